Context: an optimization exercise on an open-source flow, tuned for small area, a short achievable clock period and few clock cycles per item. The choices shown serve that exercise and are no tape-out recipe.
RTL that was checked went through simulation tests only; none was proved equivalent to the original.
Runs are listed by start time; runs that overlapped did not see each other's results, and the first one shown may already differ from the original design.
Not every run is shown, and edits may drop behaviour that the tests do not exercise.
No functional check of the RTL was part of runs 2 to 5, 8 to 11, 15, 18 and 20 to 23.
Power and IR drop assume default switching activity.

==> flow/config.mk <==
export PLATFORM = sky130hd
export DESIGN_NAME = tc_dot_product
export DESIGN_NICKNAME = tc_dot_product
export VERILOG_FILES = /design/flow/design.v
export SDC_FILE = /design/flow/constraint.sdc
export NUM_CORES = 4
export LEC_CHECK = 0
export CAP_MARGIN = 20
export CORE_MARGIN = 2
export CORE_UTILIZATION = 40
export SLEW_MARGIN = 20
==> flow/constraint.sdc <==
create_clock -name core_clock -period 5.5 [get_ports {clk}]
set_input_delay 1.1000 -clock core_clock [delete_from_list [all_inputs] [get_ports {clk}]]
set_output_delay 1.1000 -clock core_clock [all_outputs]
set_load 0.01 [all_outputs]
==> flow/design.v <==
package tc_pkg;
    typedef enum logic [0:0] {
        OP_SIGNED   = 1'b0,
        OP_UNSIGNED = 1'b1
    } tc_op_e;
    localparam int C_WIDTH = 16;
    localparam int IDXW_WIDTH = 8;
    localparam int SHAPE_K_DEF    = 8;
    localparam int IN_WIDTH_DEF   = 8;
    localparam int DEPTH_WARP_DEF = 3;
    localparam int FIFO_DEPTH_DEF = 4;
endpackage
`timescale 1ns/1ps
import tc_pkg::*;
module tc_tag_pipe #(
    parameter int shape_k    = SHAPE_K_DEF,
    parameter int depth_warp = DEPTH_WARP_DEF
) (
    input  logic                  clk,
    input  logic                  reset_i,
    input  logic                  in_valid_i,
    input  tc_pkg::tc_op_e                op_i,
    input  logic [C_WIDTH-1:0]    c_i,
    input  logic [IDXW_WIDTH-1:0] ctrl_reg_idxw_i,
    input  logic [depth_warp-1:0] ctrl_warpid_i,
    input  logic                  fifo_full_i,
    output logic                  adv_o,
    output logic                  push_o,
    output tc_pkg::tc_op_e                op_aligned_o,
    output logic [C_WIDTH-1:0]    c_aligned_o,
    output logic [IDXW_WIDTH-1:0] ctrl_reg_idxw_o,
    output logic [depth_warp-1:0] ctrl_warpid_o
);
    localparam int lat = 1 + $clog2(shape_k / 2);
    logic [lat:0]          valid_q;
    tc_pkg::tc_op_e                op_q     [lat];
    logic [C_WIDTH-1:0]    c_q      [lat];
    logic [IDXW_WIDTH-1:0] idxw_q   [lat+1];
    logic [depth_warp-1:0] warpid_q [lat+1];
    assign adv_o  = !(valid_q[lat] && fifo_full_i);
    assign push_o = valid_q[lat] && adv_o;
    always_ff @(posedge clk) begin
        if (reset_i) begin
            valid_q <= '0;
        end else if (adv_o) begin
            valid_q <= {valid_q[lat-1:0], in_valid_i};
        end
    end
    always_ff @(posedge clk) begin
        if (adv_o) begin
            op_q[0]     <= op_i;
            c_q[0]      <= c_i;
            idxw_q[0]   <= ctrl_reg_idxw_i;
            warpid_q[0] <= ctrl_warpid_i;
            for (int i = 1; i < lat; i++) begin
                op_q[i] <= op_q[i-1];
                c_q[i]  <= c_q[i-1];
            end
            for (int i = 1; i <= lat; i++) begin
                idxw_q[i]   <= idxw_q[i-1];
                warpid_q[i] <= warpid_q[i-1];
            end
        end
    end
    assign op_aligned_o = op_q[lat-1];
    assign c_aligned_o  = c_q[lat-1];
    assign ctrl_reg_idxw_o = idxw_q[lat];
    assign ctrl_warpid_o   = warpid_q[lat];
endmodule
`timescale 1ns/1ps
import tc_pkg::*;
module tc_half_tree #(
    parameter int shape_k  = SHAPE_K_DEF,
    parameter int in_width = IN_WIDTH_DEF
) (
    input  logic                                 clk,
    input  logic                                 reset_i,
    input  logic                                 adv_i,
    input  tc_pkg::tc_op_e                               op_i,
    input  logic [(shape_k/2)*in_width-1:0]      a_i,
    input  logic [(shape_k/2)*in_width-1:0]      b_i,
    output logic [2*in_width+$clog2(shape_k/2)-1:0] sum_o
);
    localparam int half_k = shape_k / 2;
    localparam int levels = $clog2(half_k);
    localparam int prod_w = 2 * in_width;
    tc_pkg::tc_op_e op_q [levels];
    always_ff @(posedge clk) begin
        if (reset_i) begin
            for (int i = 0; i < levels; i++) begin
                op_q[i] <= OP_SIGNED;
            end
        end else if (adv_i) begin
            op_q[0] <= op_i;
            for (int i = 1; i < levels; i++) begin
                op_q[i] <= op_q[i-1];
            end
        end
    end
    genvar l;
    generate
        for (l = 0; l <= levels; l++) begin : g_lvl
            localparam int node_w = prod_w + l;
            localparam int nodes  = half_k >> l;
            logic [node_w-1:0] node_q [nodes];
            if (l == 0) begin : g_mul
                always_ff @(posedge clk) begin
                    if (adv_i) begin
                        for (int n = 0; n < nodes; n++) begin
                            if (op_i == OP_SIGNED) begin
                                node_q[n] <= $signed(a_i[n*in_width +: in_width]) *
                                             $signed(b_i[n*in_width +: in_width]);
                            end else begin
                                node_q[n] <= a_i[n*in_width +: in_width] *
                                             b_i[n*in_width +: in_width];
                            end
                        end
                    end
                end
            end else begin : g_add
                logic sign_ext;
                assign sign_ext = (op_q[l-1] == OP_SIGNED);
                always_ff @(posedge clk) begin
                    if (adv_i) begin
                        for (int n = 0; n < nodes; n++) begin
                            node_q[n] <=
                                {sign_ext & g_lvl[l-1].node_q[n][node_w-2],
                                 g_lvl[l-1].node_q[n]} +
                                {sign_ext & g_lvl[l-1].node_q[n+nodes][node_w-2],
                                 g_lvl[l-1].node_q[n+nodes]};
                        end
                    end
                end
            end
        end
    endgenerate
    assign sum_o = g_lvl[levels].node_q[0];
endmodule
`timescale 1ns/1ps
import tc_pkg::*;
module tc_combine #(
    parameter int shape_k  = SHAPE_K_DEF,
    parameter int in_width = IN_WIDTH_DEF
) (
    input  logic                                    clk,
    input  logic                                    adv_i,
    input  tc_pkg::tc_op_e                                  op_i,
    input  logic [2*in_width+$clog2(shape_k/2)-1:0] sum_lo_i,
    input  logic [2*in_width+$clog2(shape_k/2)-1:0] sum_hi_i,
    input  logic [C_WIDTH-1:0]                      c_i,
    output logic [C_WIDTH-1:0]                      result_o,
    output logic                                    ovf_o
);
    localparam int sum_w = 2 * in_width + $clog2(shape_k / 2);
    localparam int tot_w = ((sum_w > C_WIDTH) ? sum_w : C_WIDTH) + 3;
    localparam logic signed [tot_w-1:0] s_max = tot_w'(2 ** (C_WIDTH - 1) - 1);
    localparam logic signed [tot_w-1:0] s_min = tot_w'(-(2 ** (C_WIDTH - 1)));
    localparam logic signed [tot_w-1:0] u_max = tot_w'(2 ** C_WIDTH - 1);
    logic                     is_signed;
    logic signed [tot_w-1:0]  lo_ext;
    logic signed [tot_w-1:0]  hi_ext;
    logic signed [tot_w-1:0]  c_ext;
    logic signed [tot_w-1:0]  total;
    logic [C_WIDTH-1:0]       sat_val;
    logic                     sat_ovf;
    assign is_signed = (op_i == OP_SIGNED);
    assign lo_ext = {{(tot_w-sum_w){is_signed & sum_lo_i[sum_w-1]}}, sum_lo_i};
    assign hi_ext = {{(tot_w-sum_w){is_signed & sum_hi_i[sum_w-1]}}, sum_hi_i};
    assign c_ext  = {{(tot_w-C_WIDTH){is_signed & c_i[C_WIDTH-1]}}, c_i};
    assign total = lo_ext + hi_ext + c_ext;
    always_comb begin
        sat_val = total[C_WIDTH-1:0];
        sat_ovf = 1'b0;
        if (is_signed) begin
            if (total > s_max) begin
                sat_val = s_max[C_WIDTH-1:0];
                sat_ovf = 1'b1;
            end else if (total < s_min) begin
                sat_val = s_min[C_WIDTH-1:0];
                sat_ovf = 1'b1;
            end
        end else if (total > u_max) begin
            sat_val = u_max[C_WIDTH-1:0];
            sat_ovf = 1'b1;
        end
    end
    always_ff @(posedge clk) begin
        if (adv_i) begin
            result_o <= sat_val;
            ovf_o    <= sat_ovf;
        end
    end
endmodule
`timescale 1ns/1ps
import tc_pkg::*;
module tc_out_fifo #(
    parameter int depth_warp = DEPTH_WARP_DEF,
    parameter int fifo_depth = FIFO_DEPTH_DEF
) (
    input  logic                  clk,
    input  logic                  reset_i,
    input  logic                  push_i,
    input  logic [C_WIDTH-1:0]    result_i,
    input  logic                  ovf_i,
    input  logic [IDXW_WIDTH-1:0] ctrl_reg_idxw_i,
    input  logic [depth_warp-1:0] ctrl_warpid_i,
    input  logic                  out_ready_i,
    output logic                  full_o,
    output logic                  out_valid_o,
    output logic [C_WIDTH-1:0]    result_o,
    output logic                  ovf_o,
    output logic [IDXW_WIDTH-1:0] ctrl_reg_idxw_o,
    output logic [depth_warp-1:0] ctrl_warpid_o
);
    localparam int ptr_w = (fifo_depth > 1) ? $clog2(fifo_depth) : 1;
    localparam int cnt_w = $clog2(fifo_depth + 1);
    logic [C_WIDTH-1:0]    result_mem [fifo_depth];
    logic [fifo_depth-1:0] ovf_mem;
    logic [IDXW_WIDTH-1:0] idxw_mem   [fifo_depth];
    logic [depth_warp-1:0] warpid_mem [fifo_depth];
    logic [ptr_w-1:0]      wr_ptr_q;
    logic [ptr_w-1:0]      rd_ptr_q;
    logic [cnt_w-1:0]      count_q;
    logic                  pop;
    function automatic logic [ptr_w-1:0] next_ptr(input logic [ptr_w-1:0] ptr);
        next_ptr = (ptr == ptr_w'(fifo_depth - 1)) ? '0 : ptr + 1'b1;
    endfunction
    assign out_valid_o = (count_q != '0);
    assign full_o      = (count_q == cnt_w'(fifo_depth));
    assign pop         = out_valid_o && out_ready_i;
    always_ff @(posedge clk) begin
        if (reset_i) begin
            wr_ptr_q <= '0;
            rd_ptr_q <= '0;
            count_q  <= '0;
        end else begin
            if (push_i) begin
                wr_ptr_q <= next_ptr(wr_ptr_q);
            end
            if (pop) begin
                rd_ptr_q <= next_ptr(rd_ptr_q);
            end
            if (push_i && !pop) begin
                count_q <= count_q + 1'b1;
            end else if (pop && !push_i) begin
                count_q <= count_q - 1'b1;
            end
        end
    end
    always_ff @(posedge clk) begin
        if (push_i) begin
            result_mem[wr_ptr_q] <= result_i;
            ovf_mem[wr_ptr_q]    <= ovf_i;
            idxw_mem[wr_ptr_q]   <= ctrl_reg_idxw_i;
            warpid_mem[wr_ptr_q] <= ctrl_warpid_i;
        end
    end
    assign result_o        = result_mem[rd_ptr_q];
    assign ovf_o           = ovf_mem[rd_ptr_q];
    assign ctrl_reg_idxw_o = idxw_mem[rd_ptr_q];
    assign ctrl_warpid_o   = warpid_mem[rd_ptr_q];
endmodule
`timescale 1ns/1ps
import tc_pkg::*;
module tc_dot_product #(
    parameter int shape_k    = SHAPE_K_DEF,
    parameter int in_width   = IN_WIDTH_DEF,
    parameter int depth_warp = DEPTH_WARP_DEF,
    parameter int fifo_depth = FIFO_DEPTH_DEF
) (
    input  logic                          clk,
    input  logic                          reset_i,
    input  logic [shape_k*in_width-1:0]   a_i,
    input  logic [shape_k*in_width-1:0]   b_i,
    input  logic [C_WIDTH-1:0]            c_i,
    input  tc_pkg::tc_op_e                        op_i,
    input  logic [IDXW_WIDTH-1:0]         ctrl_reg_idxw_i,
    input  logic [depth_warp-1:0]         ctrl_warpid_i,
    input  logic                          in_valid_i,
    input  logic                          out_ready_i,
    output logic                          in_ready_o,
    output logic                          out_valid_o,
    output logic [C_WIDTH-1:0]            result_o,
    output logic                          ovf_o,
    output logic [IDXW_WIDTH-1:0]         ctrl_reg_idxw_o,
    output logic [depth_warp-1:0]         ctrl_warpid_o
);
    localparam int half_w = (shape_k / 2) * in_width;
    localparam int sum_w  = 2 * in_width + $clog2(shape_k / 2);
    logic                  adv;
    logic                  push;
    logic                  fifo_full;
    tc_pkg::tc_op_e                op_aligned;
    logic [C_WIDTH-1:0]    c_aligned;
    logic [IDXW_WIDTH-1:0] pipe_idxw;
    logic [depth_warp-1:0] pipe_warpid;
    logic [sum_w-1:0]      sum_lo;
    logic [sum_w-1:0]      sum_hi;
    logic [C_WIDTH-1:0]    comb_result;
    logic                  comb_ovf;
    assign in_ready_o = adv;
    tc_tag_pipe #(
        .shape_k    (shape_k),
        .depth_warp (depth_warp)
    ) u_tag_pipe (
        .clk             (clk),
        .reset_i         (reset_i),
        .in_valid_i      (in_valid_i),
        .op_i            (op_i),
        .c_i             (c_i),
        .ctrl_reg_idxw_i (ctrl_reg_idxw_i),
        .ctrl_warpid_i   (ctrl_warpid_i),
        .fifo_full_i     (fifo_full),
        .adv_o           (adv),
        .push_o          (push),
        .op_aligned_o    (op_aligned),
        .c_aligned_o     (c_aligned),
        .ctrl_reg_idxw_o (pipe_idxw),
        .ctrl_warpid_o   (pipe_warpid)
    );
    tc_half_tree #(
        .shape_k  (shape_k),
        .in_width (in_width)
    ) u_half_lo (
        .clk     (clk),
        .reset_i (reset_i),
        .adv_i   (adv),
        .op_i    (op_i),
        .a_i     (a_i[half_w-1:0]),
        .b_i     (b_i[half_w-1:0]),
        .sum_o   (sum_lo)
    );
    tc_half_tree #(
        .shape_k  (shape_k),
        .in_width (in_width)
    ) u_half_hi (
        .clk     (clk),
        .reset_i (reset_i),
        .adv_i   (adv),
        .op_i    (op_i),
        .a_i     (a_i[shape_k*in_width-1:half_w]),
        .b_i     (b_i[shape_k*in_width-1:half_w]),
        .sum_o   (sum_hi)
    );
    tc_combine #(
        .shape_k  (shape_k),
        .in_width (in_width)
    ) u_combine (
        .clk      (clk),
        .adv_i    (adv),
        .op_i     (op_aligned),
        .sum_lo_i (sum_lo),
        .sum_hi_i (sum_hi),
        .c_i      (c_aligned),
        .result_o (comb_result),
        .ovf_o    (comb_ovf)
    );
    tc_out_fifo #(
        .depth_warp (depth_warp),
        .fifo_depth (fifo_depth)
    ) u_out_fifo (
        .clk             (clk),
        .reset_i         (reset_i),
        .push_i          (push),
        .result_i        (comb_result),
        .ovf_i           (comb_ovf),
        .ctrl_reg_idxw_i (pipe_idxw),
        .ctrl_warpid_i   (pipe_warpid),
        .out_ready_i     (out_ready_i),
        .full_o          (fifo_full),
        .out_valid_o     (out_valid_o),
        .result_o        (result_o),
        .ovf_o           (ovf_o),
        .ctrl_reg_idxw_o (ctrl_reg_idxw_o),
        .ctrl_warpid_o   (ctrl_warpid_o)
    );
endmodule
==> flow/run.sh <==
#!/bin/bash
# synth_recipe.tcl (not shown) runs the flow's synth.tcl, then flattens the netlist and writes it again
# the make line also repeats each setting of config.mk as NAME=value (left out here)
make -C /OpenROAD-flow-scripts/flow DESIGN_CONFIG=/design/flow/config.mk WORK_HOME=/design/flow/orfs CLKGATE_MAP_FILE= SYNTH_SCRIPT=/design/flow/synth_recipe.tcl finish
==> notes.md, run 1 <==
Status:
- The run finished with no timing, DRC or antenna violations.

Placed design:
- The last weighted congestion value of the routability-driven placer is 0.850.
- The sum of net half-perimeters after detailed placement is 100 mm.
- During placement, the flow inserted port buffers numbering 189.
- The placed instances occupy a cell area of 62600 sq um.

Synth:
- By area the synthesized netlist is led by fa_1 (26%), edfxtp_1 (25%), ha_1 (14%).
- For this run, the number of Yosys warnings is 12.
- The count of distinct cell types in the synthesized netlist is 75.
- Sequential elements use 26.0% of the synthesized area.
- The number of enable flip-flop cells after synthesis is 456.
- The number of register bits inferred by synthesis is 471.
- Averaged over all synthesized cells, the footprint is 10.5 sq um.
- The cell taking the most area after synthesis is fa_1.
- The cell area that synthesis handed to floorplanning was 53800 sq um.
- The portion of synthesized cell area occupied by the leading cell type is 26.3%.
- The cell count after synthesis came out at 5099.
- In the synthesized netlist the dominant register cell turns out to be edfxtp_1.
- Of all flip-flops after synthesis, the portion carrying an async set or reset was 0%.

Floorplanning:
- The standard-cell row count is 134.
- For this configuration, the core starts out at a cell density of 40.3%.
- The core region is 133000 sq um.
- 190 I/O pins were placed.
- The die area is 137000 sq um.
- The floorplan step set the die width to 371 microns.
- From bottom edge to top edge, the die measures 371 microns.

Global route:
- The initial antenna violation count is 17.
- The number of global-route vias before repair is 39200.
- The maximum number of pins on one net before global-route repair is 114.
- The combined global-route utilization of all metal layers is 17.7%.
- The total overflow left after global routing is 0.
- The first global-routing pass estimated 197 mm of wire.

Setup path:
- The critical path endpoint category is a register.
- The number of buffers and inverters on the critical path is 3.
- The type of the worst setup path is in -> reg.
- The worst endpoint data arrival time is 5.60 ns.
- The kind of start point of the critical path is an input port.
- The critical path goes through clkdlybuf4s50_1 > buf_4 > nand2_1 > fa_1 > fa_1 > inv_1 > ha_1 > fa_1 > ha_1 > nor2b_1 > o21ai_0 > a21oi_1 > o211ai_1 > a21oi_1 > nor3_1 > xor2_1 > a21oi_1.
- The worst register-to-register path begins at u_tag_pipe.c_q[2][1].
- The endpoint required time on the critical path is 5.83 ns.
- Along the worst path, the maximum fanout reaches 5.
- In this design, the stage delay of the slowest critical-path cell is 0.60 ns.
- The category of cells accounting for the largest share of critical-path delay is adder cells.
- The slowest cell on the critical path is clkdlybuf4s50_1.
- The critical path starts at b_i[18].

Clocking:
- Once the clock tree was built, the resizer swapped 0 gates to a different size.
- CTS placed an instance of clkbuf_16 at the clock tree root.
- TritonCTS created 49 clock buffers.
- The number of setup buffers added after CTS is 0.
- In this run, post-CTS hold repair placed 0 buffers.
- TritonCTS built the clock tree.
- Clock-pin slew was measured on the worst setup and hold paths at 0.06 ns.
- The maximum level of the CTS H-tree is 2.
- The total number of clock tree sinks is 471.
- The worst-case clock buffer depth is 3.
- The clock reaches the later pin of the worst-skew pair after 0.60 ns.

Pwr:
- The share of total power consumed by net switching is 42.6%.
- For this design the total switching power over the nets is 13.7 mW.
- The post-layout total power is 32.2 mW.
- The power density normalized to cell area is 499 nW/um^2.
- The relative contribution of sequential cells to total power is 20.0%.
- The combinational share of power is 69.2%.
- In this run, the clock network consumes 10.8% of the power.
- Across the VDD grid, the largest voltage drop is 0.283 mV.
- The analysis attributes to cell leakage a power of 30.8 nW.
- The internal power of the cells totals 18.4 mW.

STA:
- Setup repair after global routing left no endpoint under its margin.
- The worst clock skew is 0.0200 ns.
- The hold violation count in the final report was 0.
- For the final routed database, the setup TNS stands at 0 ns.
- For the pin with the worst max-slew slack, the measured transition is 1.01 ns.
- The share of the clock period used by the worst path after layout is 95.9%.
- The final setup violation count is 0.
- The peak clock frequency supported by timing is 190 MHz.
- Measured against its own limit, the worst slew margin works out to 32.5%.
- The worst path needs 5.27 ns of the cycle, external delays included.
- The number of slew-limit violations in the final report is 0.

Finish:
- For this run, the post-layout net count is 7388.
- The number of filler cells placed in the layout is 12400.
- The share of cells above drive strength 1 is 14.2%.
- After routing the design area is 64400 sq um.
- The synthesis-to-layout area growth is 19.8%.

Route:
- The count of unresolved DRC violations after routing is 0.
- The detailed-router iteration count before antenna repair is 5.
- Dividing the detail-routed wire length by the instance count gives 15.2 microns.
- The met2 wirelength from detailed routing is 55.7 mm.
- The routed via count divided by cell count is 4.79.
- The routed wire length is 118 mm.
- The routed length on met1 is 55.6 mm.
- The number of antenna-violating nets in the routed design is 0.
- The met3 wire length is 4.53 mm.
- The violation count after the first detailed-routing iteration is 1701.
- The total via count in the routed design is 37100.
- The highest metal layer carrying signal wires in the routed design is met5.

Hold path:
- The type of the worst min-delay path is reg -> reg.
- The worst hold path begins at u_tag_pipe.c_q[1][8].

Run:
- Across the run, the number of max-cap violations was 0.
-- final cells by class --
cell class | instances | area [sq um] | share of cell area [%]
Antenna cell | 11 | 27.5 | 0.0427
Clock inverter | 30 | 425 | 0.661
Inverter | 1036 | 3890 | 6.05
Tap cell | 1768 | 2210 | 3.44
Clock buffer | 59 | 1270 | 1.98
Sequential cell | 471 | 14000 | 21.7
Multi-Input combinational cell | 3524 | 35700 | 55.4
Timing Repair Buffer | 850 | 6900 | 10.7
-- cell usage in the layout, fill, tap and decap left out, drive strengths merged, types with 10 or more instances in the layout --
cell / netlist / layout
or2: 14 / 14
o211ai: 17 / 17
and2: 342 / 342
nor3: 65 / 65
xor2: 79 / 79
edfxtp: 456 / 456
dfxtp: 15 / 15
nand3: 44 / 44
mux2i: 19 / 19
a211oi: 49 / 49
mux4: 28 / 28
clkbuf: 58 / 59
a311oi: 10 / 10
o21bai: 32 / 32
clkdlybuf4s50: 0 / 186
o211a: 18 / 18
o21a: 28 / 28
a31oi: 16 / 16
a21o: 61 / 61
nand2: 321 / 321
a21oi: 253 / 253
clkinv: 0 / 15
inv: 1036 / 1037
nor2b: 64 / 64
nor2: 189 / 189
fa: 707 / 707
and3: 25 / 25
diode: 0 / 11
o21ai: 124 / 124
o31ai: 15 / 15
mux2: 25 / 25
buf: 10 / 662
xnor2: 220 / 220
or3: 43 / 43
ha: 589 / 589
nand2b: 57 / 57
-- through the flow --
stage | instances | setup slack [ns] | hold slack (ns) | utilization, %
floorplan | 5099 | -0.843 | 0.400 | -
global placement | 7649 | -0.339 | 0.402 | 46.9
detailed placement | 7649 | -0.398 | 0.405 | 46.9
CTS | 7738 | 0.224 | 0.412 | 48.2
global route | 7748 | 0.00318 | 0.427 | 48.2
finish | 7749 | 0.226 | 0.413 | 48.2
-- worst reg2reg max path: cells and delay by family, from the launching register on --
kind / cells / cell delay (ns)
compound gates: 4 / 1.19
xor+xnor: 1 / 0.30
fa+ha+maj: 3 / 1.19
buf+inv: 2 / 0.33
flops: 1 / 0.42
simple gates: 3 / 0.49
-- registers in the layout, summed over array words and instances (netlist names), 3 cells and up, named ones only --
register and cells:
u_half_lo.g_lvl.node_q 116, u_out_fifo.ovf_mem 4, u_tag_pipe.warpid_q 12, u_combine.result_o 16, u_tag_pipe.idxw_q 32, u_out_fifo.result_mem 64, u_tag_pipe.valid_q 4, u_out_fifo.warpid_mem 12
u_half_hi.g_lvl.node_q 116, u_out_fifo.count_q 3, u_tag_pipe.op_q 3, u_tag_pipe.c_q 48, u_out_fifo.idxw_mem 32
-- synth_stat cells (4+ instances only) --
| master | number |
|---|---|
| inv_1 | 1035 |
| fa_1 | 707 |
| ha_1 | 589 |
| edfxtp_1 | 456 |
| and2_1 | 342 |
| nand2_1 | 321 |
| a21oi_1 | 252 |
| xnor2_1 | 220 |
| nor2_1 | 189 |
| o21ai_0 | 108 |
| xor2_1 | 79 |
| nor2b_1 | 64 |
| nor3_1 | 64 |
| a21o_1 | 61 |
| clkbuf_1 | 58 |
| nand2b_1 | 57 |
| a211oi_1 | 48 |
| nand3_1 | 44 |
| or3_1 | 43 |
| o21bai_1 | 32 |
| mux4_2 | 28 |
| o21a_1 | 28 |
| and3_1 | 25 |
| mux2_2 | 25 |
| mux2i_1 | 19 |
| o211a_1 | 18 |
| o211ai_1 | 17 |
| a31oi_1 | 15 |
| dfxtp_1 | 15 |
| o31ai_1 | 14 |
| or2_2 | 13 |
| o21ai_2 | 10 |
| a311oi_1 | 9 |
| nand4_1 | 9 |
| buf_1 | 7 |
| o21ai_1 | 6 |
| a2111o_1 | 5 |
| a31o_2 | 5 |
| o31a_1 | 5 |
| a211o_1 | 4 |
| a21boi_0 | 4 |
| a22o_1 | 4 |
| o41ai_1 | 4 |
-- worst paths after layout --
check | to | slack [ns] | cells after the start
max | u_half_lo.g_lvl[0].node_q[2][13] | 0.23 | 17
min | u_tag_pipe.c_q[2][8] | 0.41 | 0
max reg2reg | u_combine.result_o[3] | 1.32 | 13
min reg2reg | u_tag_pipe.c_q[2][8] | 0.41 | 0
-- metal layers --
layer	vias up	GRT usage (%)
li1	18300	-
met1	18100	24.5
met2	524	29.5
met3	143	2.46
met4	12	3.58
met5	-	0
-- power by group through the flow --
stage,Combinational (mW),Clock (mW),Sequential (mW)
2_1_floorplan,15.8,0,6.06
3_3_place_gp,21.9,0,6.50
3_5_place_dp,22.2,0,6.51
4_1_cts,22.4,3.59,6.45
5_1_grt,25.3,3.71,6.53
6_report,22.2,3.48,6.43
-- cells by family after synthesis --
kind of cell             Yosys count  synth area share (%)
buffers and inverters           1104                  7.74
flip-flops                       471                  26.0
AO/OA/AOI/OAI                    679                  8.14
adder cells (fa/ha/maj)         1296                  40.0
multiplexers                      72                  2.05
XOR/XNOR                         299                  4.87
AND/OR/NAND/NOR                 1178                  11.1
Testbench counts, summed over its fixed seeds: cycles 3,240, items 3,200.
--- run 2: outline of the changes from run 1 ---
flow/design.v: 377 -> 3232 lines; modules unchanged: 0
  tc_dot_product: edited, 113 -> 3218 lines, shown in part
  removed: tc_tag_pipe, tc_half_tree, tc_combine, tc_out_fifo
  code outside the modules changed too, not shown
==> module tc_dot_product, changes in run 2, first 52 of 3287 lines <==
@@ -21,93 +21,3198 @@
     output logic [IDXW_WIDTH-1:0]         ctrl_reg_idxw_o,
     output logic [depth_warp-1:0]         ctrl_warpid_o
 );
-    localparam int half_w = (shape_k / 2) * in_width;
-    localparam int sum_w  = 2 * in_width + $clog2(shape_k / 2);
-    logic                  adv;
-    logic                  push;
-    logic                  fifo_full;
-    tc_pkg::tc_op_e                op_aligned;
-    logic [C_WIDTH-1:0]    c_aligned;
-    logic [IDXW_WIDTH-1:0] pipe_idxw;
-    logic [depth_warp-1:0] pipe_warpid;
-    logic [sum_w-1:0]      sum_lo;
-    logic [sum_w-1:0]      sum_hi;
-    logic [C_WIDTH-1:0]    comb_result;
-    logic                  comb_ovf;
+    logic sgn;
+    assign sgn = (op_i == OP_SIGNED);
+    logic adv;
+    logic v1_q, v2_q;
+    assign adv        = !v2_q || out_ready_i;
     assign in_ready_o = adv;
-    tc_tag_pipe #(
-        .shape_k    (shape_k),
-        .depth_warp (depth_warp)
-    ) u_tag_pipe (
-        .clk             (clk),
-        .reset_i         (reset_i),
-        .in_valid_i      (in_valid_i),
-        .op_i            (op_i),
-        .c_i             (c_i),
-        .ctrl_reg_idxw_i (ctrl_reg_idxw_i),
-        .ctrl_warpid_i   (ctrl_warpid_i),
-        .fifo_full_i     (fifo_full),
-        .adv_o           (adv),
-        .push_o          (push),
-        .op_aligned_o    (op_aligned),
-        .c_aligned_o     (c_aligned),
-        .ctrl_reg_idxw_o (pipe_idxw),
-        .ctrl_warpid_o   (pipe_warpid)
-    );
-    tc_half_tree #(
-        .shape_k  (shape_k),
-        .in_width (in_width)
-    ) u_half_lo (
-        .clk     (clk),
-        .reset_i (reset_i),
-        .adv_i   (adv),
-        .op_i    (op_i),
-        .a_i     (a_i[half_w-1:0]),
-        .b_i     (b_i[half_w-1:0]),
==> run 2 against run 1 <==
Compared with the run above:
- still clean
- worst hold slack improved by 0.0041 ns
- global-route usage up 9.1 points
- first-iteration DRC count down 38%
- combinational power decreased by about 60%
- register-to-register slack improved by 0.31 ns
- utilization decreased by 0.91 points
- non-clock buffer count is 623 lower
- fmax is 8.2% higher
- clock power shrank 68%
- synthesized area shrank 61%
- count of clock-buffer cells in the layout is 40 lower
- synthesized cell count decreased by 62%
- critical endpoint is now result_o[12]
- largest cell class unchanged
==> notes.md, run 2 <==
Synth:
- The top flip-flop cell by instance count after synthesis was edfxtp_1 (unchanged).
- The Yosys warning count is 1 (was 12).
- The number of enable flip-flop cells after synthesis is 138 (was 456).
- The portion of synthesized cell area occupied by the leading cell type is 48.2% (was 26.3%).
- The number of standard cells after synthesis is 1935 (was 5099).
- The post-synthesis instance area is 21000 sq um (was 53800 sq um).
- The number of register bits inferred by synthesis came to 140 (was 471).
- Ranking of synthesized cells by instance count: inv_1 (531), fa_1 (505), and2_1 (305), nand2_1 (214), edfxtp_1 (138) (was inv_1 (1035), fa_1 (707), ha_1 (589), edfxtp_1 (456), and2_1 (342)).
- The per-instance average area after synthesis is 10.8 sq um (was 10.5 sq um).
- The most frequent cell after synthesis is inv_1 (unchanged).
- The cell taking the most area after synthesis is fa_1 (unchanged).
- The async set-or-reset flop fraction in the synthesized netlist is 0% (unchanged).
- The count of distinct cell types in the synthesized netlist came to 53 (was 75).
- Cell types with the largest area share after synthesis: fa_1 (48%), edfxtp_1 (20%), inv_1 (9.5%) (was fa_1 (26%), edfxtp_1 (25%), ha_1 (14%)).
- The share of the yosys chip area belonging to registers is 19.9% (was 26.0%).

Setup path:
- The startpoint of the worst setup timing path is r2_q[11] (was b_i[18]).
- The type of the worst setup path is reg -> out (was in -> reg).
- The total stage count of the critical path is 9 (was 17).
- The kind of start point of the critical path was a register (was input port).
- The flop-to-flop setup slack is 1.63 ns (was 1.32 ns).
- The count of cells along the worst register-to-register path is 10 (was 13).
- The maximum fanout along the worst path is 15 (was 5).
- The critical path endpoint category is a primary output (was register).
- The capture point of the worst reg-to-reg path is r2_q[10] (was u_combine.result_o[3]).
- The endpoint required time on the critical path is 4.40 ns (was 5.83 ns).
- The capturing instance or port of the critical path was result_o[12] (was u_half_lo.g_lvl[0].node_q[2][13]).
- The sum of buffers and inverters on the critical path is 1 (was 3).
- The category of cells accounting for the largest share of critical-path delay is compound AO/OA/AOI/OAI gates (was adder cells).
- The worst endpoint data arrival time is 3.78 ns (was 5.60 ns).
- The launching point of the worst reg2reg path was r1_q[7] (was u_tag_pipe.c_q[2][1]).
- The slowest cell on the critical path is or2_1 (was clkdlybuf4s50_1).
- The longest individual stage delay on the worst path came to 0.63 ns (was 0.60 ns).
- Worst-path cell chain: ha_1 > nand4_1 > o21ai_1 > nand2_1 > o31a_1 > a2bb2oi_2 > or2_1 > o211ai_1 > clkdlybuf4s50_1 (was clkdlybuf4s50_1 > buf_4 > nand2_1 > fa_1 > fa_1 > inv_1 > ha_1 > fa_1 > ha_1 > nor2b_1 > o21ai_0 > a21oi_1 > o211ai_1 > a21oi_1 > nor3_1 > xor2_1 > a21oi_1).

Clocking:
- The number of buffers added by the clock tree synthesis step was 17 (was 49).
- The insertion delay of the later-clocked pin in the worst-skew pair is 0.43 ns (was 0.60 ns).
- The maximum level of the CTS H-tree is 4 (was 2).
- The number of setup buffers added after CTS was 0 (unchanged).
- The total of hold buffers inserted after clock tree synthesis is 0 (unchanged).
- The root buffer selected by CTS is clkbuf_16 (unchanged).
- The clock transition at the register clock pins on the worst setup and hold paths after CTS is 0.07 ns (was 0.06 ns).
- The CTS tree is built (unchanged).
- The total number of clock tree sinks is 140 (was 471).
- The worst-case clock buffer depth is 2 (was 3).
- The count of cells resized by post-cts repair was 0 (unchanged).

Pwr:
- The largest vdd supply drop was 0.295 mV (was 0.283 mV).
- The net switching power figure is 5.74 mW (was 13.7 mW).
- The leakage power summed over all cells is 11.0 nW (was 30.8 nW).
- The combinational share of power is 69.7% (was 69.2%).
- The relative contribution of sequential cells to total power was 21.4% (was 20.0%).
- The share of total power consumed by net switching was 45.4% (was 42.6%).
- The power density normalized to cell area was 517 nW/um^2 (was 499 nW/um^2).
- The internal power component was 6.89 mW (was 18.4 mW).
- The fraction of power consumed by the clock network is 8.9% (was 10.8%).

STA:
- The worst clock skew was 0.0131 ns (was 0.0200 ns).
- The share of the clock period used by the worst path after layout came to 88.7% (was 95.9%).
- The peak clock frequency supported by timing is 205 MHz (was 190 MHz).
- The number of slew-limit violations in the final report came to 0 (unchanged).
- The total negative slack for setup checks came to 0 ns (unchanged).
- Setup repair after global routing missed its margin: false (unchanged).
- The worst setup slack after layout is 0.624 ns (was 0.226 ns).
- The worst hold slack after final layout is 0.417 ns (was 0.413 ns).
- The worst-case headroom to the max-slew limit is 40.4% (was 32.5%).
- The clock period minus worst slack is 4.88 ns (was 5.27 ns).
- The hold violation count in the final report is 0 (unchanged).
- The slew at the pin closest to its max-slew limit is 0.895 ns (was 1.01 ns).
- The final setup violation count is 0 (unchanged).

Finish:
- The most frequent standard cell in the layout excluding fill and tap cells is inv_1 (unchanged).
- More flip-flops sit in one register than any other, and that register is r1_q.
- The synthesis-to-layout area growth came to 16.4% (was 19.8%).
- The sequential cell area was 4180 sq um (was 14000 sq um).
- The antenna diode count came to 0 (was 11).
- Commonest cells after routing, fill and taps aside: inv_1 (531), fa_1 (505), and2_1 (305) (was inv_1 (1034), fa_1 (707), buf_4 (658)).
- The register with the most flip-flops in the layout has 88 of them.
- The end-of-flow core utilization is 47.3% (was 48.2%).
- The number of filler cells placed in the layout is 4802 (was 12400).
- The final non-filler cell total came to 2841 (was 7749).
- The number of nets in the finished design is 2822 (was 7388).
- Top Registers: r1_q: 88 flops, r2_q: 27 flops (was u_half_hi.g_lvl.node_q: 116 flops, u_half_lo.g_lvl.node_q: 116 flops, u_out_fifo.result_mem: 64 flops).
- The share of cells above drive strength 1 is 4.40% (was 14.2%).
- The multi-input combinational cell area is 14600 sq um (was 35700 sq um).

Route:
- The number of antenna-violating nets in the routed design came to 0 (unchanged).
- The per-cell routed wire length is 24.2 microns (was 15.2 microns).
- The count of unresolved DRC violations after routing is 0 (unchanged).
- The detailed-router iteration count before antenna repair came to 8 (was 5).
- The violation count after the first detailed-routing iteration is 1062 (was 1701).
- The total via count in the routed design is 13900 (was 37100).
- The routed wire length was 68.9 mm (was 118 mm).
- The routed via count divided by cell count was 4.88 (was 4.79).

Placed design:
- The placed instance count is 2809 (was 7649).
- The worst slack after detailed placement is 0.338 ns (was -0.398 ns).
- The sum of net half-perimeters after detailed placement is 60.6 mm (was 100 mm).
- The last weighted congestion value of the routability-driven placer is 0.974 (was 0.850).
- The number of input and output port buffers inserted was 189 (unchanged).

Hold path:
- The worst hold path depth is 0 (unchanged).
- The type of the worst min-delay path was reg -> reg (unchanged).

Global route:
- The overflow left after global routing is 0 (unchanged).
- The maximum number of pins on one net before global-route repair came to 71 (was 114).
- The first-pass GRT wire length came to 103 mm (was 197 mm).
- The combined global-route utilization of all metal layers is 26.8% (was 17.7%).
- The initial antenna violation count was 0 (was 17).
- The number of global-route vias before repair is 15300 (was 39200).

Floorplanning:
- The initial core utilization is 40.7% (was 40.3%).
- The count of boundary I/O pins is 190 (unchanged).
- The die area is 54300 sq um (was 137000 sq um).
- The placeable core region is 51600 sq um (was 133000 sq um).
- The chip height was 233 microns (was 371 microns).
- The standard-cell row count is 83 (was 134).
- The overall die width is 233 microns (was 371 microns).

Status:
- Result of the run: finished clean (unchanged).

Run:
- The max-cap check violation count is 0 (unchanged).
-- run 2: cell types whose count changed in the layout (fill, tap and decap cells not counted), sizes merged, moves of 103 or more --
cell    previous run  this run
edfxtp           456       138
buf              662        39
xnor2            220       117
nand2            321       214
o21ai            124         3
inv             1037       534
fa               707       505
ha               589         9
a21oi            253         6
nor2             189         7
-- run 2: power groups by stage --
stage,clock (mW),sequential [mW],combinational [mW]
finish,1.12,2.71,8.80
CTS,1.14,2.72,8.95
global placement,0,2.73,8.61
detailed placement,0,2.74,8.94
global route,1.19,2.77,10.2
floorplan,0,2.67,5.55
-- run 2: layer usage --
metal | wire length (microns) | vias up | global-route usage [%]
li1 | - | 5935 | -
met1 | 29600 | 7287 | 37.3
met2 | 32700 | 558 | 44.0
met3 | 5070 | 78 | 4.80
met4 | 1520 | 0 | 5.99
met5 | 0 | - | 0
-- run 2: kinds of logic (layout without fill, tap and decap cells) --
family                   Yosys count  after routing  synth area share, %
AO/OA/AOI/OAI                     44             44                 1.97
AND/OR/NAND/NOR                  548            548                 13.9
flip-flops                       140            140                 19.9
multiplexers                       1              1               0.0477
buffers and inverters            565            791                 10.3
adder cells (fa/ha/maj)          514            514                 48.7
XOR/XNOR                         123            123                 5.13
-- run 2: area by class of cell --
type,count,area share [%]
Timing Repair Buffer,227,8.95
Sequential cell,140,17.1
Multi-Input combinational cell,1230,59.9
Tap cell,680,3.48
Clock buffer,19,1.77
Inverter,532,8.17
Clock inverter,13,0.579
-- run 2: metrics by stage --
stage / power (mW) / cell area [sq um]
global placement: 11.3 / 23900
floorplan: 8.22 / 21000
finish: 12.6 / 24400
CTS: 12.8 / 24400
detailed placement: 11.7 / 23900
global route: 14.1 / 24400
-- run 2: how the worst min path moves through the flow --
stage / startpoint / end / slack, ns
finish: sgn1_q / r2_q[19] / 0.42
global route: warp1_q[2] / warp2_q[2] / 0.42
CTS: sgn1_q / r2_q[19] / 0.42
detailed placement: idxw1_q[6] / idxw2_q[6] / 0.40
global placement: idxw1_q[1] / idxw2_q[1] / 0.40
floorplan: idxw1_q[0] / idxw2_q[0] / 0.40
## Run 3: large edit since run 2, in outline
flow/design.v: 3232 -> 3157 lines; modules unchanged: 0
  tc_dot_product: edited, 3218 -> 3143 lines, shown in part
==> module tc_dot_product, changes in run 3, first 65 of 2251 lines <==
@@ -21,20 +21,34 @@
     output logic [IDXW_WIDTH-1:0]         ctrl_reg_idxw_o,
     output logic [depth_warp-1:0]         ctrl_warpid_o
 );
+    localparam int S = 3;    
     logic sgn;
     assign sgn = (op_i == OP_SIGNED);
-    logic adv;
-    logic v1_q, v2_q;
-    assign adv        = !v2_q || out_ready_i;
-    assign in_ready_o = adv;
-    assign out_valid_o = v2_q;
+    logic         adv;
+    logic [S-1:0] vld_q;
+    assign adv         = !vld_q[S-1] || out_ready_i;
+    assign in_ready_o  = adv;
+    assign out_valid_o = vld_q[S-1];
     always_ff @(posedge clk) begin
         if (reset_i) begin
-            v1_q <= 1'b0;
-            v2_q <= 1'b0;
+            vld_q <= '0;
         end else if (adv) begin
-            v1_q <= in_valid_i;
-            v2_q <= v1_q;
+            vld_q <= {vld_q[S-2:0], in_valid_i};
+        end
+    end
+    logic [IDXW_WIDTH-1:0] idxw_q [S];
+    logic [depth_warp-1:0] warp_q [S];
+    logic [S-1:0]          sgn_q;
+    always_ff @(posedge clk) begin
+        if (adv) begin
+            idxw_q[0] <= ctrl_reg_idxw_i;
+            warp_q[0] <= ctrl_warpid_i;
+            sgn_q[0]  <= sgn;
+            for (int i = 1; i < S; i++) begin
+                idxw_q[i] <= idxw_q[i-1];
+                warp_q[i] <= warp_q[i-1];
+                sgn_q[i]  <= sgn_q[i-1];
+            end
         end
     end
     logic pp1;
@@ -1270,6 +1284,7 @@
     logic c1231;
     logic s1232;
     logic c1233;
+    logic [172:0] t1_q;
     logic s1234;
     logic c1235;
     logic s1236;
@@ -1440,7 +1455,6 @@
     logic c1401;
     logic s1402;
     logic c1403;
-    logic [88:0] r1_d, r1_q;
     logic s1404;
     logic c1405;
     logic s1406;
@@ -1531,6 +1545,7 @@
     logic c1491;
     logic s1492;
     logic c1493;
+    logic [53:0] t2_q;
--- a/flow/config.mk
+++ b/flow/config.mk
@@ -8,4 +8,5 @@
 export CAP_MARGIN = 20
 export CORE_MARGIN = 2
 export CORE_UTILIZATION = 40
+export SETUP_SLACK_MARGIN = 2.8
 export SLEW_MARGIN = 20
==> run 3 against run 2 <==
Compared with the run above:
- still clean
- first-iteration DRC count is 6.6% lower
- worst setup slack better by 1.4 ns
- worst hold slack hardly changed
- power is 56% higher
- global-route usage is 2.5 points lower
- routed wire length is 9.1% higher
- non-clock buffer count is 17 higher
- combinational power is 48% higher
- critical path type is now reg -> reg
==> notes.md, run 3 <==
Global route:
- The maximum number of pins on one net before global-route repair is 160 (was 71).
- The overflow left after global routing was 0 (unchanged).
- The initial antenna violation count is 3 (was 0).
- The first-pass GRT wire length is 113 mm (was 103 mm).
- The combined global-route utilization of all metal layers is 24.4% (was 26.8%).
- The number of global-route vias before repair is 17900 (was 15300).

Synth:
- The cell taking the most area after synthesis is fa_1 (unchanged).
- The Yosys warning count is 3 (was 1).
- The number of register bits inferred by synthesis is 276 (was 140).
- The async set-or-reset flop fraction in the synthesized netlist came to 0% (unchanged).
- Cell types with the largest area share after synthesis: fa_1 (40%), edfxtp_1 (33%), and2_1 (7.1%) (was fa_1 (48%), edfxtp_1 (20%), inv_1 (9.5%)).
- The per-instance average area after synthesis was 12.2 sq um (was 10.8 sq um).
- Ranking of synthesized cells by instance count: fa_1 (496), inv_1 (460), and2_1 (285), edfxtp_1 (273), nand2_1 (237) (was inv_1 (531), fa_1 (505), and2_1 (305), nand2_1 (214), edfxtp_1 (138)).
- The count of distinct cell types in the synthesized netlist is 58 (was 53).
- The portion of synthesized cell area occupied by the leading cell type is 39.7% (was 48.2%).
- The number of enable flip-flop cells after synthesis came to 273 (was 138).
- The share of the yosys chip area belonging to registers is 33.0% (was 19.9%).
- The top flip-flop cell by instance count after synthesis is edfxtp_1 (unchanged).
- The most frequent cell after synthesis is fa_1 (was inv_1).
- The post-synthesis instance area is 25000 sq um (was 21000 sq um).
- The number of standard cells after synthesis is 2057 (was 1935).

STA:
- The clock period minus worst slack is 3.44 ns (was 4.88 ns).
- The slew at the pin closest to its max-slew limit is 1.04 ns (was 0.895 ns).
- The worst clock skew is 0.0180 ns (was 0.0131 ns).
- The worst-case headroom to the max-slew limit is 30.7% (was 40.4%).
- The number of slew-limit violations in the final report is 0 (unchanged).
- The final setup violation count is 0 (unchanged).
- Setup repair after global routing missed its margin: true (was false).
- The peak clock frequency supported by timing is 291 MHz (was 205 MHz).
- The share of the clock period used by the worst path after layout is 62.5% (was 88.7%).
- The hold violation count in the final report is 0 (unchanged).

Finish:
- The number of nets in the finished design is 3000 (was 2822).
- The number of flip-flops in the largest register was 169 (was 88).
- The cell area after layout was 32500 sq um (was 24400 sq um).
- The synthesis-to-layout area growth was 29.9% (was 16.4%).
- The register with the most flip-flops is t1_q (was r1_q).
- The share of cells above drive strength 1 was 37.3% (was 4.40%).
- Top Registers: t1_q: 169 flops, t2_q: 54 flops, idxw_q: 24 flops (was r1_q: 88 flops, r2_q: 27 flops).
- The most frequent standard cell in the layout excluding fill and tap cells was inv_1 (unchanged).
- Commonest cells after routing, fill and taps aside: inv_1 (339), edfxtp_1 (273), fa_1 (257) (was inv_1 (531), fa_1 (505), and2_1 (305)).
- The antenna diode count came to 0 (unchanged).

Clocking:
- The clock transition at the register clock pins on the worst setup and hold paths after CTS is 0.05 ns (was 0.07 ns).
- The CTS tree was built (unchanged).
- The number of buffers added by the clock tree synthesis step is 34 (was 17).
- The maximum level of the CTS H-tree was 2 (was 4).
- The worst-case clock buffer depth is 3 (was 2).
- The total number of clock tree sinks is 276 (was 140).
- The insertion delay of the later-clocked pin in the worst-skew pair is 0.55 ns (was 0.43 ns).
- The root buffer selected by CTS is clkbuf_16 (unchanged).

Status:
- Result of the run: finished clean (unchanged).

Hold path:
- The type of the worst min-delay path was reg -> reg (unchanged).

Pwr:
- The power density normalized to cell area is 606 nW/um^2 (was 517 nW/um^2).
- The relative contribution of sequential cells to total power came to 22.7% (was 21.4%).
- The fraction of power consumed by the clock network was 11.3% (was 8.9%).
- The combinational share of power was 66.0% (was 69.7%).
- The largest vdd supply drop was 0.498 mV (was 0.295 mV).
- The leakage power summed over all cells is 13.8 nW (was 11.0 nW).
- The net switching power figure came to 8.33 mW (was 5.74 mW).
- The internal power component is 11.4 mW (was 6.89 mW).
- The share of total power consumed by net switching was 42.3% (was 45.4%).
- The post-layout total power is 19.7 mW (was 12.6 mW).

Floorplanning:
- The die area is 64600 sq um (was 54300 sq um).
- The chip height is 254 microns (was 233 microns).
- The initial core utilization is 40.5% (was 40.7%).
- The count of boundary I/O pins is 190 (unchanged).
- The overall die width came to 254 microns (was 233 microns).
- The standard-cell row count is 91 (was 83).
- The placeable core region is 61800 sq um (was 51600 sq um).

Route:
- The violation count after the first detailed-routing iteration is 992 (was 1062).
- The routed wire length is 75.1 mm (was 68.9 mm).
- The count of unresolved DRC violations after routing is 0 (unchanged).
- The total via count in the routed design is 15700 (was 13900).
- The routed via count divided by cell count came to 4.96 (was 4.88).
- The per-cell routed wire length is 23.7 microns (was 24.2 microns).
- The detailed-router iteration count before antenna repair is 5 (was 8).
- The number of antenna-violating nets in the routed design is 0 (unchanged).

Placed design:
- The number of input and output port buffers inserted is 189 (unchanged).
- The area of placed instances is 29300 sq um (was 23900 sq um).
- The sum of net half-perimeters after detailed placement is 59.2 mm (was 60.6 mm).
- The last weighted congestion value of the routability-driven placer is 0.945 (was 0.974).

Setup path:
- The kind of start point of the critical path is a register (unchanged).
- The critical path endpoint category is a register (was primary output).
- The count of cells along the worst register-to-register path is 12 (was 10).
- The startpoint of the worst setup timing path is t2_q[9] (was r2_q[11]).
- The launching point of the worst reg2reg path is t2_q[9] (was r1_q[7]).
- Worst-path cell chain: fa_1 > ha_4 > nor2b_4 > o31a_1 > a31o_4 > a2111o_1 > nand3_2 > nand2_2 > o32ai_4 > buf_6 > buf_16 > a21oi_2 (was ha_1 > nand4_1 > o21ai_1 > nand2_1 > o31a_1 > a2bb2oi_2 > or2_1 > o211ai_1 > clkdlybuf4s50_1).
- The maximum fanout along the worst path is 7 (was 15).
- The capture point of the worst reg-to-reg path is result_o[3] (was r2_q[10]).
- The longest individual stage delay on the worst path came to 0.59 ns (was 0.63 ns).
- The type of the worst setup path is reg -> reg (was reg -> out).
- The capturing instance or port of the critical path is result_o[3] (was result_o[12]).
- The slowest cell on the critical path is fa_1 (was or2_1).
- The worst endpoint data arrival time came to 3.72 ns (was 3.78 ns).
- The endpoint required time on the critical path is 5.78 ns (was 4.40 ns).
- The flop-to-flop setup slack is 2.06 ns (was 1.63 ns).

Run:
- The max-cap check violation count is 0 (unchanged).
[run 3: cell count changes after synthesis, sizes merged, moves of 5 or more]
cell | previous run | this run
o21ai | 3 | 11
nand2 | 214 | 237
edfxtp | 138 | 273
nand3 | 3 | 8
nor2b | 0 | 5
fa | 505 | 496
and2 | 305 | 286
a21o | 1 | 8
a21oi | 6 | 27
ha | 9 | 30
inv | 532 | 461
o211ai | 15 | 0
[run 3: logic make-up after synthesis]
family | share of synthesized area [%]
AOI/OAI and AO/OA | 2.00
buffers and inverters | 7.50
and+or+nand+nor | 11.9
DFF | 33.0
adders and majority gates | 41.2
muxes | 0.0400
xor gates and xnor gates | 4.41
[run 3: worst max-delay path: cells and delay by family, from the launching register on]
family	cells	cell delay [ns]
AO/OA/AOI/OAI	5	1.35
adder cells (fa/ha/maj)	2	0.80
buffers and inverters	2	0.30
flip-flops	1	0.39
AND/OR/NAND/NOR	3	0.32
[run 3: metal layers]
metal,GRT usage [%],vias to the layer above,wire (microns),share of wire [%]
met5,0,-,20,0.027
met4,10.1,4,3190,4.2
met3,4.92,200,4890,6.5
met2,40.9,590,37000,49
met1,30.9,8257,30000,40
li1,-,6688,-,-
[run 3: area by class of cell]
class | instances | area, sq um
Timing Repair Buffer | 244 | 2750
Clock buffer | 42 | 902
Sequential cell | 276 | 8260
Clock inverter | 16 | 164
Tap cell | 837 | 1050
Fill cell | 5242 | 29300
Inverter | 461 | 1750
Timing Repair inverter | 11 | 206
Multi-Input combinational cell | 1286 | 17400
[run 3: per-stage QoR]
step,hold slack (ns),worst slack (ns),std cells,setup TNS [ns],utilization [%]
after floorplan,0.400,-0.282,2057,-76.87,-
after global placement,0.401,1.32,3054,0,47.4
after detailed placement,0.405,1.30,3054,0,47.4
after CTS,0.418,2.06,3162,0,51.6
after global routing,0.425,1.90,3173,0,52.6
final,0.418,2.06,3173,0,52.6
[run 3: worst min path at each step]
stage / depth (start not counted) / slack [ns] / end / start
6_report: 0 / 0.42 / warp_q[2][2] / warp_q[1][2]
4_1_cts: 0 / 0.42 / idxw_q[2][3] / idxw_q[1][3]
3_5_place_dp: 0 / 0.40 / idxw_q[2][3] / idxw_q[1][3]
3_3_place_gp: 0 / 0.40 / idxw_q[1][6] / idxw_q[0][6]
2_1_floorplan: 0 / 0.40 / idxw_q[1][0] / idxw_q[0][0]
5_1_grt: 0 / 0.42 / idxw_q[2][2] / idxw_q[1][2]
[run 3: repair_timing]
| item | in CTS | in global routing |
|---|---|---|
| pin swaps | 145 | 95 |
| hold buffers | 0 | 0 |
| cloned | 20 | 0 |
| endpoints found under the setup margin | 429 | 114 |
| setup buffers | 30 | 11 |
| resized for setup | 1129 | 142 |
[run 3: power by group through the flow]
stage / Combinational (mW) / Clock, mW / Sequential [mW]
finish: 13.0 / 2.22 / 4.48
global route: 14.7 / 2.35 / 4.57
CTS: 12.7 / 2.28 / 4.48
detailed placement: 11.3 / 0 / 4.52
global placement: 10.9 / 0 / 4.49
floorplan: 7.97 / 0 / 4.39
==> run 4: too many edits to list; what changed since run 3 <==
flow/design.v: 3157 -> 3159 lines; modules unchanged: 0
  tc_dot_product: edited, 3143 -> 3145 lines, shown in part
==> module tc_dot_product, changes in run 4, first 55 of 654 lines <==
@@ -21,7 +21,7 @@
     output logic [IDXW_WIDTH-1:0]         ctrl_reg_idxw_o,
     output logic [depth_warp-1:0]         ctrl_warpid_o
 );
-    localparam int S = 3;    
+    localparam int S = 2;    
     logic sgn;
     assign sgn = (op_i == OP_SIGNED);
     logic         adv;
@@ -1284,7 +1284,6 @@
     logic c1231;
     logic s1232;
     logic c1233;
-    logic [172:0] t1_q;
     logic s1234;
     logic c1235;
     logic s1236;
@@ -1453,6 +1452,7 @@
     logic c1399;
     logic s1400;
     logic c1401;
+    logic [88:0] t1_q;
     logic s1402;
     logic c1403;
     logic s1404;
@@ -1545,7 +1545,6 @@
     logic c1491;
     logic s1492;
     logic c1493;
-    logic [53:0] t2_q;
     logic s1494;
     logic c1495;
     logic s1496;
@@ -1580,6 +1579,8 @@
     logic c1525;
     logic s1526;
     logic c1527;
+    logic s1528;
+    logic c1529;
     assign pp1 = a_i[0] & b_i[0];
     assign pp2 = a_i[0] & b_i[1];
     assign pp3 = a_i[0] & b_i[2];
@@ -2813,312 +2814,313 @@
     assign c1231 = (s1080 & s852) | (s1080 & s854) | (s852 & s854);
     assign s1232 = c1079 ^ c1081 ^ s1082;
     assign c1233 = (c1079 & c1081) | (c1079 & s1082) | (c1081 & s1082);
-    assign s1234 = t1_q[36] ^ t1_q[37] ^ t1_q[38];
-    assign c1235 = (t1_q[36] & t1_q[37]) | (t1_q[36] & t1_q[38]) | (t1_q[37] & t1_q[38]);
-    assign s1236 = t1_q[51] ^ t1_q[52] ^ t1_q[53];
-    assign c1237 = (t1_q[51] & t1_q[52]) | (t1_q[51] & t1_q[53]) | (t1_q[52] & t1_q[53]);
-    assign s1238 = t1_q[54] ^ t1_q[55] ^ t1_q[56];
-    assign c1239 = (t1_q[54] & t1_q[55]) | (t1_q[54] & t1_q[56]) | (t1_q[55] & t1_q[56]);
-    assign s1240 = t1_q[67] ^ t1_q[68] ^ t1_q[69];
-    assign c1241 = (t1_q[67] & t1_q[68]) | (t1_q[67] & t1_q[69]) | (t1_q[68] & t1_q[69]);
-    assign s1242 = t1_q[70] ^ t1_q[71] ^ t1_q[72];
--- a/flow/config.mk
+++ b/flow/config.mk
@@ -8,5 +8,5 @@
 export CAP_MARGIN = 20
 export CORE_MARGIN = 2
 export CORE_UTILIZATION = 40
-export SETUP_SLACK_MARGIN = 2.8
+export SETUP_SLACK_MARGIN = 2.0
 export SLEW_MARGIN = 20
==> run 4 against run 3 <==
Compared with the run above:
- count of clock-buffer cells in the layout down 24
- first-iteration DRC count down 28%
- highest routed layer unchanged
- global-route usage down 0.17 points
- utilization up 1.0 points
- synthesized cell count down 4.8%
- worst setup slack worse by 1.3 ns
- flip-flop and latch count down 148
- worst hold slack worse by 0.00093 ns
- critical endpoint is now result_o[11]
- final area down 16%
- via count down 11%
- critical path depth unchanged
==> notes.md, run 4 <==
Status:
- Result of the run: finished clean (unchanged).

Synth:
- The parity-gate share of the synthesized area counting xor and xnor cells is 5.25% (was 4.41%).
- The cell taking the most area after synthesis is fa_1 (unchanged).
- Cell types with the largest area share after synthesis: fa_1 (48%), edfxtp_1 (18%), inv_1 (9.5%) (was fa_1 (40%), edfxtp_1 (33%), and2_1 (7.1%)).
- The most frequent cell after synthesis was inv_1 (was fa_1).
- The number of register bits inferred by synthesis was 128 (was 276).
- The async set-or-reset flop fraction in the synthesized netlist is 0% (unchanged).
- The basic-gate share of the synthesized area counting and, or, nand and nor cells came to 14.2% (was 11.9%).
- The number of enable flip-flop cells after synthesis is 126 (was 273).
- The count of distinct cell types in the synthesized netlist is 50 (was 58).
- The portion of synthesized cell area occupied by the leading cell type is 48.1% (was 39.7%).
- The share of the yosys chip area belonging to registers was 18.5% (was 33.0%).
- The multiplexer area fraction after synthesis was 0.193% (was 0.0400%).
- The top flip-flop cell by instance count after synthesis is edfxtp_1 (unchanged).
- The largest family of logic cells by synthesized area was adder cells (unchanged).
- The number of standard cells after synthesis is 1958 (was 2057).
- The per-instance average area after synthesis came to 10.6 sq um (was 12.2 sq um).
- The post-synthesis adder-cell area fraction is 49.7% (was 41.2%).
- The post-synthesis instance area is 20700 sq um (was 25000 sq um).
- Ranking of synthesized cells by instance count: inv_1 (522), fa_1 (497), and2_1 (297), nand2_1 (228), edfxtp_1 (126) (was fa_1 (496), inv_1 (460), and2_1 (285), edfxtp_1 (273), nand2_1 (237)).
- The share of the synthesized area in compound gates (AO/OA/AOI/OAI) was 2.08% (was 2.00%).
- The Yosys warning count is 3 (unchanged).

Setup path:
- The type of the worst setup path is reg -> reg (unchanged).
- The longest individual stage delay on the worst path is 0.55 ns (was 0.59 ns).
- The critical path endpoint category is a register (unchanged).
- The cell seen most often among critical-path stages is fa_1.
- The kind of start point of the critical path is a register (unchanged).
- The endpoint required time on the critical path came to 5.79 ns (was 5.78 ns).
- The sum of buffers and inverters on the critical path is 0 (was 2).
- Worst-path cell chain: fa_1 > fa_1 > fa_1 > fa_1 > ha_4 > o21a_1 > nand2_2 > and3_1 > or4_4 > or4_4 > nor2b_4 > a21oi_2 (was fa_1 > ha_4 > nor2b_4 > o31a_1 > a31o_4 > a2111o_1 > nand3_2 > nand2_2 > o32ai_4 > buf_6 > buf_16 > a21oi_2).
- The worst endpoint data arrival time is 5.06 ns (was 3.72 ns).
- The slowest cell on the critical path is fa_1 (unchanged).
- The count of cells along the worst register-to-register path is 12 (unchanged).
- The total stage count of the critical path is 12 (unchanged).
- The category of cells accounting for the largest share of critical-path delay was adder cells (was compound AO/OA/AOI/OAI gates).
- The maximum fanout along the worst path is 7 (unchanged).

Clocking:
- The CTS tree is built (unchanged).
- The maximum level of the CTS H-tree is 4 (was 2).
- The total number of clock tree sinks is 128 (was 276).
- The clock transition at the register clock pins on the worst setup and hold paths after CTS is 0.06 ns (was 0.05 ns).
- The root buffer selected by CTS is clkbuf_16 (unchanged).
- The total of hold buffers inserted after clock tree synthesis is 0 (unchanged).
- The insertion delay of the later-clocked pin in the worst-skew pair came to 0.44 ns (was 0.55 ns).
- The worst-case clock buffer depth came to 2 (was 3).
- The number of buffers added by the clock tree synthesis step was 17 (was 34).

Placed design:
- The number of input and output port buffers inserted came to 189 (unchanged).
- The placed instance count came to 2818 (was 3054).
- The sum of net half-perimeters after detailed placement is 53.7 mm (was 59.2 mm).
- The last weighted congestion value of the routability-driven placer is 0.925 (was 0.945).

Route:
- The violation count after the first detailed-routing iteration came to 718 (was 992).
- The number of antenna-violating nets in the routed design is 0 (unchanged).
- The met3 wire length is 3.32 mm (was 4.89 mm).
- The routed length on met1 is 25.2 mm (was 30.0 mm).
- The routed wire length is 62.3 mm (was 75.1 mm).
- The count of unresolved DRC violations after routing is 0 (unchanged).
- The per-cell routed wire length is 21.4 microns (was 23.7 microns).
- The highest signal layer in the routed design is met5 (unchanged).
- The routed via count divided by cell count is 4.83 (was 4.96).
- The met2 wirelength from detailed routing is 32.1 mm (was 37.0 mm).
- The total via count in the routed design was 14000 (was 15700).
- The detailed-router iteration count before antenna repair is 8 (was 5).

STA:
- The slew at the pin closest to its max-slew limit was 0.874 ns (was 1.04 ns).
- The worst clock skew is 0.00991 ns (was 0.0180 ns).
- The total negative slack for setup checks is 0 ns (unchanged).
- The peak clock frequency supported by timing is 210 MHz (was 291 MHz).
- The clock period minus worst slack is 4.77 ns (was 3.44 ns).
- The share of the clock period used by the worst path after layout was 86.7% (was 62.5%).
- The worst-case headroom to the max-slew limit is 41.7% (was 30.7%).
- The final setup violation count was 0 (unchanged).
- The hold violation count in the final report is 0 (unchanged).
- The number of slew-limit violations in the final report is 0 (unchanged).
- Setup repair after global routing missed its margin: true (unchanged).
- The worst hold slack after final layout is 0.417 ns (was 0.418 ns).

Finish:
- The number of filler cells placed in the layout came to 4484 (was 5242).
- The multi-input combinational cell area was 17300 sq um (was 17400 sq um).
- The share of cells above drive strength 1 is 39.9% (was 37.3%).
- The antenna diode count is 0 (unchanged).
- The synthesis-to-layout area growth is 32.5% (was 29.9%).
- Top Registers: t1_q: 87 flops, idxw_q: 16 flops, result_o: 16 flops (was t1_q: 169 flops, t2_q: 54 flops, idxw_q: 24 flops).
- The end-of-flow core utilization is 53.6% (was 52.6%).
- The number of nets in the finished design came to 2898 (was 3000).
- Commonest cells after routing, fill and taps aside: inv_1 (374), fa_1 (256), fa_2 (241) (was inv_1 (339), edfxtp_1 (273), fa_1 (257)).
- The sequential cell area is 3820 sq um (was 8260 sq um).
- The final non-filler cell total is 2907 (was 3173).
- The number of flip-flops in the largest register is 87 (was 169).
- The most frequent standard cell in the layout excluding fill and tap cells is inv_1 (unchanged).
- The register with the most flip-flops was t1_q (unchanged).

Floorplanning:
- The count of boundary I/O pins is 190 (unchanged).
- The overall die width was 232 microns (was 254 microns).
- The die area is 53600 sq um (was 64600 sq um).
- The chip height came to 232 microns (was 254 microns).
- The standard-cell row count is 83 (was 91).
- The placeable core region is 51200 sq um (was 61800 sq um).
- The initial core utilization is 40.4% (was 40.5%).

Hold path:
- The type of the worst min-delay path is reg -> reg (unchanged).
- The worst hold path depth was 0 (unchanged).

Global route:
- The first-pass GRT wire length is 94.6 mm (was 113 mm).
- The number of global-route vias before repair is 15800 (was 17900).
- The overflow left after global routing is 0 (unchanged).
- The combined global-route utilization of all metal layers is 24.2% (was 24.4%).
- The maximum number of pins on one net before global-route repair is 69 (was 160).
- The initial antenna violation count is 1 (was 3).

Run:
- The max-cap check violation count is 0 (unchanged).
## run 4: cell types whose count changed in the layout (fill, tap and decap cells not counted), sizes merged, moves of 4 or more
cell,before,now
o21ai,11,7
buf,182,199
inv,471,524
nor2,10,15
edfxtp,273,126
a31oi,5,1
nand3,8,4
clkbuf,46,24
and2,286,297
o211ai,0,5
xor2,9,5
nand2,237,229
a21o,8,4
## run 4: kinds of logic (layout without fill, tap and decap cells)
| logic type | after synthesis | count (layout) |
|---|---|---|
| AOI/OAI and AO/OA | 57 | 57 |
| muxes | 4 | 4 |
| buffers and inverters | 556 | 823 |
| DFF | 128 | 128 |
| xor gates and xnor gates | 124 | 124 |
| adders and majority gates | 524 | 524 |
| and+or+nand+nor | 565 | 567 |
## run 4: what timing repair did
action | in CTS | in global routing
setup buffers | 34 | 13
gates cloned | 9 | 1
gates resized for setup | 1091 | 186
pin swaps | 185 | 122
endpoints found under the hold margin | 0 | 0
setup endpoints to repair | 98 | 88
## run 4: stage by stage
stage	setup slack (ns)	area, sq um
after floorplan	0.845	22300
after global placement	0.419	24800
after detailed placement	0.397	24800
after CTS	0.635	26600
after global routing	0.581	27400
final	0.729	27400
## run 4: worst paths after layout
check / start / slack, ns / to
min: idxw_q[0][2] / 0.42 / idxw_q[1][2]
min reg2reg: idxw_q[0][2] / 0.42 / idxw_q[1][2]
max: t1_q[66] / 0.73 / result_o[11]
max reg2reg: t1_q[66] / 0.73 / result_o[11]
## run 4: cell type report
class	count	area share (%)
multi-input combinational	1276	62.9
timing repair buffer	266	10.4
timing repair inverter	3	0.205
sequential	128	13.9
inverter	522	7.25
tap	680	3.10
clock buffer	18	1.56
clock inverter	14	0.625
## run 4: per-layer routing
layer	track usage (%)	vias to the layer above
met2	42.5	397
li1	-	6142
met3	3.69	115
met5	0	-
met1	31.1	7373
met4	6.57	2
Power of run 4 is not shown: default switching activity piles up to over one toggle a cycle in this logic, so the estimate is an artifact.
==> run 5: too many edits to list; what changed since run 4 <==
flow/design.v: 3159 -> 2814 lines; modules unchanged: 0
  tc_fa: new, 10 lines
  tc_ao21: new, 8 lines
  tc_dot_product: edited, 3145 -> 2781 lines, shown in part
  code outside the modules changed too, not shown
==> module tc_fa as of run 5 <==
module tc_fa (
    input  logic a,
    input  logic b,
    input  logic ci,
    output logic s,
    output logic co
);
    assign s  = a ^ b ^ ci;
    assign co = (a & b) | (a & ci) | (b & ci);
endmodule
==> module tc_ao21 as of run 5 <==
module tc_ao21 (
    input  logic g,
    input  logic p,
    input  logic gl,
    output logic y
);
    assign y = g | (p & gl);
endmodule
==> module tc_dot_product as of run 5, first 46 of 2781 lines <==
module tc_dot_product #(
    parameter int shape_k    = SHAPE_K_DEF,
    parameter int in_width   = IN_WIDTH_DEF,
    parameter int depth_warp = DEPTH_WARP_DEF,
    parameter int fifo_depth = FIFO_DEPTH_DEF
) (
    input  logic                          clk,
    input  logic                          reset_i,
    input  logic [shape_k*in_width-1:0]   a_i,
    input  logic [shape_k*in_width-1:0]   b_i,
    input  logic [C_WIDTH-1:0]            c_i,
    input  tc_pkg::tc_op_e                        op_i,
    input  logic [IDXW_WIDTH-1:0]         ctrl_reg_idxw_i,
    input  logic [depth_warp-1:0]         ctrl_warpid_i,
    input  logic                          in_valid_i,
    input  logic                          out_ready_i,
    output logic                          in_ready_o,
    output logic                          out_valid_o,
    output logic [C_WIDTH-1:0]            result_o,
    output logic                          ovf_o,
    output logic [IDXW_WIDTH-1:0]         ctrl_reg_idxw_o,
    output logic [depth_warp-1:0]         ctrl_warpid_o
);
    localparam int S = 2;    
    logic sgn, uns;
    assign sgn = (op_i == OP_SIGNED);
    assign uns = !sgn;
    logic         adv;
    logic [S-1:0] vld_q;
    assign adv         = !vld_q[S-1] || out_ready_i;
    assign in_ready_o  = adv;
    assign out_valid_o = vld_q[S-1];
    always_ff @(posedge clk) begin
        if (reset_i) begin
            vld_q <= '0;
        end else if (adv) begin
            vld_q <= {vld_q[S-2:0], in_valid_i};
        end
    end
    logic [IDXW_WIDTH-1:0] idxw_q [S];
    logic [depth_warp-1:0] warp_q [S];
    logic [S-1:0]          sgn_q;
    always_ff @(posedge clk) begin
        if (adv) begin
            idxw_q[0] <= ctrl_reg_idxw_i;
            warp_q[0] <= ctrl_warpid_i;
--- a/flow/config.mk
+++ b/flow/config.mk
@@ -8,5 +8,7 @@
 export CAP_MARGIN = 20
 export CORE_MARGIN = 2
 export CORE_UTILIZATION = 40
-export SETUP_SLACK_MARGIN = 2.0
+export SETUP_SLACK_MARGIN = 1.5
 export SLEW_MARGIN = 20
+export SYNTH_HIERARCHICAL = 1
+export SYNTH_MINIMUM_KEEP_SIZE = 0
==> run 5 against run 4 <==
Compared with the run above:
- still clean on timing, DRC and antenna
- die area fell by 9.1%
- non-clock buffer count is 17 lower
- count of clock-buffer cells in the layout up 2
- final area is 16% lower
- fmax grew 10%
- register-to-register slack better by 0.44 ns
- cell count down 18%
- sequential share of layout area is 2.7 points higher
==> notes.md, run 5 <==
Status:
- Result of the run: finished clean (unchanged).

Global route:
- The maximum number of pins on one net before global-route repair was 77 (was 69).
- The number of global-route vias before repair is 13800 (was 15800).
- The overflow left after global routing is 0 (unchanged).
- The first-pass GRT wire length came to 84.0 mm (was 94.6 mm).
- The combined global-route utilization of all metal layers is 24.2% (about the same).
- The initial antenna violation count is 0 (was 1).

Finish:
- The sequential cell area was 3850 sq um (was 3820 sq um).
- The number of nets in the finished design was 2436 (was 2898).
- The synthesis-to-layout area growth is 23.2% (was 32.5%).
- The number of flip-flops in the largest register is 87 (unchanged).
- The share of cells above drive strength 1 is 26.7% (was 39.9%).
- Top Registers: t1_q: 87 flops, idxw_q: 16 flops, result_o: 16 flops (unchanged).
- The register with the most flip-flops is t1_q (unchanged).
- The most frequent standard cell in the layout excluding fill and tap cells is nand2_1 (was inv_1).
- The multi-input combinational cell area came to 15400 sq um (was 17300 sq um).
- Commonest cells after routing, fill and taps aside: nand2_1 (506), fa_1 (341), fa_2 (156) (was inv_1 (374), fa_1 (256), fa_2 (241)).
- The number of filler cells placed in the layout was 4152 (was 4484).
- The antenna diode count was 0 (unchanged).

STA:
- The worst-case headroom to the max-slew limit is 35.7% (was 41.7%).
- The hold violation count in the final report is 0 (unchanged).
- The final setup violation count is 0 (unchanged).
- The total negative slack for setup checks is 0 ns (unchanged).
- The clock period minus worst slack is 4.33 ns (was 4.77 ns).
- The slew at the pin closest to its max-slew limit is 0.965 ns (was 0.874 ns).
- The number of slew-limit violations in the final report is 0 (unchanged).
- Setup repair after global routing missed its margin: true (unchanged).
- The worst clock skew came to 0.00978 ns (was 0.00991 ns).
- The peak clock frequency supported by timing is 231 MHz (was 210 MHz).
- The share of the clock period used by the worst path after layout is 78.8% (was 86.7%).

Synth:
- The count of distinct cell types in the synthesized netlist is 31 (was 50).
- The most frequent cell after synthesis is nand2_1 (was inv_1).
- The basic-gate share of the synthesized area counting and, or, nand and nor cells is 11.2% (was 14.2%).
- The parity-gate share of the synthesized area counting xor and xnor cells is 6.24% (was 5.25%).
- The largest family of logic cells by synthesized area is adder cells (unchanged).
- The cell taking the most area after synthesis was fa_1 (unchanged).
- The portion of synthesized cell area occupied by the leading cell type is 52.9% (was 48.1%).
- The number of enable flip-flop cells after synthesis was 127 (was 126).
- The post-synthesis adder-cell area fraction is 54.8% (was 49.7%).
- The async set-or-reset flop fraction in the synthesized netlist was 0% (unchanged).
- Ranking of synthesized cells by instance count: nand2_1 (516), fa_1 (497), clkbuf_1 (134), edfxtp_1 (127), xnor2_1 (126) (was inv_1 (522), fa_1 (497), and2_1 (297), nand2_1 (228), edfxtp_1 (126)).
- The share of the yosys chip area belonging to registers is 20.5% (was 18.5%).
- The post-synthesis instance area is 18800 sq um (was 20700 sq um).
- The top flip-flop cell by instance count after synthesis is edfxtp_1 (unchanged).
- The per-instance average area after synthesis is 11.6 sq um (was 10.6 sq um).
- The number of standard cells after synthesis came to 1623 (was 1958).
- The multiplexer area fraction after synthesis was 0.912% (was 0.193%).
- The number of register bits inferred by synthesis is 129 (was 128).
- The share of the synthesized area in compound gates (AO/OA/AOI/OAI) was 1.66% (was 2.08%).
- The Yosys warning count is 9 (was 3).
- Cell types with the largest area share after synthesis: fa_1 (53%), edfxtp_1 (20%), nand2_1 (10%) (was fa_1 (48%), edfxtp_1 (18%), inv_1 (9.5%)).

Route:
- The routed wire length is 56.3 mm (was 62.3 mm).
- The detailed-router iteration count before antenna repair came to 5 (was 8).
- The per-cell routed wire length was 23.7 microns (was 21.4 microns).
- The routed via count divided by cell count is 5.10 (was 4.83).
- The number of antenna-violating nets in the routed design is 0 (unchanged).
- The total via count in the routed design is 12100 (was 14000).
- The violation count after the first detailed-routing iteration is 681 (was 718).
- The count of unresolved DRC violations after routing is 0 (unchanged).

Setup path:
- The total stage count of the critical path is 16 (was 12).
- The endpoint required time on the critical path is 5.67 ns (was 5.79 ns).
- Worst-path cell chain: fa_2 > fa_1 > fa_1 > fa_1 > inv_1 > ha_4 > and2_4 > a21o_1 > a21o_1 > a21o_4 > nand2_1 > o21bai_1 > xor2_1 > nor2b_2 > buf_6 > mux2i_1 (was fa_1 > fa_1 > fa_1 > fa_1 > ha_4 > o21a_1 > nand2_2 > and3_1 > or4_4 > or4_4 > nor2b_4 > a21oi_2).
- The kind of start point of the critical path is a register (unchanged).
- The maximum fanout along the worst path is 15 (was 7).
- The flop-to-flop setup slack came to 1.17 ns (was 0.73 ns).
- The cell seen most often among critical-path stages is fa_1 (unchanged).
- The worst endpoint data arrival time came to 4.50 ns (was 5.06 ns).
- The capture point of the worst reg-to-reg path is result_o[13] (was result_o[11]).
- The launching point of the worst reg2reg path is t1_q[37] (was t1_q[66]).
- The slowest cell on the critical path is fa_1 (unchanged).
- The longest individual stage delay on the worst path was 0.52 ns (was 0.55 ns).
- The sum of buffers and inverters on the critical path came to 2 (was 0).
- The category of cells accounting for the largest share of critical-path delay is adder cells (unchanged).
- The startpoint of the worst setup timing path is t1_q[37] (was t1_q[66]).
- The count of cells along the worst register-to-register path is 16 (was 12).
- The capturing instance or port of the critical path is result_o[13] (was result_o[11]).
- The critical path endpoint category is a register (unchanged).
- The type of the worst setup path is reg -> reg (unchanged).

Clocking:
- The CTS tree is built (unchanged).
- The maximum level of the CTS H-tree is 4 (unchanged).
- The total number of clock tree sinks is 129 (was 128).
- The worst-case clock buffer depth was 2 (unchanged).
- The root buffer selected by CTS is clkbuf_16 (unchanged).
- The insertion delay of the later-clocked pin in the worst-skew pair came to 0.43 ns (was 0.44 ns).
- The number of buffers added by the clock tree synthesis step is 17 (unchanged).
- The clock transition at the register clock pins on the worst setup and hold paths after CTS is 0.05 ns (was 0.06 ns).
- The total of hold buffers inserted after clock tree synthesis was 0 (unchanged).

Floorplanning:
- The standard-cell row count is 79 (was 83).
- The overall die width is 221 microns (was 232 microns).
- The count of boundary I/O pins was 190 (unchanged).
- The chip height is 221 microns (was 232 microns).
- The die area is 48700 sq um (was 53600 sq um).
- The placeable core region was 46500 sq um (was 51200 sq um).
- The initial core utilization is 40.5% (was 40.4%).

Run:
- The max-cap check violation count is 0 (unchanged).

Placed design:
- The last weighted congestion value of the routability-driven placer is 0.955 (was 0.925).
- The sum of net half-perimeters after detailed placement came to 49.8 mm (was 53.7 mm).
- The number of input and output port buffers inserted is 189 (unchanged).

Hold path:
- The type of the worst min-delay path is reg -> reg (unchanged).
[run 5: changes by cell type in the layout (fill, tap and decap cells not counted), sizes merged, moves of 6 or more]
| cell | before | now |
|---|---|---|
| a21oi | 24 | 3 |
| nand2 | 229 | 516 |
| inv | 524 | 88 |
| buf | 199 | 126 |
| nor2 | 15 | 2 |
| a21o | 4 | 32 |
| clkdlybuf4s18 | 0 | 7 |
| o21ai | 7 | 1 |
| clkdlybuf4s15 | 1 | 48 |
| xnor2 | 119 | 126 |
| and2 | 297 | 8 |
| mux2i | 4 | 16 |
[run 5: what timing repair did]
item,in CTS,in global routing
setup buffers,7,11
gates cloned,2,2
resized for setup,475,148
setup endpoints to repair,88,43
pin swaps,8,35
[run 5: how the worst min path moves through the flow]
stage | start | to | slack, ns | cells after the start
2_1_floorplan | idxw_q[0][0] | idxw_q[1][0] | 0.40 | 0
3_3_place_gp | warp_q[0][1] | warp_q[1][1] | 0.40 | 0
3_5_place_dp | idxw_q[0][2] | idxw_q[1][2] | 0.40 | 0
4_1_cts | warp_q[0][1] | warp_q[1][1] | 0.42 | 0
5_1_grt | warp_q[0][1] | warp_q[1][1] | 0.42 | 0
6_report | warp_q[0][2] | warp_q[1][2] | 0.42 | 0
[run 5: routing by layer]
metal  share of wire (%)  track usage, %  wire length [microns]  vias to the layer above
met3                 4.5            2.90                   2540                      111
met5                   0               0                      0                        -
met2                  52            42.8                  29400                      355
met4                 3.3            8.98                   1870                        0
met1                  40            30.6                  22500                     6481
li1                    -               -                      -                     5149
[run 5: cell families after synthesis]
family                   count (synthesis)
flip-flops                             129
other                                    1
adder cells (fa/ha/maj)                525
AO/OA/AOI/OAI                           42
AND/OR/NAND/NOR                        544
buffers and inverters                  231
XOR/XNOR                               134
multiplexers                            17
[run 5: worst register-to-register path, cell delays in order, from the launching register on]
cell	delay, ns
edfxtp_1	0.41
fa_2	0.42
fa_1	0.53
fa_1	0.43
fa_1	0.50
inv_1	0.06
ha_4	0.23
and2_4	0.17
a21o_1	0.22
a21o_1	0.17
a21o_4	0.22
nand2_1	0.06
o21bai_1	0.09
xor2_1	0.17
nor2b_2	0.14
buf_6	0.17
mux2i_1	0.11
[run 5: cell type report]
cell class / instances / area share (%)
repair buffers: 249 / 9.91
clock inverters: 11 / 0.502
clock buffers: 20 / 1.89
flip-flops and latches: 129 / 16.6
inverters: 88 / 1.43
multi-input cells: 1266 / 66.4
well taps: 607 / 3.28
[run 5: per-module statistics from Yosys (local to each module, per instance)]
module | cells inside | copies in the design
tc_fa | 1 | 497
tc_dot_product | 1094 | 1
tc_ao21 | 1 | 32
[run 5: per-stage QoR]
step / worst slack (ns) / hold slack [ns] / std cells / utilization, % / instance area [sq um]
2_1_floorplan: 1.05 / 0.400 / 1626 / - / 20100
3_3_place_gp: 0.488 / 0.401 / 2317 / 47.8 / 22200
3_5_place_dp: 0.442 / 0.405 / 2317 / 47.8 / 22200
4_1_cts: 1.09 / 0.418 / 2357 / 49.5 / 23000
5_1_grt: 0.977 / 0.423 / 2370 / 49.9 / 23200
6_report: 1.17 / 0.417 / 2370 / 49.9 / 23200
Power of run 5 is left out for the same reason.
==> run 6: changes to the inputs <==
--- a/flow/design.v
+++ b/flow/design.v
@@ -54,7 +54,7 @@
     output logic [IDXW_WIDTH-1:0]         ctrl_reg_idxw_o,
     output logic [depth_warp-1:0]         ctrl_warpid_o
 );
-    localparam int S = 2;    
+    localparam int S = 3;    
     logic sgn, uns;
     assign sgn = (op_i == OP_SIGNED);
     assign uns = !sgn;
@@ -1318,6 +1318,7 @@
     logic c1231;
     logic s1232;
     logic c1233;
+    logic [172:0] t1_q;
     logic s1234;
     logic c1235;
     logic s1236;
@@ -1486,7 +1487,6 @@
     logic c1399;
     logic s1400;
     logic c1401;
-    logic [88:0] t1_q;
     logic s1402;
     logic c1403;
     logic s1404;
@@ -1579,6 +1579,7 @@
     logic c1491;
     logic s1492;
     logic c1493;
+    logic [53:0] t2_q;
     logic s1494;
     logic c1495;
     logic s1496;
@@ -1613,8 +1614,6 @@
     logic c1525;
     logic s1526;
     logic c1527;
-    logic s1528;
-    logic c1529;
     assign pp1 = ~(a_i[0] & b_i[0]);
     assign pp2 = ~(a_i[0] & b_i[1]);
     assign pp3 = ~(a_i[0] & b_i[2]);
@@ -2488,168 +2487,169 @@
     tc_fa u_fa357 (.a(c1075), .b(c1077), .ci(s1078), .s(s1228), .co(c1229));
     tc_fa u_fa358 (.a(s1080), .b(s852), .ci(s854), .s(s1230), .co(c1231));
     tc_fa u_fa359 (.a(c1079), .b(c1081), .ci(s1082), .s(s1232), .co(c1233));
-    tc_fa u_fa360 (.a(s1084), .b(s862), .ci(~c_i[1]), .s(s1234), .co(c1235));
-    tc_fa u_fa361 (.a(c1085), .b(s1086), .ci(s1088), .s(s1236), .co(c1237));
-    tc_fa u_fa362 (.a(c1087), .b(c1089), .ci(c1091), .s(s1238), .co(c1239));
-    tc_fa u_fa363 (.a(s1092), .b(s1094), .ci(s1096), .s(s1240), .co(c1241));
-    tc_fa u_fa364 (.a(c1093), .b(c1095), .ci(c1097), .s(s1242), .co(c1243));
-    tc_fa u_fa365 (.a(s1098), .b(s1100), .ci(s1102), .s(s1244), .co(c1245));
-    tc_fa u_fa366 (.a(s1104), .b(s1106), .ci(~c_i[4]), .s(s1246), .co(c1247));
-    tc_fa u_fa367 (.a(c1099), .b(c1101), .ci(c1103), .s(s1248), .co(c1249));
-    tc_fa u_fa368 (.a(c1105), .b(c1107), .ci(s1108), .s(s1250), .co(c1251));
-    tc_fa u_fa369 (.a(s1110), .b(s1112), .ci(s1114), .s(s1252), .co(c1253));
-    tc_fa u_fa370 (.a(c1109), .b(c1111), .ci(c1113), .s(s1254), .co(c1255));
-    tc_fa u_fa371 (.a(c1115), .b(c1117), .ci(c1119), .s(s1256), .co(c1257));
-    tc_fa u_fa372 (.a(s1120), .b(s1122), .ci(s1124), .s(s1258), .co(c1259));
-    tc_fa u_fa373 (.a(s1126), .b(s1128), .ci(s1130), .s(s1260), .co(c1261));
-    tc_fa u_fa374 (.a(s1132), .b(s660), .ci(s662), .s(s1262), .co(c1263));
-    tc_fa u_fa375 (.a(c1121), .b(c1123), .ci(c1125), .s(s1264), .co(c1265));
-    tc_fa u_fa376 (.a(c1127), .b(c1129), .ci(c1131), .s(s1266), .co(c1267));
-    tc_fa u_fa377 (.a(c1133), .b(s1134), .ci(s1136), .s(s1268), .co(c1269));
-    tc_fa u_fa378 (.a(s1138), .b(s1140), .ci(s1142), .s(s1270), .co(c1271));
-    tc_fa u_fa379 (.a(s1144), .b(s1146), .ci(s1148), .s(s1272), .co(c1273));
-    tc_fa u_fa380 (.a(c1135), .b(c1137), .ci(c1139), .s(s1274), .co(c1275));
-    tc_fa u_fa381 (.a(c1141), .b(c1143), .ci(c1145), .s(s1276), .co(c1277));
-    tc_fa u_fa382 (.a(c1147), .b(c1149), .ci(s1150), .s(s1278), .co(c1279));
-    tc_fa u_fa383 (.a(s1152), .b(s1154), .ci(s1156), .s(s1280), .co(c1281));
-    tc_fa u_fa384 (.a(s1158), .b(s1160), .ci(s1162), .s(s1282), .co(c1283));
-    tc_fa u_fa385 (.a(s1164), .b(s1166), .ci(s742), .s(s1284), .co(c1285));
-    tc_fa u_fa386 (.a(c1151), .b(c1153), .ci(c1155), .s(s1286), .co(c1287));
-    tc_fa u_fa387 (.a(c1157), .b(c1159), .ci(c1161), .s(s1288), .co(c1289));
-    tc_fa u_fa388 (.a(c1163), .b(c1165), .ci(c1167), .s(s1290), .co(c1291));
-    tc_fa u_fa389 (.a(s1168), .b(s1170), .ci(s1172), .s(s1292), .co(c1293));
-    tc_fa u_fa390 (.a(s1174), .b(s1176), .ci(s1178), .s(s1294), .co(c1295));
-    tc_fa u_fa391 (.a(s1180), .b(s1182), .ci(s1018), .s(s1296), .co(c1297));
-    tc_fa u_fa392 (.a(c1169), .b(c1171), .ci(c1173), .s(s1298), .co(c1299));
-    tc_fa u_fa393 (.a(c1175), .b(c1177), .ci(c1179), .s(s1300), .co(c1301));
-    tc_fa u_fa394 (.a(c1181), .b(c1183), .ci(s1184), .s(s1302), .co(c1303));
-    tc_fa u_fa395 (.a(s1186), .b(s1188), .ci(s1190), .s(s1304), .co(c1305));
-    tc_fa u_fa396 (.a(s1192), .b(s1194), .ci(s1196), .s(s1306), .co(c1307));
-    tc_fa u_fa397 (.a(c1185), .b(c1187), .ci(c1189), .s(s1308), .co(c1309));
-    tc_fa u_fa398 (.a(c1191), .b(c1193), .ci(c1195), .s(s1310), .co(c1311));
-    tc_fa u_fa399 (.a(c1197), .b(s1198), .ci(s1200), .s(s1312), .co(c1313));
-    tc_fa u_fa400 (.a(s1202), .b(s1204), .ci(s1206), .s(s1314), .co(c1315));
-    tc_fa u_fa401 (.a(c1199), .b(c1201), .ci(c1203), .s(s1316), .co(c1317));
-    tc_fa u_fa402 (.a(c1205), .b(c1207), .ci(c1209), .s(s1318), .co(c1319));
-    tc_fa u_fa403 (.a(s1210), .b(s1212), .ci(s1214), .s(s1320), .co(c1321));
-    tc_fa u_fa404 (.a(s1216), .b(s1218), .ci(~c_i[12]), .s(s1322), .co(c1323));
-    tc_fa u_fa405 (.a(c1211), .b(c1213), .ci(c1215), .s(s1324), .co(c1325));
-    tc_fa u_fa406 (.a(c1217), .b(c1219), .ci(s1220), .s(s1326), .co(c1327));
-    tc_fa u_fa407 (.a(s1222), .b(s1224), .ci(s1074), .s(s1328), .co(c1329));
-    tc_fa u_fa408 (.a(c1221), .b(c1223), .ci(c1225), .s(s1330), .co(c1331));
-    tc_fa u_fa409 (.a(s1226), .b(s1228), .ci(s1230), .s(s1332), .co(c1333));
-    tc_fa u_fa410 (.a(c1227), .b(c1229), .ci(c1231), .s(s1334), .co(c1335));
-    tc_fa u_fa411 (.a(s1232), .b(cb513), .ci(uns), .s(s1336), .co(c1337));
-    tc_fa u_fa412 (.a(c1233), .b(c1083), .ci(uns), .s(s1338), .co(c1339));
-    tc_fa u_fa413 (.a(c1235), .b(s1236), .ci(s1090), .s(s1340), .co(c1341));
-    tc_fa u_fa414 (.a(c1237), .b(s1238), .ci(s1240), .s(s1342), .co(c1343));
-    tc_fa u_fa415 (.a(c1239), .b(c1241), .ci(s1242), .s(s1344), .co(c1345));
-    tc_fa u_fa416 (.a(c1243), .b(c1245), .ci(c1247), .s(s1346), .co(c1347));
-    tc_fa u_fa417 (.a(s1248), .b(s1250), .ci(s1252), .s(s1348), .co(c1349));
-    tc_fa u_fa418 (.a(c1249), .b(c1251), .ci(c1253), .s(s1350), .co(c1351));
-    tc_fa u_fa419 (.a(s1254), .b(s1256), .ci(s1258), .s(s1352), .co(c1353));
-    tc_fa u_fa420 (.a(c1255), .b(c1257), .ci(c1259), .s(s1354), .co(c1355));
-    tc_fa u_fa421 (.a(c1261), .b(c1263), .ci(s1264), .s(s1356), .co(c1357));
-    tc_fa u_fa422 (.a(s1266), .b(s1268), .ci(s1270), .s(s1358), .co(c1359));
-    tc_fa u_fa423 (.a(c1265), .b(c1267), .ci(c1269), .s(s1360), .co(c1361));
-    tc_fa u_fa424 (.a(c1271), .b(c1273), .ci(s1274), .s(s1362), .co(c1363));
-    tc_fa u_fa425 (.a(s1276), .b(s1278), .ci(s1280), .s(s1364), .co(c1365));
-    tc_fa u_fa426 (.a(c1275), .b(c1277), .ci(c1279), .s(s1366), .co(c1367));
-    tc_fa u_fa427 (.a(c1281), .b(c1283), .ci(c1285), .s(s1368), .co(c1369));
-    tc_fa u_fa428 (.a(s1286), .b(s1288), .ci(s1290), .s(s1370), .co(c1371));
-    tc_fa u_fa429 (.a(s1292), .b(s1294), .ci(s1296), .s(s1372), .co(c1373));
-    tc_fa u_fa430 (.a(c1287), .b(c1289), .ci(c1291), .s(s1374), .co(c1375));
-    tc_fa u_fa431 (.a(c1293), .b(c1295), .ci(c1297), .s(s1376), .co(c1377));
-    tc_fa u_fa432 (.a(s1298), .b(s1300), .ci(s1302), .s(s1378), .co(c1379));
-    tc_fa u_fa433 (.a(s1304), .b(s1306), .ci(s1038), .s(s1380), .co(c1381));
-    tc_fa u_fa434 (.a(c1299), .b(c1301), .ci(c1303), .s(s1382), .co(c1383));
-    tc_fa u_fa435 (.a(c1305), .b(c1307), .ci(s1308), .s(s1384), .co(c1385));
-    tc_fa u_fa436 (.a(s1310), .b(s1312), .ci(s1314), .s(s1386), .co(c1387));
-    tc_fa u_fa437 (.a(c1309), .b(c1311), .ci(c1313), .s(s1388), .co(c1389));
-    tc_fa u_fa438 (.a(c1315), .b(s1316), .ci(s1318), .s(s1390), .co(c1391));
-    tc_fa u_fa439 (.a(c1317), .b(c1319), .ci(c1321), .s(s1392), .co(c1393));
-    tc_fa u_fa440 (.a(c1323), .b(s1324), .ci(s1326), .s(s1394), .co(c1395));
-    tc_fa u_fa441 (.a(c1325), .b(c1327), .ci(c1329), .s(s1396), .co(c1397));
-    tc_fa u_fa442 (.a(c1331), .b(c1333), .ci(s1334), .s(s1398), .co(c1399));
-    tc_fa u_fa443 (.a(c1335), .b(c1337), .ci(s1338), .s(s1400), .co(c1401));
-    assign s1402 = ~(t1_q[22] ^ t1_q[23]);
-    assign c1403 = t1_q[22] | t1_q[23];
-    tc_fa u_fa444 (.a(t1_q[29]), .b(t1_q[30]), .ci(t1_q[31]), .s(s1404), .co(c1405));
-    assign s1406 = ~(t1_q[32] ^ t1_q[33]);
-    assign c1407 = t1_q[32] | t1_q[33];
-    tc_fa u_fa445 (.a(t1_q[37]), .b(t1_q[38]), .ci(t1_q[39]), .s(s1408), .co(c1409));
-    assign s1410 = ~(t1_q[40] ^ t1_q[41]);
-    assign c1411 = t1_q[40] | t1_q[41];
-    tc_fa u_fa446 (.a(t1_q[44]), .b(t1_q[45]), .ci(t1_q[46]), .s(s1412), .co(c1413));
-    tc_fa u_fa447 (.a(t1_q[47]), .b(t1_q[48]), .ci(t1_q[49]), .s(s1414), .co(c1415));
-    assign s1416 = ~(t1_q[50] ^ t1_q[51]);
-    assign c1417 = t1_q[50] | t1_q[51];
-    tc_fa u_fa448 (.a(t1_q[53]), .b(t1_q[54]), .ci(t1_q[55]), .s(s1418), .co(c1419));
-    tc_fa u_fa449 (.a(t1_q[56]), .b(t1_q[57]), .ci(t1_q[58]), .s(s1420), .co(c1421));
-    tc_fa u_fa450 (.a(t1_q[59]), .b(t1_q[60]), .ci(t1_q[61]), .s(s1422), .co(c1423));
-    tc_fa u_fa451 (.a(t1_q[62]), .b(t1_q[63]), .ci(t1_q[64]), .s(s1424), .co(c1425));
-    tc_fa u_fa452 (.a(t1_q[65]), .b(t1_q[66]), .ci(t1_q[67]), .s(s1426), .co(c1427));
-    tc_fa u_fa453 (.a(t1_q[69]), .b(t1_q[70]), .ci(t1_q[71]), .s(s1428), .co(c1429));
-    assign s1430 = ~(t1_q[11] ^ t1_q[12]);
-    assign c1431 = t1_q[11] | t1_q[12];
-    tc_fa u_fa454 (.a(t1_q[16]), .b(t1_q[17]), .ci(t1_q[18]), .s(s1432), .co(c1433));
-    assign s1434 = ~(t1_q[19] ^ t1_q[20]);
-    assign c1435 = t1_q[19] | t1_q[20];
-    tc_fa u_fa455 (.a(t1_q[24]), .b(t1_q[25]), .ci(t1_q[26]), .s(s1436), .co(c1437));
-    tc_fa u_fa456 (.a(t1_q[27]), .b(t1_q[28]), .ci(s1402), .s(s1438), .co(c1439));
-    tc_fa u_fa457 (.a(t1_q[34]), .b(t1_q[35]), .ci(t1_q[36]), .s(s1440), .co(c1441));
-    tc_fa u_fa458 (.a(c1403), .b(s1404), .ci(s1406), .s(s1442), .co(c1443));
-    tc_fa u_fa459 (.a(t1_q[42]), .b(t1_q[43]), .ci(c1405), .s(s1444), .co(c1445));
-    tc_fa u_fa460 (.a(c1407), .b(s1408), .ci(s1410), .s(s1446), .co(c1447));
-    tc_fa u_fa461 (.a(t1_q[52]), .b(c1409), .ci(c1411), .s(s1448), .co(c1449));
-    tc_fa u_fa462 (.a(s1412), .b(s1414), .ci(s1416), .s(s1450), .co(c1451));
-    tc_fa u_fa463 (.a(c1413), .b(c1415), .ci(c1417), .s(s1452), .co(c1453));
-    tc_fa u_fa464 (.a(s1418), .b(s1420), .ci(s1422), .s(s1454), .co(c1455));
-    tc_fa u_fa465 (.a(t1_q[68]), .b(c1419), .ci(c1421), .s(s1456), .co(c1457));
-    tc_fa u_fa466 (.a(c1423), .b(s1424), .ci(s1426), .s(s1458), .co(c1459));
-    tc_fa u_fa467 (.a(t1_q[72]), .b(t1_q[73]), .ci(t1_q[74]), .s(s1460), .co(c1461));
-    tc_fa u_fa468 (.a(c1425), .b(c1427), .ci(s1428), .s(s1462), .co(c1463));
-    tc_fa u_fa469 (.a(t1_q[75]), .b(t1_q[76]), .ci(t1_q[77]), .s(s1464), .co(c1465));
-    tc_fa u_fa470 (.a(t1_q[78]), .b(t1_q[79]), .ci(c1429), .s(s1466), .co(c1467));
-    assign s1468 = ~(t1_q[80] ^ t1_q[81]);
-    assign c1469 = t1_q[80] | t1_q[81];
-    assign s1470 = ~(t1_q[3] ^ t1_q[4]);
-    assign c1471 = t1_q[3] | t1_q[4];
-    tc_fa u_fa471 (.a(t1_q[7]), .b(t1_q[8]), .ci(t1_q[9]), .s(s1472), .co(c1473));
-    tc_fa u_fa472 (.a(t1_q[13]), .b(t1_q[14]), .ci(t1_q[15]), .s(s1474), .co(c1475));
-    tc_fa u_fa473 (.a(t1_q[21]), .b(c1431), .ci(s1432), .s(s1476), .co(c1477));
-    tc_fa u_fa474 (.a(c1433), .b(c1435), .ci(s1436), .s(s1478), .co(c1479));
-    tc_fa u_fa475 (.a(c1437), .b(c1439), .ci(s1440), .s(s1480), .co(c1481));
-    tc_fa u_fa476 (.a(c1441), .b(c1443), .ci(s1444), .s(s1482), .co(c1483));
-    tc_fa u_fa477 (.a(c1445), .b(c1447), .ci(s1448), .s(s1484), .co(c1485));
-    tc_fa u_fa478 (.a(c1449), .b(c1451), .ci(s1452), .s(s1486), .co(c1487));
-    tc_fa u_fa479 (.a(c1453), .b(c1455), .ci(s1456), .s(s1488), .co(c1489));
-    tc_fa u_fa480 (.a(c1457), .b(c1459), .ci(s1460), .s(s1490), .co(c1491));
-    tc_fa u_fa481 (.a(c1461), .b(c1463), .ci(s1464), .s(s1492), .co(c1493));
-    tc_fa u_fa482 (.a(t1_q[82]), .b(c1465), .ci(c1467), .s(s1494), .co(c1495));
-    assign s1496 = ~(t1_q[83] ^ t1_q[84]);
-    assign c1497 = t1_q[83] | t1_q[84];
-    assign s1498 = ~(t1_q[85] ^ t1_q[86]);
-    assign c1499 = t1_q[85] | t1_q[86];
-    assign s1500 = ~(t1_q[5] ^ t1_q[6]);
-    assign c1501 = t1_q[5] | t1_q[6];
-    tc_fa u_fa483 (.a(t1_q[10]), .b(c1471), .ci(s1472), .s(s1502), .co(c1503));
-    tc_fa u_fa484 (.a(s1430), .b(c1473), .ci(s1474), .s(s1504), .co(c1505));
-    tc_fa u_fa485 (.a(s1434), .b(c1475), .ci(s1476), .s(s1506), .co(c1507));
-    tc_fa u_fa486 (.a(s1438), .b(c1477), .ci(s1478), .s(s1508), .co(c1509));
-    tc_fa u_fa487 (.a(s1442), .b(c1479), .ci(s1480), .s(s1510), .co(c1511));
-    tc_fa u_fa488 (.a(s1446), .b(c1481), .ci(s1482), .s(s1512), .co(c1513));
-    tc_fa u_fa489 (.a(s1450), .b(c1483), .ci(s1484), .s(s1514), .co(c1515));
-    tc_fa u_fa490 (.a(s1454), .b(c1485), .ci(s1486), .s(s1516), .co(c1517));
-    tc_fa u_fa491 (.a(s1458), .b(c1487), .ci(s1488), .s(s1518), .co(c1519));
-    tc_fa u_fa492 (.a(s1462), .b(c1489), .ci(s1490), .s(s1520), .co(c1521));
-    tc_fa u_fa493 (.a(s1466), .b(c1491), .ci(s1492), .s(s1522), .co(c1523));
-    tc_fa u_fa494 (.a(s1468), .b(c1493), .ci(s1494), .s(s1524), .co(c1525));
-    tc_fa u_fa495 (.a(c1469), .b(c1495), .ci(s1496), .s(s1526), .co(c1527));
-    tc_fa u_fa496 (.a(t1_q[87]), .b(c1497), .ci(s1498), .s(s1528), .co(c1529));
+    tc_fa u_fa360 (.a(t1_q[36]), .b(t1_q[37]), .ci(t1_q[38]), .s(s1234), .co(c1235));
+    tc_fa u_fa361 (.a(t1_q[51]), .b(t1_q[52]), .ci(t1_q[53]), .s(s1236), .co(c1237));
+    tc_fa u_fa362 (.a(t1_q[54]), .b(t1_q[55]), .ci(t1_q[56]), .s(s1238), .co(c1239));
+    tc_fa u_fa363 (.a(t1_q[67]), .b(t1_q[68]), .ci(t1_q[69]), .s(s1240), .co(c1241));
+    tc_fa u_fa364 (.a(t1_q[70]), .b(t1_q[71]), .ci(t1_q[72]), .s(s1242), .co(c1243));
+    tc_fa u_fa365 (.a(t1_q[73]), .b(t1_q[74]), .ci(t1_q[75]), .s(s1244), .co(c1245));
+    assign s1246 = ~(t1_q[76] ^ t1_q[77]);
+    assign c1247 = t1_q[76] | t1_q[77];
+    tc_fa u_fa366 (.a(t1_q[85]), .b(t1_q[86]), .ci(t1_q[87]), .s(s1248), .co(c1249));
+    tc_fa u_fa367 (.a(t1_q[88]), .b(t1_q[89]), .ci(t1_q[90]), .s(s1250), .co(c1251));
+    tc_fa u_fa368 (.a(t1_q[91]), .b(t1_q[92]), .ci(t1_q[93]), .s(s1252), .co(c1253));
+    tc_fa u_fa369 (.a(t1_q[94]), .b(t1_q[95]), .ci(t1_q[96]), .s(s1254), .co(c1255));
+    assign s1256 = ~(t1_q[97] ^ t1_q[98]);
+    assign c1257 = t1_q[97] | t1_q[98];
+    tc_fa u_fa370 (.a(t1_q[103]), .b(t1_q[104]), .ci(t1_q[105]), .s(s1258), .co(c1259));
+    tc_fa u_fa371 (.a(t1_q[106]), .b(t1_q[107]), .ci(t1_q[108]), .s(s1260), .co(c1261));
+    tc_fa u_fa372 (.a(t1_q[109]), .b(t1_q[110]), .ci(t1_q[111]), .s(s1262), .co(c1263));
+    tc_fa u_fa373 (.a(t1_q[112]), .b(t1_q[113]), .ci(t1_q[114]), .s(s1264), .co(c1265));
+    assign s1266 = ~(t1_q[115] ^ t1_q[116]);
+    assign c1267 = t1_q[115] | t1_q[116];
+    tc_fa u_fa374 (.a(t1_q[120]), .b(t1_q[121]), .ci(t1_q[122]), .s(s1268), .co(c1269));
+    tc_fa u_fa375 (.a(t1_q[123]), .b(t1_q[124]), .ci(t1_q[125]), .s(s1270), .co(c1271));
+    tc_fa u_fa376 (.a(t1_q[126]), .b(t1_q[127]), .ci(t1_q[128]), .s(s1272), .co(c1273));
+    tc_fa u_fa377 (.a(t1_q[134]), .b(t1_q[135]), .ci(t1_q[136]), .s(s1274), .co(c1275));
+    tc_fa u_fa378 (.a(t1_q[25]), .b(t1_q[26]), .ci(t1_q[27]), .s(s1276), .co(c1277));
+    tc_fa u_fa379 (.a(t1_q[39]), .b(t1_q[40]), .ci(t1_q[41]), .s(s1278), .co(c1279));
+    tc_fa u_fa380 (.a(t1_q[42]), .b(t1_q[43]), .ci(t1_q[44]), .s(s1280), .co(c1281));
+    assign s1282 = ~(t1_q[45] ^ t1_q[46]);
+    assign c1283 = t1_q[45] | t1_q[46];
+    tc_fa u_fa381 (.a(t1_q[57]), .b(t1_q[58]), .ci(t1_q[59]), .s(s1284), .co(c1285));
+    tc_fa u_fa382 (.a(t1_q[60]), .b(t1_q[61]), .ci(t1_q[62]), .s(s1286), .co(c1287));
+    tc_fa u_fa383 (.a(t1_q[63]), .b(t1_q[64]), .ci(t1_q[65]), .s(s1288), .co(c1289));
+    assign s1290 = ~(t1_q[66] ^ c1235);
+    assign c1291 = t1_q[66] | c1235;
+    tc_fa u_fa384 (.a(t1_q[78]), .b(t1_q[79]), .ci(t1_q[80]), .s(s1292), .co(c1293));
+    tc_fa u_fa385 (.a(t1_q[81]), .b(t1_q[82]), .ci(t1_q[83]), .s(s1294), .co(c1295));
+    tc_fa u_fa386 (.a(t1_q[84]), .b(c1237), .ci(c1239), .s(s1296), .co(c1297));
+    tc_fa u_fa387 (.a(s1240), .b(s1242), .ci(s1244), .s(s1298), .co(c1299));
+    tc_fa u_fa388 (.a(t1_q[99]), .b(t1_q[100]), .ci(t1_q[101]), .s(s1300), .co(c1301));
+    tc_fa u_fa389 (.a(t1_q[102]), .b(c1241), .ci(c1243), .s(s1302), .co(c1303));
+    tc_fa u_fa390 (.a(c1245), .b(c1247), .ci(s1248), .s(s1304), .co(c1305));
+    tc_fa u_fa391 (.a(s1250), .b(s1252), .ci(s1254), .s(s1306), .co(c1307));
+    tc_fa u_fa392 (.a(t1_q[117]), .b(t1_q[118]), .ci(t1_q[119]), .s(s1308), .co(c1309));
+    tc_fa u_fa393 (.a(c1249), .b(c1251), .ci(c1253), .s(s1310), .co(c1311));
+    tc_fa u_fa394 (.a(c1255), .b(c1257), .ci(s1258), .s(s1312), .co(c1313));
+    tc_fa u_fa395 (.a(s1260), .b(s1262), .ci(s1264), .s(s1314), .co(c1315));
+    tc_fa u_fa396 (.a(t1_q[129]), .b(t1_q[130]), .ci(t1_q[131]), .s(s1316), .co(c1317));
+    tc_fa u_fa397 (.a(t1_q[132]), .b(t1_q[133]), .ci(c1259), .s(s1318), .co(c1319));
+    tc_fa u_fa398 (.a(c1261), .b(c1263), .ci(c1265), .s(s1320), .co(c1321));
+    tc_fa u_fa399 (.a(c1267), .b(s1268), .ci(s1270), .s(s1322), .co(c1323));
+    tc_fa u_fa400 (.a(t1_q[137]), .b(t1_q[138]), .ci(t1_q[139]), .s(s1324), .co(c1325));
+    tc_fa u_fa401 (.a(t1_q[140]), .b(t1_q[141]), .ci(t1_q[142]), .s(s1326), .co(c1327));
+    tc_fa u_fa402 (.a(t1_q[143]), .b(t1_q[144]), .ci(t1_q[145]), .s(s1328), .co(c1329));
+    tc_fa u_fa403 (.a(c1269), .b(c1271), .ci(c1273), .s(s1330), .co(c1331));
+    tc_fa u_fa404 (.a(t1_q[146]), .b(t1_q[147]), .ci(t1_q[148]), .s(s1332), .co(c1333));
+    tc_fa u_fa405 (.a(t1_q[149]), .b(t1_q[150]), .ci(t1_q[151]), .s(s1334), .co(c1335));
+    tc_fa u_fa406 (.a(t1_q[152]), .b(t1_q[153]), .ci(t1_q[154]), .s(s1336), .co(c1337));
+    tc_fa u_fa407 (.a(t1_q[8]), .b(t1_q[9]), .ci(t1_q[10]), .s(s1338), .co(c1339));
+    tc_fa u_fa408 (.a(t1_q[16]), .b(t1_q[17]), .ci(t1_q[18]), .s(s1340), .co(c1341));
+    tc_fa u_fa409 (.a(t1_q[19]), .b(t1_q[20]), .ci(t1_q[21]), .s(s1342), .co(c1343));
+    tc_fa u_fa410 (.a(t1_q[28]), .b(t1_q[29]), .ci(t1_q[30]), .s(s1344), .co(c1345));
+    tc_fa u_fa411 (.a(t1_q[31]), .b(t1_q[32]), .ci(t1_q[33]), .s(s1346), .co(c1347));
+    assign s1348 = ~(t1_q[34] ^ t1_q[35]);
+    assign c1349 = t1_q[34] | t1_q[35];
+    tc_fa u_fa412 (.a(t1_q[47]), .b(t1_q[48]), .ci(t1_q[49]), .s(s1350), .co(c1351));
+    tc_fa u_fa413 (.a(t1_q[50]), .b(s1234), .ci(c1277), .s(s1352), .co(c1353));
+    tc_fa u_fa414 (.a(s1278), .b(s1280), .ci(s1282), .s(s1354), .co(c1355));
+    tc_fa u_fa415 (.a(s1236), .b(s1238), .ci(c1279), .s(s1356), .co(c1357));
+    tc_fa u_fa416 (.a(c1281), .b(c1283), .ci(s1284), .s(s1358), .co(c1359));
+    tc_fa u_fa417 (.a(s1286), .b(s1288), .ci(s1290), .s(s1360), .co(c1361));
+    tc_fa u_fa418 (.a(s1246), .b(c1285), .ci(c1287), .s(s1362), .co(c1363));
+    tc_fa u_fa419 (.a(c1289), .b(c1291), .ci(s1292), .s(s1364), .co(c1365));
+    tc_fa u_fa420 (.a(s1294), .b(s1296), .ci(s1298), .s(s1366), .co(c1367));
+    tc_fa u_fa421 (.a(s1256), .b(c1293), .ci(c1295), .s(s1368), .co(c1369));
+    tc_fa u_fa422 (.a(c1297), .b(c1299), .ci(s1300), .s(s1370), .co(c1371));
+    tc_fa u_fa423 (.a(s1302), .b(s1304), .ci(s1306), .s(s1372), .co(c1373));
+    tc_fa u_fa424 (.a(s1266), .b(c1301), .ci(c1303), .s(s1374), .co(c1375));
+    tc_fa u_fa425 (.a(c1305), .b(c1307), .ci(s1308), .s(s1376), .co(c1377));
+    tc_fa u_fa426 (.a(s1310), .b(s1312), .ci(s1314), .s(s1378), .co(c1379));
+    tc_fa u_fa427 (.a(s1272), .b(c1309), .ci(c1311), .s(s1380), .co(c1381));
+    tc_fa u_fa428 (.a(c1313), .b(c1315), .ci(s1316), .s(s1382), .co(c1383));
+    tc_fa u_fa429 (.a(s1318), .b(s1320), .ci(s1322), .s(s1384), .co(c1385));
+    tc_fa u_fa430 (.a(s1274), .b(c1317), .ci(c1319), .s(s1386), .co(c1387));
+    tc_fa u_fa431 (.a(c1321), .b(c1323), .ci(s1324), .s(s1388), .co(c1389));
+    tc_fa u_fa432 (.a(s1326), .b(s1328), .ci(s1330), .s(s1390), .co(c1391));
+    tc_fa u_fa433 (.a(t1_q[155]), .b(c1275), .ci(c1325), .s(s1392), .co(c1393));
+    tc_fa u_fa434 (.a(c1327), .b(c1329), .ci(c1331), .s(s1394), .co(c1395));
+    tc_fa u_fa435 (.a(s1332), .b(s1334), .ci(s1336), .s(s1396), .co(c1397));
+    tc_fa u_fa436 (.a(t1_q[156]), .b(t1_q[157]), .ci(t1_q[158]), .s(s1398), .co(c1399));
+    tc_fa u_fa437 (.a(t1_q[159]), .b(t1_q[160]), .ci(t1_q[161]), .s(s1400), .co(c1401));
+    tc_fa u_fa438 (.a(c1333), .b(c1335), .ci(c1337), .s(s1402), .co(c1403));
+    tc_fa u_fa439 (.a(t1_q[162]), .b(t1_q[163]), .ci(t1_q[164]), .s(s1404), .co(c1405));
+    assign s1406 = ~(t1_q[165] ^ t1_q[166]);
+    assign c1407 = t1_q[165] | t1_q[166];
+    tc_fa u_fa440 (.a(t1_q[11]), .b(t1_q[12]), .ci(t1_q[13]), .s(s1408), .co(c1409));
+    tc_fa u_fa441 (.a(t1_q[22]), .b(t1_q[23]), .ci(t1_q[24]), .s(s1410), .co(c1411));
+    assign s1412 = ~(c1339 ^ s1340);
+    assign c1413 = c1339 | s1340;
+    tc_fa u_fa442 (.a(s1276), .b(c1341), .ci(c1343), .s(s1414), .co(c1415));
+    tc_fa u_fa443 (.a(s1344), .b(s1346), .ci(s1348), .s(s1416), .co(c1417));
+    tc_fa u_fa444 (.a(c1345), .b(c1347), .ci(c1349), .s(s1418), .co(c1419));
+    tc_fa u_fa445 (.a(s1350), .b(s1352), .ci(s1354), .s(s1420), .co(c1421));
+    tc_fa u_fa446 (.a(c1351), .b(c1353), .ci(c1355), .s(s1422), .co(c1423));
+    tc_fa u_fa447 (.a(s1356), .b(s1358), .ci(s1360), .s(s1424), .co(c1425));
+    tc_fa u_fa448 (.a(c1357), .b(c1359), .ci(c1361), .s(s1426), .co(c1427));
+    tc_fa u_fa449 (.a(s1362), .b(s1364), .ci(s1366), .s(s1428), .co(c1429));
+    tc_fa u_fa450 (.a(c1363), .b(c1365), .ci(c1367), .s(s1430), .co(c1431));
+    tc_fa u_fa451 (.a(s1368), .b(s1370), .ci(s1372), .s(s1432), .co(c1433));
+    tc_fa u_fa452 (.a(c1369), .b(c1371), .ci(c1373), .s(s1434), .co(c1435));
+    tc_fa u_fa453 (.a(s1374), .b(s1376), .ci(s1378), .s(s1436), .co(c1437));
+    tc_fa u_fa454 (.a(c1375), .b(c1377), .ci(c1379), .s(s1438), .co(c1439));
+    tc_fa u_fa455 (.a(s1380), .b(s1382), .ci(s1384), .s(s1440), .co(c1441));
+    tc_fa u_fa456 (.a(c1381), .b(c1383), .ci(c1385), .s(s1442), .co(c1443));
+    tc_fa u_fa457 (.a(s1386), .b(s1388), .ci(s1390), .s(s1444), .co(c1445));
+    tc_fa u_fa458 (.a(c1387), .b(c1389), .ci(c1391), .s(s1446), .co(c1447));
+    tc_fa u_fa459 (.a(s1392), .b(s1394), .ci(s1396), .s(s1448), .co(c1449));
+    tc_fa u_fa460 (.a(c1393), .b(c1395), .ci(c1397), .s(s1450), .co(c1451));
+    tc_fa u_fa461 (.a(s1398), .b(s1400), .ci(s1402), .s(s1452), .co(c1453));
+    tc_fa u_fa462 (.a(t1_q[167]), .b(c1399), .ci(c1401), .s(s1454), .co(c1455));
+    tc_fa u_fa463 (.a(c1403), .b(s1404), .ci(s1406), .s(s1456), .co(c1457));
+    tc_fa u_fa464 (.a(t1_q[168]), .b(t1_q[169]), .ci(t1_q[170]), .s(s1458), .co(c1459));
+    assign s1460 = ~(c1405 ^ c1407);
+    assign c1461 = c1405 | c1407;
+    assign s1462 = ~(t1_q[4] ^ t1_q[5]);
+    assign c1463 = t1_q[4] | t1_q[5];
+    tc_fa u_fa465 (.a(t1_q[14]), .b(t1_q[15]), .ci(s1338), .s(s1464), .co(c1465));
+    tc_fa u_fa466 (.a(s1342), .b(c1409), .ci(s1410), .s(s1466), .co(c1467));
+    tc_fa u_fa467 (.a(c1411), .b(c1413), .ci(s1414), .s(s1468), .co(c1469));
+    tc_fa u_fa468 (.a(c1415), .b(c1417), .ci(s1418), .s(s1470), .co(c1471));
+    tc_fa u_fa469 (.a(c1419), .b(c1421), .ci(s1422), .s(s1472), .co(c1473));
+    tc_fa u_fa470 (.a(c1423), .b(c1425), .ci(s1426), .s(s1474), .co(c1475));
+    tc_fa u_fa471 (.a(c1427), .b(c1429), .ci(s1430), .s(s1476), .co(c1477));
+    tc_fa u_fa472 (.a(c1431), .b(c1433), .ci(s1434), .s(s1478), .co(c1479));
+    tc_fa u_fa473 (.a(c1435), .b(c1437), .ci(s1438), .s(s1480), .co(c1481));
+    tc_fa u_fa474 (.a(c1439), .b(c1441), .ci(s1442), .s(s1482), .co(c1483));
+    tc_fa u_fa475 (.a(c1443), .b(c1445), .ci(s1446), .s(s1484), .co(c1485));
+    tc_fa u_fa476 (.a(c1447), .b(c1449), .ci(s1450), .s(s1486), .co(c1487));
+    tc_fa u_fa477 (.a(c1451), .b(c1453), .ci(s1454), .s(s1488), .co(c1489));
+    tc_fa u_fa478 (.a(c1455), .b(c1457), .ci(s1458), .s(s1490), .co(c1491));
+    assign s1492 = ~(t1_q[171] ^ c1459);
+    assign c1493 = t1_q[171] | c1459;
+    assign s1494 = ~(t2_q[1] ^ t2_q[2]);
+    assign c1495 = t2_q[1] | t2_q[2];
+    tc_fa u_fa479 (.a(t2_q[4]), .b(t2_q[5]), .ci(t2_q[6]), .s(s1496), .co(c1497));
+    tc_fa u_fa480 (.a(t2_q[7]), .b(t2_q[8]), .ci(t2_q[9]), .s(s1498), .co(c1499));
+    tc_fa u_fa481 (.a(t2_q[10]), .b(t2_q[11]), .ci(t2_q[12]), .s(s1500), .co(c1501));
+    tc_fa u_fa482 (.a(t2_q[13]), .b(t2_q[14]), .ci(t2_q[15]), .s(s1502), .co(c1503));
+    tc_fa u_fa483 (.a(t2_q[16]), .b(t2_q[17]), .ci(t2_q[18]), .s(s1504), .co(c1505));
+    tc_fa u_fa484 (.a(t2_q[19]), .b(t2_q[20]), .ci(t2_q[21]), .s(s1506), .co(c1507));
+    tc_fa u_fa485 (.a(t2_q[22]), .b(t2_q[23]), .ci(t2_q[24]), .s(s1508), .co(c1509));
+    tc_fa u_fa486 (.a(t2_q[25]), .b(t2_q[26]), .ci(t2_q[27]), .s(s1510), .co(c1511));
+    tc_fa u_fa487 (.a(t2_q[28]), .b(t2_q[29]), .ci(t2_q[30]), .s(s1512), .co(c1513));
+    tc_fa u_fa488 (.a(t2_q[31]), .b(t2_q[32]), .ci(t2_q[33]), .s(s1514), .co(c1515));
+    tc_fa u_fa489 (.a(t2_q[34]), .b(t2_q[35]), .ci(t2_q[36]), .s(s1516), .co(c1517));
+    tc_fa u_fa490 (.a(t2_q[37]), .b(t2_q[38]), .ci(t2_q[39]), .s(s1518), .co(c1519));
+    tc_fa u_fa491 (.a(t2_q[40]), .b(t2_q[41]), .ci(t2_q[42]), .s(s1520), .co(c1521));
+    tc_fa u_fa492 (.a(t2_q[43]), .b(t2_q[44]), .ci(t2_q[45]), .s(s1522), .co(c1523));
+    tc_fa u_fa493 (.a(t2_q[46]), .b(t2_q[47]), .ci(t2_q[48]), .s(s1524), .co(c1525));
+    tc_fa u_fa494 (.a(t2_q[49]), .b(t2_q[50]), .ci(t2_q[51]), .s(s1526), .co(c1527));
     always_ff @(posedge clk) begin
         if (adv) begin
-            t1_q <= {uns, uns, c1339, c1401, s1400, c1399, s1336, s1398, c1397, s1332, s1330, s1396, c1395, c1393, s1076, s1328, s1394, s1392, c1391, c1389, s1322, s1320, s1390, s1388, c1387, c1385, c1383, uns, s1208, s1386, s1384, s1382, c1381, c1379, c1377, c1375, ~c_i[10], s1380, s1378, s1376, s1374, c1373, c1371, c1369, c1367, s1372, s1370, s1368, s1366, c1365, c1363, c1361, s1284, s1282, s1364, s1362, s1360, c1359, c1357, c1355, s968, s1272, s1358, s1356, s1354, c1353, c1351, s1262, s1260, s1352, s1350, c1349, c1347, s1118, s1116, s1348, s1346, c1345, s1246, s1244, s1344, c1343, s566, s882, s1342, c1341, s1340, s1234, s856};
+            t1_q <= {uns, uns, uns, c1083, c1233, uns, cb513, s1232, c1231, c1229, c1227, s1230, s1228, s1226, c1225, c1223, c1221, s1076, s1074, s1224, s1222, s1220, c1219, c1217, c1215, c1213, c1211, ~c_i[12], s1218, s1216, s1214, s1212, s1210, c1209, c1207, c1205, c1203, c1201, c1199, uns, s1208, s1206, s1204, s1202, s1200, s1198, c1197, c1195, c1193, c1191, c1189, c1187, c1185, ~c_i[10], s1038, s1196, s1194, s1192, s1190, s1188, s1186, s1184, c1183, c1181, c1179, c1177, c1175, c1173, c1171, c1169, s1018, s1182, s1180, s1178, s1176, s1174, s1172, s1170, s1168, c1167, c1165, c1163, c1161, c1159, c1157, c1155, c1153, c1151, s742, s1166, s1164, s1162, s1160, s1158, s1156, s1154, s1152, s1150, c1149, c1147, c1145, c1143, c1141, c1139, c1137, c1135, s968, s1148, s1146, s1144, s1142, s1140, s1138, s1136, s1134, c1133, c1131, c1129, c1127, c1125, c1123, c1121, s662, s660, s1132, s1130, s1128, s1126, s1124, s1122, s1120, c1119, c1117, c1115, c1113, c1111, c1109, s1118, s1116, s1114, s1112, s1110, s1108, c1107, c1105, c1103, c1101, c1099, ~c_i[4], s1106, s1104, s1102, s1100, s1098, c1097, c1095, c1093, s566, s882, s1096, s1094, s1092, c1091, c1089, c1087, s1090, s1088, s1086, c1085, ~c_i[1], s862, s1084, s856};
+            t2_q <= {t1_q[172], c1493, s1492, c1491, c1461, s1490, c1489, s1460, s1488, c1487, s1456, s1486, c1485, s1452, s1484, c1483, s1448, s1482, c1481, s1444, s1480, c1479, s1440, s1478, c1477, s1436, s1476, c1475, s1432, s1474, c1473, s1428, s1472, c1471, s1424, s1470, c1469, s1420, s1468, c1467, s1416, s1466, c1465, s1412, s1464, c1463, s1408, s1462, t1_q[7], t1_q[6], t1_q[3], t1_q[2], t1_q[1], t1_q[0]};
         end
     end
     logic          sgn_t;
@@ -2659,9 +2659,9 @@
     logic          ovf0, ovf1;
     logic [15:0]   sat_val;
     logic          sat_ovf;
-    assign sgn_t = sgn_q[0];
-    assign ra  = ~{t1_q[88], c1499, c1527, c1525, c1523, c1521, c1519, c1517, c1515, c1513, c1511, c1509, c1507, c1505, c1503, c1501, s1470, t1_q[2], t1_q[1], t1_q[0]};
-    assign rb  = ~{1'b1, c1529, s1528, s1526, s1524, s1522, s1520, s1518, s1516, s1514, s1512, s1510, s1508, s1506, s1504, s1502, s1500, 1'b1, 1'b1, 1'b1};
+    assign sgn_t = sgn_q[1];
+    assign ra  = ~{t2_q[53], t2_q[52], c1525, c1523, c1521, c1519, c1517, c1515, c1513, c1511, c1509, c1507, c1505, c1503, c1501, c1499, c1497, c1495, t2_q[3], t2_q[0]};
+    assign rb  = ~{1'b1, c1527, s1526, s1524, s1522, s1520, s1518, s1516, s1514, s1512, s1510, s1508, s1506, s1504, s1502, s1500, s1498, s1496, s1494, 1'b1};
     logic [19:0] pg_g, pg_p;
     assign pg_g = ra & rb;
     assign pg_p = ra ^ rb;
--- a/flow/config.mk
+++ b/flow/config.mk
@@ -8,7 +8,7 @@
 export CAP_MARGIN = 20
 export CORE_MARGIN = 2
 export CORE_UTILIZATION = 40
-export SETUP_SLACK_MARGIN = 1.5
+export SETUP_SLACK_MARGIN = 2.6
 export SLEW_MARGIN = 20
 export SYNTH_HIERARCHICAL = 1
 export SYNTH_MINIMUM_KEEP_SIZE = 0
==> run 6 against run 5 <==
Compared with the run above:
- register-to-register slack improved by 1.1 ns
- via count increased by 16%
- still clean
- sequential share of layout area increased by 12 points
- utilization increased by 0.19 points
- critical path type unchanged
- largest cell class unchanged
- critical path depth decreased by 3
- synthesized cell count increased by 11%
==> notes.md, run 6 <==
Synth:
- The async set-or-reset flop fraction in the synthesized netlist is 0% (unchanged).
- The post-synthesis instance area is 23400 sq um (was 18800 sq um).
- The Yosys warning count is 9 (unchanged).
- The number of register bits inferred by synthesis is 278 (was 129).
- The parity-gate share of the synthesized area counting xor and xnor cells is 5.09% (was 6.24%).
- The most frequent cell after synthesis is nand2_1 (unchanged).
- The basic-gate share of the synthesized area counting and, or, nand and nor cells is 9.08% (was 11.2%).
- The count of distinct cell types in the synthesized netlist is 42 (was 31).
- The number of standard cells after synthesis was 1800 (was 1623).
- Ranking of synthesized cells by instance count: nand2_1 (518), fa_1 (495), edfxtp_1 (275), xnor2_1 (130), clkbuf_1 (127) (was nand2_1 (516), fa_1 (497), clkbuf_1 (134), edfxtp_1 (127), xnor2_1 (126)).
- The number of enable flip-flop cells after synthesis came to 275 (was 127).
- The multiplexer area fraction after synthesis is 0.0856% (was 0.912%).
- The share of the synthesized area in compound gates (AO/OA/AOI/OAI) came to 1.98% (was 1.66%).
- The post-synthesis adder-cell area fraction came to 44.0% (was 54.8%).
- The largest family of logic cells by synthesized area is adder cells (unchanged).
- The portion of synthesized cell area occupied by the leading cell type is 42.4% (was 52.9%).
- The share of the yosys chip area belonging to registers is 35.6% (was 20.5%).
- The cell taking the most area after synthesis was fa_1 (unchanged).
- Cell types with the largest area share after synthesis: fa_1 (42%), edfxtp_1 (35%), nand2_1 (8.3%) (was fa_1 (53%), edfxtp_1 (20%), nand2_1 (10%)).
- The top flip-flop cell by instance count after synthesis is edfxtp_1 (unchanged).
- The per-instance average area after synthesis was 13.0 sq um (was 11.6 sq um).

Pwr:
- For this design the total switching power over the nets is 7.64 mW.
- The share of total power consumed by net switching is 40.2%.
- The internal power component is 11.3 mW.
- The leakage power summed over all cells is 10.6 nW.
- The fraction of power consumed by the clock network is 11.1%.
- The worst-case IR drop observed on VDD is 0.548 mV.
- The post-layout total power is 19.0 mW.
- Registers are responsible for 23.9% of the overall power.
- The power density normalized to cell area is 657 nW/um^2.
- The combinational share of power is 65.0%.

Global route:
- The first-pass GRT wire length is 103 mm (was 84.0 mm).
- The initial antenna violation count is 5 (was 0).
- The combined global-route utilization of all metal layers was 23.9% (was 24.2%).
- The maximum number of pins on one net before global-route repair is 96 (was 77).
- The overflow left after global routing was 0 (unchanged).
- The number of global-route vias before repair is 15900 (was 13800).

Finish:
- Top Registers: t1_q: 169 flops, t2_q: 54 flops, idxw_q: 24 flops (was t1_q: 87 flops, idxw_q: 16 flops, result_o: 16 flops).
- The synthesis-to-layout area growth came to 23.7% (was 23.2%).
- The multi-input combinational cell area is 16100 sq um (was 15400 sq um).
- Commonest cells after routing, fill and taps aside: nand2_1 (466), fa_1 (310), edfxtp_1 (275) (was nand2_1 (506), fa_1 (341), fa_2 (156)).
- The end-of-flow core utilization came to 50.0% (was 49.9%).
- The sequential cell area was 8320 sq um (was 3850 sq um).
- The most frequent standard cell in the layout excluding fill and tap cells is nand2_1 (unchanged).
- The number of nets in the finished design is 2613 (was 2436).
- The final non-filler cell total is 2718 (was 2370).
- The share of cells above drive strength 1 is 31.2% (was 26.7%).
- The cell area after layout is 28900 sq um (was 23200 sq um).
- The number of filler cells placed in the layout is 5009 (was 4152).
- The register with the most flip-flops is t1_q (unchanged).
- The number of flip-flops in the largest register is 169 (was 87).

Setup path:
- The endpoint required time on the critical path is 5.79 ns (was 5.67 ns).
- The kind of start point of the critical path is a register (unchanged).
- The type of the worst setup path was reg -> reg (unchanged).
- The worst endpoint data arrival time is 3.52 ns (was 4.50 ns).
- The maximum fanout along the worst path is 7 (was 15).
- The critical path endpoint category is a register (unchanged).

STA:
- The final setup violation count is 0 (unchanged).
- The hold violation count in the final report was 0 (unchanged).
- The peak clock frequency supported by timing is 310 MHz (was 231 MHz).
- The total negative slack for setup checks came to 0 ns (unchanged).
- The number of slew-limit violations in the final report is 0 (unchanged).
- The worst hold slack after final layout was 0.415 ns (was 0.417 ns).
- The worst-case headroom to the max-slew limit was 49.7% (was 35.7%).
- Setup repair after global routing missed its margin: true (unchanged).
- The clock period minus worst slack was 3.23 ns (was 4.33 ns).
- The share of the clock period used by the worst path after layout is 58.7% (was 78.8%).
- The slew at the pin closest to its max-slew limit came to 0.754 ns (was 0.965 ns).
- The worst clock skew is 0.0174 ns (was 0.00978 ns).
- The worst setup slack after layout is 2.27 ns (was 1.17 ns).

Route:
- The routed via count divided by cell count is 5.17 (was 5.10).
- The violation count after the first detailed-routing iteration is 1024 (was 681).
- The total via count in the routed design is 14000 (was 12100).
- The per-cell routed wire length was 25.7 microns (was 23.7 microns).
- The count of unresolved DRC violations after routing is 0 (unchanged).
- The routed wire length came to 69.7 mm (was 56.3 mm).
- The number of antenna-violating nets in the routed design is 0 (unchanged).
- The detailed-router iteration count before antenna repair is 5 (unchanged).

Hold path:
- The type of the worst min-delay path is reg -> reg (unchanged).

Placed design:
- The worst slack after detailed placement is 1.40 ns (was 0.442 ns).
- The last weighted congestion value of the routability-driven placer is 0.970 (was 0.955).
- The placed instance count is 2621 (was 2317).
- The number of input and output port buffers inserted came to 189 (unchanged).
- The sum of net half-perimeters after detailed placement is 57.0 mm (was 49.8 mm).
- The area of placed instances is 27200 sq um (was 22200 sq um).

Clocking:
- The worst-case clock buffer depth is 3 (was 2).
- The number of buffers added by the clock tree synthesis step is 34 (was 17).
- The root buffer selected by CTS is clkbuf_16 (unchanged).
- The total number of clock tree sinks was 278 (was 129).
- The clock transition at the register clock pins on the worst setup and hold paths after CTS is 0.06 ns (was 0.05 ns).
- The insertion delay of the later-clocked pin in the worst-skew pair is 0.55 ns (was 0.43 ns).
- The CTS tree was built (unchanged).
- The maximum level of the CTS H-tree is 2 (was 4).

Run:
- The max-cap check violation count came to 0 (unchanged).

Floorplanning:
- The chip height is 246 microns (was 221 microns).
- The overall die width was 246 microns (was 221 microns).
- The initial core utilization is 40.5% (about the same).
- The standard-cell row count was 88 (was 79).
- The count of boundary I/O pins is 190 (unchanged).
- The placeable core region is 57800 sq um (was 46500 sq um).
- The die area was 60400 sq um (was 48700 sq um).

Status:
- Result of the run: finished clean (unchanged).
run 6: changes by cell type after synthesis, sizes merged, moves of 6 or more:
cell / previous run / this run
edfxtp: 127 / 275
clkbuf: 134 / 128
inv: 88 / 99
mux2i: 16 / 2
buf: 9 / 19
a21oi: 3 / 20
run 6: layer usage:
metal  vias to the layer above  global-route usage, %  wire length [microns]
li1                       5868                      -                      -
met1                      7576                   32.0                  29000
met2                       495                   40.5                  34800
met3                       100                   4.26                   4360
met4                         2                   6.26                   1590
met5                         -                      0                     13
run 6: cell type report:
type                       instances  area share (%)
inverter                          99            1.28
tap                              765            3.31
clock buffer                      43            3.13
sequential                       278            28.8
clock inverter                    18           0.368
antenna                            1         0.00865
multi-input combinational       1276            55.7
timing repair buffer             238            7.43
run 6: path summary, 6_finish.rpt:
path / startpoint / end / slack (ns) / cells past startpoint
setup / recovery: t2_q[6] / result_o[2] / 2.27 / 13
hold / removal: t1_q[7] / t2_q[5] / 0.42 / 0
setup reg to reg: t2_q[6] / result_o[2] / 2.27 / 13
hold reg to reg: t1_q[7] / t2_q[5] / 0.42 / 0
run 6: power by group through the flow:
stage	logic, mW	registers [mW]	clock network [mW]
2_1_floorplan	7.50	4.45	0
3_3_place_gp	10.1	4.55	0
3_5_place_dp	10.5	4.59	0
4_1_cts	12.2	4.55	2.17
5_1_grt	13.9	4.63	2.25
6_report	12.3	4.54	2.10
run 6: repair_timing:
item,4_1_cts,5_1_grt
hold buffers,0,0
setup buffers,19,7
setup endpoints to repair,250,123
gates resized for setup,655,157
gates cloned,6,3
pin swaps,38,29
run 6: critical path: stages (launching register included):
cell      delay, ns
edfxtp_1       0.40
fa_1           0.56
inv_2          0.05
ha_4           0.21
and2_4         0.15
a21o_4         0.22
a21o_4         0.23
a21o_4         0.23
a311o_2        0.34
buf_6          0.14
a21oi_4        0.13
buf_6          0.14
buf_16         0.14
a21oi_2        0.03
run 6: kinds of logic after synthesis:
family | count (synthesis)
compound gates | 65
xor+xnor | 135
fa+ha+maj | 526
buf+inv | 246
flops | 278
mux | 2
other cells | 1
simple gates | 547
run 6: modules after synthesis, one instance, submodules excluded:
| module | flops+latches | cells |
|---|---|---|
| tc_ao21 | 0 | 1 |
| tc_fa | 0 | 1 |
| tc_dot_product | 278 | 1273 |
Testbench counts for the RTL of run 6, summed over its fixed seeds: cycles 3,224, items 3,200.
==> run 7: changes to the inputs <==
--- a/flow/config.mk
+++ b/flow/config.mk
@@ -8,7 +8,7 @@
 export CAP_MARGIN = 20
 export CORE_MARGIN = 2
 export CORE_UTILIZATION = 40
-export SETUP_SLACK_MARGIN = 2.6
+export SETUP_SLACK_MARGIN = 1.5
 export SLEW_MARGIN = 20
 export SYNTH_HIERARCHICAL = 1
 export SYNTH_MINIMUM_KEEP_SIZE = 0
==> run 7 against run 6 <==
Compared with the run above:
- cell count shrank 1.5%
- count of clock-buffer cells in the layout grew 1
- sequential share of layout area grew 2.2 points
- non-clock buffer count shrank 44
- sequential power is essentially flat
- final area shrank 7.1%
- worst setup slack lost 0.54 ns
- combinational power shrank 21%
- critical path type is now in -> out
- highest routed layer is now met4
==> notes.md, run 7 <==
Status:
- Result of the run: finished clean (unchanged).

Setup path:
- The startpoint of the worst setup timing path is out_ready_i (was t2_q[6]).
- The critical path endpoint category is a primary output (was register).
- Worst-path cell chain: clkdlybuf4s50_1 > nand2b_4 > clkdlybuf4s50_1 (was fa_1 > inv_2 > ha_4 > and2_4 > a21o_4 > a21o_4 > a21o_4 > a311o_2 > buf_6 > a21oi_4 > buf_6 > buf_16 > a21oi_2).
- The type of the worst setup path is in -> out (was reg -> reg).
- The maximum fanout along the worst path is 35 (was 7).
- The endpoint required time on the critical path came to 4.40 ns (was 5.79 ns).
- The worst endpoint data arrival time was 2.67 ns (was 3.52 ns).
- The cell seen most often among critical-path stages is clkdlybuf4s50_1 (was a21o_4).
- The longest individual stage delay on the worst path is 0.64 ns (was 0.56 ns).
- The category of cells accounting for the largest share of critical-path delay is buffers and inverters (was compound AO/OA/AOI/OAI gates).
- The kind of start point of the critical path was an input port (was register).
- The slowest cell on the critical path is clkdlybuf4s50_1 (was fa_1).
- The sum of buffers and inverters on the critical path was 2 (was 4).
- The flop-to-flop setup slack was 1.87 ns (was 2.27 ns).
- The launching point of the worst reg2reg path is t2_q[46] (was t2_q[6]).

Floorplanning:
- The initial core utilization is 40.5% (unchanged).
- The overall die width is 246 microns (unchanged).
- The standard-cell row count is 88 (unchanged).
- The placeable core region is 57800 sq um (unchanged).
- The count of boundary I/O pins is 190 (unchanged).
- The chip height is 246 microns (unchanged).
- The die area is 60400 sq um (unchanged).

Synth:
- The multiplexer area fraction after synthesis came to 0.0856% (unchanged).
- The post-synthesis adder-cell area fraction is 44.0% (unchanged).
- The portion of synthesized cell area occupied by the leading cell type was 42.4% (unchanged).
- The share of the synthesized area in compound gates (AO/OA/AOI/OAI) is 1.98% (unchanged).
- The count of distinct cell types in the synthesized netlist is 42 (unchanged).
- The basic-gate share of the synthesized area counting and, or, nand and nor cells is 9.08% (unchanged).
- The share of the yosys chip area belonging to registers is 35.6% (unchanged).
- The per-instance average area after synthesis is 13.0 sq um (unchanged).
- The top flip-flop cell by instance count after synthesis is edfxtp_1 (unchanged).
- Cell types with the largest area share after synthesis: fa_1 (42%), edfxtp_1 (35%), nand2_1 (8.3%) (unchanged).
- The most frequent cell after synthesis was nand2_1 (unchanged).
- The cell taking the most area after synthesis is fa_1 (unchanged).
- The post-synthesis instance area came to 23400 sq um (unchanged).
- The largest family of logic cells by synthesized area was adder cells (unchanged).
- Ranking of synthesized cells by instance count: nand2_1 (518), fa_1 (495), edfxtp_1 (275), xnor2_1 (130), clkbuf_1 (127) (unchanged).
- The Yosys warning count is 9 (unchanged).
- The number of enable flip-flop cells after synthesis is 275 (unchanged).
- The parity-gate share of the synthesized area counting xor and xnor cells came to 5.09% (unchanged).
- The number of register bits inferred by synthesis was 278 (unchanged).
- The number of standard cells after synthesis is 1800 (unchanged).
- The async set-or-reset flop fraction in the synthesized netlist is 0% (unchanged).

STA:
- The worst-case headroom to the max-slew limit is 27.9% (was 49.7%).
- The worst setup slack after layout is 1.73 ns (was 2.27 ns).
- The final setup violation count was 0 (unchanged).
- The clock period minus worst slack is 3.77 ns (was 3.23 ns).
- The number of slew-limit violations in the final report is 0 (unchanged).
- Setup repair after global routing missed its margin: false (was true).
- The slew at the pin closest to its max-slew limit is 1.08 ns (was 0.754 ns).
- The peak clock frequency supported by timing is 265 MHz (was 310 MHz).
- The share of the clock period used by the worst path after layout is 68.6% (was 58.7%).
- The total negative slack for setup checks is 0 ns (unchanged).
- The hold violation count in the final report is 0 (unchanged).
- The worst clock skew is 0.0222 ns (was 0.0174 ns).

Global route:
- The overflow left after global routing came to 0 (unchanged).
- The maximum number of pins on one net before global-route repair is 169 (was 96).
- The combined global-route utilization of all metal layers is 22.7% (was 23.9%).
- The number of global-route vias before repair is 15900 (about the same).
- The initial antenna violation count is 3 (was 5).
- The first-pass GRT wire length was 99.3 mm (was 103 mm).

Finish:
- The sequential cell area is 8320 sq um (unchanged).
- The share of cells above drive strength 1 is 3.35% (was 31.2%).
- The end-of-flow core utilization is 46.5% (was 50.0%).
- Commonest cells after routing, fill and taps aside: nand2_1 (518), fa_1 (495), edfxtp_1 (275) (was nand2_1 (466), fa_1 (310), edfxtp_1 (275)).
- The synthesis-to-layout area growth is 14.8% (was 23.7%).
- The number of flip-flops in the largest register came to 169 (unchanged).
- The most frequent standard cell in the layout excluding fill and tap cells was nand2_1 (unchanged).
- The multi-input combinational cell area is 14100 sq um (was 16100 sq um).
- The register with the most flip-flops is t1_q (unchanged).
- The number of filler cells placed in the layout is 5131 (was 5009).
- The number of nets in the finished design is 2570 (was 2613).
- Top Registers: t1_q: 169 flops, t2_q: 54 flops, idxw_q: 24 flops (unchanged).

Placed design:
- The worst slack after detailed placement came to 1.41 ns (was 1.40 ns).
- The last weighted congestion value of the routability-driven placer came to 0.964 (was 0.970).
- The sum of net half-perimeters after detailed placement was 54.7 mm (was 57.0 mm).
- The number of input and output port buffers inserted is 189 (unchanged).

Route:
- The total via count in the routed design is 13800 (was 14000).
- The routed via count divided by cell count is 5.16 (was 5.17).
- The per-cell routed wire length is 24.4 microns (was 25.7 microns).
- The count of unresolved DRC violations after routing came to 0 (unchanged).
- The detailed-router iteration count before antenna repair was 5 (unchanged).
- The violation count after the first detailed-routing iteration is 1214 (was 1024).
- The number of antenna-violating nets in the routed design is 0 (unchanged).
- The routed wire length is 65.3 mm (was 69.7 mm).

Clocking:
- The insertion delay of the later-clocked pin in the worst-skew pair came to 0.56 ns (was 0.55 ns).
- The total of hold buffers inserted after clock tree synthesis is 0 (unchanged).
- The total number of clock tree sinks was 278 (unchanged).
- The CTS tree is built (unchanged).
- The maximum level of the CTS H-tree was 2 (unchanged).
- The root buffer selected by CTS is clkbuf_16 (unchanged).
- The worst-case clock buffer depth was 3 (unchanged).
- The clock transition at the register clock pins on the worst setup and hold paths after CTS was 0.05 ns (was 0.06 ns).
- The number of buffers added by the clock tree synthesis step is 35 (was 34).

Hold path:
- The type of the worst min-delay path was reg -> reg (unchanged).
- The critical hold path startpoint is idxw_q[0][1] (was t1_q[7]).

Pwr:
- The power density normalized to cell area was 617 nW/um^2 (was 657 nW/um^2).
- The post-layout total power is 16.6 mW (was 19.0 mW).
- The leakage power summed over all cells is 9.74 nW (was 10.6 nW).
- The largest vdd supply drop is 0.371 mV (was 0.548 mV).

Run:
- The max-cap check violation count is 0 (unchanged).
==> run 7: cell count changes in the layout (fill, tap and decap cells not counted), moves of 54 or more <==
cell	before	now
xnor2_1	42	130
fa_2	185	0
fa_1	310	495
buf_2	86	0
clkdlybuf4s50_1	58	188
xnor2_2	54	0
==> run 7: layout make-up <==
cell class,count,share of cell area (%)
clock buffer,44,3.39
antenna,1,0.00932
tap,765,3.56
timing repair buffer,194,7.39
multi-input combinational,1276,52.5
inverter,99,1.38
sequential,278,31.0
clock inverter,19,0.769
==> run 7: what timing repair did <==
action / 4_1_cts / 5_1_grt
setup buffers: 0 / 1
endpoints found under the setup margin: 15 / 5
resized for setup: 1 / 0
hold endpoints to repair: 0 / 0
==> run 7: logic make-up (layout without fill, tap and decap cells) <==
group,after synthesis,count (layout)
AO/OA/AOI/OAI,65,65
XOR/XNOR,135,135
adder cells (fa/ha/maj),526,526
buffers and inverters,246,356
flip-flops,278,278
multiplexers,2,2
other,1,2
AND/OR/NAND/NOR,547,547
==> run 7: modules after synthesis, one instance, submodules excluded <==
module / cells inside / area, sq um / copies in the design / flip-flops and latches
tc_ao21: 1 / 7.51 / 32 / 0
tc_dot_product: 1273 / 13200 / 1 / 278
tc_fa: 1 / 20.0 / 495 / 0
==> run 7: worst reg2reg max path, cell delays in order (launching register included) <==
cell	delay [ns]
edfxtp_1	0.42
fa_1	0.54
inv_1	0.05
ha_1	0.38
a21o_1	0.30
a21o_1	0.23
xnor2_1	0.31
nand2_1	0.08
a2111oi_0	0.32
a311o_2	0.26
o211a_4	0.33
a21oi_1	0.14
==> run 7: per-stage QoR <==
| step | instances | hold WS (ns) | area, sq um |
|---|---|---|---|
| after floorplan | 1800 | 0.400 | 23400 |
| after global placement | 2611 | 0.401 | 25700 |
| after detailed placement | 2611 | 0.405 | 25700 |
| after CTS | 2674 | 0.417 | 26800 |
| after global routing | 2675 | 0.421 | 26900 |
| final | 2676 | 0.417 | 26900 |
==> run 7: where the power goes <==
| group | switching [mW] | internal [mW] |
|---|---|---|
| Combinational | 5.26 | 4.46 |
| Clock | 0.953 | 1.37 |
| Sequential | 0.459 | 4.08 |
==> run 7: layer usage <==
metal	up-vias	part of all wire, %	routed length, microns	global-route usage [%]
met5	-	0	0	0
met4	0	2.7	1740	6.35
met3	118	9.1	5930	5.88
met2	648	49	31700	37.7
met1	7275	40	25900	29.6
li1	5772	-	-	-
==> run 7: worst paths after layout <==
path	end	depth (start not counted)
setup / recovery	in_ready_o	3
hold reg to reg	idxw_q[1][1]	0
setup reg to reg	result_o[14]	11
hold / removal	idxw_q[1][1]	0
==> run 8: changes to the inputs <==
--- a/flow/design.v
+++ b/flow/design.v
@@ -21,13 +21,29 @@
     assign s  = a ^ b ^ ci;
     assign co = (a & b) | (a & ci) | (b & ci);
 endmodule
-module tc_ao21 (
+module tc_aoi21 (
     input  logic g,
     input  logic p,
     input  logic gl,
     output logic y
 );
-    assign y = g | (p & gl);
+    assign y = ~(g | (p & gl));
+endmodule
+module tc_oai21 (
+    input  logic gn,
+    input  logic pn,
+    input  logic gln,
+    output logic y
+);
+    assign y = ~(gn & (pn | gln));
+endmodule
+module tc_mux2 (
+    input  logic a,
+    input  logic b,
+    input  logic s,
+    output logic y
+);
+    assign y = s ? b : a;
 endmodule
 `timescale 1ns/1ps
 import tc_pkg::*;
@@ -2654,154 +2670,210 @@
     end
     logic          sgn_t;
     logic [19:0] ra, rb;
-    logic [15:0]   lo;
-    logic [4:0]    hi0, hi1, hi;
-    logic          ovf0, ovf1;
-    logic [15:0]   sat_val;
+    logic [15:1]   cy;
+    logic          neg0, neg1, neg;
+    logic [15:0]   sum;
     logic          sat_ovf;
+    logic [15:0]   sat_val;
+    logic [15:0]   clamp;
     assign sgn_t = sgn_q[1];
     assign ra  = ~{t2_q[53], t2_q[52], c1525, c1523, c1521, c1519, c1517, c1515, c1513, c1511, c1509, c1507, c1505, c1503, c1501, c1499, c1497, c1495, t2_q[3], t2_q[0]};
     assign rb  = ~{1'b1, c1527, s1526, s1524, s1522, s1520, s1518, s1516, s1514, s1512, s1510, s1508, s1506, s1504, s1502, s1500, s1498, s1496, s1494, 1'b1};
-    logic [19:0] pg_g, pg_p;
+    logic [19:0] pg_g, pg_p, pg_o;
     assign pg_g = ra & rb;
     assign pg_p = ra ^ rb;
-    logic lo_g0_1, lo_p0_1;
-    tc_ao21 u_lo_g0_1 (.g(pg_g[1]), .p(pg_p[1]), .gl(pg_g[0]), .y(lo_g0_1));
-    assign lo_p0_1 = pg_p[1] & pg_p[0];
-    logic lo_g0_3, lo_p0_3;
-    tc_ao21 u_lo_g0_3 (.g(pg_g[3]), .p(pg_p[3]), .gl(pg_g[2]), .y(lo_g0_3));
-    assign lo_p0_3 = pg_p[3] & pg_p[2];
-    logic lo_g0_5, lo_p0_5;
-    tc_ao21 u_lo_g0_5 (.g(pg_g[5]), .p(pg_p[5]), .gl(pg_g[4]), .y(lo_g0_5));
-    assign lo_p0_5 = pg_p[5] & pg_p[4];
-    logic lo_g0_7, lo_p0_7;
-    tc_ao21 u_lo_g0_7 (.g(pg_g[7]), .p(pg_p[7]), .gl(pg_g[6]), .y(lo_g0_7));
-    assign lo_p0_7 = pg_p[7] & pg_p[6];
-    logic lo_g0_9, lo_p0_9;
-    tc_ao21 u_lo_g0_9 (.g(pg_g[9]), .p(pg_p[9]), .gl(pg_g[8]), .y(lo_g0_9));
-    assign lo_p0_9 = pg_p[9] & pg_p[8];
-    logic lo_g0_11, lo_p0_11;
-    tc_ao21 u_lo_g0_11 (.g(pg_g[11]), .p(pg_p[11]), .gl(pg_g[10]), .y(lo_g0_11));
-    assign lo_p0_11 = pg_p[11] & pg_p[10];
-    logic lo_g0_13, lo_p0_13;
-    tc_ao21 u_lo_g0_13 (.g(pg_g[13]), .p(pg_p[13]), .gl(pg_g[12]), .y(lo_g0_13));
-    assign lo_p0_13 = pg_p[13] & pg_p[12];
-    logic lo_g1_2, lo_p1_2;
-    tc_ao21 u_lo_g1_2 (.g(pg_g[2]), .p(pg_p[2]), .gl(lo_g0_1), .y(lo_g1_2));
-    assign lo_p1_2 = pg_p[2] & lo_p0_1;
-    logic lo_g1_3, lo_p1_3;
-    tc_ao21 u_lo_g1_3 (.g(lo_g0_3), .p(lo_p0_3), .gl(lo_g0_1), .y(lo_g1_3));
-    assign lo_p1_3 = lo_p0_3 & lo_p0_1;
-    logic lo_g1_6, lo_p1_6;
-    tc_ao21 u_lo_g1_6 (.g(pg_g[6]), .p(pg_p[6]), .gl(lo_g0_5), .y(lo_g1_6));
-    assign lo_p1_6 = pg_p[6] & lo_p0_5;
-    logic lo_g1_7, lo_p1_7;
-    tc_ao21 u_lo_g1_7 (.g(lo_g0_7), .p(lo_p0_7), .gl(lo_g0_5), .y(lo_g1_7));
-    assign lo_p1_7 = lo_p0_7 & lo_p0_5;
-    logic lo_g1_10, lo_p1_10;
-    tc_ao21 u_lo_g1_10 (.g(pg_g[10]), .p(pg_p[10]), .gl(lo_g0_9), .y(lo_g1_10));
-    assign lo_p1_10 = pg_p[10] & lo_p0_9;
-    logic lo_g1_11, lo_p1_11;
-    tc_ao21 u_lo_g1_11 (.g(lo_g0_11), .p(lo_p0_11), .gl(lo_g0_9), .y(lo_g1_11));
-    assign lo_p1_11 = lo_p0_11 & lo_p0_9;
-    logic lo_g1_14, lo_p1_14;
-    tc_ao21 u_lo_g1_14 (.g(pg_g[14]), .p(pg_p[14]), .gl(lo_g0_13), .y(lo_g1_14));
-    assign lo_p1_14 = pg_p[14] & lo_p0_13;
-    logic lo_g2_4, lo_p2_4;
-    tc_ao21 u_lo_g2_4 (.g(pg_g[4]), .p(pg_p[4]), .gl(lo_g1_3), .y(lo_g2_4));
-    assign lo_p2_4 = pg_p[4] & lo_p1_3;
-    logic lo_g2_5, lo_p2_5;
-    tc_ao21 u_lo_g2_5 (.g(lo_g0_5), .p(lo_p0_5), .gl(lo_g1_3), .y(lo_g2_5));
-    assign lo_p2_5 = lo_p0_5 & lo_p1_3;
-    logic lo_g2_6, lo_p2_6;
-    tc_ao21 u_lo_g2_6 (.g(lo_g1_6), .p(lo_p1_6), .gl(lo_g1_3), .y(lo_g2_6));
-    assign lo_p2_6 = lo_p1_6 & lo_p1_3;
-    logic lo_g2_7, lo_p2_7;
-    tc_ao21 u_lo_g2_7 (.g(lo_g1_7), .p(lo_p1_7), .gl(lo_g1_3), .y(lo_g2_7));
-    assign lo_p2_7 = lo_p1_7 & lo_p1_3;
-    logic lo_g2_12, lo_p2_12;
-    tc_ao21 u_lo_g2_12 (.g(pg_g[12]), .p(pg_p[12]), .gl(lo_g1_11), .y(lo_g2_12));
-    assign lo_p2_12 = pg_p[12] & lo_p1_11;
-    logic lo_g2_13, lo_p2_13;
-    tc_ao21 u_lo_g2_13 (.g(lo_g0_13), .p(lo_p0_13), .gl(lo_g1_11), .y(lo_g2_13));
-    assign lo_p2_13 = lo_p0_13 & lo_p1_11;
-    logic lo_g2_14, lo_p2_14;
-    tc_ao21 u_lo_g2_14 (.g(lo_g1_14), .p(lo_p1_14), .gl(lo_g1_11), .y(lo_g2_14));
-    assign lo_p2_14 = lo_p1_14 & lo_p1_11;
-    logic lo_g3_8, lo_p3_8;
-    tc_ao21 u_lo_g3_8 (.g(pg_g[8]), .p(pg_p[8]), .gl(lo_g2_7), .y(lo_g3_8));
-    assign lo_p3_8 = pg_p[8] & lo_p2_7;
-    logic lo_g3_9, lo_p3_9;
-    tc_ao21 u_lo_g3_9 (.g(lo_g0_9), .p(lo_p0_9), .gl(lo_g2_7), .y(lo_g3_9));
-    assign lo_p3_9 = lo_p0_9 & lo_p2_7;
-    logic lo_g3_10, lo_p3_10;
-    tc_ao21 u_lo_g3_10 (.g(lo_g1_10), .p(lo_p1_10), .gl(lo_g2_7), .y(lo_g3_10));
-    assign lo_p3_10 = lo_p1_10 & lo_p2_7;
-    logic lo_g3_11, lo_p3_11;
-    tc_ao21 u_lo_g3_11 (.g(lo_g1_11), .p(lo_p1_11), .gl(lo_g2_7), .y(lo_g3_11));
-    assign lo_p3_11 = lo_p1_11 & lo_p2_7;
-    logic lo_g3_12, lo_p3_12;
-    tc_ao21 u_lo_g3_12 (.g(lo_g2_12), .p(lo_p2_12), .gl(lo_g2_7), .y(lo_g3_12));
-    assign lo_p3_12 = lo_p2_12 & lo_p2_7;
-    logic lo_g3_13, lo_p3_13;
-    tc_ao21 u_lo_g3_13 (.g(lo_g2_13), .p(lo_p2_13), .gl(lo_g2_7), .y(lo_g3_13));
-    assign lo_p3_13 = lo_p2_13 & lo_p2_7;
-    logic lo_g3_14, lo_p3_14;
-    tc_ao21 u_lo_g3_14 (.g(lo_g2_14), .p(lo_p2_14), .gl(lo_g2_7), .y(lo_g3_14));
-    assign lo_p3_14 = lo_p2_14 & lo_p2_7;
-    assign lo[0] = pg_p[0];
-    assign lo[1] = pg_p[1] ^ pg_g[0];
-    assign lo[2] = pg_p[2] ^ lo_g0_1;
-    assign lo[3] = pg_p[3] ^ lo_g1_2;
-    assign lo[4] = pg_p[4] ^ lo_g1_3;
-    assign lo[5] = pg_p[5] ^ lo_g2_4;
-    assign lo[6] = pg_p[6] ^ lo_g2_5;
-    assign lo[7] = pg_p[7] ^ lo_g2_6;
-    assign lo[8] = pg_p[8] ^ lo_g2_7;
-    assign lo[9] = pg_p[9] ^ lo_g3_8;
-    assign lo[10] = pg_p[10] ^ lo_g3_9;
-    assign lo[11] = pg_p[11] ^ lo_g3_10;
-    assign lo[12] = pg_p[12] ^ lo_g3_11;
-    assign lo[13] = pg_p[13] ^ lo_g3_12;
-    assign lo[14] = pg_p[14] ^ lo_g3_13;
-    assign lo[15] = lo_g3_14;
-    logic hi_g0_1, hi_p0_1;
-    tc_ao21 u_hi_g0_1 (.g(pg_g[16]), .p(pg_p[16]), .gl(pg_g[15]), .y(hi_g0_1));
-    assign hi_p0_1 = pg_p[16] & pg_p[15];
-    logic hi_g0_3, hi_p0_3;
-    tc_ao21 u_hi_g0_3 (.g(pg_g[18]), .p(pg_p[18]), .gl(pg_g[17]), .y(hi_g0_3));
-    assign hi_p0_3 = pg_p[18] & pg_p[17];
-    logic hi_g1_2, hi_p1_2;
-    tc_ao21 u_hi_g1_2 (.g(pg_g[17]), .p(pg_p[17]), .gl(hi_g0_1), .y(hi_g1_2));
-    assign hi_p1_2 = pg_p[17] & hi_p0_1;
-    logic hi_g1_3, hi_p1_3;
-    tc_ao21 u_hi_g1_3 (.g(hi_g0_3), .p(hi_p0_3), .gl(hi_g0_1), .y(hi_g1_3));
-    assign hi_p1_3 = hi_p0_3 & hi_p0_1;
-    logic hi_g2_4, hi_p2_4;
-    tc_ao21 u_hi_g2_4 (.g(pg_g[19]), .p(pg_p[19]), .gl(hi_g1_3), .y(hi_g2_4));
-    assign hi_p2_4 = pg_p[19] & hi_p1_3;
-    assign hi0[0] = pg_p[15];
-    assign hi1[0] = ~pg_p[15];
-    assign hi0[1] = pg_p[16] ^ pg_g[15];
-    assign hi1[1] = pg_p[16] ^ (pg_g[15] | pg_p[15]);
-    assign hi0[2] = pg_p[17] ^ hi_g0_1;
-    assign hi1[2] = pg_p[17] ^ (hi_g0_1 | hi_p0_1);
-    assign hi0[3] = pg_p[18] ^ hi_g1_2;
-    assign hi1[3] = pg_p[18] ^ (hi_g1_2 | hi_p1_2);
-    assign hi0[4] = pg_p[19] ^ hi_g1_3;
-    assign hi1[4] = pg_p[19] ^ (hi_g1_3 | hi_p1_3);
-    assign ovf0 = sgn_t ? (hi0 != 5'b00000 && hi0 != 5'b11111) : (hi0[4:1] != 4'b0000);
-    assign ovf1 = sgn_t ? (hi1 != 5'b00000 && hi1 != 5'b11111) : (hi1[4:1] != 4'b0000);
-    assign hi      = lo[15] ? hi1 : hi0;
-    assign sat_ovf = lo[15] ? ovf1 : ovf0;
-    always_comb begin
-        if (!sat_ovf) begin
-            sat_val = {hi[0], lo[14:0]};
-        end else if (sgn_t) begin
-            sat_val = hi[4] ? 16'h8000 : 16'h7fff;
-        end else begin
-            sat_val = 16'hffff;
-        end
+    assign pg_o = ra | rb;
+    logic kg1, kp1;
+    tc_aoi21 u_kg1 (.g(pg_g[1]), .p(pg_p[1]), .gl(pg_g[0]), .y(kg1));
+    assign kp1 = ~(pg_p[1] & pg_p[0]);
+    logic kg2, kp2;
+    tc_aoi21 u_kg2 (.g(pg_g[2]), .p(pg_p[2]), .gl(pg_g[1]), .y(kg2));
+    assign kp2 = ~(pg_p[2] & pg_p[1]);
+    logic kg3, kp3;
+    tc_aoi21 u_kg3 (.g(pg_g[3]), .p(pg_p[3]), .gl(pg_g[2]), .y(kg3));
+    assign kp3 = ~(pg_p[3] & pg_p[2]);
+    logic kg4, kp4;
+    tc_aoi21 u_kg4 (.g(pg_g[4]), .p(pg_p[4]), .gl(pg_g[3]), .y(kg4));
+    assign kp4 = ~(pg_p[4] & pg_p[3]);
+    logic kg5, kp5;
+    tc_aoi21 u_kg5 (.g(pg_g[5]), .p(pg_p[5]), .gl(pg_g[4]), .y(kg5));
+    assign kp5 = ~(pg_p[5] & pg_p[4]);
+    logic kg6, kp6;
+    tc_aoi21 u_kg6 (.g(pg_g[6]), .p(pg_p[6]), .gl(pg_g[5]), .y(kg6));
+    assign kp6 = ~(pg_p[6] & pg_p[5]);
+    logic kg7, kp7;
+    tc_aoi21 u_kg7 (.g(pg_g[7]), .p(pg_p[7]), .gl(pg_g[6]), .y(kg7));
+    assign kp7 = ~(pg_p[7] & pg_p[6]);
+    logic kg8, kp8;
+    tc_aoi21 u_kg8 (.g(pg_g[8]), .p(pg_p[8]), .gl(pg_g[7]), .y(kg8));
+    assign kp8 = ~(pg_p[8] & pg_p[7]);
+    logic kg9, kp9;
+    tc_aoi21 u_kg9 (.g(pg_g[9]), .p(pg_p[9]), .gl(pg_g[8]), .y(kg9));
+    assign kp9 = ~(pg_p[9] & pg_p[8]);
+    logic kg10, kp10;
+    tc_aoi21 u_kg10 (.g(pg_g[10]), .p(pg_p[10]), .gl(pg_g[9]), .y(kg10));
+    assign kp10 = ~(pg_p[10] & pg_p[9]);
+    logic kg11, kp11;
+    tc_aoi21 u_kg11 (.g(pg_g[11]), .p(pg_p[11]), .gl(pg_g[10]), .y(kg11));
+    assign kp11 = ~(pg_p[11] & pg_p[10]);
+    logic kg12, kp12;
+    tc_aoi21 u_kg12 (.g(pg_g[12]), .p(pg_p[12]), .gl(pg_g[11]), .y(kg12));
+    assign kp12 = ~(pg_p[12] & pg_p[11]);
+    logic kg13, kp13;
+    tc_aoi21 u_kg13 (.g(pg_g[13]), .p(pg_p[13]), .gl(pg_g[12]), .y(kg13));
+    assign kp13 = ~(pg_p[13] & pg_p[12]);
+    logic kg14, kp14;
+    tc_aoi21 u_kg14 (.g(pg_g[14]), .p(pg_p[14]), .gl(pg_g[13]), .y(kg14));
+    assign kp14 = ~(pg_p[14] & pg_p[13]);
+    logic kg15, kp15;
+    tc_oai21 u_kg15 (.gn(kg2), .pn(kp2), .gln(~pg_g[0]), .y(kg15));
+    assign kp15 = ~(kp2 | ~pg_p[0]);
+    logic kg16, kp16;
+    tc_oai21 u_kg16 (.gn(kg3), .pn(kp3), .gln(kg1), .y(kg16));
+    assign kp16 = ~(kp3 | kp1);
+    logic kg17, kp17;
+    tc_oai21 u_kg17 (.gn(kg4), .pn(kp4), .gln(kg2), .y(kg17));
+    assign kp17 = ~(kp4 | kp2);
+    logic kg18, kp18;
+    tc_oai21 u_kg18 (.gn(kg5), .pn(kp5), .gln(kg3), .y(kg18));
+    assign kp18 = ~(kp5 | kp3);
+    logic kg19, kp19;
+    tc_oai21 u_kg19 (.gn(kg6), .pn(kp6), .gln(kg4), .y(kg19));
+    assign kp19 = ~(kp6 | kp4);
+    logic kg20, kp20;
+    tc_oai21 u_kg20 (.gn(kg7), .pn(kp7), .gln(kg5), .y(kg20));
+    assign kp20 = ~(kp7 | kp5);
+    logic kg21, kp21;
+    tc_oai21 u_kg21 (.gn(kg8), .pn(kp8), .gln(kg6), .y(kg21));
+    assign kp21 = ~(kp8 | kp6);
+    logic kg22, kp22;
+    tc_oai21 u_kg22 (.gn(kg9), .pn(kp9), .gln(kg7), .y(kg22));
+    assign kp22 = ~(kp9 | kp7);
+    logic kg23, kp23;
+    tc_oai21 u_kg23 (.gn(kg10), .pn(kp10), .gln(kg8), .y(kg23));
+    assign kp23 = ~(kp10 | kp8);
+    logic kg24, kp24;
+    tc_oai21 u_kg24 (.gn(kg11), .pn(kp11), .gln(kg9), .y(kg24));
+    assign kp24 = ~(kp11 | kp9);
+    logic kg25, kp25;
+    tc_oai21 u_kg25 (.gn(kg12), .pn(kp12), .gln(kg10), .y(kg25));
+    assign kp25 = ~(kp12 | kp10);
+    logic kg26, kp26;
+    tc_oai21 u_kg26 (.gn(kg13), .pn(kp13), .gln(kg11), .y(kg26));
+    assign kp26 = ~(kp13 | kp11);
+    logic kg27, kp27;
+    tc_oai21 u_kg27 (.gn(kg14), .pn(kp14), .gln(kg12), .y(kg27));
+    assign kp27 = ~(kp14 | kp12);
+    logic kg28, kp28;
+    tc_aoi21 u_kg28 (.g(kg17), .p(kp17), .gl(pg_g[0]), .y(kg28));
+    assign kp28 = ~(kp17 & pg_p[0]);
+    logic kg29, kp29;
+    tc_aoi21 u_kg29 (.g(kg18), .p(kp18), .gl(~kg1), .y(kg29));
+    assign kp29 = ~(kp18 & ~kp1);
+    logic kg30, kp30;
+    tc_aoi21 u_kg30 (.g(kg19), .p(kp19), .gl(kg15), .y(kg30));
+    assign kp30 = ~(kp19 & kp15);
+    logic kg31, kp31;
+    tc_aoi21 u_kg31 (.g(kg20), .p(kp20), .gl(kg16), .y(kg31));
+    assign kp31 = ~(kp20 & kp16);
+    logic kg32, kp32;
+    tc_aoi21 u_kg32 (.g(kg21), .p(kp21), .gl(kg17), .y(kg32));
+    assign kp32 = ~(kp21 & kp17);
+    logic kg33, kp33;
+    tc_aoi21 u_kg33 (.g(kg22), .p(kp22), .gl(kg18), .y(kg33));
+    assign kp33 = ~(kp22 & kp18);
+    logic kg34, kp34;
+    tc_aoi21 u_kg34 (.g(kg23), .p(kp23), .gl(kg19), .y(kg34));
+    assign kp34 = ~(kp23 & kp19);
+    logic kg35, kp35;
+    tc_aoi21 u_kg35 (.g(kg24), .p(kp24), .gl(kg20), .y(kg35));
+    assign kp35 = ~(kp24 & kp20);
+    logic kg36, kp36;
+    tc_aoi21 u_kg36 (.g(kg25), .p(kp25), .gl(kg21), .y(kg36));
+    assign kp36 = ~(kp25 & kp21);
+    logic kg37, kp37;
+    tc_aoi21 u_kg37 (.g(kg26), .p(kp26), .gl(kg22), .y(kg37));
+    assign kp37 = ~(kp26 & kp22);
+    logic kg38, kp38;
+    tc_aoi21 u_kg38 (.g(kg27), .p(kp27), .gl(kg23), .y(kg38));
+    assign kp38 = ~(kp27 & kp23);
+    logic kg39, kp39;
+    tc_oai21 u_kg39 (.gn(kg32), .pn(kp32), .gln(~pg_g[0]), .y(kg39));
+    assign kp39 = ~(kp32 | ~pg_p[0]);
+    logic kg40, kp40;
+    tc_oai21 u_kg40 (.gn(kg33), .pn(kp33), .gln(kg1), .y(kg40));
+    assign kp40 = ~(kp33 | kp1);
+    logic kg41, kp41;
+    tc_oai21 u_kg41 (.gn(kg34), .pn(kp34), .gln(~kg15), .y(kg41));
+    assign kp41 = ~(kp34 | ~kp15);
+    logic kg42, kp42;
+    tc_oai21 u_kg42 (.gn(kg35), .pn(kp35), .gln(~kg16), .y(kg42));
+    assign kp42 = ~(kp35 | ~kp16);
+    logic kg43, kp43;
+    tc_oai21 u_kg43 (.gn(kg36), .pn(kp36), .gln(kg28), .y(kg43));
+    assign kp43 = ~(kp36 | kp28);
+    logic kg44, kp44;
+    tc_oai21 u_kg44 (.gn(kg37), .pn(kp37), .gln(kg29), .y(kg44));
+    assign kp44 = ~(kp37 | kp29);
+    logic kg45, kp45;
+    tc_oai21 u_kg45 (.gn(kg38), .pn(kp38), .gln(kg30), .y(kg45));
+    assign kp45 = ~(kp38 | kp30);
+    assign cy[1] = pg_g[0];
+    assign cy[2] = ~kg1;
+    assign cy[3] = kg15;
+    assign cy[4] = kg16;
+    assign cy[5] = ~kg28;
+    assign cy[6] = ~kg29;
+    assign cy[7] = ~kg30;
+    assign cy[8] = ~kg31;
+    assign cy[9] = kg39;
+    assign cy[10] = kg40;
+    assign cy[11] = kg41;
+    assign cy[12] = kg42;
+    assign cy[13] = kg43;
+    assign cy[14] = kg44;
+    assign cy[15] = kg45;
+    logic kg46, kp46;
+    tc_aoi21 u_kg46 (.g(pg_g[16]), .p(pg_p[16]), .gl(pg_g[15]), .y(kg46));
+    assign kp46 = ~(pg_p[16] & pg_p[15]);
+    logic kg47, kp47;
+    tc_aoi21 u_kg47 (.g(pg_g[17]), .p(pg_p[17]), .gl(pg_g[16]), .y(kg47));
+    assign kp47 = ~(pg_p[17] & pg_p[16]);
+    logic kg48, kp48;
+    tc_aoi21 u_kg48 (.g(pg_g[18]), .p(pg_p[18]), .gl(pg_g[17]), .y(kg48));
+    assign kp48 = ~(pg_p[18] & pg_p[17]);
+    logic kg49, kp49;
+    tc_aoi21 u_kg49 (.g(pg_g[19]), .p(pg_p[19]), .gl(pg_g[18]), .y(kg49));
+    assign kp49 = ~(pg_p[19] & pg_p[18]);
+    logic kg50, kp50;
+    tc_oai21 u_kg50 (.gn(kg47), .pn(kp47), .gln(~pg_g[15]), .y(kg50));
+    assign kp50 = ~(kp47 | ~pg_p[15]);
+    logic kg51, kp51;
+    tc_oai21 u_kg51 (.gn(kg48), .pn(kp48), .gln(kg46), .y(kg51));
+    assign kp51 = ~(kp48 | kp46);
+    logic kg52, kp52;
+    tc_oai21 u_kg52 (.gn(kg49), .pn(kp49), .gln(kg47), .y(kg52));
+    assign kp52 = ~(kp49 | kp47);
+    logic kg53, kp53;
+    tc_aoi21 u_kg53 (.g(kg52), .p(kp52), .gl(pg_g[15]), .y(kg53));
+    assign kp53 = ~(kp52 & pg_p[15]);
+    assign neg0 = pg_p[19] ^ kg51;
+    assign neg1 = pg_p[19] ^ (kg51 | kp51);
+    assign sum = pg_p[15:0] ^ {cy, 1'b0};
+    logic zr, z1, z31;        
+    logic ovf_c0, ovf_c1;     
+    assign zr  = (pg_p[17] == pg_o[16]) & (pg_p[18] == pg_o[17]) & (pg_p[19] == pg_o[18]);
+    assign z31 = (pg_p[16] != pg_g[15]) & (pg_p[17] != pg_g[16]) &
+                 (pg_p[18] != pg_g[17]) & (pg_p[19] != pg_g[18]);
+    assign ovf_c0 = sgn_t ? !((!pg_p[15] & (pg_p[16] == pg_o[15]) & zr) | (pg_p[15] & z31))
+                          : !(zr & ((!pg_p[15] & (pg_p[16] == pg_o[15])) | (pg_p[15] & (pg_p[16] == pg_g[15]))));
+    assign ovf_c1 = sgn_t ? !((pg_p[15] & (pg_p[16] == pg_o[15]) & zr) | (!pg_p[15] & z31))
+                          : !(zr & ((pg_p[15] & (pg_p[16] == pg_o[15])) | (!pg_p[15] & (pg_p[16] == pg_g[15]))));
+    tc_mux2 u_ovf (.a(ovf_c0), .b(ovf_c1), .s(cy[15]), .y(sat_ovf));
+    tc_mux2 u_neg (.a(neg0), .b(neg1), .s(cy[15]), .y(neg));
+    assign clamp = sgn_t ? {neg, {15{!neg}}} : 16'hffff;
+    for (genvar i = 0; i < 16; i++) begin : g_sat
+        tc_mux2 u_sat (.a(sum[i]), .b(clamp[i]), .s(sat_ovf), .y(sat_val[i]));
     end
     always_ff @(posedge clk) begin
         if (adv) begin
--- a/flow/config.mk
+++ b/flow/config.mk
@@ -8,7 +8,7 @@
 export CAP_MARGIN = 20
 export CORE_MARGIN = 2
 export CORE_UTILIZATION = 40
-export SETUP_SLACK_MARGIN = 1.5
+export SETUP_SLACK_MARGIN = 2.4
 export SLEW_MARGIN = 20
 export SYNTH_HIERARCHICAL = 1
 export SYNTH_MINIMUM_KEEP_SIZE = 0
==> run 8 against run 7 <==
Compared with the run above:
- still clean on timing, DRC and antenna
- non-clock buffer count increased by 20
- largest cell class unchanged
- power increased by 13%
- synthesized cell count grew 1.3%
- utilization up 2.4 points
- die area is 0.98% higher
- worst hold slack got worse by 0.0031 ns
- synthesized area rose by 1.0%
- via count up 2.0%
- largest power group unchanged
==> notes.md, run 8 <==
Finish:
- The number of nets in the finished design is 2627 (was 2570).
- The number of flip-flops in the largest register was 169 (unchanged).
- Top Registers: t1_q: 169 flops, t2_q: 54 flops, idxw_q: 24 flops (unchanged).
- The synthesis-to-layout area growth came to 21.5% (was 14.8%).
- The share of cells above drive strength 1 is 24.0% (was 3.35%).
- Commonest cells after routing, fill and taps aside: nand2_1 (522), fa_1 (355), edfxtp_1 (275) (was nand2_1 (518), fa_1 (495), edfxtp_1 (275)).
- The end-of-flow core utilization is 48.9% (was 46.5%).
- The multi-input combinational cell area came to 15800 sq um (was 14100 sq um).
- The cell area after layout is 28700 sq um (was 26900 sq um).
- The sequential cell area is 8320 sq um (unchanged).
- The number of filler cells placed in the layout was 5099 (was 5131).
- The most frequent standard cell in the layout excluding fill and tap cells is nand2_1 (unchanged).
- The register with the most flip-flops was t1_q (unchanged).

Synth:
- The post-synthesis instance area came to 23600 sq um (was 23400 sq um).
- The number of standard cells after synthesis is 1823 (was 1800).
- The per-instance average area after synthesis came to 13.0 sq um (about the same).
- The top flip-flop cell by instance count after synthesis was edfxtp_1 (unchanged).
- The number of register bits inferred by synthesis is 278 (unchanged).
- The most frequent cell after synthesis is nand2_1 (unchanged).
- The count of distinct cell types in the synthesized netlist is 34 (was 42).
- The number of enable flip-flop cells after synthesis is 275 (unchanged).
- The Yosys warning count was 9 (unchanged).
- The portion of synthesized cell area occupied by the leading cell type is 41.9% (was 42.4%).
- Ranking of synthesized cells by instance count: nand2_1 (534), fa_1 (495), edfxtp_1 (275), clkbuf_1 (127), xnor2_1 (120) (was nand2_1 (518), fa_1 (495), edfxtp_1 (275), xnor2_1 (130), clkbuf_1 (127)).
- The async set-or-reset flop fraction in the synthesized netlist was 0% (unchanged).
- Cell types with the largest area share after synthesis: fa_1 (42%), edfxtp_1 (35%), nand2_1 (8.5%) (was fa_1 (42%), edfxtp_1 (35%), nand2_1 (8.3%)).
- The cell taking the most area after synthesis is fa_1 (unchanged).
- The share of the yosys chip area belonging to registers is 35.2% (was 35.6%).

Clocking:
- The CTS tree is built (unchanged).
- The root buffer selected by CTS is clkbuf_16 (unchanged).
- The clock transition at the register clock pins on the worst setup and hold paths after CTS is 0.06 ns (was 0.05 ns).
- The total number of clock tree sinks is 278 (unchanged).
- The number of buffers added by the clock tree synthesis step was 36 (was 35).
- The maximum level of the CTS H-tree came to 2 (unchanged).
- The worst-case clock buffer depth is 3 (unchanged).
- The insertion delay of the later-clocked pin in the worst-skew pair was 0.56 ns (about the same).

STA:
- The worst-case headroom to the max-slew limit is 49.6% (was 27.9%).
- The final setup violation count is 0 (unchanged).
- The slew at the pin closest to its max-slew limit is 0.756 ns (was 1.08 ns).
- Setup repair after global routing missed its margin: true (was false).
- The worst setup slack after layout was 2.36 ns (was 1.73 ns).
- The share of the clock period used by the worst path after layout is 57.1% (was 68.6%).
- The hold violation count in the final report is 0 (unchanged).
- The clock period minus worst slack is 3.14 ns (was 3.77 ns).
- The number of slew-limit violations in the final report is 0 (unchanged).
- The total negative slack for setup checks is 0 ns (unchanged).
- The worst clock skew is 0.0222 ns (about the same).
- The peak clock frequency supported by timing came to 319 MHz (was 265 MHz).

Route:
- The count of unresolved DRC violations after routing is 0 (unchanged).
- The routed wire length is 69.3 mm (was 65.3 mm).
- The per-cell routed wire length is 25.3 microns (was 24.4 microns).
- The number of antenna-violating nets in the routed design came to 0 (unchanged).
- The total via count in the routed design is 14100 (was 13800).
- The routed via count divided by cell count was 5.14 (was 5.16).
- The detailed-router iteration count before antenna repair is 5 (unchanged).
- The violation count after the first detailed-routing iteration came to 993 (was 1214).

Global route:
- The overflow left after global routing came to 0 (unchanged).
- The first-pass GRT wire length is 103 mm (was 99.3 mm).
- The combined global-route utilization of all metal layers was 23.6% (was 22.7%).
- The number of global-route vias before repair is 16100 (was 15900).
- The initial antenna violation count is 2 (was 3).
- The maximum number of pins on one net before global-route repair is 127 (was 169).

Setup path:
- The flop-to-flop setup slack came to 2.36 ns (was 1.87 ns).
- The type of the worst setup path is reg -> reg (was in -> out).
- The critical path endpoint category is a register (was primary output).
- The worst endpoint data arrival time is 3.43 ns (was 2.67 ns).
- The slowest cell on the critical path is fa_2 (was clkdlybuf4s50_1).
- The count of cells along the worst register-to-register path came to 5 (was 11).
- The cell seen most often among critical-path stages is fa_2 (was clkdlybuf4s50_1).
- The kind of start point of the critical path was a register (was input port).
- Worst-path cell chain: fa_2 > fa_2 > fa_2 > fa_2 > fa_1 (was clkdlybuf4s50_1 > nand2b_4 > clkdlybuf4s50_1).
- The maximum fanout along the worst path came to 1 (was 35).
- The endpoint required time on the critical path is 5.79 ns (was 4.40 ns).
- The longest individual stage delay on the worst path came to 0.62 ns (was 0.64 ns).

Pwr:
- The leakage power summed over all cells was 10.4 nW (was 9.74 nW).
- The power density normalized to cell area is 653 nW/um^2 (was 617 nW/um^2).
- The post-layout total power is 18.7 mW (was 16.6 mW).
- The largest vdd supply drop came to 0.337 mV (was 0.371 mV).

Placed design:
- The number of input and output port buffers inserted is 189 (unchanged).
- The worst slack after detailed placement is 1.42 ns (was 1.41 ns).
- The last weighted congestion value of the routability-driven placer is 0.935 (was 0.964).
- The sum of net half-perimeters after detailed placement is 56.7 mm (was 54.7 mm).
- The area of placed instances came to 27100 sq um (was 25700 sq um).

Floorplanning:
- The count of boundary I/O pins is 190 (unchanged).
- The standard-cell row count is 89 (was 88).
- The die area is 61000 sq um (was 60400 sq um).
- The placeable core region came to 58700 sq um (was 57800 sq um).
- The chip height is 247 microns (was 246 microns).
- The overall die width is 247 microns (was 246 microns).
- The initial core utilization is 40.3% (was 40.5%).

Run:
- The max-cap check violation count was 0 (unchanged).

Hold path:
- The type of the worst min-delay path is reg -> reg (unchanged).
- The worst hold path depth is 0 (unchanged).

Status:
- Result of the run: finished clean (unchanged).
run 8: critical path, delay by kind of cell, from the launching register on:
kind                     cells  cell delay (ns)
adder cells (fa/ha/maj)      5             2.36
flip-flops                   1             0.51
run 8: report_power, final:
part	internal (mW)	total, mW	switching, mW
Sequential	4.02	4.51	0.485
Clock	1.55	2.55	0.999
Combinational	5.63	11.7	6.05
run 8: what timing repair did:
action	4_1_cts	5_1_grt
gates resized for setup	280	148
gates cloned	4	1
setup endpoints to repair	368	111
hold buffers	0	0
pin swaps	15	13
setup buffers	11	4
run 8: metrics by stage:
stage	instances	hold slack, ns
6_report	2739	0.414
2_1_floorplan	1825	0.400
3_3_place_gp	2653	0.402
5_1_grt	2738	0.423
4_1_cts	2733	0.418
3_5_place_dp	2653	0.405
run 8: per-layer routing:
layer	GRT usage [%]	wire, microns	vias to the layer above	part of all wire (%)
met5	0	13	-	0.019
met4	5.72	1630	2	2.4
met3	5.70	5500	117	7.9
met2	40.9	35200	573	51
met1	29.8	26900	7469	39
li1	-	-	5922	-
run 8: Yosys stat by module, one instance, submodules excluded:
module          cell area (sq um)  cells inside  times used  flip-flops and latches
tc_aoi21                     8.76             1          27                       0
tc_dot_product              13100          1262           1                     278
tc_fa                        20.0             1         495                       0
tc_mux2                      15.0             1          18                       0
tc_oai21                     5.00             1          21                       0
run 8: logic make-up after synthesis:
family                     Yosys count  share of synthesized area [%]
buffers and inverters              241                           3.97
DFF                                278                           35.2
and+or+nand+nor                    561                           9.07
other                                2                         0.0318
muxes                               20                           1.23
adders and majority gates          529                           43.7
xor gates and xnor gates           136                           5.04
AOI/OAI and AO/OA                   56                           1.71
run 8: path summary, 6_finish.rpt:
check,start,endpoint
setup / recovery,t1_q[120],t2_q[36]
hold / removal,warp_q[1][2],warp_q[2][2]
setup reg to reg,t1_q[120],t2_q[36]
hold reg to reg,warp_q[1][2],warp_q[2][2]
run 8: final cells by class:
cell class	count	share of cell area, %
timing repair buffer	214	6.71
tap	773	3.37
clock buffer	41	3.20
multi-input combinational	1309	55.2
inverter	99	1.30
clock inverter	24	1.22
sequential	278	29.0
antenna	1	0.00872
==> run 9: changes to the inputs <==
--- a/flow/config.mk
+++ b/flow/config.mk
@@ -7,8 +7,9 @@
 export LEC_CHECK = 0
 export CAP_MARGIN = 20
 export CORE_MARGIN = 2
-export CORE_UTILIZATION = 40
-export SETUP_SLACK_MARGIN = 2.4
+export CORE_UTILIZATION = 65
+export PLACE_DENSITY = 0.75
+export SETUP_SLACK_MARGIN = 2.6
 export SLEW_MARGIN = 20
 export SYNTH_HIERARCHICAL = 1
 export SYNTH_MINIMUM_KEEP_SIZE = 0
==> run 9 against run 8 <==
Compared with the run above:
- largest power group unchanged
- count of clock-buffer cells in the layout is 2 lower
- global-route usage is 16 points higher
- highest routed layer unchanged
- fmax is 1.5% lower
- critical path type unchanged
- critical endpoint is now result_o[2]
- synthesized cell count stayed put
==> notes.md, run 9 <==
STA:
- The peak clock frequency supported by timing is 314 MHz (was 319 MHz).
- The hold violation count in the final report is 0 (unchanged).
- The slew at the pin closest to its max-slew limit is 1.09 ns (was 0.756 ns).
- The share of the clock period used by the worst path after layout was 57.9% (was 57.1%).
- The number of slew-limit violations in the final report came to 0 (unchanged).
- The worst setup slack after layout is 2.31 ns (was 2.36 ns).
- The clock period minus worst slack is 3.19 ns (was 3.14 ns).
- The worst-case headroom to the max-slew limit came to 27.2% (was 49.6%).
- The final setup violation count is 0 (unchanged).
- The worst clock skew was 0.0214 ns (was 0.0222 ns).
- The total negative slack for setup checks came to 0 ns (unchanged).
- Setup repair after global routing missed its margin: true (unchanged).

Pwr:
- The post-layout total power was 19.2 mW (was 18.7 mW).
- The net switching power figure came to 8.10 mW (was 7.53 mW).
- The power density normalized to cell area is 675 nW/um^2 (was 653 nW/um^2).
- The internal power component is 11.1 mW (was 11.2 mW).
- The combinational share of power is 66.5% (was 62.3%).
- The relative contribution of sequential cells to total power is 23.5% (was 24.1%).
- The leakage power summed over all cells is 10.5 nW (was 10.4 nW).
- The share of total power consumed by net switching is 42.2% (was 40.2%).
- The fraction of power consumed by the clock network is 9.9% (was 13.6%).
- The largest vdd supply drop is 0.467 mV (was 0.337 mV).

Finish:
- Commonest cells after routing, fill and taps aside: nand2_1 (473), fa_1 (318), edfxtp_1 (275) (was nand2_1 (522), fa_1 (355), edfxtp_1 (275)).
- The share of cells above drive strength 1 was 31.1% (was 24.0%).
- The number of flip-flops in the largest register was 169 (unchanged).
- The most frequent standard cell in the layout excluding fill and tap cells is nand2_1 (unchanged).
- The synthesis-to-layout area growth is 20.5% (was 21.5%).
- The register with the most flip-flops is t1_q (unchanged).
- Top Registers: t1_q: 169 flops, t2_q: 54 flops, idxw_q: 24 flops (unchanged).
- The number of nets in the finished design is 2629 (was 2627).

Placed design:
- The sum of net half-perimeters after detailed placement came to 55.0 mm (was 56.7 mm).
- The worst slack after detailed placement is 1.38 ns (was 1.42 ns).
- The number of input and output port buffers inserted came to 189 (unchanged).
- The last weighted congestion value of the routability-driven placer is 0.947 (was 0.935).

Setup path:
- The endpoint required time on the critical path is 5.79 ns (about the same).
- The kind of start point of the critical path was a register (unchanged).
- The longest individual stage delay on the worst path is 0.62 ns (about the same).
- Worst-path cell chain: fa_1 > inv_2 > ha_4 > or3b_1 > a32o_2 > o32a_4 > mux2_4 > mux2_4 (was fa_2 > fa_2 > fa_2 > fa_2 > fa_1).
- The maximum fanout along the worst path is 8 (was 1).
- The cell seen most often among critical-path stages was mux2_4 (was fa_2).
- The type of the worst setup path is reg -> reg (unchanged).
- The worst endpoint data arrival time was 3.48 ns (was 3.43 ns).
- The critical path endpoint category is a register (unchanged).
- The slowest cell on the critical path is fa_1 (was fa_2).

Global route:
- The overflow left after global routing is 0 (unchanged).
- The initial antenna violation count is 3 (was 2).
- The maximum number of pins on one net before global-route repair was 76 (was 127).
- The first-pass GRT wire length is 106 mm (was 103 mm).
- The number of global-route vias before repair was 17000 (was 16100).
- The combined global-route utilization of all metal layers is 39.2% (was 23.6%).

Synth:
- Cell types with the largest area share after synthesis: fa_1 (42%), edfxtp_1 (35%), nand2_1 (8.5%) (unchanged).
- The number of standard cells after synthesis is 1823 (unchanged).
- The per-instance average area after synthesis is 13.0 sq um (unchanged).
- The share of the yosys chip area belonging to registers is 35.2% (unchanged).
- The portion of synthesized cell area occupied by the leading cell type came to 41.9% (unchanged).
- The most frequent cell after synthesis is nand2_1 (unchanged).
- The Yosys warning count was 9 (unchanged).
- Ranking of synthesized cells by instance count: nand2_1 (534), fa_1 (495), edfxtp_1 (275), clkbuf_1 (127), xnor2_1 (120) (unchanged).
- The count of distinct cell types in the synthesized netlist came to 34 (unchanged).
- The cell taking the most area after synthesis is fa_1 (unchanged).
- The post-synthesis instance area is 23600 sq um (unchanged).
- The async set-or-reset flop fraction in the synthesized netlist is 0% (unchanged).
- The number of enable flip-flop cells after synthesis came to 275 (unchanged).
- The top flip-flop cell by instance count after synthesis is edfxtp_1 (unchanged).
- The number of register bits inferred by synthesis is 278 (unchanged).

Route:
- The count of unresolved DRC violations after routing is 0 (unchanged).
- The routed via count divided by cell count is 6.27 (was 5.14).
- The total via count in the routed design is 15200 (was 14100).
- The violation count after the first detailed-routing iteration came to 1611 (was 993).
- The per-cell routed wire length is 29.9 microns (was 25.3 microns).
- The detailed-router iteration count before antenna repair came to 6 (was 5).
- The number of antenna-violating nets in the routed design is 0 (unchanged).
- The routed wire length is 72.4 mm (was 69.3 mm).

Floorplanning:
- The initial core utilization is 66.3% (was 40.3%).
- The count of boundary I/O pins was 190 (unchanged).
- The chip height is 195 microns (was 247 microns).
- The placeable core region was 35700 sq um (was 58700 sq um).
- The overall die width came to 195 microns (was 247 microns).
- The standard-cell row count is 69 (was 89).
- The die area is 37900 sq um (was 61000 sq um).

Run:
- The max-cap check violation count is 0 (unchanged).

Clocking:
- The CTS tree was built (unchanged).
- The insertion delay of the later-clocked pin in the worst-skew pair is 0.56 ns (about the same).
- The total of hold buffers inserted after clock tree synthesis was 0 (unchanged).
- The root buffer selected by CTS is clkbuf_16 (unchanged).
- The clock transition at the register clock pins on the worst setup and hold paths after CTS is 0.06 ns (about the same).
- The total number of clock tree sinks came to 278 (unchanged).
- The number of buffers added by the clock tree synthesis step is 29 (was 36).
- The maximum level of the CTS H-tree was 1 (was 2).
- The worst-case clock buffer depth is 3 (unchanged).

Status:
- Result of the run: finished clean (unchanged).

Hold path:
- The type of the worst min-delay path is reg -> reg (unchanged).
-- run 9: cell count changes in the layout (fill, tap and decap cells not counted), moves of 7 or more --
cell	before	now
nand2_1	522	473
buf_4	14	21
nand2_4	2	16
clkbuf_4	0	17
dlygate4sd2_1	15	1
fa_2	140	177
xnor2_1	53	29
nand2_2	10	45
buf_2	0	86
xnor2_2	43	61
clkdlybuf4s15_1	21	0
clkbuf_2	68	1
fa_1	355	318
-- run 9: path summary, 6_finish.rpt --
| check | start | end | slack [ns] | cells after the start |
|---|---|---|---|---|
| worst min register to register | warp_q[1][0] | warp_q[2][0] | 0.41 | 0 |
| worst min-delay path | warp_q[1][0] | warp_q[2][0] | 0.41 | 0 |
| worst max register to register | t2_q[43] | result_o[2] | 2.31 | 8 |
| worst max-delay path | t2_q[43] | result_o[2] | 2.31 | 8 |
-- run 9: modules after synthesis, one instance, submodules excluded --
module,copies in the design,flops+latches,cells,area (sq um)
tc_mux2,18,0,1,15.0
tc_dot_product,1,278,1262,13100
tc_aoi21,27,0,1,8.76
tc_fa,495,0,1,20.0
tc_oai21,21,0,1,5.00
-- run 9: per-stage QoR --
step,instances,instance area (sq um),utilization (%),hold slack (ns)
3_3_place_gp,2344,26900,75.5,0.402
6_report,2420,28500,79.8,0.415
2_1_floorplan,1825,26300,-,0.400
4_1_cts,2414,28200,79.0,0.416
3_5_place_dp,2344,26900,75.5,0.405
5_1_grt,2419,28500,79.8,0.425
-- run 9: final cells by class --
cell class | instances | area (sq um)
timing repair buffer | 223 | 1960
clock inverter | 10 | 106
antenna | 1 | 2.50
tap | 461 | 577
clock buffer | 39 | 793
sequential | 278 | 8320
fill | 1937 | 7190
multi-input combinational | 1309 | 16300
inverter | 99 | 372
-- run 9: what timing repair did --
item                                   in CTS  in global routing
gates cloned                                8                  2
gates resized for setup                   653                141
setup endpoints to repair                 255                 68
endpoints found under the hold margin       0                  0
setup buffers                              13                  3
pin swaps                                  25                 28
-- run 9: worst max-delay path, delay by kind of cell, from the launching register on --
family | cells | cell delay (ns)
buffers and inverters | 1 | 0.06
adders and majority gates | 2 | 0.87
DFF | 1 | 0.41
AOI/OAI and AO/OA | 2 | 0.52
and+or+nand+nor | 1 | 0.35
muxes | 2 | 0.70
-- run 9: per-layer routing --
layer	part of all wire, %	track usage, %	up-vias
li1	-	-	5923
met1	34	49.5	7902
met2	51	68.8	1098
met3	11	8.19	245
met4	4.0	12.0	2
met5	0.018	0	-
-- run 9: logic make-up after synthesis --
| family | count (synthesis) | synth area share, % |
|---|---|---|
| and+or+nand+nor | 561 | 9.07 |
| adders and majority gates | 529 | 43.7 |
| other | 2 | 0.0318 |
| xor gates and xnor gates | 136 | 5.04 |
| buffers and inverters | 241 | 3.97 |
| DFF | 278 | 35.2 |
| AOI/OAI and AO/OA | 56 | 1.71 |
| muxes | 20 | 1.23 |
-- run 9: power groups by stage --
stage,clock network [mW],logic [mW],registers [mW]
2_1_floorplan,0,7.35,4.38
3_3_place_gp,0,9.79,4.46
3_5_place_dp,0,10.5,4.51
4_1_cts,1.92,11.8,4.50
5_1_grt,1.99,13.8,4.59
6_report,1.91,12.8,4.52
==> run 10: changes to the inputs <==
==> flow/flow/run.sh (new file) <==
#!/bin/bash
# Layout flow: the standard flow unchanged, except that the port buffers
# are sky130_fd_sc_hd__buf_1 instead of the default delay-style buffer.
export BUFFER_PORTS_ARGS="-buffer_cell sky130_fd_sc_hd__buf_1"
bash standard.sh > standard.log 2>&1
==> flow/standard.sh (new file) <==
#!/bin/bash
# synth_recipe.tcl (not shown) runs the flow's synth.tcl, then flattens the netlist and writes it again
# the make line also repeats each setting of config.mk as NAME=value (left out here)
make -C /OpenROAD-flow-scripts/flow DESIGN_CONFIG=/design/flow/config.mk WORK_HOME=/design/flow/orfs CLKGATE_MAP_FILE= SYNTH_SCRIPT=/design/flow/synth_recipe.tcl "${@:-finish}"
--- a/flow/config.mk
+++ b/flow/config.mk
@@ -7,9 +7,8 @@
 export LEC_CHECK = 0
 export CAP_MARGIN = 20
 export CORE_MARGIN = 2
-export CORE_UTILIZATION = 65
-export PLACE_DENSITY = 0.75
-export SETUP_SLACK_MARGIN = 2.6
+export CORE_UTILIZATION = 40
+export SETUP_SLACK_MARGIN = 2.4
 export SLEW_MARGIN = 20
 export SYNTH_HIERARCHICAL = 1
 export SYNTH_MINIMUM_KEEP_SIZE = 0
removed: flow/run.sh
==> run 10 against run 9 <==
Compared with the run above:
- combinational power fell by 9%
- largest cell class unchanged
- via count fell by 6.4%
- sequential share of layout area rose by 0.66 points
- cell count rose by 13%
- clock skew rose by 0.00095 ns
- synthesized cell count did not move
- routed wire length fell by 5.2%
- utilization fell by 32 points
- non-clock buffer count fell by 2
- sequential power fell by 1%
- fmax rose by 1.0%
==> notes.md, run 10 <==
STA:
- The worst setup slack after layout is 2.35 ns (was 2.31 ns).
- The number of slew-limit violations in the final report is 0 (unchanged).
- The slew at the pin closest to its max-slew limit is 0.984 ns (was 1.09 ns).
- The total negative slack for setup checks is 0 ns (unchanged).
- The share of the clock period used by the worst path after layout was 57.3% (was 57.9%).
- The peak clock frequency supported by timing is 317 MHz (was 314 MHz).
- The worst hold slack after final layout is 0.419 ns (was 0.415 ns).
- The worst clock skew is 0.0223 ns (was 0.0214 ns).
- The hold violation count in the final report is 0 (unchanged).
- The worst-case headroom to the max-slew limit is 34.4% (was 27.2%).
- The clock period minus worst slack is 3.15 ns (was 3.19 ns).
- Setup repair after global routing missed its margin: true (unchanged).
- The final setup violation count is 0 (unchanged).

Finish:
- The share of cells above drive strength 1 was 23.8% (was 31.1%).
- The number of flip-flops in the largest register is 169 (unchanged).
- Top Registers: t1_q: 169 flops, t2_q: 54 flops, idxw_q: 24 flops (unchanged).
- The register with the most flip-flops is t1_q (unchanged).
- The most frequent standard cell in the layout excluding fill and tap cells is nand2_1 (unchanged).
- The synthesis-to-layout area growth was 17.8% (was 20.5%).
- Commonest cells after routing, fill and taps aside: nand2_1 (521), fa_1 (364), edfxtp_1 (275) (was nand2_1 (473), fa_1 (318), edfxtp_1 (275)).
- The antenna diode count is 0 (was 1).
- The end-of-flow core utilization is 47.4% (was 79.8%).
- The number of nets in the finished design is 2632 (was 2629).

Synth:
- The share of the yosys chip area belonging to registers is 35.2% (unchanged).
- The async set-or-reset flop fraction in the synthesized netlist came to 0% (unchanged).
- The portion of synthesized cell area occupied by the leading cell type is 41.9% (unchanged).
- The cell taking the most area after synthesis is fa_1 (unchanged).
- The top flip-flop cell by instance count after synthesis is edfxtp_1 (unchanged).
- The post-synthesis instance area is 23600 sq um (unchanged).
- The Yosys warning count is 9 (unchanged).
- The number of enable flip-flop cells after synthesis is 275 (unchanged).
- The most frequent cell after synthesis is nand2_1 (unchanged).
- Ranking of synthesized cells by instance count: nand2_1 (534), fa_1 (495), edfxtp_1 (275), clkbuf_1 (127), xnor2_1 (120) (unchanged).
- The per-instance average area after synthesis was 13.0 sq um (unchanged).
- The number of standard cells after synthesis is 1823 (unchanged).
- The number of register bits inferred by synthesis is 278 (unchanged).
- Cell types with the largest area share after synthesis: fa_1 (42%), edfxtp_1 (35%), nand2_1 (8.5%) (unchanged).
- The count of distinct cell types in the synthesized netlist is 34 (unchanged).

Route:
- The routed via count divided by cell count came to 5.19 (was 6.27).
- The number of antenna-violating nets in the routed design is 0 (unchanged).
- The routed wire length is 68.6 mm (was 72.4 mm).
- The total via count in the routed design is 14200 (was 15200).
- The per-cell routed wire length is 25.1 microns (was 29.9 microns).
- The violation count after the first detailed-routing iteration came to 978 (was 1611).
- The detailed-router iteration count before antenna repair is 6 (unchanged).
- The count of unresolved DRC violations after routing was 0 (unchanged).

Clocking:
- The total number of clock tree sinks is 278 (unchanged).
- The number of buffers added by the clock tree synthesis step was 34 (was 29).
- The clock transition at the register clock pins on the worst setup and hold paths after CTS is 0.06 ns (about the same).
- The insertion delay of the later-clocked pin in the worst-skew pair was 0.55 ns (was 0.56 ns).
- The worst-case clock buffer depth is 3 (unchanged).
- The CTS tree is built (unchanged).
- The maximum level of the CTS H-tree is 2 (was 1).
- The total of hold buffers inserted after clock tree synthesis is 0 (unchanged).
- The root buffer selected by CTS is clkbuf_16 (unchanged).

Global route:
- The first-pass GRT wire length is 101 mm (was 106 mm).
- The initial antenna violation count came to 6 (was 3).
- The number of global-route vias before repair is 16000 (was 17000).
- The maximum number of pins on one net before global-route repair is 149 (was 76).
- The combined global-route utilization of all metal layers is 23.2% (was 39.2%).
- The overflow left after global routing is 0 (unchanged).

Hold path:
- The worst hold endpoint is idxw_q[2][4] (was warp_q[2][0]).
- The type of the worst min-delay path is reg -> reg (unchanged).
- The worst hold path depth was 0 (unchanged).
- The critical hold path startpoint is idxw_q[1][4] (was warp_q[1][0]).

Floorplanning:
- The initial core utilization is 40.3% (was 66.3%).
- The die area is 61000 sq um (was 37900 sq um).
- The overall die width was 247 microns (was 195 microns).
- The count of boundary I/O pins came to 190 (unchanged).
- The placeable core region is 58700 sq um (was 35700 sq um).
- The standard-cell row count was 89 (was 69).
- The chip height came to 247 microns (was 195 microns).

Setup path:
- The critical path endpoint category is a register (unchanged).
- The type of the worst setup path is reg -> reg (unchanged).
- The kind of start point of the critical path is a register (unchanged).
- The count of cells along the worst register-to-register path came to 5 (was 8).
- The worst endpoint data arrival time is 3.43 ns (was 3.48 ns).
- The flop-to-flop setup slack is 2.35 ns (was 2.31 ns).
- The launching point of the worst reg2reg path is t1_q[85] (was t2_q[43]).
- The endpoint required time on the critical path is 5.78 ns (was 5.79 ns).
- The capture point of the worst reg-to-reg path is t2_q[30] (was result_o[2]).
- The maximum fanout along the worst path is 1 (was 8).

Status:
- Result of the run: finished clean (unchanged).

Pwr:
- The power density normalized to cell area was 661 nW/um^2 (was 675 nW/um^2).
- The net switching power figure is 7.45 mW (was 8.10 mW).
- The leakage power summed over all cells is 10.1 nW (was 10.5 nW).
- The combinational share of power came to 63.2% (was 66.5%).
- The relative contribution of sequential cells to total power is 24.3% (was 23.5%).
- The largest vdd supply drop is 0.351 mV (was 0.467 mV).
- The share of total power consumed by net switching was 40.5% (was 42.2%).
- The fraction of power consumed by the clock network came to 12.5% (was 9.9%).
- The internal power component is 10.9 mW (was 11.1 mW).

Placed design:
- The worst slack after detailed placement is 1.29 ns (was 1.38 ns).
- The last weighted congestion value of the routability-driven placer came to 0.934 (was 0.947).
- The sum of net half-perimeters after detailed placement is 56.7 mm (was 55.0 mm).
- The number of input and output port buffers inserted is 189 (unchanged).

Run:
- The max-cap check violation count came to 0 (unchanged).
-- run 10: cell counts after synthesis --
Identical to the previous run, type by type.
-- run 10: area by class of cell --
cell class,count,area (sq um)
clock buffers,40,893
clock inverters,18,220
fillers,5109,30800
inverters,99,372
multi-input cells,1309,15900
flip-flops and latches,278,8320
well taps,773,967
repair buffers,221,1190
-- run 10: power groups by stage --
stage	combinational (mW)	clock (mW)	sequential (mW)
finish	11.6	2.29	4.47
global route	13.0	2.42	4.56
CTS	11.0	2.35	4.48
detailed placement	10.3	0	4.52
global placement	9.95	0	4.50
floorplan	7.26	0	4.38
-- run 10: Yosys stat by module (local to each module, per instance) --
module | flip-flops and latches | cells inside | copies in the design
tc_mux2 | 0 | 1 | 18
tc_aoi21 | 0 | 1 | 27
tc_dot_product | 278 | 1262 | 1
tc_oai21 | 0 | 1 | 21
tc_fa | 0 | 1 | 495
-- run 10: cells by family after synthesis --
| group | after synthesis | share of synthesized area (%) |
|---|---|---|
| compound gates | 56 | 1.71 |
| xor+xnor | 136 | 5.04 |
| fa+ha+maj | 529 | 43.7 |
| buf+inv | 241 | 3.97 |
| flops | 278 | 35.2 |
| mux | 20 | 1.23 |
| other cells | 2 | 0.0318 |
| simple gates | 561 | 9.07 |
-- run 10: how the worst max path moves through the flow --
stage / start / end / slack (ns) / depth (start not counted)
CTS: t2_q[45] / result_o[15] / 2.35 / 8
detailed placement: op_i[0] / t1_q[153] / 1.29 / 6
global placement: op_i[0] / t1_q[153] / 1.35 / 6
global route: t2_q[44] / result_o[15] / 2.31 / 8
floorplan: out_ready_i / in_ready_o / 1.33 / 1
finish: t1_q[85] / t2_q[30] / 2.35 / 5
-- run 10: worst max-delay path, stage by stage (launching register included) --
cell and delay [ns]:
edfxtp_1 0.49, fa_2 0.62, fa_2 0.46, fa_2 0.37, fa_2 0.54, fa_1 0.40
-- run 10: what timing repair did --
item	4_1_cts	5_1_grt
gates cloned	2	2
gates resized for setup	94	88
setup endpoints to repair	116	48
setup buffers	5	10
pin swaps	14	15
-- run 10: per-stage QoR --
step / instances / area, sq um / power [mW]
after CTS: 2726 / 27400 / 17.9
after floorplan: 1825 / 25000 / 11.6
after global routing: 2738 / 27800 / 20.0
after detailed placement: 2661 / 26000 / 14.8
final: 2738 / 27800 / 18.4
after global placement: 2661 / 26000 / 14.4
-- run 10: metal layers --
metal	vias to the layer above	part of all wire (%)	global-route usage, %
met5	-	0.12	0
li1	5928	-	-
met3	150	6.7	4.16
met1	7553	39	29.2
met2	561	51	40.6
met4	12	3.1	7.25
==> run 11: changes to the inputs <==
--- a/flow/design.v
+++ b/flow/design.v
@@ -1563,6 +1563,7 @@
     logic c1459;
     logic s1460;
     logic c1461;
+    logic [67:0] t2_q;
     logic s1462;
     logic c1463;
     logic s1464;
@@ -1595,7 +1596,6 @@
     logic c1491;
     logic s1492;
     logic c1493;
-    logic [53:0] t2_q;
     logic s1494;
     logic c1495;
     logic s1496;
@@ -2626,46 +2626,46 @@
     tc_fa u_fa464 (.a(t1_q[168]), .b(t1_q[169]), .ci(t1_q[170]), .s(s1458), .co(c1459));
     assign s1460 = ~(c1405 ^ c1407);
     assign c1461 = c1405 | c1407;
-    assign s1462 = ~(t1_q[4] ^ t1_q[5]);
-    assign c1463 = t1_q[4] | t1_q[5];
-    tc_fa u_fa465 (.a(t1_q[14]), .b(t1_q[15]), .ci(s1338), .s(s1464), .co(c1465));
-    tc_fa u_fa466 (.a(s1342), .b(c1409), .ci(s1410), .s(s1466), .co(c1467));
-    tc_fa u_fa467 (.a(c1411), .b(c1413), .ci(s1414), .s(s1468), .co(c1469));
-    tc_fa u_fa468 (.a(c1415), .b(c1417), .ci(s1418), .s(s1470), .co(c1471));
-    tc_fa u_fa469 (.a(c1419), .b(c1421), .ci(s1422), .s(s1472), .co(c1473));
-    tc_fa u_fa470 (.a(c1423), .b(c1425), .ci(s1426), .s(s1474), .co(c1475));
-    tc_fa u_fa471 (.a(c1427), .b(c1429), .ci(s1430), .s(s1476), .co(c1477));
-    tc_fa u_fa472 (.a(c1431), .b(c1433), .ci(s1434), .s(s1478), .co(c1479));
-    tc_fa u_fa473 (.a(c1435), .b(c1437), .ci(s1438), .s(s1480), .co(c1481));
-    tc_fa u_fa474 (.a(c1439), .b(c1441), .ci(s1442), .s(s1482), .co(c1483));
-    tc_fa u_fa475 (.a(c1443), .b(c1445), .ci(s1446), .s(s1484), .co(c1485));
-    tc_fa u_fa476 (.a(c1447), .b(c1449), .ci(s1450), .s(s1486), .co(c1487));
-    tc_fa u_fa477 (.a(c1451), .b(c1453), .ci(s1454), .s(s1488), .co(c1489));
-    tc_fa u_fa478 (.a(c1455), .b(c1457), .ci(s1458), .s(s1490), .co(c1491));
-    assign s1492 = ~(t1_q[171] ^ c1459);
-    assign c1493 = t1_q[171] | c1459;
+    assign s1462 = ~(t2_q[4] ^ t2_q[5]);
+    assign c1463 = t2_q[4] | t2_q[5];
+    tc_fa u_fa465 (.a(t2_q[8]), .b(t2_q[9]), .ci(t2_q[10]), .s(s1464), .co(c1465));
+    tc_fa u_fa466 (.a(t2_q[12]), .b(t2_q[13]), .ci(t2_q[14]), .s(s1466), .co(c1467));
+    tc_fa u_fa467 (.a(t2_q[16]), .b(t2_q[17]), .ci(t2_q[18]), .s(s1468), .co(c1469));
+    tc_fa u_fa468 (.a(t2_q[20]), .b(t2_q[21]), .ci(t2_q[22]), .s(s1470), .co(c1471));
+    tc_fa u_fa469 (.a(t2_q[24]), .b(t2_q[25]), .ci(t2_q[26]), .s(s1472), .co(c1473));
+    tc_fa u_fa470 (.a(t2_q[28]), .b(t2_q[29]), .ci(t2_q[30]), .s(s1474), .co(c1475));
+    tc_fa u_fa471 (.a(t2_q[32]), .b(t2_q[33]), .ci(t2_q[34]), .s(s1476), .co(c1477));
+    tc_fa u_fa472 (.a(t2_q[36]), .b(t2_q[37]), .ci(t2_q[38]), .s(s1478), .co(c1479));
+    tc_fa u_fa473 (.a(t2_q[40]), .b(t2_q[41]), .ci(t2_q[42]), .s(s1480), .co(c1481));
+    tc_fa u_fa474 (.a(t2_q[44]), .b(t2_q[45]), .ci(t2_q[46]), .s(s1482), .co(c1483));
+    tc_fa u_fa475 (.a(t2_q[48]), .b(t2_q[49]), .ci(t2_q[50]), .s(s1484), .co(c1485));
+    tc_fa u_fa476 (.a(t2_q[52]), .b(t2_q[53]), .ci(t2_q[54]), .s(s1486), .co(c1487));
+    tc_fa u_fa477 (.a(t2_q[56]), .b(t2_q[57]), .ci(t2_q[58]), .s(s1488), .co(c1489));
+    tc_fa u_fa478 (.a(t2_q[60]), .b(t2_q[61]), .ci(t2_q[62]), .s(s1490), .co(c1491));
+    assign s1492 = ~(t2_q[64] ^ t2_q[65]);
+    assign c1493 = t2_q[64] | t2_q[65];
     assign s1494 = ~(t2_q[1] ^ t2_q[2]);
     assign c1495 = t2_q[1] | t2_q[2];
-    tc_fa u_fa479 (.a(t2_q[4]), .b(t2_q[5]), .ci(t2_q[6]), .s(s1496), .co(c1497));
-    tc_fa u_fa480 (.a(t2_q[7]), .b(t2_q[8]), .ci(t2_q[9]), .s(s1498), .co(c1499));
-    tc_fa u_fa481 (.a(t2_q[10]), .b(t2_q[11]), .ci(t2_q[12]), .s(s1500), .co(c1501));
-    tc_fa u_fa482 (.a(t2_q[13]), .b(t2_q[14]), .ci(t2_q[15]), .s(s1502), .co(c1503));
-    tc_fa u_fa483 (.a(t2_q[16]), .b(t2_q[17]), .ci(t2_q[18]), .s(s1504), .co(c1505));
-    tc_fa u_fa484 (.a(t2_q[19]), .b(t2_q[20]), .ci(t2_q[21]), .s(s1506), .co(c1507));
-    tc_fa u_fa485 (.a(t2_q[22]), .b(t2_q[23]), .ci(t2_q[24]), .s(s1508), .co(c1509));
-    tc_fa u_fa486 (.a(t2_q[25]), .b(t2_q[26]), .ci(t2_q[27]), .s(s1510), .co(c1511));
-    tc_fa u_fa487 (.a(t2_q[28]), .b(t2_q[29]), .ci(t2_q[30]), .s(s1512), .co(c1513));
-    tc_fa u_fa488 (.a(t2_q[31]), .b(t2_q[32]), .ci(t2_q[33]), .s(s1514), .co(c1515));
-    tc_fa u_fa489 (.a(t2_q[34]), .b(t2_q[35]), .ci(t2_q[36]), .s(s1516), .co(c1517));
-    tc_fa u_fa490 (.a(t2_q[37]), .b(t2_q[38]), .ci(t2_q[39]), .s(s1518), .co(c1519));
-    tc_fa u_fa491 (.a(t2_q[40]), .b(t2_q[41]), .ci(t2_q[42]), .s(s1520), .co(c1521));
-    tc_fa u_fa492 (.a(t2_q[43]), .b(t2_q[44]), .ci(t2_q[45]), .s(s1522), .co(c1523));
-    tc_fa u_fa493 (.a(t2_q[46]), .b(t2_q[47]), .ci(t2_q[48]), .s(s1524), .co(c1525));
-    tc_fa u_fa494 (.a(t2_q[49]), .b(t2_q[50]), .ci(t2_q[51]), .s(s1526), .co(c1527));
+    tc_fa u_fa479 (.a(t2_q[6]), .b(t2_q[7]), .ci(s1462), .s(s1496), .co(c1497));
+    tc_fa u_fa480 (.a(t2_q[11]), .b(c1463), .ci(s1464), .s(s1498), .co(c1499));
+    tc_fa u_fa481 (.a(t2_q[15]), .b(c1465), .ci(s1466), .s(s1500), .co(c1501));
+    tc_fa u_fa482 (.a(t2_q[19]), .b(c1467), .ci(s1468), .s(s1502), .co(c1503));
+    tc_fa u_fa483 (.a(t2_q[23]), .b(c1469), .ci(s1470), .s(s1504), .co(c1505));
+    tc_fa u_fa484 (.a(t2_q[27]), .b(c1471), .ci(s1472), .s(s1506), .co(c1507));
+    tc_fa u_fa485 (.a(t2_q[31]), .b(c1473), .ci(s1474), .s(s1508), .co(c1509));
+    tc_fa u_fa486 (.a(t2_q[35]), .b(c1475), .ci(s1476), .s(s1510), .co(c1511));
+    tc_fa u_fa487 (.a(t2_q[39]), .b(c1477), .ci(s1478), .s(s1512), .co(c1513));
+    tc_fa u_fa488 (.a(t2_q[43]), .b(c1479), .ci(s1480), .s(s1514), .co(c1515));
+    tc_fa u_fa489 (.a(t2_q[47]), .b(c1481), .ci(s1482), .s(s1516), .co(c1517));
+    tc_fa u_fa490 (.a(t2_q[51]), .b(c1483), .ci(s1484), .s(s1518), .co(c1519));
+    tc_fa u_fa491 (.a(t2_q[55]), .b(c1485), .ci(s1486), .s(s1520), .co(c1521));
+    tc_fa u_fa492 (.a(t2_q[59]), .b(c1487), .ci(s1488), .s(s1522), .co(c1523));
+    tc_fa u_fa493 (.a(t2_q[63]), .b(c1489), .ci(s1490), .s(s1524), .co(c1525));
+    tc_fa u_fa494 (.a(t2_q[66]), .b(c1491), .ci(s1492), .s(s1526), .co(c1527));
     always_ff @(posedge clk) begin
         if (adv) begin
             t1_q <= {uns, uns, uns, c1083, c1233, uns, cb513, s1232, c1231, c1229, c1227, s1230, s1228, s1226, c1225, c1223, c1221, s1076, s1074, s1224, s1222, s1220, c1219, c1217, c1215, c1213, c1211, ~c_i[12], s1218, s1216, s1214, s1212, s1210, c1209, c1207, c1205, c1203, c1201, c1199, uns, s1208, s1206, s1204, s1202, s1200, s1198, c1197, c1195, c1193, c1191, c1189, c1187, c1185, ~c_i[10], s1038, s1196, s1194, s1192, s1190, s1188, s1186, s1184, c1183, c1181, c1179, c1177, c1175, c1173, c1171, c1169, s1018, s1182, s1180, s1178, s1176, s1174, s1172, s1170, s1168, c1167, c1165, c1163, c1161, c1159, c1157, c1155, c1153, c1151, s742, s1166, s1164, s1162, s1160, s1158, s1156, s1154, s1152, s1150, c1149, c1147, c1145, c1143, c1141, c1139, c1137, c1135, s968, s1148, s1146, s1144, s1142, s1140, s1138, s1136, s1134, c1133, c1131, c1129, c1127, c1125, c1123, c1121, s662, s660, s1132, s1130, s1128, s1126, s1124, s1122, s1120, c1119, c1117, c1115, c1113, c1111, c1109, s1118, s1116, s1114, s1112, s1110, s1108, c1107, c1105, c1103, c1101, c1099, ~c_i[4], s1106, s1104, s1102, s1100, s1098, c1097, c1095, c1093, s566, s882, s1096, s1094, s1092, c1091, c1089, c1087, s1090, s1088, s1086, c1085, ~c_i[1], s862, s1084, s856};
-            t2_q <= {t1_q[172], c1493, s1492, c1491, c1461, s1490, c1489, s1460, s1488, c1487, s1456, s1486, c1485, s1452, s1484, c1483, s1448, s1482, c1481, s1444, s1480, c1479, s1440, s1478, c1477, s1436, s1476, c1475, s1432, s1474, c1473, s1428, s1472, c1471, s1424, s1470, c1469, s1420, s1468, c1467, s1416, s1466, c1465, s1412, s1464, c1463, s1408, s1462, t1_q[7], t1_q[6], t1_q[3], t1_q[2], t1_q[1], t1_q[0]};
+            t2_q <= {t1_q[172], c1461, c1459, t1_q[171], s1460, s1458, c1457, c1455, s1456, s1454, c1453, c1451, s1452, s1450, c1449, c1447, s1448, s1446, c1445, c1443, s1444, s1442, c1441, c1439, s1440, s1438, c1437, c1435, s1436, s1434, c1433, c1431, s1432, s1430, c1429, c1427, s1428, s1426, c1425, c1423, s1424, s1422, c1421, c1419, s1420, s1418, c1417, c1415, s1416, s1414, c1413, c1411, s1412, s1410, c1409, s1342, s1408, s1338, t1_q[15], t1_q[14], t1_q[7], t1_q[6], t1_q[5], t1_q[4], t1_q[3], t1_q[2], t1_q[1], t1_q[0]};
         end
     end
     logic          sgn_t;
@@ -2677,7 +2677,7 @@
     logic [15:0]   sat_val;
     logic [15:0]   clamp;
     assign sgn_t = sgn_q[1];
-    assign ra  = ~{t2_q[53], t2_q[52], c1525, c1523, c1521, c1519, c1517, c1515, c1513, c1511, c1509, c1507, c1505, c1503, c1501, c1499, c1497, c1495, t2_q[3], t2_q[0]};
+    assign ra  = ~{t2_q[67], c1493, c1525, c1523, c1521, c1519, c1517, c1515, c1513, c1511, c1509, c1507, c1505, c1503, c1501, c1499, c1497, c1495, t2_q[3], t2_q[0]};
     assign rb  = ~{1'b1, c1527, s1526, s1524, s1522, s1520, s1518, s1516, s1514, s1512, s1510, s1508, s1506, s1504, s1502, s1500, s1498, s1496, s1494, 1'b1};
     logic [19:0] pg_g, pg_p, pg_o;
     assign pg_g = ra & rb;
@@ -2871,16 +2871,17 @@
                           : !(zr & ((pg_p[15] & (pg_p[16] == pg_o[15])) | (!pg_p[15] & (pg_p[16] == pg_g[15]))));
     tc_mux2 u_ovf (.a(ovf_c0), .b(ovf_c1), .s(cy[15]), .y(sat_ovf));
     tc_mux2 u_neg (.a(neg0), .b(neg1), .s(cy[15]), .y(neg));
-    assign clamp = sgn_t ? {neg, {15{!neg}}} : 16'hffff;
-    for (genvar i = 0; i < 16; i++) begin : g_sat
-        tc_mux2 u_sat (.a(sum[i]), .b(clamp[i]), .s(sat_ovf), .y(sat_val[i]));
-    end
+    logic [15:0] sum_q;
+    logic        neg_q;
     always_ff @(posedge clk) begin
         if (adv) begin
-            result_o <= sat_val;
-            ovf_o    <= sat_ovf;
+            sum_q <= sum;
+            ovf_o <= sat_ovf;
+            neg_q <= neg;
         end
     end
+    assign clamp    = sgn_q[S-1] ? {neg_q, {15{!neg_q}}} : 16'hffff;
+    assign result_o = ovf_o ? clamp : sum_q;
     assign ctrl_reg_idxw_o = idxw_q[S-1];
     assign ctrl_warpid_o   = warp_q[S-1];
 endmodule
--- a/flow/config.mk
+++ b/flow/config.mk
@@ -8,7 +8,7 @@
 export CAP_MARGIN = 20
 export CORE_MARGIN = 2
 export CORE_UTILIZATION = 40
-export SETUP_SLACK_MARGIN = 2.4
+export SETUP_SLACK_MARGIN = 2.6
 export SLEW_MARGIN = 20
 export SYNTH_HIERARCHICAL = 1
 export SYNTH_MINIMUM_KEEP_SIZE = 0
==> run 11 against run 10 <==
Compared with the run above:
- routed wire length barely moved
- worst hold slack worse by 0.0020 ns
- utilization rose by 1.9 points
- highest routed layer unchanged
- first-iteration DRC count is 4.0% higher
- critical path depth increased by 4
- via count up 3.0%
- die area grew 1.5%
- still clean
==> notes.md, run 11 <==
Status:
- Result of the run: finished clean (unchanged).

Clocking:
- The worst-case clock buffer depth was 3 (unchanged).
- The clock transition at the register clock pins on the worst setup and hold paths after CTS is 0.06 ns (about the same).
- The CTS tree is built (unchanged).
- The root buffer selected by CTS is clkbuf_16 (unchanged).
- The maximum level of the CTS H-tree is 2 (unchanged).
- The total number of clock tree sinks was 293 (was 278).
- The number of buffers added by the clock tree synthesis step is 34 (unchanged).
- The insertion delay of the later-clocked pin in the worst-skew pair is 0.54 ns (was 0.55 ns).

Setup path:
- The kind of start point of the critical path was a register (unchanged).
- The startpoint of the worst setup timing path is t2_q[22] (was t1_q[85]).
- The capturing instance or port of the critical path is neg_q (was t2_q[30]).
- The worst endpoint data arrival time is 3.25 ns (was 3.43 ns).
- The launching point of the worst reg2reg path is t2_q[22] (was t1_q[85]).
- The critical path endpoint category is a register (unchanged).
- The maximum fanout along the worst path was 4 (was 1).
- The type of the worst setup path is reg -> reg (unchanged).
- The flop-to-flop setup slack came to 2.51 ns (was 2.35 ns).
- The count of cells along the worst register-to-register path is 9 (was 5).
- The endpoint required time on the critical path is 5.76 ns (was 5.78 ns).
- The capture point of the worst reg-to-reg path is neg_q (was t2_q[30]).

Finish:
- The most frequent standard cell in the layout excluding fill and tap cells is nand2_1 (unchanged).
- The register with the most flip-flops is t1_q (unchanged).
- The number of flip-flops in the largest register came to 169 (unchanged).
- The cell area after layout is 29200 sq um (was 27800 sq um).
- Top Registers: t1_q: 169 flops, t2_q: 67 flops, idxw_q: 24 flops (was t1_q: 169 flops, t2_q: 54 flops, idxw_q: 24 flops).
- The share of cells above drive strength 1 is 28.4% (was 23.8%).
- The synthesis-to-layout area growth is 21.7% (was 17.8%).
- The number of nets in the finished design is 2685 (was 2632).
- Commonest cells after routing, fill and taps aside: nand2_1 (479), fa_1 (362), edfxtp_1 (290) (was nand2_1 (521), fa_1 (364), edfxtp_1 (275)).

Floorplanning:
- The standard-cell row count is 89 (unchanged).
- The chip height was 249 microns (was 247 microns).
- The die area is 62000 sq um (was 61000 sq um).
- The overall die width was 249 microns (was 247 microns).
- The count of boundary I/O pins was 190 (unchanged).
- The initial core utilization is 40.6% (was 40.3%).
- The placeable core region came to 59100 sq um (was 58700 sq um).

Run:
- The max-cap check violation count is 0 (unchanged).

Synth:
- The number of enable flip-flop cells after synthesis is 290 (was 275).
- The most frequent cell after synthesis is nand2_1 (unchanged).
- The top flip-flop cell by instance count after synthesis is edfxtp_1 (unchanged).
- The share of the yosys chip area belonging to registers is 36.5% (was 35.2%).
- The number of register bits inferred by synthesis was 293 (was 278).
- The number of standard cells after synthesis is 1856 (was 1823).
- Ranking of synthesized cells by instance count: nand2_1 (534), fa_1 (495), edfxtp_1 (290), clkbuf_1 (127), xnor2_1 (123) (was nand2_1 (534), fa_1 (495), edfxtp_1 (275), clkbuf_1 (127), xnor2_1 (120)).
- The async set-or-reset flop fraction in the synthesized netlist is 0% (unchanged).
- The post-synthesis instance area is 24000 sq um (was 23600 sq um).
- The portion of synthesized cell area occupied by the leading cell type was 41.3% (was 41.9%).
- The Yosys warning count is 9 (unchanged).
- The cell taking the most area after synthesis is fa_1 (unchanged).
- Cell types with the largest area share after synthesis: fa_1 (41%), edfxtp_1 (36%), nand2_1 (8.4%) (was fa_1 (42%), edfxtp_1 (35%), nand2_1 (8.5%)).
- The count of distinct cell types in the synthesized netlist is 36 (was 34).
- The per-instance average area after synthesis came to 12.9 sq um (was 13.0 sq um).

Route:
- The routed wire length is 68.7 mm (was 68.6 mm).
- The detailed-router iteration count before antenna repair is 5 (was 6).
- The total via count in the routed design came to 14600 (was 14200).
- The routed via count divided by cell count is 5.23 (was 5.19).
- The count of unresolved DRC violations after routing was 0 (unchanged).
- The per-cell routed wire length is 24.6 microns (was 25.1 microns).
- The number of antenna-violating nets in the routed design is 0 (unchanged).
- The violation count after the first detailed-routing iteration was 1017 (was 978).

Hold path:
- The type of the worst min-delay path is reg -> reg (unchanged).

STA:
- The share of the clock period used by the worst path after layout is 54.3% (was 57.3%).
- Setup repair after global routing missed its margin: true (unchanged).
- The worst-case headroom to the max-slew limit is 31.6% (was 34.4%).
- The worst clock skew is 0.0342 ns (was 0.0223 ns).
- The final setup violation count is 0 (unchanged).
- The total negative slack for setup checks was 0 ns (unchanged).
- The peak clock frequency supported by timing came to 335 MHz (was 317 MHz).
- The hold violation count in the final report is 0 (unchanged).
- The number of slew-limit violations in the final report was 0 (unchanged).
- The slew at the pin closest to its max-slew limit is 1.03 ns (was 0.984 ns).
- The clock period minus worst slack is 2.99 ns (was 3.15 ns).

Global route:
- The first-pass GRT wire length came to 103 mm (was 101 mm).
- The initial antenna violation count came to 4 (was 6).
- The number of global-route vias before repair is 16700 (was 16000).
- The overflow left after global routing is 0 (unchanged).
- The combined global-route utilization of all metal layers is 22.5% (was 23.2%).
- The maximum number of pins on one net before global-route repair is 164 (was 149).

Placed design:
- The sum of net half-perimeters after detailed placement is 56.5 mm (was 56.7 mm).
- The area of placed instances is 26500 sq um (was 26000 sq um).
- The last weighted congestion value of the routability-driven placer was 0.942 (was 0.934).
- The number of input and output port buffers inserted is 189 (unchanged).
## run 11: worst min-delay path by stage
| stage | depth (start not counted) | slack (ns) | to | start |
|---|---|---|---|---|
| CTS | 0 | 0.42 | warp_q[1][0] | warp_q[0][0] |
| floorplan | 0 | 0.40 | idxw_q[1][0] | idxw_q[0][0] |
| finish | 0 | 0.42 | warp_q[1][1] | warp_q[0][1] |
| detailed placement | 0 | 0.40 | idxw_q[1][7] | idxw_q[0][7] |
| global placement | 0 | 0.40 | warp_q[2][0] | warp_q[1][0] |
| global route | 0 | 0.42 | warp_q[1][0] | warp_q[0][0] |
## run 11: stage by stage
step	util (%)	setup slack, ns	instances	hold slack (ns)
after global placement	44.9	1.41	2692	0.401
after floorplan	-	1.23	1858	0.400
after global routing	49.4	2.44	2794	0.422
after detailed placement	44.9	1.35	2692	0.405
final	49.4	2.51	2795	0.417
after CTS	48.5	2.52	2780	0.417
## run 11: kinds of logic (layout without fill, tap and decap cells)
| group | count (synthesis) | in the layout | synth area share, % |
|---|---|---|---|
| muxes | 4 | 4 | 0.209 |
| buffers and inverters | 258 | 421 | 4.21 |
| xor gates and xnor gates | 136 | 136 | 4.96 |
| DFF | 293 | 293 | 36.5 |
| AOI/OAI and AO/OA | 72 | 72 | 2.00 |
| other | 2 | 5 | 0.0313 |
| adders and majority gates | 529 | 529 | 43.1 |
| and+or+nand+nor | 562 | 562 | 8.97 |
## run 11: modules after synthesis (local to each module, per instance)
module	flops+latches	cell area [sq um]
tc_aoi21	0	8.76
tc_dot_product	293	13700
tc_fa	0	20.0
tc_mux2	0	15.0
tc_oai21	0	5.00
## run 11: area by class of cell
class                      count  area (sq um)
clock inverter                16           169
timing repair buffer         246          1770
clock buffer                  45           956
inverter                     114           428
multi-input combinational   1307         16100
sequential                   293          8770
fill                        5018         29900
tap                          773           967
antenna                        1          2.50
## run 11: critical path, stage by stage (launching register included)
cell and delay (ns):
edfxtp_1 0.39, fa_1 0.52, fa_1 0.53, inv_2 0.05
ha_4 0.30, nand2_4 0.07, o21ai_2 0.18, a21oi_2 0.08
o21ai_4 0.29, mux2_4 0.33
## run 11: layer usage
layer | wire length (microns) | global-route usage, % | part of all wire, % | up-vias
met5 | 28 | 0 | 0.041 | -
met4 | 2510 | 8.21 | 3.7 | 6
met3 | 4560 | 3.31 | 6.6 | 183
met2 | 34800 | 39.1 | 51 | 662
met1 | 26800 | 28.8 | 39 | 7719
li1 | - | - | - | 6056
## run 11: timing repair
item	in CTS	in global routing
endpoints found under the setup margin	155	26
gates resized for setup	207	95
hold buffers	0	0
cloned	10	1
setup buffers	17	13
pin swaps	37	62
Power of run 11 is not shown: the default activity estimate is doubtful for this run.
## Run 12: large edit since run 11, in outline
flow/design.v: 2887 -> 2971 lines; modules unchanged: 4
  tc_dot_product: edited, 2838 -> 2922 lines, shown in part
==> module tc_dot_product, changes in run 12, first 96 of 1728 lines <==
@@ -1269,49 +1269,49 @@
     logic c1215;
     logic s1216;
     logic c1217;
-    logic s1218;
-    logic c1219;
-    logic s1220;
-    logic c1221;
-    logic s1222;
-    logic c1223;
-    logic s1224;
-    logic c1225;
-    logic s1226;
-    logic c1227;
-    logic s1228;
-    logic c1229;
-    logic s1230;
-    logic c1231;
-    logic s1232;
-    logic c1233;
-    logic [172:0] t1_q;
-    logic s1234;
-    logic c1235;
-    logic s1236;
-    logic c1237;
-    logic s1238;
-    logic c1239;
-    logic s1240;
-    logic c1241;
-    logic s1242;
-    logic c1243;
-    logic s1244;
-    logic c1245;
-    logic s1246;
-    logic c1247;
-    logic s1248;
-    logic c1249;
-    logic s1250;
-    logic c1251;
-    logic s1252;
-    logic c1253;
-    logic s1254;
-    logic c1255;
-    logic s1256;
-    logic c1257;
-    logic s1258;
-    logic c1259;
+    logic [180:0] t1_q;
+    logic sx1218;
+    logic sx1219;
+    logic sx1220;
+    logic sx1221;
+    logic sx1222;
+    logic sx1223;
+    logic sx1224;
+    logic sx1225;
+    logic sx1226;
+    logic sx1227;
+    logic sx1228;
+    logic sx1229;
+    logic sx1230;
+    logic sx1231;
+    logic sx1232;
+    logic sx1233;
+    logic sx1234;
+    logic sx1235;
+    logic sx1236;
+    logic sx1237;
+    logic sx1238;
+    logic sx1239;
+    logic sx1240;
+    logic sx1241;
+    logic sx1242;
+    logic sx1243;
+    logic sx1244;
+    logic sx1245;
+    logic sx1246;
+    logic sx1247;
+    logic sx1248;
+    logic sx1249;
+    logic sx1250;
+    logic sx1251;
+    logic sx1252;
+    logic sx1253;
+    logic sx1254;
+    logic sx1255;
+    logic sx1256;
+    logic sx1257;
+    logic sx1258;
+    logic sx1259;
     logic s1260;
     logic c1261;
     logic s1262;
@@ -1514,7 +1514,6 @@
     logic c1459;
     logic s1460;
==> run 12 against run 11 <==
Compared with the run above:
- still clean
- sequential share of layout area increased by 3.0 points
- final area decreased by 6.3%
- flip-flop and latch count increased by 9
- clock skew decreased by 0.0045 ns
- register-to-register slack got worse by 0.07 ns
- worst setup slack got worse by 0.066 ns
- cell count decreased by 3.6%
- routed wire length decreased by 3.2%
- synthesized area decreased by 1.8%
==> notes.md, run 12 <==
Setup path:
- The critical path endpoint category is a register (unchanged).
- The worst endpoint data arrival time is 3.34 ns (was 3.25 ns).
- The kind of start point of the critical path is a register (unchanged).
- The maximum fanout along the worst path is 8 (was 4).
- The type of the worst setup path is reg -> reg (unchanged).
- The count of cells along the worst register-to-register path was 6 (was 9).
- The endpoint required time on the critical path is 5.78 ns (was 5.76 ns).

Clocking:
- The CTS tree is built (unchanged).
- The total of hold buffers inserted after clock tree synthesis is 0 (unchanged).
- The worst-case clock buffer depth was 3 (unchanged).
- The clock transition at the register clock pins on the worst setup and hold paths after CTS was 0.06 ns (about the same).
- The total number of clock tree sinks was 302 (was 293).
- The maximum level of the CTS H-tree is 2 (unchanged).
- The root buffer selected by CTS is clkbuf_16 (unchanged).
- The insertion delay of the later-clocked pin in the worst-skew pair is 0.56 ns (was 0.54 ns).
- The number of buffers added by the clock tree synthesis step is 35 (was 34).

STA:
- The peak clock frequency supported by timing came to 327 MHz (was 335 MHz).
- The worst clock skew came to 0.0297 ns (was 0.0342 ns).
- The share of the clock period used by the worst path after layout was 55.5% (was 54.3%).
- Setup repair after global routing missed its margin: true (unchanged).
- The slew at the pin closest to its max-slew limit came to 1.04 ns (was 1.03 ns).
- The final setup violation count was 0 (unchanged).
- The hold violation count in the final report is 0 (unchanged).
- The worst setup slack after layout is 2.44 ns (was 2.51 ns).
- The worst-case headroom to the max-slew limit is 30.9% (was 31.6%).
- The total negative slack for setup checks was 0 ns (unchanged).
- The clock period minus worst slack came to 3.06 ns (was 2.99 ns).
- The number of slew-limit violations in the final report is 0 (unchanged).

Finish:
- The cell area after layout is 27400 sq um (was 29200 sq um).
- The share of cells above drive strength 1 came to 26.0% (was 28.4%).
- Commonest cells after routing, fill and taps aside: nand2_1 (428), fa_1 (378), edfxtp_1 (299) (was nand2_1 (479), fa_1 (362), edfxtp_1 (290)).
- The number of flip-flops in the largest register came to 178 (was 169).
- The end-of-flow core utilization is 47.1% (was 49.4%).
- The most frequent standard cell in the layout excluding fill and tap cells is nand2_1 (unchanged).
- The register with the most flip-flops is t1_q (unchanged).
- The synthesis-to-layout area growth is 16.0% (was 21.7%).
- The number of filler cells placed in the layout is 5078 (was 5018).
- Top Registers: t1_q: 178 flops, t2_q: 67 flops, idxw_q: 24 flops (was t1_q: 169 flops, t2_q: 67 flops, idxw_q: 24 flops).
- The number of nets in the finished design is 2592 (was 2685).

Hold path:
- The type of the worst min-delay path is reg -> reg (unchanged).
- The worst hold path depth is 0 (unchanged).

Synth:
- The Yosys warning count was 9 (unchanged).
- The number of enable flip-flop cells after synthesis is 299 (was 290).
- The per-instance average area after synthesis came to 13.2 sq um (was 12.9 sq um).
- The number of standard cells after synthesis came to 1782 (was 1856).
- The number of register bits inferred by synthesis is 302 (was 293).
- The post-synthesis instance area is 23600 sq um (was 24000 sq um).
- The count of distinct cell types in the synthesized netlist is 34 (was 36).
- The most frequent cell after synthesis is nand2_1 (unchanged).
- Ranking of synthesized cells by instance count: nand2_1 (538), fa_1 (495), edfxtp_1 (299), clkbuf_1 (128), inv_1 (108) (was nand2_1 (534), fa_1 (495), edfxtp_1 (290), clkbuf_1 (127), xnor2_1 (123)).
- The async set-or-reset flop fraction in the synthesized netlist is 0% (unchanged).
- The share of the yosys chip area belonging to registers is 38.3% (was 36.5%).
- The cell taking the most area after synthesis is fa_1 (unchanged).
- Cell types with the largest area share after synthesis: fa_1 (42%), edfxtp_1 (38%), nand2_1 (8.6%) (was fa_1 (41%), edfxtp_1 (36%), nand2_1 (8.4%)).
- The top flip-flop cell by instance count after synthesis was edfxtp_1 (unchanged).
- The portion of synthesized cell area occupied by the leading cell type is 42.0% (was 41.3%).

Floorplanning:
- The count of boundary I/O pins is 190 (unchanged).
- The chip height was 247 microns (was 249 microns).
- The standard-cell row count is 88 (was 89).
- The overall die width is 247 microns (was 249 microns).
- The initial core utilization is 40.6% (about the same).
- The die area is 60900 sq um (was 62000 sq um).
- The placeable core region came to 58000 sq um (was 59100 sq um).

Route:
- The per-cell routed wire length is 24.7 microns (was 24.6 microns).
- The violation count after the first detailed-routing iteration was 983 (was 1017).
- The total via count in the routed design was 13700 (was 14600).
- The count of unresolved DRC violations after routing was 0 (unchanged).
- The number of antenna-violating nets in the routed design came to 0 (unchanged).
- The detailed-router iteration count before antenna repair came to 5 (unchanged).
- The routed via count divided by cell count is 5.07 (was 5.23).
- The routed wire length came to 66.5 mm (was 68.7 mm).

Placed design:
- The area of placed instances is 25500 sq um (was 26500 sq um).
- The last weighted congestion value of the routability-driven placer is 0.960 (was 0.942).
- The sum of net half-perimeters after detailed placement came to 55.9 mm (was 56.5 mm).
- The number of input and output port buffers inserted came to 189 (unchanged).
- The worst slack after detailed placement is 1.76 ns (was 1.35 ns).

Global route:
- The number of global-route vias before repair is 15700 (was 16700).
- The initial antenna violation count is 2 (was 4).
- The first-pass GRT wire length was 99.1 mm (was 103 mm).
- The overflow left after global routing is 0 (unchanged).
- The maximum number of pins on one net before global-route repair is 181 (was 164).
- The combined global-route utilization of all metal layers is 22.6% (was 22.5%).

Run:
- The max-cap check violation count is 0 (unchanged).

Status:
- Result of the run: finished clean (unchanged).
## run 12: cell types whose count changed after synthesis, moves of 4 or more
cell      previous run  this run
buf_4                7         0
inv_1              114       108
edfxtp_1           290       299
nand2_1            534       538
xnor2_1            123        17
xor2_1              13        49
## run 12: kinds of logic (layout without fill, tap and decap cells)
| logic type | count (synthesis) | after routing | synth area share, % |
|---|---|---|---|
| buf+inv | 244 | 388 | 3.94 |
| fa+ha+maj | 529 | 529 | 43.8 |
| flops | 302 | 302 | 38.3 |
| simple gates | 563 | 564 | 9.13 |
| mux | 4 | 4 | 0.212 |
| compound gates | 72 | 72 | 2.04 |
| xor+xnor | 66 | 66 | 2.45 |
| other cells | 2 | 5 | 0.0319 |
## run 12: modules after synthesis (local to each module, per instance)
module | copies in the design | flip-flops and latches | cells inside | area (sq um)
tc_aoi21 | 27 | 0 | 1 | 8.76
tc_mux2 | 2 | 0 | 1 | 15.0
tc_dot_product | 1 | 302 | 1237 | 13300
tc_fa | 495 | 0 | 1 | 20.0
tc_oai21 | 21 | 0 | 1 | 5.00
## run 12: final cells by class
class	count	area, sq um	area share [%]
diodes	1	2.50	0.00915
clock buffers	43	926	3.39
clock inverters	20	203	0.741
inverters	108	405	1.48
multi-input cells	1239	14700	53.8
flip-flops and latches	302	9040	33.0
well taps	765	957	3.50
repair buffers	217	1100	4.03
## run 12: worst paths after layout
kind | startpoint | end | slack (ns)
setup reg to reg | sgn_q[0] | t2_q[39] | 2.44
setup / recovery | sgn_q[0] | t2_q[39] | 2.44
hold reg to reg | idxw_q[1][1] | idxw_q[2][1] | 0.42
hold / removal | idxw_q[1][1] | idxw_q[2][1] | 0.42
## run 12: timing repair
item / CTS / global route
pin swaps: 17 / 16
cloned: 1 / 0
endpoints found under the hold margin: 0 / 0
setup buffers: 12 / 8
setup endpoints to repair: 156 / 66
gates resized for setup: 150 / 54
## run 12: stage by stage
step | hold slack (ns) | instances
after floorplan | 0.400 | 1784
after global placement | 0.401 | 2610
after detailed placement | 0.405 | 2610
after CTS | 0.410 | 2686
after global routing | 0.425 | 2694
final | 0.418 | 2695
## run 12: critical path, cell delays in order (launching register included)
cell and delay, ns:
edfxtp_1 0.41, buf_6 0.18, xor2_2 0.19, fa_2 0.63
fa_1 0.44, fa_1 0.51, fa_1 0.41
## run 12: layer usage
metal / routed length (microns) / GRT usage (%)
met1: 26700 / 28.5
met2: 34100 / 39.5
met3: 3660 / 4.12
met4: 2050 / 7.71
met5: 0 / 0
Testbench counts for the RTL of run 12, summed over its fixed seeds: cycles 3,224, items 3,200.
Power of run 12 is not shown: the default activity estimate is doubtful for this run.
==> run 13: changes to the inputs <==
==> flow/flow/run.sh (replaced) <==
#!/bin/bash
# Layout flow: the standard flow unchanged, except that the port buffers
# are sky130_fd_sc_hd__buf_2 instead of the default delay-style buffer.
export BUFFER_PORTS_ARGS="-buffer_cell sky130_fd_sc_hd__buf_2"
bash standard.sh > standard.log 2>&1
==> run 13 against run 12 <==
Compared with the run above:
- still clean on timing, DRC and antenna
- global-route usage about the same
- register-to-register slack improved by 0.03 ns
- utilization decreased by 0.25 points
- die area did not move
- critical path depth unchanged
==> notes.md, run 13 <==
Route:
- The total via count in the routed design is 13700 (about the same).
- The routed wire length is 66.4 mm (was 66.5 mm).
- The violation count after the first detailed-routing iteration is 803 (was 983).
- The per-cell routed wire length is 24.8 microns (was 24.7 microns).
- The detailed-router iteration count before antenna repair is 5 (unchanged).
- The routed via count divided by cell count is 5.11 (was 5.07).
- The number of antenna-violating nets in the routed design is 0 (unchanged).
- The count of unresolved DRC violations after routing is 0 (unchanged).

STA:
- The peak clock frequency supported by timing is 331 MHz (was 327 MHz).
- The clock period minus worst slack came to 3.02 ns (was 3.06 ns).
- Setup repair after global routing missed its margin: true (unchanged).
- The final setup violation count was 0 (unchanged).
- The total negative slack for setup checks was 0 ns (unchanged).
- The hold violation count in the final report is 0 (unchanged).
- The share of the clock period used by the worst path after layout is 55.0% (was 55.5%).
- The number of slew-limit violations in the final report is 0 (unchanged).
- The worst-case headroom to the max-slew limit is 20.6% (was 30.9%).
- The slew at the pin closest to its max-slew limit was 1.19 ns (was 1.04 ns).
- The worst clock skew was 0.0166 ns (was 0.0297 ns).

Finish:
- The number of filler cells placed in the layout is 5048 (was 5078).
- The synthesis-to-layout area growth came to 15.4% (was 16.0%).
- The number of nets in the finished design is 2580 (was 2592).
- The multi-input combinational cell area came to 14600 sq um (was 14700 sq um).
- The sequential cell area was 9040 sq um (unchanged).
- The share of cells above drive strength 1 was 28.4% (was 26.0%).
- The number of flip-flops in the largest register is 178 (unchanged).
- Commonest cells after routing, fill and taps aside: nand2_1 (432), fa_1 (378), edfxtp_1 (299) (was nand2_1 (428), fa_1 (378), edfxtp_1 (299)).
- The most frequent standard cell in the layout excluding fill and tap cells is nand2_1 (unchanged).
- The register with the most flip-flops is t1_q (unchanged).
- Top Registers: t1_q: 178 flops, t2_q: 67 flops, idxw_q: 24 flops (unchanged).

Synth:
- The cell taking the most area after synthesis is fa_1 (unchanged).
- The number of register bits inferred by synthesis is 302 (unchanged).
- The post-synthesis instance area is 23600 sq um (unchanged).
- The number of standard cells after synthesis is 1782 (unchanged).
- The async set-or-reset flop fraction in the synthesized netlist came to 0% (unchanged).
- The most frequent cell after synthesis is nand2_1 (unchanged).
- The Yosys warning count is 9 (unchanged).
- The share of the yosys chip area belonging to registers was 38.3% (unchanged).
- The number of enable flip-flop cells after synthesis is 299 (unchanged).
- The portion of synthesized cell area occupied by the leading cell type is 42.0% (unchanged).
- The top flip-flop cell by instance count after synthesis is edfxtp_1 (unchanged).
- Cell types with the largest area share after synthesis: fa_1 (42%), edfxtp_1 (38%), nand2_1 (8.6%) (unchanged).
- The per-instance average area after synthesis is 13.2 sq um (unchanged).
- Ranking of synthesized cells by instance count: nand2_1 (538), fa_1 (495), edfxtp_1 (299), clkbuf_1 (128), inv_1 (108) (unchanged).
- The count of distinct cell types in the synthesized netlist is 34 (unchanged).

Setup path:
- The startpoint of the worst setup timing path is sgn_q[0] (unchanged).
- The worst endpoint data arrival time is 3.31 ns (was 3.34 ns).
- The count of cells along the worst register-to-register path is 6 (unchanged).
- The capturing instance or port of the critical path is t2_q[39] (unchanged).
- The launching point of the worst reg2reg path is sgn_q[0] (unchanged).
- The endpoint required time on the critical path came to 5.78 ns (about the same).
- The critical path endpoint category is a register (unchanged).
- The flop-to-flop setup slack was 2.48 ns (was 2.44 ns).
- The maximum fanout along the worst path is 10 (was 8).
- The type of the worst setup path is reg -> reg (unchanged).
- The kind of start point of the critical path is a register (unchanged).
- The capture point of the worst reg-to-reg path is t2_q[39] (unchanged).

Placed design:
- The sum of net half-perimeters after detailed placement is 56.1 mm (was 55.9 mm).
- The last weighted congestion value of the routability-driven placer is 0.944 (was 0.960).
- The number of input and output port buffers inserted is 189 (unchanged).

Clocking:
- The number of buffers added by the clock tree synthesis step came to 35 (unchanged).
- The clock transition at the register clock pins on the worst setup and hold paths after CTS is 0.06 ns (about the same).
- The total number of clock tree sinks is 302 (unchanged).
- The root buffer selected by CTS is clkbuf_16 (unchanged).
- The worst-case clock buffer depth came to 3 (unchanged).
- The maximum level of the CTS H-tree was 2 (unchanged).
- The CTS tree is built (unchanged).
- The insertion delay of the later-clocked pin in the worst-skew pair came to 0.55 ns (was 0.56 ns).

Global route:
- The overflow left after global routing was 0 (unchanged).
- The global-route met1 utilization is 28.8% (was 28.5%).
- The met2 track demand over resource in global routing is 40.0% (was 39.5%).
- The first-pass GRT wire length was 98.9 mm (was 99.1 mm).
- The initial antenna violation count is 1 (was 2).
- The number of global-route vias before repair came to 15500 (was 15700).
- The maximum number of pins on one net before global-route repair was 192 (was 181).
- The combined global-route utilization of all metal layers is 22.6% (about the same).
- The met3 track utilization from global routing was 3.55% (was 4.12%).
- The busiest metal layer after global routing is met2 (unchanged).

Floorplanning:
- The chip height was 247 microns (unchanged).
- The placeable core region is 58000 sq um (unchanged).
- The standard-cell row count is 88 (unchanged).
- The overall die width is 247 microns (unchanged).
- The die area is 60900 sq um (unchanged).
- The initial core utilization came to 40.6% (unchanged).
- The count of boundary I/O pins is 190 (unchanged).

Status:
- Result of the run: finished clean (unchanged).

Hold path:
- The type of the worst min-delay path is reg -> reg (unchanged).
- The worst hold path depth is 0 (unchanged).
- The critical hold path startpoint is t1_q[0] (was idxw_q[1][1]).

Run:
- The max-cap check violation count came to 0 (unchanged).
run 13: cell counts after synthesis:
Identical to the previous run, type by type.
run 13: through the flow:
stage	setup WS, ns	area, sq um	util, %	hold slack, ns	instances
2_1_floorplan	1.17	26000	-	0.400	1784
3_3_place_gp	2.05	25700	44.3	0.401	2607
3_5_place_dp	1.96	25700	44.3	0.405	2607
4_1_cts	2.51	27100	46.7	0.418	2675
5_1_grt	2.41	27200	46.9	0.428	2680
6_report	2.48	27200	46.9	0.416	2682
run 13: layer usage:
layer | part of all wire, % | wire length [microns] | up-vias
met1 | 40 | 26800 | 7365
met2 | 52 | 34300 | 452
met4 | 2.9 | 1900 | 0
li1 | - | - | 5788
met3 | 5.3 | 3520 | 113
met5 | 0 | 0 | -
run 13: repair_timing:
| item | 4_1_cts | 5_1_grt |
|---|---|---|
| hold buffers | 0 | 0 |
| setup endpoints to repair | 53 | 22 |
| pin swaps | 13 | 16 |
| gates cloned | 0 | 0 |
| gates resized for setup | 40 | 17 |
| setup buffers | 7 | 5 |
run 13: worst max-delay path: stages (launching register included):
cell and delay (ns):
edfxtp_1 0.44, buf_12 0.18, xor2_2 0.18, fa_2 0.57, fa_2 0.44, fa_1 0.51
fa_2 0.43
run 13: logic make-up after synthesis:
logic type,share of synthesized area [%]
AO/OA/AOI/OAI,2.04
XOR/XNOR,2.45
adder cells (fa/ha/maj),43.8
buffers and inverters,3.94
flip-flops,38.3
multiplexers,0.212
other,0.0319
AND/OR/NAND/NOR,9.13
run 13: final cells by class:
| cell class | count | share of cell area [%] |
|---|---|---|
| diodes | 2 | 0.0184 |
| clock buffers | 41 | 3.30 |
| clock inverters | 20 | 0.671 |
| inverters | 108 | 1.49 |
| multi-input cells | 1238 | 53.7 |
| flip-flops and latches | 302 | 33.2 |
| well taps | 765 | 3.52 |
| repair buffers | 206 | 4.07 |
run 13: worst min path at each step:
stage | end | slack, ns
floorplan | idxw_q[1][0] | 0.40
global placement | idxw_q[2][1] | 0.40
detailed placement | t2_q[0] | 0.40
CTS | t2_q[0] | 0.42
global route | idxw_q[2][2] | 0.43
finish | t2_q[0] | 0.42
run 13: modules after synthesis, one instance, submodules excluded:
| module | flops+latches | times used | area, sq um | cells inside |
|---|---|---|---|---|
| tc_oai21 | 0 | 21 | 5.00 | 1 |
| tc_fa | 0 | 495 | 20.0 | 1 |
| tc_mux2 | 0 | 2 | 15.0 | 1 |
| tc_dot_product | 302 | 1 | 13300 | 1237 |
| tc_aoi21 | 0 | 27 | 8.76 | 1 |
Power of run 13 is not shown: the default activity estimate is doubtful for this run.
==> run 14: changes to the inputs <==
--- a/flow/config.mk
+++ b/flow/config.mk
@@ -8,6 +8,7 @@
 export CAP_MARGIN = 20
 export CORE_MARGIN = 2
 export CORE_UTILIZATION = 40
+export CTS_BUF_LIST = sky130_fd_sc_hd__clkbuf_4 sky130_fd_sc_hd__clkbuf_8
 export SETUP_SLACK_MARGIN = 2.6
 export SLEW_MARGIN = 20
 export SYNTH_HIERARCHICAL = 1
==> run 14 against run 13 <==
Compared with the run above:
- global-route usage rose by 0.11 points
- fmax fell by 0.54%
- critical path type unchanged
- sequential share of layout area barely moved
- non-clock buffer count did not move
- first-iteration DRC count rose by 11%
- highest routed layer unchanged
==> notes.md, run 14 <==
Hold path:
- The worst hold endpoint is t2_q[0] (unchanged).
- The worst hold path depth is 0 (unchanged).
- The critical hold path startpoint is t1_q[0] (unchanged).
- The type of the worst min-delay path is reg -> reg (unchanged).

Synth:
- The count of distinct cell types in the synthesized netlist is 34 (unchanged).
- The portion of synthesized cell area occupied by the leading cell type came to 42.0% (unchanged).
- The top flip-flop cell by instance count after synthesis is edfxtp_1 (unchanged).
- Cell types with the largest area share after synthesis: fa_1 (42%), edfxtp_1 (38%), nand2_1 (8.6%) (unchanged).
- The most frequent cell after synthesis is nand2_1 (unchanged).
- The number of enable flip-flop cells after synthesis came to 299 (unchanged).
- The async set-or-reset flop fraction in the synthesized netlist came to 0% (unchanged).
- Ranking of synthesized cells by instance count: nand2_1 (538), fa_1 (495), edfxtp_1 (299), clkbuf_1 (128), inv_1 (108) (unchanged).
- The share of the yosys chip area belonging to registers was 38.3% (unchanged).
- The cell taking the most area after synthesis is fa_1 (unchanged).
- The number of standard cells after synthesis is 1782 (unchanged).
- The post-synthesis instance area came to 23600 sq um (unchanged).
- The per-instance average area after synthesis was 13.2 sq um (unchanged).
- The Yosys warning count is 9 (unchanged).
- The number of register bits inferred by synthesis is 302 (unchanged).

Clocking:
- The total of hold buffers inserted after clock tree synthesis is 0 (unchanged).
- The insertion delay of the later-clocked pin in the worst-skew pair is 0.68 ns (was 0.55 ns).
- The clock transition at the register clock pins on the worst setup and hold paths after CTS is 0.06 ns (about the same).
- The maximum level of the CTS H-tree is 2 (unchanged).
- The total number of clock tree sinks is 302 (unchanged).
- The CTS tree is built (unchanged).
- The worst-case clock buffer depth is 3 (unchanged).
- The root buffer selected by CTS is clkbuf_8 (was clkbuf_16).
- The number of buffers added by the clock tree synthesis step came to 53 (was 35).

Finish:
- The number of nets in the finished design was 2598 (was 2580).
- The synthesis-to-layout area growth was 15.5% (was 15.4%).
- Commonest cells after routing, fill and taps aside: nand2_1 (430), fa_1 (376), edfxtp_1 (299) (was nand2_1 (432), fa_1 (378), edfxtp_1 (299)).
- Top Registers: t1_q: 178 flops, t2_q: 67 flops, idxw_q: 24 flops (unchanged).
- The share of cells above drive strength 1 is 29.9% (was 28.4%).
- The most frequent standard cell in the layout excluding fill and tap cells is nand2_1 (unchanged).
- The number of flip-flops in the largest register is 178 (unchanged).
- The number of filler cells placed in the layout is 5073 (was 5048).
- The register with the most flip-flops is t1_q (unchanged).
- The cell area after layout came to 27200 sq um (about the same).

Setup path:
- The maximum fanout along the worst path is 10 (unchanged).
- Worst-path cell chain: buf_12 > xor2_2 > fa_2 > fa_2 > fa_1 > fa_2 (unchanged).
- The endpoint required time on the critical path is 5.88 ns (was 5.78 ns).
- The longest individual stage delay on the worst path was 0.57 ns (about the same).
- The cell seen most often among critical-path stages is fa_2 (unchanged).
- The critical path endpoint category was a register (unchanged).
- The sum of buffers and inverters on the critical path is 1 (unchanged).
- The type of the worst setup path is reg -> reg (unchanged).
- The worst endpoint data arrival time came to 3.42 ns (was 3.31 ns).
- The category of cells accounting for the largest share of critical-path delay was adder cells (unchanged).
- The launching point of the worst reg2reg path is sgn_q[0] (unchanged).
- The capture point of the worst reg-to-reg path is t2_q[39] (unchanged).
- The slowest cell on the critical path is fa_2 (unchanged).
- The kind of start point of the critical path is a register (unchanged).
- The count of cells along the worst register-to-register path is 6 (unchanged).
- The flop-to-flop setup slack is 2.46 ns (was 2.48 ns).

STA:
- Setup repair after global routing missed its margin: true (unchanged).
- The slew at the pin closest to its max-slew limit is 1.05 ns (was 1.19 ns).
- The peak clock frequency supported by timing was 329 MHz (was 331 MHz).
- The worst clock skew was 0.0400 ns (was 0.0166 ns).
- The final setup violation count is 0 (unchanged).
- The hold violation count in the final report was 0 (unchanged).
- The clock period minus worst slack is 3.04 ns (was 3.02 ns).
- The total negative slack for setup checks is 0 ns (unchanged).
- The worst-case headroom to the max-slew limit is 29.9% (was 20.6%).
- The share of the clock period used by the worst path after layout is 55.3% (was 55.0%).
- The number of slew-limit violations in the final report is 0 (unchanged).
- The worst setup slack after layout is 2.46 ns (was 2.48 ns).

Global route:
- The first-pass GRT wire length is 99.2 mm (was 98.9 mm).
- The number of global-route vias before repair is 15700 (was 15500).
- The maximum number of pins on one net before global-route repair is 192 (unchanged).
- The initial antenna violation count is 3 (was 1).
- The overflow left after global routing came to 0 (unchanged).
- The combined global-route utilization of all metal layers is 22.7% (was 22.6%).

Route:
- The total via count in the routed design came to 13800 (was 13700).
- The routed via count divided by cell count is 5.06 (was 5.11).
- The detailed-router iteration count before antenna repair is 5 (unchanged).
- The routed wire length is 66.6 mm (was 66.4 mm).
- The violation count after the first detailed-routing iteration is 888 (was 803).
- The number of antenna-violating nets in the routed design is 0 (unchanged).
- The per-cell routed wire length is 24.5 microns (was 24.8 microns).
- The count of unresolved DRC violations after routing is 0 (unchanged).

Status:
- Result of the run: finished clean (unchanged).

Placed design:
- The area of placed instances was 25700 sq um (unchanged).
- The number of input and output port buffers inserted is 189 (unchanged).
- The last weighted congestion value of the routability-driven placer is 0.944 (unchanged).
- The sum of net half-perimeters after detailed placement came to 56.1 mm (unchanged).
- The worst slack after detailed placement was 1.96 ns (unchanged).

Floorplanning:
- The placeable core region is 58000 sq um (unchanged).
- The die area is 60900 sq um (unchanged).
- The count of boundary I/O pins is 190 (unchanged).
- The overall die width came to 247 microns (unchanged).
- The initial core utilization was 40.6% (unchanged).
- The standard-cell row count came to 88 (unchanged).
- The chip height is 247 microns (unchanged).

Run:
- The max-cap check violation count was 0 (unchanged).
## run 14: cell counts after synthesis
No cell type changed its count.
## run 14: layer usage
metal	wire, microns	vias to the layer above	GRT usage (%)
met3	3860	119	4.12
met5	0	-	0
met2	34300	456	40.1
met1	26500	7374	28.2
li1	-	5831	-
met4	2000	0	7.67
## run 14: Yosys stat by module, one instance, submodules excluded
module,copies in the design,flops+latches,cells
tc_mux2,2,0,1
tc_dot_product,1,302,1237
tc_oai21,21,0,1
tc_fa,495,0,1
tc_aoi21,27,0,1
## run 14: how the worst max path moves through the flow
stage	startpoint	endpoint	slack (ns)	cells past startpoint
6_report	sgn_q[0]	t2_q[39]	2.46	6
5_1_grt	t2_q[58]	ovf_o	2.39	8
4_1_cts	sgn_q[0]	t2_q[39]	2.52	6
3_5_place_dp	sgn_q[0]	t2_q[39]	1.96	5
3_3_place_gp	sgn_q[0]	t2_q[39]	2.05	5
2_1_floorplan	out_ready_i	in_ready_o	1.17	1
## run 14: cell type report
class	instances	area, sq um	area share [%]
multi-input combinational	1238	14600	53.8
sequential	302	9040	33.2
timing repair buffer	206	1110	4.06
tap	765	957	3.52
clock buffer	65	826	3.03
inverter	108	405	1.49
clock inverter	32	234	0.859
antenna	5	12.5	0.0460
## run 14: stage by stage
stage / hold WS, ns / instances / util, %
floorplan: 0.400 / 1784 / -
global placement: 0.401 / 2607 / 44.3
detailed placement: 0.405 / 2607 / 44.3
CTS: 0.417 / 2713 / 46.7
global route: 0.428 / 2717 / 46.9
finish: 0.416 / 2721 / 46.9
## run 14: what timing repair did
action                                  in CTS  in global routing
endpoints found under the setup margin      53                 24
setup buffers                                9                  3
resized for setup                           42                 22
pin swaps                                    9                 11
## run 14: cells by family (layout without fill, tap and decap cells)
| kind of cell | after synthesis | count (layout) | share of synthesized area [%] |
|---|---|---|---|
| AND/OR/NAND/NOR | 563 | 563 | 9.13 |
| adder cells (fa/ha/maj) | 529 | 529 | 43.8 |
| flip-flops | 302 | 302 | 38.3 |
| buffers and inverters | 244 | 411 | 3.94 |
| AO/OA/AOI/OAI | 72 | 72 | 2.04 |
| XOR/XNOR | 66 | 66 | 2.45 |
| multiplexers | 4 | 4 | 0.212 |
| other | 2 | 9 | 0.0319 |
Power of run 14 is not shown: the default activity estimate is doubtful for this run.
==> run 15: changes to the inputs <==
--- a/flow/design.v
+++ b/flow/design.v
@@ -1605,7 +1605,6 @@
     logic c1501;
     logic s1502;
     logic c1503;
-    logic [67:0] t2_q;
     logic s1504;
     logic c1505;
     logic s1506;
@@ -1614,6 +1613,7 @@
     logic c1509;
     logic s1510;
     logic c1511;
+    logic [62:0] t2_q;
     logic s1512;
     logic c1513;
     logic s1514;
@@ -1672,6 +1672,8 @@
     logic c1567;
     logic s1568;
     logic c1569;
+    logic s1570;
+    logic c1571;
     assign pp1 = ~(a_i[0] & b_i[0]);
     assign pp2 = ~(a_i[0] & b_i[1]);
     assign pp3 = ~(a_i[0] & b_i[2]);
@@ -2579,177 +2581,177 @@
     assign sx1257 = t1_q[173] ^ sgn_q[0];
     assign sx1258 = t1_q[174] ^ sgn_q[0];
     assign sx1259 = t1_q[175] ^ sgn_q[0];
-    tc_fa u_fa352 (.a(t1_q[36]), .b(t1_q[37]), .ci(t1_q[38]), .s(s1260), .co(c1261));
-    tc_fa u_fa353 (.a(t1_q[51]), .b(t1_q[52]), .ci(t1_q[53]), .s(s1262), .co(c1263));
-    tc_fa u_fa354 (.a(t1_q[54]), .b(t1_q[55]), .ci(t1_q[56]), .s(s1264), .co(c1265));
-    tc_fa u_fa355 (.a(t1_q[57]), .b(t1_q[58]), .ci(t1_q[59]), .s(s1266), .co(c1267));
-    tc_fa u_fa356 (.a(t1_q[69]), .b(t1_q[70]), .ci(t1_q[71]), .s(s1268), .co(c1269));
-    tc_fa u_fa357 (.a(t1_q[72]), .b(t1_q[73]), .ci(t1_q[74]), .s(s1270), .co(c1271));
-    tc_fa u_fa358 (.a(t1_q[75]), .b(t1_q[76]), .ci(t1_q[77]), .s(s1272), .co(c1273));
-    tc_fa u_fa359 (.a(t1_q[78]), .b(t1_q[79]), .ci(t1_q[80]), .s(s1274), .co(c1275));
-    assign s1276 = ~(t1_q[81] ^ t1_q[82]);
-    assign c1277 = t1_q[81] | t1_q[82];
-    tc_fa u_fa360 (.a(t1_q[88]), .b(t1_q[89]), .ci(t1_q[90]), .s(s1278), .co(c1279));
-    tc_fa u_fa361 (.a(t1_q[91]), .b(t1_q[92]), .ci(t1_q[93]), .s(s1280), .co(c1281));
-    tc_fa u_fa362 (.a(t1_q[94]), .b(t1_q[95]), .ci(t1_q[96]), .s(s1282), .co(c1283));
-    tc_fa u_fa363 (.a(t1_q[97]), .b(t1_q[98]), .ci(t1_q[99]), .s(s1284), .co(c1285));
-    tc_fa u_fa364 (.a(t1_q[100]), .b(sx1223), .ci(sx1224), .s(s1286), .co(c1287));
-    assign s1288 = ~(sx1225 ^ sx1226);
-    assign c1289 = sx1225 | sx1226;
-    tc_fa u_fa365 (.a(t1_q[107]), .b(t1_q[108]), .ci(t1_q[109]), .s(s1290), .co(c1291));
-    tc_fa u_fa366 (.a(t1_q[110]), .b(t1_q[111]), .ci(t1_q[112]), .s(s1292), .co(c1293));
-    tc_fa u_fa367 (.a(t1_q[113]), .b(t1_q[114]), .ci(t1_q[115]), .s(s1294), .co(c1295));
-    tc_fa u_fa368 (.a(t1_q[116]), .b(t1_q[117]), .ci(t1_q[118]), .s(s1296), .co(c1297));
-    tc_fa u_fa369 (.a(sx1229), .b(sx1230), .ci(sx1231), .s(s1298), .co(c1299));
-    assign s1300 = ~(sx1232 ^ sx1233);
-    assign c1301 = sx1232 | sx1233;
-    tc_fa u_fa370 (.a(t1_q[125]), .b(t1_q[126]), .ci(t1_q[127]), .s(s1302), .co(c1303));
-    tc_fa u_fa371 (.a(t1_q[128]), .b(t1_q[129]), .ci(t1_q[130]), .s(s1304), .co(c1305));
-    tc_fa u_fa372 (.a(t1_q[131]), .b(t1_q[132]), .ci(t1_q[133]), .s(s1306), .co(c1307));
-    tc_fa u_fa373 (.a(sx1235), .b(sx1236), .ci(sx1237), .s(s1308), .co(c1309));
-    tc_fa u_fa374 (.a(t1_q[140]), .b(t1_q[141]), .ci(t1_q[142]), .s(s1310), .co(c1311));
-    tc_fa u_fa375 (.a(t1_q[143]), .b(t1_q[144]), .ci(t1_q[145]), .s(s1312), .co(c1313));
-    tc_fa u_fa376 (.a(t1_q[25]), .b(t1_q[26]), .ci(t1_q[27]), .s(s1314), .co(c1315));
-    tc_fa u_fa377 (.a(t1_q[39]), .b(t1_q[40]), .ci(t1_q[41]), .s(s1316), .co(c1317));
-    tc_fa u_fa378 (.a(t1_q[42]), .b(t1_q[43]), .ci(t1_q[44]), .s(s1318), .co(c1319));
-    assign s1320 = ~(t1_q[45] ^ t1_q[46]);
-    assign c1321 = t1_q[45] | t1_q[46];
-    tc_fa u_fa379 (.a(t1_q[60]), .b(t1_q[61]), .ci(t1_q[62]), .s(s1322), .co(c1323));
-    tc_fa u_fa380 (.a(t1_q[63]), .b(t1_q[64]), .ci(t1_q[65]), .s(s1324), .co(c1325));
-    tc_fa u_fa381 (.a(t1_q[66]), .b(sx1218), .ci(sx1219), .s(s1326), .co(c1327));
-    assign s1328 = ~(c1261 ^ s1262);
-    assign c1329 = c1261 | s1262;
-    tc_fa u_fa382 (.a(t1_q[83]), .b(t1_q[84]), .ci(sx1220), .s(s1330), .co(c1331));
-    tc_fa u_fa383 (.a(sx1221), .b(sx1222), .ci(c1263), .s(s1332), .co(c1333));
-    tc_fa u_fa384 (.a(c1265), .b(c1267), .ci(s1268), .s(s1334), .co(c1335));
-    tc_fa u_fa385 (.a(s1270), .b(s1272), .ci(s1274), .s(s1336), .co(c1337));
-    tc_fa u_fa386 (.a(sx1227), .b(sx1228), .ci(c1269), .s(s1338), .co(c1339));
-    tc_fa u_fa387 (.a(c1271), .b(c1273), .ci(c1275), .s(s1340), .co(c1341));
-    tc_fa u_fa388 (.a(c1277), .b(s1278), .ci(s1280), .s(s1342), .co(c1343));
-    tc_fa u_fa389 (.a(s1282), .b(s1284), .ci(s1286), .s(s1344), .co(c1345));
-    tc_fa u_fa390 (.a(sx1234), .b(c1279), .ci(c1281), .s(s1346), .co(c1347));
-    tc_fa u_fa391 (.a(c1283), .b(c1285), .ci(c1287), .s(s1348), .co(c1349));
-    tc_fa u_fa392 (.a(c1289), .b(s1290), .ci(s1292), .s(s1350), .co(c1351));
-    tc_fa u_fa393 (.a(s1294), .b(s1296), .ci(s1298), .s(s1352), .co(c1353));
-    tc_fa u_fa394 (.a(sx1238), .b(sx1239), .ci(sx1240), .s(s1354), .co(c1355));
-    tc_fa u_fa395 (.a(c1291), .b(c1293), .ci(c1295), .s(s1356), .co(c1357));
-    tc_fa u_fa396 (.a(c1297), .b(c1299), .ci(c1301), .s(s1358), .co(c1359));
-    tc_fa u_fa397 (.a(s1302), .b(s1304), .ci(s1306), .s(s1360), .co(c1361));
-    tc_fa u_fa398 (.a(t1_q[146]), .b(sx1241), .ci(sx1242), .s(s1362), .co(c1363));
-    tc_fa u_fa399 (.a(sx1243), .b(sx1244), .ci(sx1245), .s(s1364), .co(c1365));
-    tc_fa u_fa400 (.a(sx1246), .b(c1303), .ci(c1305), .s(s1366), .co(c1367));
-    tc_fa u_fa401 (.a(c1307), .b(c1309), .ci(s1310), .s(s1368), .co(c1369));
-    tc_fa u_fa402 (.a(t1_q[153]), .b(t1_q[154]), .ci(t1_q[155]), .s(s1370), .co(c1371));
-    tc_fa u_fa403 (.a(t1_q[156]), .b(t1_q[157]), .ci(sx1247), .s(s1372), .co(c1373));
-    tc_fa u_fa404 (.a(sx1248), .b(sx1249), .ci(sx1250), .s(s1374), .co(c1375));
-    tc_fa u_fa405 (.a(sx1251), .b(sx1252), .ci(c1311), .s(s1376), .co(c1377));
-    tc_fa u_fa406 (.a(t1_q[164]), .b(t1_q[165]), .ci(t1_q[166]), .s(s1378), .co(c1379));
-    tc_fa u_fa407 (.a(t1_q[8]), .b(t1_q[9]), .ci(t1_q[10]), .s(s1380), .co(c1381));
-    tc_fa u_fa408 (.a(t1_q[16]), .b(t1_q[17]), .ci(t1_q[18]), .s(s1382), .co(c1383));
-    tc_fa u_fa409 (.a(t1_q[19]), .b(t1_q[20]), .ci(t1_q[21]), .s(s1384), .co(c1385));
-    tc_fa u_fa410 (.a(t1_q[28]), .b(t1_q[29]), .ci(t1_q[30]), .s(s1386), .co(c1387));
-    tc_fa u_fa411 (.a(t1_q[31]), .b(t1_q[32]), .ci(t1_q[33]), .s(s1388), .co(c1389));
-    assign s1390 = ~(t1_q[34] ^ t1_q[35]);
-    assign c1391 = t1_q[34] | t1_q[35];
-    tc_fa u_fa412 (.a(t1_q[47]), .b(t1_q[48]), .ci(t1_q[49]), .s(s1392), .co(c1393));
-    tc_fa u_fa413 (.a(t1_q[50]), .b(s1260), .ci(c1315), .s(s1394), .co(c1395));
-    tc_fa u_fa414 (.a(s1316), .b(s1318), .ci(s1320), .s(s1396), .co(c1397));
-    tc_fa u_fa415 (.a(s1264), .b(s1266), .ci(c1317), .s(s1398), .co(c1399));
-    tc_fa u_fa416 (.a(c1319), .b(c1321), .ci(s1322), .s(s1400), .co(c1401));
-    tc_fa u_fa417 (.a(s1324), .b(s1326), .ci(s1328), .s(s1402), .co(c1403));
-    tc_fa u_fa418 (.a(s1276), .b(c1323), .ci(c1325), .s(s1404), .co(c1405));
-    tc_fa u_fa419 (.a(c1327), .b(c1329), .ci(s1330), .s(s1406), .co(c1407));
-    tc_fa u_fa420 (.a(s1332), .b(s1334), .ci(s1336), .s(s1408), .co(c1409));
-    tc_fa u_fa421 (.a(s1288), .b(c1331), .ci(c1333), .s(s1410), .co(c1411));
-    tc_fa u_fa422 (.a(c1335), .b(c1337), .ci(s1338), .s(s1412), .co(c1413));
-    tc_fa u_fa423 (.a(s1340), .b(s1342), .ci(s1344), .s(s1414), .co(c1415));
-    tc_fa u_fa424 (.a(s1300), .b(c1339), .ci(c1341), .s(s1416), .co(c1417));
-    tc_fa u_fa425 (.a(c1343), .b(c1345), .ci(s1346), .s(s1418), .co(c1419));
-    tc_fa u_fa426 (.a(s1348), .b(s1350), .ci(s1352), .s(s1420), .co(c1421));
-    tc_fa u_fa427 (.a(s1308), .b(c1347), .ci(c1349), .s(s1422), .co(c1423));
-    tc_fa u_fa428 (.a(c1351), .b(c1353), .ci(s1354), .s(s1424), .co(c1425));
-    tc_fa u_fa429 (.a(s1356), .b(s1358), .ci(s1360), .s(s1426), .co(c1427));
-    tc_fa u_fa430 (.a(s1312), .b(c1355), .ci(c1357), .s(s1428), .co(c1429));
-    tc_fa u_fa431 (.a(c1359), .b(c1361), .ci(s1362), .s(s1430), .co(c1431));
-    tc_fa u_fa432 (.a(s1364), .b(s1366), .ci(s1368), .s(s1432), .co(c1433));
-    tc_fa u_fa433 (.a(c1313), .b(c1363), .ci(c1365), .s(s1434), .co(c1435));
-    tc_fa u_fa434 (.a(c1367), .b(c1369), .ci(s1370), .s(s1436), .co(c1437));
-    tc_fa u_fa435 (.a(s1372), .b(s1374), .ci(s1376), .s(s1438), .co(c1439));
-    tc_fa u_fa436 (.a(sx1253), .b(sx1254), .ci(sx1255), .s(s1440), .co(c1441));
-    tc_fa u_fa437 (.a(sx1256), .b(c1371), .ci(c1373), .s(s1442), .co(c1443));
-    tc_fa u_fa438 (.a(c1375), .b(c1377), .ci(s1378), .s(s1444), .co(c1445));
-    tc_fa u_fa439 (.a(t1_q[171]), .b(t1_q[172]), .ci(sx1257), .s(s1446), .co(c1447));
-    assign s1448 = ~(sx1258 ^ sx1259);
-    assign c1449 = sx1258 | sx1259;
-    tc_fa u_fa440 (.a(t1_q[11]), .b(t1_q[12]), .ci(t1_q[13]), .s(s1450), .co(c1451));
-    tc_fa u_fa441 (.a(t1_q[22]), .b(t1_q[23]), .ci(t1_q[24]), .s(s1452), .co(c1453));
-    assign s1454 = ~(c1381 ^ s1382);
-    assign c1455 = c1381 | s1382;
-    tc_fa u_fa442 (.a(s1314), .b(c1383), .ci(c1385), .s(s1456), .co(c1457));
-    tc_fa u_fa443 (.a(s1386), .b(s1388), .ci(s1390), .s(s1458), .co(c1459));
-    tc_fa u_fa444 (.a(c1387), .b(c1389), .ci(c1391), .s(s1460), .co(c1461));
-    tc_fa u_fa445 (.a(s1392), .b(s1394), .ci(s1396), .s(s1462), .co(c1463));
-    tc_fa u_fa446 (.a(c1393), .b(c1395), .ci(c1397), .s(s1464), .co(c1465));
-    tc_fa u_fa447 (.a(s1398), .b(s1400), .ci(s1402), .s(s1466), .co(c1467));
-    tc_fa u_fa448 (.a(c1399), .b(c1401), .ci(c1403), .s(s1468), .co(c1469));
-    tc_fa u_fa449 (.a(s1404), .b(s1406), .ci(s1408), .s(s1470), .co(c1471));
-    tc_fa u_fa450 (.a(c1405), .b(c1407), .ci(c1409), .s(s1472), .co(c1473));
-    tc_fa u_fa451 (.a(s1410), .b(s1412), .ci(s1414), .s(s1474), .co(c1475));
-    tc_fa u_fa452 (.a(c1411), .b(c1413), .ci(c1415), .s(s1476), .co(c1477));
-    tc_fa u_fa453 (.a(s1416), .b(s1418), .ci(s1420), .s(s1478), .co(c1479));
-    tc_fa u_fa454 (.a(c1417), .b(c1419), .ci(c1421), .s(s1480), .co(c1481));
-    tc_fa u_fa455 (.a(s1422), .b(s1424), .ci(s1426), .s(s1482), .co(c1483));
-    tc_fa u_fa456 (.a(c1423), .b(c1425), .ci(c1427), .s(s1484), .co(c1485));
-    tc_fa u_fa457 (.a(s1428), .b(s1430), .ci(s1432), .s(s1486), .co(c1487));
-    tc_fa u_fa458 (.a(c1429), .b(c1431), .ci(c1433), .s(s1488), .co(c1489));
-    tc_fa u_fa459 (.a(s1434), .b(s1436), .ci(s1438), .s(s1490), .co(c1491));
-    tc_fa u_fa460 (.a(c1435), .b(c1437), .ci(c1439), .s(s1492), .co(c1493));
-    tc_fa u_fa461 (.a(s1440), .b(s1442), .ci(s1444), .s(s1494), .co(c1495));
-    tc_fa u_fa462 (.a(c1379), .b(c1441), .ci(c1443), .s(s1496), .co(c1497));
-    tc_fa u_fa463 (.a(c1445), .b(s1446), .ci(s1448), .s(s1498), .co(c1499));
-    tc_fa u_fa464 (.a(t1_q[176]), .b(t1_q[177]), .ci(t1_q[178]), .s(s1500), .co(c1501));
-    assign s1502 = ~(c1447 ^ c1449);
-    assign c1503 = c1447 | c1449;
-    assign s1504 = ~(t2_q[4] ^ t2_q[5]);
-    assign c1505 = t2_q[4] | t2_q[5];
-    tc_fa u_fa465 (.a(t2_q[8]), .b(t2_q[9]), .ci(t2_q[10]), .s(s1506), .co(c1507));
-    tc_fa u_fa466 (.a(t2_q[12]), .b(t2_q[13]), .ci(t2_q[14]), .s(s1508), .co(c1509));
-    tc_fa u_fa467 (.a(t2_q[16]), .b(t2_q[17]), .ci(t2_q[18]), .s(s1510), .co(c1511));
-    tc_fa u_fa468 (.a(t2_q[20]), .b(t2_q[21]), .ci(t2_q[22]), .s(s1512), .co(c1513));
-    tc_fa u_fa469 (.a(t2_q[24]), .b(t2_q[25]), .ci(t2_q[26]), .s(s1514), .co(c1515));
-    tc_fa u_fa470 (.a(t2_q[28]), .b(t2_q[29]), .ci(t2_q[30]), .s(s1516), .co(c1517));
-    tc_fa u_fa471 (.a(t2_q[32]), .b(t2_q[33]), .ci(t2_q[34]), .s(s1518), .co(c1519));
-    tc_fa u_fa472 (.a(t2_q[36]), .b(t2_q[37]), .ci(t2_q[38]), .s(s1520), .co(c1521));
-    tc_fa u_fa473 (.a(t2_q[40]), .b(t2_q[41]), .ci(t2_q[42]), .s(s1522), .co(c1523));
-    tc_fa u_fa474 (.a(t2_q[44]), .b(t2_q[45]), .ci(t2_q[46]), .s(s1524), .co(c1525));
-    tc_fa u_fa475 (.a(t2_q[48]), .b(t2_q[49]), .ci(t2_q[50]), .s(s1526), .co(c1527));
-    tc_fa u_fa476 (.a(t2_q[52]), .b(t2_q[53]), .ci(t2_q[54]), .s(s1528), .co(c1529));
-    tc_fa u_fa477 (.a(t2_q[56]), .b(t2_q[57]), .ci(t2_q[58]), .s(s1530), .co(c1531));
-    tc_fa u_fa478 (.a(t2_q[60]), .b(t2_q[61]), .ci(t2_q[62]), .s(s1532), .co(c1533));
-    assign s1534 = ~(t2_q[64] ^ t2_q[65]);
-    assign c1535 = t2_q[64] | t2_q[65];
-    assign s1536 = ~(t2_q[1] ^ t2_q[2]);
-    assign c1537 = t2_q[1] | t2_q[2];
-    tc_fa u_fa479 (.a(t2_q[6]), .b(t2_q[7]), .ci(s1504), .s(s1538), .co(c1539));
-    tc_fa u_fa480 (.a(t2_q[11]), .b(c1505), .ci(s1506), .s(s1540), .co(c1541));
-    tc_fa u_fa481 (.a(t2_q[15]), .b(c1507), .ci(s1508), .s(s1542), .co(c1543));
-    tc_fa u_fa482 (.a(t2_q[19]), .b(c1509), .ci(s1510), .s(s1544), .co(c1545));
-    tc_fa u_fa483 (.a(t2_q[23]), .b(c1511), .ci(s1512), .s(s1546), .co(c1547));
-    tc_fa u_fa484 (.a(t2_q[27]), .b(c1513), .ci(s1514), .s(s1548), .co(c1549));
-    tc_fa u_fa485 (.a(t2_q[31]), .b(c1515), .ci(s1516), .s(s1550), .co(c1551));
-    tc_fa u_fa486 (.a(t2_q[35]), .b(c1517), .ci(s1518), .s(s1552), .co(c1553));
-    tc_fa u_fa487 (.a(t2_q[39]), .b(c1519), .ci(s1520), .s(s1554), .co(c1555));
-    tc_fa u_fa488 (.a(t2_q[43]), .b(c1521), .ci(s1522), .s(s1556), .co(c1557));
-    tc_fa u_fa489 (.a(t2_q[47]), .b(c1523), .ci(s1524), .s(s1558), .co(c1559));
-    tc_fa u_fa490 (.a(t2_q[51]), .b(c1525), .ci(s1526), .s(s1560), .co(c1561));
-    tc_fa u_fa491 (.a(t2_q[55]), .b(c1527), .ci(s1528), .s(s1562), .co(c1563));
-    tc_fa u_fa492 (.a(t2_q[59]), .b(c1529), .ci(s1530), .s(s1564), .co(c1565));
-    tc_fa u_fa493 (.a(t2_q[63]), .b(c1531), .ci(s1532), .s(s1566), .co(c1567));
-    tc_fa u_fa494 (.a(t2_q[66]), .b(c1533), .ci(s1534), .s(s1568), .co(c1569));
+    tc_fa u_fa352 (.a(t1_q[1]), .b(t1_q[2]), .ci(t1_q[3]), .s(s1260), .co(c1261));
+    tc_fa u_fa353 (.a(t1_q[4]), .b(t1_q[5]), .ci(t1_q[6]), .s(s1262), .co(c1263));
+    tc_fa u_fa354 (.a(t1_q[8]), .b(t1_q[9]), .ci(t1_q[10]), .s(s1264), .co(c1265));
+    tc_fa u_fa355 (.a(t1_q[11]), .b(t1_q[12]), .ci(t1_q[13]), .s(s1266), .co(c1267));
+    tc_fa u_fa356 (.a(t1_q[16]), .b(t1_q[17]), .ci(t1_q[18]), .s(s1268), .co(c1269));
+    tc_fa u_fa357 (.a(t1_q[19]), .b(t1_q[20]), .ci(t1_q[21]), .s(s1270), .co(c1271));
+    tc_fa u_fa358 (.a(t1_q[22]), .b(t1_q[23]), .ci(t1_q[24]), .s(s1272), .co(c1273));
+    tc_fa u_fa359 (.a(t1_q[25]), .b(t1_q[26]), .ci(t1_q[27]), .s(s1274), .co(c1275));
+    tc_fa u_fa360 (.a(t1_q[28]), .b(t1_q[29]), .ci(t1_q[30]), .s(s1276), .co(c1277));
+    tc_fa u_fa361 (.a(t1_q[31]), .b(t1_q[32]), .ci(t1_q[33]), .s(s1278), .co(c1279));
+    tc_fa u_fa362 (.a(t1_q[36]), .b(t1_q[37]), .ci(t1_q[38]), .s(s1280), .co(c1281));
+    tc_fa u_fa363 (.a(t1_q[39]), .b(t1_q[40]), .ci(t1_q[41]), .s(s1282), .co(c1283));
+    tc_fa u_fa364 (.a(t1_q[42]), .b(t1_q[43]), .ci(t1_q[44]), .s(s1284), .co(c1285));
+    tc_fa u_fa365 (.a(t1_q[45]), .b(t1_q[46]), .ci(t1_q[47]), .s(s1286), .co(c1287));
+    tc_fa u_fa366 (.a(t1_q[48]), .b(t1_q[49]), .ci(t1_q[50]), .s(s1288), .co(c1289));
+    tc_fa u_fa367 (.a(t1_q[51]), .b(t1_q[52]), .ci(t1_q[53]), .s(s1290), .co(c1291));
+    tc_fa u_fa368 (.a(t1_q[54]), .b(t1_q[55]), .ci(t1_q[56]), .s(s1292), .co(c1293));
+    tc_fa u_fa369 (.a(t1_q[57]), .b(t1_q[58]), .ci(t1_q[59]), .s(s1294), .co(c1295));
+    tc_fa u_fa370 (.a(t1_q[60]), .b(t1_q[61]), .ci(t1_q[62]), .s(s1296), .co(c1297));
+    tc_fa u_fa371 (.a(t1_q[63]), .b(t1_q[64]), .ci(t1_q[65]), .s(s1298), .co(c1299));
+    tc_fa u_fa372 (.a(t1_q[66]), .b(sx1218), .ci(sx1219), .s(s1300), .co(c1301));
+    tc_fa u_fa373 (.a(t1_q[69]), .b(t1_q[70]), .ci(t1_q[71]), .s(s1302), .co(c1303));
+    tc_fa u_fa374 (.a(t1_q[72]), .b(t1_q[73]), .ci(t1_q[74]), .s(s1304), .co(c1305));
+    tc_fa u_fa375 (.a(t1_q[75]), .b(t1_q[76]), .ci(t1_q[77]), .s(s1306), .co(c1307));
+    tc_fa u_fa376 (.a(t1_q[78]), .b(t1_q[79]), .ci(t1_q[80]), .s(s1308), .co(c1309));
+    tc_fa u_fa377 (.a(t1_q[81]), .b(t1_q[82]), .ci(t1_q[83]), .s(s1310), .co(c1311));
+    tc_fa u_fa378 (.a(t1_q[84]), .b(sx1220), .ci(sx1221), .s(s1312), .co(c1313));
+    tc_fa u_fa379 (.a(t1_q[88]), .b(t1_q[89]), .ci(t1_q[90]), .s(s1314), .co(c1315));
+    tc_fa u_fa380 (.a(t1_q[91]), .b(t1_q[92]), .ci(t1_q[93]), .s(s1316), .co(c1317));
+    tc_fa u_fa381 (.a(t1_q[94]), .b(t1_q[95]), .ci(t1_q[96]), .s(s1318), .co(c1319));
+    tc_fa u_fa382 (.a(t1_q[97]), .b(t1_q[98]), .ci(t1_q[99]), .s(s1320), .co(c1321));
+    tc_fa u_fa383 (.a(t1_q[100]), .b(sx1223), .ci(sx1224), .s(s1322), .co(c1323));
+    tc_fa u_fa384 (.a(sx1225), .b(sx1226), .ci(sx1227), .s(s1324), .co(c1325));
+    tc_fa u_fa385 (.a(t1_q[107]), .b(t1_q[108]), .ci(t1_q[109]), .s(s1326), .co(c1327));
+    tc_fa u_fa386 (.a(t1_q[110]), .b(t1_q[111]), .ci(t1_q[112]), .s(s1328), .co(c1329));
+    tc_fa u_fa387 (.a(t1_q[113]), .b(t1_q[114]), .ci(t1_q[115]), .s(s1330), .co(c1331));
+    tc_fa u_fa388 (.a(t1_q[116]), .b(t1_q[117]), .ci(t1_q[118]), .s(s1332), .co(c1333));
+    tc_fa u_fa389 (.a(sx1229), .b(sx1230), .ci(sx1231), .s(s1334), .co(c1335));
+    tc_fa u_fa390 (.a(sx1232), .b(sx1233), .ci(sx1234), .s(s1336), .co(c1337));
+    tc_fa u_fa391 (.a(t1_q[125]), .b(t1_q[126]), .ci(t1_q[127]), .s(s1338), .co(c1339));
+    tc_fa u_fa392 (.a(t1_q[128]), .b(t1_q[129]), .ci(t1_q[130]), .s(s1340), .co(c1341));
+    tc_fa u_fa393 (.a(t1_q[131]), .b(t1_q[132]), .ci(t1_q[133]), .s(s1342), .co(c1343));
+    tc_fa u_fa394 (.a(sx1235), .b(sx1236), .ci(sx1237), .s(s1344), .co(c1345));
+    tc_fa u_fa395 (.a(sx1238), .b(sx1239), .ci(sx1240), .s(s1346), .co(c1347));
+    tc_fa u_fa396 (.a(t1_q[140]), .b(t1_q[141]), .ci(t1_q[142]), .s(s1348), .co(c1349));
+    tc_fa u_fa397 (.a(t1_q[143]), .b(t1_q[144]), .ci(t1_q[145]), .s(s1350), .co(c1351));
+    tc_fa u_fa398 (.a(t1_q[146]), .b(sx1241), .ci(sx1242), .s(s1352), .co(c1353));
+    tc_fa u_fa399 (.a(sx1243), .b(sx1244), .ci(sx1245), .s(s1354), .co(c1355));
+    tc_fa u_fa400 (.a(t1_q[153]), .b(t1_q[154]), .ci(t1_q[155]), .s(s1356), .co(c1357));
+    tc_fa u_fa401 (.a(t1_q[156]), .b(t1_q[157]), .ci(sx1247), .s(s1358), .co(c1359));
+    tc_fa u_fa402 (.a(sx1248), .b(sx1249), .ci(sx1250), .s(s1360), .co(c1361));
+    tc_fa u_fa403 (.a(t1_q[164]), .b(t1_q[165]), .ci(t1_q[166]), .s(s1362), .co(c1363));
+    tc_fa u_fa404 (.a(sx1253), .b(sx1254), .ci(sx1255), .s(s1364), .co(c1365));
+    tc_fa u_fa405 (.a(t1_q[171]), .b(t1_q[172]), .ci(sx1257), .s(s1366), .co(c1367));
+    tc_fa u_fa406 (.a(t1_q[176]), .b(t1_q[177]), .ci(t1_q[178]), .s(s1368), .co(c1369));
+    tc_fa u_fa407 (.a(c1261), .b(s1262), .ci(t1_q[7]), .s(s1370), .co(c1371));
+    tc_fa u_fa408 (.a(c1263), .b(s1264), .ci(s1266), .s(s1372), .co(c1373));
+    tc_fa u_fa409 (.a(c1265), .b(c1267), .ci(s1268), .s(s1374), .co(c1375));
+    tc_fa u_fa410 (.a(c1269), .b(c1271), .ci(c1273), .s(s1376), .co(c1377));
+    tc_fa u_fa411 (.a(s1274), .b(s1276), .ci(s1278), .s(s1378), .co(c1379));
+    tc_fa u_fa412 (.a(c1275), .b(c1277), .ci(c1279), .s(s1380), .co(c1381));
+    tc_fa u_fa413 (.a(s1280), .b(s1282), .ci(s1284), .s(s1382), .co(c1383));
+    tc_fa u_fa414 (.a(c1281), .b(c1283), .ci(c1285), .s(s1384), .co(c1385));
+    tc_fa u_fa415 (.a(c1287), .b(c1289), .ci(s1290), .s(s1386), .co(c1387));
+    tc_fa u_fa416 (.a(s1292), .b(s1294), .ci(s1296), .s(s1388), .co(c1389));
+    tc_fa u_fa417 (.a(c1291), .b(c1293), .ci(c1295), .s(s1390), .co(c1391));
+    tc_fa u_fa418 (.a(c1297), .b(c1299), .ci(c1301), .s(s1392), .co(c1393));
+    tc_fa u_fa419 (.a(s1302), .b(s1304), .ci(s1306), .s(s1394), .co(c1395));
+    tc_fa u_fa420 (.a(s1308), .b(s1310), .ci(s1312), .s(s1396), .co(c1397));
+    tc_fa u_fa421 (.a(c1303), .b(c1305), .ci(c1307), .s(s1398), .co(c1399));
+    tc_fa u_fa422 (.a(c1309), .b(c1311), .ci(c1313), .s(s1400), .co(c1401));
+    tc_fa u_fa423 (.a(s1314), .b(s1316), .ci(s1318), .s(s1402), .co(c1403));
+    tc_fa u_fa424 (.a(s1320), .b(s1322), .ci(s1324), .s(s1404), .co(c1405));
+    tc_fa u_fa425 (.a(c1315), .b(c1317), .ci(c1319), .s(s1406), .co(c1407));
+    tc_fa u_fa426 (.a(c1321), .b(c1323), .ci(c1325), .s(s1408), .co(c1409));
+    tc_fa u_fa427 (.a(s1326), .b(s1328), .ci(s1330), .s(s1410), .co(c1411));
+    tc_fa u_fa428 (.a(s1332), .b(s1334), .ci(s1336), .s(s1412), .co(c1413));
+    tc_fa u_fa429 (.a(c1327), .b(c1329), .ci(c1331), .s(s1414), .co(c1415));
+    tc_fa u_fa430 (.a(c1333), .b(c1335), .ci(c1337), .s(s1416), .co(c1417));
+    tc_fa u_fa431 (.a(s1338), .b(s1340), .ci(s1342), .s(s1418), .co(c1419));
+    tc_fa u_fa432 (.a(c1339), .b(c1341), .ci(c1343), .s(s1420), .co(c1421));
+    tc_fa u_fa433 (.a(c1345), .b(c1347), .ci(s1348), .s(s1422), .co(c1423));
+    tc_fa u_fa434 (.a(s1350), .b(s1352), .ci(s1354), .s(s1424), .co(c1425));
+    tc_fa u_fa435 (.a(c1349), .b(c1351), .ci(c1353), .s(s1426), .co(c1427));
+    tc_fa u_fa436 (.a(c1355), .b(s1356), .ci(s1358), .s(s1428), .co(c1429));
+    tc_fa u_fa437 (.a(s1360), .b(sx1251), .ci(sx1252), .s(s1430), .co(c1431));
+    tc_fa u_fa438 (.a(c1357), .b(c1359), .ci(c1361), .s(s1432), .co(c1433));
+    tc_fa u_fa439 (.a(s1362), .b(s1364), .ci(sx1256), .s(s1434), .co(c1435));
+    tc_fa u_fa440 (.a(c1363), .b(c1365), .ci(s1366), .s(s1436), .co(c1437));
+    assign s1438 = ~(c1381 ^ c1383);
+    assign c1439 = c1381 | c1383;
+    tc_fa u_fa441 (.a(c1385), .b(c1387), .ci(c1389), .s(s1440), .co(c1441));
+    assign s1442 = ~(s1390 ^ s1392);
+    assign c1443 = s1390 | s1392;
+    tc_fa u_fa442 (.a(c1391), .b(c1393), .ci(c1395), .s(s1444), .co(c1445));
+    tc_fa u_fa443 (.a(c1397), .b(s1398), .ci(s1400), .s(s1446), .co(c1447));
+    assign s1448 = ~(s1402 ^ s1404);
+    assign c1449 = s1402 | s1404;
+    tc_fa u_fa444 (.a(c1399), .b(c1401), .ci(c1403), .s(s1450), .co(c1451));
+    tc_fa u_fa445 (.a(c1405), .b(s1406), .ci(s1408), .s(s1452), .co(c1453));
+    assign s1454 = ~(s1410 ^ s1412);
+    assign c1455 = s1410 | s1412;
+    tc_fa u_fa446 (.a(c1407), .b(c1409), .ci(c1411), .s(s1456), .co(c1457));
+    tc_fa u_fa447 (.a(c1413), .b(s1414), .ci(s1416), .s(s1458), .co(c1459));
+    tc_fa u_fa448 (.a(s1418), .b(s1344), .ci(s1346), .s(s1460), .co(c1461));
+    tc_fa u_fa449 (.a(c1415), .b(c1417), .ci(c1419), .s(s1462), .co(c1463));
+    tc_fa u_fa450 (.a(s1420), .b(s1422), .ci(s1424), .s(s1464), .co(c1465));
+    tc_fa u_fa451 (.a(c1421), .b(c1423), .ci(c1425), .s(s1466), .co(c1467));
+    assign s1468 = ~(c1375 ^ s1376);
+    assign c1469 = c1375 | s1376;
+    tc_fa u_fa452 (.a(c1377), .b(c1379), .ci(s1380), .s(s1470), .co(c1471));
+    assign s1472 = ~(s1382 ^ s1286);
+    assign c1473 = s1382 | s1286;
+    tc_fa u_fa453 (.a(s1384), .b(s1386), .ci(s1388), .s(s1474), .co(c1475));
+    tc_fa u_fa454 (.a(s1298), .b(s1300), .ci(s1438), .s(s1476), .co(c1477));
+    tc_fa u_fa455 (.a(s1394), .b(s1396), .ci(sx1222), .s(s1478), .co(c1479));
+    tc_fa u_fa456 (.a(c1439), .b(s1440), .ci(s1442), .s(s1480), .co(c1481));
+    tc_fa u_fa457 (.a(sx1228), .b(c1441), .ci(c1443), .s(s1482), .co(c1483));
+    tc_fa u_fa458 (.a(s1444), .b(s1446), .ci(s1448), .s(s1484), .co(c1485));
+    tc_fa u_fa459 (.a(c1445), .b(c1447), .ci(c1449), .s(s1486), .co(c1487));
+    tc_fa u_fa460 (.a(s1450), .b(s1452), .ci(s1454), .s(s1488), .co(c1489));
+    tc_fa u_fa461 (.a(c1451), .b(c1453), .ci(c1455), .s(s1490), .co(c1491));
+    tc_fa u_fa462 (.a(s1456), .b(s1458), .ci(s1460), .s(s1492), .co(c1493));
+    tc_fa u_fa463 (.a(sx1246), .b(c1457), .ci(c1459), .s(s1494), .co(c1495));
+    tc_fa u_fa464 (.a(c1461), .b(s1462), .ci(s1464), .s(s1496), .co(c1497));
+    tc_fa u_fa465 (.a(s1426), .b(s1428), .ci(s1430), .s(s1498), .co(c1499));
+    tc_fa u_fa466 (.a(c1463), .b(c1465), .ci(s1466), .s(s1500), .co(c1501));
+    tc_fa u_fa467 (.a(c1427), .b(c1429), .ci(c1431), .s(s1502), .co(c1503));
+    tc_fa u_fa468 (.a(s1432), .b(s1434), .ci(c1467), .s(s1504), .co(c1505));
+    tc_fa u_fa469 (.a(c1433), .b(c1435), .ci(s1436), .s(s1506), .co(c1507));
+    assign s1508 = ~(sx1258 ^ sx1259);
+    assign c1509 = sx1258 | sx1259;
+    assign s1510 = ~(c1437 ^ c1367);
+    assign c1511 = c1437 | c1367;
+    assign s1512 = ~(t2_q[3] ^ t2_q[4]);
+    assign c1513 = t2_q[3] | t2_q[4];
+    tc_fa u_fa470 (.a(t2_q[7]), .b(t2_q[8]), .ci(t2_q[9]), .s(s1514), .co(c1515));
+    tc_fa u_fa471 (.a(t2_q[11]), .b(t2_q[12]), .ci(t2_q[13]), .s(s1516), .co(c1517));
+    tc_fa u_fa472 (.a(t2_q[15]), .b(t2_q[16]), .ci(t2_q[17]), .s(s1518), .co(c1519));
+    tc_fa u_fa473 (.a(t2_q[19]), .b(t2_q[20]), .ci(t2_q[21]), .s(s1520), .co(c1521));
+    tc_fa u_fa474 (.a(t2_q[23]), .b(t2_q[24]), .ci(t2_q[25]), .s(s1522), .co(c1523));
+    tc_fa u_fa475 (.a(t2_q[27]), .b(t2_q[28]), .ci(t2_q[29]), .s(s1524), .co(c1525));
+    tc_fa u_fa476 (.a(t2_q[31]), .b(t2_q[32]), .ci(t2_q[33]), .s(s1526), .co(c1527));
+    tc_fa u_fa477 (.a(t2_q[35]), .b(t2_q[36]), .ci(t2_q[37]), .s(s1528), .co(c1529));
+    tc_fa u_fa478 (.a(t2_q[39]), .b(t2_q[40]), .ci(t2_q[41]), .s(s1530), .co(c1531));
+    tc_fa u_fa479 (.a(t2_q[43]), .b(t2_q[44]), .ci(t2_q[45]), .s(s1532), .co(c1533));
+    tc_fa u_fa480 (.a(t2_q[47]), .b(t2_q[48]), .ci(t2_q[49]), .s(s1534), .co(c1535));
+    tc_fa u_fa481 (.a(t2_q[51]), .b(t2_q[52]), .ci(t2_q[53]), .s(s1536), .co(c1537));
+    tc_fa u_fa482 (.a(t2_q[55]), .b(t2_q[56]), .ci(t2_q[57]), .s(s1538), .co(c1539));
+    assign s1540 = ~(t2_q[59] ^ t2_q[60]);
+    assign c1541 = t2_q[59] | t2_q[60];
+    assign s1542 = ~(t2_q[5] ^ t2_q[6]);
+    assign c1543 = t2_q[5] | t2_q[6];
+    tc_fa u_fa483 (.a(t2_q[10]), .b(c1513), .ci(s1514), .s(s1544), .co(c1545));
+    tc_fa u_fa484 (.a(t2_q[14]), .b(c1515), .ci(s1516), .s(s1546), .co(c1547));
+    tc_fa u_fa485 (.a(t2_q[18]), .b(c1517), .ci(s1518), .s(s1548), .co(c1549));
+    tc_fa u_fa486 (.a(t2_q[22]), .b(c1519), .ci(s1520), .s(s1550), .co(c1551));
+    tc_fa u_fa487 (.a(t2_q[26]), .b(c1521), .ci(s1522), .s(s1552), .co(c1553));
+    tc_fa u_fa488 (.a(t2_q[30]), .b(c1523), .ci(s1524), .s(s1554), .co(c1555));
+    tc_fa u_fa489 (.a(t2_q[34]), .b(c1525), .ci(s1526), .s(s1556), .co(c1557));
+    tc_fa u_fa490 (.a(t2_q[38]), .b(c1527), .ci(s1528), .s(s1558), .co(c1559));
+    tc_fa u_fa491 (.a(t2_q[42]), .b(c1529), .ci(s1530), .s(s1560), .co(c1561));
+    tc_fa u_fa492 (.a(t2_q[46]), .b(c1531), .ci(s1532), .s(s1562), .co(c1563));
+    tc_fa u_fa493 (.a(t2_q[50]), .b(c1533), .ci(s1534), .s(s1564), .co(c1565));
+    tc_fa u_fa494 (.a(t2_q[54]), .b(c1535), .ci(s1536), .s(s1566), .co(c1567));
+    tc_fa u_fa495 (.a(t2_q[58]), .b(c1537), .ci(s1538), .s(s1568), .co(c1569));
+    tc_fa u_fa496 (.a(t2_q[61]), .b(c1539), .ci(s1540), .s(s1570), .co(c1571));
     always_ff @(posedge clk) begin
         if (adv) begin
             t1_q <= {uns, uns, uns, c1031, c1189, c1073, c1217, c1215, uns, s1188, s1216, s1214, c1213, c1211, s1028, c1027, c1187, pp511, s852, s1212, s1210, c1209, c1207, ~c_i[13], s1026, s1186, c1185, c1183, pp510, s842, s1208, s1206, c1205, c1203, s1024, s1184, s1182, c1181, c1179, c1177, c1175, pp509, s832, s1204, s1202, c1201, c1199, s1180, s1178, s1176, s1174, c1173, c1171, c1169, c1167, c1165, pp508, s822, s1200, s1198, c1197, c1195, ~c_i[10], s1172, s1170, s1168, s1166, s1164, c1163, c1161, c1159, c1157, c1155, c1153, pp507, s812, s1196, s1194, c1193, c1191, s1162, s1160, s1158, s1156, s1154, s1152, c1151, c1149, c1147, c1145, c1143, c1141, c1139, pp506, s1192, s1190, ~c_i[8], s982, s1150, s1148, s1146, s1144, s1142, s1140, s1138, c1137, c1135, c1133, c1131, c1129, c1127, c1125, s1034, s1032, s962, s960, s1136, s1134, s1132, s1130, s1128, s1126, s1124, c1123, c1121, c1119, c1117, c1115, c1113, c1111, s662, s660, s1122, s1120, s1118, s1116, s1114, s1112, s1110, c1109, c1107, c1105, c1103, c1101, c1099, s1108, s1106, s1104, s1102, s1100, s1098, c1097, c1095, c1093, c1091, c1089, ~c_i[4], s1096, s1094, s1092, s1090, s1088, c1087, c1085, c1083, s566, s880, s1086, s1084, s1082, c1081, c1079, c1077, s1080, s1078, s1076, c1075, ~c_i[1], s860, s1074, s854};
-            t2_q <= {t1_q[180], c1503, c1501, t1_q[179], s1502, s1500, c1499, c1497, s1498, s1496, c1495, c1493, s1494, s1492, c1491, c1489, s1490, s1488, c1487, c1485, s1486, s1484, c1483, c1481, s1482, s1480, c1479, c1477, s1478, s1476, c1475, c1473, s1474, s1472, c1471, c1469, s1470, s1468, c1467, c1465, s1466, s1464, c1463, c1461, s1462, s1460, c1459, c1457, s1458, s1456, c1455, c1453, s1454, s1452, c1451, s1384, s1450, s1380, t1_q[15], t1_q[14], t1_q[7], t1_q[6], t1_q[5], t1_q[4], t1_q[3], t1_q[2], t1_q[1], t1_q[0]};
+            t2_q <= {t1_q[180], c1511, t1_q[179], c1369, s1510, c1509, c1507, s1368, s1508, s1506, c1505, c1503, s1504, s1502, c1501, c1499, s1500, s1498, c1497, c1495, s1496, s1494, c1493, c1491, s1492, s1490, c1489, c1487, s1488, s1486, c1485, c1483, s1484, s1482, c1481, c1479, s1480, s1478, c1477, c1475, s1476, s1474, c1473, c1471, s1472, s1470, c1469, s1288, s1468, t1_q[35], t1_q[34], s1378, s1272, s1270, s1374, c1373, t1_q[15], t1_q[14], s1372, c1371, s1370, s1260, t1_q[0]};
         end
     end
     logic          sgn_t;
@@ -2761,8 +2763,8 @@
     logic [15:0]   sat_val;
     logic [15:0]   clamp;
     assign sgn_t = sgn_q[1];
-    assign ra  = ~{t2_q[67], c1535, c1567, c1565, c1563, c1561, c1559, c1557, c1555, c1553, c1551, c1549, c1547, c1545, c1543, c1541, c1539, c1537, t2_q[3], t2_q[0]};
-    assign rb  = ~{1'b1, c1569, s1568, s1566, s1564, s1562, s1560, s1558, s1556, s1554, s1552, s1550, s1548, s1546, s1544, s1542, s1540, s1538, s1536, 1'b1};
+    assign ra  = ~{t2_q[62], c1541, c1569, c1567, c1565, c1563, c1561, c1559, c1557, c1555, c1553, c1551, c1549, c1547, c1545, c1543, s1512, t2_q[2], t2_q[1], t2_q[0]};
+    assign rb  = ~{1'b1, c1571, s1570, s1568, s1566, s1564, s1562, s1560, s1558, s1556, s1554, s1552, s1550, s1548, s1546, s1544, s1542, 1'b1, 1'b1, 1'b1};
     logic [19:0] pg_g, pg_p, pg_o;
     assign pg_g = ra & rb;
     assign pg_p = ra ^ rb;
--- a/flow/config.mk
+++ b/flow/config.mk
@@ -8,7 +8,6 @@
 export CAP_MARGIN = 20
 export CORE_MARGIN = 2
 export CORE_UTILIZATION = 40
-export CTS_BUF_LIST = sky130_fd_sc_hd__clkbuf_4 sky130_fd_sc_hd__clkbuf_8
 export SETUP_SLACK_MARGIN = 2.6
 export SLEW_MARGIN = 20
 export SYNTH_HIERARCHICAL = 1
==> run 15 against run 14 <==
Compared with the run above:
- final area is 1.4% higher
- critical path type unchanged
- critical endpoint is now t2_q[42]
- highest routed layer is now met5
- synthesized area down 0.63%
- still clean on timing, DRC and antenna
- critical path depth up 1
==> notes.md, run 15 <==
Route:
- The per-cell routed wire length is 24.7 microns (was 24.5 microns).
- The detailed-router iteration count before antenna repair is 5 (unchanged).
- The routed wire length is 66.4 mm (was 66.6 mm).
- The routed via count divided by cell count is 5.07 (was 5.06).
- The count of unresolved DRC violations after routing is 0 (unchanged).
- The violation count after the first detailed-routing iteration is 700 (was 888).
- The number of antenna-violating nets in the routed design came to 0 (unchanged).
- The total via count in the routed design is 13600 (was 13800).

STA:
- The peak clock frequency supported by timing is 316 MHz (was 329 MHz).
- The worst setup slack after layout is 2.33 ns (was 2.46 ns).
- Setup repair after global routing missed its margin: true (unchanged).
- The hold violation count in the final report is 0 (unchanged).
- The clock period minus worst slack is 3.17 ns (was 3.04 ns).
- The final setup violation count is 0 (unchanged).
- The slew at the pin closest to its max-slew limit is 0.929 ns (was 1.05 ns).
- The worst clock skew is 0.0326 ns (was 0.0400 ns).
- The total negative slack for setup checks is 0 ns (unchanged).
- The worst-case headroom to the max-slew limit is 38.1% (was 29.9%).
- The share of the clock period used by the worst path after layout is 57.6% (was 55.3%).
- The number of slew-limit violations in the final report came to 0 (unchanged).

Finish:
- The most frequent standard cell in the layout excluding fill and tap cells is nand2_1 (unchanged).
- The sequential cell area is 8890 sq um (was 9040 sq um).
- The register with the most flip-flops is t1_q (unchanged).
- Top Registers: t1_q: 178 flops, t2_q: 62 flops, idxw_q: 24 flops (was t1_q: 178 flops, t2_q: 67 flops, idxw_q: 24 flops).
- The synthesis-to-layout area growth is 17.8% (was 15.5%).
- The share of cells above drive strength 1 is 31.8% (was 29.9%).
- The number of filler cells placed in the layout is 5030 (was 5073).
- The multi-input combinational cell area is 14900 sq um (was 14600 sq um).
- The number of nets in the finished design is 2588 (was 2598).
- The number of flip-flops in the largest register is 178 (unchanged).
- Commonest cells after routing, fill and taps aside: nand2_1 (423), fa_1 (357), edfxtp_1 (294) (was nand2_1 (430), fa_1 (376), edfxtp_1 (299)).

Synth:
- The number of enable flip-flop cells after synthesis came to 294 (was 299).
- The per-instance average area after synthesis is 13.2 sq um (about the same).
- The Yosys warning count is 9 (unchanged).
- Cell types with the largest area share after synthesis: fa_1 (42%), edfxtp_1 (38%), nand2_1 (8.5%) (was fa_1 (42%), edfxtp_1 (38%), nand2_1 (8.6%)).
- The async set-or-reset flop fraction in the synthesized netlist is 0% (unchanged).
- The count of distinct cell types in the synthesized netlist came to 36 (was 34).
- The portion of synthesized cell area occupied by the leading cell type is 42.5% (was 42.0%).
- The most frequent cell after synthesis is nand2_1 (unchanged).
- The number of standard cells after synthesis came to 1773 (was 1782).
- The number of register bits inferred by synthesis is 297 (was 302).
- The share of the yosys chip area belonging to registers is 37.9% (was 38.3%).
- The post-synthesis instance area was 23400 sq um (was 23600 sq um).
- The top flip-flop cell by instance count after synthesis is edfxtp_1 (unchanged).
- Ranking of synthesized cells by instance count: nand2_1 (533), fa_1 (497), edfxtp_1 (294), clkbuf_1 (127), inv_1 (106) (was nand2_1 (538), fa_1 (495), edfxtp_1 (299), clkbuf_1 (128), inv_1 (108)).
- The cell taking the most area after synthesis is fa_1 (unchanged).

Global route:
- The first-pass GRT wire length was 98.8 mm (was 99.2 mm).
- The initial antenna violation count came to 3 (unchanged).
- The overflow left after global routing is 0 (unchanged).
- The number of global-route vias before repair is 15700 (about the same).
- The maximum number of pins on one net before global-route repair is 167 (was 192).
- The combined global-route utilization of all metal layers is 22.8% (was 22.7%).

Hold path:
- The type of the worst min-delay path is reg -> reg (unchanged).
- The worst hold endpoint is idxw_q[1][2] (was t2_q[0]).
- The worst hold path depth is 0 (unchanged).
- The critical hold path startpoint is idxw_q[0][2] (was t1_q[0]).

Setup path:
- The type of the worst setup path is reg -> reg (unchanged).
- The worst endpoint data arrival time came to 3.44 ns (was 3.42 ns).
- The launching point of the worst reg2reg path is sgn_q[0] (unchanged).
- The maximum fanout along the worst path is 6 (was 10).
- The endpoint required time on the critical path is 5.78 ns (was 5.88 ns).
- The count of cells along the worst register-to-register path is 7 (was 6).
- The critical path endpoint category is a register (unchanged).
- The capture point of the worst reg-to-reg path was t2_q[42] (was t2_q[39]).
- The kind of start point of the critical path is a register (unchanged).
- The flop-to-flop setup slack was 2.33 ns (was 2.46 ns).

Floorplanning:
- The die area is 60500 sq um (was 60900 sq um).
- The placeable core region is 57800 sq um (was 58000 sq um).
- The chip height is 246 microns (was 247 microns).
- The initial core utilization was 40.5% (was 40.6%).
- The count of boundary I/O pins was 190 (unchanged).
- The standard-cell row count is 88 (unchanged).
- The overall die width is 246 microns (was 247 microns).

Placed design:
- The sum of net half-perimeters after detailed placement is 55.0 mm (was 56.1 mm).
- The worst slack after detailed placement came to 2.02 ns (was 1.96 ns).
- The number of input and output port buffers inserted is 189 (unchanged).
- The last weighted congestion value of the routability-driven placer is 0.938 (was 0.944).

Clocking:
- The worst-case clock buffer depth was 3 (unchanged).
- The number of buffers added by the clock tree synthesis step is 35 (was 53).
- The maximum level of the CTS H-tree is 2 (unchanged).
- The insertion delay of the later-clocked pin in the worst-skew pair is 0.55 ns (was 0.68 ns).
- The CTS tree was built (unchanged).
- The total number of clock tree sinks came to 297 (was 302).
- The clock transition at the register clock pins on the worst setup and hold paths after CTS is 0.05 ns (was 0.06 ns).
- The root buffer selected by CTS is clkbuf_16 (was clkbuf_8).

Status:
- Result of the run: finished clean (unchanged).

Run:
- The max-cap check violation count is 0 (unchanged).
-- run 15: cell count changes in the layout (fill, tap and decap cells not counted), moves of 8 or more --
cell and change:
clkinv_1 -11, xor2_1 -8, fa_2 +21, fa_1 -19
inv_1 -9, clkbuf_16 +35, clkbuf_4 -11, xor2_2 +8
clkbuf_1 +8, clkbuf_8 -54
-- run 15: routing by layer --
layer | part of all wire, % | routed length, microns | global-route usage [%] | vias up
met2 | 52 | 34700 | 40.4 | 422
met1 | 39 | 25800 | 27.8 | 7322
met5 | 0.023 | 15 | 0 | -
met4 | 2.6 | 1740 | 6.31 | 2
li1 | - | - | - | 5779
met3 | 6.3 | 4210 | 5.14 | 117
-- run 15: worst max-delay path: stages (launching register included) --
cell	delay [ns]
edfxtp_1	0.37
buf_6	0.15
buf_12	0.15
xor2_4	0.15
fa_1	0.60
fa_1	0.48
fa_1	0.53
fa_2	0.45
-- run 15: worst max-delay path by stage --
stage	startpoint	to	slack (ns)	cells after the start
after floorplan	out_ready_i	in_ready_o	1.21	1
after global placement	sgn_q[0]	t2_q[42]	2.08	6
after detailed placement	sgn_q[0]	t2_q[42]	2.02	6
after CTS	sgn_q[0]	t2_q[42]	2.33	7
after global routing	sgn_q[0]	t2_q[42]	2.29	7
final	sgn_q[0]	t2_q[42]	2.33	7
-- run 15: cell families (layout without fill, tap and decap cells) --
logic type	count (synthesis)	in the layout	synth area share, %
AND/OR/NAND/NOR	562	563	9.22
XOR/XNOR	66	66	2.47
adder cells (fa/ha/maj)	528	528	44.1
other	2	10	0.0321
buffers and inverters	242	387	3.94
multiplexers	4	4	0.214
AO/OA/AOI/OAI	72	72	2.05
flip-flops	297	297	37.9
-- run 15: final cells by class --
type,count,share of cell area (%)
tap,765,3.47
sequential,297,32.2
clock buffer,43,3.28
inverter,106,1.44
clock inverter,19,0.648
antenna,2,0.0181
multi-input combinational,1241,54.2
timing repair buffer,219,4.77
-- run 15: what timing repair did --
item                       4_1_cts  5_1_grt
resized for setup               87       42
setup buffers                   13        9
hold endpoints to repair         0        0
setup endpoints to repair       50       28
gates cloned                     5        0
hold buffers                     0        0
pin swaps                       38       26
-- run 15: through the flow --
| step | area, sq um | std cells | hold slack (ns) | utilization (%) |
|---|---|---|---|---|
| after global placement | 25600 | 2601 | 0.401 | 44.3 |
| after floorplan | 25900 | 1779 | 0.400 | - |
| after detailed placement | 25600 | 2601 | 0.405 | 44.3 |
| after global routing | 27600 | 2691 | 0.426 | 47.7 |
| final | 27600 | 2692 | 0.417 | 47.7 |
| after CTS | 27300 | 2681 | 0.418 | 47.2 |
-- run 15: Yosys stat by module, one instance, submodules excluded --
| module | area, sq um | flops+latches | times used |
|---|---|---|---|
| tc_oai21 | 5.00 | 0 | 21 |
| tc_mux2 | 15.0 | 0 | 2 |
| tc_dot_product | 13100 | 297 | 1 |
| tc_aoi21 | 8.76 | 0 | 27 |
| tc_fa | 20.0 | 0 | 497 |
Power of run 15 is not shown: the default activity estimate is doubtful for this run.
==> run 16: changes to the inputs <==
==> flow/design.v: back to that of run 12 <==
--- a/flow/config.mk
+++ b/flow/config.mk
@@ -12,3 +12,4 @@
 export SLEW_MARGIN = 20
 export SYNTH_HIERARCHICAL = 1
 export SYNTH_MINIMUM_KEEP_SIZE = 0
+export TNS_END_PERCENT = 10
==> run 16 against run 15 <==
Compared with the run above:
- flip-flop and latch count is 5 higher
- still clean on timing, DRC and antenna
- cell count is 0.41% lower
- sequential share of layout area is 1.9 points higher
- die area is 0.63% higher
- synthesized area is 0.64% higher
- clock skew is 0.013 ns lower
- highest routed layer unchanged
- first-iteration DRC count is 28% higher
- count of clock-buffer cells in the layout is 2 lower
- worst hold slack worse by 0.0019 ns
- global-route usage is 0.19 points lower
==> notes.md, run 16 <==
Finish:
- The register with the most flip-flops is t1_q (unchanged).
- The number of filler cells placed in the layout is 5117 (was 5030).
- Top Registers: t1_q: 178 flops, t2_q: 67 flops, idxw_q: 24 flops (was t1_q: 178 flops, t2_q: 62 flops, idxw_q: 24 flops).
- The sequential cell area is 9040 sq um (was 8890 sq um).
- The most frequent standard cell in the layout excluding fill and tap cells was nand2_1 (unchanged).
- The share of cells above drive strength 1 is 17.1% (was 31.8%).
- The synthesis-to-layout area growth is 12.5% (was 17.8%).
- The number of nets in the finished design is 2581 (was 2588).
- The number of flip-flops in the largest register is 178 (unchanged).
- Commonest cells after routing, fill and taps aside: nand2_1 (532), fa_1 (491), edfxtp_1 (299) (was nand2_1 (423), fa_1 (357), edfxtp_1 (294)).
- The multi-input combinational cell area was 13900 sq um (was 14900 sq um).

Setup path:
- The launching point of the worst reg2reg path is sgn_q[0] (unchanged).
- The maximum fanout along the worst path is 11 (was 6).
- The capturing instance or port of the critical path is t2_q[39] (was t2_q[42]).
- The endpoint required time on the critical path was 5.78 ns (about the same).
- The worst endpoint data arrival time came to 3.28 ns (was 3.44 ns).
- The count of cells along the worst register-to-register path was 6 (was 7).
- The capture point of the worst reg-to-reg path was t2_q[39] (was t2_q[42]).
- The startpoint of the worst setup timing path was sgn_q[0] (unchanged).
- The flop-to-flop setup slack was 2.49 ns (was 2.33 ns).
- The critical path endpoint category is a register (unchanged).
- The kind of start point of the critical path is a register (unchanged).
- The type of the worst setup path is reg -> reg (unchanged).

Synth:
- The portion of synthesized cell area occupied by the leading cell type was 42.0% (was 42.5%).
- The most frequent cell after synthesis is nand2_1 (unchanged).
- The share of the yosys chip area belonging to registers was 38.3% (was 37.9%).
- The post-synthesis instance area is 23600 sq um (was 23400 sq um).
- The cell taking the most area after synthesis was fa_1 (unchanged).
- The number of enable flip-flop cells after synthesis is 299 (was 294).
- The number of standard cells after synthesis is 1782 (was 1773).
- The top flip-flop cell by instance count after synthesis is edfxtp_1 (unchanged).
- The post-synthesis adder-cell area fraction is 43.8% (was 44.1%).
- The per-instance average area after synthesis is 13.2 sq um (about the same).
- The largest family of logic cells by synthesized area is adder cells (unchanged).
- The multiplexer area fraction after synthesis came to 0.212% (was 0.214%).
- Ranking of synthesized cells by instance count: nand2_1 (538), fa_1 (495), edfxtp_1 (299), clkbuf_1 (128), inv_1 (108) (was nand2_1 (533), fa_1 (497), edfxtp_1 (294), clkbuf_1 (127), inv_1 (106)).
- The async set-or-reset flop fraction in the synthesized netlist was 0% (unchanged).
- The share of the synthesized area in compound gates (AO/OA/AOI/OAI) was 2.04% (was 2.05%).
- The parity-gate share of the synthesized area counting xor and xnor cells was 2.45% (was 2.47%).
- The number of register bits inferred by synthesis is 302 (was 297).
- Cell types with the largest area share after synthesis: fa_1 (42%), edfxtp_1 (38%), nand2_1 (8.6%) (was fa_1 (42%), edfxtp_1 (38%), nand2_1 (8.5%)).
- The basic-gate share of the synthesized area counting and, or, nand and nor cells was 9.13% (was 9.22%).
- The count of distinct cell types in the synthesized netlist came to 34 (was 36).
- The Yosys warning count is 9 (unchanged).

Global route:
- The number of global-route vias before repair is 15800 (was 15700).
- The maximum number of pins on one net before global-route repair was 163 (was 167).
- The overflow left after global routing is 0 (unchanged).
- The combined global-route utilization of all metal layers is 22.6% (was 22.8%).
- The initial antenna violation count is 2 (was 3).
- The first-pass GRT wire length came to 99.1 mm (was 98.8 mm).

STA:
- The clock period minus worst slack is 3.01 ns (was 3.17 ns).
- The worst-case headroom to the max-slew limit is 32.9% (was 38.1%).
- The share of the clock period used by the worst path after layout is 54.7% (was 57.6%).
- The slew at the pin closest to its max-slew limit is 1.01 ns (was 0.929 ns).
- The hold violation count in the final report is 0 (unchanged).
- The number of slew-limit violations in the final report is 0 (unchanged).
- The peak clock frequency supported by timing came to 333 MHz (was 316 MHz).
- The worst clock skew is 0.0194 ns (was 0.0326 ns).
- The final setup violation count is 0 (unchanged).
- The total negative slack for setup checks is 0 ns (unchanged).
- Setup repair after global routing missed its margin: true (unchanged).

Floorplanning:
- The placeable core region came to 58000 sq um (was 57800 sq um).
- The die area is 60900 sq um (was 60500 sq um).
- The initial core utilization is 40.6% (was 40.5%).
- The chip height is 247 microns (was 246 microns).
- The standard-cell row count was 88 (unchanged).
- The count of boundary I/O pins came to 190 (unchanged).
- The overall die width came to 247 microns (was 246 microns).

Clocking:
- The insertion delay of the later-clocked pin in the worst-skew pair is 0.54 ns (was 0.55 ns).
- The total number of clock tree sinks is 302 (was 297).
- The CTS tree is built (unchanged).
- The total of hold buffers inserted after clock tree synthesis came to 0 (unchanged).
- The number of buffers added by the clock tree synthesis step is 35 (unchanged).
- The maximum level of the CTS H-tree was 2 (unchanged).
- The clock transition at the register clock pins on the worst setup and hold paths after CTS was 0.06 ns (was 0.05 ns).
- The worst-case clock buffer depth came to 3 (unchanged).
- The root buffer selected by CTS is clkbuf_16 (unchanged).

Hold path:
- The type of the worst min-delay path is reg -> reg (unchanged).
- The worst hold path depth came to 0 (unchanged).

Route:
- The routed via count divided by cell count is 5.15 (was 5.07).
- The total via count in the routed design is 13800 (was 13600).
- The per-cell routed wire length is 24.6 microns (was 24.7 microns).
- The violation count after the first detailed-routing iteration is 896 (was 700).
- The routed wire length is 66.1 mm (was 66.4 mm).
- The number of antenna-violating nets in the routed design was 0 (unchanged).
- The count of unresolved DRC violations after routing is 0 (unchanged).
- The detailed-router iteration count before antenna repair is 5 (unchanged).

Placed design:
- The last weighted congestion value of the routability-driven placer is 0.938 (about the same).
- The sum of net half-perimeters after detailed placement is 56.1 mm (was 55.0 mm).
- The number of input and output port buffers inserted is 189 (unchanged).

Status:
- Result of the run: finished clean (unchanged).

Run:
- The max-cap check violation count is 0 (unchanged).
==> run 16: cells by family (layout without fill, tap and decap cells) <==
group	after synthesis	after routing
AND/OR/NAND/NOR	563	563
adder cells (fa/ha/maj)	529	529
flip-flops	302	302
buffers and inverters	244	375
AO/OA/AOI/OAI	72	72
XOR/XNOR	66	66
multiplexers	4	4
other	2	5
==> run 16: layout make-up <==
class	count	area share (%)
timing repair buffer	207	4.20
clock inverter	19	0.778
inverter	108	1.53
multi-input combinational	1238	52.3
antenna	1	0.00943
clock buffer	41	3.55
tap	765	3.61
sequential	302	34.1
==> run 16: worst min path at each step <==
stage                 startpoint      endpoint
detailed placement  idxw_q[0][1]  idxw_q[1][1]
CTS                      t1_q[4]       t2_q[4]
finish                   t1_q[4]       t2_q[4]
global route             t1_q[3]       t2_q[3]
global placement    warp_q[0][1]  warp_q[1][1]
floorplan           idxw_q[0][0]  idxw_q[1][0]
==> run 16: repair_timing <==
action                                  CTS  global route
endpoints found under the setup margin   52            28
gates resized for setup                   7            43
setup buffers                             4            10
pin swaps                                 0            12
endpoints found under the hold margin     0             0
==> run 16: per-layer routing <==
metal | vias up | wire, microns | GRT usage (%) | part of all wire, %
met2 | 501 | 33900 | 39.7 | 51
li1 | 5781 | - | - | -
met3 | 152 | 4010 | 4.28 | 6.1
met5 | - | 7 | 0 | 0.011
met4 | 2 | 2350 | 7.80 | 3.6
met1 | 7358 | 25800 | 27.8 | 39
==> run 16: per-module statistics from Yosys, one instance, submodules excluded <==
module | copies in the design | cell area (sq um)
tc_aoi21 | 27 | 8.76
tc_dot_product | 1 | 13300
tc_fa | 495 | 20.0
tc_mux2 | 2 | 15.0
tc_oai21 | 21 | 5.00
==> run 16: critical path, stage by stage (launching register included) <==
cell and delay, ns:
edfxtp_1 0.44, buf_12 0.19, xor2_2 0.18, fa_2 0.57, fa_1 0.45, fa_1 0.52, fa_1 0.41
==> run 16: per-stage QoR <==
step / cells / worst slack, ns / hold WS [ns] / cell area [sq um] / util, %
floorplan: 1784 / 1.17 / 0.400 / 23600 / -
global placement: 2606 / 2.09 / 0.402 / 25000 / 43.1
detailed placement: 2606 / 2.04 / 0.405 / 25000 / 43.1
CTS: 2670 / 2.34 / 0.412 / 26200 / 45.2
global route: 2680 / 2.40 / 0.425 / 26500 / 45.7
finish: 2681 / 2.49 / 0.415 / 26500 / 45.7
Testbench counts for the RTL of run 16, summed over its fixed seeds: cycles 3,224, items 3,200.
Power of run 16 is not shown: the default activity estimate is doubtful for this run.
==> run 17: changes to the inputs <==
--- a/flow/config.mk
+++ b/flow/config.mk
@@ -8,8 +8,7 @@
 export CAP_MARGIN = 20
 export CORE_MARGIN = 2
 export CORE_UTILIZATION = 40
-export SETUP_SLACK_MARGIN = 2.6
+export SETUP_SLACK_MARGIN = 2.8
 export SLEW_MARGIN = 20
 export SYNTH_HIERARCHICAL = 1
 export SYNTH_MINIMUM_KEEP_SIZE = 0
-export TNS_END_PERCENT = 10
==> run 17 against run 16 <==
Compared with the run above:
- routed wire length rose by 2.5%
- still clean on timing, DRC and antenna
- flip-flop and latch count did not move
- via count rose by 0.41%
- non-clock buffer count rose by 25
- synthesized area did not move
- fmax fell by 3.1%
- die area did not move
- critical endpoint is now t2_q[35]
- utilization rose by 3.0 points
==> notes.md, run 17 <==
Clocking:
- The worst-case clock buffer depth is 3 (unchanged).
- The clock transition at the register clock pins on the worst setup and hold paths after CTS is 0.06 ns (about the same).
- The total of hold buffers inserted after clock tree synthesis came to 0 (unchanged).
- The insertion delay of the later-clocked pin in the worst-skew pair is 0.55 ns (was 0.54 ns).
- The maximum level of the CTS H-tree is 2 (unchanged).
- The root buffer selected by CTS is clkbuf_16 (unchanged).
- The total number of clock tree sinks is 302 (unchanged).
- The CTS tree is built (unchanged).
- The number of buffers added by the clock tree synthesis step is 37 (was 35).

Setup path:
- The type of the worst setup path was reg -> reg (unchanged).
- The critical path endpoint category is a register (unchanged).
- The startpoint of the worst setup timing path is sgn_q[0] (unchanged).
- The maximum fanout along the worst path is 6 (was 11).
- The worst endpoint data arrival time came to 3.38 ns (was 3.28 ns).
- The kind of start point of the critical path was a register (unchanged).
- The launching point of the worst reg2reg path is sgn_q[0] (unchanged).
- The endpoint required time on the critical path came to 5.78 ns (about the same).

Placed design:
- The last weighted congestion value of the routability-driven placer was 0.952 (was 0.938).
- The area of placed instances came to 25700 sq um (was 25000 sq um).
- The number of input and output port buffers inserted is 189 (unchanged).
- The worst slack after detailed placement is 2.06 ns (was 2.04 ns).
- The sum of net half-perimeters after detailed placement is 56.1 mm (about the same).

STA:
- The total negative slack for setup checks is 0 ns (unchanged).
- The worst clock skew came to 0.0121 ns (was 0.0194 ns).
- The number of slew-limit violations in the final report was 0 (unchanged).
- The peak clock frequency supported by timing came to 322 MHz (was 333 MHz).
- The worst setup slack after layout is 2.40 ns (was 2.49 ns).
- The hold violation count in the final report was 0 (unchanged).
- The worst-case headroom to the max-slew limit is 23.4% (was 32.9%).
- Setup repair after global routing missed its margin: true (unchanged).
- The clock period minus worst slack is 3.10 ns (was 3.01 ns).
- The share of the clock period used by the worst path after layout was 56.4% (was 54.7%).
- The final setup violation count is 0 (unchanged).
- The slew at the pin closest to its max-slew limit is 1.15 ns (was 1.01 ns).

Synth:
- The share of the synthesized area in compound gates (AO/OA/AOI/OAI) is 2.04% (unchanged).
- The count of distinct cell types in the synthesized netlist is 34 (unchanged).
- The per-instance average area after synthesis is 13.2 sq um (unchanged).
- The post-synthesis instance area is 23600 sq um (unchanged).
- The portion of synthesized cell area occupied by the leading cell type is 42.0% (unchanged).
- Ranking of synthesized cells by instance count: nand2_1 (538), fa_1 (495), edfxtp_1 (299), clkbuf_1 (128), inv_1 (108) (unchanged).
- Cell types with the largest area share after synthesis: fa_1 (42%), edfxtp_1 (38%), nand2_1 (8.6%) (unchanged).
- The number of register bits inferred by synthesis is 302 (unchanged).
- The basic-gate share of the synthesized area counting and, or, nand and nor cells was 9.13% (unchanged).
- The share of the yosys chip area belonging to registers is 38.3% (unchanged).
- The async set-or-reset flop fraction in the synthesized netlist is 0% (unchanged).
- The top flip-flop cell by instance count after synthesis is edfxtp_1 (unchanged).
- The number of standard cells after synthesis is 1782 (unchanged).
- The post-synthesis adder-cell area fraction is 43.8% (unchanged).
- The parity-gate share of the synthesized area counting xor and xnor cells is 2.45% (unchanged).
- The number of enable flip-flop cells after synthesis is 299 (unchanged).
- The cell taking the most area after synthesis is fa_1 (unchanged).
- The most frequent cell after synthesis is nand2_1 (unchanged).
- The Yosys warning count came to 9 (unchanged).
- The largest family of logic cells by synthesized area was adder cells (unchanged).
- The multiplexer area fraction after synthesis came to 0.212% (unchanged).

Finish:
- The multi-input combinational cell area is 15100 sq um (was 13900 sq um).
- The number of filler cells placed in the layout is 4936 (was 5117).
- The register with the most flip-flops is t1_q (unchanged).
- Top Registers: t1_q: 178 flops, t2_q: 67 flops, idxw_q: 24 flops (unchanged).
- The synthesis-to-layout area growth is 20.0% (was 12.5%).
- The cell area after layout is 28300 sq um (was 26500 sq um).
- Commonest cells after routing, fill and taps aside: nand2_1 (418), fa_1 (367), edfxtp_1 (299) (was nand2_1 (532), fa_1 (491), edfxtp_1 (299)).
- The sequential cell area was 9040 sq um (unchanged).
- The most frequent standard cell in the layout excluding fill and tap cells is nand2_1 (unchanged).
- The number of flip-flops in the largest register is 178 (unchanged).
- The share of cells above drive strength 1 is 32.9% (was 17.1%).
- The antenna diode count came to 0 (was 1).
- The number of nets in the finished design was 2608 (was 2581).

Run:
- The max-cap check violation count is 0 (unchanged).

Floorplanning:
- The initial core utilization is 40.6% (unchanged).
- The die area is 60900 sq um (unchanged).
- The overall die width is 247 microns (unchanged).
- The chip height is 247 microns (unchanged).
- The standard-cell row count came to 88 (unchanged).
- The placeable core region is 58000 sq um (unchanged).
- The count of boundary I/O pins is 190 (unchanged).

Global route:
- The overflow left after global routing is 0 (unchanged).
- The first-pass GRT wire length is 100 mm (was 99.1 mm).
- The number of global-route vias before repair is 15800 (about the same).
- The combined global-route utilization of all metal layers was 23.0% (was 22.6%).
- The maximum number of pins on one net before global-route repair came to 192 (was 163).
- The initial antenna violation count is 1 (was 2).

Route:
- The routed via count divided by cell count is 5.11 (was 5.15).
- The detailed-router iteration count before antenna repair is 5 (unchanged).
- The number of antenna-violating nets in the routed design is 0 (unchanged).
- The violation count after the first detailed-routing iteration is 800 (was 896).
- The total via count in the routed design is 13900 (was 13800).
- The per-cell routed wire length is 25.0 microns (was 24.6 microns).
- The count of unresolved DRC violations after routing came to 0 (unchanged).
- The routed wire length is 67.7 mm (was 66.1 mm).

Hold path:
- The critical hold path startpoint is idxw_q[1][5] (was t1_q[4]).
- The type of the worst min-delay path was reg -> reg (unchanged).

Status:
- Result of the run: finished clean (unchanged).
-- run 17: cell types whose count changed in the layout (fill, tap and decap cells not counted), sizes merged --
cell / delta
buf: -13
bufinv: -4
clkbuf: +41
clkinv: +5
clkinvlp: -3
diode: -1
inv: +4
-- run 17: Yosys stat by module (local to each module, per instance) --
module          cells  cell area [sq um]  flip-flops and latches  times used
tc_aoi21            1               8.76                       0          27
tc_dot_product   1237              13300                     302           1
tc_fa               1               20.0                       0         495
tc_mux2             1               15.0                       0           2
tc_oai21            1               5.00                       0          21
-- run 17: cell type report --
cell class	count	share of cell area (%)
multi-input cells	1238	53.4
inverters	108	1.43
clock inverters	21	0.434
repair buffers	232	5.92
flip-flops and latches	302	32.0
clock buffers	44	3.52
well taps	765	3.38
-- run 17: cell families after synthesis --
| family | after synthesis |
|---|---|
| AO/OA/AOI/OAI | 72 |
| flip-flops | 302 |
| other | 2 |
| XOR/XNOR | 66 |
| adder cells (fa/ha/maj) | 529 |
| buffers and inverters | 244 |
| AND/OR/NAND/NOR | 563 |
| multiplexers | 4 |
-- run 17: worst paths after layout --
kind	end	slack, ns	cells past startpoint
setup / recovery	t2_q[35]	2.40	6
hold / removal	idxw_q[2][5]	0.42	0
setup reg to reg	t2_q[35]	2.40	6
hold reg to reg	idxw_q[2][5]	0.42	0
-- run 17: critical path, cell delays in order, from the launching register on --
cell,delay [ns]
edfxtp_1,0.47
buf_12,0.20
xor2_2,0.18
fa_1,0.53
fa_2,0.47
fa_2,0.55
fa_2,0.43
-- run 17: layer usage --
metal  track usage [%]  up-vias  share of wire [%]
met5                 0        -              0.019
met4              5.99        2                2.7
met3              4.12      125                6.5
met2              41.1      502                 52
met1              28.7     7384                 39
li1                  -     5838                  -
-- run 17: timing repair --
| action | in CTS | in global routing |
|---|---|---|
| pin swaps | 48 | 47 |
| gates cloned | 0 | 0 |
| setup buffers | 25 | 13 |
| setup endpoints to repair | 93 | 96 |
| gates resized for setup | 174 | 142 |
-- run 17: stage by stage --
step,util (%),instances,hold slack [ns]
finish,48.7,2710,0.418
floorplan,-,1784,0.400
CTS,47.6,2697,0.413
detailed placement,44.3,2607,0.405
global placement,44.3,2607,0.401
global route,48.7,2710,0.425
Power of run 17 is not shown: the default activity estimate is doubtful for this run.
==> run 18: changes to the inputs <==
--- a/flow/design.v
+++ b/flow/design.v
@@ -2356,37 +2356,37 @@
     tc_fa u_fa168 (.a(pp319), .b(pp376), .ci(pp383), .s(s850), .co(c851));
     tc_fa u_fa169 (.a(pp440), .b(pp447), .ci(pp504), .s(s852), .co(c853));
     tc_fa u_fa170 (.a(s514), .b(s516), .ci(s518), .s(s854), .co(c855));
-    tc_fa u_fa171 (.a(c515), .b(c517), .ci(c519), .s(s856), .co(c857));
-    tc_fa u_fa172 (.a(s520), .b(s522), .ci(s524), .s(s858), .co(c859));
-    tc_fa u_fa173 (.a(s526), .b(s528), .ci(pp457), .s(s860), .co(c861));
-    tc_fa u_fa174 (.a(c521), .b(c523), .ci(c525), .s(s862), .co(c863));
-    tc_fa u_fa175 (.a(c527), .b(c529), .ci(s530), .s(s864), .co(c865));
-    tc_fa u_fa176 (.a(s532), .b(s534), .ci(s536), .s(s866), .co(c867));
-    tc_fa u_fa177 (.a(s538), .b(s540), .ci(s542), .s(s868), .co(c869));
+    tc_fa u_fa171 (.a(pp457), .b(~c_i[1]), .ci(c515), .s(s856), .co(c857));
+    tc_fa u_fa172 (.a(c517), .b(c519), .ci(s520), .s(s858), .co(c859));
+    tc_fa u_fa173 (.a(s522), .b(s524), .ci(s526), .s(s860), .co(c861));
+    tc_fa u_fa174 (.a(~c_i[2]), .b(c521), .ci(c523), .s(s862), .co(c863));
+    tc_fa u_fa175 (.a(c525), .b(c527), .ci(c529), .s(s864), .co(c865));
+    tc_fa u_fa176 (.a(s530), .b(s532), .ci(s534), .s(s866), .co(c867));
+    tc_fa u_fa177 (.a(s536), .b(s538), .ci(s540), .s(s868), .co(c869));
     tc_fa u_fa178 (.a(c531), .b(c533), .ci(c535), .s(s870), .co(c871));
     tc_fa u_fa179 (.a(c537), .b(c539), .ci(c541), .s(s872), .co(c873));
     tc_fa u_fa180 (.a(c543), .b(c545), .ci(s546), .s(s874), .co(c875));
     tc_fa u_fa181 (.a(s548), .b(s550), .ci(s552), .s(s876), .co(c877));
     tc_fa u_fa182 (.a(s554), .b(s556), .ci(s558), .s(s878), .co(c879));
     tc_fa u_fa183 (.a(s560), .b(s562), .ci(s564), .s(s880), .co(c881));
-    tc_fa u_fa184 (.a(c547), .b(c549), .ci(c551), .s(s882), .co(c883));
-    tc_fa u_fa185 (.a(c553), .b(c555), .ci(c557), .s(s884), .co(c885));
-    tc_fa u_fa186 (.a(c559), .b(c561), .ci(c563), .s(s886), .co(c887));
-    tc_fa u_fa187 (.a(c565), .b(c567), .ci(s568), .s(s888), .co(c889));
-    tc_fa u_fa188 (.a(s570), .b(s572), .ci(s574), .s(s890), .co(c891));
-    tc_fa u_fa189 (.a(s576), .b(s578), .ci(s580), .s(s892), .co(c893));
-    tc_fa u_fa190 (.a(s582), .b(s584), .ci(s586), .s(s894), .co(c895));
-    tc_fa u_fa191 (.a(s588), .b(s590), .ci(s592), .s(s896), .co(c897));
-    tc_fa u_fa192 (.a(c569), .b(c571), .ci(c573), .s(s898), .co(c899));
-    tc_fa u_fa193 (.a(c575), .b(c577), .ci(c579), .s(s900), .co(c901));
-    tc_fa u_fa194 (.a(c581), .b(c583), .ci(c585), .s(s902), .co(c903));
-    tc_fa u_fa195 (.a(c587), .b(c589), .ci(c591), .s(s904), .co(c905));
-    tc_fa u_fa196 (.a(c593), .b(s594), .ci(s596), .s(s906), .co(c907));
-    tc_fa u_fa197 (.a(s598), .b(s600), .ci(s602), .s(s908), .co(c909));
-    tc_fa u_fa198 (.a(s604), .b(s606), .ci(s608), .s(s910), .co(c911));
-    tc_fa u_fa199 (.a(s610), .b(s612), .ci(s614), .s(s912), .co(c913));
-    tc_fa u_fa200 (.a(s616), .b(s618), .ci(s620), .s(s914), .co(c915));
-    tc_fa u_fa201 (.a(s622), .b(s624), .ci(~c_i[5]), .s(s916), .co(c917));
+    tc_fa u_fa184 (.a(pp481), .b(~c_i[4]), .ci(c547), .s(s882), .co(c883));
+    tc_fa u_fa185 (.a(c549), .b(c551), .ci(c553), .s(s884), .co(c885));
+    tc_fa u_fa186 (.a(c555), .b(c557), .ci(c559), .s(s886), .co(c887));
+    tc_fa u_fa187 (.a(c561), .b(c563), .ci(c565), .s(s888), .co(c889));
+    tc_fa u_fa188 (.a(c567), .b(s568), .ci(s570), .s(s890), .co(c891));
+    tc_fa u_fa189 (.a(s572), .b(s574), .ci(s576), .s(s892), .co(c893));
+    tc_fa u_fa190 (.a(s578), .b(s580), .ci(s582), .s(s894), .co(c895));
+    tc_fa u_fa191 (.a(s584), .b(s586), .ci(s588), .s(s896), .co(c897));
+    tc_fa u_fa192 (.a(~c_i[5]), .b(c569), .ci(c571), .s(s898), .co(c899));
+    tc_fa u_fa193 (.a(c573), .b(c575), .ci(c577), .s(s900), .co(c901));
+    tc_fa u_fa194 (.a(c579), .b(c581), .ci(c583), .s(s902), .co(c903));
+    tc_fa u_fa195 (.a(c585), .b(c587), .ci(c589), .s(s904), .co(c905));
+    tc_fa u_fa196 (.a(c591), .b(c593), .ci(s594), .s(s906), .co(c907));
+    tc_fa u_fa197 (.a(s596), .b(s598), .ci(s600), .s(s908), .co(c909));
+    tc_fa u_fa198 (.a(s602), .b(s604), .ci(s606), .s(s910), .co(c911));
+    tc_fa u_fa199 (.a(s608), .b(s610), .ci(s612), .s(s912), .co(c913));
+    tc_fa u_fa200 (.a(s614), .b(s616), .ci(s618), .s(s914), .co(c915));
+    tc_fa u_fa201 (.a(s620), .b(s622), .ci(s624), .s(s916), .co(c917));
     tc_fa u_fa202 (.a(c595), .b(c597), .ci(c599), .s(s918), .co(c919));
     tc_fa u_fa203 (.a(c601), .b(c603), .ci(c605), .s(s920), .co(c921));
     tc_fa u_fa204 (.a(c607), .b(c609), .ci(c611), .s(s922), .co(c923));
@@ -2398,28 +2398,28 @@
     tc_fa u_fa210 (.a(s642), .b(s644), .ci(s646), .s(s934), .co(c935));
     tc_fa u_fa211 (.a(s648), .b(s650), .ci(s652), .s(s936), .co(c937));
     tc_fa u_fa212 (.a(s654), .b(s656), .ci(s658), .s(s938), .co(c939));
-    tc_fa u_fa213 (.a(c627), .b(c629), .ci(c631), .s(s940), .co(c941));
-    tc_fa u_fa214 (.a(c633), .b(c635), .ci(c637), .s(s942), .co(c943));
-    tc_fa u_fa215 (.a(c639), .b(c641), .ci(c643), .s(s944), .co(c945));
-    tc_fa u_fa216 (.a(c645), .b(c647), .ci(c649), .s(s946), .co(c947));
-    tc_fa u_fa217 (.a(c651), .b(c653), .ci(c655), .s(s948), .co(c949));
-    tc_fa u_fa218 (.a(c657), .b(c659), .ci(c661), .s(s950), .co(c951));
-    tc_fa u_fa219 (.a(c663), .b(s664), .ci(s666), .s(s952), .co(c953));
-    tc_fa u_fa220 (.a(s668), .b(s670), .ci(s672), .s(s954), .co(c955));
-    tc_fa u_fa221 (.a(s674), .b(s676), .ci(s678), .s(s956), .co(c957));
-    tc_fa u_fa222 (.a(s680), .b(s682), .ci(s684), .s(s958), .co(c959));
-    tc_fa u_fa223 (.a(s686), .b(s688), .ci(s690), .s(s960), .co(c961));
-    tc_fa u_fa224 (.a(s692), .b(s694), .ci(~c_i[7]), .s(s962), .co(c963));
-    tc_fa u_fa225 (.a(c665), .b(c667), .ci(c669), .s(s964), .co(c965));
-    tc_fa u_fa226 (.a(c671), .b(c673), .ci(c675), .s(s966), .co(c967));
-    tc_fa u_fa227 (.a(c677), .b(c679), .ci(c681), .s(s968), .co(c969));
-    tc_fa u_fa228 (.a(c683), .b(c685), .ci(c687), .s(s970), .co(c971));
-    tc_fa u_fa229 (.a(c689), .b(c691), .ci(c693), .s(s972), .co(c973));
-    tc_fa u_fa230 (.a(c695), .b(s696), .ci(s698), .s(s974), .co(c975));
-    tc_fa u_fa231 (.a(s700), .b(s702), .ci(s704), .s(s976), .co(c977));
-    tc_fa u_fa232 (.a(s706), .b(s708), .ci(s710), .s(s978), .co(c979));
-    tc_fa u_fa233 (.a(s712), .b(s714), .ci(s716), .s(s980), .co(c981));
-    tc_fa u_fa234 (.a(s718), .b(s720), .ci(pp499), .s(s982), .co(c983));
+    tc_fa u_fa213 (.a(~c_i[7]), .b(c627), .ci(c629), .s(s940), .co(c941));
+    tc_fa u_fa214 (.a(c631), .b(c633), .ci(c635), .s(s942), .co(c943));
+    tc_fa u_fa215 (.a(c637), .b(c639), .ci(c641), .s(s944), .co(c945));
+    tc_fa u_fa216 (.a(c643), .b(c645), .ci(c647), .s(s946), .co(c947));
+    tc_fa u_fa217 (.a(c649), .b(c651), .ci(c653), .s(s948), .co(c949));
+    tc_fa u_fa218 (.a(c655), .b(c657), .ci(c659), .s(s950), .co(c951));
+    tc_fa u_fa219 (.a(c661), .b(c663), .ci(s664), .s(s952), .co(c953));
+    tc_fa u_fa220 (.a(s666), .b(s668), .ci(s670), .s(s954), .co(c955));
+    tc_fa u_fa221 (.a(s672), .b(s674), .ci(s676), .s(s956), .co(c957));
+    tc_fa u_fa222 (.a(s678), .b(s680), .ci(s682), .s(s958), .co(c959));
+    tc_fa u_fa223 (.a(s684), .b(s686), .ci(s688), .s(s960), .co(c961));
+    tc_fa u_fa224 (.a(s690), .b(s692), .ci(s694), .s(s962), .co(c963));
+    tc_fa u_fa225 (.a(pp499), .b(~c_i[8]), .ci(c665), .s(s964), .co(c965));
+    tc_fa u_fa226 (.a(c667), .b(c669), .ci(c671), .s(s966), .co(c967));
+    tc_fa u_fa227 (.a(c673), .b(c675), .ci(c677), .s(s968), .co(c969));
+    tc_fa u_fa228 (.a(c679), .b(c681), .ci(c683), .s(s970), .co(c971));
+    tc_fa u_fa229 (.a(c685), .b(c687), .ci(c689), .s(s972), .co(c973));
+    tc_fa u_fa230 (.a(c691), .b(c693), .ci(c695), .s(s974), .co(c975));
+    tc_fa u_fa231 (.a(s696), .b(s698), .ci(s700), .s(s976), .co(c977));
+    tc_fa u_fa232 (.a(s702), .b(s704), .ci(s706), .s(s978), .co(c979));
+    tc_fa u_fa233 (.a(s708), .b(s710), .ci(s712), .s(s980), .co(c981));
+    tc_fa u_fa234 (.a(s714), .b(s716), .ci(s718), .s(s982), .co(c983));
     tc_fa u_fa235 (.a(c697), .b(c699), .ci(c701), .s(s984), .co(c985));
     tc_fa u_fa236 (.a(c703), .b(c705), .ci(c707), .s(s986), .co(c987));
     tc_fa u_fa237 (.a(c709), .b(c711), .ci(c713), .s(s988), .co(c989));
@@ -2428,12 +2428,12 @@
     tc_fa u_fa240 (.a(s726), .b(s728), .ci(s730), .s(s994), .co(c995));
     tc_fa u_fa241 (.a(s732), .b(s734), .ci(s736), .s(s996), .co(c997));
     tc_fa u_fa242 (.a(s738), .b(s740), .ci(s742), .s(s998), .co(c999));
-    tc_fa u_fa243 (.a(c723), .b(c725), .ci(c727), .s(s1000), .co(c1001));
-    tc_fa u_fa244 (.a(c729), .b(c731), .ci(c733), .s(s1002), .co(c1003));
-    tc_fa u_fa245 (.a(c735), .b(c737), .ci(c739), .s(s1004), .co(c1005));
-    tc_fa u_fa246 (.a(c741), .b(c743), .ci(s744), .s(s1006), .co(c1007));
-    tc_fa u_fa247 (.a(s746), .b(s748), .ci(s750), .s(s1008), .co(c1009));
-    tc_fa u_fa248 (.a(s752), .b(s754), .ci(s756), .s(s1010), .co(c1011));
+    tc_fa u_fa243 (.a(~c_i[10]), .b(c723), .ci(c725), .s(s1000), .co(c1001));
+    tc_fa u_fa244 (.a(c727), .b(c729), .ci(c731), .s(s1002), .co(c1003));
+    tc_fa u_fa245 (.a(c733), .b(c735), .ci(c737), .s(s1004), .co(c1005));
+    tc_fa u_fa246 (.a(c739), .b(c741), .ci(c743), .s(s1006), .co(c1007));
+    tc_fa u_fa247 (.a(s744), .b(s746), .ci(s748), .s(s1008), .co(c1009));
+    tc_fa u_fa248 (.a(s750), .b(s752), .ci(s754), .s(s1010), .co(c1011));
     tc_fa u_fa249 (.a(c745), .b(c747), .ci(c749), .s(s1012), .co(c1013));
     tc_fa u_fa250 (.a(c751), .b(c753), .ci(c755), .s(s1014), .co(c1015));
     tc_fa u_fa251 (.a(c757), .b(c759), .ci(s760), .s(s1016), .co(c1017));
@@ -2441,102 +2441,102 @@
     tc_fa u_fa253 (.a(c761), .b(c763), .ci(c765), .s(s1020), .co(c1021));
     tc_fa u_fa254 (.a(c767), .b(c769), .ci(c771), .s(s1022), .co(c1023));
     tc_fa u_fa255 (.a(s772), .b(s774), .ci(s776), .s(s1024), .co(c1025));
-    tc_fa u_fa256 (.a(c773), .b(c775), .ci(c777), .s(s1026), .co(c1027));
+    tc_fa u_fa256 (.a(~c_i[13]), .b(c773), .ci(c775), .s(s1026), .co(c1027));
     tc_fa u_fa257 (.a(s778), .b(s780), .ci(s782), .s(s1028), .co(c1029));
-    tc_fa u_fa258 (.a(c779), .b(c781), .ci(c783), .s(s1030), .co(c1031));
-    tc_fa u_fa259 (.a(s784), .b(s786), .ci(s788), .s(s1032), .co(c1033));
-    tc_fa u_fa260 (.a(s790), .b(s792), .ci(pp505), .s(s1034), .co(c1035));
-    tc_fa u_fa261 (.a(c785), .b(c787), .ci(c789), .s(s1036), .co(c1037));
-    tc_fa u_fa262 (.a(c791), .b(c793), .ci(s794), .s(s1038), .co(c1039));
-    tc_fa u_fa263 (.a(s796), .b(s798), .ci(s800), .s(s1040), .co(c1041));
-    tc_fa u_fa264 (.a(c795), .b(c797), .ci(c799), .s(s1042), .co(c1043));
-    tc_fa u_fa265 (.a(c801), .b(c803), .ci(s804), .s(s1044), .co(c1045));
-    tc_fa u_fa266 (.a(s806), .b(s808), .ci(s810), .s(s1046), .co(c1047));
-    tc_fa u_fa267 (.a(c805), .b(c807), .ci(c809), .s(s1048), .co(c1049));
-    tc_fa u_fa268 (.a(c811), .b(c813), .ci(s814), .s(s1050), .co(c1051));
-    tc_fa u_fa269 (.a(s816), .b(s818), .ci(s820), .s(s1052), .co(c1053));
-    tc_fa u_fa270 (.a(c815), .b(c817), .ci(c819), .s(s1054), .co(c1055));
-    tc_fa u_fa271 (.a(c821), .b(c823), .ci(s824), .s(s1056), .co(c1057));
-    tc_fa u_fa272 (.a(s826), .b(s828), .ci(s830), .s(s1058), .co(c1059));
-    tc_fa u_fa273 (.a(c825), .b(c827), .ci(c829), .s(s1060), .co(c1061));
-    tc_fa u_fa274 (.a(c831), .b(c833), .ci(s834), .s(s1062), .co(c1063));
-    tc_fa u_fa275 (.a(s836), .b(s838), .ci(s840), .s(s1064), .co(c1065));
-    tc_fa u_fa276 (.a(c835), .b(c837), .ci(c839), .s(s1066), .co(c1067));
-    tc_fa u_fa277 (.a(c841), .b(c843), .ci(s844), .s(s1068), .co(c1069));
-    tc_fa u_fa278 (.a(s846), .b(s848), .ci(s850), .s(s1070), .co(c1071));
+    tc_fa u_fa258 (.a(cb513), .b(uns), .ci(c779), .s(s1030), .co(c1031));
+    tc_fa u_fa259 (.a(pp505), .b(s784), .ci(s786), .s(s1032), .co(c1033));
+    tc_fa u_fa260 (.a(s788), .b(s790), .ci(s792), .s(s1034), .co(c1035));
+    tc_fa u_fa261 (.a(pp506), .b(c785), .ci(c787), .s(s1036), .co(c1037));
+    tc_fa u_fa262 (.a(c789), .b(c791), .ci(c793), .s(s1038), .co(c1039));
+    tc_fa u_fa263 (.a(s794), .b(s796), .ci(s798), .s(s1040), .co(c1041));
+    tc_fa u_fa264 (.a(pp507), .b(c795), .ci(c797), .s(s1042), .co(c1043));
+    tc_fa u_fa265 (.a(c799), .b(c801), .ci(c803), .s(s1044), .co(c1045));
+    tc_fa u_fa266 (.a(s804), .b(s806), .ci(s808), .s(s1046), .co(c1047));
+    tc_fa u_fa267 (.a(pp508), .b(c805), .ci(c807), .s(s1048), .co(c1049));
+    tc_fa u_fa268 (.a(c809), .b(c811), .ci(c813), .s(s1050), .co(c1051));
+    tc_fa u_fa269 (.a(s814), .b(s816), .ci(s818), .s(s1052), .co(c1053));
+    tc_fa u_fa270 (.a(pp509), .b(c815), .ci(c817), .s(s1054), .co(c1055));
+    tc_fa u_fa271 (.a(c819), .b(c821), .ci(c823), .s(s1056), .co(c1057));
+    tc_fa u_fa272 (.a(s824), .b(s826), .ci(s828), .s(s1058), .co(c1059));
+    tc_fa u_fa273 (.a(pp510), .b(c825), .ci(c827), .s(s1060), .co(c1061));
+    tc_fa u_fa274 (.a(c829), .b(c831), .ci(c833), .s(s1062), .co(c1063));
+    tc_fa u_fa275 (.a(s834), .b(s836), .ci(s838), .s(s1064), .co(c1065));
+    tc_fa u_fa276 (.a(pp511), .b(c835), .ci(c837), .s(s1066), .co(c1067));
+    tc_fa u_fa277 (.a(c839), .b(c841), .ci(c843), .s(s1068), .co(c1069));
+    tc_fa u_fa278 (.a(s844), .b(s846), .ci(s848), .s(s1070), .co(c1071));
     tc_fa u_fa279 (.a(c845), .b(c847), .ci(c849), .s(s1072), .co(c1073));
-    tc_fa u_fa280 (.a(c855), .b(s856), .ci(s858), .s(s1074), .co(c1075));
-    tc_fa u_fa281 (.a(c857), .b(c859), .ci(c861), .s(s1076), .co(c1077));
-    tc_fa u_fa282 (.a(s862), .b(s864), .ci(s866), .s(s1078), .co(c1079));
-    tc_fa u_fa283 (.a(s868), .b(s544), .ci(~c_i[2]), .s(s1080), .co(c1081));
-    tc_fa u_fa284 (.a(c863), .b(c865), .ci(c867), .s(s1082), .co(c1083));
-    tc_fa u_fa285 (.a(c869), .b(s870), .ci(s872), .s(s1084), .co(c1085));
-    tc_fa u_fa286 (.a(s874), .b(s876), .ci(s878), .s(s1086), .co(c1087));
-    tc_fa u_fa287 (.a(c871), .b(c873), .ci(c875), .s(s1088), .co(c1089));
-    tc_fa u_fa288 (.a(c877), .b(c879), .ci(c881), .s(s1090), .co(c1091));
-    tc_fa u_fa289 (.a(s882), .b(s884), .ci(s886), .s(s1092), .co(c1093));
-    tc_fa u_fa290 (.a(s888), .b(s890), .ci(s892), .s(s1094), .co(c1095));
-    tc_fa u_fa291 (.a(s894), .b(s896), .ci(pp481), .s(s1096), .co(c1097));
+    tc_fa u_fa280 (.a(s528), .b(s856), .ci(c855), .s(s1074), .co(c1075));
+    tc_fa u_fa281 (.a(s542), .b(s544), .ci(c857), .s(s1076), .co(c1077));
+    tc_fa u_fa282 (.a(c859), .b(s862), .ci(c861), .s(s1078), .co(c1079));
+    tc_fa u_fa283 (.a(s864), .b(s866), .ci(s868), .s(s1080), .co(c1081));
+    tc_fa u_fa284 (.a(s566), .b(c863), .ci(c865), .s(s1082), .co(c1083));
+    tc_fa u_fa285 (.a(c867), .b(c869), .ci(s870), .s(s1084), .co(c1085));
+    tc_fa u_fa286 (.a(s872), .b(s874), .ci(s876), .s(s1086), .co(c1087));
+    tc_fa u_fa287 (.a(s590), .b(s592), .ci(c871), .s(s1088), .co(c1089));
+    tc_fa u_fa288 (.a(c873), .b(s882), .ci(c875), .s(s1090), .co(c1091));
+    tc_fa u_fa289 (.a(c877), .b(c879), .ci(c881), .s(s1092), .co(c1093));
+    tc_fa u_fa290 (.a(s884), .b(s886), .ci(s888), .s(s1094), .co(c1095));
+    tc_fa u_fa291 (.a(s890), .b(s892), .ci(s894), .s(s1096), .co(c1097));
     tc_fa u_fa292 (.a(c883), .b(c885), .ci(c887), .s(s1098), .co(c1099));
-    tc_fa u_fa293 (.a(c889), .b(c891), .ci(c893), .s(s1100), .co(c1101));
-    tc_fa u_fa294 (.a(c895), .b(c897), .ci(s898), .s(s1102), .co(c1103));
+    tc_fa u_fa293 (.a(c889), .b(s898), .ci(c891), .s(s1100), .co(c1101));
+    tc_fa u_fa294 (.a(c893), .b(c895), .ci(c897), .s(s1102), .co(c1103));
     tc_fa u_fa295 (.a(s900), .b(s902), .ci(s904), .s(s1104), .co(c1105));
     tc_fa u_fa296 (.a(s906), .b(s908), .ci(s910), .s(s1106), .co(c1107));
     tc_fa u_fa297 (.a(s912), .b(s914), .ci(s916), .s(s1108), .co(c1109));
-    tc_fa u_fa298 (.a(c899), .b(c901), .ci(c903), .s(s1110), .co(c1111));
-    tc_fa u_fa299 (.a(c905), .b(c907), .ci(c909), .s(s1112), .co(c1113));
-    tc_fa u_fa300 (.a(c911), .b(c913), .ci(c915), .s(s1114), .co(c1115));
-    tc_fa u_fa301 (.a(c917), .b(s918), .ci(s920), .s(s1116), .co(c1117));
-    tc_fa u_fa302 (.a(s922), .b(s924), .ci(s926), .s(s1118), .co(c1119));
-    tc_fa u_fa303 (.a(s928), .b(s930), .ci(s932), .s(s1120), .co(c1121));
-    tc_fa u_fa304 (.a(s934), .b(s936), .ci(s938), .s(s1122), .co(c1123));
+    tc_fa u_fa298 (.a(s660), .b(s662), .ci(c899), .s(s1110), .co(c1111));
+    tc_fa u_fa299 (.a(c901), .b(c903), .ci(c905), .s(s1112), .co(c1113));
+    tc_fa u_fa300 (.a(c907), .b(c909), .ci(c911), .s(s1114), .co(c1115));
+    tc_fa u_fa301 (.a(c913), .b(c915), .ci(c917), .s(s1116), .co(c1117));
+    tc_fa u_fa302 (.a(s918), .b(s920), .ci(s922), .s(s1118), .co(c1119));
+    tc_fa u_fa303 (.a(s924), .b(s926), .ci(s928), .s(s1120), .co(c1121));
+    tc_fa u_fa304 (.a(s930), .b(s932), .ci(s934), .s(s1122), .co(c1123));
     tc_fa u_fa305 (.a(c919), .b(c921), .ci(c923), .s(s1124), .co(c1125));
-    tc_fa u_fa306 (.a(c925), .b(c927), .ci(c929), .s(s1126), .co(c1127));
-    tc_fa u_fa307 (.a(c931), .b(c933), .ci(c935), .s(s1128), .co(c1129));
-    tc_fa u_fa308 (.a(c937), .b(c939), .ci(s940), .s(s1130), .co(c1131));
+    tc_fa u_fa306 (.a(c925), .b(c927), .ci(s940), .s(s1126), .co(c1127));
+    tc_fa u_fa307 (.a(c929), .b(c931), .ci(c933), .s(s1128), .co(c1129));
+    tc_fa u_fa308 (.a(c935), .b(c937), .ci(c939), .s(s1130), .co(c1131));
     tc_fa u_fa309 (.a(s942), .b(s944), .ci(s946), .s(s1132), .co(c1133));
     tc_fa u_fa310 (.a(s948), .b(s950), .ci(s952), .s(s1134), .co(c1135));
     tc_fa u_fa311 (.a(s954), .b(s956), .ci(s958), .s(s1136), .co(c1137));
-    tc_fa u_fa312 (.a(c941), .b(c943), .ci(c945), .s(s1138), .co(c1139));
-    tc_fa u_fa313 (.a(c947), .b(c949), .ci(c951), .s(s1140), .co(c1141));
-    tc_fa u_fa314 (.a(c953), .b(c955), .ci(c957), .s(s1142), .co(c1143));
-    tc_fa u_fa315 (.a(c959), .b(c961), .ci(c963), .s(s1144), .co(c1145));
-    tc_fa u_fa316 (.a(s964), .b(s966), .ci(s968), .s(s1146), .co(c1147));
-    tc_fa u_fa317 (.a(s970), .b(s972), .ci(s974), .s(s1148), .co(c1149));
-    tc_fa u_fa318 (.a(s976), .b(s978), .ci(s980), .s(s1150), .co(c1151));
+    tc_fa u_fa312 (.a(s720), .b(c941), .ci(c943), .s(s1138), .co(c1139));
+    tc_fa u_fa313 (.a(c945), .b(c947), .ci(c949), .s(s1140), .co(c1141));
+    tc_fa u_fa314 (.a(c951), .b(s964), .ci(c953), .s(s1142), .co(c1143));
+    tc_fa u_fa315 (.a(c955), .b(c957), .ci(c959), .s(s1144), .co(c1145));
+    tc_fa u_fa316 (.a(c961), .b(c963), .ci(s966), .s(s1146), .co(c1147));
+    tc_fa u_fa317 (.a(s968), .b(s970), .ci(s972), .s(s1148), .co(c1149));
+    tc_fa u_fa318 (.a(s974), .b(s976), .ci(s978), .s(s1150), .co(c1151));
     tc_fa u_fa319 (.a(c965), .b(c967), .ci(c969), .s(s1152), .co(c1153));
     tc_fa u_fa320 (.a(c971), .b(c973), .ci(c975), .s(s1154), .co(c1155));
     tc_fa u_fa321 (.a(c977), .b(c979), .ci(c981), .s(s1156), .co(c1157));
     tc_fa u_fa322 (.a(c983), .b(s984), .ci(s986), .s(s1158), .co(c1159));
     tc_fa u_fa323 (.a(s988), .b(s990), .ci(s992), .s(s1160), .co(c1161));
     tc_fa u_fa324 (.a(s994), .b(s996), .ci(s998), .s(s1162), .co(c1163));
-    tc_fa u_fa325 (.a(c985), .b(c987), .ci(c989), .s(s1164), .co(c1165));
-    tc_fa u_fa326 (.a(c991), .b(c993), .ci(c995), .s(s1166), .co(c1167));
-    tc_fa u_fa327 (.a(c997), .b(c999), .ci(s1000), .s(s1168), .co(c1169));
-    tc_fa u_fa328 (.a(s1002), .b(s1004), .ci(s1006), .s(s1170), .co(c1171));
-    tc_fa u_fa329 (.a(s1008), .b(s1010), .ci(s758), .s(s1172), .co(c1173));
-    tc_fa u_fa330 (.a(c1001), .b(c1003), .ci(c1005), .s(s1174), .co(c1175));
-    tc_fa u_fa331 (.a(c1007), .b(c1009), .ci(c1011), .s(s1176), .co(c1177));
-    tc_fa u_fa332 (.a(s1012), .b(s1014), .ci(s1016), .s(s1178), .co(c1179));
-    tc_fa u_fa333 (.a(s1018), .b(s768), .ci(s770), .s(s1180), .co(c1181));
+    tc_fa u_fa325 (.a(s756), .b(s758), .ci(c985), .s(s1164), .co(c1165));
+    tc_fa u_fa326 (.a(c987), .b(c989), .ci(c991), .s(s1166), .co(c1167));
+    tc_fa u_fa327 (.a(s1000), .b(c993), .ci(c995), .s(s1168), .co(c1169));
+    tc_fa u_fa328 (.a(c997), .b(c999), .ci(s1002), .s(s1170), .co(c1171));
+    tc_fa u_fa329 (.a(s1004), .b(s1006), .ci(s1008), .s(s1172), .co(c1173));
+    tc_fa u_fa330 (.a(s768), .b(s770), .ci(c1001), .s(s1174), .co(c1175));
+    tc_fa u_fa331 (.a(c1003), .b(c1005), .ci(c1007), .s(s1176), .co(c1177));
+    tc_fa u_fa332 (.a(c1009), .b(c1011), .ci(s1012), .s(s1178), .co(c1179));
+    tc_fa u_fa333 (.a(s1014), .b(s1016), .ci(s1018), .s(s1180), .co(c1181));
     tc_fa u_fa334 (.a(c1013), .b(c1015), .ci(c1017), .s(s1182), .co(c1183));
     tc_fa u_fa335 (.a(c1019), .b(s1020), .ci(s1022), .s(s1184), .co(c1185));
-    tc_fa u_fa336 (.a(c1021), .b(c1023), .ci(c1025), .s(s1186), .co(c1187));
-    tc_fa u_fa337 (.a(c1029), .b(s1030), .ci(cb513), .s(s1188), .co(c1189));
-    tc_fa u_fa338 (.a(c1033), .b(c1035), .ci(s1036), .s(s1190), .co(c1191));
-    tc_fa u_fa339 (.a(s1038), .b(s1040), .ci(s802), .s(s1192), .co(c1193));
-    tc_fa u_fa340 (.a(c1037), .b(c1039), .ci(c1041), .s(s1194), .co(c1195));
-    tc_fa u_fa341 (.a(s1042), .b(s1044), .ci(s1046), .s(s1196), .co(c1197));
-    tc_fa u_fa342 (.a(c1043), .b(c1045), .ci(c1047), .s(s1198), .co(c1199));
-    tc_fa u_fa343 (.a(s1048), .b(s1050), .ci(s1052), .s(s1200), .co(c1201));
-    tc_fa u_fa344 (.a(c1049), .b(c1051), .ci(c1053), .s(s1202), .co(c1203));
-    tc_fa u_fa345 (.a(s1054), .b(s1056), .ci(s1058), .s(s1204), .co(c1205));
-    tc_fa u_fa346 (.a(c1055), .b(c1057), .ci(c1059), .s(s1206), .co(c1207));
-    tc_fa u_fa347 (.a(s1060), .b(s1062), .ci(s1064), .s(s1208), .co(c1209));
-    tc_fa u_fa348 (.a(c1061), .b(c1063), .ci(c1065), .s(s1210), .co(c1211));
-    tc_fa u_fa349 (.a(s1066), .b(s1068), .ci(s1070), .s(s1212), .co(c1213));
-    tc_fa u_fa350 (.a(c1067), .b(c1069), .ci(c1071), .s(s1214), .co(c1215));
-    tc_fa u_fa351 (.a(s1072), .b(c851), .ci(c853), .s(s1216), .co(c1217));
+    tc_fa u_fa336 (.a(c777), .b(c1021), .ci(c1023), .s(s1186), .co(c1187));
+    tc_fa u_fa337 (.a(c781), .b(c783), .ci(s1030), .s(s1188), .co(c1189));
+    tc_fa u_fa338 (.a(s800), .b(s802), .ci(s1036), .s(s1190), .co(c1191));
+    tc_fa u_fa339 (.a(c1033), .b(c1035), .ci(s1038), .s(s1192), .co(c1193));
+    tc_fa u_fa340 (.a(s810), .b(s812), .ci(c1037), .s(s1194), .co(c1195));
+    tc_fa u_fa341 (.a(c1039), .b(s1042), .ci(c1041), .s(s1196), .co(c1197));
+    tc_fa u_fa342 (.a(s820), .b(s822), .ci(c1043), .s(s1198), .co(c1199));
+    tc_fa u_fa343 (.a(c1045), .b(s1048), .ci(c1047), .s(s1200), .co(c1201));
+    tc_fa u_fa344 (.a(s830), .b(s832), .ci(c1049), .s(s1202), .co(c1203));
+    tc_fa u_fa345 (.a(c1051), .b(s1054), .ci(c1053), .s(s1204), .co(c1205));
+    tc_fa u_fa346 (.a(s840), .b(s842), .ci(c1055), .s(s1206), .co(c1207));
+    tc_fa u_fa347 (.a(c1057), .b(s1060), .ci(c1059), .s(s1208), .co(c1209));
+    tc_fa u_fa348 (.a(s850), .b(s852), .ci(c1061), .s(s1210), .co(c1211));
+    tc_fa u_fa349 (.a(c1063), .b(s1066), .ci(c1065), .s(s1212), .co(c1213));
+    tc_fa u_fa350 (.a(c851), .b(c853), .ci(c1067), .s(s1214), .co(c1215));
+    tc_fa u_fa351 (.a(c1069), .b(c1071), .ci(s1072), .s(s1216), .co(c1217));
     assign sx1218 = t1_q[67] ^ sgn_q[0];
     assign sx1219 = t1_q[68] ^ sgn_q[0];
     assign sx1220 = t1_q[85] ^ sgn_q[0];
@@ -2619,26 +2619,26 @@
     tc_fa u_fa381 (.a(t1_q[66]), .b(sx1218), .ci(sx1219), .s(s1326), .co(c1327));
     assign s1328 = ~(c1261 ^ s1262);
     assign c1329 = c1261 | s1262;
-    tc_fa u_fa382 (.a(t1_q[83]), .b(t1_q[84]), .ci(sx1220), .s(s1330), .co(c1331));
-    tc_fa u_fa383 (.a(sx1221), .b(sx1222), .ci(c1263), .s(s1332), .co(c1333));
-    tc_fa u_fa384 (.a(c1265), .b(c1267), .ci(s1268), .s(s1334), .co(c1335));
-    tc_fa u_fa385 (.a(s1270), .b(s1272), .ci(s1274), .s(s1336), .co(c1337));
-    tc_fa u_fa386 (.a(sx1227), .b(sx1228), .ci(c1269), .s(s1338), .co(c1339));
-    tc_fa u_fa387 (.a(c1271), .b(c1273), .ci(c1275), .s(s1340), .co(c1341));
-    tc_fa u_fa388 (.a(c1277), .b(s1278), .ci(s1280), .s(s1342), .co(c1343));
-    tc_fa u_fa389 (.a(s1282), .b(s1284), .ci(s1286), .s(s1344), .co(c1345));
+    tc_fa u_fa382 (.a(t1_q[83]), .b(t1_q[84]), .ci(s1276), .s(s1330), .co(c1331));
+    tc_fa u_fa383 (.a(sx1220), .b(sx1221), .ci(sx1222), .s(s1332), .co(c1333));
+    tc_fa u_fa384 (.a(c1263), .b(c1265), .ci(c1267), .s(s1334), .co(c1335));
+    tc_fa u_fa385 (.a(s1268), .b(s1270), .ci(s1272), .s(s1336), .co(c1337));
+    tc_fa u_fa386 (.a(c1277), .b(sx1227), .ci(sx1228), .s(s1338), .co(c1339));
+    tc_fa u_fa387 (.a(c1269), .b(c1271), .ci(c1273), .s(s1340), .co(c1341));
+    tc_fa u_fa388 (.a(c1275), .b(s1278), .ci(s1280), .s(s1342), .co(c1343));
+    tc_fa u_fa389 (.a(s1282), .b(s1284), .ci(s1288), .s(s1344), .co(c1345));
     tc_fa u_fa390 (.a(sx1234), .b(c1279), .ci(c1281), .s(s1346), .co(c1347));
-    tc_fa u_fa391 (.a(c1283), .b(c1285), .ci(c1287), .s(s1348), .co(c1349));
-    tc_fa u_fa392 (.a(c1289), .b(s1290), .ci(s1292), .s(s1350), .co(c1351));
-    tc_fa u_fa393 (.a(s1294), .b(s1296), .ci(s1298), .s(s1352), .co(c1353));
+    tc_fa u_fa391 (.a(c1283), .b(c1285), .ci(s1290), .s(s1348), .co(c1349));
+    tc_fa u_fa392 (.a(s1292), .b(s1294), .ci(s1296), .s(s1350), .co(c1351));
+    tc_fa u_fa393 (.a(c1289), .b(s1300), .ci(c1287), .s(s1352), .co(c1353));
     tc_fa u_fa394 (.a(sx1238), .b(sx1239), .ci(sx1240), .s(s1354), .co(c1355));
     tc_fa u_fa395 (.a(c1291), .b(c1293), .ci(c1295), .s(s1356), .co(c1357));
-    tc_fa u_fa396 (.a(c1297), .b(c1299), .ci(c1301), .s(s1358), .co(c1359));
-    tc_fa u_fa397 (.a(s1302), .b(s1304), .ci(s1306), .s(s1360), .co(c1361));
+    tc_fa u_fa396 (.a(c1297), .b(s1302), .ci(s1304), .s(s1358), .co(c1359));
+    tc_fa u_fa397 (.a(s1306), .b(c1301), .ci(c1299), .s(s1360), .co(c1361));
     tc_fa u_fa398 (.a(t1_q[146]), .b(sx1241), .ci(sx1242), .s(s1362), .co(c1363));
     tc_fa u_fa399 (.a(sx1243), .b(sx1244), .ci(sx1245), .s(s1364), .co(c1365));
     tc_fa u_fa400 (.a(sx1246), .b(c1303), .ci(c1305), .s(s1366), .co(c1367));
-    tc_fa u_fa401 (.a(c1307), .b(c1309), .ci(s1310), .s(s1368), .co(c1369));
+    tc_fa u_fa401 (.a(c1307), .b(s1310), .ci(s1312), .s(s1368), .co(c1369));
     tc_fa u_fa402 (.a(t1_q[153]), .b(t1_q[154]), .ci(t1_q[155]), .s(s1370), .co(c1371));
     tc_fa u_fa403 (.a(t1_q[156]), .b(t1_q[157]), .ci(sx1247), .s(s1372), .co(c1373));
     tc_fa u_fa404 (.a(sx1248), .b(sx1249), .ci(sx1250), .s(s1374), .co(c1375));
@@ -2652,32 +2652,32 @@
     assign s1390 = ~(t1_q[34] ^ t1_q[35]);
     assign c1391 = t1_q[34] | t1_q[35];
     tc_fa u_fa412 (.a(t1_q[47]), .b(t1_q[48]), .ci(t1_q[49]), .s(s1392), .co(c1393));
-    tc_fa u_fa413 (.a(t1_q[50]), .b(s1260), .ci(c1315), .s(s1394), .co(c1395));
-    tc_fa u_fa414 (.a(s1316), .b(s1318), .ci(s1320), .s(s1396), .co(c1397));
-    tc_fa u_fa415 (.a(s1264), .b(s1266), .ci(c1317), .s(s1398), .co(c1399));
-    tc_fa u_fa416 (.a(c1319), .b(c1321), .ci(s1322), .s(s1400), .co(c1401));
-    tc_fa u_fa417 (.a(s1324), .b(s1326), .ci(s1328), .s(s1402), .co(c1403));
-    tc_fa u_fa418 (.a(s1276), .b(c1323), .ci(c1325), .s(s1404), .co(c1405));
-    tc_fa u_fa419 (.a(c1327), .b(c1329), .ci(s1330), .s(s1406), .co(c1407));
+    tc_fa u_fa413 (.a(t1_q[50]), .b(s1320), .ci(c1315), .s(s1394), .co(c1395));
+    tc_fa u_fa414 (.a(s1260), .b(s1316), .ci(s1318), .s(s1396), .co(c1397));
+    tc_fa u_fa415 (.a(c1321), .b(c1317), .ci(c1319), .s(s1398), .co(c1399));
+    tc_fa u_fa416 (.a(s1264), .b(s1266), .ci(s1322), .s(s1400), .co(c1401));
+    tc_fa u_fa417 (.a(s1324), .b(s1328), .ci(s1326), .s(s1402), .co(c1403));
+    tc_fa u_fa418 (.a(c1323), .b(c1325), .ci(s1274), .s(s1404), .co(c1405));
+    tc_fa u_fa419 (.a(c1329), .b(s1330), .ci(c1327), .s(s1406), .co(c1407));
     tc_fa u_fa420 (.a(s1332), .b(s1334), .ci(s1336), .s(s1408), .co(c1409));
-    tc_fa u_fa421 (.a(s1288), .b(c1331), .ci(c1333), .s(s1410), .co(c1411));
-    tc_fa u_fa422 (.a(c1335), .b(c1337), .ci(s1338), .s(s1412), .co(c1413));
+    tc_fa u_fa421 (.a(c1331), .b(c1333), .ci(c1335), .s(s1410), .co(c1411));
+    tc_fa u_fa422 (.a(s1286), .b(s1338), .ci(c1337), .s(s1412), .co(c1413));
     tc_fa u_fa423 (.a(s1340), .b(s1342), .ci(s1344), .s(s1414), .co(c1415));
-    tc_fa u_fa424 (.a(s1300), .b(c1339), .ci(c1341), .s(s1416), .co(c1417));
-    tc_fa u_fa425 (.a(c1343), .b(c1345), .ci(s1346), .s(s1418), .co(c1419));
-    tc_fa u_fa426 (.a(s1348), .b(s1350), .ci(s1352), .s(s1420), .co(c1421));
-    tc_fa u_fa427 (.a(s1308), .b(c1347), .ci(c1349), .s(s1422), .co(c1423));
-    tc_fa u_fa428 (.a(c1351), .b(c1353), .ci(s1354), .s(s1424), .co(c1425));
-    tc_fa u_fa429 (.a(s1356), .b(s1358), .ci(s1360), .s(s1426), .co(c1427));
-    tc_fa u_fa430 (.a(s1312), .b(c1355), .ci(c1357), .s(s1428), .co(c1429));
-    tc_fa u_fa431 (.a(c1359), .b(c1361), .ci(s1362), .s(s1430), .co(c1431));
-    tc_fa u_fa432 (.a(s1364), .b(s1366), .ci(s1368), .s(s1432), .co(c1433));
-    tc_fa u_fa433 (.a(c1313), .b(c1363), .ci(c1365), .s(s1434), .co(c1435));
-    tc_fa u_fa434 (.a(c1367), .b(c1369), .ci(s1370), .s(s1436), .co(c1437));
-    tc_fa u_fa435 (.a(s1372), .b(s1374), .ci(s1376), .s(s1438), .co(c1439));
+    tc_fa u_fa424 (.a(c1339), .b(c1341), .ci(s1298), .s(s1416), .co(c1417));
+    tc_fa u_fa425 (.a(c1343), .b(s1346), .ci(s1348), .s(s1418), .co(c1419));
+    tc_fa u_fa426 (.a(s1350), .b(c1345), .ci(s1352), .s(s1420), .co(c1421));
+    tc_fa u_fa427 (.a(c1347), .b(c1349), .ci(s1308), .s(s1422), .co(c1423));
+    tc_fa u_fa428 (.a(s1354), .b(c1351), .ci(s1356), .s(s1424), .co(c1425));
+    tc_fa u_fa429 (.a(s1358), .b(c1353), .ci(s1360), .s(s1426), .co(c1427));
+    tc_fa u_fa430 (.a(c1309), .b(c1355), .ci(c1357), .s(s1428), .co(c1429));
+    tc_fa u_fa431 (.a(s1362), .b(c1359), .ci(s1364), .s(s1430), .co(c1431));
+    tc_fa u_fa432 (.a(s1366), .b(s1368), .ci(c1361), .s(s1432), .co(c1433));
+    tc_fa u_fa433 (.a(c1313), .b(s1370), .ci(c1363), .s(s1434), .co(c1435));
+    tc_fa u_fa434 (.a(c1365), .b(c1367), .ci(s1372), .s(s1436), .co(c1437));
+    tc_fa u_fa435 (.a(c1369), .b(s1374), .ci(s1376), .s(s1438), .co(c1439));
     tc_fa u_fa436 (.a(sx1253), .b(sx1254), .ci(sx1255), .s(s1440), .co(c1441));
-    tc_fa u_fa437 (.a(sx1256), .b(c1371), .ci(c1373), .s(s1442), .co(c1443));
-    tc_fa u_fa438 (.a(c1375), .b(c1377), .ci(s1378), .s(s1444), .co(c1445));
+    tc_fa u_fa437 (.a(sx1256), .b(c1371), .ci(s1378), .s(s1442), .co(c1443));
+    tc_fa u_fa438 (.a(c1373), .b(c1375), .ci(c1377), .s(s1444), .co(c1445));
     tc_fa u_fa439 (.a(t1_q[171]), .b(t1_q[172]), .ci(sx1257), .s(s1446), .co(c1447));
     assign s1448 = ~(sx1258 ^ sx1259);
     assign c1449 = sx1258 | sx1259;
@@ -2685,31 +2685,31 @@
     tc_fa u_fa441 (.a(t1_q[22]), .b(t1_q[23]), .ci(t1_q[24]), .s(s1452), .co(c1453));
     assign s1454 = ~(c1381 ^ s1382);
     assign c1455 = c1381 | s1382;
-    tc_fa u_fa442 (.a(s1314), .b(c1383), .ci(c1385), .s(s1456), .co(c1457));
-    tc_fa u_fa443 (.a(s1386), .b(s1388), .ci(s1390), .s(s1458), .co(c1459));
-    tc_fa u_fa444 (.a(c1387), .b(c1389), .ci(c1391), .s(s1460), .co(c1461));
+    tc_fa u_fa442 (.a(s1390), .b(c1383), .ci(c1385), .s(s1456), .co(c1457));
+    tc_fa u_fa443 (.a(s1314), .b(s1386), .ci(s1388), .s(s1458), .co(c1459));
+    tc_fa u_fa444 (.a(c1391), .b(c1387), .ci(c1389), .s(s1460), .co(c1461));
     tc_fa u_fa445 (.a(s1392), .b(s1394), .ci(s1396), .s(s1462), .co(c1463));
-    tc_fa u_fa446 (.a(c1393), .b(c1395), .ci(c1397), .s(s1464), .co(c1465));
-    tc_fa u_fa447 (.a(s1398), .b(s1400), .ci(s1402), .s(s1466), .co(c1467));
-    tc_fa u_fa448 (.a(c1399), .b(c1401), .ci(c1403), .s(s1468), .co(c1469));
-    tc_fa u_fa449 (.a(s1404), .b(s1406), .ci(s1408), .s(s1470), .co(c1471));
-    tc_fa u_fa450 (.a(c1405), .b(c1407), .ci(c1409), .s(s1472), .co(c1473));
-    tc_fa u_fa451 (.a(s1410), .b(s1412), .ci(s1414), .s(s1474), .co(c1475));
-    tc_fa u_fa452 (.a(c1411), .b(c1413), .ci(c1415), .s(s1476), .co(c1477));
-    tc_fa u_fa453 (.a(s1416), .b(s1418), .ci(s1420), .s(s1478), .co(c1479));
-    tc_fa u_fa454 (.a(c1417), .b(c1419), .ci(c1421), .s(s1480), .co(c1481));
-    tc_fa u_fa455 (.a(s1422), .b(s1424), .ci(s1426), .s(s1482), .co(c1483));
-    tc_fa u_fa456 (.a(c1423), .b(c1425), .ci(c1427), .s(s1484), .co(c1485));
-    tc_fa u_fa457 (.a(s1428), .b(s1430), .ci(s1432), .s(s1486), .co(c1487));
-    tc_fa u_fa458 (.a(c1429), .b(c1431), .ci(c1433), .s(s1488), .co(c1489));
-    tc_fa u_fa459 (.a(s1434), .b(s1436), .ci(s1438), .s(s1490), .co(c1491));
-    tc_fa u_fa460 (.a(c1435), .b(c1437), .ci(c1439), .s(s1492), .co(c1493));
-    tc_fa u_fa461 (.a(s1440), .b(s1442), .ci(s1444), .s(s1494), .co(c1495));
-    tc_fa u_fa462 (.a(c1379), .b(c1441), .ci(c1443), .s(s1496), .co(c1497));
-    tc_fa u_fa463 (.a(c1445), .b(s1446), .ci(s1448), .s(s1498), .co(c1499));
+    tc_fa u_fa446 (.a(c1393), .b(c1395), .ci(s1398), .s(s1464), .co(c1465));
+    tc_fa u_fa447 (.a(c1397), .b(s1400), .ci(s1402), .s(s1466), .co(c1467));
+    tc_fa u_fa448 (.a(c1399), .b(c1401), .ci(s1404), .s(s1468), .co(c1469));
+    tc_fa u_fa449 (.a(s1406), .b(c1403), .ci(s1408), .s(s1470), .co(c1471));
+    tc_fa u_fa450 (.a(c1405), .b(c1407), .ci(s1410), .s(s1472), .co(c1473));
+    tc_fa u_fa451 (.a(c1409), .b(s1412), .ci(s1414), .s(s1474), .co(c1475));
+    tc_fa u_fa452 (.a(c1411), .b(c1413), .ci(s1416), .s(s1476), .co(c1477));
+    tc_fa u_fa453 (.a(s1418), .b(c1415), .ci(s1420), .s(s1478), .co(c1479));
+    tc_fa u_fa454 (.a(c1417), .b(c1419), .ci(s1422), .s(s1480), .co(c1481));
+    tc_fa u_fa455 (.a(s1424), .b(c1421), .ci(s1426), .s(s1482), .co(c1483));
+    tc_fa u_fa456 (.a(c1423), .b(c1425), .ci(s1428), .s(s1484), .co(c1485));
+    tc_fa u_fa457 (.a(s1430), .b(c1427), .ci(s1432), .s(s1486), .co(c1487));
+    tc_fa u_fa458 (.a(c1429), .b(s1434), .ci(c1431), .s(s1488), .co(c1489));
+    tc_fa u_fa459 (.a(s1436), .b(s1438), .ci(c1433), .s(s1490), .co(c1491));
+    tc_fa u_fa460 (.a(s1440), .b(s1442), .ci(c1435), .s(s1492), .co(c1493));
+    tc_fa u_fa461 (.a(c1437), .b(s1444), .ci(c1439), .s(s1494), .co(c1495));
+    tc_fa u_fa462 (.a(c1379), .b(s1448), .ci(c1441), .s(s1496), .co(c1497));
+    tc_fa u_fa463 (.a(s1446), .b(c1443), .ci(c1445), .s(s1498), .co(c1499));
     tc_fa u_fa464 (.a(t1_q[176]), .b(t1_q[177]), .ci(t1_q[178]), .s(s1500), .co(c1501));
-    assign s1502 = ~(c1447 ^ c1449);
-    assign c1503 = c1447 | c1449;
+    assign s1502 = ~(c1449 ^ c1447);
+    assign c1503 = c1449 | c1447;
     assign s1504 = ~(t2_q[4] ^ t2_q[5]);
     assign c1505 = t2_q[4] | t2_q[5];
     tc_fa u_fa465 (.a(t2_q[8]), .b(t2_q[9]), .ci(t2_q[10]), .s(s1506), .co(c1507));
@@ -2745,10 +2745,10 @@
     tc_fa u_fa491 (.a(t2_q[55]), .b(c1527), .ci(s1528), .s(s1562), .co(c1563));
     tc_fa u_fa492 (.a(t2_q[59]), .b(c1529), .ci(s1530), .s(s1564), .co(c1565));
     tc_fa u_fa493 (.a(t2_q[63]), .b(c1531), .ci(s1532), .s(s1566), .co(c1567));
-    tc_fa u_fa494 (.a(t2_q[66]), .b(c1533), .ci(s1534), .s(s1568), .co(c1569));
+    tc_fa u_fa494 (.a(t2_q[66]), .b(s1534), .ci(c1533), .s(s1568), .co(c1569));
     always_ff @(posedge clk) begin
         if (adv) begin
-            t1_q <= {uns, uns, uns, c1031, c1189, c1073, c1217, c1215, uns, s1188, s1216, s1214, c1213, c1211, s1028, c1027, c1187, pp511, s852, s1212, s1210, c1209, c1207, ~c_i[13], s1026, s1186, c1185, c1183, pp510, s842, s1208, s1206, c1205, c1203, s1024, s1184, s1182, c1181, c1179, c1177, c1175, pp509, s832, s1204, s1202, c1201, c1199, s1180, s1178, s1176, s1174, c1173, c1171, c1169, c1167, c1165, pp508, s822, s1200, s1198, c1197, c1195, ~c_i[10], s1172, s1170, s1168, s1166, s1164, c1163, c1161, c1159, c1157, c1155, c1153, pp507, s812, s1196, s1194, c1193, c1191, s1162, s1160, s1158, s1156, s1154, s1152, c1151, c1149, c1147, c1145, c1143, c1141, c1139, pp506, s1192, s1190, ~c_i[8], s982, s1150, s1148, s1146, s1144, s1142, s1140, s1138, c1137, c1135, c1133, c1131, c1129, c1127, c1125, s1034, s1032, s962, s960, s1136, s1134, s1132, s1130, s1128, s1126, s1124, c1123, c1121, c1119, c1117, c1115, c1113, c1111, s662, s660, s1122, s1120, s1118, s1116, s1114, s1112, s1110, c1109, c1107, c1105, c1103, c1101, c1099, s1108, s1106, s1104, s1102, s1100, s1098, c1097, c1095, c1093, c1091, c1089, ~c_i[4], s1096, s1094, s1092, s1090, s1088, c1087, c1085, c1083, s566, s880, s1086, s1084, s1082, c1081, c1079, c1077, s1080, s1078, s1076, c1075, ~c_i[1], s860, s1074, s854};
+            t1_q <= {uns, uns, c1031, uns, c1189, c1073, c1217, c1215, c1029, s1188, s1216, s1214, c1213, c1211, s1028, c1027, c1187, s1070, s1068, s1212, s1210, c1209, c1207, c1025, s1026, s1186, c1185, c1183, s1064, s1062, s1208, s1206, c1205, c1203, s1024, s1184, s1182, c1181, c1179, c1177, c1175, s1058, s1056, s1204, s1202, c1201, c1199, s1180, s1178, s1176, s1174, c1173, c1171, c1169, c1167, c1165, s1052, s1050, s1200, s1198, c1197, c1195, s1010, s1172, s1170, s1168, s1166, s1164, c1163, c1161, c1159, c1157, c1155, c1153, s1046, s1044, s1196, s1194, c1193, c1191, s1162, s1160, s1158, s1156, s1154, s1152, c1151, c1149, c1147, c1145, c1143, c1141, c1139, s1040, s1192, s1190, s982, s980, s1150, s1148, s1146, s1144, s1142, s1140, s1138, c1137, c1135, c1133, c1131, c1129, c1127, c1125, s1034, s1032, s962, s960, s1136, s1134, s1132, s1130, s1128, s1126, s1124, c1123, c1121, c1119, c1117, c1115, c1113, c1111, s938, s936, s1122, s1120, s1118, s1116, s1114, s1112, s1110, c1109, c1107, c1105, c1103, c1101, c1099, s1108, s1106, s1104, s1102, s1100, s1098, c1097, c1095, c1093, c1091, c1089, s896, s1096, s1094, s1092, s1090, s1088, c1087, c1085, c1083, s880, s878, s1086, s1084, s1082, c1081, c1079, c1077, s1080, s1078, s1076, c1075, s860, s858, s1074, s854};
             t2_q <= {t1_q[180], c1503, c1501, t1_q[179], s1502, s1500, c1499, c1497, s1498, s1496, c1495, c1493, s1494, s1492, c1491, c1489, s1490, s1488, c1487, c1485, s1486, s1484, c1483, c1481, s1482, s1480, c1479, c1477, s1478, s1476, c1475, c1473, s1474, s1472, c1471, c1469, s1470, s1468, c1467, c1465, s1466, s1464, c1463, c1461, s1462, s1460, c1459, c1457, s1458, s1456, c1455, c1453, s1454, s1452, c1451, s1384, s1450, s1380, t1_q[15], t1_q[14], t1_q[7], t1_q[6], t1_q[5], t1_q[4], t1_q[3], t1_q[2], t1_q[1], t1_q[0]};
         end
     end
--- a/flow/config.mk
+++ b/flow/config.mk
@@ -8,7 +8,8 @@
 export CAP_MARGIN = 20
 export CORE_MARGIN = 2
 export CORE_UTILIZATION = 40
-export SETUP_SLACK_MARGIN = 2.8
+export SETUP_SLACK_MARGIN = 2.6
 export SLEW_MARGIN = 20
 export SYNTH_HIERARCHICAL = 1
 export SYNTH_MINIMUM_KEEP_SIZE = 0
+export TNS_END_PERCENT = 10
==> run 18 against run 17 <==
Compared with the run above:
- global-route usage up 0.51 points
- routed wire length grew 2.7%
- final area is 5.9% lower
- worst hold slack worse by 0.0032 ns
- count of clock-buffer cells in the layout stayed put
- cell count decreased by 0.70%
- fmax increased by 4.1%
- synthesized area is 0.13% higher
- highest routed layer unchanged
==> notes.md, run 18 <==
Finish:
- Commonest cells after routing, fill and taps aside: nand2_1 (531), fa_1 (493), edfxtp_1 (300) (was nand2_1 (418), fa_1 (367), edfxtp_1 (299)).
- The share of cells above drive strength 1 was 16.8% (was 32.9%).
- The synthesis-to-layout area growth is 12.8% (was 20.0%).
- Top Registers: t1_q: 179 flops, t2_q: 67 flops, idxw_q: 24 flops (was t1_q: 178 flops, t2_q: 67 flops, idxw_q: 24 flops).
- The cell area after layout is 26600 sq um (was 28300 sq um).
- The end-of-flow core utilization is 45.4% (was 48.7%).
- The number of flip-flops in the largest register is 179 (was 178).
- The most frequent standard cell in the layout excluding fill and tap cells is nand2_1 (unchanged).
- The antenna diode count is 0 (unchanged).
- The number of nets in the finished design is 2581 (was 2608).
- The register with the most flip-flops is t1_q (unchanged).

STA:
- The clock period minus worst slack is 2.98 ns (was 3.10 ns).
- The worst clock skew came to 0.0170 ns (was 0.0121 ns).
- The final setup violation count came to 0 (unchanged).
- The total negative slack for setup checks is 0 ns (unchanged).
- The worst-case headroom to the max-slew limit is 29.9% (was 23.4%).
- Setup repair after global routing missed its margin: true (unchanged).
- The number of slew-limit violations in the final report is 0 (unchanged).
- The slew at the pin closest to its max-slew limit is 1.05 ns (was 1.15 ns).
- The worst setup slack after layout is 2.52 ns (was 2.40 ns).
- The peak clock frequency supported by timing is 336 MHz (was 322 MHz).
- The share of the clock period used by the worst path after layout is 54.2% (was 56.4%).
- The hold violation count in the final report is 0 (unchanged).

Setup path:
- The worst endpoint data arrival time is 3.28 ns (was 3.38 ns).
- The launching point of the worst reg2reg path is t2_q[18] (was sgn_q[0]).
- The count of cells along the worst register-to-register path is 9 (was 6).
- The kind of start point of the critical path is a register (unchanged).
- The flop-to-flop setup slack is 2.52 ns (was 2.40 ns).
- The capture point of the worst reg-to-reg path is neg_q (was t2_q[35]).
- The maximum fanout along the worst path is 4 (was 6).
- The critical path endpoint category is a register (unchanged).
- The endpoint required time on the critical path is 5.80 ns (was 5.78 ns).
- The type of the worst setup path is reg -> reg (unchanged).
- The startpoint of the worst setup timing path was t2_q[18] (was sgn_q[0]).
- The capturing instance or port of the critical path is neg_q (was t2_q[35]).

Synth:
- The number of register bits inferred by synthesis is 303 (was 302).
- The number of standard cells after synthesis is 1783 (was 1782).
- The share of the yosys chip area belonging to registers is 38.4% (was 38.3%).
- The per-instance average area after synthesis came to 13.2 sq um (about the same).
- The top flip-flop cell by instance count after synthesis is edfxtp_1 (unchanged).
- The count of distinct cell types in the synthesized netlist is 34 (unchanged).
- The portion of synthesized cell area occupied by the leading cell type is 42.0% (about the same).
- The number of enable flip-flop cells after synthesis was 300 (was 299).
- The async set-or-reset flop fraction in the synthesized netlist came to 0% (unchanged).
- Cell types with the largest area share after synthesis: fa_1 (42%), edfxtp_1 (38%), nand2_1 (8.6%) (unchanged).
- The post-synthesis instance area is 23600 sq um (about the same).
- The most frequent cell after synthesis is nand2_1 (unchanged).
- The Yosys warning count is 9 (unchanged).
- The cell taking the most area after synthesis was fa_1 (unchanged).
- Ranking of synthesized cells by instance count: nand2_1 (538), fa_1 (495), edfxtp_1 (300), clkbuf_1 (128), inv_1 (108) (was nand2_1 (538), fa_1 (495), edfxtp_1 (299), clkbuf_1 (128), inv_1 (108)).

Hold path:
- The worst hold path depth is 0 (unchanged).
- The type of the worst min-delay path is reg -> reg (unchanged).

Route:
- The per-cell routed wire length came to 25.9 microns (was 25.0 microns).
- The violation count after the first detailed-routing iteration is 1169 (was 800).
- The total via count in the routed design is 14200 (was 13900).
- The count of unresolved DRC violations after routing came to 0 (unchanged).
- The routed via count divided by cell count is 5.27 (was 5.11).
- The number of antenna-violating nets in the routed design is 0 (unchanged).
- The detailed-router iteration count before antenna repair is 5 (unchanged).
- The routed wire length was 69.6 mm (was 67.7 mm).

Run:
- The max-cap check violation count is 0 (unchanged).

Clocking:
- The root buffer selected by CTS is clkbuf_16 (unchanged).
- The CTS tree was built (unchanged).
- The worst-case clock buffer depth was 3 (unchanged).
- The number of buffers added by the clock tree synthesis step came to 36 (was 37).
- The total of hold buffers inserted after clock tree synthesis is 0 (unchanged).
- The insertion delay of the later-clocked pin in the worst-skew pair was 0.56 ns (was 0.55 ns).
- The total number of clock tree sinks is 303 (was 302).
- The maximum level of the CTS H-tree is 2 (unchanged).
- The clock transition at the register clock pins on the worst setup and hold paths after CTS came to 0.06 ns (about the same).

Global route:
- The number of global-route vias before repair is 15600 (was 15800).
- The first-pass GRT wire length is 102 mm (was 100 mm).
- The overflow left after global routing was 0 (unchanged).
- The initial antenna violation count is 1 (unchanged).
- The maximum number of pins on one net before global-route repair was 174 (was 192).
- The combined global-route utilization of all metal layers is 23.5% (was 23.0%).

Floorplanning:
- The initial core utilization is 40.2% (was 40.6%).
- The count of boundary I/O pins is 190 (unchanged).
- The placeable core region is 58700 sq um (was 58000 sq um).
- The standard-cell row count was 89 (was 88).
- The chip height is 247 microns (about the same).
- The overall die width is 247 microns (about the same).
- The die area is 61000 sq um (was 60900 sq um).

Placed design:
- The last weighted congestion value of the routability-driven placer came to 0.979 (was 0.952).
- The number of input and output port buffers inserted is 189 (unchanged).
- The sum of net half-perimeters after detailed placement came to 57.2 mm (was 56.1 mm).
- The area of placed instances is 25000 sq um (was 25700 sq um).
- The worst slack after detailed placement is 1.99 ns (was 2.06 ns).

Status:
- Result of the run: finished clean (unchanged).
[run 18: changes by cell type after synthesis, sizes merged]
cell and change:
edfxtp +1
[run 18: cell families (layout without fill, tap and decap cells)]
kind of cell	Yosys count	after routing	share of synthesized area [%]
XOR/XNOR	66	66	2.45
other	2	4	0.0318
multiplexers	4	4	0.212
AO/OA/AOI/OAI	72	72	2.04
flip-flops	303	303	38.4
adder cells (fa/ha/maj)	529	529	43.8
AND/OR/NAND/NOR	563	563	9.12
buffers and inverters	244	377	3.94
[run 18: critical path: stages (launching register included)]
cell	delay (ns)
edfxtp_1	0.39
fa_1	0.53
fa_1	0.53
inv_1	0.07
ha_4	0.30
nand2_4	0.07
o21ai_4	0.16
a21oi_2	0.07
o21ai_4	0.26
mux2_4	0.32
[run 18: cell type report]
type / instances / area, sq um
well taps: 773 / 967
inverters: 108 / 405
fillers: 5285 / 32100
flip-flops and latches: 303 / 9070
clock buffers: 44 / 952
multi-input cells: 1238 / 13800
clock inverters: 20 / 294
repair buffers: 205 / 1090
[run 18: repair_timing]
action / CTS / global route
resized for setup: 4 / 44
hold endpoints to repair: 0 / 0
pin swaps: 0 / 15
setup buffers: 5 / 7
gates cloned: 0 / 0
setup endpoints to repair: 51 / 17
[run 18: how the worst min path moves through the flow]
stage | slack (ns) | start | end
floorplan | 0.40 | idxw_q[0][0] | idxw_q[1][0]
global placement | 0.40 | warp_q[0][1] | warp_q[1][1]
detailed placement | 0.40 | idxw_q[0][4] | idxw_q[1][4]
CTS | 0.42 | t1_q[1] | t2_q[1]
global route | 0.42 | idxw_q[1][0] | idxw_q[2][0]
finish | 0.41 | t1_q[1] | t2_q[1]
[run 18: per-module statistics from Yosys (local to each module, per instance)]
| module | flip-flops and latches | cells inside | cell area (sq um) | times used |
|---|---|---|---|---|
| tc_fa | 0 | 1 | 20.0 | 495 |
| tc_dot_product | 303 | 1238 | 13300 | 1 |
| tc_aoi21 | 0 | 1 | 8.76 | 27 |
| tc_mux2 | 0 | 1 | 15.0 | 2 |
| tc_oai21 | 0 | 1 | 5.00 | 21 |
[run 18: layer usage]
| metal | global-route usage (%) | share of wire, % | vias up |
|---|---|---|---|
| met1 | 30.9 | 40 | 7479 |
| met4 | 8.06 | 3.6 | 2 |
| li1 | - | - | 5794 |
| met5 | 0 | 0.019 | - |
| met2 | 39.0 | 49 | 723 |
| met3 | 4.57 | 7.8 | 181 |
[run 18: metrics by stage]
stage,hold WS (ns),instances
6_report,0.415,2691
4_1_cts,0.417,2684
3_3_place_gp,0.401,2615
5_1_grt,0.424,2691
2_1_floorplan,0.400,1785
3_5_place_dp,0.405,2615
Power of run 18 is not shown: the default activity estimate is doubtful for this run.
==> run 19: changes to the inputs <==
==> flow/design.v: back to that of run 12 <==
--- a/flow/config.mk
+++ b/flow/config.mk
@@ -12,4 +12,4 @@
 export SLEW_MARGIN = 20
 export SYNTH_HIERARCHICAL = 1
 export SYNTH_MINIMUM_KEEP_SIZE = 0
-export TNS_END_PERCENT = 10
+export TNS_END_PERCENT = 3
==> run 19 against run 18 <==
Compared with the run above:
- still clean
- clock skew grew 0.0022 ns
- synthesized cell count is essentially flat
- final area shrank 0.84%
- worst hold slack gained 0.00095 ns
- flip-flop and latch count shrank 1
- register-to-register slack lost 0.03 ns
- routed wire length shrank 5.4%
- critical path depth grew 1
- count of clock-buffer cells in the layout shrank 3
- utilization grew 0.13 points
- synthesized area shrank 0.13%
- critical path type unchanged
==> notes.md, run 19 <==
Route:
- The number of antenna-violating nets in the routed design was 0 (unchanged).
- The per-cell routed wire length is 24.6 microns (was 25.9 microns).
- The routed via count divided by cell count is 5.14 (was 5.27).
- The total via count in the routed design is 13700 (was 14200).
- The routed wire length came to 65.8 mm (was 69.6 mm).
- The detailed-router iteration count before antenna repair is 7 (was 5).
- The violation count after the first detailed-routing iteration is 846 (was 1169).
- The count of unresolved DRC violations after routing is 0 (unchanged).

Synth:
- The post-synthesis instance area was 23600 sq um (about the same).
- The cell taking the most area after synthesis is fa_1 (unchanged).
- The per-instance average area after synthesis came to 13.2 sq um (about the same).
- The share of the yosys chip area belonging to registers is 38.3% (was 38.4%).
- The async set-or-reset flop fraction in the synthesized netlist is 0% (unchanged).
- The most frequent cell after synthesis is nand2_1 (unchanged).
- Cell types with the largest area share after synthesis: fa_1 (42%), edfxtp_1 (38%), nand2_1 (8.6%) (unchanged).
- The number of enable flip-flop cells after synthesis was 299 (was 300).
- The number of register bits inferred by synthesis is 302 (was 303).
- Ranking of synthesized cells by instance count: nand2_1 (538), fa_1 (495), edfxtp_1 (299), clkbuf_1 (128), inv_1 (108) (was nand2_1 (538), fa_1 (495), edfxtp_1 (300), clkbuf_1 (128), inv_1 (108)).
- The Yosys warning count is 9 (unchanged).
- The top flip-flop cell by instance count after synthesis is edfxtp_1 (unchanged).
- The number of standard cells after synthesis is 1782 (was 1783).
- The portion of synthesized cell area occupied by the leading cell type is 42.0% (about the same).
- The count of distinct cell types in the synthesized netlist is 34 (unchanged).

Setup path:
- The startpoint of the worst setup timing path was t2_q[44] (was t2_q[18]).
- The capturing instance or port of the critical path is neg_q (unchanged).
- The worst endpoint data arrival time is 3.29 ns (was 3.28 ns).
- The critical path endpoint category is a register (unchanged).
- The launching point of the worst reg2reg path is t2_q[44] (was t2_q[18]).
- The flop-to-flop setup slack is 2.49 ns (was 2.52 ns).
- The type of the worst setup path was reg -> reg (unchanged).
- The count of cells along the worst register-to-register path was 10 (was 9).
- The endpoint required time on the critical path is 5.79 ns (was 5.80 ns).
- The maximum fanout along the worst path is 4 (unchanged).
- The kind of start point of the critical path was a register (unchanged).
- The capture point of the worst reg-to-reg path was neg_q (unchanged).

Finish:
- The register with the most flip-flops is t1_q (unchanged).
- The number of filler cells placed in the layout is 5128 (was 5285).
- The synthesis-to-layout area growth is 12.0% (was 12.8%).
- The share of cells above drive strength 1 is 16.2% (was 16.8%).
- The most frequent standard cell in the layout excluding fill and tap cells is nand2_1 (unchanged).
- Commonest cells after routing, fill and taps aside: nand2_1 (535), fa_1 (493), edfxtp_1 (299) (was nand2_1 (531), fa_1 (493), edfxtp_1 (300)).
- The number of flip-flops in the largest register came to 178 (was 179).
- Top Registers: t1_q: 178 flops, t2_q: 67 flops, idxw_q: 24 flops (was t1_q: 179 flops, t2_q: 67 flops, idxw_q: 24 flops).
- The number of nets in the finished design was 2572 (was 2581).
- The cell area after layout is 26400 sq um (was 26600 sq um).

Global route:
- The first-pass GRT wire length came to 99.0 mm (was 102 mm).
- The maximum number of pins on one net before global-route repair came to 163 (was 174).
- The overflow left after global routing is 0 (unchanged).
- The combined global-route utilization of all metal layers is 22.5% (was 23.5%).
- The initial antenna violation count is 2 (was 1).
- The number of global-route vias before repair was 15800 (was 15600).

Placed design:
- The worst slack after detailed placement is 2.04 ns (was 1.99 ns).
- The number of input and output port buffers inserted is 189 (unchanged).
- The area of placed instances came to 25000 sq um (about the same).
- The last weighted congestion value of the routability-driven placer came to 0.938 (was 0.979).
- The sum of net half-perimeters after detailed placement is 56.1 mm (was 57.2 mm).

Clocking:
- The insertion delay of the later-clocked pin in the worst-skew pair is 0.54 ns (was 0.56 ns).
- The total number of clock tree sinks came to 302 (was 303).
- The CTS tree was built (unchanged).
- The maximum level of the CTS H-tree came to 2 (unchanged).
- The clock transition at the register clock pins on the worst setup and hold paths after CTS is 0.06 ns (about the same).
- The worst-case clock buffer depth came to 3 (unchanged).
- The total of hold buffers inserted after clock tree synthesis is 0 (unchanged).
- The number of buffers added by the clock tree synthesis step came to 35 (was 36).
- The root buffer selected by CTS was clkbuf_16 (unchanged).

Floorplanning:
- The overall die width came to 247 microns (about the same).
- The count of boundary I/O pins is 190 (unchanged).
- The initial core utilization was 40.6% (was 40.2%).
- The die area came to 60900 sq um (was 61000 sq um).
- The placeable core region was 58000 sq um (was 58700 sq um).
- The standard-cell row count is 88 (was 89).
- The chip height came to 247 microns (about the same).

STA:
- The clock period minus worst slack is 3.01 ns (was 2.98 ns).
- The peak clock frequency supported by timing is 332 MHz (was 336 MHz).
- The total negative slack for setup checks is 0 ns (unchanged).
- The worst setup slack after layout came to 2.49 ns (was 2.52 ns).
- The hold violation count in the final report is 0 (unchanged).
- The final setup violation count is 0 (unchanged).
- The worst-case headroom to the max-slew limit is 32.7% (was 29.9%).
- The worst clock skew is 0.0193 ns (was 0.0170 ns).
- Setup repair after global routing missed its margin: true (unchanged).
- The slew at the pin closest to its max-slew limit is 1.01 ns (was 1.05 ns).
- The share of the clock period used by the worst path after layout is 54.7% (was 54.2%).
- The number of slew-limit violations in the final report is 0 (unchanged).

Hold path:
- The type of the worst min-delay path is reg -> reg (unchanged).

Status:
- Result of the run: finished clean (unchanged).

Run:
- The max-cap check violation count is 0 (unchanged).
## run 19: area by class of cell
| class | count | area [sq um] | share of cell area (%) |
|---|---|---|---|
| multi-input cells | 1238 | 13800 | 52.3 |
| flip-flops and latches | 302 | 9040 | 34.2 |
| repair buffers | 198 | 1040 | 3.95 |
| well taps | 765 | 957 | 3.63 |
| clock buffers | 41 | 941 | 3.56 |
| inverters | 108 | 405 | 1.54 |
| clock inverters | 19 | 206 | 0.782 |
| diodes | 1 | 2.50 | 0.00948 |
## run 19: cells by family after synthesis
kind of cell               Yosys count  share of synthesized area (%)
muxes                                4                          0.212
buffers and inverters              244                           3.94
DFF                                302                           38.3
adders and majority gates          529                           43.8
and+or+nand+nor                    563                           9.13
AOI/OAI and AO/OA                   72                           2.04
other                                2                         0.0319
xor gates and xnor gates            66                           2.45
## run 19: per-module statistics from Yosys (local to each module, per instance)
module | flops+latches | cells | copies in the design | cell area [sq um]
tc_aoi21 | 0 | 1 | 27 | 8.76
tc_mux2 | 0 | 1 | 2 | 15.0
tc_fa | 0 | 1 | 495 | 20.0
tc_oai21 | 0 | 1 | 21 | 5.00
tc_dot_product | 302 | 1237 | 1 | 13300
## run 19: what timing repair did
action / in CTS / in global routing
endpoints found under the hold margin: 0 / 0
endpoints found under the setup margin: 52 / 43
setup buffers: 2 / 3
gates resized for setup: 3 / 30
pin swaps: 0 / 4
## run 19: routing by layer
metal	routed length, microns	up-vias	track usage (%)	share of wire (%)
met4	2310	2	7.80	3.5
met2	33700	479	39.7	51
met3	3850	147	4.28	5.8
met5	7	-	0	0.011
met1	25900	7335	27.8	39
li1	-	5770	-	-
## run 19: worst min-delay path by stage
stage	cells after the start	startpoint	endpoint	slack, ns
5_1_grt	0	t1_q[3]	t2_q[3]	0.43
6_report	0	t1_q[4]	t2_q[4]	0.42
3_5_place_dp	0	idxw_q[0][1]	idxw_q[1][1]	0.41
2_1_floorplan	0	idxw_q[0][0]	idxw_q[1][0]	0.40
3_3_place_gp	0	warp_q[0][1]	warp_q[1][1]	0.40
4_1_cts	0	t1_q[4]	t2_q[4]	0.41
## run 19: critical path, stage by stage (launching register included)
cell and delay (ns):
edfxtp_1 0.39, fa_1 0.50, fa_1 0.50, inv_1 0.04, ha_1 0.34, nand2_1 0.16, nor2_2 0.06, buf_4 0.13
a21oi_2 0.19, o21ai_4 0.12, mux2_4 0.31
## run 19: metrics by stage
step           hold WS (ns)  util [%]  instances
5_1_grt               0.425      45.5       2671
4_1_cts               0.412      45.1       2668
3_3_place_gp          0.402      43.1       2606
2_1_floorplan         0.400         -       1784
3_5_place_dp          0.405      43.1       2606
6_report              0.416      45.5       2672
Testbench counts for the RTL of run 19, summed over its fixed seeds: cycles 3,224, items 3,200.
Power of run 19 is not shown: the default activity estimate is doubtful for this run.
==> run 20: too many edits to list; what changed since run 19 <==
flow/design.v: 2971 -> 2978 lines; modules unchanged: 4
  tc_rdy: new, 7 lines
  tc_dot_product: edited, 2922 -> 2922 lines, shown in part
==> module tc_rdy as of run 20 <==
module tc_rdy (
    input  logic v,
    input  logic r,
    output logic y
);
    assign y = !v || r;
endmodule
==> module tc_dot_product, changes in run 20, first 29 of 488 lines <==
@@ -28,7 +28,7 @@
     logic         adv;
     logic [S-1:0] vld_q;
     assign adv         = !vld_q[S-1] || out_ready_i;
-    assign in_ready_o  = adv;
+    tc_rdy u_rdy (.v(vld_q[S-1]), .r(out_ready_i), .y(in_ready_o));
     assign out_valid_o = vld_q[S-1];
     always_ff @(posedge clk) begin
         if (reset_i) begin
@@ -2307,37 +2307,37 @@
     tc_fa u_fa168 (.a(pp319), .b(pp376), .ci(pp383), .s(s850), .co(c851));
     tc_fa u_fa169 (.a(pp440), .b(pp447), .ci(pp504), .s(s852), .co(c853));
     tc_fa u_fa170 (.a(s514), .b(s516), .ci(s518), .s(s854), .co(c855));
-    tc_fa u_fa171 (.a(c515), .b(c517), .ci(c519), .s(s856), .co(c857));
-    tc_fa u_fa172 (.a(s520), .b(s522), .ci(s524), .s(s858), .co(c859));
-    tc_fa u_fa173 (.a(s526), .b(s528), .ci(pp457), .s(s860), .co(c861));
-    tc_fa u_fa174 (.a(c521), .b(c523), .ci(c525), .s(s862), .co(c863));
-    tc_fa u_fa175 (.a(c527), .b(c529), .ci(s530), .s(s864), .co(c865));
-    tc_fa u_fa176 (.a(s532), .b(s534), .ci(s536), .s(s866), .co(c867));
-    tc_fa u_fa177 (.a(s538), .b(s540), .ci(s542), .s(s868), .co(c869));
+    tc_fa u_fa171 (.a(pp457), .b(~c_i[1]), .ci(c515), .s(s856), .co(c857));
+    tc_fa u_fa172 (.a(c517), .b(c519), .ci(s520), .s(s858), .co(c859));
+    tc_fa u_fa173 (.a(s522), .b(s524), .ci(s526), .s(s860), .co(c861));
+    tc_fa u_fa174 (.a(~c_i[2]), .b(c521), .ci(c523), .s(s862), .co(c863));
+    tc_fa u_fa175 (.a(c525), .b(c527), .ci(c529), .s(s864), .co(c865));
+    tc_fa u_fa176 (.a(s530), .b(s532), .ci(s534), .s(s866), .co(c867));
+    tc_fa u_fa177 (.a(s536), .b(s538), .ci(s540), .s(s868), .co(c869));
     tc_fa u_fa178 (.a(c531), .b(c533), .ci(c535), .s(s870), .co(c871));
     tc_fa u_fa179 (.a(c537), .b(c539), .ci(c541), .s(s872), .co(c873));
--- a/flow/config.mk
+++ b/flow/config.mk
@@ -12,4 +12,4 @@
 export SLEW_MARGIN = 20
 export SYNTH_HIERARCHICAL = 1
 export SYNTH_MINIMUM_KEEP_SIZE = 0
-export TNS_END_PERCENT = 3
+export TNS_END_PERCENT = 10
==> run 20 against run 19 <==
Compared with the run above:
- still clean on timing, DRC and antenna
- cell count is 0.60% higher
- count of clock-buffer cells in the layout is 2 higher
- routed wire length is 4.9% higher
- largest cell class unchanged
==> notes.md, run 20 <==
Setup path:
- The maximum fanout along the worst path is 5 (was 4).
- The longest individual stage delay on the worst path was 0.51 ns (was 0.50 ns).
- The cell seen most often among critical-path stages is fa_1 (unchanged).
- The count of cells along the worst register-to-register path was 9 (was 10).
- The endpoint required time on the critical path was 5.79 ns (about the same).
- The capture point of the worst reg-to-reg path is ovf_o (was neg_q).
- The critical path endpoint category is a register (unchanged).
- The launching point of the worst reg2reg path is t2_q[28] (was t2_q[44]).
- The flop-to-flop setup slack is 2.51 ns (was 2.49 ns).
- The worst endpoint data arrival time was 3.28 ns (was 3.29 ns).
- The slowest cell on the critical path was fa_1 (unchanged).
- Worst-path cell chain: fa_1 > fa_1 > inv_1 > ha_2 > nand2_2 > o21ai_1 > a21oi_2 > o21ai_4 > mux2_4 (was fa_1 > fa_1 > inv_1 > ha_1 > nand2_1 > nor2_2 > buf_4 > a21oi_2 > o21ai_4 > mux2_4).
- The type of the worst setup path is reg -> reg (unchanged).
- The kind of start point of the critical path was a register (unchanged).
- The category of cells accounting for the largest share of critical-path delay is adder cells (unchanged).
- The sum of buffers and inverters on the critical path came to 1 (was 2).

Synth:
- The largest family of logic cells by synthesized area is adder cells (unchanged).
- The share of the yosys chip area belonging to registers came to 38.4% (was 38.3%).
- The basic-gate share of the synthesized area counting and, or, nand and nor cells is 9.15% (was 9.13%).
- The portion of synthesized cell area occupied by the leading cell type is 42.0% (about the same).
- The top flip-flop cell by instance count after synthesis is edfxtp_1 (unchanged).
- The multiplexer area fraction after synthesis is 0.212% (about the same).
- The post-synthesis adder-cell area fraction was 43.8% (about the same).
- The most frequent cell after synthesis was nand2_1 (unchanged).
- The async set-or-reset flop fraction in the synthesized netlist is 0% (unchanged).
- Cell types with the largest area share after synthesis: fa_1 (42%), edfxtp_1 (38%), nand2_1 (8.6%) (unchanged).
- Ranking of synthesized cells by instance count: nand2_1 (538), fa_1 (495), edfxtp_1 (300), clkbuf_1 (128), inv_1 (108) (was nand2_1 (538), fa_1 (495), edfxtp_1 (299), clkbuf_1 (128), inv_1 (108)).
- The number of standard cells after synthesis came to 1784 (was 1782).
- The number of register bits inferred by synthesis is 303 (was 302).
- The count of distinct cell types in the synthesized netlist is 34 (unchanged).
- The Yosys warning count was 9 (unchanged).
- The parity-gate share of the synthesized area counting xor and xnor cells is 2.45% (about the same).
- The per-instance average area after synthesis is 13.2 sq um (about the same).
- The share of the synthesized area in compound gates (AO/OA/AOI/OAI) is 2.04% (about the same).
- The number of enable flip-flop cells after synthesis came to 300 (was 299).
- The post-synthesis instance area is 23600 sq um (about the same).
- The cell taking the most area after synthesis is fa_1 (unchanged).

STA:
- The worst clock skew is 0.0228 ns (was 0.0193 ns).
- The clock period minus worst slack came to 2.99 ns (was 3.01 ns).
- The hold violation count in the final report is 0 (unchanged).
- Setup repair after global routing missed its margin: true (unchanged).
- The worst-case headroom to the max-slew limit was 35.7% (was 32.7%).
- The slew at the pin closest to its max-slew limit was 0.964 ns (was 1.01 ns).
- The share of the clock period used by the worst path after layout is 54.3% (was 54.7%).
- The number of slew-limit violations in the final report is 0 (unchanged).
- The final setup violation count came to 0 (unchanged).
- The total negative slack for setup checks came to 0 ns (unchanged).
- The peak clock frequency supported by timing is 335 MHz (was 332 MHz).

Hold path:
- The worst hold path depth is 0 (unchanged).
- The worst hold endpoint is idxw_q[2][0] (was t2_q[4]).
- The critical hold path startpoint is idxw_q[1][0] (was t1_q[4]).
- The type of the worst min-delay path was reg -> reg (unchanged).

Route:
- The routed wire length is 69.0 mm (was 65.8 mm).
- The number of antenna-violating nets in the routed design was 0 (unchanged).
- The routed via count divided by cell count came to 5.25 (was 5.14).
- The count of unresolved DRC violations after routing came to 0 (unchanged).
- The detailed-router iteration count before antenna repair is 5 (was 7).
- The total via count in the routed design is 14100 (was 13700).
- The violation count after the first detailed-routing iteration was 1051 (was 846).
- The per-cell routed wire length is 25.7 microns (was 24.6 microns).

Finish:
- The antenna diode count is 0 (was 1).
- The number of nets in the finished design came to 2578 (was 2572).
- The synthesis-to-layout area growth is 12.3% (was 12.0%).
- Top Registers: t1_q: 179 flops, t2_q: 67 flops, idxw_q: 24 flops (was t1_q: 178 flops, t2_q: 67 flops, idxw_q: 24 flops).
- The share of cells above drive strength 1 is 16.6% (was 16.2%).
- The final non-filler cell total is 2688 (was 2672).
- Commonest cells after routing, fill and taps aside: nand2_1 (533), fa_1 (489), edfxtp_1 (300) (was nand2_1 (535), fa_1 (493), edfxtp_1 (299)).
- The register with the most flip-flops is t1_q (unchanged).
- The most frequent standard cell in the layout excluding fill and tap cells was nand2_1 (unchanged).
- The number of flip-flops in the largest register was 179 (was 178).
- The number of filler cells placed in the layout is 5218 (was 5128).

Placed design:
- The number of input and output port buffers inserted is 189 (unchanged).
- The placed instance count is 2616 (was 2606).
- The last weighted congestion value of the routability-driven placer came to 1.01 (was 0.938).
- The sum of net half-perimeters after detailed placement is 57.6 mm (was 56.1 mm).

Floorplanning:
- The count of boundary I/O pins is 190 (unchanged).
- The placeable core region came to 58700 sq um (was 58000 sq um).
- The die area was 61000 sq um (was 60900 sq um).
- The overall die width is 247 microns (about the same).
- The chip height came to 247 microns (about the same).
- The initial core utilization is 40.2% (was 40.6%).
- The standard-cell row count was 89 (was 88).

Global route:
- The combined global-route utilization of all metal layers is 23.4% (was 22.5%).
- The initial antenna violation count came to 1 (was 2).
- The maximum number of pins on one net before global-route repair is 162 (was 163).
- The first-pass GRT wire length is 102 mm (was 99.0 mm).
- The overflow left after global routing is 0 (unchanged).
- The number of global-route vias before repair is 15900 (was 15800).

Clocking:
- The CTS tree is built (unchanged).
- The insertion delay of the later-clocked pin in the worst-skew pair is 0.56 ns (was 0.54 ns).
- The total number of clock tree sinks was 303 (was 302).
- The worst-case clock buffer depth is 3 (unchanged).
- The root buffer selected by CTS is clkbuf_16 (unchanged).
- The clock transition at the register clock pins on the worst setup and hold paths after CTS is 0.06 ns (about the same).
- The number of buffers added by the clock tree synthesis step was 37 (was 35).
- The total of hold buffers inserted after clock tree synthesis is 0 (unchanged).
- The maximum level of the CTS H-tree came to 2 (unchanged).

Status:
- Result of the run: finished clean (unchanged).

Run:
- The max-cap check violation count is 0 (unchanged).
run 20: changes by cell type after synthesis:
cell / before / now
edfxtp_1: 299 / 300
nand2b_1: 1 / 2
run 20: layer usage:
metal  global-route usage (%)  vias to the layer above  wire length [microns]
li1                         -                     5786                      -
met5                        0                        -                     18
met2                     40.0                      639                  34200
met1                     30.0                     7520                  27700
met3                     4.74                      158                   4940
met4                     7.18                        2                   2160
run 20: modules after synthesis, one instance, submodules excluded:
module          copies in the design  flip-flops and latches
tc_aoi21                          27                       0
tc_rdy                             1                       0
tc_dot_product                     1                     303
tc_mux2                            2                       0
tc_fa                            495                       0
tc_oai21                          21                       0
run 20: cells by family (layout without fill, tap and decap cells):
logic type | count (synthesis) | count (layout)
adders and majority gates | 529 | 529
xor gates and xnor gates | 66 | 66
other | 2 | 4
and+or+nand+nor | 564 | 564
DFF | 303 | 303
muxes | 4 | 4
AOI/OAI and AO/OA | 72 | 72
buffers and inverters | 244 | 373
run 20: worst max-delay path by stage:
stage | startpoint | endpoint | depth (start not counted)
6_report | t2_q[28] | ovf_o | 9
5_1_grt | t2_q[36] | ovf_o | 9
4_1_cts | t2_q[28] | ovf_o | 9
3_5_place_dp | sgn_q[0] | t2_q[47] | 5
3_3_place_gp | t2_q[28] | neg_q | 9
2_1_floorplan | out_ready_i | vld_q[0] | 3
run 20: layout make-up:
class	count	area, sq um	share of cell area, %
clock buffers	43	991	3.74
well taps	773	967	3.65
flip-flops and latches	303	9070	34.2
inverters	108	405	1.53
multi-input cells	1239	13800	52.1
clock inverters	22	203	0.764
repair buffers	200	1070	4.03
run 20: per-stage QoR:
stage | setup WS [ns] | utilization [%] | cell area [sq um] | hold slack, ns
4_1_cts | 2.29 | 44.9 | 26300 | 0.418
6_report | 2.51 | 45.2 | 26500 | 0.416
5_1_grt | 2.40 | 45.2 | 26500 | 0.420
3_5_place_dp | 2.01 | 42.7 | 25100 | 0.405
2_1_floorplan | 1.77 | - | 23600 | 0.400
3_3_place_gp | 2.12 | 42.7 | 25100 | 0.402
run 20: timing repair:
action | CTS | global route
resized for setup | 5 | 36
setup endpoints to repair | 48 | 14
pin swaps | 0 | 6
setup buffers | 4 | 3
Power of run 20 is not shown: the default activity estimate is doubtful for this run.
==> run 21: changes to the inputs <==
--- a/flow/config.mk
+++ b/flow/config.mk
@@ -8,8 +8,8 @@
 export CAP_MARGIN = 20
 export CORE_MARGIN = 2
 export CORE_UTILIZATION = 40
-export SETUP_SLACK_MARGIN = 2.6
+export SETUP_SLACK_MARGIN = 2.8
 export SLEW_MARGIN = 20
 export SYNTH_HIERARCHICAL = 1
 export SYNTH_MINIMUM_KEEP_SIZE = 0
-export TNS_END_PERCENT = 10
+export TNS_END_PERCENT = 5
==> run 21 against run 20 <==
Compared with the run above:
- still clean on timing, DRC and antenna
- final area up 1.5%
- worst hold slack about the same
- register-to-register slack about the same
- utilization up 0.66 points
- die area unchanged
- sequential share of layout area down 0.49 points
- cell count up 0.56%
- critical path depth up 2
- fmax down 0.25%
- clock skew about the same
- non-clock buffer count up 15
- highest routed layer unchanged
==> notes.md, run 21 <==
Global route:
- The number of global-route vias before repair is 16000 (was 15900).
- The combined global-route utilization of all metal layers is 23.5% (was 23.4%).
- The overflow left after global routing is 0 (unchanged).
- The initial antenna violation count came to 1 (unchanged).
- The first-pass GRT wire length came to 103 mm (was 102 mm).
- The maximum number of pins on one net before global-route repair came to 162 (unchanged).

Setup path:
- The total stage count of the critical path is 11 (was 9).
- The capture point of the worst reg-to-reg path is sum_q[11] (was ovf_o).
- The endpoint required time on the critical path came to 5.76 ns (was 5.79 ns).
- The kind of start point of the critical path is a register (unchanged).
- The flop-to-flop setup slack came to 2.51 ns (about the same).
- The longest individual stage delay on the worst path is 0.59 ns (was 0.51 ns).
- The type of the worst setup path is reg -> reg (unchanged).
- The worst endpoint data arrival time came to 3.26 ns (was 3.28 ns).
- The cell seen most often among critical-path stages is buf_4 (was fa_1).
- The launching point of the worst reg2reg path was t2_q[13] (was t2_q[28]).
- The sum of buffers and inverters on the critical path was 3 (was 1).
- The critical path endpoint category is a register (unchanged).
- The slowest cell on the critical path is fa_2 (was fa_1).
- The maximum fanout along the worst path is 4 (was 5).
- The category of cells accounting for the largest share of critical-path delay was adder cells (unchanged).
- Worst-path cell chain: fa_2 > fa_1 > inv_2 > ha_4 > a21oi_4 > o21ai_2 > buf_4 > buf_4 > a21oi_2 > o21ai_1 > xor2_1 (was fa_1 > fa_1 > inv_1 > ha_2 > nand2_2 > o21ai_1 > a21oi_2 > o21ai_4 > mux2_4).
- The count of cells along the worst register-to-register path is 11 (was 9).

Finish:
- Top Registers: t1_q: 179 flops, t2_q: 67 flops, idxw_q: 24 flops (unchanged).
- The number of filler cells placed in the layout is 5161 (was 5218).
- The cell area after layout is 26900 sq um (was 26500 sq um).
- Commonest cells after routing, fill and taps aside: nand2_1 (528), fa_1 (483), edfxtp_1 (300) (was nand2_1 (533), fa_1 (489), edfxtp_1 (300)).
- The number of flip-flops in the largest register is 179 (unchanged).
- The register with the most flip-flops is t1_q (unchanged).
- The share of cells above drive strength 1 was 19.0% (was 16.6%).
- The antenna diode count is 0 (unchanged).
- The synthesis-to-layout area growth is 14.0% (was 12.3%).
- The number of nets in the finished design was 2593 (was 2578).
- The most frequent standard cell in the layout excluding fill and tap cells was nand2_1 (unchanged).

Clocking:
- The root buffer selected by CTS is clkbuf_16 (unchanged).
- The CTS tree is built (unchanged).
- The insertion delay of the later-clocked pin in the worst-skew pair is 0.56 ns (about the same).
- The clock transition at the register clock pins on the worst setup and hold paths after CTS is 0.06 ns (about the same).
- The total number of clock tree sinks is 303 (unchanged).
- The number of buffers added by the clock tree synthesis step was 37 (unchanged).
- The maximum level of the CTS H-tree is 2 (unchanged).
- The worst-case clock buffer depth is 3 (unchanged).

STA:
- The worst-case headroom to the max-slew limit is 36.3% (was 35.7%).
- Setup repair after global routing missed its margin: true (unchanged).
- The hold violation count in the final report is 0 (unchanged).
- The final setup violation count was 0 (unchanged).
- The slew at the pin closest to its max-slew limit is 0.955 ns (was 0.964 ns).
- The number of slew-limit violations in the final report is 0 (unchanged).
- The clock period minus worst slack is 2.99 ns (about the same).
- The total negative slack for setup checks is 0 ns (unchanged).
- The share of the clock period used by the worst path after layout is 54.4% (was 54.3%).
- The worst clock skew is 0.0229 ns (was 0.0228 ns).
- The peak clock frequency supported by timing was 334 MHz (was 335 MHz).

Synth:
- The cell taking the most area after synthesis is fa_1 (unchanged).
- The most frequent cell after synthesis is nand2_1 (unchanged).
- The Yosys warning count came to 9 (unchanged).
- The per-instance average area after synthesis is 13.2 sq um (unchanged).
- The count of distinct cell types in the synthesized netlist is 34 (unchanged).
- The portion of synthesized cell area occupied by the leading cell type is 42.0% (unchanged).
- Ranking of synthesized cells by instance count: nand2_1 (538), fa_1 (495), edfxtp_1 (300), clkbuf_1 (128), inv_1 (108) (unchanged).
- The number of standard cells after synthesis is 1784 (unchanged).
- Cell types with the largest area share after synthesis: fa_1 (42%), edfxtp_1 (38%), nand2_1 (8.6%) (unchanged).
- The post-synthesis instance area is 23600 sq um (unchanged).
- The number of register bits inferred by synthesis is 303 (unchanged).
- The async set-or-reset flop fraction in the synthesized netlist was 0% (unchanged).
- The number of enable flip-flop cells after synthesis was 300 (unchanged).
- The share of the yosys chip area belonging to registers came to 38.4% (unchanged).
- The top flip-flop cell by instance count after synthesis was edfxtp_1 (unchanged).

Route:
- The total via count in the routed design came to 14200 (was 14100).
- The violation count after the first detailed-routing iteration is 1094 (was 1051).
- The routed via count divided by cell count is 5.26 (was 5.25).
- The routed wire length is 69.7 mm (was 69.0 mm).
- The number of antenna-violating nets in the routed design is 0 (unchanged).
- The detailed-router iteration count before antenna repair is 7 (was 5).
- The count of unresolved DRC violations after routing is 0 (unchanged).
- The per-cell routed wire length came to 25.8 microns (was 25.7 microns).

Placed design:
- The area of placed instances is 25100 sq um (unchanged).
- The sum of net half-perimeters after detailed placement is 57.6 mm (unchanged).
- The number of input and output port buffers inserted came to 189 (unchanged).
- The last weighted congestion value of the routability-driven placer is 1.01 (unchanged).

Run:
- The max-cap check violation count is 0 (unchanged).

Floorplanning:
- The standard-cell row count was 89 (unchanged).
- The die area was 61000 sq um (unchanged).
- The initial core utilization is 40.2% (unchanged).
- The placeable core region is 58700 sq um (unchanged).
- The overall die width is 247 microns (unchanged).
- The count of boundary I/O pins is 190 (unchanged).
- The chip height is 247 microns (unchanged).

Hold path:
- The worst hold endpoint is t2_q[3] (was idxw_q[2][0]).
- The worst hold path depth is 0 (unchanged).
- The critical hold path startpoint is t1_q[3] (was idxw_q[1][0]).
- The type of the worst min-delay path is reg -> reg (unchanged).

Status:
- Result of the run: finished clean (unchanged).
-- run 21: timing repair --
item                                    4_1_cts  5_1_grt
gates resized for setup                      46       51
hold buffers                                  0        0
endpoints found under the setup margin       82      118
pin swaps                                    15       30
setup buffers                                15        7
-- run 21: area by class of cell --
| class | count | area [sq um] | share of cell area (%) |
|---|---|---|---|
| clock buffer | 43 | 991 | 3.68 |
| inverter | 108 | 405 | 1.51 |
| multi-input combinational | 1239 | 14100 | 52.3 |
| sequential | 303 | 9070 | 33.7 |
| clock inverter | 22 | 203 | 0.753 |
| tap | 773 | 967 | 3.59 |
| timing repair buffer | 215 | 1210 | 4.48 |
-- run 21: how the worst max path moves through the flow --
stage,startpoint,endpoint
after floorplan,out_ready_i,vld_q[0]
after global routing,t2_q[13],sum_q[11]
after CTS,t2_q[58],ovf_o
after detailed placement,sgn_q[0],t2_q[47]
after global placement,t2_q[28],neg_q
final,t2_q[13],sum_q[11]
-- run 21: per-stage QoR --
| stage | std cells | setup WS, ns | util [%] | hold slack, ns |
|---|---|---|---|---|
| after floorplan | 1786 | 1.77 | - | 0.400 |
| after CTS | 2696 | 2.52 | 45.4 | 0.418 |
| final | 2703 | 2.51 | 45.8 | 0.416 |
| after global placement | 2616 | 2.12 | 42.7 | 0.402 |
| after global routing | 2703 | 2.43 | 45.8 | 0.420 |
| after detailed placement | 2616 | 2.01 | 42.7 | 0.405 |
-- run 21: per-module statistics from Yosys, one instance, submodules excluded --
module / cells inside / times used / flip-flops and latches
tc_oai21: 1 / 21 / 0
tc_mux2: 1 / 2 / 0
tc_dot_product: 1238 / 1 / 303
tc_aoi21: 1 / 27 / 0
tc_fa: 1 / 495 / 0
tc_rdy: 1 / 1 / 0
-- run 21: metal layers --
metal / up-vias / routed length [microns] / GRT usage (%)
met5: - / 18 / 0
met4: 2 / 2070 / 7.10
met3: 162 / 5100 / 4.73
met2: 689 / 34900 / 40.5
met1: 7564 / 27600 / 30.1
li1: 5812 / - / -
-- run 21: kinds of logic (layout without fill, tap and decap cells) --
logic type | count (synthesis) | count (layout) | share of synthesized area (%)
buf+inv | 244 | 388 | 3.94
compound gates | 72 | 72 | 2.04
xor+xnor | 66 | 66 | 2.45
simple gates | 564 | 564 | 9.15
flops | 303 | 303 | 38.4
other cells | 2 | 4 | 0.0318
mux | 4 | 4 | 0.212
fa+ha+maj | 529 | 529 | 43.8
Power of run 21 is not shown: the default activity estimate is doubtful for this run.
==> run 22: changes to the inputs <==
--- a/flow/design.v
+++ b/flow/design.v
@@ -52,6 +52,28 @@
 );
     assign y = !v || r;
 endmodule
+module tc_mux2i (
+    input  logic a,
+    input  logic b,
+    input  logic s,
+    output logic y
+);
+    assign y = !(s ? b : a);
+endmodule
+module tc_xor2 (
+    input  logic x,
+    input  logic y,
+    output logic z
+);
+    assign z = x ^ y;
+endmodule
+module tc_nor2 (
+    input  logic x,
+    input  logic y,
+    output logic z
+);
+    assign z = !(x || y);
+endmodule
 `timescale 1ns/1ps
 import tc_pkg::*;
 module tc_dot_product #(
@@ -2771,9 +2793,14 @@
     assign ra  = ~{t2_q[67], c1535, c1567, c1565, c1563, c1561, c1559, c1557, c1555, c1553, c1551, c1549, c1547, c1545, c1543, c1541, c1539, c1537, t2_q[3], t2_q[0]};
     assign rb  = ~{1'b1, c1569, s1568, s1566, s1564, s1562, s1560, s1558, s1556, s1554, s1552, s1550, s1548, s1546, s1544, s1542, s1540, s1538, s1536, 1'b1};
     logic [19:0] pg_g, pg_p, pg_o;
-    assign pg_g = ra & rb;
-    assign pg_p = ra ^ rb;
-    assign pg_o = ra | rb;
+    logic [19:0] rai, rbi;
+    assign rai = {t2_q[67], c1535, c1567, c1565, c1563, c1561, c1559, c1557, c1555, c1553, c1551, c1549, c1547, c1545, c1543, c1541, c1539, c1537, t2_q[3], t2_q[0]};
+    assign rbi = {1'b1, c1569, s1568, s1566, s1564, s1562, s1560, s1558, s1556, s1554, s1552, s1550, s1548, s1546, s1544, s1542, s1540, s1538, s1536, 1'b1};
+    for (genvar i = 0; i < 20; i++) begin : g_pg
+        tc_xor2 u_p (.x(rai[i]), .y(rbi[i]), .z(pg_p[i]));
+        tc_nor2 u_g (.x(rai[i]), .y(rbi[i]), .z(pg_g[i]));
+    end
+    assign pg_o = ~(rai & rbi);
     logic kg1, kp1;
     tc_aoi21 u_kg1 (.g(pg_g[1]), .p(pg_p[1]), .gl(pg_g[0]), .y(kg1));
     assign kp1 = ~(pg_p[1] & pg_p[0]);
@@ -2960,19 +2987,23 @@
                           : !(zr & ((!pg_p[15] & (pg_p[16] == pg_o[15])) | (pg_p[15] & (pg_p[16] == pg_g[15]))));
     assign ovf_c1 = sgn_t ? !((pg_p[15] & (pg_p[16] == pg_o[15]) & zr) | (!pg_p[15] & z31))
                           : !(zr & ((pg_p[15] & (pg_p[16] == pg_o[15])) | (!pg_p[15] & (pg_p[16] == pg_g[15]))));
-    tc_mux2 u_ovf (.a(ovf_c0), .b(ovf_c1), .s(cy[15]), .y(sat_ovf));
-    tc_mux2 u_neg (.a(neg0), .b(neg1), .s(cy[15]), .y(neg));
+    logic sat_ovfn, negn;
+    tc_mux2i u_ovf (.a(ovf_c0), .b(ovf_c1), .s(cy[15]), .y(sat_ovfn));
+    tc_mux2i u_neg (.a(neg0), .b(neg1), .s(cy[15]), .y(negn));
+    assign sat_ovf = !sat_ovfn;
+    assign neg = !negn;
     logic [15:0] sum_q;
-    logic        neg_q;
+    logic        ovfn_q, negn_q;
     always_ff @(posedge clk) begin
         if (adv) begin
-            sum_q <= sum;
-            ovf_o <= sat_ovf;
-            neg_q <= neg;
+            sum_q  <= sum;
+            ovfn_q <= sat_ovfn;
+            negn_q <= negn;
         end
     end
-    assign clamp    = sgn_q[S-1] ? {neg_q, {15{!neg_q}}} : 16'hffff;
-    assign result_o = ovf_o ? clamp : sum_q;
+    assign clamp    = sgn_q[S-1] ? {!negn_q, {15{negn_q}}} : 16'hffff;
+    assign ovf_o    = !ovfn_q;
+    assign result_o = ovfn_q ? sum_q : clamp;
     assign ctrl_reg_idxw_o = idxw_q[S-1];
     assign ctrl_warpid_o   = warp_q[S-1];
 endmodule
--- a/flow/config.mk
+++ b/flow/config.mk
@@ -8,8 +8,8 @@
 export CAP_MARGIN = 20
 export CORE_MARGIN = 2
 export CORE_UTILIZATION = 40
-export SETUP_SLACK_MARGIN = 2.8
+export SETUP_SLACK_MARGIN = 2.6
 export SLEW_MARGIN = 20
 export SYNTH_HIERARCHICAL = 1
 export SYNTH_MINIMUM_KEEP_SIZE = 0
-export TNS_END_PERCENT = 5
+export TNS_END_PERCENT = 10
==> run 22 against run 21 <==
Compared with the run above:
- still clean on timing, DRC and antenna
- worst hold slack hardly changed
- clock skew is 0.0071 ns higher
- global-route usage is 0.56 points higher
- die area is 0.86% lower
- non-clock buffer count is 3 lower
- synthesized cell count is 1.9% lower
- synthesized area is 0.87% lower
- count of clock-buffer cells in the layout stayed put
- routed wire length is 2.0% higher
- final area is 2.0% lower
- worst setup slack better by 0.044 ns
- fmax is 1.5% higher
- critical endpoint is now t2_q[43]
==> notes.md, run 22 <==
Floorplanning:
- The count of boundary I/O pins came to 190 (unchanged).
- The initial core utilization is 40.5% (was 40.2%).
- The overall die width came to 246 microns (was 247 microns).
- The die area was 60500 sq um (was 61000 sq um).
- The standard-cell row count was 88 (was 89).
- The placeable core region was 57800 sq um (was 58700 sq um).
- The chip height is 246 microns (was 247 microns).

Synth:
- The Yosys warning count is 9 (unchanged).
- The number of register bits inferred by synthesis was 303 (unchanged).
- The per-instance average area after synthesis is 13.4 sq um (was 13.2 sq um).
- The post-synthesis instance area came to 23400 sq um (was 23600 sq um).
- The parity-gate share of the synthesized area counting xor and xnor cells is 3.29% (was 2.45%).
- The async set-or-reset flop fraction in the synthesized netlist is 0% (unchanged).
- Ranking of synthesized cells by instance count: nand2_1 (534), fa_1 (495), edfxtp_1 (300), clkbuf_1 (126), xor2_1 (70) (was nand2_1 (538), fa_1 (495), edfxtp_1 (300), clkbuf_1 (128), inv_1 (108)).
- The largest family of logic cells by synthesized area is adder cells (unchanged).
- The top flip-flop cell by instance count after synthesis is edfxtp_1 (unchanged).
- The most frequent cell after synthesis is nand2_1 (unchanged).
- The number of enable flip-flop cells after synthesis is 300 (unchanged).
- The share of the synthesized area in compound gates (AO/OA/AOI/OAI) is 2.10% (was 2.04%).
- The portion of synthesized cell area occupied by the leading cell type came to 42.3% (was 42.0%).
- The cell taking the most area after synthesis is fa_1 (unchanged).
- The multiplexer area fraction after synthesis came to 0.257% (was 0.212%).
- The number of standard cells after synthesis is 1750 (was 1784).
- Cell types with the largest area share after synthesis: fa_1 (42%), edfxtp_1 (38%), nand2_1 (8.6%) (unchanged).
- The count of distinct cell types in the synthesized netlist is 26 (was 34).
- The share of the yosys chip area belonging to registers is 38.8% (was 38.4%).
- The post-synthesis adder-cell area fraction is 43.0% (was 43.8%).
- The basic-gate share of the synthesized area counting and, or, nand and nor cells is 9.37% (was 9.15%).

Global route:
- The met3 track utilization from global routing is 4.35% (was 4.73%).
- The maximum number of pins on one net before global-route repair is 95 (was 162).
- The overflow left after global routing is 0 (unchanged).
- The busiest metal layer after global routing is met2 (unchanged).
- The met2 track demand over resource in global routing is 40.3% (was 40.5%).
- The global-route met1 utilization is 32.5% (was 30.1%).
- The initial antenna violation count is 1 (unchanged).
- The first-pass GRT wire length was 103 mm (about the same).
- The number of global-route vias before repair is 15200 (was 16000).
- The combined global-route utilization of all metal layers came to 24.1% (was 23.5%).

STA:
- The peak clock frequency supported by timing is 339 MHz (was 334 MHz).
- The hold violation count in the final report is 0 (unchanged).
- The total negative slack for setup checks came to 0 ns (unchanged).
- The number of slew-limit violations in the final report came to 0 (unchanged).
- The final setup violation count is 0 (unchanged).
- Setup repair after global routing missed its margin: true (unchanged).
- The slew at the pin closest to its max-slew limit is 0.745 ns (was 0.955 ns).
- The worst clock skew is 0.0300 ns (was 0.0229 ns).
- The clock period minus worst slack came to 2.95 ns (was 2.99 ns).
- The share of the clock period used by the worst path after layout came to 53.6% (was 54.4%).
- The worst-case headroom to the max-slew limit is 50.4% (was 36.3%).

Setup path:
- The slowest cell on the critical path is fa_1 (was fa_2).
- The critical path endpoint category is a register (unchanged).
- The longest individual stage delay on the worst path is 0.59 ns (about the same).
- The cell seen most often among critical-path stages is fa_1 (was buf_4).
- The type of the worst setup path is reg -> reg (unchanged).
- The worst endpoint data arrival time came to 3.23 ns (was 3.26 ns).
- The maximum fanout along the worst path came to 14 (was 4).
- The kind of start point of the critical path is a register (unchanged).
- The sum of buffers and inverters on the critical path is 1 (was 3).
- The category of cells accounting for the largest share of critical-path delay is adder cells (unchanged).
- The endpoint required time on the critical path is 5.78 ns (was 5.76 ns).
- Worst-path cell chain: buf_12 > xor2_1 > fa_2 > fa_1 > fa_1 > fa_1 (was fa_2 > fa_1 > inv_2 > ha_4 > a21oi_4 > o21ai_2 > buf_4 > buf_4 > a21oi_2 > o21ai_1 > xor2_1).

Placed design:
- The last weighted congestion value of the routability-driven placer was 0.957 (was 1.01).
- The number of input and output port buffers inserted came to 189 (unchanged).
- The sum of net half-perimeters after detailed placement came to 58.8 mm (was 57.6 mm).

Route:
- The detailed-router iteration count before antenna repair is 5 (was 7).
- The routed via count divided by cell count came to 5.24 (was 5.26).
- The routed wire length is 71.1 mm (was 69.7 mm).
- The violation count after the first detailed-routing iteration is 1006 (was 1094).
- The per-cell routed wire length is 26.7 microns (was 25.8 microns).
- The total via count in the routed design is 14000 (was 14200).
- The number of antenna-violating nets in the routed design is 0 (unchanged).
- The count of unresolved DRC violations after routing is 0 (unchanged).

Finish:
- The multi-input combinational cell area is 13800 sq um (was 14100 sq um).
- The synthesis-to-layout area growth was 12.7% (was 14.0%).
- The number of filler cells placed in the layout is 5186 (was 5161).
- The number of nets in the finished design was 2535 (was 2593).
- The share of cells above drive strength 1 was 17.1% (was 19.0%).
- The most frequent standard cell in the layout excluding fill and tap cells is nand2_1 (unchanged).
- The number of flip-flops in the largest register came to 179 (unchanged).
- The register with the most flip-flops was t1_q (unchanged).
- The sequential cell area was 9070 sq um (unchanged).
- Commonest cells after routing, fill and taps aside: nand2_1 (531), fa_1 (491), edfxtp_1 (300) (was nand2_1 (528), fa_1 (483), edfxtp_1 (300)).
- The antenna diode count was 0 (unchanged).
- Top Registers: t1_q: 179 flops, t2_q: 67 flops, idxw_q: 24 flops (unchanged).

Clocking:
- The clock transition at the register clock pins on the worst setup and hold paths after CTS is 0.06 ns (about the same).
- The root buffer selected by CTS is clkbuf_16 (unchanged).
- The number of buffers added by the clock tree synthesis step is 38 (was 37).
- The CTS tree is built (unchanged).
- The worst-case clock buffer depth was 3 (unchanged).
- The insertion delay of the later-clocked pin in the worst-skew pair is 0.57 ns (was 0.56 ns).
- The maximum level of the CTS H-tree came to 2 (unchanged).
- The total number of clock tree sinks is 303 (unchanged).

Hold path:
- The type of the worst min-delay path is reg -> reg (unchanged).

Run:
- The max-cap check violation count was 0 (unchanged).

Status:
- Result of the run: finished clean (unchanged).
run 22: changes by cell type in the layout (fill, tap and decap cells not counted), moves of 6 or more:
cell,before,now
inv_1,100,63
nor2_1,8,31
o21ai_0,16,0
a21o_1,0,15
ha_4,13,0
xor2_1,45,57
a21oi_2,18,27
a21oi_4,9,1
fa_1,483,491
fa_2,12,4
ha_1,20,12
inv_2,8,0
o21ai_1,13,19
xor2_2,4,10
run 22: final timing paths:
path / cells past startpoint / start / slack, ns / to
setup / recovery: 6 / sgn_q[0] / 2.55 / t2_q[43]
hold / removal: 0 / t1_q[2] / 0.42 / t2_q[2]
setup reg to reg: 6 / sgn_q[0] / 2.55 / t2_q[43]
hold reg to reg: 0 / t1_q[2] / 0.42 / t2_q[2]
run 22: per-layer routing:
layer	up-vias	part of all wire (%)
met4	2	2.6
met5	-	0.0098
li1	5731	-
met1	7472	41
met2	622	49
met3	124	6.9
run 22: timing repair:
item	CTS	global route
resized for setup	3	36
hold buffers	0	0
pin swaps	0	14
setup buffers	2	14
endpoints found under the setup margin	28	20
run 22: cell type report:
cell class | count | area share (%)
multi-input cells | 1250 | 52.3
repair buffers | 212 | 4.43
inverters | 63 | 0.897
well taps | 765 | 3.63
flip-flops and latches | 303 | 34.4
clock buffers | 43 | 3.68
clock inverters | 26 | 0.650
run 22: Yosys stat by module, one instance, submodules excluded:
module / flip-flops and latches / copies in the design / cell area [sq um] / cells inside
tc_oai21: 0 / 21 / 5.00 / 1
tc_xor2: 0 / 20 / 8.76 / 1
tc_nor2: 0 / 19 / 3.75 / 1
tc_dot_product: 303 / 1 / 12900 / 1165
tc_fa: 0 / 495 / 20.0 / 1
tc_aoi21: 0 / 27 / 8.76 / 1
tc_mux2i: 0 / 2 / 10.0 / 1
tc_rdy: 0 / 1 / 6.26 / 1
run 22: kinds of logic after synthesis:
family / after synthesis
AOI/OAI and AO/OA: 68
xor gates and xnor gates: 88
adders and majority gates: 507
buffers and inverters: 199
DFF: 303
muxes: 6
other: 1
and+or+nand+nor: 578
run 22: worst register-to-register path, stage by stage (launching register included):
cell and delay (ns):
edfxtp_1 0.43, buf_12 0.18, xor2_1 0.18, fa_2 0.41, fa_1 0.46, fa_1 0.59
fa_1 0.43
run 22: through the flow:
stage / util, % / setup WS (ns) / hold slack [ns] / std cells / area, sq um
floorplan: - / 1.77 / 0.400 / 1752 / 23400
global route: 45.6 / 2.48 / 0.420 / 2662 / 26400
detailed placement: 43.0 / 2.08 / 0.405 / 2577 / 24900
CTS: 45.1 / 2.35 / 0.415 / 2648 / 26100
finish: 45.6 / 2.55 / 0.415 / 2662 / 26400
global placement: 43.0 / 2.09 / 0.401 / 2577 / 24900
Power of run 22 is not shown: the default activity estimate is doubtful for this run.
==> run 23: changes to the inputs <==
--- a/flow/config.mk
+++ b/flow/config.mk
@@ -8,7 +8,7 @@
 export CAP_MARGIN = 20
 export CORE_MARGIN = 2
 export CORE_UTILIZATION = 40
-export SETUP_SLACK_MARGIN = 2.6
+export SETUP_SLACK_MARGIN = 2.75
 export SLEW_MARGIN = 20
 export SYNTH_HIERARCHICAL = 1
 export SYNTH_MINIMUM_KEEP_SIZE = 0
==> run 23 against run 22 <==
Compared with the run above:
- critical path depth unchanged
- final area increased by 0.72%
- flip-flop and latch count is the same
- routed wire length grew 0.44%
- first-iteration DRC count rose by 5.6%
- global-route usage unchanged
- sequential share of layout area decreased by 0.25 points
- synthesized area unchanged
- largest cell class unchanged
- cell count increased by 0.26%
- non-clock buffer count up 7
- still clean
==> notes.md, run 23 <==
Synth:
- The per-instance average area after synthesis was 13.4 sq um (unchanged).
- The post-synthesis instance area is 23400 sq um (unchanged).
- The count of distinct cell types in the synthesized netlist came to 26 (unchanged).
- The most frequent cell after synthesis is nand2_1 (unchanged).
- The number of register bits inferred by synthesis is 303 (unchanged).
- The async set-or-reset flop fraction in the synthesized netlist is 0% (unchanged).
- The portion of synthesized cell area occupied by the leading cell type is 42.3% (unchanged).
- The number of standard cells after synthesis is 1750 (unchanged).
- The cell taking the most area after synthesis is fa_1 (unchanged).
- The Yosys warning count was 9 (unchanged).
- Ranking of synthesized cells by instance count: nand2_1 (534), fa_1 (495), edfxtp_1 (300), clkbuf_1 (126), xor2_1 (70) (unchanged).
- The share of the yosys chip area belonging to registers is 38.8% (unchanged).
- The number of enable flip-flop cells after synthesis is 300 (unchanged).
- Cell types with the largest area share after synthesis: fa_1 (42%), edfxtp_1 (38%), nand2_1 (8.6%) (unchanged).
- The top flip-flop cell by instance count after synthesis is edfxtp_1 (unchanged).

Hold path:
- The worst hold path depth is 0 (unchanged).
- The type of the worst min-delay path is reg -> reg (unchanged).

Finish:
- The end-of-flow core utilization is 46.0% (was 45.6%).
- Commonest cells after routing, fill and taps aside: nand2_1 (527), fa_1 (489), edfxtp_1 (300) (was nand2_1 (531), fa_1 (491), edfxtp_1 (300)).
- The cell area after layout was 26600 sq um (was 26400 sq um).
- The number of nets in the finished design is 2542 (was 2535).
- The most frequent standard cell in the layout excluding fill and tap cells is nand2_1 (unchanged).
- The register with the most flip-flops was t1_q (unchanged).
- The synthesis-to-layout area growth is 13.5% (was 12.7%).
- The number of flip-flops in the largest register was 179 (unchanged).
- Top Registers: t1_q: 179 flops, t2_q: 67 flops, idxw_q: 24 flops (unchanged).
- The share of cells above drive strength 1 is 18.3% (was 17.1%).
- The antenna diode count is 0 (unchanged).

Global route:
- The overflow left after global routing is 0 (unchanged).
- The initial antenna violation count was 1 (unchanged).
- The maximum number of pins on one net before global-route repair was 95 (unchanged).
- The first-pass GRT wire length came to 103 mm (unchanged).
- The combined global-route utilization of all metal layers is 24.1% (unchanged).
- The number of global-route vias before repair came to 15200 (unchanged).

Floorplanning:
- The overall die width came to 246 microns (unchanged).
- The count of boundary I/O pins came to 190 (unchanged).
- The standard-cell row count is 88 (unchanged).
- The placeable core region was 57800 sq um (unchanged).
- The die area is 60500 sq um (unchanged).
- The chip height was 246 microns (unchanged).
- The initial core utilization is 40.5% (unchanged).

Clocking:
- The insertion delay of the later-clocked pin in the worst-skew pair was 0.57 ns (about the same).
- The total number of clock tree sinks is 303 (unchanged).
- The root buffer selected by CTS is clkbuf_16 (unchanged).
- The worst-case clock buffer depth is 3 (unchanged).
- The maximum level of the CTS H-tree came to 2 (unchanged).
- The number of buffers added by the clock tree synthesis step is 38 (unchanged).
- The CTS tree is built (unchanged).
- The clock transition at the register clock pins on the worst setup and hold paths after CTS was 0.06 ns (about the same).

Run:
- The max-cap check violation count came to 0 (unchanged).

STA:
- The worst clock skew is 0.0319 ns (was 0.0300 ns).
- Setup repair after global routing missed its margin: true (unchanged).
- The share of the clock period used by the worst path after layout is 53.5% (was 53.6%).
- The worst setup slack after layout is 2.56 ns (was 2.55 ns).
- The clock period minus worst slack is 2.94 ns (was 2.95 ns).
- The number of slew-limit violations in the final report was 0 (unchanged).
- The worst-case headroom to the max-slew limit is 50.4% (about the same).
- The total negative slack for setup checks came to 0 ns (unchanged).
- The final setup violation count is 0 (unchanged).
- The peak clock frequency supported by timing is 340 MHz (was 339 MHz).
- The slew at the pin closest to its max-slew limit came to 0.745 ns (about the same).
- The hold violation count in the final report is 0 (unchanged).

Placed design:
- The sum of net half-perimeters after detailed placement is 58.8 mm (unchanged).
- The last weighted congestion value of the routability-driven placer is 0.957 (unchanged).
- The number of input and output port buffers inserted is 189 (unchanged).
- The area of placed instances came to 24900 sq um (unchanged).
- The worst slack after detailed placement came to 2.08 ns (unchanged).

Setup path:
- The critical path endpoint category is a register (unchanged).
- The kind of start point of the critical path is a register (unchanged).
- The endpoint required time on the critical path is 5.78 ns (about the same).
- The maximum fanout along the worst path is 14 (unchanged).
- The type of the worst setup path is reg -> reg (unchanged).
- The worst endpoint data arrival time was 3.23 ns (about the same).
- The count of cells along the worst register-to-register path is 6 (unchanged).

Route:
- The number of antenna-violating nets in the routed design is 0 (unchanged).
- The count of unresolved DRC violations after routing is 0 (unchanged).
- The total via count in the routed design is 14000 (about the same).
- The routed via count divided by cell count is 5.23 (was 5.24).
- The per-cell routed wire length was 26.8 microns (was 26.7 microns).
- The routed wire length came to 71.4 mm (was 71.1 mm).
- The violation count after the first detailed-routing iteration is 1062 (was 1006).
- The detailed-router iteration count before antenna repair came to 5 (unchanged).

Status:
- Result of the run: finished clean (unchanged).
[run 23: what timing repair did]
action,CTS,global route
setup endpoints to repair,43,67
hold buffers,0,0
pin swaps,0,26
gates resized for setup,3,64
cloned,0,0
setup buffers,2,21
[run 23: critical path, stage by stage, from the launching register on]
cell	delay, ns
edfxtp_1	0.43
buf_12	0.18
xor2_1	0.18
fa_2	0.41
fa_1	0.46
fa_1	0.59
fa_1	0.42
[run 23: cell families (layout without fill, tap and decap cells)]
| family | Yosys count | after routing | synth area share, % |
|---|---|---|---|
| AO/OA/AOI/OAI | 68 | 68 | 2.10 |
| multiplexers | 6 | 6 | 0.257 |
| other | 1 | 3 | 0.0160 |
| XOR/XNOR | 88 | 88 | 3.29 |
| buffers and inverters | 199 | 351 | 3.23 |
| flip-flops | 303 | 303 | 38.8 |
| adder cells (fa/ha/maj) | 507 | 507 | 43.0 |
| AND/OR/NAND/NOR | 578 | 578 | 9.37 |
[run 23: layout make-up]
type,count,area [sq um]
inverters,63,236
multi-input cells,1250,13900
clock buffers,43,970
fillers,5159,31200
well taps,765,957
repair buffers,219,1220
clock inverters,26,171
flip-flops and latches,303,9070
[run 23: final timing paths]
path / to / slack (ns) / startpoint
worst max-delay path: t2_q[43] / 2.56 / sgn_q[0]
worst min-delay path: t2_q[2] / 0.42 / t1_q[2]
worst max register to register: t2_q[43] / 2.56 / sgn_q[0]
worst min register to register: t2_q[2] / 0.42 / t1_q[2]
[run 23: per-stage QoR]
step / hold WS (ns) / instances
after floorplan: 0.400 / 1752
after global placement: 0.401 / 2577
after detailed placement: 0.405 / 2577
after CTS: 0.415 / 2648
after global routing: 0.420 / 2669
final: 0.415 / 2669
[run 23: per-layer routing]
layer,up-vias,GRT usage [%],part of all wire [%]
li1,5739,-,-
met1,7499,32.5,41
met2,605,40.3,49
met3,127,4.35,7.2
met4,2,6.51,2.7
met5,-,0,0.0098
[run 23: Yosys stat by module (local to each module, per instance)]
module | times used | cells
tc_dot_product | 1 | 1165
tc_fa | 495 | 1
tc_mux2i | 2 | 1
tc_aoi21 | 27 | 1
tc_xor2 | 20 | 1
tc_rdy | 1 | 1
tc_oai21 | 21 | 1
tc_nor2 | 19 | 1
Power of run 23 is not shown: the default activity estimate is doubtful for this run.
==> run 24: changes to the inputs <==
--- a/flow/design.v
+++ b/flow/design.v
@@ -118,8 +118,10 @@
     logic [IDXW_WIDTH-1:0] idxw_q [S];
     logic [depth_warp-1:0] warp_q [S];
     logic [S-1:0]          sgn_q;
+    logic sgnb_q;    
     always_ff @(posedge clk) begin
         if (adv) begin
+            sgnb_q    <= sgn & in_valid_i;
             idxw_q[0] <= ctrl_reg_idxw_i;
             warp_q[0] <= ctrl_warpid_i;
             sgn_q[0]  <= sgn;
@@ -2567,47 +2569,47 @@
     tc_fa u_fa350 (.a(c851), .b(c853), .ci(c1067), .s(s1214), .co(c1215));
     tc_fa u_fa351 (.a(c1069), .b(c1071), .ci(s1072), .s(s1216), .co(c1217));
     assign sx1218 = t1_q[67] ^ sgn_q[0];
-    assign sx1219 = t1_q[68] ^ sgn_q[0];
+    assign sx1219 = t1_q[68] ^ sgnb_q;
     assign sx1220 = t1_q[85] ^ sgn_q[0];
-    assign sx1221 = t1_q[86] ^ sgn_q[0];
+    assign sx1221 = t1_q[86] ^ sgnb_q;
     assign sx1222 = t1_q[87] ^ sgn_q[0];
-    assign sx1223 = t1_q[101] ^ sgn_q[0];
+    assign sx1223 = t1_q[101] ^ sgnb_q;
     assign sx1224 = t1_q[102] ^ sgn_q[0];
-    assign sx1225 = t1_q[103] ^ sgn_q[0];
+    assign sx1225 = t1_q[103] ^ sgnb_q;
     assign sx1226 = t1_q[104] ^ sgn_q[0];
-    assign sx1227 = t1_q[105] ^ sgn_q[0];
+    assign sx1227 = t1_q[105] ^ sgnb_q;
     assign sx1228 = t1_q[106] ^ sgn_q[0];
-    assign sx1229 = t1_q[119] ^ sgn_q[0];
+    assign sx1229 = t1_q[119] ^ sgnb_q;
     assign sx1230 = t1_q[120] ^ sgn_q[0];
-    assign sx1231 = t1_q[121] ^ sgn_q[0];
+    assign sx1231 = t1_q[121] ^ sgnb_q;
     assign sx1232 = t1_q[122] ^ sgn_q[0];
-    assign sx1233 = t1_q[123] ^ sgn_q[0];
+    assign sx1233 = t1_q[123] ^ sgnb_q;
     assign sx1234 = t1_q[124] ^ sgn_q[0];
-    assign sx1235 = t1_q[134] ^ sgn_q[0];
+    assign sx1235 = t1_q[134] ^ sgnb_q;
     assign sx1236 = t1_q[135] ^ sgn_q[0];
-    assign sx1237 = t1_q[136] ^ sgn_q[0];
+    assign sx1237 = t1_q[136] ^ sgnb_q;
     assign sx1238 = t1_q[137] ^ sgn_q[0];
-    assign sx1239 = t1_q[138] ^ sgn_q[0];
+    assign sx1239 = t1_q[138] ^ sgnb_q;
     assign sx1240 = t1_q[139] ^ sgn_q[0];
-    assign sx1241 = t1_q[147] ^ sgn_q[0];
+    assign sx1241 = t1_q[147] ^ sgnb_q;
     assign sx1242 = t1_q[148] ^ sgn_q[0];
-    assign sx1243 = t1_q[149] ^ sgn_q[0];
+    assign sx1243 = t1_q[149] ^ sgnb_q;
     assign sx1244 = t1_q[150] ^ sgn_q[0];
-    assign sx1245 = t1_q[151] ^ sgn_q[0];
+    assign sx1245 = t1_q[151] ^ sgnb_q;
     assign sx1246 = t1_q[152] ^ sgn_q[0];
-    assign sx1247 = t1_q[158] ^ sgn_q[0];
+    assign sx1247 = t1_q[158] ^ sgnb_q;
     assign sx1248 = t1_q[159] ^ sgn_q[0];
-    assign sx1249 = t1_q[160] ^ sgn_q[0];
+    assign sx1249 = t1_q[160] ^ sgnb_q;
     assign sx1250 = t1_q[161] ^ sgn_q[0];
-    assign sx1251 = t1_q[162] ^ sgn_q[0];
+    assign sx1251 = t1_q[162] ^ sgnb_q;
     assign sx1252 = t1_q[163] ^ sgn_q[0];
-    assign sx1253 = t1_q[167] ^ sgn_q[0];
+    assign sx1253 = t1_q[167] ^ sgnb_q;
     assign sx1254 = t1_q[168] ^ sgn_q[0];
-    assign sx1255 = t1_q[169] ^ sgn_q[0];
+    assign sx1255 = t1_q[169] ^ sgnb_q;
     assign sx1256 = t1_q[170] ^ sgn_q[0];
-    assign sx1257 = t1_q[173] ^ sgn_q[0];
+    assign sx1257 = t1_q[173] ^ sgnb_q;
     assign sx1258 = t1_q[174] ^ sgn_q[0];
-    assign sx1259 = t1_q[175] ^ sgn_q[0];
+    assign sx1259 = t1_q[175] ^ sgnb_q;
     tc_fa u_fa352 (.a(t1_q[36]), .b(t1_q[37]), .ci(t1_q[38]), .s(s1260), .co(c1261));
     tc_fa u_fa353 (.a(t1_q[51]), .b(t1_q[52]), .ci(t1_q[53]), .s(s1262), .co(c1263));
     tc_fa u_fa354 (.a(t1_q[54]), .b(t1_q[55]), .ci(t1_q[56]), .s(s1264), .co(c1265));
--- a/flow/config.mk
+++ b/flow/config.mk
@@ -8,7 +8,7 @@
 export CAP_MARGIN = 20
 export CORE_MARGIN = 2
 export CORE_UTILIZATION = 40
-export SETUP_SLACK_MARGIN = 2.75
+export SETUP_SLACK_MARGIN = 2.7
 export SLEW_MARGIN = 20
 export SYNTH_HIERARCHICAL = 1
 export SYNTH_MINIMUM_KEEP_SIZE = 0
==> run 24 against run 23 <==
Compared with the run above:
- global-route usage increased by 0.99 points
- worst hold slack got worse by 0.0042 ns
- cell count increased by 0.22%
- utilization increased by 0.19 points
- synthesized area increased by 0.17%
- synthesized cell count increased by 0.17%
- critical path depth decreased by 1
- non-clock buffer count increased by 3
- critical endpoint is now t1_q[112]
==> notes.md, run 24 <==
Status:
- Result of the run: finished clean (unchanged).

Synth:
- The Yosys warning count is 9 (unchanged).
- The async set-or-reset flop fraction in the synthesized netlist was 0% (unchanged).
- The cell taking the most area after synthesis was fa_1 (unchanged).
- The number of enable flip-flop cells after synthesis was 301 (was 300).
- The most frequent cell after synthesis is nand2_1 (unchanged).
- The top flip-flop cell by instance count after synthesis is edfxtp_1 (unchanged).
- The number of register bits inferred by synthesis came to 304 (was 303).
- The number of standard cells after synthesis is 1753 (was 1750).
- The per-instance average area after synthesis is 13.4 sq um (about the same).
- Ranking of synthesized cells by instance count: nand2_1 (534), fa_1 (495), edfxtp_1 (301), clkbuf_1 (128), xor2_1 (70) (was nand2_1 (534), fa_1 (495), edfxtp_1 (300), clkbuf_1 (126), xor2_1 (70)).
- The portion of synthesized cell area occupied by the leading cell type is 42.3% (about the same).
- The post-synthesis instance area is 23400 sq um (about the same).
- Cell types with the largest area share after synthesis: fa_1 (42%), edfxtp_1 (39%), nand2_1 (8.6%) (was fa_1 (42%), edfxtp_1 (38%), nand2_1 (8.6%)).
- The share of the yosys chip area belonging to registers came to 38.8% (about the same).
- The count of distinct cell types in the synthesized netlist came to 27 (was 26).

STA:
- The share of the clock period used by the worst path after layout is 53.1% (was 53.5%).
- The worst-case headroom to the max-slew limit was 46.5% (was 50.4%).
- The hold violation count in the final report came to 0 (unchanged).
- The worst clock skew is 0.0249 ns (was 0.0319 ns).
- The total negative slack for setup checks is 0 ns (unchanged).
- The number of slew-limit violations in the final report is 0 (unchanged).
- The final setup violation count is 0 (unchanged).
- The slew at the pin closest to its max-slew limit is 0.802 ns (was 0.745 ns).
- The peak clock frequency supported by timing is 342 MHz (was 340 MHz).
- Setup repair after global routing missed its margin: true (unchanged).
- The clock period minus worst slack is 2.92 ns (was 2.94 ns).

Clocking:
- The CTS tree is built (unchanged).
- The clock transition at the register clock pins on the worst setup and hold paths after CTS is 0.06 ns (about the same).
- The total of hold buffers inserted after clock tree synthesis is 0 (unchanged).
- The total number of clock tree sinks was 304 (was 303).
- The number of buffers added by the clock tree synthesis step was 38 (unchanged).
- The insertion delay of the later-clocked pin in the worst-skew pair is 0.56 ns (was 0.57 ns).
- The worst-case clock buffer depth is 3 (unchanged).
- The maximum level of the CTS H-tree came to 2 (unchanged).
- The root buffer selected by CTS is clkbuf_16 (unchanged).

Route:
- The detailed-router iteration count before antenna repair is 6 (was 5).
- The routed wire length is 74.0 mm (was 71.4 mm).
- The total via count in the routed design was 14400 (was 14000).
- The number of antenna-violating nets in the routed design is 0 (unchanged).
- The violation count after the first detailed-routing iteration came to 1342 (was 1062).
- The count of unresolved DRC violations after routing was 0 (unchanged).
- The per-cell routed wire length is 27.7 microns (was 26.8 microns).
- The routed via count divided by cell count is 5.37 (was 5.23).

Placed design:
- The sum of net half-perimeters after detailed placement is 60.4 mm (was 58.8 mm).
- The last weighted congestion value of the routability-driven placer was 1.02 (was 0.957).
- The number of input and output port buffers inserted is 189 (unchanged).

Finish:
- Top Registers: t1_q: 179 flops, t2_q: 67 flops, idxw_q: 24 flops (unchanged).
- The register with the most flip-flops is t1_q (unchanged).
- The most frequent standard cell in the layout excluding fill and tap cells was nand2_1 (unchanged).
- The synthesis-to-layout area growth came to 13.8% (was 13.5%).
- The number of nets in the finished design is 2547 (was 2542).
- Commonest cells after routing, fill and taps aside: nand2_1 (531), fa_1 (485), edfxtp_1 (301) (was nand2_1 (527), fa_1 (489), edfxtp_1 (300)).
- The number of flip-flops in the largest register is 179 (unchanged).
- The share of cells above drive strength 1 was 18.2% (was 18.3%).

Run:
- The max-cap check violation count was 0 (unchanged).

Setup path:
- The endpoint required time on the critical path came to 5.78 ns (about the same).
- The kind of start point of the critical path is an input port (was register).
- The type of the worst setup path is in -> reg (was reg -> reg).
- The flop-to-flop setup slack is 2.60 ns (was 2.56 ns).
- The worst endpoint data arrival time is 3.20 ns (was 3.23 ns).
- The critical path endpoint category is a register (unchanged).
- The maximum fanout along the worst path is 8 (was 14).

Floorplanning:
- The overall die width is 246 microns (about the same).
- The die area is 60600 sq um (was 60500 sq um).
- The count of boundary I/O pins was 190 (unchanged).
- The placeable core region was 57800 sq um (unchanged).
- The initial core utilization is 40.6% (was 40.5%).
- The chip height is 246 microns (about the same).
- The standard-cell row count is 88 (unchanged).

Global route:
- The maximum number of pins on one net before global-route repair was 101 (was 95).
- The combined global-route utilization of all metal layers came to 25.1% (was 24.1%).
- The number of global-route vias before repair was 15900 (was 15200).
- The first-pass GRT wire length is 107 mm (was 103 mm).
- The overflow left after global routing was 0 (unchanged).
- The initial antenna violation count is 3 (was 1).

Hold path:
- The type of the worst min-delay path was reg -> reg (unchanged).
==> run 24: cell count changes after synthesis <==
cell and delta:
clkbuf_1 +2, edfxtp_1 +1, nor2b_1 +1, buf_2 -1
==> run 24: stage by stage <==
| stage | utilization [%] | instance area, sq um | hold WS [ns] | setup WS [ns] | instances |
|---|---|---|---|---|---|
| after global routing | 46.2 | 26700 | 0.416 | 2.56 | 2675 |
| final | 46.2 | 26700 | 0.411 | 2.58 | 2675 |
| after CTS | 46.0 | 26600 | 0.413 | 2.58 | 2670 |
| after global placement | 43.1 | 24900 | 0.401 | 1.99 | 2577 |
| after detailed placement | 43.1 | 24900 | 0.405 | 2.04 | 2577 |
| after floorplan | - | 23500 | 0.400 | 1.76 | 1755 |
==> run 24: routing by layer <==
metal | track usage, % | up-vias | part of all wire [%]
met4 | 11.2 | 4 | 4.9
met3 | 5.40 | 230 | 8.3
li1 | - | 5753 | -
met1 | 32.9 | 7585 | 39
met5 | 0 | - | 0.034
met2 | 40.3 | 805 | 48
==> run 24: final cells by class <==
class | count | area [sq um]
Antenna cell | 1 | 2.50
Clock buffer | 42 | 966
Clock inverter | 27 | 265
Fill cell | 5161 | 31100
Inverter | 63 | 236
Multi-Input combinational cell | 1251 | 13800
Sequential cell | 304 | 9100
Tap cell | 765 | 957
Timing Repair Buffer | 222 | 1310
==> run 24: critical path: stages <==
cell,delay [ns]
buf_2,0.23
nand2_1,0.14
fa_1,0.63
fa_1,0.55
fa_1,0.54
==> run 24: per-module statistics from Yosys, one instance, submodules excluded <==
module          times used  flops+latches  cell area, sq um  cells inside
tc_nor2                 19              0              3.75             1
tc_rdy                   1              0              6.26             1
tc_dot_product           1            304             12900          1168
tc_mux2i                 2              0              10.0             1
tc_xor2                 20              0              8.76             1
tc_aoi21                27              0              8.76             1
tc_oai21                21              0              5.00             1
tc_fa                  495              0              20.0             1
==> run 24: worst paths after layout <==
path | startpoint | end | cells after the start
max reg2reg | t1_q[107] | t2_q[43] | 4
min | idxw_q[1][0] | idxw_q[2][0] | 0
min reg2reg | idxw_q[1][0] | idxw_q[2][0] | 0
max | a_i[20] | t1_q[112] | 5
==> run 24: kinds of logic (layout without fill, tap and decap cells) <==
family / Yosys count / count (layout) / synth area share [%]
xor+xnor: 88 / 88 / 3.29
flops: 304 / 304 / 38.8
simple gates: 579 / 579 / 9.38
fa+ha+maj: 507 / 507 / 42.9
compound gates: 68 / 68 / 2.10
mux: 6 / 6 / 0.256
other cells: 1 / 4 / 0.0160
buf+inv: 200 / 354 / 3.23
==> run 24: what timing repair did <==
item / 4_1_cts / 5_1_grt
pin swaps: 21 / 12
endpoints found under the setup margin: 57 / 47
setup buffers: 23 / 4
cloned: 1 / 0
gates resized for setup: 31 / 18
Testbench counts for the RTL of run 24, summed over its fixed seeds: cycles 3,224, items 3,200.
Power of run 24 is not shown: the default activity estimate is doubtful for this run.
==> run 25: changes to the inputs <==
--- a/flow/config.mk
+++ b/flow/config.mk
@@ -8,7 +8,7 @@
 export CAP_MARGIN = 20
 export CORE_MARGIN = 2
 export CORE_UTILIZATION = 40
-export SETUP_SLACK_MARGIN = 2.7
+export SETUP_SLACK_MARGIN = 2.6
 export SLEW_MARGIN = 20
 export SYNTH_HIERARCHICAL = 1
 export SYNTH_MINIMUM_KEEP_SIZE = 0
==> run 25 against run 24 <==
Compared with the run above:
- worst setup slack better by 0.0070 ns
- register-to-register slack about the same
- utilization down 0.20 points
- synthesized cell count unchanged
- count of clock-buffer cells in the layout unchanged
- largest cell class unchanged
==> notes.md, run 25 <==
Setup path:
- The critical path endpoint category is a register (unchanged).
- The endpoint required time on the critical path is 5.78 ns (about the same).
- The type of the worst setup path is in -> reg (unchanged).
- The maximum fanout along the worst path is 8 (unchanged).
- The worst endpoint data arrival time is 3.19 ns (was 3.20 ns).
- The kind of start point of the critical path is an input port (unchanged).

Placed design:
- The worst slack after detailed placement is 2.04 ns (unchanged).
- The number of input and output port buffers inserted is 189 (unchanged).
- The sum of net half-perimeters after detailed placement is 60.4 mm (unchanged).
- The placed instance count is 2577 (unchanged).
- The last weighted congestion value of the routability-driven placer is 1.02 (unchanged).

Synth:
- The most frequent cell after synthesis is nand2_1 (unchanged).
- The portion of synthesized cell area occupied by the leading cell type is 42.3% (unchanged).
- The share of the yosys chip area belonging to registers is 38.8% (unchanged).
- The per-instance average area after synthesis is 13.4 sq um (unchanged).
- Cell types with the largest area share after synthesis: fa_1 (42%), edfxtp_1 (39%), nand2_1 (8.6%) (unchanged).
- The async set-or-reset flop fraction in the synthesized netlist was 0% (unchanged).
- The count of distinct cell types in the synthesized netlist is 27 (unchanged).
- The top flip-flop cell by instance count after synthesis was edfxtp_1 (unchanged).
- The post-synthesis instance area is 23400 sq um (unchanged).
- The number of standard cells after synthesis is 1753 (unchanged).
- The cell taking the most area after synthesis is fa_1 (unchanged).
- The Yosys warning count is 9 (unchanged).
- The number of enable flip-flop cells after synthesis is 301 (unchanged).
- Ranking of synthesized cells by instance count: nand2_1 (534), fa_1 (495), edfxtp_1 (301), clkbuf_1 (128), xor2_1 (70) (unchanged).
- The number of register bits inferred by synthesis was 304 (unchanged).

Floorplanning:
- The die area is 60600 sq um (unchanged).
- The standard-cell row count was 88 (unchanged).
- The count of boundary I/O pins is 190 (unchanged).
- The initial core utilization is 40.6% (unchanged).
- The placeable core region is 57800 sq um (unchanged).
- The overall die width is 246 microns (unchanged).
- The chip height is 246 microns (unchanged).

Global route:
- The first-pass GRT wire length was 106 mm (was 107 mm).
- The combined global-route utilization of all metal layers is 25.0% (was 25.1%).
- The maximum number of pins on one net before global-route repair is 101 (unchanged).
- The initial antenna violation count is 3 (unchanged).
- The number of global-route vias before repair is 15800 (was 15900).
- The overflow left after global routing is 0 (unchanged).

Route:
- The count of unresolved DRC violations after routing is 0 (unchanged).
- The routed via count divided by cell count was 5.36 (was 5.37).
- The violation count after the first detailed-routing iteration is 1266 (was 1342).
- The detailed-router iteration count before antenna repair is 5 (was 6).
- The per-cell routed wire length is 27.5 microns (was 27.7 microns).
- The routed wire length is 73.5 mm (was 74.0 mm).
- The number of antenna-violating nets in the routed design came to 0 (unchanged).
- The total via count in the routed design is 14300 (was 14400).

Finish:
- Top Registers: t1_q: 179 flops, t2_q: 67 flops, idxw_q: 24 flops (unchanged).
- The final non-filler cell total came to 2667 (was 2675).
- The register with the most flip-flops is t1_q (unchanged).
- The synthesis-to-layout area growth is 13.3% (was 13.8%).
- Commonest cells after routing, fill and taps aside: nand2_1 (531), fa_1 (489), edfxtp_1 (301) (was nand2_1 (531), fa_1 (485), edfxtp_1 (301)).
- The most frequent standard cell in the layout excluding fill and tap cells is nand2_1 (unchanged).
- The share of cells above drive strength 1 is 17.5% (was 18.2%).
- The number of flip-flops in the largest register is 179 (unchanged).
- The number of nets in the finished design is 2539 (was 2547).

STA:
- The worst setup slack after layout is 2.58 ns (about the same).
- The peak clock frequency supported by timing is 343 MHz (was 342 MHz).
- The worst-case headroom to the max-slew limit is 46.4% (was 46.5%).
- The number of slew-limit violations in the final report is 0 (unchanged).
- The share of the clock period used by the worst path after layout is 53.0% (was 53.1%).
- The slew at the pin closest to its max-slew limit is 0.804 ns (was 0.802 ns).
- The hold violation count in the final report is 0 (unchanged).
- The total negative slack for setup checks came to 0 ns (unchanged).
- The clock period minus worst slack is 2.92 ns (about the same).
- Setup repair after global routing missed its margin: true (unchanged).
- The final setup violation count is 0 (unchanged).
- The worst clock skew is 0.0262 ns (was 0.0249 ns).

Hold path:
- The type of the worst min-delay path is reg -> reg (unchanged).

Clocking:
- The clock transition at the register clock pins on the worst setup and hold paths after CTS was 0.06 ns (about the same).
- The insertion delay of the later-clocked pin in the worst-skew pair is 0.56 ns (about the same).
- The worst-case clock buffer depth came to 3 (unchanged).
- The CTS tree is built (unchanged).
- The total number of clock tree sinks is 304 (unchanged).
- The number of buffers added by the clock tree synthesis step is 38 (unchanged).
- The root buffer selected by CTS is clkbuf_16 (unchanged).
- The maximum level of the CTS H-tree came to 2 (unchanged).
- The total of hold buffers inserted after clock tree synthesis was 0 (unchanged).

Pwr:
- The leakage power summed over all cells is 9.56 nW.
- The largest vdd supply drop is 0.494 mV.
- For this design the ratio of total power to cell area is 699 nW/um^2.

Run:
- The max-cap check violation count is 0 (unchanged).

Status:
- Result of the run: finished clean (unchanged).
## run 25: cell type report
type | count | area [sq um]
inverters | 63 | 236
clock buffers | 42 | 966
diodes | 1 | 2.50
repair buffers | 214 | 1220
fillers | 5166 | 31200
well taps | 765 | 957
multi-input cells | 1251 | 13800
flip-flops and latches | 304 | 9100
clock inverters | 27 | 265
## run 25: report_power, final
group          switching (mW)  internal (mW)  total, mW
clock                    1.03           1.47       2.49
sequential              0.444           4.26       4.71
combinational            6.48           4.89       11.4
## run 25: path summary, 6_finish.rpt
check / from / end / slack, ns / depth (start not counted)
max: a_i[13] / t1_q[112] / 2.58 / 5
min: idxw_q[1][0] / idxw_q[2][0] / 0.41 / 0
max reg2reg: t1_q[107] / t2_q[43] / 2.59 / 4
min reg2reg: idxw_q[1][0] / idxw_q[2][0] / 0.41 / 0
## run 25: modules after synthesis, one instance, submodules excluded
module / copies in the design / flops+latches / cells inside / cell area [sq um]
tc_rdy: 1 / 0 / 1 / 6.26
tc_fa: 495 / 0 / 1 / 20.0
tc_mux2i: 2 / 0 / 1 / 10.0
tc_dot_product: 1 / 304 / 1168 / 12900
tc_aoi21: 27 / 0 / 1 / 8.76
tc_oai21: 21 / 0 / 1 / 5.00
tc_nor2: 19 / 0 / 1 / 3.75
tc_xor2: 20 / 0 / 1 / 8.76
## run 25: through the flow
step | instance area (sq um) | util (%) | hold WS [ns] | power, mW
final | 26600 | 46.0 | 0.411 | 18.6
after global routing | 26600 | 46.0 | 0.416 | 20.1
after CTS | 26400 | 45.6 | 0.413 | 18.0
after detailed placement | 24900 | 43.1 | 0.405 | 14.9
after global placement | 24900 | 43.1 | 0.401 | 14.7
after floorplan | 23500 | - | 0.400 | 11.6
## run 25: worst max-delay path, stage by stage
cell and delay [ns]:
buf_2 0.28, nand2_1 0.13, fa_1 0.52, fa_1 0.61, fa_1 0.54
## run 25: cell families after synthesis
group                    Yosys count  share of synthesized area [%]
other                              1                         0.0160
AO/OA/AOI/OAI                     68                           2.10
adder cells (fa/ha/maj)          507                           42.9
AND/OR/NAND/NOR                  579                           9.38
flip-flops                       304                           38.8
XOR/XNOR                          88                           3.29
multiplexers                       6                          0.256
buffers and inverters            200                           3.23
## run 25: metal layers
metal  part of all wire, %  routed length, microns  global-route usage, %  vias to the layer above
li1                      -                       -                      -                     5738
met1                    39                   28600                   32.6                     7550
met2                    47                   34900                   40.2                      794
met3                   8.7                    6420                   5.68                      215
met4                   4.8                    3540                   10.8                        4
met5                 0.034                      25                      0                        -
## run 25: what timing repair did
action / CTS / global route
setup endpoints to repair: 42 / 14
setup buffers: 9 / 11
gates resized for setup: 20 / 22
pin swaps: 6 / 14
==> run 26: changes to the inputs <==
--- a/flow/config.mk
+++ b/flow/config.mk
@@ -8,6 +8,8 @@
 export CAP_MARGIN = 20
 export CORE_MARGIN = 2
 export CORE_UTILIZATION = 40
+export CTS_CLUSTER_DIAMETER = 100
+export CTS_CLUSTER_SIZE = 30
 export SETUP_SLACK_MARGIN = 2.6
 export SLEW_MARGIN = 20
 export SYNTH_HIERARCHICAL = 1
==> run 26 against run 25 <==
Compared with the run above:
- via count fell by 1.1%
- fmax rose by 0.19%
- routed wire length fell by 0.69%
- first-iteration DRC count rose by 8.4%
- worst setup slack improved by 0.0055 ns
- utilization fell by 1.1 points
- final area fell by 2.3%
- synthesized cell count did not move
- die area did not move
- sequential share of layout area rose by 0.81 points
- clock power fell by 38%
- still clean on timing, DRC and antenna
==> notes.md, run 26 <==
STA:
- The peak clock frequency supported by timing came to 344 MHz (was 343 MHz).
- The slew at the pin closest to its max-slew limit is 0.806 ns (was 0.804 ns).
- The final setup violation count is 0 (unchanged).
- The worst-case headroom to the max-slew limit is 46.2% (was 46.4%).
- The hold violation count in the final report is 0 (unchanged).
- The clock period minus worst slack is 2.91 ns (was 2.92 ns).
- The share of the clock period used by the worst path after layout is 52.9% (was 53.0%).
- The worst hold slack after final layout came to 0.428 ns (was 0.411 ns).
- The number of slew-limit violations in the final report is 0 (unchanged).
- The worst clock skew was 0.0366 ns (was 0.0262 ns).
- The total negative slack for setup checks is 0 ns (unchanged).
- Setup repair after global routing missed its margin: true (unchanged).

Clocking:
- The total number of clock tree sinks is 304 (unchanged).
- The clock transition at the register clock pins on the worst setup and hold paths after CTS is 0.10 ns (was 0.06 ns).
- The maximum level of the CTS H-tree is 1 (was 2).
- The number of buffers added by the clock tree synthesis step came to 17 (was 38).
- The worst-case clock buffer depth is 3 (unchanged).
- The CTS tree was built (unchanged).
- The insertion delay of the later-clocked pin in the worst-skew pair is 0.56 ns (about the same).
- The root buffer selected by CTS is clkbuf_16 (unchanged).

Setup path:
- The capturing instance or port of the critical path is t1_q[112] (unchanged).
- The launching point of the worst reg2reg path is t1_q[107] (unchanged).
- The slowest cell on the critical path is fa_1 (unchanged).
- The category of cells accounting for the largest share of critical-path delay is adder cells (unchanged).
- The count of cells along the worst register-to-register path is 4 (unchanged).
- The type of the worst setup path is in -> reg (unchanged).
- Worst-path cell chain: buf_2 > nand2_1 > fa_1 > fa_1 > fa_1 (unchanged).
- The cell seen most often among critical-path stages is fa_1 (unchanged).
- The startpoint of the worst setup timing path is a_i[13] (unchanged).
- The kind of start point of the critical path is an input port (unchanged).
- The flop-to-flop setup slack is 2.61 ns (was 2.59 ns).
- The total stage count of the critical path is 5 (unchanged).
- The sum of buffers and inverters on the critical path is 1 (unchanged).
- The maximum fanout along the worst path came to 8 (unchanged).
- The longest individual stage delay on the worst path came to 0.61 ns (about the same).
- The capture point of the worst reg-to-reg path is t2_q[43] (unchanged).
- The worst endpoint data arrival time came to 3.19 ns (about the same).
- The endpoint required time on the critical path came to 5.78 ns (about the same).
- The critical path endpoint category is a register (unchanged).

Finish:
- The number of flip-flops in the largest register came to 179 (unchanged).
- The most frequent standard cell in the layout excluding fill and tap cells is nand2_1 (unchanged).
- The cell area after layout is 25900 sq um (was 26600 sq um).
- The share of cells above drive strength 1 came to 16.2% (was 17.5%).
- The register with the most flip-flops was t1_q (unchanged).
- The synthesis-to-layout area growth is 10.7% (was 13.3%).
- Commonest cells after routing, fill and taps aside: nand2_1 (531), fa_1 (491), edfxtp_1 (301) (was nand2_1 (531), fa_1 (489), edfxtp_1 (301)).
- Top Registers: t1_q: 179 flops, t2_q: 67 flops, idxw_q: 24 flops (unchanged).
- The number of nets in the finished design is 2519 (was 2539).

Placed design:
- The number of input and output port buffers inserted is 189 (unchanged).
- The last weighted congestion value of the routability-driven placer was 1.02 (unchanged).
- The area of placed instances is 24900 sq um (unchanged).
- The sum of net half-perimeters after detailed placement is 60.4 mm (unchanged).

Synth:
- The portion of synthesized cell area occupied by the leading cell type came to 42.3% (unchanged).
- The Yosys warning count is 9 (unchanged).
- The number of register bits inferred by synthesis is 304 (unchanged).
- The per-instance average area after synthesis is 13.4 sq um (unchanged).
- Ranking of synthesized cells by instance count: nand2_1 (534), fa_1 (495), edfxtp_1 (301), clkbuf_1 (128), xor2_1 (70) (unchanged).
- The async set-or-reset flop fraction in the synthesized netlist was 0% (unchanged).
- The most frequent cell after synthesis was nand2_1 (unchanged).
- Cell types with the largest area share after synthesis: fa_1 (42%), edfxtp_1 (39%), nand2_1 (8.6%) (unchanged).
- The number of standard cells after synthesis came to 1753 (unchanged).
- The top flip-flop cell by instance count after synthesis is edfxtp_1 (unchanged).
- The share of the yosys chip area belonging to registers is 38.8% (unchanged).
- The post-synthesis instance area was 23400 sq um (unchanged).
- The cell taking the most area after synthesis is fa_1 (unchanged).
- The count of distinct cell types in the synthesized netlist came to 27 (unchanged).
- The number of enable flip-flop cells after synthesis is 301 (unchanged).

Run:
- The max-cap check violation count is 0 (unchanged).

Pwr:
- The relative contribution of sequential cells to total power is 27.0% (was 25.3%).
- The power density normalized to cell area is 671 nW/um^2 (was 699 nW/um^2).
- The largest vdd supply drop is 0.449 mV (was 0.494 mV).
- The fraction of power consumed by the clock network is 8.8% (was 13.4%).
- The share of total power consumed by net switching is 44.5% (was 42.8%).
- The combinational share of power is 64.2% (was 61.2%).
- The leakage power summed over all cells came to 9.26 nW (was 9.56 nW).
- The internal power component is 9.66 mW (was 10.6 mW).
- The net switching power figure is 7.75 mW (was 7.95 mW).

Global route:
- The initial antenna violation count is 3 (unchanged).
- The maximum number of pins on one net before global-route repair is 101 (unchanged).
- The met2 track demand over resource in global routing is 40.1% (was 40.2%).
- The global-route met1 utilization is 32.5% (was 32.6%).
- The met3 track utilization from global routing is 4.90% (was 5.68%).
- The number of global-route vias before repair is 15600 (was 15800).
- The first-pass GRT wire length is 105 mm (was 106 mm).
- The busiest metal layer after global routing is met2 (unchanged).
- The overflow left after global routing is 0 (unchanged).
- The combined global-route utilization of all metal layers was 24.7% (was 25.0%).

Route:
- The count of unresolved DRC violations after routing came to 0 (unchanged).
- The number of antenna-violating nets in the routed design came to 0 (unchanged).
- The detailed-router iteration count before antenna repair is 6 (was 5).
- The violation count after the first detailed-routing iteration came to 1372 (was 1266).
- The routed wire length came to 72.9 mm (was 73.5 mm).
- The total via count in the routed design was 14100 (was 14300).
- The per-cell routed wire length was 27.8 microns (was 27.5 microns).
- The routed via count divided by cell count came to 5.39 (was 5.36).

Hold path:
- The type of the worst min-delay path is reg -> reg (unchanged).

Floorplanning:
- The overall die width came to 246 microns (unchanged).
- The standard-cell row count came to 88 (unchanged).
- The placeable core region was 57800 sq um (unchanged).
- The count of boundary I/O pins is 190 (unchanged).
- The initial core utilization is 40.6% (unchanged).
- The die area is 60600 sq um (unchanged).
- The chip height came to 246 microns (unchanged).

Status:
- Result of the run: finished clean (unchanged).
run 26: changes by cell type in the layout (fill, tap and decap cells not counted), moves of 4 or more:
cell,previous run,this run
clkbuf_16,38,17
clkbuf_1,4,0
clkinv_2,7,0
clkinv_1,7,0
run 26: metal layers:
metal	wire (microns)	part of all wire (%)
met1	28800	39
met2	34900	48
met3	5990	8.2
met4	3280	4.5
met5	37	0.051
run 26: worst min-delay path by stage:
stage,from,endpoint,slack (ns),depth (start not counted)
after global routing,idxw_q[1][6],idxw_q[2][6],0.43,0
after detailed placement,warp_q[1][1],warp_q[2][1],0.40,0
after CTS,idxw_q[0][0],idxw_q[1][0],0.43,0
after global placement,idxw_q[1][4],idxw_q[2][4],0.40,0
final,idxw_q[1][6],idxw_q[2][6],0.43,0
after floorplan,idxw_q[0][0],idxw_q[1][0],0.40,0
run 26: power by group through the flow:
stage	combinational, mW	clock, mW	sequential [mW]
after floorplan	6.99	0	4.60
after global placement	9.91	0	4.75
after detailed placement	10.1	0	4.77
after CTS	10.7	1.59	4.70
after global routing	12.5	1.65	4.78
final	11.2	1.54	4.69
run 26: cell families after synthesis:
logic type | Yosys count | synth area share [%]
and+or+nand+nor | 579 | 9.38
adders and majority gates | 507 | 42.9
DFF | 304 | 38.8
buffers and inverters | 200 | 3.23
xor gates and xnor gates | 88 | 3.29
AOI/OAI and AO/OA | 68 | 2.10
muxes | 6 | 0.256
other | 1 | 0.0160
run 26: modules after synthesis (local to each module, per instance):
module,flip-flops and latches,cell area (sq um),cells,times used
tc_nor2,0,3.75,1,19
tc_rdy,0,6.26,1,1
tc_oai21,0,5.00,1,21
tc_mux2i,0,10.0,1,2
tc_dot_product,304,12900,1168,1
tc_aoi21,0,8.76,1,27
tc_fa,0,20.0,1,495
tc_xor2,0,8.76,1,20
run 26: repair_timing:
action,in CTS,in global routing
pin swaps,3,8
hold buffers,0,0
endpoints found under the hold margin,0,0
setup buffers,9,11
setup endpoints to repair,42,13
gates cloned,1,0
gates resized for setup,21,17
run 26: cell type report:
| class | count | area, sq um |
|---|---|---|
| fill | 5201 | 31900 |
| multi-input combinational | 1251 | 13800 |
| clock buffer | 17 | 425 |
| tap | 765 | 957 |
| sequential | 304 | 9100 |
| timing repair buffer | 215 | 1250 |
| clock inverter | 11 | 170 |
| antenna | 1 | 2.50 |
| inverter | 63 | 236 |
run 26: metrics by stage:
| stage | utilization, % | total power [mW] | worst slack (ns) | instances |
|---|---|---|---|---|
| 6_report | 44.9 | 17.4 | 2.59 | 2627 |
| 5_1_grt | 44.9 | 18.9 | 2.53 | 2626 |
| 4_1_cts | 44.6 | 17.0 | 2.50 | 2615 |
| 3_5_place_dp | 43.1 | 14.9 | 2.04 | 2577 |
| 3_3_place_gp | 43.1 | 14.7 | 1.99 | 2577 |
| 2_1_floorplan | - | 11.6 | 1.76 | 1755 |
==> run 27: changes to the inputs <==
--- a/flow/config.mk
+++ b/flow/config.mk
@@ -8,8 +8,8 @@
 export CAP_MARGIN = 20
 export CORE_MARGIN = 2
 export CORE_UTILIZATION = 40
-export CTS_CLUSTER_DIAMETER = 100
-export CTS_CLUSTER_SIZE = 30
+export CTS_CLUSTER_DIAMETER = 80
+export CTS_CLUSTER_SIZE = 22
 export SETUP_SLACK_MARGIN = 2.6
 export SLEW_MARGIN = 20
 export SYNTH_HIERARCHICAL = 1
==> run 27 against run 26 <==
Compared with the run above:
- non-clock buffer count is 5 lower
- via count is 0.70% higher
- die area stayed put
- synthesized area stayed put
- largest cell class unchanged
- cell count is 0.53% higher
- worst hold slack worse by 0.0044 ns
- global-route usage is 0.15 points higher
- synthesized cell count stayed put
- worst setup slack better by 0.016 ns
- utilization is 0.66 points higher
- critical path depth stayed put
- highest routed layer unchanged
==> notes.md, run 27 <==
Clocking:
- The worst-case clock buffer depth is 3 (unchanged).
- The number of buffers added by the clock tree synthesis step was 26 (was 17).
- The clock transition at the register clock pins on the worst setup and hold paths after CTS is 0.08 ns (was 0.10 ns).
- The insertion delay of the later-clocked pin in the worst-skew pair came to 0.59 ns (was 0.56 ns).
- The total number of clock tree sinks is 304 (unchanged).
- The CTS tree is built (unchanged).
- The root buffer selected by CTS is clkbuf_16 (unchanged).
- The total of hold buffers inserted after clock tree synthesis came to 0 (unchanged).
- The maximum level of the CTS H-tree came to 1 (unchanged).

STA:
- The number of slew-limit violations in the final report came to 0 (unchanged).
- The worst setup slack after layout was 2.61 ns (was 2.59 ns).
- The share of the clock period used by the worst path after layout is 52.6% (was 52.9%).
- The clock period minus worst slack was 2.89 ns (was 2.91 ns).
- The final setup violation count was 0 (unchanged).
- The slew at the pin closest to its max-slew limit is 0.805 ns (was 0.806 ns).
- The peak clock frequency supported by timing is 346 MHz (was 344 MHz).
- The total negative slack for setup checks came to 0 ns (unchanged).
- The worst hold slack after final layout is 0.423 ns (was 0.428 ns).
- The worst clock skew is 0.0391 ns (was 0.0366 ns).
- The hold violation count in the final report is 0 (unchanged).
- Setup repair after global routing missed its margin: true (unchanged).
- The worst-case headroom to the max-slew limit came to 46.3% (was 46.2%).

Setup path:
- The capturing instance or port of the critical path is t1_q[112] (unchanged).
- The worst endpoint data arrival time was 3.20 ns (was 3.19 ns).
- The count of cells along the worst register-to-register path is 6 (was 4).
- The startpoint of the worst setup timing path is a_i[13] (unchanged).
- The maximum fanout along the worst path came to 8 (unchanged).
- The critical path endpoint category is a register (unchanged).
- The endpoint required time on the critical path is 5.80 ns (was 5.78 ns).
- The capture point of the worst reg-to-reg path is t2_q[43] (unchanged).
- The flop-to-flop setup slack is 2.61 ns (about the same).
- The kind of start point of the critical path is an input port (unchanged).
- The type of the worst setup path is in -> reg (unchanged).
- The launching point of the worst reg2reg path is sgnb_q (was t1_q[107]).

Status:
- Result of the run: finished clean (unchanged).

Finish:
- The multi-input combinational cell area is 13800 sq um (about the same).
- The number of flip-flops in the largest register came to 179 (unchanged).
- The register with the most flip-flops is t1_q (unchanged).
- The number of filler cells placed in the layout is 5165 (was 5201).
- Commonest cells after routing, fill and taps aside: nand2_1 (528), fa_1 (488), edfxtp_1 (301) (was nand2_1 (531), fa_1 (491), edfxtp_1 (301)).
- The most frequent standard cell in the layout excluding fill and tap cells is nand2_1 (unchanged).
- The synthesis-to-layout area growth is 12.3% (was 10.7%).
- The share of cells above drive strength 1 is 17.1% (was 16.2%).
- Top Registers: t1_q: 179 flops, t2_q: 67 flops, idxw_q: 24 flops (unchanged).
- The sequential cell area is 9100 sq um (unchanged).
- The number of nets in the finished design was 2523 (was 2519).
- The end-of-flow core utilization was 45.5% (was 44.9%).

Global route:
- The met2 track demand over resource in global routing was 40.4% (was 40.1%).
- The met3 track utilization from global routing came to 4.59% (was 4.90%).
- The number of global-route vias before repair is 15700 (was 15600).
- The global-route met1 utilization is 32.9% (was 32.5%).
- The busiest metal layer after global routing was met2 (unchanged).
- The maximum number of pins on one net before global-route repair came to 101 (unchanged).
- The first-pass GRT wire length was 106 mm (was 105 mm).
- The initial antenna violation count is 2 (was 3).
- The overflow left after global routing is 0 (unchanged).
- The combined global-route utilization of all metal layers came to 24.8% (was 24.7%).

Route:
- The number of antenna-violating nets in the routed design is 0 (unchanged).
- The violation count after the first detailed-routing iteration was 1368 (was 1372).
- The routed via count divided by cell count is 5.39 (about the same).
- The count of unresolved DRC violations after routing is 0 (unchanged).
- The total via count in the routed design is 14200 (was 14100).
- The detailed-router iteration count before antenna repair came to 6 (unchanged).
- The per-cell routed wire length was 27.9 microns (was 27.8 microns).
- The routed wire length was 73.6 mm (was 72.9 mm).

Floorplanning:
- The overall die width is 246 microns (unchanged).
- The initial core utilization is 40.6% (unchanged).
- The standard-cell row count was 88 (unchanged).
- The count of boundary I/O pins came to 190 (unchanged).
- The die area is 60600 sq um (unchanged).
- The placeable core region is 57800 sq um (unchanged).
- The chip height is 246 microns (unchanged).

Synth:
- The cell taking the most area after synthesis was fa_1 (unchanged).
- Cell types with the largest area share after synthesis: fa_1 (42%), edfxtp_1 (39%), nand2_1 (8.6%) (unchanged).
- The Yosys warning count is 9 (unchanged).
- The post-synthesis instance area is 23400 sq um (unchanged).
- The share of the yosys chip area belonging to registers is 38.8% (unchanged).
- The per-instance average area after synthesis is 13.4 sq um (unchanged).
- The number of standard cells after synthesis is 1753 (unchanged).
- The count of distinct cell types in the synthesized netlist is 27 (unchanged).
- The most frequent cell after synthesis is nand2_1 (unchanged).
- The top flip-flop cell by instance count after synthesis is edfxtp_1 (unchanged).
- The async set-or-reset flop fraction in the synthesized netlist is 0% (unchanged).
- The portion of synthesized cell area occupied by the leading cell type is 42.3% (unchanged).
- Ranking of synthesized cells by instance count: nand2_1 (534), fa_1 (495), edfxtp_1 (301), clkbuf_1 (128), xor2_1 (70) (unchanged).
- The number of enable flip-flop cells after synthesis came to 301 (unchanged).
- The number of register bits inferred by synthesis came to 304 (unchanged).

Placed design:
- The worst slack after detailed placement came to 2.04 ns (unchanged).
- The number of input and output port buffers inserted is 189 (unchanged).
- The sum of net half-perimeters after detailed placement is 60.4 mm (unchanged).
- The last weighted congestion value of the routability-driven placer was 1.02 (unchanged).

Hold path:
- The type of the worst min-delay path is reg -> reg (unchanged).

Run:
- The max-cap check violation count is 0 (unchanged).
==> run 27: modules after synthesis (local to each module, per instance), excerpt <==
module	area, sq um	cells	times used	flops+latches
tc_rdy	6.26	1	1	0
tc_mux2i	10.0	1	2	0
tc_oai21	5.00	1	21	0
tc_nor2	3.75	1	19	0
tc_fa	20.0	1	495	0
tc_xor2	8.76	1	20	0
tc_dot_product	12900	1168	1	304
==> run 27: repair_timing <==
action,in CTS,in global routing
pin swaps,0,12
endpoints found under the setup margin,42,16
hold endpoints to repair,0,0
resized for setup,9,38
gates cloned,0,1
setup buffers,5,10
==> run 27: final cells by class <==
type	instances	share of cell area [%]
diodes	1	0.00950
clock buffers	28	2.58
clock inverters	19	1.15
repair buffers	210	4.59
inverters	63	0.898
multi-input cells	1251	52.6
well taps	765	3.64
flip-flops and latches	304	34.6
==> run 27: stage by stage <==
step                cell area [sq um]  std cells
floorplan                       23500       1755
global placement                24900       2577
detailed placement              24900       2577
CTS                             26000       2629
global route                    26300       2640
finish                          26300       2641
==> run 27: routing by layer <==
layer	share of wire (%)	vias to the layer above
li1	-	5691
met4	4.3	2
met3	7.8	189
met1	40	7575
met5	0.015	-
met2	48	791
==> run 27: worst min-delay path by stage <==
stage | from | to | slack [ns] | cells past startpoint
after global placement | idxw_q[1][4] | idxw_q[2][4] | 0.40 | 0
after CTS | warp_q[1][1] | warp_q[2][1] | 0.43 | 0
final | warp_q[0][1] | warp_q[1][1] | 0.42 | 0
after global routing | idxw_q[0][1] | idxw_q[1][1] | 0.43 | 0
after floorplan | idxw_q[0][0] | idxw_q[1][0] | 0.40 | 0
after detailed placement | warp_q[1][1] | warp_q[2][1] | 0.40 | 0
==> run 27: critical path, stage by stage <==
cell,delay [ns]
buf_2,0.28
nand2_1,0.13
fa_1,0.52
fa_1,0.61
fa_1,0.54
==> run 27: cells by family (layout without fill, tap and decap cells) <==
group / count (synthesis) / in the layout / share of synthesized area (%)
flip-flops: 304 / 304 / 38.8
adder cells (fa/ha/maj): 507 / 507 / 42.9
AO/OA/AOI/OAI: 68 / 68 / 2.10
multiplexers: 6 / 6 / 0.256
buffers and inverters: 200 / 320 / 3.23
AND/OR/NAND/NOR: 579 / 579 / 9.38
other: 1 / 4 / 0.0160
XOR/XNOR: 88 / 88 / 3.29
Power of run 27 is not shown: the default activity estimate is doubtful for this run.
==> run 28: changes to the inputs <==
--- a/flow/config.mk
+++ b/flow/config.mk
@@ -7,7 +7,7 @@
 export LEC_CHECK = 0
 export CAP_MARGIN = 20
 export CORE_MARGIN = 2
-export CORE_UTILIZATION = 40
+export CORE_UTILIZATION = 50
 export CTS_CLUSTER_DIAMETER = 80
 export CTS_CLUSTER_SIZE = 22
 export SETUP_SLACK_MARGIN = 2.6
==> run 28 against run 27 <==
Compared with the run above:
- via count decreased by 3.0%
- worst hold slack about the same
- synthesized area unchanged
- worst setup slack got worse by 0.10 ns
- routed wire length decreased by 3.9%
- flip-flop and latch count unchanged
- non-clock buffer count decreased by 4
- final area decreased by 2.0%
- clock skew decreased by 0.023 ns
- sequential share of layout area increased by 0.69 points
- cell count decreased by 6.4%
==> notes.md, run 28 <==
Pwr:
- The power density normalized to cell area is 670 nW/um^2.
- The fraction of power consumed by the clock network is 10.9%.
- The post-layout total power is 17.3 mW.
- The net switching power figure is 7.68 mW.
- Sequential cells account for 27.3% of the total power.
- Of the total power, the share spent switching nets is 44.4%.
- Summed over all cells, the static leakage comes to 9.30 nW.
- The internal power component is 9.61 mW.
- Of the total power, combinational logic draws 61.8%.
- IR analysis of the VDD net gives a maximum drop of 0.863 mV.

Route:
- The violation count after the first detailed-routing iteration came to 1092 (was 1368).
- The routed via count divided by cell count was 5.59 (was 5.39).
- The per-cell routed wire length is 28.6 microns (was 27.9 microns).
- The number of antenna-violating nets in the routed design is 0 (unchanged).
- The detailed-router iteration count before antenna repair is 5 (was 6).
- The routed wire length came to 70.8 mm (was 73.6 mm).
- The total via count in the routed design is 13800 (was 14200).
- The count of unresolved DRC violations after routing is 0 (unchanged).

Synth:
- The per-instance average area after synthesis was 13.4 sq um (unchanged).
- The number of standard cells after synthesis is 1753 (unchanged).
- The async set-or-reset flop fraction in the synthesized netlist came to 0% (unchanged).
- The post-synthesis instance area is 23400 sq um (unchanged).
- The Yosys warning count is 9 (unchanged).
- The number of register bits inferred by synthesis is 304 (unchanged).
- The most frequent cell after synthesis is nand2_1 (unchanged).
- The largest family of logic cells by synthesized area is adder cells (unchanged).
- Cell types with the largest area share after synthesis: fa_1 (42%), edfxtp_1 (39%), nand2_1 (8.6%) (unchanged).
- The cell taking the most area after synthesis is fa_1 (unchanged).
- The top flip-flop cell by instance count after synthesis is edfxtp_1 (unchanged).
- The number of enable flip-flop cells after synthesis is 301 (unchanged).
- The portion of synthesized cell area occupied by the leading cell type was 42.3% (unchanged).
- The share of the synthesized area in compound gates (AO/OA/AOI/OAI) is 2.10% (unchanged).
- The parity-gate share of the synthesized area counting xor and xnor cells is 3.29% (unchanged).
- Ranking of synthesized cells by instance count: nand2_1 (534), fa_1 (495), edfxtp_1 (301), clkbuf_1 (128), xor2_1 (70) (unchanged).
- The post-synthesis adder-cell area fraction came to 42.9% (unchanged).
- The share of the yosys chip area belonging to registers is 38.8% (unchanged).
- The count of distinct cell types in the synthesized netlist is 27 (unchanged).
- The basic-gate share of the synthesized area counting and, or, nand and nor cells is 9.38% (unchanged).
- The multiplexer area fraction after synthesis is 0.256% (unchanged).

Setup path:
- The longest individual stage delay on the worst path is 0.56 ns (was 0.61 ns).
- The startpoint of the worst setup timing path is sgnb_q (was a_i[13]).
- The worst endpoint data arrival time is 3.29 ns (was 3.20 ns).
- The count of cells along the worst register-to-register path was 6 (unchanged).
- The slowest cell on the critical path was fa_1 (unchanged).
- The capturing instance or port of the critical path is t2_q[43] (was t1_q[112]).
- The critical path endpoint category is a register (unchanged).
- The launching point of the worst reg2reg path is sgnb_q (unchanged).
- The capture point of the worst reg-to-reg path is t2_q[43] (unchanged).
- Worst-path cell chain: buf_6 > xor2_2 > fa_2 > fa_1 > fa_1 > fa_1 (was buf_2 > nand2_1 > fa_1 > fa_1 > fa_1).
- The cell seen most often among critical-path stages is fa_1 (unchanged).
- The endpoint required time on the critical path is 5.80 ns (about the same).
- The flop-to-flop setup slack came to 2.50 ns (was 2.61 ns).
- The maximum fanout along the worst path is 5 (was 8).
- The type of the worst setup path is reg -> reg (was in -> reg).
- The kind of start point of the critical path is a register (was input port).

Placed design:
- The last weighted congestion value of the routability-driven placer is 1.00 (was 1.02).
- The area of placed instances is 24700 sq um (was 24900 sq um).
- The sum of net half-perimeters after detailed placement is 59.6 mm (was 60.4 mm).
- The number of input and output port buffers inserted is 189 (unchanged).

Clocking:
- The insertion delay of the later-clocked pin in the worst-skew pair is 0.56 ns (was 0.59 ns).
- The number of buffers added by the clock tree synthesis step is 24 (was 26).
- The maximum level of the CTS H-tree is 1 (unchanged).
- The worst-case clock buffer depth is 3 (unchanged).
- The total number of clock tree sinks came to 304 (unchanged).
- The root buffer selected by CTS was clkbuf_16 (unchanged).
- The CTS tree is built (unchanged).
- The clock transition at the register clock pins on the worst setup and hold paths after CTS is 0.08 ns (about the same).

Global route:
- The combined global-route utilization of all metal layers was 30.2% (was 24.8%).
- The maximum number of pins on one net before global-route repair was 112 (was 101).
- The first-pass GRT wire length was 102 mm (was 106 mm).
- The initial antenna violation count came to 5 (was 2).
- The overflow left after global routing is 0 (unchanged).
- The number of global-route vias before repair is 15000 (was 15700).

STA:
- The hold violation count in the final report was 0 (unchanged).
- The share of the clock period used by the worst path after layout is 54.5% (was 52.6%).
- The number of slew-limit violations in the final report is 0 (unchanged).
- Setup repair after global routing missed its margin: true (unchanged).
- The worst clock skew is 0.0160 ns (was 0.0391 ns).
- The clock period minus worst slack was 3.00 ns (was 2.89 ns).
- The slew at the pin closest to its max-slew limit is 0.928 ns (was 0.805 ns).
- The worst hold slack after final layout was 0.423 ns (about the same).
- The peak clock frequency supported by timing is 334 MHz (was 346 MHz).
- The worst-case headroom to the max-slew limit was 38.1% (was 46.3%).
- The final setup violation count was 0 (unchanged).
- The total negative slack for setup checks is 0 ns (unchanged).

Finish:
- Top Registers: t1_q: 179 flops, t2_q: 67 flops, idxw_q: 24 flops (unchanged).
- Commonest cells after routing, fill and taps aside: nand2_1 (534), fa_1 (493), edfxtp_1 (301) (was nand2_1 (528), fa_1 (488), edfxtp_1 (301)).
- The cell area after layout was 25800 sq um (was 26300 sq um).
- The register with the most flip-flops is t1_q (unchanged).
- The number of flip-flops in the largest register is 179 (unchanged).
- The number of nets in the finished design is 2517 (was 2523).
- The most frequent standard cell in the layout excluding fill and tap cells is nand2_1 (unchanged).
- The share of cells above drive strength 1 came to 15.9% (was 17.1%).
- The synthesis-to-layout area growth is 10.1% (was 12.3%).
- The antenna diode count is 0 (was 1).

Status:
- Result of the run: finished clean (unchanged).

Floorplanning:
- The standard-cell row count is 79 (was 88).
- The placeable core region is 46500 sq um (was 57800 sq um).
- The die area is 48600 sq um (was 60600 sq um).
- The chip height is 221 microns (was 246 microns).
- The overall die width was 221 microns (was 246 microns).
- The count of boundary I/O pins is 190 (unchanged).
- The initial core utilization is 50.5% (was 40.6%).

Hold path:
- The type of the worst min-delay path is reg -> reg (unchanged).

Run:
- The max-cap check violation count is 0 (unchanged).
run 28: how the worst min path moves through the flow:
stage,start,to,slack (ns),cells after the start
6_report,idxw_q[1][1],idxw_q[2][1],0.42,0
5_1_grt,t1_q[6],t2_q[6],0.44,0
4_1_cts,idxw_q[0][5],idxw_q[1][5],0.43,0
3_5_place_dp,idxw_q[0][5],idxw_q[1][5],0.41,0
3_3_place_gp,idxw_q[1][5],idxw_q[2][5],0.40,0
2_1_floorplan,idxw_q[0][0],idxw_q[1][0],0.40,0
run 28: critical path, delay by kind of cell (launching register included):
kind / cells / cell delay (ns)
fa+ha+maj: 4 / 1.88
flops: 1 / 0.50
buf+inv: 1 / 0.19
xor+xnor: 1 / 0.15
run 28: area by class of cell:
type                            instances  area, sq um
Fill cell                            3908        20600
Multi-Input combinational cell       1251        13800
Sequential cell                       304         9100
Timing Repair Buffer                  206         1110
Tap cell                              607          759
Clock buffer                           25          626
Inverter                               63          236
Clock inverter                         16          219
run 28: per-layer routing:
layer / vias up / GRT usage (%) / share of wire (%)
met3: 95 / 7.18 / 9.0
met5: - / 0 / 0.033
li1: 5669 / - / -
met4: 4 / 5.33 / 1.9
met2: 610 / 47.7 / 47
met1: 7437 / 43.7 / 42
run 28: power groups by stage:
stage               logic [mW]  registers [mW]  clock network, mW
detailed placement        9.99            4.79                  0
global route              11.9            4.81               2.02
finish                    10.7            4.73               1.88
floorplan                 6.99            4.60                  0
CTS                       10.2            4.72               1.94
global placement          9.85            4.76                  0
run 28: repair_timing:
| item | in CTS | in global routing |
|---|---|---|
| setup endpoints to repair | 43 | 18 |
| hold buffers | 0 | 0 |
| pin swaps | 0 | 10 |
| gates resized for setup | 9 | 16 |
| setup buffers | 7 | 4 |
run 28: Yosys stat by module (local to each module, per instance):
module	flip-flops and latches	cells inside	copies in the design	cell area, sq um
tc_rdy	0	1	1	6.26
tc_oai21	0	1	21	5.00
tc_dot_product	304	1168	1	12900
tc_fa	0	1	495	20.0
tc_nor2	0	1	19	3.75
tc_mux2i	0	1	2	10.0
tc_aoi21	0	1	27	8.76
tc_xor2	0	1	20	8.76
run 28: cells by family (layout without fill, tap and decap cells):
family / Yosys count / in the layout
xor gates and xnor gates: 88 / 88
adders and majority gates: 507 / 507
muxes: 6 / 6
buffers and inverters: 200 / 310
AOI/OAI and AO/OA: 68 / 68
other: 1 / 3
and+or+nand+nor: 579 / 579
DFF: 304 / 304
run 28: stage by stage:
stage          util (%)  worst slack [ns]  instances
3_3_place_gp       53.2              2.06       2420
3_5_place_dp       53.2              2.06       2420
5_1_grt            55.6              2.45       2472
6_report           55.6              2.50       2472
4_1_cts            55.3              2.44       2468
2_1_floorplan         -              1.76       1755
==> run 29: changes to the inputs <==
--- a/flow/config.mk
+++ b/flow/config.mk
@@ -7,9 +7,9 @@
 export LEC_CHECK = 0
 export CAP_MARGIN = 20
 export CORE_MARGIN = 2
-export CORE_UTILIZATION = 50
-export CTS_CLUSTER_DIAMETER = 80
-export CTS_CLUSTER_SIZE = 22
+export CORE_UTILIZATION = 40
+export CTS_CLUSTER_DIAMETER = 60
+export CTS_CLUSTER_SIZE = 30
 export SETUP_SLACK_MARGIN = 2.6
 export SLEW_MARGIN = 20
 export SYNTH_HIERARCHICAL = 1
==> run 29 against run 28 <==
Compared with the run above:
- global-route usage down 5.1 points
- routed wire length grew 4.1%
- clock skew increased by 0.0064 ns
- worst setup slack better by 0.092 ns
- utilization shrank 9.5 points
- register-to-register slack improved by 0.09 ns
- non-clock buffer count increased by 6
- via count up 3.9%
- sequential share of layout area shrank 1.1 points
- first-iteration DRC count rose by 16%
- die area rose by 25%
- critical endpoint is now t2_q[39]
==> notes.md, run 29 <==
Clocking:
- The clock transition at the register clock pins on the worst setup and hold paths after CTS is 0.08 ns (about the same).
- The maximum level of the CTS H-tree is 2 (was 1).
- The CTS tree is built (unchanged).
- The root buffer selected by CTS is clkbuf_16 (unchanged).
- The total of hold buffers inserted after clock tree synthesis was 0 (unchanged).
- The total number of clock tree sinks was 304 (unchanged).
- The worst-case clock buffer depth came to 3 (unchanged).
- The number of buffers added by the clock tree synthesis step was 36 (was 24).
- The insertion delay of the later-clocked pin in the worst-skew pair was 0.57 ns (was 0.56 ns).

Pwr:
- The share of total power consumed by net switching is 43.6% (was 44.4%).
- The fraction of power consumed by the clock network is 14.2% (was 10.9%).
- The relative contribution of sequential cells to total power is 25.6% (was 27.3%).
- The power density normalized to cell area is 690 nW/um^2 (was 670 nW/um^2).
- The combinational share of power was 60.2% (was 61.8%).
- The leakage power summed over all cells is 9.59 nW (was 9.30 nW).
- The internal power component is 10.4 mW (was 9.61 mW).
- The net switching power figure is 8.00 mW (was 7.68 mW).
- The largest vdd supply drop is 0.480 mV (was 0.863 mV).

Synth:
- The number of register bits inferred by synthesis is 304 (unchanged).
- The share of the yosys chip area belonging to registers is 38.8% (unchanged).
- The number of standard cells after synthesis came to 1753 (unchanged).
- The number of enable flip-flop cells after synthesis was 301 (unchanged).
- The async set-or-reset flop fraction in the synthesized netlist is 0% (unchanged).
- Ranking of synthesized cells by instance count: nand2_1 (534), fa_1 (495), edfxtp_1 (301), clkbuf_1 (128), xor2_1 (70) (unchanged).
- The per-instance average area after synthesis was 13.4 sq um (unchanged).
- The top flip-flop cell by instance count after synthesis is edfxtp_1 (unchanged).
- The cell taking the most area after synthesis is fa_1 (unchanged).
- The Yosys warning count is 9 (unchanged).
- The count of distinct cell types in the synthesized netlist is 27 (unchanged).
- The post-synthesis instance area was 23400 sq um (unchanged).
- Cell types with the largest area share after synthesis: fa_1 (42%), edfxtp_1 (39%), nand2_1 (8.6%) (unchanged).
- The portion of synthesized cell area occupied by the leading cell type was 42.3% (unchanged).
- The most frequent cell after synthesis is nand2_1 (unchanged).

Global route:
- The number of global-route vias before repair is 15900 (was 15000).
- The overflow left after global routing is 0 (unchanged).
- The initial antenna violation count came to 3 (was 5).
- The combined global-route utilization of all metal layers is 25.1% (was 30.2%).
- The first-pass GRT wire length is 107 mm (was 102 mm).
- The met2 track demand over resource in global routing is 40.2% (was 47.7%).
- The maximum number of pins on one net before global-route repair was 101 (was 112).
- The global-route met1 utilization is 32.7% (was 43.7%).
- The met3 track utilization from global routing is 5.16% (was 7.18%).
- The busiest metal layer after global routing is met2 (unchanged).

Route:
- The total via count in the routed design is 14400 (was 13800).
- The violation count after the first detailed-routing iteration is 1268 (was 1092).
- The detailed-router iteration count before antenna repair came to 6 (was 5).
- The number of antenna-violating nets in the routed design is 0 (unchanged).
- The count of unresolved DRC violations after routing came to 0 (unchanged).
- The per-cell routed wire length is 27.7 microns (was 28.6 microns).
- The routed wire length was 73.6 mm (was 70.8 mm).
- The routed via count divided by cell count is 5.39 (was 5.59).

Setup path:
- The maximum fanout along the worst path is 7 (was 5).
- The category of cells accounting for the largest share of critical-path delay is adder cells (unchanged).
- The longest individual stage delay on the worst path is 0.56 ns (about the same).
- The kind of start point of the critical path is a register (unchanged).
- The sum of buffers and inverters on the critical path is 3 (was 1).
- The critical path endpoint category is a register (unchanged).
- The endpoint required time on the critical path is 5.80 ns (about the same).
- Worst-path cell chain: buf_12 > buf_6 > xnor2_2 > ha_1 > inv_2 > fa_2 > fa_1 > fa_1 (was buf_6 > xor2_2 > fa_2 > fa_1 > fa_1 > fa_1).
- The type of the worst setup path is reg -> reg (unchanged).
- The cell seen most often among critical-path stages was fa_1 (unchanged).
- The worst endpoint data arrival time is 3.21 ns (was 3.29 ns).
- The slowest cell on the critical path is fa_1 (unchanged).

Finish:
- The number of flip-flops in the largest register is 179 (unchanged).
- The cell area after layout was 26600 sq um (was 25800 sq um).
- The most frequent standard cell in the layout excluding fill and tap cells is nand2_1 (unchanged).
- The sequential cell area came to 9100 sq um (unchanged).
- The number of nets in the finished design is 2535 (was 2517).
- Commonest cells after routing, fill and taps aside: nand2_1 (534), fa_1 (491), edfxtp_1 (301) (was nand2_1 (534), fa_1 (493), edfxtp_1 (301)).
- The register with the most flip-flops is t1_q (unchanged).
- The number of filler cells placed in the layout came to 5144 (was 3908).
- The synthesis-to-layout area growth is 13.6% (was 10.1%).
- The multi-input combinational cell area was 13800 sq um (about the same).
- The share of cells above drive strength 1 was 17.6% (was 15.9%).
- The antenna diode count is 0 (unchanged).
- Top Registers: t1_q: 179 flops, t2_q: 67 flops, idxw_q: 24 flops (unchanged).

STA:
- The worst-case headroom to the max-slew limit came to 45.6% (was 38.1%).
- The clock period minus worst slack is 2.91 ns (was 3.00 ns).
- The final setup violation count was 0 (unchanged).
- The total negative slack for setup checks is 0 ns (unchanged).
- The slew at the pin closest to its max-slew limit is 0.817 ns (was 0.928 ns).
- The number of slew-limit violations in the final report is 0 (unchanged).
- The share of the clock period used by the worst path after layout came to 52.8% (was 54.5%).
- Setup repair after global routing missed its margin: true (unchanged).
- The hold violation count in the final report is 0 (unchanged).
- The peak clock frequency supported by timing came to 344 MHz (was 334 MHz).
- The worst clock skew is 0.0224 ns (was 0.0160 ns).

Floorplanning:
- The count of boundary I/O pins is 190 (unchanged).
- The initial core utilization is 40.6% (was 50.5%).
- The die area came to 60600 sq um (was 48600 sq um).
- The standard-cell row count is 88 (was 79).
- The overall die width is 246 microns (was 221 microns).
- The chip height is 246 microns (was 221 microns).
- The placeable core region came to 57800 sq um (was 46500 sq um).

Placed design:
- The area of placed instances is 24900 sq um (was 24700 sq um).
- The number of input and output port buffers inserted is 189 (unchanged).
- The last weighted congestion value of the routability-driven placer is 1.02 (was 1.00).
- The sum of net half-perimeters after detailed placement came to 60.4 mm (was 59.6 mm).

Status:
- Result of the run: finished clean (unchanged).

Run:
- The max-cap check violation count is 0 (unchanged).

Hold path:
- The type of the worst min-delay path is reg -> reg (unchanged).
run 29: cell count changes in the layout (fill, tap and decap cells not counted), moves of 2 or more:
cell / before / now
buf_12: 3 / 7
bufinv_16: 1 / 3
clkbuf_16: 25 / 37
clkinv_2: 0 / 2
clkinv_4: 2 / 0
clkinv_8: 3 / 6
clkinvlp_4: 0 / 2
fa_1: 493 / 491
fa_2: 2 / 4
inv_12: 1 / 3
inv_8: 2 / 4
o21ai_1: 19 / 17
o21ai_2: 2 / 4
run 29: cells by family (layout without fill, tap and decap cells):
family	Yosys count	after routing	share of synthesized area, %
other	1	3	0.0160
buffers and inverters	200	341	3.23
and+or+nand+nor	579	579	9.38
DFF	304	304	38.8
adders and majority gates	507	507	42.9
xor gates and xnor gates	88	88	3.29
muxes	6	6	0.256
AOI/OAI and AO/OA	68	68	2.10
run 29: cell type report:
class / instances / area share [%]
multi-input cells: 1251 / 51.8
flip-flops and latches: 304 / 34.2
repair buffers: 212 / 4.64
well taps: 765 / 3.59
clock buffers: 38 / 3.49
clock inverters: 28 / 1.44
inverters: 63 / 0.888
run 29: power groups by stage:
stage	Combinational, mW	Clock [mW]	Sequential, mW
after floorplan	6.99	0	4.60
after global placement	9.91	0	4.75
after detailed placement	10.1	0	4.77
after CTS	10.7	2.68	4.71
after global routing	12.3	2.76	4.79
final	11.1	2.62	4.70
run 29: Yosys stat by module, one instance, submodules excluded:
module          flip-flops and latches  cell area, sq um  copies in the design  cells
tc_fa                                0              20.0                   495      1
tc_rdy                               0              6.26                     1      1
tc_xor2                              0              8.76                    20      1
tc_mux2i                             0              10.0                     2      1
tc_oai21                             0              5.00                    21      1
tc_dot_product                     304             12900                     1   1168
tc_nor2                              0              3.75                    19      1
tc_aoi21                             0              8.76                    27      1
run 29: final timing paths:
path	startpoint	endpoint	slack [ns]	depth (start not counted)
setup / recovery	sgnb_q	t2_q[39]	2.59	8
hold / removal	idxw_q[1][2]	idxw_q[2][2]	0.42	0
setup reg to reg	sgnb_q	t2_q[39]	2.59	8
hold reg to reg	idxw_q[1][2]	idxw_q[2][2]	0.42	0
run 29: what timing repair did:
item | in CTS | in global routing
cloned | 1 | 0
setup buffers | 11 | 6
pin swaps | 4 | 13
endpoints found under the setup margin | 42 | 14
gates resized for setup | 23 | 14
run 29: per-layer routing:
layer	share of wire [%]	up-vias	wire (microns)
met4	5.1	6	3770
met1	38	7543	28300
met5	0.050	-	37
met2	47	852	34900
li1	-	5732	-
met3	9.0	222	6630
run 29: through the flow:
stage               cells  setup WS [ns]  power [mW]  hold WS [ns]  util [%]
detailed placement   2577           2.04        14.9         0.405      43.1
global placement     2577           1.99        14.7         0.401      43.1
global route         2661           2.52        19.9         0.427      46.1
floorplan            1755           1.76        11.6         0.400         -
CTS                  2655           2.56        18.1         0.421      45.9
finish               2661           2.59        18.4         0.419      46.1
==> run 30: changes to the inputs <==
--- a/flow/config.mk
+++ b/flow/config.mk
@@ -8,10 +8,10 @@
 export CAP_MARGIN = 20
 export CORE_MARGIN = 2
 export CORE_UTILIZATION = 40
-export CTS_CLUSTER_DIAMETER = 60
-export CTS_CLUSTER_SIZE = 30
+export CTS_CLUSTER_DIAMETER = 80
+export CTS_CLUSTER_SIZE = 26
 export SETUP_SLACK_MARGIN = 2.6
 export SLEW_MARGIN = 20
 export SYNTH_HIERARCHICAL = 1
 export SYNTH_MINIMUM_KEEP_SIZE = 0
-export TNS_END_PERCENT = 10
+export TNS_END_PERCENT = 5
==> run 30 against run 29 <==
Compared with the run above:
- still clean
- register-to-register slack hardly changed
- synthesized cell count stayed put
- worst hold slack better by 0.0057 ns
- highest routed layer unchanged
==> notes.md, run 30 <==
Finish:
- Top Registers: t1_q: 179 flops, t2_q: 67 flops, idxw_q: 24 flops (unchanged).
- The number of flip-flops in the largest register is 179 (unchanged).
- The register with the most flip-flops is t1_q (unchanged).
- The synthesis-to-layout area growth is 12.1% (was 13.6%).
- The share of cells above drive strength 1 is 17.2% (was 17.6%).
- The most frequent standard cell in the layout excluding fill and tap cells is nand2_1 (unchanged).
- Commonest cells after routing, fill and taps aside: nand2_1 (527), fa_1 (488), edfxtp_1 (301) (was nand2_1 (534), fa_1 (491), edfxtp_1 (301)).
- The antenna diode count is 0 (unchanged).
- The number of nets in the finished design is 2524 (was 2535).
- The end-of-flow core utilization is 45.5% (was 46.1%).
- The number of filler cells placed in the layout came to 5169 (was 5144).

Route:
- The total via count in the routed design is 14300 (was 14400).
- The count of unresolved DRC violations after routing came to 0 (unchanged).
- The number of antenna-violating nets in the routed design came to 0 (unchanged).
- The per-cell routed wire length is 27.9 microns (was 27.7 microns).
- The detailed-router iteration count before antenna repair is 6 (unchanged).
- The routed wire length is 73.6 mm (about the same).
- The violation count after the first detailed-routing iteration is 1430 (was 1268).
- The routed via count divided by cell count was 5.40 (was 5.39).

Floorplanning:
- The standard-cell row count is 88 (unchanged).
- The chip height is 246 microns (unchanged).
- The placeable core region was 57800 sq um (unchanged).
- The overall die width is 246 microns (unchanged).
- The count of boundary I/O pins came to 190 (unchanged).
- The initial core utilization is 40.6% (unchanged).
- The die area is 60600 sq um (unchanged).

Synth:
- The number of register bits inferred by synthesis is 304 (unchanged).
- The portion of synthesized cell area occupied by the leading cell type came to 42.3% (unchanged).
- The most frequent cell after synthesis is nand2_1 (unchanged).
- The count of distinct cell types in the synthesized netlist came to 27 (unchanged).
- The number of enable flip-flop cells after synthesis came to 301 (unchanged).
- The top flip-flop cell by instance count after synthesis is edfxtp_1 (unchanged).
- The share of the yosys chip area belonging to registers is 38.8% (unchanged).
- Ranking of synthesized cells by instance count: nand2_1 (534), fa_1 (495), edfxtp_1 (301), clkbuf_1 (128), xor2_1 (70) (unchanged).
- The post-synthesis instance area is 23400 sq um (unchanged).
- The cell taking the most area after synthesis is fa_1 (unchanged).
- The number of standard cells after synthesis is 1753 (unchanged).
- Cell types with the largest area share after synthesis: fa_1 (42%), edfxtp_1 (39%), nand2_1 (8.6%) (unchanged).
- The per-instance average area after synthesis is 13.4 sq um (unchanged).
- The async set-or-reset flop fraction in the synthesized netlist is 0% (unchanged).
- The Yosys warning count came to 9 (unchanged).

STA:
- The final setup violation count is 0 (unchanged).
- The worst-case headroom to the max-slew limit is 46.5% (was 45.6%).
- The hold violation count in the final report is 0 (unchanged).
- The clock period minus worst slack came to 2.90 ns (was 2.91 ns).
- Setup repair after global routing missed its margin: true (unchanged).
- The number of slew-limit violations in the final report is 0 (unchanged).
- The peak clock frequency supported by timing came to 345 MHz (was 344 MHz).
- The worst clock skew is 0.0390 ns (was 0.0224 ns).
- The share of the clock period used by the worst path after layout was 52.7% (was 52.8%).
- The slew at the pin closest to its max-slew limit is 0.802 ns (was 0.817 ns).
- The total negative slack for setup checks is 0 ns (unchanged).

Run:
- The max-cap check violation count is 0 (unchanged).

Clocking:
- The root buffer selected by CTS is clkbuf_16 (unchanged).
- The insertion delay of the later-clocked pin in the worst-skew pair was 0.60 ns (was 0.57 ns).
- The clock transition at the register clock pins on the worst setup and hold paths after CTS is 0.09 ns (was 0.08 ns).
- The CTS tree is built (unchanged).
- The number of buffers added by the clock tree synthesis step is 25 (was 36).
- The total number of clock tree sinks came to 304 (unchanged).
- The maximum level of the CTS H-tree is 1 (was 2).
- The worst-case clock buffer depth is 3 (unchanged).

Global route:
- The first-pass GRT wire length was 106 mm (was 107 mm).
- The number of global-route vias before repair is 15700 (was 15900).
- The combined global-route utilization of all metal layers was 24.8% (was 25.1%).
- The overflow left after global routing came to 0 (unchanged).
- The maximum number of pins on one net before global-route repair is 101 (unchanged).
- The initial antenna violation count is 2 (was 3).

Hold path:
- The type of the worst min-delay path is reg -> reg (unchanged).

Placed design:
- The number of input and output port buffers inserted was 189 (unchanged).
- The sum of net half-perimeters after detailed placement is 60.4 mm (unchanged).
- The last weighted congestion value of the routability-driven placer is 1.02 (unchanged).

Setup path:
- The type of the worst setup path is reg -> reg (unchanged).
- The kind of start point of the critical path is a register (unchanged).
- The maximum fanout along the worst path is 11 (was 7).
- The worst endpoint data arrival time is 3.24 ns (was 3.21 ns).
- The critical path endpoint category was a register (unchanged).
- The endpoint required time on the critical path was 5.84 ns (was 5.80 ns).

Status:
- Result of the run: finished clean (unchanged).
==> run 30: final timing paths <==
| path | from | end | slack (ns) | cells past startpoint |
|---|---|---|---|---|
| max reg2reg | sgnb_q | t2_q[43] | 2.60 | 6 |
| min | idxw_q[1][6] | idxw_q[2][6] | 0.42 | 0 |
| max | sgnb_q | t2_q[43] | 2.60 | 6 |
| min reg2reg | idxw_q[1][6] | idxw_q[2][6] | 0.42 | 0 |
==> run 30: metrics by stage <==
stage	instance area, sq um	hold slack [ns]	setup slack [ns]	std cells
6_report	26300	0.425	2.60	2640
5_1_grt	26300	0.432	2.54	2640
4_1_cts	26000	0.426	2.43	2627
3_5_place_dp	24900	0.405	2.04	2577
3_3_place_gp	24900	0.401	1.99	2577
2_1_floorplan	23500	0.400	1.76	1755
==> run 30: logic make-up after synthesis <==
| kind of cell | after synthesis | share of synthesized area [%] |
|---|---|---|
| DFF | 304 | 38.8 |
| adders and majority gates | 507 | 42.9 |
| muxes | 6 | 0.256 |
| AOI/OAI and AO/OA | 68 | 2.10 |
| xor gates and xnor gates | 88 | 3.29 |
| and+or+nand+nor | 579 | 9.38 |
| other | 1 | 0.0160 |
| buffers and inverters | 200 | 3.23 |
==> run 30: Yosys stat by module (local to each module, per instance) <==
| module | flops+latches | area (sq um) |
|---|---|---|
| tc_aoi21 | 0 | 8.76 |
| tc_oai21 | 0 | 5.00 |
| tc_nor2 | 0 | 3.75 |
| tc_mux2i | 0 | 10.0 |
| tc_rdy | 0 | 6.26 |
| tc_xor2 | 0 | 8.76 |
| tc_dot_product | 304 | 12900 |
| tc_fa | 0 | 20.0 |
==> run 30: cell type report <==
class	count	area, sq um	share of cell area [%]
clock buffers	26	629	2.39
repair buffers	212	1220	4.66
clock inverters	19	288	1.10
inverters	63	236	0.900
multi-input cells	1251	13800	52.7
well taps	765	957	3.64
flip-flops and latches	304	9100	34.6
==> run 30: worst max-delay path, stage by stage (launching register included) <==
cell	delay (ns)
edfxtp_1	0.45
buf_12	0.19
xor2_1	0.18
fa_2	0.41
fa_1	0.46
fa_1	0.53
fa_1	0.42
==> run 30: timing repair <==
action	in CTS	in global routing
setup endpoints to repair	42	16
gates resized for setup	8	40
hold buffers	0	0
setup buffers	5	12
cloned	0	1
pin swaps	0	15
==> run 30: metal layers <==
metal  share of wire [%]  wire (microns)  GRT usage [%]  vias to the layer above
met3                 8.9            6540           4.66                      199
met2                  48           35100           40.3                      857
met5               0.034              25              0                        -
met1                  39           28600           32.9                     7515
met4                 4.5            3290           10.3                        4
li1                    -               -              -                     5689
Power of run 30 is not shown: the default activity estimate is doubtful for this run.

-- re-timing with driven ports --
Ports are ideal in the flow. The routed layouts listed here were re-timed in OpenROAD. Step 1 (the two cells are an assumption about what drives the block):
set clk [get_ports {clk}]
set_driving_cell -lib_cell sky130_fd_sc_hd__clkbuf_16 $clk
set_driving_cell -lib_cell sky130_fd_sc_hd__buf_2 [delete_from_list [all_inputs] $clk]
Step 2 moves the port delays by t, midway between the first and last clock arrival at a register: inputs arrive t later, outputs are due t later. That takes back most of the time a late clock gives input paths. Slacks: no drivers / after step 1 / after step 2; pairs: no drivers / after step 1.
run	t, ns	setup slack, ns	hold slack, ns	worst setup path after step 2	pins driven straight from the clock port
run 1	0.661	0.226 / 0.220 / -0.441	0.413 / 0.413 / 0.413	input to register	1
run 2	0.472	0.624 / 0.576 / 0.300	0.417 / 0.417 / 0.417	input to register	1
run 3	0.593	2.063 / 2.063 / 1.734	0.418 / 0.418 / 0.418	input to register	1
run 4	0.481	0.729 / 0.729 / 0.729	0.417 / 0.417 / 0.417	register to register	1
run 5	0.473	1.166 / 1.166 / 0.822	0.417 / 0.417 / 0.417	input to register	1
run 6	0.595	2.270 / 2.270 / 1.887	0.415 / 0.415 / 0.415	input to register	1
run 7	0.609	1.729 / 1.707 / 1.390	0.417 / 0.417 / 0.417	input to register	1
run 8	0.611	2.361 / 2.330 / 1.719	0.414 / 0.414 / 0.414	input to register	1
run 9	0.600	2.314 / 2.314 / 1.860	0.415 / 0.415 / 0.415	input to register	1
run 10	0.597	2.346 / 2.346 / 1.804	0.419 / 0.419 / 0.419	input to register	1
run 11	0.576	2.511 / 2.402 / 1.827	0.417 / 0.417 / 0.417	input to register	1
run 12	0.601	2.445 / 2.445 / 2.062	0.418 / 0.418 / 0.418	input to register	1
run 13	0.589	2.475 / 2.475 / 2.068	0.416 / 0.416 / 0.416	input to register	1
run 14	0.708	2.459 / 2.459 / 2.055	0.416 / 0.416 / 0.416	input to register	1
run 15	0.585	2.333 / 2.333 / 2.038	0.417 / 0.417 / 0.417	input to register	1
run 16	0.587	2.494 / 2.494 / 2.067	0.415 / 0.415 / 0.415	input to register	1
run 17	0.595	2.399 / 2.399 / 2.184	0.418 / 0.418 / 0.418	input to register	1
run 18	0.607	2.521 / 2.521 / 2.055	0.415 / 0.415 / 0.415	input to register	1
run 19	0.584	2.492 / 2.492 / 2.046	0.416 / 0.416 / 0.416	input to register	1
run 20	0.598	2.513 / 2.513 / 2.066	0.416 / 0.416 / 0.416	input to register	1
run 21	0.598	2.506 / 2.506 / 2.056	0.416 / 0.416 / 0.416	input to register	1
run 22	0.608	2.550 / 2.550 / 2.065	0.415 / 0.415 / 0.415	input to register	1
run 23	0.609	2.557 / 2.557 / 2.059	0.415 / 0.415 / 0.415	input to register	1
run 24	0.605	2.578 / 2.596 / 2.001	0.411 / 0.411 / 0.411	input to register	1
run 25	0.605	2.585 / 2.593 / 2.005	0.411 / 0.411 / 0.411	input to register	1
run 26	0.601	2.590 / 2.605 / 2.013	0.428 / 0.428 / 0.428	input to register	1
run 27	0.639	2.606 / 2.610 / 1.997	0.423 / 0.423 / 0.423	input to register	1
run 28	0.601	2.503 / 2.503 / 2.057	0.423 / 0.423 / 0.423	input to register	1
run 29	0.620	2.595 / 2.595 / 2.004	0.419 / 0.419 / 0.419	input to register	1
run 30	0.643	2.602 / 2.602 / 1.998	0.425 / 0.425 / 0.425	input to register	1
Met with ideal ports but missed after step 2: setup timing in run 1. The setup slack of run 11, which loses most, moves by -0.109 ns with the drivers and by -0.684 ns with both steps.
